This is an optimization exercise on Yosys and OpenROAD, whose aim is small area, a short achievable clock period and few clock cycles per item, not a production implementation.
At most, simulation tests tie the RTL to the original design; equivalence was not proved.
Runs are listed by start time; runs that overlapped did not see each other's results, and the first one shown may already differ from the original design.
The series may have gaps, and a smaller design here may also do less where the tests do not look.
Only the layout flow was run in runs 6 to 8, 14, 15 and 30; the RTL was not checked for function there.
Power and IR drop assume default switching activity.

==> flow/design.v <==
package mac_ci_pkg;
    localparam int ACC_W = 64;
    localparam logic [2:0] OP_CLR    = 3'd0;
    localparam logic [2:0] OP_MAC    = 3'd1;
    localparam logic [2:0] OP_RDLO   = 3'd2;
    localparam logic [2:0] OP_RDHI   = 3'd3;
    localparam logic [2:0] OP_RDSTAT = 3'd4;
endpackage
module mac_csa (
    input  logic [31:0] a,
    input  logic [31:0] b,
    input  logic [63:0] acc,
    output logic [64:0] s,
    output logic [64:0] c
);
    wire t1 = b[0] ^ 1'b0;
    wire t2 = (b[1] & ~b[0] & ~1'b0) | (~b[1] & b[0] & 1'b0);
    wire t3 = (t1 & a[0]) ^ b[1];
    wire t4 = ((t1 & a[1]) | (t2 & a[0])) ^ b[1];
    wire t5 = ((t1 & a[2]) | (t2 & a[1])) ^ b[1];
    wire t6 = ((t1 & a[3]) | (t2 & a[2])) ^ b[1];
    wire t7 = ((t1 & a[4]) | (t2 & a[3])) ^ b[1];
    wire t8 = ((t1 & a[5]) | (t2 & a[4])) ^ b[1];
    wire t9 = ((t1 & a[6]) | (t2 & a[5])) ^ b[1];
    wire t10 = ((t1 & a[7]) | (t2 & a[6])) ^ b[1];
    wire t11 = ((t1 & a[8]) | (t2 & a[7])) ^ b[1];
    wire t12 = ((t1 & a[9]) | (t2 & a[8])) ^ b[1];
    wire t13 = ((t1 & a[10]) | (t2 & a[9])) ^ b[1];
    wire t14 = ((t1 & a[11]) | (t2 & a[10])) ^ b[1];
    wire t15 = ((t1 & a[12]) | (t2 & a[11])) ^ b[1];
    wire t16 = ((t1 & a[13]) | (t2 & a[12])) ^ b[1];
    wire t17 = ((t1 & a[14]) | (t2 & a[13])) ^ b[1];
    wire t18 = ((t1 & a[15]) | (t2 & a[14])) ^ b[1];
    wire t19 = ((t1 & a[16]) | (t2 & a[15])) ^ b[1];
    wire t20 = ((t1 & a[17]) | (t2 & a[16])) ^ b[1];
    wire t21 = ((t1 & a[18]) | (t2 & a[17])) ^ b[1];
    wire t22 = ((t1 & a[19]) | (t2 & a[18])) ^ b[1];
    wire t23 = ((t1 & a[20]) | (t2 & a[19])) ^ b[1];
    wire t24 = ((t1 & a[21]) | (t2 & a[20])) ^ b[1];
    wire t25 = ((t1 & a[22]) | (t2 & a[21])) ^ b[1];
    wire t26 = ((t1 & a[23]) | (t2 & a[22])) ^ b[1];
    wire t27 = ((t1 & a[24]) | (t2 & a[23])) ^ b[1];
    wire t28 = ((t1 & a[25]) | (t2 & a[24])) ^ b[1];
    wire t29 = ((t1 & a[26]) | (t2 & a[25])) ^ b[1];
    wire t30 = ((t1 & a[27]) | (t2 & a[26])) ^ b[1];
    wire t31 = ((t1 & a[28]) | (t2 & a[27])) ^ b[1];
    wire t32 = ((t1 & a[29]) | (t2 & a[28])) ^ b[1];
    wire t33 = ((t1 & a[30]) | (t2 & a[29])) ^ b[1];
    wire t34 = ((t1 & a[31]) | (t2 & a[30])) ^ b[1];
    wire t35 = ~(((t1 & a[31]) | (t2 & a[31])) ^ b[1]);
    wire t36 = b[2] ^ b[1];
    wire t37 = (b[3] & ~b[2] & ~b[1]) | (~b[3] & b[2] & b[1]);
    wire t38 = (t36 & a[0]) ^ b[3];
    wire t39 = ((t36 & a[1]) | (t37 & a[0])) ^ b[3];
    wire t40 = ((t36 & a[2]) | (t37 & a[1])) ^ b[3];
    wire t41 = ((t36 & a[3]) | (t37 & a[2])) ^ b[3];
    wire t42 = ((t36 & a[4]) | (t37 & a[3])) ^ b[3];
    wire t43 = ((t36 & a[5]) | (t37 & a[4])) ^ b[3];
    wire t44 = ((t36 & a[6]) | (t37 & a[5])) ^ b[3];
    wire t45 = ((t36 & a[7]) | (t37 & a[6])) ^ b[3];
    wire t46 = ((t36 & a[8]) | (t37 & a[7])) ^ b[3];
    wire t47 = ((t36 & a[9]) | (t37 & a[8])) ^ b[3];
    wire t48 = ((t36 & a[10]) | (t37 & a[9])) ^ b[3];
    wire t49 = ((t36 & a[11]) | (t37 & a[10])) ^ b[3];
    wire t50 = ((t36 & a[12]) | (t37 & a[11])) ^ b[3];
    wire t51 = ((t36 & a[13]) | (t37 & a[12])) ^ b[3];
    wire t52 = ((t36 & a[14]) | (t37 & a[13])) ^ b[3];
    wire t53 = ((t36 & a[15]) | (t37 & a[14])) ^ b[3];
    wire t54 = ((t36 & a[16]) | (t37 & a[15])) ^ b[3];
    wire t55 = ((t36 & a[17]) | (t37 & a[16])) ^ b[3];
    wire t56 = ((t36 & a[18]) | (t37 & a[17])) ^ b[3];
    wire t57 = ((t36 & a[19]) | (t37 & a[18])) ^ b[3];
    wire t58 = ((t36 & a[20]) | (t37 & a[19])) ^ b[3];
    wire t59 = ((t36 & a[21]) | (t37 & a[20])) ^ b[3];
    wire t60 = ((t36 & a[22]) | (t37 & a[21])) ^ b[3];
    wire t61 = ((t36 & a[23]) | (t37 & a[22])) ^ b[3];
    wire t62 = ((t36 & a[24]) | (t37 & a[23])) ^ b[3];
    wire t63 = ((t36 & a[25]) | (t37 & a[24])) ^ b[3];
    wire t64 = ((t36 & a[26]) | (t37 & a[25])) ^ b[3];
    wire t65 = ((t36 & a[27]) | (t37 & a[26])) ^ b[3];
    wire t66 = ((t36 & a[28]) | (t37 & a[27])) ^ b[3];
    wire t67 = ((t36 & a[29]) | (t37 & a[28])) ^ b[3];
    wire t68 = ((t36 & a[30]) | (t37 & a[29])) ^ b[3];
    wire t69 = ((t36 & a[31]) | (t37 & a[30])) ^ b[3];
    wire t70 = ~(((t36 & a[31]) | (t37 & a[31])) ^ b[3]);
    wire t71 = b[4] ^ b[3];
    wire t72 = (b[5] & ~b[4] & ~b[3]) | (~b[5] & b[4] & b[3]);
    wire t73 = (t71 & a[0]) ^ b[5];
    wire t74 = ((t71 & a[1]) | (t72 & a[0])) ^ b[5];
    wire t75 = ((t71 & a[2]) | (t72 & a[1])) ^ b[5];
    wire t76 = ((t71 & a[3]) | (t72 & a[2])) ^ b[5];
    wire t77 = ((t71 & a[4]) | (t72 & a[3])) ^ b[5];
    wire t78 = ((t71 & a[5]) | (t72 & a[4])) ^ b[5];
    wire t79 = ((t71 & a[6]) | (t72 & a[5])) ^ b[5];
    wire t80 = ((t71 & a[7]) | (t72 & a[6])) ^ b[5];
    wire t81 = ((t71 & a[8]) | (t72 & a[7])) ^ b[5];
    wire t82 = ((t71 & a[9]) | (t72 & a[8])) ^ b[5];
    wire t83 = ((t71 & a[10]) | (t72 & a[9])) ^ b[5];
    wire t84 = ((t71 & a[11]) | (t72 & a[10])) ^ b[5];
    wire t85 = ((t71 & a[12]) | (t72 & a[11])) ^ b[5];
    wire t86 = ((t71 & a[13]) | (t72 & a[12])) ^ b[5];
    wire t87 = ((t71 & a[14]) | (t72 & a[13])) ^ b[5];
    wire t88 = ((t71 & a[15]) | (t72 & a[14])) ^ b[5];
    wire t89 = ((t71 & a[16]) | (t72 & a[15])) ^ b[5];
    wire t90 = ((t71 & a[17]) | (t72 & a[16])) ^ b[5];
    wire t91 = ((t71 & a[18]) | (t72 & a[17])) ^ b[5];
    wire t92 = ((t71 & a[19]) | (t72 & a[18])) ^ b[5];
    wire t93 = ((t71 & a[20]) | (t72 & a[19])) ^ b[5];
    wire t94 = ((t71 & a[21]) | (t72 & a[20])) ^ b[5];
    wire t95 = ((t71 & a[22]) | (t72 & a[21])) ^ b[5];
    wire t96 = ((t71 & a[23]) | (t72 & a[22])) ^ b[5];
    wire t97 = ((t71 & a[24]) | (t72 & a[23])) ^ b[5];
    wire t98 = ((t71 & a[25]) | (t72 & a[24])) ^ b[5];
    wire t99 = ((t71 & a[26]) | (t72 & a[25])) ^ b[5];
    wire t100 = ((t71 & a[27]) | (t72 & a[26])) ^ b[5];
    wire t101 = ((t71 & a[28]) | (t72 & a[27])) ^ b[5];
    wire t102 = ((t71 & a[29]) | (t72 & a[28])) ^ b[5];
    wire t103 = ((t71 & a[30]) | (t72 & a[29])) ^ b[5];
    wire t104 = ((t71 & a[31]) | (t72 & a[30])) ^ b[5];
    wire t105 = ~(((t71 & a[31]) | (t72 & a[31])) ^ b[5]);
    wire t106 = b[6] ^ b[5];
    wire t107 = (b[7] & ~b[6] & ~b[5]) | (~b[7] & b[6] & b[5]);
    wire t108 = (t106 & a[0]) ^ b[7];
    wire t109 = ((t106 & a[1]) | (t107 & a[0])) ^ b[7];
    wire t110 = ((t106 & a[2]) | (t107 & a[1])) ^ b[7];
    wire t111 = ((t106 & a[3]) | (t107 & a[2])) ^ b[7];
    wire t112 = ((t106 & a[4]) | (t107 & a[3])) ^ b[7];
    wire t113 = ((t106 & a[5]) | (t107 & a[4])) ^ b[7];
    wire t114 = ((t106 & a[6]) | (t107 & a[5])) ^ b[7];
    wire t115 = ((t106 & a[7]) | (t107 & a[6])) ^ b[7];
    wire t116 = ((t106 & a[8]) | (t107 & a[7])) ^ b[7];
    wire t117 = ((t106 & a[9]) | (t107 & a[8])) ^ b[7];
    wire t118 = ((t106 & a[10]) | (t107 & a[9])) ^ b[7];
    wire t119 = ((t106 & a[11]) | (t107 & a[10])) ^ b[7];
    wire t120 = ((t106 & a[12]) | (t107 & a[11])) ^ b[7];
    wire t121 = ((t106 & a[13]) | (t107 & a[12])) ^ b[7];
    wire t122 = ((t106 & a[14]) | (t107 & a[13])) ^ b[7];
    wire t123 = ((t106 & a[15]) | (t107 & a[14])) ^ b[7];
    wire t124 = ((t106 & a[16]) | (t107 & a[15])) ^ b[7];
    wire t125 = ((t106 & a[17]) | (t107 & a[16])) ^ b[7];
    wire t126 = ((t106 & a[18]) | (t107 & a[17])) ^ b[7];
    wire t127 = ((t106 & a[19]) | (t107 & a[18])) ^ b[7];
    wire t128 = ((t106 & a[20]) | (t107 & a[19])) ^ b[7];
    wire t129 = ((t106 & a[21]) | (t107 & a[20])) ^ b[7];
    wire t130 = ((t106 & a[22]) | (t107 & a[21])) ^ b[7];
    wire t131 = ((t106 & a[23]) | (t107 & a[22])) ^ b[7];
    wire t132 = ((t106 & a[24]) | (t107 & a[23])) ^ b[7];
    wire t133 = ((t106 & a[25]) | (t107 & a[24])) ^ b[7];
    wire t134 = ((t106 & a[26]) | (t107 & a[25])) ^ b[7];
    wire t135 = ((t106 & a[27]) | (t107 & a[26])) ^ b[7];
    wire t136 = ((t106 & a[28]) | (t107 & a[27])) ^ b[7];
    wire t137 = ((t106 & a[29]) | (t107 & a[28])) ^ b[7];
    wire t138 = ((t106 & a[30]) | (t107 & a[29])) ^ b[7];
    wire t139 = ((t106 & a[31]) | (t107 & a[30])) ^ b[7];
    wire t140 = ~(((t106 & a[31]) | (t107 & a[31])) ^ b[7]);
    wire t141 = b[8] ^ b[7];
    wire t142 = (b[9] & ~b[8] & ~b[7]) | (~b[9] & b[8] & b[7]);
    wire t143 = (t141 & a[0]) ^ b[9];
    wire t144 = ((t141 & a[1]) | (t142 & a[0])) ^ b[9];
    wire t145 = ((t141 & a[2]) | (t142 & a[1])) ^ b[9];
    wire t146 = ((t141 & a[3]) | (t142 & a[2])) ^ b[9];
    wire t147 = ((t141 & a[4]) | (t142 & a[3])) ^ b[9];
    wire t148 = ((t141 & a[5]) | (t142 & a[4])) ^ b[9];
    wire t149 = ((t141 & a[6]) | (t142 & a[5])) ^ b[9];
    wire t150 = ((t141 & a[7]) | (t142 & a[6])) ^ b[9];
    wire t151 = ((t141 & a[8]) | (t142 & a[7])) ^ b[9];
    wire t152 = ((t141 & a[9]) | (t142 & a[8])) ^ b[9];
    wire t153 = ((t141 & a[10]) | (t142 & a[9])) ^ b[9];
    wire t154 = ((t141 & a[11]) | (t142 & a[10])) ^ b[9];
    wire t155 = ((t141 & a[12]) | (t142 & a[11])) ^ b[9];
    wire t156 = ((t141 & a[13]) | (t142 & a[12])) ^ b[9];
    wire t157 = ((t141 & a[14]) | (t142 & a[13])) ^ b[9];
    wire t158 = ((t141 & a[15]) | (t142 & a[14])) ^ b[9];
    wire t159 = ((t141 & a[16]) | (t142 & a[15])) ^ b[9];
    wire t160 = ((t141 & a[17]) | (t142 & a[16])) ^ b[9];
    wire t161 = ((t141 & a[18]) | (t142 & a[17])) ^ b[9];
    wire t162 = ((t141 & a[19]) | (t142 & a[18])) ^ b[9];
    wire t163 = ((t141 & a[20]) | (t142 & a[19])) ^ b[9];
    wire t164 = ((t141 & a[21]) | (t142 & a[20])) ^ b[9];
    wire t165 = ((t141 & a[22]) | (t142 & a[21])) ^ b[9];
    wire t166 = ((t141 & a[23]) | (t142 & a[22])) ^ b[9];
    wire t167 = ((t141 & a[24]) | (t142 & a[23])) ^ b[9];
    wire t168 = ((t141 & a[25]) | (t142 & a[24])) ^ b[9];
    wire t169 = ((t141 & a[26]) | (t142 & a[25])) ^ b[9];
    wire t170 = ((t141 & a[27]) | (t142 & a[26])) ^ b[9];
    wire t171 = ((t141 & a[28]) | (t142 & a[27])) ^ b[9];
    wire t172 = ((t141 & a[29]) | (t142 & a[28])) ^ b[9];
    wire t173 = ((t141 & a[30]) | (t142 & a[29])) ^ b[9];
    wire t174 = ((t141 & a[31]) | (t142 & a[30])) ^ b[9];
    wire t175 = ~(((t141 & a[31]) | (t142 & a[31])) ^ b[9]);
    wire t176 = b[10] ^ b[9];
    wire t177 = (b[11] & ~b[10] & ~b[9]) | (~b[11] & b[10] & b[9]);
    wire t178 = (t176 & a[0]) ^ b[11];
    wire t179 = ((t176 & a[1]) | (t177 & a[0])) ^ b[11];
    wire t180 = ((t176 & a[2]) | (t177 & a[1])) ^ b[11];
    wire t181 = ((t176 & a[3]) | (t177 & a[2])) ^ b[11];
    wire t182 = ((t176 & a[4]) | (t177 & a[3])) ^ b[11];
    wire t183 = ((t176 & a[5]) | (t177 & a[4])) ^ b[11];
    wire t184 = ((t176 & a[6]) | (t177 & a[5])) ^ b[11];
    wire t185 = ((t176 & a[7]) | (t177 & a[6])) ^ b[11];
    wire t186 = ((t176 & a[8]) | (t177 & a[7])) ^ b[11];
    wire t187 = ((t176 & a[9]) | (t177 & a[8])) ^ b[11];
    wire t188 = ((t176 & a[10]) | (t177 & a[9])) ^ b[11];
    wire t189 = ((t176 & a[11]) | (t177 & a[10])) ^ b[11];
    wire t190 = ((t176 & a[12]) | (t177 & a[11])) ^ b[11];
    wire t191 = ((t176 & a[13]) | (t177 & a[12])) ^ b[11];
    wire t192 = ((t176 & a[14]) | (t177 & a[13])) ^ b[11];
    wire t193 = ((t176 & a[15]) | (t177 & a[14])) ^ b[11];
    wire t194 = ((t176 & a[16]) | (t177 & a[15])) ^ b[11];
    wire t195 = ((t176 & a[17]) | (t177 & a[16])) ^ b[11];
    wire t196 = ((t176 & a[18]) | (t177 & a[17])) ^ b[11];
    wire t197 = ((t176 & a[19]) | (t177 & a[18])) ^ b[11];
    wire t198 = ((t176 & a[20]) | (t177 & a[19])) ^ b[11];
    wire t199 = ((t176 & a[21]) | (t177 & a[20])) ^ b[11];
    wire t200 = ((t176 & a[22]) | (t177 & a[21])) ^ b[11];
    wire t201 = ((t176 & a[23]) | (t177 & a[22])) ^ b[11];
    wire t202 = ((t176 & a[24]) | (t177 & a[23])) ^ b[11];
    wire t203 = ((t176 & a[25]) | (t177 & a[24])) ^ b[11];
    wire t204 = ((t176 & a[26]) | (t177 & a[25])) ^ b[11];
    wire t205 = ((t176 & a[27]) | (t177 & a[26])) ^ b[11];
    wire t206 = ((t176 & a[28]) | (t177 & a[27])) ^ b[11];
    wire t207 = ((t176 & a[29]) | (t177 & a[28])) ^ b[11];
    wire t208 = ((t176 & a[30]) | (t177 & a[29])) ^ b[11];
    wire t209 = ((t176 & a[31]) | (t177 & a[30])) ^ b[11];
    wire t210 = ~(((t176 & a[31]) | (t177 & a[31])) ^ b[11]);
    wire t211 = b[12] ^ b[11];
    wire t212 = (b[13] & ~b[12] & ~b[11]) | (~b[13] & b[12] & b[11]);
    wire t213 = (t211 & a[0]) ^ b[13];
    wire t214 = ((t211 & a[1]) | (t212 & a[0])) ^ b[13];
    wire t215 = ((t211 & a[2]) | (t212 & a[1])) ^ b[13];
    wire t216 = ((t211 & a[3]) | (t212 & a[2])) ^ b[13];
    wire t217 = ((t211 & a[4]) | (t212 & a[3])) ^ b[13];
    wire t218 = ((t211 & a[5]) | (t212 & a[4])) ^ b[13];
    wire t219 = ((t211 & a[6]) | (t212 & a[5])) ^ b[13];
    wire t220 = ((t211 & a[7]) | (t212 & a[6])) ^ b[13];
    wire t221 = ((t211 & a[8]) | (t212 & a[7])) ^ b[13];
    wire t222 = ((t211 & a[9]) | (t212 & a[8])) ^ b[13];
    wire t223 = ((t211 & a[10]) | (t212 & a[9])) ^ b[13];
    wire t224 = ((t211 & a[11]) | (t212 & a[10])) ^ b[13];
    wire t225 = ((t211 & a[12]) | (t212 & a[11])) ^ b[13];
    wire t226 = ((t211 & a[13]) | (t212 & a[12])) ^ b[13];
    wire t227 = ((t211 & a[14]) | (t212 & a[13])) ^ b[13];
    wire t228 = ((t211 & a[15]) | (t212 & a[14])) ^ b[13];
    wire t229 = ((t211 & a[16]) | (t212 & a[15])) ^ b[13];
    wire t230 = ((t211 & a[17]) | (t212 & a[16])) ^ b[13];
    wire t231 = ((t211 & a[18]) | (t212 & a[17])) ^ b[13];
    wire t232 = ((t211 & a[19]) | (t212 & a[18])) ^ b[13];
    wire t233 = ((t211 & a[20]) | (t212 & a[19])) ^ b[13];
    wire t234 = ((t211 & a[21]) | (t212 & a[20])) ^ b[13];
    wire t235 = ((t211 & a[22]) | (t212 & a[21])) ^ b[13];
    wire t236 = ((t211 & a[23]) | (t212 & a[22])) ^ b[13];
    wire t237 = ((t211 & a[24]) | (t212 & a[23])) ^ b[13];
    wire t238 = ((t211 & a[25]) | (t212 & a[24])) ^ b[13];
    wire t239 = ((t211 & a[26]) | (t212 & a[25])) ^ b[13];
    wire t240 = ((t211 & a[27]) | (t212 & a[26])) ^ b[13];
    wire t241 = ((t211 & a[28]) | (t212 & a[27])) ^ b[13];
    wire t242 = ((t211 & a[29]) | (t212 & a[28])) ^ b[13];
    wire t243 = ((t211 & a[30]) | (t212 & a[29])) ^ b[13];
    wire t244 = ((t211 & a[31]) | (t212 & a[30])) ^ b[13];
    wire t245 = ~(((t211 & a[31]) | (t212 & a[31])) ^ b[13]);
    wire t246 = b[14] ^ b[13];
    wire t247 = (b[15] & ~b[14] & ~b[13]) | (~b[15] & b[14] & b[13]);
    wire t248 = (t246 & a[0]) ^ b[15];
    wire t249 = ((t246 & a[1]) | (t247 & a[0])) ^ b[15];
    wire t250 = ((t246 & a[2]) | (t247 & a[1])) ^ b[15];
    wire t251 = ((t246 & a[3]) | (t247 & a[2])) ^ b[15];
    wire t252 = ((t246 & a[4]) | (t247 & a[3])) ^ b[15];
    wire t253 = ((t246 & a[5]) | (t247 & a[4])) ^ b[15];
    wire t254 = ((t246 & a[6]) | (t247 & a[5])) ^ b[15];
    wire t255 = ((t246 & a[7]) | (t247 & a[6])) ^ b[15];
    wire t256 = ((t246 & a[8]) | (t247 & a[7])) ^ b[15];
    wire t257 = ((t246 & a[9]) | (t247 & a[8])) ^ b[15];
    wire t258 = ((t246 & a[10]) | (t247 & a[9])) ^ b[15];
    wire t259 = ((t246 & a[11]) | (t247 & a[10])) ^ b[15];
    wire t260 = ((t246 & a[12]) | (t247 & a[11])) ^ b[15];
    wire t261 = ((t246 & a[13]) | (t247 & a[12])) ^ b[15];
    wire t262 = ((t246 & a[14]) | (t247 & a[13])) ^ b[15];
    wire t263 = ((t246 & a[15]) | (t247 & a[14])) ^ b[15];
    wire t264 = ((t246 & a[16]) | (t247 & a[15])) ^ b[15];
    wire t265 = ((t246 & a[17]) | (t247 & a[16])) ^ b[15];
    wire t266 = ((t246 & a[18]) | (t247 & a[17])) ^ b[15];
    wire t267 = ((t246 & a[19]) | (t247 & a[18])) ^ b[15];
    wire t268 = ((t246 & a[20]) | (t247 & a[19])) ^ b[15];
    wire t269 = ((t246 & a[21]) | (t247 & a[20])) ^ b[15];
    wire t270 = ((t246 & a[22]) | (t247 & a[21])) ^ b[15];
    wire t271 = ((t246 & a[23]) | (t247 & a[22])) ^ b[15];
    wire t272 = ((t246 & a[24]) | (t247 & a[23])) ^ b[15];
    wire t273 = ((t246 & a[25]) | (t247 & a[24])) ^ b[15];
    wire t274 = ((t246 & a[26]) | (t247 & a[25])) ^ b[15];
    wire t275 = ((t246 & a[27]) | (t247 & a[26])) ^ b[15];
    wire t276 = ((t246 & a[28]) | (t247 & a[27])) ^ b[15];
    wire t277 = ((t246 & a[29]) | (t247 & a[28])) ^ b[15];
    wire t278 = ((t246 & a[30]) | (t247 & a[29])) ^ b[15];
    wire t279 = ((t246 & a[31]) | (t247 & a[30])) ^ b[15];
    wire t280 = ~(((t246 & a[31]) | (t247 & a[31])) ^ b[15]);
    wire t281 = b[16] ^ b[15];
    wire t282 = (b[17] & ~b[16] & ~b[15]) | (~b[17] & b[16] & b[15]);
    wire t283 = (t281 & a[0]) ^ b[17];
    wire t284 = ((t281 & a[1]) | (t282 & a[0])) ^ b[17];
    wire t285 = ((t281 & a[2]) | (t282 & a[1])) ^ b[17];
    wire t286 = ((t281 & a[3]) | (t282 & a[2])) ^ b[17];
    wire t287 = ((t281 & a[4]) | (t282 & a[3])) ^ b[17];
    wire t288 = ((t281 & a[5]) | (t282 & a[4])) ^ b[17];
    wire t289 = ((t281 & a[6]) | (t282 & a[5])) ^ b[17];
    wire t290 = ((t281 & a[7]) | (t282 & a[6])) ^ b[17];
    wire t291 = ((t281 & a[8]) | (t282 & a[7])) ^ b[17];
    wire t292 = ((t281 & a[9]) | (t282 & a[8])) ^ b[17];
    wire t293 = ((t281 & a[10]) | (t282 & a[9])) ^ b[17];
    wire t294 = ((t281 & a[11]) | (t282 & a[10])) ^ b[17];
    wire t295 = ((t281 & a[12]) | (t282 & a[11])) ^ b[17];
    wire t296 = ((t281 & a[13]) | (t282 & a[12])) ^ b[17];
    wire t297 = ((t281 & a[14]) | (t282 & a[13])) ^ b[17];
    wire t298 = ((t281 & a[15]) | (t282 & a[14])) ^ b[17];
    wire t299 = ((t281 & a[16]) | (t282 & a[15])) ^ b[17];
    wire t300 = ((t281 & a[17]) | (t282 & a[16])) ^ b[17];
    wire t301 = ((t281 & a[18]) | (t282 & a[17])) ^ b[17];
    wire t302 = ((t281 & a[19]) | (t282 & a[18])) ^ b[17];
    wire t303 = ((t281 & a[20]) | (t282 & a[19])) ^ b[17];
    wire t304 = ((t281 & a[21]) | (t282 & a[20])) ^ b[17];
    wire t305 = ((t281 & a[22]) | (t282 & a[21])) ^ b[17];
    wire t306 = ((t281 & a[23]) | (t282 & a[22])) ^ b[17];
    wire t307 = ((t281 & a[24]) | (t282 & a[23])) ^ b[17];
    wire t308 = ((t281 & a[25]) | (t282 & a[24])) ^ b[17];
    wire t309 = ((t281 & a[26]) | (t282 & a[25])) ^ b[17];
    wire t310 = ((t281 & a[27]) | (t282 & a[26])) ^ b[17];
    wire t311 = ((t281 & a[28]) | (t282 & a[27])) ^ b[17];
    wire t312 = ((t281 & a[29]) | (t282 & a[28])) ^ b[17];
    wire t313 = ((t281 & a[30]) | (t282 & a[29])) ^ b[17];
    wire t314 = ((t281 & a[31]) | (t282 & a[30])) ^ b[17];
    wire t315 = ~(((t281 & a[31]) | (t282 & a[31])) ^ b[17]);
    wire t316 = b[18] ^ b[17];
    wire t317 = (b[19] & ~b[18] & ~b[17]) | (~b[19] & b[18] & b[17]);
    wire t318 = (t316 & a[0]) ^ b[19];
    wire t319 = ((t316 & a[1]) | (t317 & a[0])) ^ b[19];
    wire t320 = ((t316 & a[2]) | (t317 & a[1])) ^ b[19];
    wire t321 = ((t316 & a[3]) | (t317 & a[2])) ^ b[19];
    wire t322 = ((t316 & a[4]) | (t317 & a[3])) ^ b[19];
    wire t323 = ((t316 & a[5]) | (t317 & a[4])) ^ b[19];
    wire t324 = ((t316 & a[6]) | (t317 & a[5])) ^ b[19];
    wire t325 = ((t316 & a[7]) | (t317 & a[6])) ^ b[19];
    wire t326 = ((t316 & a[8]) | (t317 & a[7])) ^ b[19];
    wire t327 = ((t316 & a[9]) | (t317 & a[8])) ^ b[19];
    wire t328 = ((t316 & a[10]) | (t317 & a[9])) ^ b[19];
    wire t329 = ((t316 & a[11]) | (t317 & a[10])) ^ b[19];
    wire t330 = ((t316 & a[12]) | (t317 & a[11])) ^ b[19];
    wire t331 = ((t316 & a[13]) | (t317 & a[12])) ^ b[19];
    wire t332 = ((t316 & a[14]) | (t317 & a[13])) ^ b[19];
    wire t333 = ((t316 & a[15]) | (t317 & a[14])) ^ b[19];
    wire t334 = ((t316 & a[16]) | (t317 & a[15])) ^ b[19];
    wire t335 = ((t316 & a[17]) | (t317 & a[16])) ^ b[19];
    wire t336 = ((t316 & a[18]) | (t317 & a[17])) ^ b[19];
    wire t337 = ((t316 & a[19]) | (t317 & a[18])) ^ b[19];
    wire t338 = ((t316 & a[20]) | (t317 & a[19])) ^ b[19];
    wire t339 = ((t316 & a[21]) | (t317 & a[20])) ^ b[19];
    wire t340 = ((t316 & a[22]) | (t317 & a[21])) ^ b[19];
    wire t341 = ((t316 & a[23]) | (t317 & a[22])) ^ b[19];
    wire t342 = ((t316 & a[24]) | (t317 & a[23])) ^ b[19];
    wire t343 = ((t316 & a[25]) | (t317 & a[24])) ^ b[19];
    wire t344 = ((t316 & a[26]) | (t317 & a[25])) ^ b[19];
    wire t345 = ((t316 & a[27]) | (t317 & a[26])) ^ b[19];
    wire t346 = ((t316 & a[28]) | (t317 & a[27])) ^ b[19];
    wire t347 = ((t316 & a[29]) | (t317 & a[28])) ^ b[19];
    wire t348 = ((t316 & a[30]) | (t317 & a[29])) ^ b[19];
    wire t349 = ((t316 & a[31]) | (t317 & a[30])) ^ b[19];
    wire t350 = ~(((t316 & a[31]) | (t317 & a[31])) ^ b[19]);
    wire t351 = b[20] ^ b[19];
    wire t352 = (b[21] & ~b[20] & ~b[19]) | (~b[21] & b[20] & b[19]);
    wire t353 = (t351 & a[0]) ^ b[21];
    wire t354 = ((t351 & a[1]) | (t352 & a[0])) ^ b[21];
    wire t355 = ((t351 & a[2]) | (t352 & a[1])) ^ b[21];
    wire t356 = ((t351 & a[3]) | (t352 & a[2])) ^ b[21];
    wire t357 = ((t351 & a[4]) | (t352 & a[3])) ^ b[21];
    wire t358 = ((t351 & a[5]) | (t352 & a[4])) ^ b[21];
    wire t359 = ((t351 & a[6]) | (t352 & a[5])) ^ b[21];
    wire t360 = ((t351 & a[7]) | (t352 & a[6])) ^ b[21];
    wire t361 = ((t351 & a[8]) | (t352 & a[7])) ^ b[21];
    wire t362 = ((t351 & a[9]) | (t352 & a[8])) ^ b[21];
    wire t363 = ((t351 & a[10]) | (t352 & a[9])) ^ b[21];
    wire t364 = ((t351 & a[11]) | (t352 & a[10])) ^ b[21];
    wire t365 = ((t351 & a[12]) | (t352 & a[11])) ^ b[21];
    wire t366 = ((t351 & a[13]) | (t352 & a[12])) ^ b[21];
    wire t367 = ((t351 & a[14]) | (t352 & a[13])) ^ b[21];
    wire t368 = ((t351 & a[15]) | (t352 & a[14])) ^ b[21];
    wire t369 = ((t351 & a[16]) | (t352 & a[15])) ^ b[21];
    wire t370 = ((t351 & a[17]) | (t352 & a[16])) ^ b[21];
    wire t371 = ((t351 & a[18]) | (t352 & a[17])) ^ b[21];
    wire t372 = ((t351 & a[19]) | (t352 & a[18])) ^ b[21];
    wire t373 = ((t351 & a[20]) | (t352 & a[19])) ^ b[21];
    wire t374 = ((t351 & a[21]) | (t352 & a[20])) ^ b[21];
    wire t375 = ((t351 & a[22]) | (t352 & a[21])) ^ b[21];
    wire t376 = ((t351 & a[23]) | (t352 & a[22])) ^ b[21];
    wire t377 = ((t351 & a[24]) | (t352 & a[23])) ^ b[21];
    wire t378 = ((t351 & a[25]) | (t352 & a[24])) ^ b[21];
    wire t379 = ((t351 & a[26]) | (t352 & a[25])) ^ b[21];
    wire t380 = ((t351 & a[27]) | (t352 & a[26])) ^ b[21];
    wire t381 = ((t351 & a[28]) | (t352 & a[27])) ^ b[21];
    wire t382 = ((t351 & a[29]) | (t352 & a[28])) ^ b[21];
    wire t383 = ((t351 & a[30]) | (t352 & a[29])) ^ b[21];
    wire t384 = ((t351 & a[31]) | (t352 & a[30])) ^ b[21];
    wire t385 = ~(((t351 & a[31]) | (t352 & a[31])) ^ b[21]);
    wire t386 = b[22] ^ b[21];
    wire t387 = (b[23] & ~b[22] & ~b[21]) | (~b[23] & b[22] & b[21]);
    wire t388 = (t386 & a[0]) ^ b[23];
    wire t389 = ((t386 & a[1]) | (t387 & a[0])) ^ b[23];
    wire t390 = ((t386 & a[2]) | (t387 & a[1])) ^ b[23];
    wire t391 = ((t386 & a[3]) | (t387 & a[2])) ^ b[23];
    wire t392 = ((t386 & a[4]) | (t387 & a[3])) ^ b[23];
    wire t393 = ((t386 & a[5]) | (t387 & a[4])) ^ b[23];
    wire t394 = ((t386 & a[6]) | (t387 & a[5])) ^ b[23];
    wire t395 = ((t386 & a[7]) | (t387 & a[6])) ^ b[23];
    wire t396 = ((t386 & a[8]) | (t387 & a[7])) ^ b[23];
    wire t397 = ((t386 & a[9]) | (t387 & a[8])) ^ b[23];
    wire t398 = ((t386 & a[10]) | (t387 & a[9])) ^ b[23];
    wire t399 = ((t386 & a[11]) | (t387 & a[10])) ^ b[23];
    wire t400 = ((t386 & a[12]) | (t387 & a[11])) ^ b[23];
    wire t401 = ((t386 & a[13]) | (t387 & a[12])) ^ b[23];
    wire t402 = ((t386 & a[14]) | (t387 & a[13])) ^ b[23];
    wire t403 = ((t386 & a[15]) | (t387 & a[14])) ^ b[23];
    wire t404 = ((t386 & a[16]) | (t387 & a[15])) ^ b[23];
    wire t405 = ((t386 & a[17]) | (t387 & a[16])) ^ b[23];
    wire t406 = ((t386 & a[18]) | (t387 & a[17])) ^ b[23];
    wire t407 = ((t386 & a[19]) | (t387 & a[18])) ^ b[23];
    wire t408 = ((t386 & a[20]) | (t387 & a[19])) ^ b[23];
    wire t409 = ((t386 & a[21]) | (t387 & a[20])) ^ b[23];
    wire t410 = ((t386 & a[22]) | (t387 & a[21])) ^ b[23];
    wire t411 = ((t386 & a[23]) | (t387 & a[22])) ^ b[23];
    wire t412 = ((t386 & a[24]) | (t387 & a[23])) ^ b[23];
    wire t413 = ((t386 & a[25]) | (t387 & a[24])) ^ b[23];
    wire t414 = ((t386 & a[26]) | (t387 & a[25])) ^ b[23];
    wire t415 = ((t386 & a[27]) | (t387 & a[26])) ^ b[23];
    wire t416 = ((t386 & a[28]) | (t387 & a[27])) ^ b[23];
    wire t417 = ((t386 & a[29]) | (t387 & a[28])) ^ b[23];
    wire t418 = ((t386 & a[30]) | (t387 & a[29])) ^ b[23];
    wire t419 = ((t386 & a[31]) | (t387 & a[30])) ^ b[23];
    wire t420 = ~(((t386 & a[31]) | (t387 & a[31])) ^ b[23]);
    wire t421 = b[24] ^ b[23];
    wire t422 = (b[25] & ~b[24] & ~b[23]) | (~b[25] & b[24] & b[23]);
    wire t423 = (t421 & a[0]) ^ b[25];
    wire t424 = ((t421 & a[1]) | (t422 & a[0])) ^ b[25];
    wire t425 = ((t421 & a[2]) | (t422 & a[1])) ^ b[25];
    wire t426 = ((t421 & a[3]) | (t422 & a[2])) ^ b[25];
    wire t427 = ((t421 & a[4]) | (t422 & a[3])) ^ b[25];
    wire t428 = ((t421 & a[5]) | (t422 & a[4])) ^ b[25];
    wire t429 = ((t421 & a[6]) | (t422 & a[5])) ^ b[25];
    wire t430 = ((t421 & a[7]) | (t422 & a[6])) ^ b[25];
    wire t431 = ((t421 & a[8]) | (t422 & a[7])) ^ b[25];
    wire t432 = ((t421 & a[9]) | (t422 & a[8])) ^ b[25];
    wire t433 = ((t421 & a[10]) | (t422 & a[9])) ^ b[25];
    wire t434 = ((t421 & a[11]) | (t422 & a[10])) ^ b[25];
    wire t435 = ((t421 & a[12]) | (t422 & a[11])) ^ b[25];
    wire t436 = ((t421 & a[13]) | (t422 & a[12])) ^ b[25];
    wire t437 = ((t421 & a[14]) | (t422 & a[13])) ^ b[25];
    wire t438 = ((t421 & a[15]) | (t422 & a[14])) ^ b[25];
    wire t439 = ((t421 & a[16]) | (t422 & a[15])) ^ b[25];
    wire t440 = ((t421 & a[17]) | (t422 & a[16])) ^ b[25];
    wire t441 = ((t421 & a[18]) | (t422 & a[17])) ^ b[25];
    wire t442 = ((t421 & a[19]) | (t422 & a[18])) ^ b[25];
    wire t443 = ((t421 & a[20]) | (t422 & a[19])) ^ b[25];
    wire t444 = ((t421 & a[21]) | (t422 & a[20])) ^ b[25];
    wire t445 = ((t421 & a[22]) | (t422 & a[21])) ^ b[25];
    wire t446 = ((t421 & a[23]) | (t422 & a[22])) ^ b[25];
    wire t447 = ((t421 & a[24]) | (t422 & a[23])) ^ b[25];
    wire t448 = ((t421 & a[25]) | (t422 & a[24])) ^ b[25];
    wire t449 = ((t421 & a[26]) | (t422 & a[25])) ^ b[25];
    wire t450 = ((t421 & a[27]) | (t422 & a[26])) ^ b[25];
    wire t451 = ((t421 & a[28]) | (t422 & a[27])) ^ b[25];
    wire t452 = ((t421 & a[29]) | (t422 & a[28])) ^ b[25];
    wire t453 = ((t421 & a[30]) | (t422 & a[29])) ^ b[25];
    wire t454 = ((t421 & a[31]) | (t422 & a[30])) ^ b[25];
    wire t455 = ~(((t421 & a[31]) | (t422 & a[31])) ^ b[25]);
    wire t456 = b[26] ^ b[25];
    wire t457 = (b[27] & ~b[26] & ~b[25]) | (~b[27] & b[26] & b[25]);
    wire t458 = (t456 & a[0]) ^ b[27];
    wire t459 = ((t456 & a[1]) | (t457 & a[0])) ^ b[27];
    wire t460 = ((t456 & a[2]) | (t457 & a[1])) ^ b[27];
    wire t461 = ((t456 & a[3]) | (t457 & a[2])) ^ b[27];
    wire t462 = ((t456 & a[4]) | (t457 & a[3])) ^ b[27];
    wire t463 = ((t456 & a[5]) | (t457 & a[4])) ^ b[27];
    wire t464 = ((t456 & a[6]) | (t457 & a[5])) ^ b[27];
    wire t465 = ((t456 & a[7]) | (t457 & a[6])) ^ b[27];
    wire t466 = ((t456 & a[8]) | (t457 & a[7])) ^ b[27];
    wire t467 = ((t456 & a[9]) | (t457 & a[8])) ^ b[27];
    wire t468 = ((t456 & a[10]) | (t457 & a[9])) ^ b[27];
    wire t469 = ((t456 & a[11]) | (t457 & a[10])) ^ b[27];
    wire t470 = ((t456 & a[12]) | (t457 & a[11])) ^ b[27];
    wire t471 = ((t456 & a[13]) | (t457 & a[12])) ^ b[27];
    wire t472 = ((t456 & a[14]) | (t457 & a[13])) ^ b[27];
    wire t473 = ((t456 & a[15]) | (t457 & a[14])) ^ b[27];
    wire t474 = ((t456 & a[16]) | (t457 & a[15])) ^ b[27];
    wire t475 = ((t456 & a[17]) | (t457 & a[16])) ^ b[27];
    wire t476 = ((t456 & a[18]) | (t457 & a[17])) ^ b[27];
    wire t477 = ((t456 & a[19]) | (t457 & a[18])) ^ b[27];
    wire t478 = ((t456 & a[20]) | (t457 & a[19])) ^ b[27];
    wire t479 = ((t456 & a[21]) | (t457 & a[20])) ^ b[27];
    wire t480 = ((t456 & a[22]) | (t457 & a[21])) ^ b[27];
    wire t481 = ((t456 & a[23]) | (t457 & a[22])) ^ b[27];
    wire t482 = ((t456 & a[24]) | (t457 & a[23])) ^ b[27];
    wire t483 = ((t456 & a[25]) | (t457 & a[24])) ^ b[27];
    wire t484 = ((t456 & a[26]) | (t457 & a[25])) ^ b[27];
    wire t485 = ((t456 & a[27]) | (t457 & a[26])) ^ b[27];
    wire t486 = ((t456 & a[28]) | (t457 & a[27])) ^ b[27];
    wire t487 = ((t456 & a[29]) | (t457 & a[28])) ^ b[27];
    wire t488 = ((t456 & a[30]) | (t457 & a[29])) ^ b[27];
    wire t489 = ((t456 & a[31]) | (t457 & a[30])) ^ b[27];
    wire t490 = ~(((t456 & a[31]) | (t457 & a[31])) ^ b[27]);
    wire t491 = b[28] ^ b[27];
    wire t492 = (b[29] & ~b[28] & ~b[27]) | (~b[29] & b[28] & b[27]);
    wire t493 = (t491 & a[0]) ^ b[29];
    wire t494 = ((t491 & a[1]) | (t492 & a[0])) ^ b[29];
    wire t495 = ((t491 & a[2]) | (t492 & a[1])) ^ b[29];
    wire t496 = ((t491 & a[3]) | (t492 & a[2])) ^ b[29];
    wire t497 = ((t491 & a[4]) | (t492 & a[3])) ^ b[29];
    wire t498 = ((t491 & a[5]) | (t492 & a[4])) ^ b[29];
    wire t499 = ((t491 & a[6]) | (t492 & a[5])) ^ b[29];
    wire t500 = ((t491 & a[7]) | (t492 & a[6])) ^ b[29];
    wire t501 = ((t491 & a[8]) | (t492 & a[7])) ^ b[29];
    wire t502 = ((t491 & a[9]) | (t492 & a[8])) ^ b[29];
    wire t503 = ((t491 & a[10]) | (t492 & a[9])) ^ b[29];
    wire t504 = ((t491 & a[11]) | (t492 & a[10])) ^ b[29];
    wire t505 = ((t491 & a[12]) | (t492 & a[11])) ^ b[29];
    wire t506 = ((t491 & a[13]) | (t492 & a[12])) ^ b[29];
    wire t507 = ((t491 & a[14]) | (t492 & a[13])) ^ b[29];
    wire t508 = ((t491 & a[15]) | (t492 & a[14])) ^ b[29];
    wire t509 = ((t491 & a[16]) | (t492 & a[15])) ^ b[29];
    wire t510 = ((t491 & a[17]) | (t492 & a[16])) ^ b[29];
    wire t511 = ((t491 & a[18]) | (t492 & a[17])) ^ b[29];
    wire t512 = ((t491 & a[19]) | (t492 & a[18])) ^ b[29];
    wire t513 = ((t491 & a[20]) | (t492 & a[19])) ^ b[29];
    wire t514 = ((t491 & a[21]) | (t492 & a[20])) ^ b[29];
    wire t515 = ((t491 & a[22]) | (t492 & a[21])) ^ b[29];
    wire t516 = ((t491 & a[23]) | (t492 & a[22])) ^ b[29];
    wire t517 = ((t491 & a[24]) | (t492 & a[23])) ^ b[29];
    wire t518 = ((t491 & a[25]) | (t492 & a[24])) ^ b[29];
    wire t519 = ((t491 & a[26]) | (t492 & a[25])) ^ b[29];
    wire t520 = ((t491 & a[27]) | (t492 & a[26])) ^ b[29];
    wire t521 = ((t491 & a[28]) | (t492 & a[27])) ^ b[29];
    wire t522 = ((t491 & a[29]) | (t492 & a[28])) ^ b[29];
    wire t523 = ((t491 & a[30]) | (t492 & a[29])) ^ b[29];
    wire t524 = ((t491 & a[31]) | (t492 & a[30])) ^ b[29];
    wire t525 = ~(((t491 & a[31]) | (t492 & a[31])) ^ b[29]);
    wire t526 = b[30] ^ b[29];
    wire t527 = (b[31] & ~b[30] & ~b[29]) | (~b[31] & b[30] & b[29]);
    wire t528 = (t526 & a[0]) ^ b[31];
    wire t529 = ((t526 & a[1]) | (t527 & a[0])) ^ b[31];
    wire t530 = ((t526 & a[2]) | (t527 & a[1])) ^ b[31];
    wire t531 = ((t526 & a[3]) | (t527 & a[2])) ^ b[31];
    wire t532 = ((t526 & a[4]) | (t527 & a[3])) ^ b[31];
    wire t533 = ((t526 & a[5]) | (t527 & a[4])) ^ b[31];
    wire t534 = ((t526 & a[6]) | (t527 & a[5])) ^ b[31];
    wire t535 = ((t526 & a[7]) | (t527 & a[6])) ^ b[31];
    wire t536 = ((t526 & a[8]) | (t527 & a[7])) ^ b[31];
    wire t537 = ((t526 & a[9]) | (t527 & a[8])) ^ b[31];
    wire t538 = ((t526 & a[10]) | (t527 & a[9])) ^ b[31];
    wire t539 = ((t526 & a[11]) | (t527 & a[10])) ^ b[31];
    wire t540 = ((t526 & a[12]) | (t527 & a[11])) ^ b[31];
    wire t541 = ((t526 & a[13]) | (t527 & a[12])) ^ b[31];
    wire t542 = ((t526 & a[14]) | (t527 & a[13])) ^ b[31];
    wire t543 = ((t526 & a[15]) | (t527 & a[14])) ^ b[31];
    wire t544 = ((t526 & a[16]) | (t527 & a[15])) ^ b[31];
    wire t545 = ((t526 & a[17]) | (t527 & a[16])) ^ b[31];
    wire t546 = ((t526 & a[18]) | (t527 & a[17])) ^ b[31];
    wire t547 = ((t526 & a[19]) | (t527 & a[18])) ^ b[31];
    wire t548 = ((t526 & a[20]) | (t527 & a[19])) ^ b[31];
    wire t549 = ((t526 & a[21]) | (t527 & a[20])) ^ b[31];
    wire t550 = ((t526 & a[22]) | (t527 & a[21])) ^ b[31];
    wire t551 = ((t526 & a[23]) | (t527 & a[22])) ^ b[31];
    wire t552 = ((t526 & a[24]) | (t527 & a[23])) ^ b[31];
    wire t553 = ((t526 & a[25]) | (t527 & a[24])) ^ b[31];
    wire t554 = ((t526 & a[26]) | (t527 & a[25])) ^ b[31];
    wire t555 = ((t526 & a[27]) | (t527 & a[26])) ^ b[31];
    wire t556 = ((t526 & a[28]) | (t527 & a[27])) ^ b[31];
    wire t557 = ((t526 & a[29]) | (t527 & a[28])) ^ b[31];
    wire t558 = ((t526 & a[30]) | (t527 & a[29])) ^ b[31];
    wire t559 = ((t526 & a[31]) | (t527 & a[30])) ^ b[31];
    wire t560 = ~(((t526 & a[31]) | (t527 & a[31])) ^ b[31]);
    wire t561 = acc[22] ^ b[23];
    wire t562 = acc[22] & b[23];
    wire t563 = acc[23] ^ t26;
    wire t564 = acc[23] & t26;
    wire t565 = acc[24] ^ b[25] ^ t27;
    wire t566 = (acc[24] & b[25]) | (acc[24] & t27) | (b[25] & t27);
    wire t567 = t60 ^ t93;
    wire t568 = t60 & t93;
    wire t569 = acc[25] ^ t28 ^ t61;
    wire t570 = (acc[25] & t28) | (acc[25] & t61) | (t28 & t61);
    wire t571 = t94 ^ t127;
    wire t572 = t94 & t127;
    wire t573 = acc[26] ^ b[27] ^ t29;
    wire t574 = (acc[26] & b[27]) | (acc[26] & t29) | (b[27] & t29);
    wire t575 = t62 ^ t95 ^ t128;
    wire t576 = (t62 & t95) | (t62 & t128) | (t95 & t128);
    wire t577 = t161 ^ t194;
    wire t578 = t161 & t194;
    wire t579 = acc[27] ^ t30 ^ t63;
    wire t580 = (acc[27] & t30) | (acc[27] & t63) | (t30 & t63);
    wire t581 = t96 ^ t129 ^ t162;
    wire t582 = (t96 & t129) | (t96 & t162) | (t129 & t162);
    wire t583 = t195 ^ t228;
    wire t584 = t195 & t228;
    wire t585 = acc[28] ^ b[29] ^ t31;
    wire t586 = (acc[28] & b[29]) | (acc[28] & t31) | (b[29] & t31);
    wire t587 = t64 ^ t97 ^ t130;
    wire t588 = (t64 & t97) | (t64 & t130) | (t97 & t130);
    wire t589 = t163 ^ t196 ^ t229;
    wire t590 = (t163 & t196) | (t163 & t229) | (t196 & t229);
    wire t591 = t262 ^ t295;
    wire t592 = t262 & t295;
    wire t593 = acc[29] ^ t32 ^ t65;
    wire t594 = (acc[29] & t32) | (acc[29] & t65) | (t32 & t65);
    wire t595 = t98 ^ t131 ^ t164;
    wire t596 = (t98 & t131) | (t98 & t164) | (t131 & t164);
    wire t597 = t197 ^ t230 ^ t263;
    wire t598 = (t197 & t230) | (t197 & t263) | (t230 & t263);
    wire t599 = t296 ^ t329;
    wire t600 = t296 & t329;
    wire t601 = acc[30] ^ b[31] ^ t33;
    wire t602 = (acc[30] & b[31]) | (acc[30] & t33) | (b[31] & t33);
    wire t603 = t66 ^ t99 ^ t132;
    wire t604 = (t66 & t99) | (t66 & t132) | (t99 & t132);
    wire t605 = t165 ^ t198 ^ t231;
    wire t606 = (t165 & t198) | (t165 & t231) | (t198 & t231);
    wire t607 = t264 ^ t297 ^ t330;
    wire t608 = (t264 & t297) | (t264 & t330) | (t297 & t330);
    wire t609 = t363 ^ t396;
    wire t610 = t363 & t396;
    wire t611 = acc[31] ^ t34 ^ t67;
    wire t612 = (acc[31] & t34) | (acc[31] & t67) | (t34 & t67);
    wire t613 = t100 ^ t133 ^ t166;
    wire t614 = (t100 & t133) | (t100 & t166) | (t133 & t166);
    wire t615 = t199 ^ t232 ^ t265;
    wire t616 = (t199 & t232) | (t199 & t265) | (t232 & t265);
    wire t617 = t298 ^ t331 ^ t364;
    wire t618 = (t298 & t331) | (t298 & t364) | (t331 & t364);
    wire t619 = t397 ^ t430;
    wire t620 = t397 & t430;
    wire t621 = 1'b1 ^ acc[32] ^ t35;
    wire t622 = (1'b1 & acc[32]) | (1'b1 & t35) | (acc[32] & t35);
    wire t623 = t68 ^ t101 ^ t134;
    wire t624 = (t68 & t101) | (t68 & t134) | (t101 & t134);
    wire t625 = t167 ^ t200 ^ t233;
    wire t626 = (t167 & t200) | (t167 & t233) | (t200 & t233);
    wire t627 = t266 ^ t299 ^ t332;
    wire t628 = (t266 & t299) | (t266 & t332) | (t299 & t332);
    wire t629 = t365 ^ t398 ^ t431;
    wire t630 = (t365 & t398) | (t365 & t431) | (t398 & t431);
    wire t631 = 1'b1 ^ acc[33] ^ t69;
    wire t632 = (1'b1 & acc[33]) | (1'b1 & t69) | (acc[33] & t69);
    wire t633 = t102 ^ t135 ^ t168;
    wire t634 = (t102 & t135) | (t102 & t168) | (t135 & t168);
    wire t635 = t201 ^ t234 ^ t267;
    wire t636 = (t201 & t234) | (t201 & t267) | (t234 & t267);
    wire t637 = t300 ^ t333 ^ t366;
    wire t638 = (t300 & t333) | (t300 & t366) | (t333 & t366);
    wire t639 = t399 ^ t432;
    wire t640 = t399 & t432;
    wire t641 = acc[34] ^ t70 ^ t103;
    wire t642 = (acc[34] & t70) | (acc[34] & t103) | (t70 & t103);
    wire t643 = t136 ^ t169 ^ t202;
    wire t644 = (t136 & t169) | (t136 & t202) | (t169 & t202);
    wire t645 = t235 ^ t268 ^ t301;
    wire t646 = (t235 & t268) | (t235 & t301) | (t268 & t301);
    wire t647 = t334 ^ t367 ^ t400;
    wire t648 = (t334 & t367) | (t334 & t400) | (t367 & t400);
    wire t649 = 1'b1 ^ acc[35] ^ t104;
    wire t650 = (1'b1 & acc[35]) | (1'b1 & t104) | (acc[35] & t104);
    wire t651 = t137 ^ t170 ^ t203;
    wire t652 = (t137 & t170) | (t137 & t203) | (t170 & t203);
    wire t653 = t236 ^ t269 ^ t302;
    wire t654 = (t236 & t269) | (t236 & t302) | (t269 & t302);
    wire t655 = t335 ^ t368;
    wire t656 = t335 & t368;
    wire t657 = acc[36] ^ t105 ^ t138;
    wire t658 = (acc[36] & t105) | (acc[36] & t138) | (t105 & t138);
    wire t659 = t171 ^ t204 ^ t237;
    wire t660 = (t171 & t204) | (t171 & t237) | (t204 & t237);
    wire t661 = t270 ^ t303 ^ t336;
    wire t662 = (t270 & t303) | (t270 & t336) | (t303 & t336);
    wire t663 = 1'b1 ^ acc[37] ^ t139;
    wire t664 = (1'b1 & acc[37]) | (1'b1 & t139) | (acc[37] & t139);
    wire t665 = t172 ^ t205 ^ t238;
    wire t666 = (t172 & t205) | (t172 & t238) | (t205 & t238);
    wire t667 = t271 ^ t304;
    wire t668 = t271 & t304;
    wire t669 = acc[38] ^ t140 ^ t173;
    wire t670 = (acc[38] & t140) | (acc[38] & t173) | (t140 & t173);
    wire t671 = t206 ^ t239 ^ t272;
    wire t672 = (t206 & t239) | (t206 & t272) | (t239 & t272);
    wire t673 = 1'b1 ^ acc[39] ^ t174;
    wire t674 = (1'b1 & acc[39]) | (1'b1 & t174) | (acc[39] & t174);
    wire t675 = t207 ^ t240;
    wire t676 = t207 & t240;
    wire t677 = acc[40] ^ t175 ^ t208;
    wire t678 = (acc[40] & t175) | (acc[40] & t208) | (t175 & t208);
    wire t679 = 1'b1 ^ acc[41];
    wire t680 = 1'b1 & acc[41];
    wire t681 = acc[14] ^ b[15];
    wire t682 = acc[14] & b[15];
    wire t683 = acc[15] ^ t18;
    wire t684 = acc[15] & t18;
    wire t685 = acc[16] ^ b[17] ^ t19;
    wire t686 = (acc[16] & b[17]) | (acc[16] & t19) | (b[17] & t19);
    wire t687 = t52 ^ t85;
    wire t688 = t52 & t85;
    wire t689 = acc[17] ^ t20 ^ t53;
    wire t690 = (acc[17] & t20) | (acc[17] & t53) | (t20 & t53);
    wire t691 = t86 ^ t119;
    wire t692 = t86 & t119;
    wire t693 = acc[18] ^ b[19] ^ t21;
    wire t694 = (acc[18] & b[19]) | (acc[18] & t21) | (b[19] & t21);
    wire t695 = t54 ^ t87 ^ t120;
    wire t696 = (t54 & t87) | (t54 & t120) | (t87 & t120);
    wire t697 = t153 ^ t186;
    wire t698 = t153 & t186;
    wire t699 = acc[19] ^ t22 ^ t55;
    wire t700 = (acc[19] & t22) | (acc[19] & t55) | (t22 & t55);
    wire t701 = t88 ^ t121 ^ t154;
    wire t702 = (t88 & t121) | (t88 & t154) | (t121 & t154);
    wire t703 = t187 ^ t220;
    wire t704 = t187 & t220;
    wire t705 = acc[20] ^ b[21] ^ t23;
    wire t706 = (acc[20] & b[21]) | (acc[20] & t23) | (b[21] & t23);
    wire t707 = t56 ^ t89 ^ t122;
    wire t708 = (t56 & t89) | (t56 & t122) | (t89 & t122);
    wire t709 = t155 ^ t188 ^ t221;
    wire t710 = (t155 & t188) | (t155 & t221) | (t188 & t221);
    wire t711 = t254 ^ t287;
    wire t712 = t254 & t287;
    wire t713 = acc[21] ^ t24 ^ t57;
    wire t714 = (acc[21] & t24) | (acc[21] & t57) | (t24 & t57);
    wire t715 = t90 ^ t123 ^ t156;
    wire t716 = (t90 & t123) | (t90 & t156) | (t123 & t156);
    wire t717 = t189 ^ t222 ^ t255;
    wire t718 = (t189 & t222) | (t189 & t255) | (t222 & t255);
    wire t719 = t288 ^ t321;
    wire t720 = t288 & t321;
    wire t721 = t561 ^ t25 ^ t58;
    wire t722 = (t561 & t25) | (t561 & t58) | (t25 & t58);
    wire t723 = t91 ^ t124 ^ t157;
    wire t724 = (t91 & t124) | (t91 & t157) | (t124 & t157);
    wire t725 = t190 ^ t223 ^ t256;
    wire t726 = (t190 & t223) | (t190 & t256) | (t223 & t256);
    wire t727 = t289 ^ t322 ^ t355;
    wire t728 = (t289 & t322) | (t289 & t355) | (t322 & t355);
    wire t729 = t562 ^ t59 ^ t92;
    wire t730 = (t562 & t59) | (t562 & t92) | (t59 & t92);
    wire t731 = t125 ^ t158 ^ t191;
    wire t732 = (t125 & t158) | (t125 & t191) | (t158 & t191);
    wire t733 = t224 ^ t257 ^ t290;
    wire t734 = (t224 & t257) | (t224 & t290) | (t257 & t290);
    wire t735 = t323 ^ t356 ^ t389;
    wire t736 = (t323 & t356) | (t323 & t389) | (t356 & t389);
    wire t737 = t126 ^ t159 ^ t192;
    wire t738 = (t126 & t159) | (t126 & t192) | (t159 & t192);
    wire t739 = t225 ^ t258 ^ t291;
    wire t740 = (t225 & t258) | (t225 & t291) | (t258 & t291);
    wire t741 = t324 ^ t357 ^ t390;
    wire t742 = (t324 & t357) | (t324 & t390) | (t357 & t390);
    wire t743 = t423 ^ t564 ^ t565;
    wire t744 = (t423 & t564) | (t423 & t565) | (t564 & t565);
    wire t745 = t160 ^ t193 ^ t226;
    wire t746 = (t160 & t193) | (t160 & t226) | (t193 & t226);
    wire t747 = t259 ^ t292 ^ t325;
    wire t748 = (t259 & t292) | (t259 & t325) | (t292 & t325);
    wire t749 = t358 ^ t391 ^ t424;
    wire t750 = (t358 & t391) | (t358 & t424) | (t391 & t424);
    wire t751 = t566 ^ t568 ^ t569;
    wire t752 = (t566 & t568) | (t566 & t569) | (t568 & t569);
    wire t753 = t227 ^ t260 ^ t293;
    wire t754 = (t227 & t260) | (t227 & t293) | (t260 & t293);
    wire t755 = t326 ^ t359 ^ t392;
    wire t756 = (t326 & t359) | (t326 & t392) | (t359 & t392);
    wire t757 = t425 ^ t458 ^ t570;
    wire t758 = (t425 & t458) | (t425 & t570) | (t458 & t570);
    wire t759 = t572 ^ t573 ^ t575;
    wire t760 = (t572 & t573) | (t572 & t575) | (t573 & t575);
    wire t761 = t261 ^ t294 ^ t327;
    wire t762 = (t261 & t294) | (t261 & t327) | (t294 & t327);
    wire t763 = t360 ^ t393 ^ t426;
    wire t764 = (t360 & t393) | (t360 & t426) | (t393 & t426);
    wire t765 = t459 ^ t574 ^ t576;
    wire t766 = (t459 & t574) | (t459 & t576) | (t574 & t576);
    wire t767 = t578 ^ t579 ^ t581;
    wire t768 = (t578 & t579) | (t578 & t581) | (t579 & t581);
    wire t769 = t328 ^ t361 ^ t394;
    wire t770 = (t328 & t361) | (t328 & t394) | (t361 & t394);
    wire t771 = t427 ^ t460 ^ t493;
    wire t772 = (t427 & t460) | (t427 & t493) | (t460 & t493);
    wire t773 = t580 ^ t582 ^ t584;
    wire t774 = (t580 & t582) | (t580 & t584) | (t582 & t584);
    wire t775 = t585 ^ t587 ^ t589;
    wire t776 = (t585 & t587) | (t585 & t589) | (t587 & t589);
    wire t777 = t362 ^ t395 ^ t428;
    wire t778 = (t362 & t395) | (t362 & t428) | (t395 & t428);
    wire t779 = t461 ^ t494 ^ t586;
    wire t780 = (t461 & t494) | (t461 & t586) | (t494 & t586);
    wire t781 = t588 ^ t590 ^ t592;
    wire t782 = (t588 & t590) | (t588 & t592) | (t590 & t592);
    wire t783 = t593 ^ t595 ^ t597;
    wire t784 = (t593 & t595) | (t593 & t597) | (t595 & t597);
    wire t785 = t429 ^ t462 ^ t495;
    wire t786 = (t429 & t462) | (t429 & t495) | (t462 & t495);
    wire t787 = t528 ^ t594 ^ t596;
    wire t788 = (t528 & t594) | (t528 & t596) | (t594 & t596);
    wire t789 = t598 ^ t600 ^ t601;
    wire t790 = (t598 & t600) | (t598 & t601) | (t600 & t601);
    wire t791 = t603 ^ t605 ^ t607;
    wire t792 = (t603 & t605) | (t603 & t607) | (t605 & t607);
    wire t793 = t463 ^ t496 ^ t529;
    wire t794 = (t463 & t496) | (t463 & t529) | (t496 & t529);
    wire t795 = t602 ^ t604 ^ t606;
    wire t796 = (t602 & t604) | (t602 & t606) | (t604 & t606);
    wire t797 = t608 ^ t610 ^ t611;
    wire t798 = (t608 & t610) | (t608 & t611) | (t610 & t611);
    wire t799 = t613 ^ t615 ^ t617;
    wire t800 = (t613 & t615) | (t613 & t617) | (t615 & t617);
    wire t801 = t464 ^ t497 ^ t530;
    wire t802 = (t464 & t497) | (t464 & t530) | (t497 & t530);
    wire t803 = t612 ^ t614 ^ t616;
    wire t804 = (t612 & t614) | (t612 & t616) | (t614 & t616);
    wire t805 = t618 ^ t620 ^ t621;
    wire t806 = (t618 & t620) | (t618 & t621) | (t620 & t621);
    wire t807 = t623 ^ t625 ^ t627;
    wire t808 = (t623 & t625) | (t623 & t627) | (t625 & t627);
    wire t809 = t465 ^ t498 ^ t531;
    wire t810 = (t465 & t498) | (t465 & t531) | (t498 & t531);
    wire t811 = t622 ^ t624 ^ t626;
    wire t812 = (t622 & t624) | (t622 & t626) | (t624 & t626);
    wire t813 = t628 ^ t630 ^ t631;
    wire t814 = (t628 & t630) | (t628 & t631) | (t630 & t631);
    wire t815 = t633 ^ t635 ^ t637;
    wire t816 = (t633 & t635) | (t633 & t637) | (t635 & t637);
    wire t817 = t433 ^ t466 ^ t499;
    wire t818 = (t433 & t466) | (t433 & t499) | (t466 & t499);
    wire t819 = t532 ^ t632 ^ t634;
    wire t820 = (t532 & t632) | (t532 & t634) | (t632 & t634);
    wire t821 = t636 ^ t638 ^ t640;
    wire t822 = (t636 & t638) | (t636 & t640) | (t638 & t640);
    wire t823 = t641 ^ t643 ^ t645;
    wire t824 = (t641 & t643) | (t641 & t645) | (t643 & t645);
    wire t825 = t401 ^ t434 ^ t467;
    wire t826 = (t401 & t434) | (t401 & t467) | (t434 & t467);
    wire t827 = t500 ^ t533 ^ t642;
    wire t828 = (t500 & t533) | (t500 & t642) | (t533 & t642);
    wire t829 = t644 ^ t646 ^ t648;
    wire t830 = (t644 & t646) | (t644 & t648) | (t646 & t648);
    wire t831 = t649 ^ t651 ^ t653;
    wire t832 = (t649 & t651) | (t649 & t653) | (t651 & t653);
    wire t833 = t369 ^ t402 ^ t435;
    wire t834 = (t369 & t402) | (t369 & t435) | (t402 & t435);
    wire t835 = t468 ^ t501 ^ t534;
    wire t836 = (t468 & t501) | (t468 & t534) | (t501 & t534);
    wire t837 = t650 ^ t652 ^ t654;
    wire t838 = (t650 & t652) | (t650 & t654) | (t652 & t654);
    wire t839 = t656 ^ t657 ^ t659;
    wire t840 = (t656 & t657) | (t656 & t659) | (t657 & t659);
    wire t841 = t337 ^ t370 ^ t403;
    wire t842 = (t337 & t370) | (t337 & t403) | (t370 & t403);
    wire t843 = t436 ^ t469 ^ t502;
    wire t844 = (t436 & t469) | (t436 & t502) | (t469 & t502);
    wire t845 = t535 ^ t658 ^ t660;
    wire t846 = (t535 & t658) | (t535 & t660) | (t658 & t660);
    wire t847 = t662 ^ t663 ^ t665;
    wire t848 = (t662 & t663) | (t662 & t665) | (t663 & t665);
    wire t849 = t305 ^ t338 ^ t371;
    wire t850 = (t305 & t338) | (t305 & t371) | (t338 & t371);
    wire t851 = t404 ^ t437 ^ t470;
    wire t852 = (t404 & t437) | (t404 & t470) | (t437 & t470);
    wire t853 = t503 ^ t536 ^ t664;
    wire t854 = (t503 & t536) | (t503 & t664) | (t536 & t664);
    wire t855 = t666 ^ t668 ^ t669;
    wire t856 = (t666 & t668) | (t666 & t669) | (t668 & t669);
    wire t857 = t273 ^ t306 ^ t339;
    wire t858 = (t273 & t306) | (t273 & t339) | (t306 & t339);
    wire t859 = t372 ^ t405 ^ t438;
    wire t860 = (t372 & t405) | (t372 & t438) | (t405 & t438);
    wire t861 = t471 ^ t504 ^ t537;
    wire t862 = (t471 & t504) | (t471 & t537) | (t504 & t537);
    wire t863 = t670 ^ t672 ^ t673;
    wire t864 = (t670 & t672) | (t670 & t673) | (t672 & t673);
    wire t865 = t241 ^ t274 ^ t307;
    wire t866 = (t241 & t274) | (t241 & t307) | (t274 & t307);
    wire t867 = t340 ^ t373 ^ t406;
    wire t868 = (t340 & t373) | (t340 & t406) | (t373 & t406);
    wire t869 = t439 ^ t472 ^ t505;
    wire t870 = (t439 & t472) | (t439 & t505) | (t472 & t505);
    wire t871 = t538 ^ t674 ^ t676;
    wire t872 = (t538 & t674) | (t538 & t676) | (t674 & t676);
    wire t873 = t679 ^ t209 ^ t242;
    wire t874 = (t679 & t209) | (t679 & t242) | (t209 & t242);
    wire t875 = t275 ^ t308 ^ t341;
    wire t876 = (t275 & t308) | (t275 & t341) | (t308 & t341);
    wire t877 = t374 ^ t407 ^ t440;
    wire t878 = (t374 & t407) | (t374 & t440) | (t407 & t440);
    wire t879 = t473 ^ t506 ^ t539;
    wire t880 = (t473 & t506) | (t473 & t539) | (t506 & t539);
    wire t881 = acc[42] ^ t680 ^ t210;
    wire t882 = (acc[42] & t680) | (acc[42] & t210) | (t680 & t210);
    wire t883 = t243 ^ t276 ^ t309;
    wire t884 = (t243 & t276) | (t243 & t309) | (t276 & t309);
    wire t885 = t342 ^ t375 ^ t408;
    wire t886 = (t342 & t375) | (t342 & t408) | (t375 & t408);
    wire t887 = t441 ^ t474 ^ t507;
    wire t888 = (t441 & t474) | (t441 & t507) | (t474 & t507);
    wire t889 = 1'b1 ^ acc[43] ^ t244;
    wire t890 = (1'b1 & acc[43]) | (1'b1 & t244) | (acc[43] & t244);
    wire t891 = t277 ^ t310 ^ t343;
    wire t892 = (t277 & t310) | (t277 & t343) | (t310 & t343);
    wire t893 = t376 ^ t409 ^ t442;
    wire t894 = (t376 & t409) | (t376 & t442) | (t409 & t442);
    wire t895 = t475 ^ t508;
    wire t896 = t475 & t508;
    wire t897 = acc[44] ^ t245 ^ t278;
    wire t898 = (acc[44] & t245) | (acc[44] & t278) | (t245 & t278);
    wire t899 = t311 ^ t344 ^ t377;
    wire t900 = (t311 & t344) | (t311 & t377) | (t344 & t377);
    wire t901 = t410 ^ t443 ^ t476;
    wire t902 = (t410 & t443) | (t410 & t476) | (t443 & t476);
    wire t903 = 1'b1 ^ acc[45] ^ t279;
    wire t904 = (1'b1 & acc[45]) | (1'b1 & t279) | (acc[45] & t279);
    wire t905 = t312 ^ t345 ^ t378;
    wire t906 = (t312 & t345) | (t312 & t378) | (t345 & t378);
    wire t907 = t411 ^ t444;
    wire t908 = t411 & t444;
    wire t909 = acc[46] ^ t280 ^ t313;
    wire t910 = (acc[46] & t280) | (acc[46] & t313) | (t280 & t313);
    wire t911 = t346 ^ t379 ^ t412;
    wire t912 = (t346 & t379) | (t346 & t412) | (t379 & t412);
    wire t913 = 1'b1 ^ acc[47] ^ t314;
    wire t914 = (1'b1 & acc[47]) | (1'b1 & t314) | (acc[47] & t314);
    wire t915 = t347 ^ t380;
    wire t916 = t347 & t380;
    wire t917 = acc[48] ^ t315 ^ t348;
    wire t918 = (acc[48] & t315) | (acc[48] & t348) | (t315 & t348);
    wire t919 = 1'b1 ^ acc[49];
    wire t920 = 1'b1 & acc[49];
    wire t921 = acc[8] ^ b[9];
    wire t922 = acc[8] & b[9];
    wire t923 = acc[9] ^ t12;
    wire t924 = acc[9] & t12;
    wire t925 = acc[10] ^ b[11] ^ t13;
    wire t926 = (acc[10] & b[11]) | (acc[10] & t13) | (b[11] & t13);
    wire t927 = t46 ^ t79;
    wire t928 = t46 & t79;
    wire t929 = acc[11] ^ t14 ^ t47;
    wire t930 = (acc[11] & t14) | (acc[11] & t47) | (t14 & t47);
    wire t931 = t80 ^ t113;
    wire t932 = t80 & t113;
    wire t933 = acc[12] ^ b[13] ^ t15;
    wire t934 = (acc[12] & b[13]) | (acc[12] & t15) | (b[13] & t15);
    wire t935 = t48 ^ t81 ^ t114;
    wire t936 = (t48 & t81) | (t48 & t114) | (t81 & t114);
    wire t937 = t147 ^ t180;
    wire t938 = t147 & t180;
    wire t939 = acc[13] ^ t16 ^ t49;
    wire t940 = (acc[13] & t16) | (acc[13] & t49) | (t16 & t49);
    wire t941 = t82 ^ t115 ^ t148;
    wire t942 = (t82 & t115) | (t82 & t148) | (t115 & t148);
    wire t943 = t181 ^ t214;
    wire t944 = t181 & t214;
    wire t945 = t681 ^ t17 ^ t50;
    wire t946 = (t681 & t17) | (t681 & t50) | (t17 & t50);
    wire t947 = t83 ^ t116 ^ t149;
    wire t948 = (t83 & t116) | (t83 & t149) | (t116 & t149);
    wire t949 = t182 ^ t215 ^ t248;
    wire t950 = (t182 & t215) | (t182 & t248) | (t215 & t248);
    wire t951 = t682 ^ t51 ^ t84;
    wire t952 = (t682 & t51) | (t682 & t84) | (t51 & t84);
    wire t953 = t117 ^ t150 ^ t183;
    wire t954 = (t117 & t150) | (t117 & t183) | (t150 & t183);
    wire t955 = t216 ^ t249 ^ t683;
    wire t956 = (t216 & t249) | (t216 & t683) | (t249 & t683);
    wire t957 = t118 ^ t151 ^ t184;
    wire t958 = (t118 & t151) | (t118 & t184) | (t151 & t184);
    wire t959 = t217 ^ t250 ^ t283;
    wire t960 = (t217 & t250) | (t217 & t283) | (t250 & t283);
    wire t961 = t684 ^ t685 ^ t687;
    wire t962 = (t684 & t685) | (t684 & t687) | (t685 & t687);
    wire t963 = t152 ^ t185 ^ t218;
    wire t964 = (t152 & t185) | (t152 & t218) | (t185 & t218);
    wire t965 = t251 ^ t284 ^ t686;
    wire t966 = (t251 & t284) | (t251 & t686) | (t284 & t686);
    wire t967 = t688 ^ t689 ^ t691;
    wire t968 = (t688 & t689) | (t688 & t691) | (t689 & t691);
    wire t969 = t219 ^ t252 ^ t285;
    wire t970 = (t219 & t252) | (t219 & t285) | (t252 & t285);
    wire t971 = t318 ^ t690 ^ t692;
    wire t972 = (t318 & t690) | (t318 & t692) | (t690 & t692);
    wire t973 = t693 ^ t695 ^ t697;
    wire t974 = (t693 & t695) | (t693 & t697) | (t695 & t697);
    wire t975 = t253 ^ t286 ^ t319;
    wire t976 = (t253 & t286) | (t253 & t319) | (t286 & t319);
    wire t977 = t694 ^ t696 ^ t698;
    wire t978 = (t694 & t696) | (t694 & t698) | (t696 & t698);
    wire t979 = t699 ^ t701 ^ t703;
    wire t980 = (t699 & t701) | (t699 & t703) | (t701 & t703);
    wire t981 = t320 ^ t353 ^ t700;
    wire t982 = (t320 & t353) | (t320 & t700) | (t353 & t700);
    wire t983 = t702 ^ t704 ^ t705;
    wire t984 = (t702 & t704) | (t702 & t705) | (t704 & t705);
    wire t985 = t707 ^ t709 ^ t711;
    wire t986 = (t707 & t709) | (t707 & t711) | (t709 & t711);
    wire t987 = t354 ^ t706 ^ t708;
    wire t988 = (t354 & t706) | (t354 & t708) | (t706 & t708);
    wire t989 = t710 ^ t712 ^ t713;
    wire t990 = (t710 & t712) | (t710 & t713) | (t712 & t713);
    wire t991 = t715 ^ t717 ^ t719;
    wire t992 = (t715 & t717) | (t715 & t719) | (t717 & t719);
    wire t993 = t388 ^ t714 ^ t716;
    wire t994 = (t388 & t714) | (t388 & t716) | (t714 & t716);
    wire t995 = t718 ^ t720 ^ t721;
    wire t996 = (t718 & t720) | (t718 & t721) | (t720 & t721);
    wire t997 = t723 ^ t725 ^ t727;
    wire t998 = (t723 & t725) | (t723 & t727) | (t725 & t727);
    wire t999 = t722 ^ t724 ^ t726;
    wire t1000 = (t722 & t724) | (t722 & t726) | (t724 & t726);
    wire t1001 = t728 ^ t729 ^ t731;
    wire t1002 = (t728 & t729) | (t728 & t731) | (t729 & t731);
    wire t1003 = t733 ^ t735 ^ t563;
    wire t1004 = (t733 & t735) | (t733 & t563) | (t735 & t563);
    wire t1005 = t730 ^ t732 ^ t734;
    wire t1006 = (t730 & t732) | (t730 & t734) | (t732 & t734);
    wire t1007 = t736 ^ t737 ^ t739;
    wire t1008 = (t736 & t737) | (t736 & t739) | (t737 & t739);
    wire t1009 = t741 ^ t567 ^ t743;
    wire t1010 = (t741 & t567) | (t741 & t743) | (t567 & t743);
    wire t1011 = t738 ^ t740 ^ t742;
    wire t1012 = (t738 & t740) | (t738 & t742) | (t740 & t742);
    wire t1013 = t745 ^ t747 ^ t749;
    wire t1014 = (t745 & t747) | (t745 & t749) | (t747 & t749);
    wire t1015 = t571 ^ t744 ^ t751;
    wire t1016 = (t571 & t744) | (t571 & t751) | (t744 & t751);
    wire t1017 = t746 ^ t748 ^ t750;
    wire t1018 = (t746 & t748) | (t746 & t750) | (t748 & t750);
    wire t1019 = t753 ^ t755 ^ t577;
    wire t1020 = (t753 & t755) | (t753 & t577) | (t755 & t577);
    wire t1021 = t752 ^ t757 ^ t759;
    wire t1022 = (t752 & t757) | (t752 & t759) | (t757 & t759);
    wire t1023 = t754 ^ t756 ^ t761;
    wire t1024 = (t754 & t756) | (t754 & t761) | (t756 & t761);
    wire t1025 = t763 ^ t583 ^ t758;
    wire t1026 = (t763 & t583) | (t763 & t758) | (t583 & t758);
    wire t1027 = t760 ^ t765 ^ t767;
    wire t1028 = (t760 & t765) | (t760 & t767) | (t765 & t767);
    wire t1029 = t762 ^ t764 ^ t769;
    wire t1030 = (t762 & t764) | (t762 & t769) | (t764 & t769);
    wire t1031 = t771 ^ t591 ^ t766;
    wire t1032 = (t771 & t591) | (t771 & t766) | (t591 & t766);
    wire t1033 = t768 ^ t773 ^ t775;
    wire t1034 = (t768 & t773) | (t768 & t775) | (t773 & t775);
    wire t1035 = t770 ^ t772 ^ t777;
    wire t1036 = (t770 & t772) | (t770 & t777) | (t772 & t777);
    wire t1037 = t599 ^ t774 ^ t776;
    wire t1038 = (t599 & t774) | (t599 & t776) | (t774 & t776);
    wire t1039 = t779 ^ t781 ^ t783;
    wire t1040 = (t779 & t781) | (t779 & t783) | (t781 & t783);
    wire t1041 = t778 ^ t785 ^ t609;
    wire t1042 = (t778 & t785) | (t778 & t609) | (t785 & t609);
    wire t1043 = t780 ^ t782 ^ t784;
    wire t1044 = (t780 & t782) | (t780 & t784) | (t782 & t784);
    wire t1045 = t787 ^ t789 ^ t791;
    wire t1046 = (t787 & t789) | (t787 & t791) | (t789 & t791);
    wire t1047 = t786 ^ t793 ^ t619;
    wire t1048 = (t786 & t793) | (t786 & t619) | (t793 & t619);
    wire t1049 = t788 ^ t790 ^ t792;
    wire t1050 = (t788 & t790) | (t788 & t792) | (t790 & t792);
    wire t1051 = t795 ^ t797 ^ t799;
    wire t1052 = (t795 & t797) | (t795 & t799) | (t797 & t799);
    wire t1053 = t794 ^ t801 ^ t629;
    wire t1054 = (t794 & t801) | (t794 & t629) | (t801 & t629);
    wire t1055 = t796 ^ t798 ^ t800;
    wire t1056 = (t796 & t798) | (t796 & t800) | (t798 & t800);
    wire t1057 = t803 ^ t805 ^ t807;
    wire t1058 = (t803 & t805) | (t803 & t807) | (t805 & t807);
    wire t1059 = t802 ^ t809 ^ t639;
    wire t1060 = (t802 & t809) | (t802 & t639) | (t809 & t639);
    wire t1061 = t804 ^ t806 ^ t808;
    wire t1062 = (t804 & t806) | (t804 & t808) | (t806 & t808);
    wire t1063 = t811 ^ t813 ^ t815;
    wire t1064 = (t811 & t813) | (t811 & t815) | (t813 & t815);
    wire t1065 = t810 ^ t817 ^ t647;
    wire t1066 = (t810 & t817) | (t810 & t647) | (t817 & t647);
    wire t1067 = t812 ^ t814 ^ t816;
    wire t1068 = (t812 & t814) | (t812 & t816) | (t814 & t816);
    wire t1069 = t819 ^ t821 ^ t823;
    wire t1070 = (t819 & t821) | (t819 & t823) | (t821 & t823);
    wire t1071 = t818 ^ t825 ^ t655;
    wire t1072 = (t818 & t825) | (t818 & t655) | (t825 & t655);
    wire t1073 = t820 ^ t822 ^ t824;
    wire t1074 = (t820 & t822) | (t820 & t824) | (t822 & t824);
    wire t1075 = t827 ^ t829 ^ t831;
    wire t1076 = (t827 & t829) | (t827 & t831) | (t829 & t831);
    wire t1077 = t826 ^ t833 ^ t835;
    wire t1078 = (t826 & t833) | (t826 & t835) | (t833 & t835);
    wire t1079 = t661 ^ t828 ^ t830;
    wire t1080 = (t661 & t828) | (t661 & t830) | (t828 & t830);
    wire t1081 = t832 ^ t837 ^ t839;
    wire t1082 = (t832 & t837) | (t832 & t839) | (t837 & t839);
    wire t1083 = t834 ^ t836 ^ t841;
    wire t1084 = (t834 & t836) | (t834 & t841) | (t836 & t841);
    wire t1085 = t843 ^ t667 ^ t838;
    wire t1086 = (t843 & t667) | (t843 & t838) | (t667 & t838);
    wire t1087 = t840 ^ t845 ^ t847;
    wire t1088 = (t840 & t845) | (t840 & t847) | (t845 & t847);
    wire t1089 = t842 ^ t844 ^ t849;
    wire t1090 = (t842 & t844) | (t842 & t849) | (t844 & t849);
    wire t1091 = t851 ^ t671 ^ t846;
    wire t1092 = (t851 & t671) | (t851 & t846) | (t671 & t846);
    wire t1093 = t848 ^ t853 ^ t855;
    wire t1094 = (t848 & t853) | (t848 & t855) | (t853 & t855);
    wire t1095 = t850 ^ t852 ^ t857;
    wire t1096 = (t850 & t852) | (t850 & t857) | (t852 & t857);
    wire t1097 = t859 ^ t861 ^ t675;
    wire t1098 = (t859 & t861) | (t859 & t675) | (t861 & t675);
    wire t1099 = t854 ^ t856 ^ t863;
    wire t1100 = (t854 & t856) | (t854 & t863) | (t856 & t863);
    wire t1101 = t858 ^ t860 ^ t862;
    wire t1102 = (t858 & t860) | (t858 & t862) | (t860 & t862);
    wire t1103 = t865 ^ t867 ^ t869;
    wire t1104 = (t865 & t867) | (t865 & t869) | (t867 & t869);
    wire t1105 = t677 ^ t864 ^ t871;
    wire t1106 = (t677 & t864) | (t677 & t871) | (t864 & t871);
    wire t1107 = t866 ^ t868 ^ t870;
    wire t1108 = (t866 & t868) | (t866 & t870) | (t868 & t870);
    wire t1109 = t678 ^ t873 ^ t875;
    wire t1110 = (t678 & t873) | (t678 & t875) | (t873 & t875);
    wire t1111 = t877 ^ t879 ^ t872;
    wire t1112 = (t877 & t879) | (t877 & t872) | (t879 & t872);
    wire t1113 = t540 ^ t874 ^ t876;
    wire t1114 = (t540 & t874) | (t540 & t876) | (t874 & t876);
    wire t1115 = t878 ^ t880 ^ t881;
    wire t1116 = (t878 & t880) | (t878 & t881) | (t880 & t881);
    wire t1117 = t883 ^ t885 ^ t887;
    wire t1118 = (t883 & t885) | (t883 & t887) | (t885 & t887);
    wire t1119 = t541 ^ t882 ^ t884;
    wire t1120 = (t541 & t882) | (t541 & t884) | (t882 & t884);
    wire t1121 = t886 ^ t888 ^ t889;
    wire t1122 = (t886 & t888) | (t886 & t889) | (t888 & t889);
    wire t1123 = t891 ^ t893 ^ t895;
    wire t1124 = (t891 & t893) | (t891 & t895) | (t893 & t895);
    wire t1125 = t509 ^ t542 ^ t890;
    wire t1126 = (t509 & t542) | (t509 & t890) | (t542 & t890);
    wire t1127 = t892 ^ t894 ^ t896;
    wire t1128 = (t892 & t894) | (t892 & t896) | (t894 & t896);
    wire t1129 = t897 ^ t899 ^ t901;
    wire t1130 = (t897 & t899) | (t897 & t901) | (t899 & t901);
    wire t1131 = t477 ^ t510 ^ t543;
    wire t1132 = (t477 & t510) | (t477 & t543) | (t510 & t543);
    wire t1133 = t898 ^ t900 ^ t902;
    wire t1134 = (t898 & t900) | (t898 & t902) | (t900 & t902);
    wire t1135 = t903 ^ t905 ^ t907;
    wire t1136 = (t903 & t905) | (t903 & t907) | (t905 & t907);
    wire t1137 = t445 ^ t478 ^ t511;
    wire t1138 = (t445 & t478) | (t445 & t511) | (t478 & t511);
    wire t1139 = t544 ^ t904 ^ t906;
    wire t1140 = (t544 & t904) | (t544 & t906) | (t904 & t906);
    wire t1141 = t908 ^ t909 ^ t911;
    wire t1142 = (t908 & t909) | (t908 & t911) | (t909 & t911);
    wire t1143 = t413 ^ t446 ^ t479;
    wire t1144 = (t413 & t446) | (t413 & t479) | (t446 & t479);
    wire t1145 = t512 ^ t545 ^ t910;
    wire t1146 = (t512 & t545) | (t512 & t910) | (t545 & t910);
    wire t1147 = t912 ^ t913 ^ t915;
    wire t1148 = (t912 & t913) | (t912 & t915) | (t913 & t915);
    wire t1149 = t381 ^ t414 ^ t447;
    wire t1150 = (t381 & t414) | (t381 & t447) | (t414 & t447);
    wire t1151 = t480 ^ t513 ^ t546;
    wire t1152 = (t480 & t513) | (t480 & t546) | (t513 & t546);
    wire t1153 = t914 ^ t916 ^ t917;
    wire t1154 = (t914 & t916) | (t914 & t917) | (t916 & t917);
    wire t1155 = t919 ^ t349 ^ t382;
    wire t1156 = (t919 & t349) | (t919 & t382) | (t349 & t382);
    wire t1157 = t415 ^ t448 ^ t481;
    wire t1158 = (t415 & t448) | (t415 & t481) | (t448 & t481);
    wire t1159 = t514 ^ t547 ^ t918;
    wire t1160 = (t514 & t547) | (t514 & t918) | (t547 & t918);
    wire t1161 = acc[50] ^ t920 ^ t350;
    wire t1162 = (acc[50] & t920) | (acc[50] & t350) | (t920 & t350);
    wire t1163 = t383 ^ t416 ^ t449;
    wire t1164 = (t383 & t416) | (t383 & t449) | (t416 & t449);
    wire t1165 = t482 ^ t515 ^ t548;
    wire t1166 = (t482 & t515) | (t482 & t548) | (t515 & t548);
    wire t1167 = 1'b1 ^ acc[51] ^ t384;
    wire t1168 = (1'b1 & acc[51]) | (1'b1 & t384) | (acc[51] & t384);
    wire t1169 = t417 ^ t450 ^ t483;
    wire t1170 = (t417 & t450) | (t417 & t483) | (t450 & t483);
    wire t1171 = t516 ^ t549;
    wire t1172 = t516 & t549;
    wire t1173 = acc[52] ^ t385 ^ t418;
    wire t1174 = (acc[52] & t385) | (acc[52] & t418) | (t385 & t418);
    wire t1175 = t451 ^ t484 ^ t517;
    wire t1176 = (t451 & t484) | (t451 & t517) | (t484 & t517);
    wire t1177 = 1'b1 ^ acc[53] ^ t419;
    wire t1178 = (1'b1 & acc[53]) | (1'b1 & t419) | (acc[53] & t419);
    wire t1179 = t452 ^ t485;
    wire t1180 = t452 & t485;
    wire t1181 = acc[54] ^ t420 ^ t453;
    wire t1182 = (acc[54] & t420) | (acc[54] & t453) | (t420 & t453);
    wire t1183 = 1'b1 ^ acc[55];
    wire t1184 = 1'b1 & acc[55];
    wire t1185 = acc[4] ^ b[5];
    wire t1186 = acc[4] & b[5];
    wire t1187 = acc[5] ^ t8;
    wire t1188 = acc[5] & t8;
    wire t1189 = acc[6] ^ b[7] ^ t9;
    wire t1190 = (acc[6] & b[7]) | (acc[6] & t9) | (b[7] & t9);
    wire t1191 = t42 ^ t75;
    wire t1192 = t42 & t75;
    wire t1193 = acc[7] ^ t10 ^ t43;
    wire t1194 = (acc[7] & t10) | (acc[7] & t43) | (t10 & t43);
    wire t1195 = t76 ^ t109;
    wire t1196 = t76 & t109;
    wire t1197 = t921 ^ t11 ^ t44;
    wire t1198 = (t921 & t11) | (t921 & t44) | (t11 & t44);
    wire t1199 = t77 ^ t110 ^ t143;
    wire t1200 = (t77 & t110) | (t77 & t143) | (t110 & t143);
    wire t1201 = t922 ^ t45 ^ t78;
    wire t1202 = (t922 & t45) | (t922 & t78) | (t45 & t78);
    wire t1203 = t111 ^ t144 ^ t923;
    wire t1204 = (t111 & t144) | (t111 & t923) | (t144 & t923);
    wire t1205 = t112 ^ t145 ^ t178;
    wire t1206 = (t112 & t145) | (t112 & t178) | (t145 & t178);
    wire t1207 = t924 ^ t925 ^ t927;
    wire t1208 = (t924 & t925) | (t924 & t927) | (t925 & t927);
    wire t1209 = t146 ^ t179 ^ t926;
    wire t1210 = (t146 & t179) | (t146 & t926) | (t179 & t926);
    wire t1211 = t928 ^ t929 ^ t931;
    wire t1212 = (t928 & t929) | (t928 & t931) | (t929 & t931);
    wire t1213 = t213 ^ t930 ^ t932;
    wire t1214 = (t213 & t930) | (t213 & t932) | (t930 & t932);
    wire t1215 = t933 ^ t935 ^ t937;
    wire t1216 = (t933 & t935) | (t933 & t937) | (t935 & t937);
    wire t1217 = t934 ^ t936 ^ t938;
    wire t1218 = (t934 & t936) | (t934 & t938) | (t936 & t938);
    wire t1219 = t939 ^ t941 ^ t943;
    wire t1220 = (t939 & t941) | (t939 & t943) | (t941 & t943);
    wire t1221 = t940 ^ t942 ^ t944;
    wire t1222 = (t940 & t942) | (t940 & t944) | (t942 & t944);
    wire t1223 = t945 ^ t947 ^ t949;
    wire t1224 = (t945 & t947) | (t945 & t949) | (t947 & t949);
    wire t1225 = t946 ^ t948 ^ t950;
    wire t1226 = (t946 & t948) | (t946 & t950) | (t948 & t950);
    wire t1227 = t951 ^ t953 ^ t955;
    wire t1228 = (t951 & t953) | (t951 & t955) | (t953 & t955);
    wire t1229 = t952 ^ t954 ^ t957;
    wire t1230 = (t952 & t954) | (t952 & t957) | (t954 & t957);
    wire t1231 = t959 ^ t956 ^ t961;
    wire t1232 = (t959 & t956) | (t959 & t961) | (t956 & t961);
    wire t1233 = t958 ^ t960 ^ t963;
    wire t1234 = (t958 & t960) | (t958 & t963) | (t960 & t963);
    wire t1235 = t962 ^ t965 ^ t967;
    wire t1236 = (t962 & t965) | (t962 & t967) | (t965 & t967);
    wire t1237 = t964 ^ t969 ^ t966;
    wire t1238 = (t964 & t969) | (t964 & t966) | (t969 & t966);
    wire t1239 = t968 ^ t971 ^ t973;
    wire t1240 = (t968 & t971) | (t968 & t973) | (t971 & t973);
    wire t1241 = t970 ^ t975 ^ t972;
    wire t1242 = (t970 & t975) | (t970 & t972) | (t975 & t972);
    wire t1243 = t974 ^ t977 ^ t979;
    wire t1244 = (t974 & t977) | (t974 & t979) | (t977 & t979);
    wire t1245 = t976 ^ t978 ^ t980;
    wire t1246 = (t976 & t978) | (t976 & t980) | (t978 & t980);
    wire t1247 = t981 ^ t983 ^ t985;
    wire t1248 = (t981 & t983) | (t981 & t985) | (t983 & t985);
    wire t1249 = t982 ^ t984 ^ t986;
    wire t1250 = (t982 & t984) | (t982 & t986) | (t984 & t986);
    wire t1251 = t987 ^ t989 ^ t991;
    wire t1252 = (t987 & t989) | (t987 & t991) | (t989 & t991);
    wire t1253 = t988 ^ t990 ^ t992;
    wire t1254 = (t988 & t990) | (t988 & t992) | (t990 & t992);
    wire t1255 = t993 ^ t995 ^ t997;
    wire t1256 = (t993 & t995) | (t993 & t997) | (t995 & t997);
    wire t1257 = t994 ^ t996 ^ t998;
    wire t1258 = (t994 & t996) | (t994 & t998) | (t996 & t998);
    wire t1259 = t999 ^ t1001 ^ t1003;
    wire t1260 = (t999 & t1001) | (t999 & t1003) | (t1001 & t1003);
    wire t1261 = t1000 ^ t1002 ^ t1004;
    wire t1262 = (t1000 & t1002) | (t1000 & t1004) | (t1002 & t1004);
    wire t1263 = t1005 ^ t1007 ^ t1009;
    wire t1264 = (t1005 & t1007) | (t1005 & t1009) | (t1007 & t1009);
    wire t1265 = t1006 ^ t1008 ^ t1011;
    wire t1266 = (t1006 & t1008) | (t1006 & t1011) | (t1008 & t1011);
    wire t1267 = t1013 ^ t1010 ^ t1015;
    wire t1268 = (t1013 & t1010) | (t1013 & t1015) | (t1010 & t1015);
    wire t1269 = t1012 ^ t1014 ^ t1017;
    wire t1270 = (t1012 & t1014) | (t1012 & t1017) | (t1014 & t1017);
    wire t1271 = t1019 ^ t1016 ^ t1021;
    wire t1272 = (t1019 & t1016) | (t1019 & t1021) | (t1016 & t1021);
    wire t1273 = t1018 ^ t1020 ^ t1023;
    wire t1274 = (t1018 & t1020) | (t1018 & t1023) | (t1020 & t1023);
    wire t1275 = t1025 ^ t1022 ^ t1027;
    wire t1276 = (t1025 & t1022) | (t1025 & t1027) | (t1022 & t1027);
    wire t1277 = t1024 ^ t1029 ^ t1026;
    wire t1278 = (t1024 & t1029) | (t1024 & t1026) | (t1029 & t1026);
    wire t1279 = t1031 ^ t1028 ^ t1033;
    wire t1280 = (t1031 & t1028) | (t1031 & t1033) | (t1028 & t1033);
    wire t1281 = t1030 ^ t1035 ^ t1032;
    wire t1282 = (t1030 & t1035) | (t1030 & t1032) | (t1035 & t1032);
    wire t1283 = t1034 ^ t1037 ^ t1039;
    wire t1284 = (t1034 & t1037) | (t1034 & t1039) | (t1037 & t1039);
    wire t1285 = t1036 ^ t1041 ^ t1038;
    wire t1286 = (t1036 & t1041) | (t1036 & t1038) | (t1041 & t1038);
    wire t1287 = t1040 ^ t1043 ^ t1045;
    wire t1288 = (t1040 & t1043) | (t1040 & t1045) | (t1043 & t1045);
    wire t1289 = t1042 ^ t1047 ^ t1044;
    wire t1290 = (t1042 & t1047) | (t1042 & t1044) | (t1047 & t1044);
    wire t1291 = t1046 ^ t1049 ^ t1051;
    wire t1292 = (t1046 & t1049) | (t1046 & t1051) | (t1049 & t1051);
    wire t1293 = t1048 ^ t1053 ^ t1050;
    wire t1294 = (t1048 & t1053) | (t1048 & t1050) | (t1053 & t1050);
    wire t1295 = t1052 ^ t1055 ^ t1057;
    wire t1296 = (t1052 & t1055) | (t1052 & t1057) | (t1055 & t1057);
    wire t1297 = t1054 ^ t1059 ^ t1056;
    wire t1298 = (t1054 & t1059) | (t1054 & t1056) | (t1059 & t1056);
    wire t1299 = t1058 ^ t1061 ^ t1063;
    wire t1300 = (t1058 & t1061) | (t1058 & t1063) | (t1061 & t1063);
    wire t1301 = t1060 ^ t1065 ^ t1062;
    wire t1302 = (t1060 & t1065) | (t1060 & t1062) | (t1065 & t1062);
    wire t1303 = t1064 ^ t1067 ^ t1069;
    wire t1304 = (t1064 & t1067) | (t1064 & t1069) | (t1067 & t1069);
    wire t1305 = t1066 ^ t1071 ^ t1068;
    wire t1306 = (t1066 & t1071) | (t1066 & t1068) | (t1071 & t1068);
    wire t1307 = t1070 ^ t1073 ^ t1075;
    wire t1308 = (t1070 & t1073) | (t1070 & t1075) | (t1073 & t1075);
    wire t1309 = t1072 ^ t1077 ^ t1074;
    wire t1310 = (t1072 & t1077) | (t1072 & t1074) | (t1077 & t1074);
    wire t1311 = t1079 ^ t1076 ^ t1081;
    wire t1312 = (t1079 & t1076) | (t1079 & t1081) | (t1076 & t1081);
    wire t1313 = t1078 ^ t1083 ^ t1080;
    wire t1314 = (t1078 & t1083) | (t1078 & t1080) | (t1083 & t1080);
    wire t1315 = t1085 ^ t1082 ^ t1087;
    wire t1316 = (t1085 & t1082) | (t1085 & t1087) | (t1082 & t1087);
    wire t1317 = t1084 ^ t1089 ^ t1086;
    wire t1318 = (t1084 & t1089) | (t1084 & t1086) | (t1089 & t1086);
    wire t1319 = t1091 ^ t1088 ^ t1093;
    wire t1320 = (t1091 & t1088) | (t1091 & t1093) | (t1088 & t1093);
    wire t1321 = t1090 ^ t1095 ^ t1097;
    wire t1322 = (t1090 & t1095) | (t1090 & t1097) | (t1095 & t1097);
    wire t1323 = t1092 ^ t1094 ^ t1099;
    wire t1324 = (t1092 & t1094) | (t1092 & t1099) | (t1094 & t1099);
    wire t1325 = t1096 ^ t1098 ^ t1101;
    wire t1326 = (t1096 & t1098) | (t1096 & t1101) | (t1098 & t1101);
    wire t1327 = t1103 ^ t1100 ^ t1105;
    wire t1328 = (t1103 & t1100) | (t1103 & t1105) | (t1100 & t1105);
    wire t1329 = t1102 ^ t1104 ^ t1107;
    wire t1330 = (t1102 & t1104) | (t1102 & t1107) | (t1104 & t1107);
    wire t1331 = t1109 ^ t1106 ^ t1111;
    wire t1332 = (t1109 & t1106) | (t1109 & t1111) | (t1106 & t1111);
    wire t1333 = t1108 ^ t1110 ^ t1113;
    wire t1334 = (t1108 & t1110) | (t1108 & t1113) | (t1110 & t1113);
    wire t1335 = t1115 ^ t1117 ^ t1112;
    wire t1336 = (t1115 & t1117) | (t1115 & t1112) | (t1117 & t1112);
    wire t1337 = t1114 ^ t1116 ^ t1118;
    wire t1338 = (t1114 & t1116) | (t1114 & t1118) | (t1116 & t1118);
    wire t1339 = t1119 ^ t1121 ^ t1123;
    wire t1340 = (t1119 & t1121) | (t1119 & t1123) | (t1121 & t1123);
    wire t1341 = t1120 ^ t1122 ^ t1124;
    wire t1342 = (t1120 & t1122) | (t1120 & t1124) | (t1122 & t1124);
    wire t1343 = t1125 ^ t1127 ^ t1129;
    wire t1344 = (t1125 & t1127) | (t1125 & t1129) | (t1127 & t1129);
    wire t1345 = t1131 ^ t1126 ^ t1128;
    wire t1346 = (t1131 & t1126) | (t1131 & t1128) | (t1126 & t1128);
    wire t1347 = t1130 ^ t1133 ^ t1135;
    wire t1348 = (t1130 & t1133) | (t1130 & t1135) | (t1133 & t1135);
    wire t1349 = t1132 ^ t1137 ^ t1134;
    wire t1350 = (t1132 & t1137) | (t1132 & t1134) | (t1137 & t1134);
    wire t1351 = t1136 ^ t1139 ^ t1141;
    wire t1352 = (t1136 & t1139) | (t1136 & t1141) | (t1139 & t1141);
    wire t1353 = t1138 ^ t1143 ^ t1140;
    wire t1354 = (t1138 & t1143) | (t1138 & t1140) | (t1143 & t1140);
    wire t1355 = t1142 ^ t1145 ^ t1147;
    wire t1356 = (t1142 & t1145) | (t1142 & t1147) | (t1145 & t1147);
    wire t1357 = t1144 ^ t1149 ^ t1151;
    wire t1358 = (t1144 & t1149) | (t1144 & t1151) | (t1149 & t1151);
    wire t1359 = t1146 ^ t1148 ^ t1153;
    wire t1360 = (t1146 & t1148) | (t1146 & t1153) | (t1148 & t1153);
    wire t1361 = t1150 ^ t1152 ^ t1155;
    wire t1362 = (t1150 & t1152) | (t1150 & t1155) | (t1152 & t1155);
    wire t1363 = t1157 ^ t1154 ^ t1159;
    wire t1364 = (t1157 & t1154) | (t1157 & t1159) | (t1154 & t1159);
    wire t1365 = t1156 ^ t1158 ^ t1161;
    wire t1366 = (t1156 & t1158) | (t1156 & t1161) | (t1158 & t1161);
    wire t1367 = t1163 ^ t1165 ^ t1160;
    wire t1368 = (t1163 & t1165) | (t1163 & t1160) | (t1165 & t1160);
    wire t1369 = t1162 ^ t1164 ^ t1166;
    wire t1370 = (t1162 & t1164) | (t1162 & t1166) | (t1164 & t1166);
    wire t1371 = t1167 ^ t1169 ^ t1171;
    wire t1372 = (t1167 & t1169) | (t1167 & t1171) | (t1169 & t1171);
    wire t1373 = t550 ^ t1168 ^ t1170;
    wire t1374 = (t550 & t1168) | (t550 & t1170) | (t1168 & t1170);
    wire t1375 = t1172 ^ t1173 ^ t1175;
    wire t1376 = (t1172 & t1173) | (t1172 & t1175) | (t1173 & t1175);
    wire t1377 = t518 ^ t551 ^ t1174;
    wire t1378 = (t518 & t551) | (t518 & t1174) | (t551 & t1174);
    wire t1379 = t1176 ^ t1177 ^ t1179;
    wire t1380 = (t1176 & t1177) | (t1176 & t1179) | (t1177 & t1179);
    wire t1381 = t486 ^ t519 ^ t552;
    wire t1382 = (t486 & t519) | (t486 & t552) | (t519 & t552);
    wire t1383 = t1178 ^ t1180 ^ t1181;
    wire t1384 = (t1178 & t1180) | (t1178 & t1181) | (t1180 & t1181);
    wire t1385 = t1183 ^ t454 ^ t487;
    wire t1386 = (t1183 & t454) | (t1183 & t487) | (t454 & t487);
    wire t1387 = t520 ^ t553 ^ t1182;
    wire t1388 = (t520 & t553) | (t520 & t1182) | (t553 & t1182);
    wire t1389 = acc[56] ^ t1184 ^ t455;
    wire t1390 = (acc[56] & t1184) | (acc[56] & t455) | (t1184 & t455);
    wire t1391 = t488 ^ t521 ^ t554;
    wire t1392 = (t488 & t521) | (t488 & t554) | (t521 & t554);
    wire t1393 = 1'b1 ^ acc[57] ^ t489;
    wire t1394 = (1'b1 & acc[57]) | (1'b1 & t489) | (acc[57] & t489);
    wire t1395 = t522 ^ t555;
    wire t1396 = t522 & t555;
    wire t1397 = acc[58] ^ t490 ^ t523;
    wire t1398 = (acc[58] & t490) | (acc[58] & t523) | (t490 & t523);
    wire t1399 = 1'b1 ^ acc[59];
    wire t1400 = 1'b1 & acc[59];
    wire t1401 = acc[2] ^ b[3];
    wire t1402 = acc[2] & b[3];
    wire t1403 = acc[3] ^ t6;
    wire t1404 = acc[3] & t6;
    wire t1405 = t1185 ^ t7 ^ t40;
    wire t1406 = (t1185 & t7) | (t1185 & t40) | (t7 & t40);
    wire t1407 = t1186 ^ t41 ^ t74;
    wire t1408 = (t1186 & t41) | (t1186 & t74) | (t41 & t74);
    wire t1409 = t108 ^ t1188 ^ t1189;
    wire t1410 = (t108 & t1188) | (t108 & t1189) | (t1188 & t1189);
    wire t1411 = t1190 ^ t1192 ^ t1193;
    wire t1412 = (t1190 & t1192) | (t1190 & t1193) | (t1192 & t1193);
    wire t1413 = t1194 ^ t1196 ^ t1197;
    wire t1414 = (t1194 & t1196) | (t1194 & t1197) | (t1196 & t1197);
    wire t1415 = t1198 ^ t1200 ^ t1201;
    wire t1416 = (t1198 & t1200) | (t1198 & t1201) | (t1200 & t1201);
    wire t1417 = t1202 ^ t1205 ^ t1204;
    wire t1418 = (t1202 & t1205) | (t1202 & t1204) | (t1205 & t1204);
    wire t1419 = t1206 ^ t1208 ^ t1209;
    wire t1420 = (t1206 & t1208) | (t1206 & t1209) | (t1208 & t1209);
    wire t1421 = t1210 ^ t1212 ^ t1213;
    wire t1422 = (t1210 & t1212) | (t1210 & t1213) | (t1212 & t1213);
    wire t1423 = t1214 ^ t1216 ^ t1217;
    wire t1424 = (t1214 & t1216) | (t1214 & t1217) | (t1216 & t1217);
    wire t1425 = t1218 ^ t1220 ^ t1221;
    wire t1426 = (t1218 & t1220) | (t1218 & t1221) | (t1220 & t1221);
    wire t1427 = t1222 ^ t1224 ^ t1225;
    wire t1428 = (t1222 & t1224) | (t1222 & t1225) | (t1224 & t1225);
    wire t1429 = t1226 ^ t1229 ^ t1228;
    wire t1430 = (t1226 & t1229) | (t1226 & t1228) | (t1229 & t1228);
    wire t1431 = t1230 ^ t1233 ^ t1232;
    wire t1432 = (t1230 & t1233) | (t1230 & t1232) | (t1233 & t1232);
    wire t1433 = t1234 ^ t1237 ^ t1236;
    wire t1434 = (t1234 & t1237) | (t1234 & t1236) | (t1237 & t1236);
    wire t1435 = t1238 ^ t1241 ^ t1240;
    wire t1436 = (t1238 & t1241) | (t1238 & t1240) | (t1241 & t1240);
    wire t1437 = t1242 ^ t1244 ^ t1245;
    wire t1438 = (t1242 & t1244) | (t1242 & t1245) | (t1244 & t1245);
    wire t1439 = t1246 ^ t1248 ^ t1249;
    wire t1440 = (t1246 & t1248) | (t1246 & t1249) | (t1248 & t1249);
    wire t1441 = t1250 ^ t1252 ^ t1253;
    wire t1442 = (t1250 & t1252) | (t1250 & t1253) | (t1252 & t1253);
    wire t1443 = t1254 ^ t1256 ^ t1257;
    wire t1444 = (t1254 & t1256) | (t1254 & t1257) | (t1256 & t1257);
    wire t1445 = t1258 ^ t1260 ^ t1261;
    wire t1446 = (t1258 & t1260) | (t1258 & t1261) | (t1260 & t1261);
    wire t1447 = t1262 ^ t1265 ^ t1264;
    wire t1448 = (t1262 & t1265) | (t1262 & t1264) | (t1265 & t1264);
    wire t1449 = t1266 ^ t1269 ^ t1268;
    wire t1450 = (t1266 & t1269) | (t1266 & t1268) | (t1269 & t1268);
    wire t1451 = t1270 ^ t1273 ^ t1272;
    wire t1452 = (t1270 & t1273) | (t1270 & t1272) | (t1273 & t1272);
    wire t1453 = t1274 ^ t1277 ^ t1276;
    wire t1454 = (t1274 & t1277) | (t1274 & t1276) | (t1277 & t1276);
    wire t1455 = t1278 ^ t1281 ^ t1280;
    wire t1456 = (t1278 & t1281) | (t1278 & t1280) | (t1281 & t1280);
    wire t1457 = t1282 ^ t1285 ^ t1284;
    wire t1458 = (t1282 & t1285) | (t1282 & t1284) | (t1285 & t1284);
    wire t1459 = t1286 ^ t1289 ^ t1288;
    wire t1460 = (t1286 & t1289) | (t1286 & t1288) | (t1289 & t1288);
    wire t1461 = t1290 ^ t1293 ^ t1292;
    wire t1462 = (t1290 & t1293) | (t1290 & t1292) | (t1293 & t1292);
    wire t1463 = t1294 ^ t1297 ^ t1296;
    wire t1464 = (t1294 & t1297) | (t1294 & t1296) | (t1297 & t1296);
    wire t1465 = t1298 ^ t1301 ^ t1300;
    wire t1466 = (t1298 & t1301) | (t1298 & t1300) | (t1301 & t1300);
    wire t1467 = t1302 ^ t1305 ^ t1304;
    wire t1468 = (t1302 & t1305) | (t1302 & t1304) | (t1305 & t1304);
    wire t1469 = t1306 ^ t1309 ^ t1308;
    wire t1470 = (t1306 & t1309) | (t1306 & t1308) | (t1309 & t1308);
    wire t1471 = t1310 ^ t1313 ^ t1312;
    wire t1472 = (t1310 & t1313) | (t1310 & t1312) | (t1313 & t1312);
    wire t1473 = t1314 ^ t1317 ^ t1316;
    wire t1474 = (t1314 & t1317) | (t1314 & t1316) | (t1317 & t1316);
    wire t1475 = t1321 ^ t1318 ^ t1320;
    wire t1476 = (t1321 & t1318) | (t1321 & t1320) | (t1318 & t1320);
    wire t1477 = t1322 ^ t1325 ^ t1324;
    wire t1478 = (t1322 & t1325) | (t1322 & t1324) | (t1325 & t1324);
    wire t1479 = t1326 ^ t1329 ^ t1328;
    wire t1480 = (t1326 & t1329) | (t1326 & t1328) | (t1329 & t1328);
    wire t1481 = t1330 ^ t1333 ^ t1332;
    wire t1482 = (t1330 & t1333) | (t1330 & t1332) | (t1333 & t1332);
    wire t1483 = t1334 ^ t1337 ^ t1339;
    wire t1484 = (t1334 & t1337) | (t1334 & t1339) | (t1337 & t1339);
    wire t1485 = t1338 ^ t1340 ^ t1341;
    wire t1486 = (t1338 & t1340) | (t1338 & t1341) | (t1340 & t1341);
    wire t1487 = t1342 ^ t1345 ^ t1344;
    wire t1488 = (t1342 & t1345) | (t1342 & t1344) | (t1345 & t1344);
    wire t1489 = t1346 ^ t1349 ^ t1348;
    wire t1490 = (t1346 & t1349) | (t1346 & t1348) | (t1349 & t1348);
    wire t1491 = t1350 ^ t1353 ^ t1352;
    wire t1492 = (t1350 & t1353) | (t1350 & t1352) | (t1353 & t1352);
    wire t1493 = t1357 ^ t1354 ^ t1356;
    wire t1494 = (t1357 & t1354) | (t1357 & t1356) | (t1354 & t1356);
    wire t1495 = t1358 ^ t1361 ^ t1360;
    wire t1496 = (t1358 & t1361) | (t1358 & t1360) | (t1361 & t1360);
    wire t1497 = t1362 ^ t1365 ^ t1364;
    wire t1498 = (t1362 & t1365) | (t1362 & t1364) | (t1365 & t1364);
    wire t1499 = t1366 ^ t1369 ^ t1371;
    wire t1500 = (t1366 & t1369) | (t1366 & t1371) | (t1369 & t1371);
    wire t1501 = t1370 ^ t1372 ^ t1373;
    wire t1502 = (t1370 & t1372) | (t1370 & t1373) | (t1372 & t1373);
    wire t1503 = t1374 ^ t1376 ^ t1377;
    wire t1504 = (t1374 & t1376) | (t1374 & t1377) | (t1376 & t1377);
    wire t1505 = t1381 ^ t1378 ^ t1380;
    wire t1506 = (t1381 & t1378) | (t1381 & t1380) | (t1378 & t1380);
    wire t1507 = t1382 ^ t1385 ^ t1384;
    wire t1508 = (t1382 & t1385) | (t1382 & t1384) | (t1385 & t1384);
    wire t1509 = t1386 ^ t1389 ^ t1391;
    wire t1510 = (t1386 & t1389) | (t1386 & t1391) | (t1389 & t1391);
    wire t1511 = t1390 ^ t1392 ^ t1393;
    wire t1512 = (t1390 & t1392) | (t1390 & t1393) | (t1392 & t1393);
    wire t1513 = t556 ^ t1394 ^ t1396;
    wire t1514 = (t556 & t1394) | (t556 & t1396) | (t1394 & t1396);
    wire t1515 = t1399 ^ t524 ^ t557;
    wire t1516 = (t1399 & t524) | (t1399 & t557) | (t524 & t557);
    wire t1517 = acc[60] ^ t1400 ^ t525;
    wire t1518 = (acc[60] & t1400) | (acc[60] & t525) | (t1400 & t525);
    wire t1519 = 1'b1 ^ acc[61];
    wire t1520 = 1'b1 & acc[61];
    wire t1521 = acc[0] ^ b[1];
    wire t1522 = acc[0] & b[1];
    wire t1523 = acc[1] ^ t4;
    wire t1524 = acc[1] & t4;
    wire t1525 = t1401 ^ t5 ^ t38;
    wire t1526 = (t1401 & t5) | (t1401 & t38) | (t5 & t38);
    wire t1527 = t1402 ^ t39 ^ t1403;
    wire t1528 = (t1402 & t39) | (t1402 & t1403) | (t39 & t1403);
    wire t1529 = t73 ^ t1404 ^ t1405;
    wire t1530 = (t73 & t1404) | (t73 & t1405) | (t1404 & t1405);
    wire t1531 = t1406 ^ t1407 ^ t1187;
    wire t1532 = (t1406 & t1407) | (t1406 & t1187) | (t1407 & t1187);
    wire t1533 = t1408 ^ t1191 ^ t1409;
    wire t1534 = (t1408 & t1191) | (t1408 & t1409) | (t1191 & t1409);
    wire t1535 = t1195 ^ t1410 ^ t1411;
    wire t1536 = (t1195 & t1410) | (t1195 & t1411) | (t1410 & t1411);
    wire t1537 = t1199 ^ t1412 ^ t1413;
    wire t1538 = (t1199 & t1412) | (t1199 & t1413) | (t1412 & t1413);
    wire t1539 = t1414 ^ t1415 ^ t1203;
    wire t1540 = (t1414 & t1415) | (t1414 & t1203) | (t1415 & t1203);
    wire t1541 = t1416 ^ t1207 ^ t1417;
    wire t1542 = (t1416 & t1207) | (t1416 & t1417) | (t1207 & t1417);
    wire t1543 = t1211 ^ t1418 ^ t1419;
    wire t1544 = (t1211 & t1418) | (t1211 & t1419) | (t1418 & t1419);
    wire t1545 = t1215 ^ t1420 ^ t1421;
    wire t1546 = (t1215 & t1420) | (t1215 & t1421) | (t1420 & t1421);
    wire t1547 = t1219 ^ t1422 ^ t1423;
    wire t1548 = (t1219 & t1422) | (t1219 & t1423) | (t1422 & t1423);
    wire t1549 = t1223 ^ t1424 ^ t1425;
    wire t1550 = (t1223 & t1424) | (t1223 & t1425) | (t1424 & t1425);
    wire t1551 = t1426 ^ t1427 ^ t1227;
    wire t1552 = (t1426 & t1427) | (t1426 & t1227) | (t1427 & t1227);
    wire t1553 = t1428 ^ t1231 ^ t1429;
    wire t1554 = (t1428 & t1231) | (t1428 & t1429) | (t1231 & t1429);
    wire t1555 = t1235 ^ t1430 ^ t1431;
    wire t1556 = (t1235 & t1430) | (t1235 & t1431) | (t1430 & t1431);
    wire t1557 = t1239 ^ t1432 ^ t1433;
    wire t1558 = (t1239 & t1432) | (t1239 & t1433) | (t1432 & t1433);
    wire t1559 = t1243 ^ t1434 ^ t1435;
    wire t1560 = (t1243 & t1434) | (t1243 & t1435) | (t1434 & t1435);
    wire t1561 = t1247 ^ t1436 ^ t1437;
    wire t1562 = (t1247 & t1436) | (t1247 & t1437) | (t1436 & t1437);
    wire t1563 = t1251 ^ t1438 ^ t1439;
    wire t1564 = (t1251 & t1438) | (t1251 & t1439) | (t1438 & t1439);
    wire t1565 = t1255 ^ t1440 ^ t1441;
    wire t1566 = (t1255 & t1440) | (t1255 & t1441) | (t1440 & t1441);
    wire t1567 = t1259 ^ t1442 ^ t1443;
    wire t1568 = (t1259 & t1442) | (t1259 & t1443) | (t1442 & t1443);
    wire t1569 = t1444 ^ t1445 ^ t1263;
    wire t1570 = (t1444 & t1445) | (t1444 & t1263) | (t1445 & t1263);
    wire t1571 = t1446 ^ t1267 ^ t1447;
    wire t1572 = (t1446 & t1267) | (t1446 & t1447) | (t1267 & t1447);
    wire t1573 = t1271 ^ t1448 ^ t1449;
    wire t1574 = (t1271 & t1448) | (t1271 & t1449) | (t1448 & t1449);
    wire t1575 = t1275 ^ t1450 ^ t1451;
    wire t1576 = (t1275 & t1450) | (t1275 & t1451) | (t1450 & t1451);
    wire t1577 = t1279 ^ t1452 ^ t1453;
    wire t1578 = (t1279 & t1452) | (t1279 & t1453) | (t1452 & t1453);
    wire t1579 = t1283 ^ t1454 ^ t1455;
    wire t1580 = (t1283 & t1454) | (t1283 & t1455) | (t1454 & t1455);
    wire t1581 = t1287 ^ t1456 ^ t1457;
    wire t1582 = (t1287 & t1456) | (t1287 & t1457) | (t1456 & t1457);
    wire t1583 = t1291 ^ t1458 ^ t1459;
    wire t1584 = (t1291 & t1458) | (t1291 & t1459) | (t1458 & t1459);
    wire t1585 = t1295 ^ t1460 ^ t1461;
    wire t1586 = (t1295 & t1460) | (t1295 & t1461) | (t1460 & t1461);
    wire t1587 = t1299 ^ t1462 ^ t1463;
    wire t1588 = (t1299 & t1462) | (t1299 & t1463) | (t1462 & t1463);
    wire t1589 = t1303 ^ t1464 ^ t1465;
    wire t1590 = (t1303 & t1464) | (t1303 & t1465) | (t1464 & t1465);
    wire t1591 = t1307 ^ t1466 ^ t1467;
    wire t1592 = (t1307 & t1466) | (t1307 & t1467) | (t1466 & t1467);
    wire t1593 = t1311 ^ t1468 ^ t1469;
    wire t1594 = (t1311 & t1468) | (t1311 & t1469) | (t1468 & t1469);
    wire t1595 = t1315 ^ t1470 ^ t1471;
    wire t1596 = (t1315 & t1470) | (t1315 & t1471) | (t1470 & t1471);
    wire t1597 = t1319 ^ t1472 ^ t1473;
    wire t1598 = (t1319 & t1472) | (t1319 & t1473) | (t1472 & t1473);
    wire t1599 = t1323 ^ t1474 ^ t1475;
    wire t1600 = (t1323 & t1474) | (t1323 & t1475) | (t1474 & t1475);
    wire t1601 = t1327 ^ t1476 ^ t1477;
    wire t1602 = (t1327 & t1476) | (t1327 & t1477) | (t1476 & t1477);
    wire t1603 = t1331 ^ t1478 ^ t1479;
    wire t1604 = (t1331 & t1478) | (t1331 & t1479) | (t1478 & t1479);
    wire t1605 = t1335 ^ t1480 ^ t1481;
    wire t1606 = (t1335 & t1480) | (t1335 & t1481) | (t1480 & t1481);
    wire t1607 = t1336 ^ t1483 ^ t1482;
    wire t1608 = (t1336 & t1483) | (t1336 & t1482) | (t1483 & t1482);
    wire t1609 = t1343 ^ t1484 ^ t1485;
    wire t1610 = (t1343 & t1484) | (t1343 & t1485) | (t1484 & t1485);
    wire t1611 = t1347 ^ t1486 ^ t1487;
    wire t1612 = (t1347 & t1486) | (t1347 & t1487) | (t1486 & t1487);
    wire t1613 = t1351 ^ t1488 ^ t1489;
    wire t1614 = (t1351 & t1488) | (t1351 & t1489) | (t1488 & t1489);
    wire t1615 = t1355 ^ t1490 ^ t1491;
    wire t1616 = (t1355 & t1490) | (t1355 & t1491) | (t1490 & t1491);
    wire t1617 = t1359 ^ t1492 ^ t1493;
    wire t1618 = (t1359 & t1492) | (t1359 & t1493) | (t1492 & t1493);
    wire t1619 = t1363 ^ t1494 ^ t1495;
    wire t1620 = (t1363 & t1494) | (t1363 & t1495) | (t1494 & t1495);
    wire t1621 = t1367 ^ t1496 ^ t1497;
    wire t1622 = (t1367 & t1496) | (t1367 & t1497) | (t1496 & t1497);
    wire t1623 = t1368 ^ t1499 ^ t1498;
    wire t1624 = (t1368 & t1499) | (t1368 & t1498) | (t1499 & t1498);
    wire t1625 = t1375 ^ t1500 ^ t1501;
    wire t1626 = (t1375 & t1500) | (t1375 & t1501) | (t1500 & t1501);
    wire t1627 = t1379 ^ t1502 ^ t1503;
    wire t1628 = (t1379 & t1502) | (t1379 & t1503) | (t1502 & t1503);
    wire t1629 = t1383 ^ t1504 ^ t1505;
    wire t1630 = (t1383 & t1504) | (t1383 & t1505) | (t1504 & t1505);
    wire t1631 = t1387 ^ t1506 ^ t1507;
    wire t1632 = (t1387 & t1506) | (t1387 & t1507) | (t1506 & t1507);
    wire t1633 = t1388 ^ t1509 ^ t1508;
    wire t1634 = (t1388 & t1509) | (t1388 & t1508) | (t1509 & t1508);
    wire t1635 = t1395 ^ t1510 ^ t1511;
    wire t1636 = (t1395 & t1510) | (t1395 & t1511) | (t1510 & t1511);
    wire t1637 = t1397 ^ t1512 ^ t1513;
    wire t1638 = (t1397 & t1512) | (t1397 & t1513) | (t1512 & t1513);
    wire t1639 = t1398 ^ t1515 ^ t1514;
    wire t1640 = (t1398 & t1515) | (t1398 & t1514) | (t1515 & t1514);
    wire t1641 = t558 ^ t1516 ^ t1517;
    wire t1642 = (t558 & t1516) | (t558 & t1517) | (t1516 & t1517);
    wire t1643 = t1519 ^ t559 ^ t1518;
    wire t1644 = (t1519 & t559) | (t1519 & t1518) | (t559 & t1518);
    wire t1645 = acc[62] ^ t1520 ^ t560;
    wire t1646 = (acc[62] & t1520) | (acc[62] & t560) | (t1520 & t560);
    assign s[0] = t1521;
    assign c[0] = t3;
    assign s[1] = t1522;
    assign c[1] = t1523;
    assign s[2] = t1524;
    assign c[2] = t1525;
    assign s[3] = t1526;
    assign c[3] = t1527;
    assign s[4] = t1528;
    assign c[4] = t1529;
    assign s[5] = t1530;
    assign c[5] = t1531;
    assign s[6] = t1532;
    assign c[6] = t1533;
    assign s[7] = t1534;
    assign c[7] = t1535;
    assign s[8] = t1536;
    assign c[8] = t1537;
    assign s[9] = t1538;
    assign c[9] = t1539;
    assign s[10] = t1540;
    assign c[10] = t1541;
    assign s[11] = t1542;
    assign c[11] = t1543;
    assign s[12] = t1544;
    assign c[12] = t1545;
    assign s[13] = t1546;
    assign c[13] = t1547;
    assign s[14] = t1548;
    assign c[14] = t1549;
    assign s[15] = t1550;
    assign c[15] = t1551;
    assign s[16] = t1552;
    assign c[16] = t1553;
    assign s[17] = t1554;
    assign c[17] = t1555;
    assign s[18] = t1556;
    assign c[18] = t1557;
    assign s[19] = t1558;
    assign c[19] = t1559;
    assign s[20] = t1560;
    assign c[20] = t1561;
    assign s[21] = t1562;
    assign c[21] = t1563;
    assign s[22] = t1564;
    assign c[22] = t1565;
    assign s[23] = t1566;
    assign c[23] = t1567;
    assign s[24] = t1568;
    assign c[24] = t1569;
    assign s[25] = t1570;
    assign c[25] = t1571;
    assign s[26] = t1572;
    assign c[26] = t1573;
    assign s[27] = t1574;
    assign c[27] = t1575;
    assign s[28] = t1576;
    assign c[28] = t1577;
    assign s[29] = t1578;
    assign c[29] = t1579;
    assign s[30] = t1580;
    assign c[30] = t1581;
    assign s[31] = t1582;
    assign c[31] = t1583;
    assign s[32] = t1584;
    assign c[32] = t1585;
    assign s[33] = t1586;
    assign c[33] = t1587;
    assign s[34] = t1588;
    assign c[34] = t1589;
    assign s[35] = t1590;
    assign c[35] = t1591;
    assign s[36] = t1592;
    assign c[36] = t1593;
    assign s[37] = t1594;
    assign c[37] = t1595;
    assign s[38] = t1596;
    assign c[38] = t1597;
    assign s[39] = t1598;
    assign c[39] = t1599;
    assign s[40] = t1600;
    assign c[40] = t1601;
    assign s[41] = t1602;
    assign c[41] = t1603;
    assign s[42] = t1604;
    assign c[42] = t1605;
    assign s[43] = t1606;
    assign c[43] = t1607;
    assign s[44] = t1608;
    assign c[44] = t1609;
    assign s[45] = t1610;
    assign c[45] = t1611;
    assign s[46] = t1612;
    assign c[46] = t1613;
    assign s[47] = t1614;
    assign c[47] = t1615;
    assign s[48] = t1616;
    assign c[48] = t1617;
    assign s[49] = t1618;
    assign c[49] = t1619;
    assign s[50] = t1620;
    assign c[50] = t1621;
    assign s[51] = t1622;
    assign c[51] = t1623;
    assign s[52] = t1624;
    assign c[52] = t1625;
    assign s[53] = t1626;
    assign c[53] = t1627;
    assign s[54] = t1628;
    assign c[54] = t1629;
    assign s[55] = t1630;
    assign c[55] = t1631;
    assign s[56] = t1632;
    assign c[56] = t1633;
    assign s[57] = t1634;
    assign c[57] = t1635;
    assign s[58] = t1636;
    assign c[58] = t1637;
    assign s[59] = t1638;
    assign c[59] = t1639;
    assign s[60] = t1640;
    assign c[60] = t1641;
    assign s[61] = t1642;
    assign c[61] = t1643;
    assign s[62] = t1644;
    assign c[62] = t1645;
    assign s[63] = t1646;
    assign c[63] = ~acc[63];
    assign s[64] = 1'b1;
    assign c[64] = 1'b0;
endmodule
import mac_ci_pkg::*;
module mac_ci (
    input  logic        clk,
    input  logic        reset,
    input  logic        clk_en,
    input  logic        start,
    input  logic [2:0]  n,
    input  logic [31:0] dataa,
    input  logic [31:0] datab,
    output logic [31:0] result,
    output logic        done
);
    logic [ACC_W-1:0] acc_q;
    logic             sat_q;
    logic [ACC_W:0]   s_q, c_q;       
    logic             pend_q;         
    logic             done_q;
    logic             sel_lo_q, sel_hi_q, sel_st_q;
    logic [ACC_W:0]   s_d, c_d;
    logic [ACC_W:0]   sum;
    logic             ovf;
    logic [ACC_W-1:0] acc_sat;
    mac_csa u_csa (
        .a   (dataa),
        .b   (datab),
        .acc (acc_q),
        .s   (s_d),
        .c   (c_d)
    );
    always_comb begin
        sum     = s_q + c_q;
        ovf     = sum[ACC_W] ^ sum[ACC_W-1];
        acc_sat = ovf ? {sum[ACC_W], {(ACC_W-1){~sum[ACC_W]}}} : sum[ACC_W-1:0];
    end
    always_ff @(posedge clk) begin
        s_q <= s_d;
        c_q <= c_d;
    end
    always_ff @(posedge clk) begin
        if (reset) begin
            acc_q  <= '0;
            sat_q  <= 1'b0;
            pend_q <= 1'b0;
            done_q <= 1'b0;
        end else begin
            pend_q <= start && (n == OP_MAC);
            done_q <= start || (done_q && !clk_en);
            if (start && (n == OP_CLR)) begin
                acc_q <= '0;
                sat_q <= 1'b0;
            end else if (pend_q) begin
                acc_q <= acc_sat;
                sat_q <= sat_q | ovf;
            end
        end
    end
    always_ff @(posedge clk) begin
        if (start) begin
            sel_lo_q <= (n == OP_MAC) || (n == OP_RDLO);
            sel_hi_q <= (n == OP_RDHI);
            sel_st_q <= (n == OP_RDSTAT);
        end
    end
    always_comb begin
        if (pend_q)
            result = acc_sat[31:0];
        else
            result = ({32{sel_lo_q}} & acc_q[31:0])
                   | ({32{sel_hi_q}} & acc_q[ACC_W-1:32])
                   | {31'b0, sel_st_q & sat_q};
    end
    assign done = done_q;
endmodule
==> flow/run.sh <==
#!/bin/bash
# synth_recipe.tcl (not shown) runs the flow's synth.tcl, then flattens the netlist and writes it again
# the make line also repeats each setting of config.mk as NAME=value (left out here)
make -C /OpenROAD-flow-scripts/flow DESIGN_CONFIG=/design/flow/config.mk WORK_HOME=/design/flow/orfs CLKGATE_MAP_FILE= SYNTH_SCRIPT=/design/flow/synth_recipe.tcl finish
==> flow/config.mk <==
export PLATFORM = sky130hd
export DESIGN_NAME = mac_ci
export DESIGN_NICKNAME = mac_ci
export VERILOG_FILES = /design/flow/design.v
export SDC_FILE = /design/flow/constraint.sdc
export NUM_CORES = 4
export LEC_CHECK = 0
export CAP_MARGIN = 20
export CORE_MARGIN = 2
export CORE_UTILIZATION = 40
export SLEW_MARGIN = 20
==> flow/constraint.sdc <==
create_clock -name core_clock -period 10.0 [get_ports {clk}]
set_input_delay 2.0000 -clock core_clock [delete_from_list [all_inputs] [get_ports {clk}]]
set_output_delay 2.0000 -clock core_clock [all_outputs]
set_load 0.01 [all_outputs]
==> out/metrics.cfg, run 1 <==
[sta]
max_slew_margin_pct=24.3
clock.fmax_mhz=131
finalSetupViolCount=0
tightest_slew_ns=1.12
post-route-period-util_pct=76.4
skew_ns=0.0122
period_minus_slack_ns=7.64
hold_viol=0
slew_violations=0
fin_tns_setup_ns=0
rsz0062_at_grt=no

[logic_synthesis]
synth-edff-count=3
ys_seq_area_share_pct=9.54
yosysWarningCount=1
syn_avg_cell_area_sq_um=7.14
ys_ff_latch=198
synth_ff_type=dfxtp_1
syn_nets=6538
synthCells=5864
synthArstFlopShare_pct=0
synth_top_area_share_pct=23.2
yosysUniqueCellTypes=81
netlist_top_cells_area=fa_1, dfxtp_1, a21oi_1
netlist_area_sq_um=41900
synth_top_cell_by_area=fa_1

[critical_path]
cp_num_buf_inv=4
cp_top_family=compound AO/OA/AOI/OAI gates
reg2reg_slack_ns=5.54
cp-start-kind=register
slowest_delay_ns=0.61
path_cells=ha_1 -> inv_1 -> fa_1 -> nand2b_1 -> a21oi_1 -> o21ai_0 -> a21oi_1 -> a32oi_1 -> a211oi_1 -> o21ai_1 -> a211oi_4 -> buf_4 -> nor2_4 -> buf_4 -> a21oi_1 -> clkdlybuf4s50_1
critPathKind=register to output pin
crit_top_cell=a21oi_1
required_ns=8.00
critPathArrivalTime_ns=5.64
end_kind=output pin
cp_max_fo=44
critPathSlowestCell=clkdlybuf4s50_1

[global_route]
grt_overflow=0
grt_pass1_wl_um=255000
first_global_vias=38100
grtUsageTotal_pct=31.2
antenna_found_initial=6
grt_max_degree=109

[clock_network]
cts_sinks=198
numCtsBuffers=17
clk_path_buf_depth=2
post_cts_resized=0
cts_max_level=4
clock-root-buffer=clkbuf_16
holdBufCountCts=0
cts.clk_slew.worst_paths_ns=0.08
insertion_delay_ns=0.51
cts_setup_buffers=0
cts_tree=done

[routing]
vias=42100
wire_per_inst_um=25.2
drt_pass1_iterations=7
drc=0
drt-initial-drc-count=5923
ant_nets=0
via_per_inst=6.21
routed_wl_um=171000

[placed_design]
gp_congestion=0.970
hpwlAfterDp_um=127000
dpl_cell_area_sq_um=42600
port_buffers=103

[min_path]
hp-class=register to register

[finish]
insertedDiodeCount=0
fin_nets=6071
finish.instance_area_sq_um=43200
synthToLayoutAreaGrowth_pct=3.10
drive_gt1_share_pct=4.82

[floorplanning]
die_h_um=328
initial_core_util_pct=40.4
die_w_um=328
pin_count=104
core_area_sq_um=104000
dieArea_sq_um=107000
std_cell_rows=118

[flow_run]
drv_cap=0

[run_status]
status=finished clean

[power_and_ir_drop]
finalPower_w=0.0107
vdd_drop_max_v=0.000193
p_leak_nw=17.4
powerDensity_nw_per_um2=249

layout by cell type (no fill, tap or decap), drive strengths merged, types with 18 or more instances in the layout:
master / instances
xnor2: 44
a21o: 29
dfxtp: 195
o211ai: 21
buf: 165
nand2: 803
ha: 117
nand2b: 35
xor2: 37
fa: 486
clkdlybuf4s50: 44
maj3: 185
nand4: 22
nor2b: 139
inv: 618
o21ai: 398
a22oi: 165
a21oi: 612
a211oi: 80
o311a: 60
o31ai: 38
o221ai: 51
o22ai: 218
nor2: 400
a221oi: 185
clkbuf: 18
nand3: 47
and2: 32
a31oi: 23
synthesized netlist by cell type (19+ instances only):
library cell	n
nand2_1	803
a21oi_1	609
inv_1	609
clkbuf_1	548
fa_1	486
nor2_1	398
o21ai_0	392
o22ai_1	218
dfxtp_1	195
a221oi_1	185
maj3_1	185
a22oi_1	165
nor2b_1	139
buf_1	131
ha_1	117
a211oi_1	61
o311a_1	60
o221ai_1	50
nand3_1	47
xnor2_1	44
o31ai_1	38
xor2_1	37
nand2b_1	35
and2_1	30
a21o_1	29
a31oi_1	23
nand4_1	22
o211ai_1	19
power by group:
group	switching (W)	internal (W)
clock network	0.000380	0.000341
registers	0.000143	0.00119
logic	0.00544	0.00325
total	0.00596	0.00478
worst paths after layout:
kind | to | startpoint | cells after the start
setup / recovery | result[24] | c_q[0] | 16
hold reg to reg | c_q[63] | acc_q[63] | 1
setup reg to reg | acc_q[56] | c_q[0] | 15
hold / removal | c_q[63] | acc_q[63] | 1
routing by layer:
metal,vias to the layer above,routed length [um],track usage [%],part of all wire [%]
met5,-,27,0,0.016
met4,4,5500,8.86,3.2
met3,284,18800,6.93,11
met2,2310,73800,46.9,43
met1,20400,72800,44.8,43
li1,19100,-,-,-
flip-flops by register name, summed over array words and instances, names as in the netlist:
register / count
acc_q: 64
c_q: 64
s_q: 64
done_q: 1
pend_q: 1
sat_q: 1
sel_hi_q: 1
sel_lo_q: 1
sel_st_q: 1
stage by stage:
stage	util, %	std cells	hold WS [ns]	setup WS, ns
floorplan	-	5864	0.371	3.75
global route	41.6	6790	0.483	2.07
global placement	41.1	6758	0.429	2.54
finish	41.6	6790	0.451	2.36
CTS	41.6	6790	0.457	2.41
detailed placement	41.1	6758	0.432	2.46
area by class of cell:
type	instances	area (sq um)
clock buffers	18	439
clock inverters	14	158
multi-input cells	4357	33000
flip-flops and latches	198	4000
well taps	1380	1730
inverters	614	2300
repair buffers	209	1560
fillers	10800	60500
cell families (layout without fill, tap and decap cells):
| logic type | count (synthesis) | count (layout) | share of synthesized area [%] |
|---|---|---|---|
| compound gates | 1943 | 1943 | 29.8 |
| xor+xnor | 81 | 81 | 1.69 |
| fa+ha+maj | 788 | 788 | 31.2 |
| buf+inv | 1309 | 855 | 11.9 |
| flops | 198 | 198 | 9.54 |
| mux | 14 | 14 | 0.341 |
| simple gates | 1531 | 1531 | 15.6 |
Testbench counts, summed over its fixed seeds: cycles 9,658, ops 4,829.
==> run 2, diff against run 1 <==
--- a/flow/config.mk
+++ b/flow/config.mk
@@ -6,4 +6,5 @@
 export NUM_CORES = 4
 export LEC_CHECK = 0
+export ABC_AREA = 1
 export CAP_MARGIN = 20
 export CORE_MARGIN = 2
==> out/metrics.cfg, run 2 <==
[floorplanning]
die_h_um=292  ; was 328 um
std_cell_rows=105  ; was 118
die_w_um=292  ; was 328 um
initial_core_util_pct=40.4  ; about the same
core_area_sq_um=82000  ; was 104,000 sq um
dieArea_sq_um=85100  ; was 107,000 sq um
pin_count=104  ; unchanged

[power_and_ir_drop]
finalPower_w=0.0122  ; was 0.0107 W
powerDensity_nw_per_um2=343  ; was 249 nW/um^2
vdd_drop_max_v=0.000175  ; was 0.000193 V
p_leak_nw=17.1  ; was 17.4 nW

[run_status]
status=finished clean  ; unchanged

[placed_design]
hpwlAfterDp_um=101000  ; was 127,000 um
gp_congestion=1.03  ; was 0.970
port_buffers=103  ; unchanged
dp.cells=5148  ; was 6,758

[critical_path]
r2r_start=acc_q[38]  ; was c_q[0]
critPathArrivalTime_ns=7.71  ; was 5.64 ns
critPathKind=primary input to register  ; was register to output pin
startpoint=datab[7]  ; was c_q[0]
required_ns=10.39  ; was 8.00 ns
end_kind=register  ; was output pin
cp-start-kind=primary input  ; was register
cp_max_fo=31  ; was 44

[sta]
post-route-period-util_pct=73.1  ; was 76.4%
finalSetupViolCount=0  ; unchanged
clock.fmax_mhz=137  ; was 131 MHz
hold_viol=0  ; unchanged
skew_ns=0.0154  ; was 0.0122 ns
fin_tns_setup_ns=0  ; unchanged
slew_violations=0  ; unchanged
max_slew_margin_pct=23.1  ; was 24.3%
rsz0062_at_grt=no  ; unchanged
tightest_slew_ns=1.15  ; was 1.12 ns
period_minus_slack_ns=7.31  ; was 7.64 ns

[routing]
drt-initial-drc-count=3609  ; was 5,923
wire_per_inst_um=26.3  ; was 25.2 um
vias=30000  ; was 42,100
via_per_inst=5.78  ; was 6.21
drc=0  ; unchanged
ant_nets=0  ; unchanged
drt_pass1_iterations=6  ; was 7
routed_wl_um=136000  ; was 171,000 um

[finish]
drive_gt1_share_pct=6.38  ; was 4.82%
insertedDiodeCount=0  ; unchanged
final_cell_mix=inv_1, xor2_1, o22ai_1  ; was nand2_1, a21oi_1, inv_1
finalNonFillerCells=5179  ; was 6,790
fin_nets=4771  ; was 6,071
synthToLayoutAreaGrowth_pct=7.73  ; was 3.10%
final_common_cell=inv_1  ; was nand2_1
largest_registers=acc_q x64, c_q x64, s_q x64  ; unchanged

[logic_synthesis]
synth.top_cells.by_count=inv_1, xor2_1, o22ai_1, fa_1, nand2_1  ; was nand2_1, a21oi_1, inv_1, clkbuf_1, fa_1
syn_avg_cell_area_sq_um=7.93  ; was 7.14 sq um
syn_nets=4852  ; was 6,538
ys_seq_area_share_pct=12.1  ; was 9.54%
netlist_top_cells_area=fa_1, xor2_1, dfxtp_1  ; was fa_1, dfxtp_1, a21oi_1
synthCells=4178  ; was 5,864
synth_ff_type=dfxtp_1  ; unchanged
synthArstFlopShare_pct=0  ; unchanged
synth-edff-count=3  ; unchanged
yosysWarningCount=1  ; unchanged
synth_top_cell_by_area=fa_1  ; unchanged
yosysUniqueCellTypes=44  ; was 81
yosysMostFrequentCell=inv_1  ; was nand2_1
ys_ff_latch=198  ; unchanged
synth_top_area_share_pct=29.4  ; was 23.2%
netlist_area_sq_um=33100  ; was 41,900 sq um

[global_route]
antenna_found_initial=3  ; was 6
grt_pass1_wl_um=201000  ; was 255,000 um
grtUsageTotal_pct=32.0  ; was 31.2%
grt_overflow=0  ; unchanged
first_global_vias=30000  ; was 38,100
grt_max_degree=67  ; was 109

[clock_network]
cts.clk_slew.worst_paths_ns=0.08  ; about the same
cts_sinks=198  ; unchanged
cts_tree=done  ; unchanged
cts_setup_buffers=0  ; unchanged
post_cts_resized=0  ; unchanged
insertion_delay_ns=0.51  ; about the same
clock-root-buffer=clkbuf_16  ; unchanged
numCtsBuffers=17  ; unchanged
holdBufCountCts=0  ; unchanged
cts_max_level=4  ; unchanged
clk_path_buf_depth=2  ; unchanged

[flow_run]
drv_cap=0  ; unchanged

[min_path]
hp-class=register to register  ; unchanged
min-delay-start=acc_q[63]  ; unchanged

-- run 2: changes by cell type after synthesis, sizes merged, moves of 184 or more --
cell / change
a21oi: -496
nor2: -184
nand2: -311
o22ai: +277
clkbuf: -315
inv: +223
maj3: -185
o21ai: -306
a221oi: -185
xor2: +510
-- run 2: path summary, 6_finish.rpt --
kind	end	slack [ns]	depth (start not counted)
setup / recovery	c_q[34]	2.69	16
hold / removal	c_q[63]	0.42	1
setup reg to reg	c_q[40]	6.14	8
hold reg to reg	c_q[63]	0.42	1
-- run 2: worst max-delay path, cell delays in order --
cell	delay, ns
clkdlybuf4s50_1	0.87
inv_2	0.87
nand2_1	0.15
o21ai_2	0.08
buf_4	0.41
o22ai_1	0.14
xor2_1	0.21
fa_1	0.52
fa_1	0.55
inv_1	0.05
fa_1	0.46
fa_1	0.39
inv_1	0.08
fa_1	0.40
inv_1	0.08
fa_1	0.41
-- run 2: kinds of logic (layout without fill, tap and decap cells) --
| logic type | Yosys count | count (layout) | share of synthesized area [%] |
|---|---|---|---|
| and+or+nand+nor | 926 | 926 | 12.2 |
| DFF | 198 | 198 | 12.1 |
| AOI/OAI and AO/OA | 767 | 767 | 14.3 |
| xor gates and xnor gates | 551 | 551 | 14.6 |
| buffers and inverters | 1133 | 1064 | 13.1 |
| adders and majority gates | 603 | 603 | 33.8 |
-- run 2: per-layer routing --
metal / vias up / routed length [um] / track usage [%]
li1: 13000 / - / -
met1: 14600 / 54300 / 43.2
met2: 1986 / 57200 / 47.1
met3: 336 / 17600 / 9.54
met4: 4 / 6780 / 14.1
met5: - / 30 / 0
-- run 2: power by group --
group	total [W]	switching, W	internal [W]
Combinational	0.0101	0.00642	0.00368
Sequential	0.00138	0.000132	0.00125
Clock	0.000764	0.000366	0.000398
Total	0.0122	0.00691	0.00532
-- run 2: layout make-up --
type	instances	area (sq um)
inverters	836	3140
flip-flops and latches	198	4000
repair buffers	197	1720
multi-input cells	2847	24900
well taps	1070	1340
clock inverters	12	155
fillers	8274	46300
clock buffers	19	464
-- run 2: per-stage QoR --
step | cell area, sq um | hold WS [ns] | utilization (%) | setup WS [ns]
6_report | 35700 | 0.417 | 43.5 | 2.69
2_1_floorplan | 33100 | 0.363 | - | 3.73
5_1_grt | 35700 | 0.425 | 43.5 | 2.46
3_5_place_dp | 35100 | 0.405 | 42.8 | 2.24
4_1_cts | 35700 | 0.424 | 43.5 | 2.80
3_3_place_gp | 35100 | 0.408 | 42.8 | 2.32
==> run 3, diff against run 2 <==
--- a/flow/config.mk
+++ b/flow/config.mk
@@ -10,3 +10,4 @@
 export CORE_MARGIN = 2
 export CORE_UTILIZATION = 40
+export SETUP_SLACK_MARGIN = 3
 export SLEW_MARGIN = 20
==> out/metrics.cfg, run 3 <==
[min_path]
hold_depth=1  ; unchanged
hold_end=c_q[63]  ; unchanged
hp-class=register to register  ; unchanged
min-delay-start=acc_q[63]  ; unchanged

[clock_network]
cts_tree=done  ; unchanged
clk_path_buf_depth=2  ; unchanged
cts_max_level=4  ; unchanged
holdBufCountCts=0  ; unchanged
numCtsBuffers=17  ; unchanged
cts_sinks=198  ; unchanged
cts.clk_slew.worst_paths_ns=0.08  ; about the same
insertion_delay_ns=0.51  ; about the same
cts_setup_buffers=0  ; unchanged
clock-root-buffer=clkbuf_16  ; unchanged

[global_route]
grt_max_degree=67  ; unchanged
grt_pass1_wl_um=201000  ; unchanged
grtUsageTotal_pct=32.0  ; unchanged
first_global_vias=30000  ; unchanged
antenna_found_initial=3  ; unchanged
grt_overflow=0  ; unchanged

[sta]
setup_slack_ns=3.06  ; was 2.69 ns
tightest_slew_ns=1.16  ; was 1.15 ns
clock.fmax_mhz=144  ; was 137 MHz
hold_viol=0  ; unchanged
slew_violations=0  ; unchanged
skew_ns=0.0166  ; was 0.0154 ns
finalSetupViolCount=0  ; unchanged
post-route-period-util_pct=69.4  ; was 73.1%
period_minus_slack_ns=6.94  ; was 7.31 ns
max_slew_margin_pct=22.4  ; was 23.1%
rsz0062_at_grt=yes  ; was no
fin_tns_setup_ns=0  ; unchanged

[critical_path]
critPathKind=primary input to register  ; unchanged
path_cells=clkdlybuf4s50_1 -> buf_4 -> nand2_1 -> nand2_1 -> buf_4 -> o22ai_1 -> xor2_1 -> fa_1 -> fa_1 -> inv_1 -> fa_1 -> fa_1 -> inv_1 -> fa_1 -> inv_1 -> fa_1  ; was clkdlybuf4s50_1 -> inv_2 -> nand2_1 -> o21ai_2 -> buf_4 -> o22ai_1 -> xor2_1 -> fa_1 -> fa_1 -> inv_1 -> fa_1 -> fa_1 -> inv_1 -> fa_1 -> inv_1 -> fa_1
cp_num_buf_inv=6  ; unchanged
reg2reg_slack_ns=6.13  ; was 6.14 ns
cp-start-kind=primary input  ; unchanged
slowest_delay_ns=0.65  ; was 0.87 ns
critPathArrivalTime_ns=7.33  ; was 7.71 ns
cp_top_family=adder cells  ; unchanged
end_kind=register  ; unchanged
cp_max_fo=32  ; was 31
required_ns=10.39  ; about the same
crit_top_cell=fa_1  ; unchanged
critPathSlowestCell=clkdlybuf4s50_1  ; unchanged
r2r_cells=8  ; unchanged
r2r_start=acc_q[38]  ; unchanged
rr_endpoint=c_q[40]  ; unchanged

[logic_synthesis]
netlist_top_cells_area=fa_1, xor2_1, dfxtp_1  ; unchanged
yosysUniqueCellTypes=44  ; unchanged
yosysMostFrequentCell=inv_1  ; unchanged
synth_ff_type=dfxtp_1  ; unchanged
synth.top_cells.by_count=inv_1, xor2_1, o22ai_1, fa_1, nand2_1  ; unchanged
yosysWarningCount=1  ; unchanged
ys_ff_latch=198  ; unchanged
synth_top_area_share_pct=29.4  ; unchanged
synthArstFlopShare_pct=0  ; unchanged
syn_nets=4852  ; unchanged
syn_avg_cell_area_sq_um=7.93  ; unchanged
netlist_area_sq_um=33100  ; unchanged
synth_top_cell_by_area=fa_1  ; unchanged
ys_seq_area_share_pct=12.1  ; unchanged
synthCells=4178  ; unchanged
synth-edff-count=3  ; unchanged

[placed_design]
hpwlAfterDp_um=101000  ; unchanged
dpl_cell_area_sq_um=35100  ; unchanged
port_buffers=103  ; unchanged
place_ws_ns=2.24  ; unchanged
gp_congestion=1.03  ; unchanged
dp.cells=5148  ; unchanged

[finish]
drive_gt1_share_pct=6.45  ; was 6.38%
postLayoutCoreUtil_pct=43.6  ; was 43.5%
finalNonFillerCells=5179  ; unchanged
synthToLayoutAreaGrowth_pct=7.88  ; was 7.73%
final_common_cell=inv_1  ; unchanged
finish.instance_area_sq_um=35700  ; about the same
fin_nets=4771  ; unchanged
largest_registers=acc_q x64, c_q x64, s_q x64  ; unchanged
insertedDiodeCount=0  ; unchanged
final_cell_mix=inv_1, xor2_1, o22ai_1  ; unchanged

[floorplanning]
dieArea_sq_um=85100  ; unchanged
initial_core_util_pct=40.4  ; unchanged
die_w_um=292  ; unchanged
core_area_sq_um=82000  ; unchanged
std_cell_rows=105  ; unchanged
pin_count=104  ; unchanged
die_h_um=292  ; unchanged

[routing]
via_per_inst=5.78  ; about the same
drc=0  ; unchanged
drt-initial-drc-count=3554  ; was 3,609
drt_pass1_iterations=6  ; unchanged
ant_nets=0  ; unchanged
wire_per_inst_um=26.3  ; about the same
routed_wl_um=136000  ; about the same
vias=30000  ; about the same

[power_and_ir_drop]
powerDensity_nw_per_um2=343  ; about the same
vdd_drop_max_v=0.000175  ; unchanged
p_leak_nw=17.1  ; about the same

[run_status]
status=finished clean  ; unchanged

[flow_run]
drv_cap=0  ; unchanged

-- run 3: cell count changes in the layout (fill, tap and decap cells not counted) --
cell / previous run / this run
buf_4: 94 / 90
buf_6: 0 / 4
o21ai_2: 15 / 11
o21ai_4: 0 / 4
clkdlybuf4s50_1: 100 / 97
inv_2: 28 / 25
clkbuf_2: 0 / 2
clkinv_1: 12 / 11
clkinv_2: 0 / 1
clkinv_4: 3 / 4
clkinvlp_4: 0 / 1
dlymetal6s2s_1: 0 / 1
inv_4: 0 / 1
-- run 3: worst register-to-register path, delay by kind of cell (launching register included) --
kind	cells	cell delay, ns
flip-flops	1	0.53
adder cells (fa/ha/maj)	6	2.96
buffers and inverters	2	0.27
-- run 3: logic make-up after synthesis --
family	after synthesis	share of synthesized area (%)
AO/OA/AOI/OAI	767	14.3
buffers and inverters	1133	13.1
AND/OR/NAND/NOR	926	12.2
adder cells (fa/ha/maj)	603	33.8
flip-flops	198	12.1
XOR/XNOR	551	14.6
-- run 3: metrics by stage --
stage	hold WS [ns]	total power [W]
CTS	0.424	0.0120
floorplan	0.363	0.00789
finish	0.420	0.0122
global placement	0.408	0.0110
detailed placement	0.405	0.0112
global route	0.425	0.0136
-- run 3: worst max-delay path by stage --
| stage | startpoint | end | slack (ns) | cells past startpoint |
|---|---|---|---|---|
| after floorplan | datab[11] | c_q[34] | 3.73 | 16 |
| after global placement | datab[7] | c_q[34] | 2.32 | 16 |
| after detailed placement | datab[7] | c_q[34] | 2.24 | 16 |
| after CTS | datab[3] | c_q[30] | 3.00 | 16 |
| after global routing | datab[3] | c_q[35] | 2.96 | 16 |
| final | datab[3] | c_q[35] | 3.06 | 16 |
-- run 3: timing repair --
| item | CTS | global route |
|---|---|---|
| setup endpoints to repair | 16 | 31 |
| pin swaps | 0 | 0 |
| gates resized for setup | 2 | 19 |
-- run 3: per-layer routing --
metal	vias to the layer above	global-route usage (%)	part of all wire, %	wire, um
met2	1965	47.1	42	57100
met4	4	14.1	5.1	6900
li1	13000	-	-	-
met1	14600	43.2	40	54700
met5	-	0	0.022	30
met3	338	9.54	13	17300
-- run 3: area by class of cell --
class / count / area [sq um]
multi-input cells: 2847 / 24900
clock buffers: 19 / 464
fillers: 8283 / 46300
flip-flops and latches: 198 / 4000
clock inverters: 12 / 155
well taps: 1070 / 1340
inverters: 836 / 3150
repair buffers: 197 / 1730
-- run 3: where the power goes --
group	internal [W]	total [W]	switching (W)
Clock	0.000398	0.000768	0.000370
Sequential	0.00125	0.00138	0.000132
Combinational	0.00367	0.0101	0.00642
==> run 4, diff against run 3 <==
--- a/flow/config.mk
+++ b/flow/config.mk
@@ -10,4 +10,4 @@
 export CORE_MARGIN = 2
 export CORE_UTILIZATION = 40
-export SETUP_SLACK_MARGIN = 3
+export SETUP_SLACK_MARGIN = 4
 export SLEW_MARGIN = 20
==> out/metrics.cfg, run 4 <==
[run_status]
status=finished clean  ; unchanged

[critical_path]
required_ns=10.40  ; was 10.39 ns
path_cells=buf_6 -> buf_12 -> nor2_1 -> o21ai_4 -> buf_4 -> o22ai_1 -> xor2_1 -> fa_1 -> inv_1 -> fa_1 -> fa_1 -> fa_1 -> inv_1 -> fa_1 -> inv_1 -> fa_1  ; was clkdlybuf4s50_1 -> buf_4 -> nand2_1 -> nand2_1 -> buf_4 -> o22ai_1 -> xor2_1 -> fa_1 -> fa_1 -> inv_1 -> fa_1 -> fa_1 -> inv_1 -> fa_1 -> inv_1 -> fa_1
critPathArrivalTime_ns=6.42  ; was 7.33 ns
r2r_start=acc_q[34]  ; was acc_q[38]
end_kind=register  ; unchanged
critPathSlowestCell=fa_1  ; was clkdlybuf4s50_1
cp_max_fo=16  ; was 32
critPathKind=primary input to register  ; unchanged
startpoint=datab[1]  ; was datab[3]
crit_top_cell=fa_1  ; unchanged
cp-start-kind=primary input  ; unchanged
slowest_delay_ns=0.56  ; was 0.65 ns

[logic_synthesis]
synth_top_area_share_pct=29.4  ; unchanged
netlist_area_sq_um=33100  ; unchanged
synth_ff_type=dfxtp_1  ; unchanged
synth_top_cell_by_area=fa_1  ; unchanged
yosysWarningCount=1  ; unchanged
synthCells=4178  ; unchanged
netlist_top_cells_area=fa_1, xor2_1, dfxtp_1  ; unchanged
synth.top_cells.by_count=inv_1, xor2_1, o22ai_1, fa_1, nand2_1  ; unchanged
yosysUniqueCellTypes=44  ; unchanged
syn_nets=4852  ; unchanged
ys_ff_latch=198  ; unchanged
syn_avg_cell_area_sq_um=7.93  ; unchanged
ys_seq_area_share_pct=12.1  ; unchanged
synth-edff-count=3  ; unchanged
yosysMostFrequentCell=inv_1  ; unchanged
synthArstFlopShare_pct=0  ; unchanged

[power_and_ir_drop]
vdd_drop_max_v=0.000203  ; was 0.000175 V
p_leak_nw=18.3  ; was 17.1 nW
powerDensity_nw_per_um2=324  ; was 343 nW/um^2

[placed_design]
dpl_cell_area_sq_um=35100  ; about the same
hpwlAfterDp_um=99400  ; was 101,000 um
place_ws_ns=2.39  ; was 2.24 ns
port_buffers=103  ; unchanged
gp_congestion=0.987  ; was 1.03

[floorplanning]
die_w_um=292  ; unchanged
core_area_sq_um=82000  ; unchanged
pin_count=104  ; unchanged
dieArea_sq_um=85100  ; unchanged
std_cell_rows=105  ; unchanged
initial_core_util_pct=40.4  ; unchanged
die_h_um=292  ; unchanged

[global_route]
grt_max_degree=64  ; was 67
grtUsageTotal_pct=32.7  ; was 32.0%
grt_overflow=0  ; unchanged
first_global_vias=30900  ; was 30,000
grt_pass1_wl_um=205000  ; was 201,000 um
antenna_found_initial=2  ; was 3

[clock_network]
cts_sinks=198  ; unchanged
cts_tree=done  ; unchanged
numCtsBuffers=17  ; unchanged
clk_path_buf_depth=2  ; unchanged
insertion_delay_ns=0.52  ; was 0.51 ns
clock-root-buffer=clkbuf_16  ; unchanged
cts.clk_slew.worst_paths_ns=0.09  ; was 0.08 ns
cts_max_level=4  ; unchanged

[finish]
multi_input_area_sq_um=25600  ; was 24,900 sq um
drive_gt1_share_pct=11.2  ; was 6.45%
synthToLayoutAreaGrowth_pct=15.0  ; was 7.88%
fin_nets=4892  ; was 4,771
final_common_cell=inv_1  ; unchanged
final-seq-area_sq_um=4000  ; about the same
final_cell_mix=inv_1, xor2_1, o22ai_1  ; unchanged
largest_registers=acc_q x64, c_q x64, s_q x64  ; unchanged
finish.instance_area_sq_um=38100  ; was 35,700 sq um
fill_cells=8084  ; was 8,283

[routing]
drt-initial-drc-count=3964  ; was 3,554
drc=0  ; unchanged
ant_nets=0  ; unchanged
vias=31000  ; was 30,000
wire_per_inst_um=27.0  ; was 26.3 um
routed_wl_um=143000  ; was 136,000 um
via_per_inst=5.85  ; was 5.78
drt_pass1_iterations=7  ; was 6

[sta]
max_slew_margin_pct=32.3  ; was 22.4%
hold_viol=0  ; unchanged
tightest_slew_ns=1.01  ; was 1.16 ns
slew_violations=0  ; unchanged
setup_slack_ns=3.99  ; was 3.06 ns
clock.fmax_mhz=166  ; was 144 MHz
fin_tns_setup_ns=0  ; unchanged
rsz0062_at_grt=no  ; was yes
post-route-period-util_pct=60.1  ; was 69.4%
finalSetupViolCount=0  ; unchanged
period_minus_slack_ns=6.01  ; was 6.94 ns
skew_ns=0.0240  ; was 0.0166 ns

[min_path]
hp-class=register to register  ; unchanged
min-delay-start=acc_q[63]  ; unchanged

[flow_run]
drv_cap=0  ; unchanged

[run 4: critical path: cells and delay by family]
family	cells	cell delay, ns
fa+ha+maj	6	2.77
compound gates	2	0.35
simple gates	1	0.12
xor+xnor	1	0.20
buf+inv	6	0.95
[run 4: path summary, 6_finish.rpt]
kind	end	slack, ns	depth (start not counted)
setup reg to reg	c_q[35]	6.24	10
hold reg to reg	c_q[63]	0.42	1
setup / recovery	c_q[28]	3.99	16
hold / removal	c_q[63]	0.42	1
[run 4: through the flow]
step                      std cells  hold WS (ns)  util (%)  total power (W)
final                          5302         0.424      46.5           0.0123
after CTS                      5249         0.437      45.3           0.0119
after detailed placement       5148         0.411      42.8           0.0111
after global routing           5301         0.452      46.5           0.0136
after floorplan                4178         0.363         -          0.00790
after global placement         5148         0.413      42.8           0.0109
[run 4: cell type report]
cell class,count,area share (%)
multi-input combinational,2861,67.1
sequential,198,10.5
timing repair buffer,304,8.92
inverter,836,8.46
tap,1070,3.51
clock buffer,20,1.15
clock inverter,12,0.378
antenna,1,0.00657
[run 4: cell families after synthesis]
kind of cell	count (synthesis)	share of synthesized area, %
buffers and inverters	1133	13.1
AND/OR/NAND/NOR	926	12.2
AO/OA/AOI/OAI	767	14.3
adder cells (fa/ha/maj)	603	33.8
XOR/XNOR	551	14.6
flip-flops	198	12.1
[run 4: power by group]
part | switching (W) | leakage, nW | total (W) | internal, W
clock network | 0.000365 | 0.278 | 0.000738 | 0.000373
registers | 0.000152 | 1.65 | 0.00140 | 0.00125
logic | 0.00641 | 16.3 | 0.0102 | 0.00378
total | 0.00693 | 18.3 | 0.0123 | 0.00540
[run 4: metal layers]
layer | GRT usage, % | part of all wire, % | vias up
met2 | 48.0 | 42 | 2294
met5 | 0 | 0.037 | -
met3 | 11.2 | 13 | 485
met1 | 42.2 | 38 | 15000
li1 | - | - | 13300
met4 | 17.3 | 6.7 | 4
[run 4: repair_timing]
item | in CTS | in global routing
hold buffers | 0 | 0
gates cloned | 16 | 13
gates resized for setup | 208 | 115
pin swaps | 30 | 32
setup buffers | 53 | 39
endpoints found under the setup margin | 116 | 71
==> run 5, diff against run 4 <==
==> flow/flow/run.sh (new file) <==
#!/bin/bash
# Standard synthesis, then an inverter clean-up around the full-adder cells (fixinv.py),
# then the standard layout from the cleaned netlist.
set -euo pipefail
R=orfs/results/sky130hd/mac_ci/base
bash standard.sh synth > synth_std.log 2>&1
cp $R/1_2_yosys.v $R/1_2_yosys_std.v
python3 flow/fixinv.py $R/1_2_yosys_std.v $R/1_2_yosys.v > fixinv.log 2>&1
rm -f $R/1_synth.odb $R/1_synth.sdc
bash standard.sh finish > finish.log 2>&1
==> flow/flow/fixinv.py (new file) <==
#!/usr/bin/env python3
"""Polarity clean-up of a mapped sky130 netlist (written by yosys write_verilog -noattr).

A full adder is self-dual: fa(~a, ~b, ~c) = (~cout, ~sum). Yosys's extract_fa often picks
the inverted form of an adder and leaves inverters between adder cells. This script
chooses, for each fa cell, whether to use it in inverted form so that as few signals as
possible need an inverted copy, then removes every inverter and inserts one inverter per
signal that some sink needs inverted. The logic function of every output and register
input is unchanged; registers are untouched.

usage: fixinv.py IN.v OUT.v
"""
import re, sys, collections

src = open(sys.argv[1]).read()
lines = src.split('\n')

INV = re.compile(r'sky130_fd_sc_hd__(inv|clkinv)_\d+$')
FA = re.compile(r'sky130_fd_sc_hd__fa_\d+$')
OUTPINS = {'X', 'Y', 'Q', 'Q_N', 'SUM', 'COUT', 'HI', 'LO'}

# ---- parse module body into cells
head_re = re.compile(r'^\s*(sky130_fd_sc_hd__\w+)\s+(\\\S+|\S+)\s*\($')
pin_re = re.compile(r'^\s*\.(\w+)\((.*)\),?$')
cells = []          # [type, name, [(pin, net)], first_line, last_line]
i = 0
while i < len(lines):
    m = head_re.match(lines[i])
    if m:
        typ, name = m.group(1), m.group(2)
        pins = []
        j = i + 1
        while not lines[j].strip().startswith(');'):
            pm = pin_re.match(lines[j])
            assert pm, lines[j]
            nm = pm.group(2).strip()
            pins.append((pm.group(1), nm + ' ' if nm.startswith('\\') else nm))
            j += 1
        cells.append([typ, name, pins, i, j])
        i = j + 1
    else:
        i += 1

def is_out(typ, pin):
    return pin in OUTPINS

driver = {}                      # net -> (cell index, pin)
sinks = collections.defaultdict(list)   # net -> [(cell index, pin)]
for ci, (typ, name, pins, a, b) in enumerate(cells):
    for p, n in pins:
        if is_out(typ, p):
            driver[n] = (ci, p)
        else:
            sinks[n].append((ci, p))

inv_cells = {ci for ci, c in enumerate(cells) if INV.match(c[0])}
fa_cells = [ci for ci, c in enumerate(cells) if FA.match(c[0])]
XOR = re.compile(r'sky130_fd_sc_hd__x(n?)or2_(\d+)$')
xor_cells = [ci for ci, c in enumerate(cells) if XOR.match(c[0])]

def pin_net(ci, pin):
    for p, n in cells[ci][2]:
        if p == pin:
            return n
    raise KeyError

# root of a net through inverter chains: (root net, parity)
def root(n):
    par = 0
    while n in driver and driver[n][0] in inv_cells:
        n = pin_net(driver[n][0], 'A')
        par ^= 1
    return n, par

# every non-inverter sink pin: (cell, pin) -> (root, parity)
need = {}                        # (ci, pin) -> (root, parity)
for ci, c in enumerate(cells):
    if ci in inv_cells:
        continue
    for p, n in c[2]:
        if not is_out(c[0], p):
            need[(ci, p)] = root(n)
# module outputs driven through inverters: handled by keeping sinks list of port nets
port_out = set()
for l in lines:
    m = re.match(r'^\s*output\s+(\[[^\]]*\]\s*)?(\S+);', l)
    if m:
        port_out.add(m.group(2))
# nets that are ports (names); an inverter driving a port net must be kept as a sink
def base(n):
    return n.split('[')[0].lstrip('\\').strip()
port_sinks = []                  # (net driven by inverter that is an output port bit)
for ci in inv_cells:
    y = pin_net(ci, 'Y')
    if base(y) in port_out:
        port_sinks.append((y, root(y)))
assert not port_sinks, "inverter drives an output port; not handled"

fa_set = set(fa_cells) | set(xor_cells)
flip = {ci: 0 for ci in fa_set}
root_sinks = collections.defaultdict(list)   # root -> [(ci, pin, parity)]
for (ci, p), (r, par) in need.items():
    root_sinks[r].append((ci, p, par))

fa_in_set = set(fa_cells)
def drv_flip(r):
    d = driver.get(r)
    if d and d[0] in fa_set:
        return flip[d[0]]
    return 0

def root_cost(r):
    fd = drv_flip(r)
    for ci, p, par in root_sinks[r]:
        x = flip[ci] if ci in fa_in_set else 0
        if par ^ x ^ fd:
            return 1
    return 0

def fa_roots(ci):
    rs = set()
    for p, n in cells[ci][2]:
        if is_out(cells[ci][0], p):
            rs.add(n)
        elif ci in fa_in_set:
            rs.add(need[(ci, p)][0])
    return rs

before = sum(root_cost(r) for r in root_sinks)
improved = True
passes = 0
import random, math
rnd = random.Random(1)
nodes = sorted(fa_set)
roots_of = {ci: list(fa_roots(ci)) for ci in nodes}
cur = before
best = cur; best_flip = dict(flip)
T = 2.0
steps = 400000
for s in range(steps):
    T = 2.0 * (1 - s / steps) + 0.01
    ci = nodes[rnd.randrange(len(nodes))]
    rs = roots_of[ci]
    c0 = sum(root_cost(r) for r in rs)
    flip[ci] ^= 1
    c1 = sum(root_cost(r) for r in rs)
    d = c1 - c0
    if d <= 0 or rnd.random() < math.exp(-d / T):
        cur += d
        if cur < best:
            best = cur; best_flip = dict(flip)
    else:
        flip[ci] ^= 1
flip = best_flip
passes = steps
after = sum(root_cost(r) for r in root_sinks)

# ---- rewrite
inv_of = {}
new_cells = []
k = 0
def inv_net(r):
    global k
    if r not in inv_of:
        k += 1
        nn = f"_pfx{k}_"
        inv_of[r] = nn
        new_cells.append(f"  sky130_fd_sc_hd__inv_1 _pfxinv{k}_ (\n    .A({r}),\n    .Y({nn})\n  );")
    return inv_of[r]

newpin = {}
for (ci, p), (r, par) in need.items():
    x = flip[ci] if ci in fa_in_set else 0
    if par ^ x ^ drv_flip(r):
        newpin[(ci, p)] = inv_net(r)
    else:
        newpin[(ci, p)] = r

out = list(lines)
for ci in xor_cells:
    if flip[ci]:
        typ = cells[ci][0]
        m = XOR.match(typ)
        nt = f"sky130_fd_sc_hd__x{'' if m.group(1) else 'n'}or2_{m.group(2)}"
        a = cells[ci][3]
        out[a] = out[a].replace(typ, nt, 1)
        for li in range(a + 1, cells[ci][4]):
            pm = pin_re.match(lines[li])
            if pm.group(1) in ('X', 'Y'):
                comma = ',' if lines[li].rstrip().endswith(',') else ''
                nm = pm.group(2).strip()
                nm = nm + ' ' if nm.startswith('\\') else nm
                out[li] = f"    .{'Y' if m.group(1) == '' else 'X'}({nm}){comma}"

drop = set()
for ci in inv_cells:
    for l in range(cells[ci][3], cells[ci][4] + 1):
        drop.add(l)
for ci, (typ, name, pins, a, b) in enumerate(cells):
    if ci in inv_cells:
        continue
    for li in range(a + 1, b):
        pm = pin_re.match(lines[li])
        p = pm.group(1)
        if (ci, p) in newpin:
            comma = ',' if lines[li].rstrip().endswith(',') else ''
            out[li] = f"    .{p}({newpin[(ci, p)]}){comma}"
# declare new wires and add cells before endmodule
res = []
for li, l in enumerate(out):
    if li in drop:
        continue
    if l.strip() == 'endmodule':
        res.extend(new_cells)
    res.append(l)
# wire declarations right after the module header's port list (first 'wire' line)
for idx, l in enumerate(res):
    if re.match(r'^\s*wire\s', l):
        res[idx:idx] = [f"  wire _pfx{j}_;" for j in range(1, k + 1)]
        break
open(sys.argv[2], 'w').write('\n'.join(res))
print(f"fixinv: {len(inv_cells)} inverters before, {k} after "
      f"(root cost {before} -> {after}, {sum(flip.values())} of {len(fa_cells)} adders flipped, {passes} passes)")

if len(sys.argv) > 3:
    st = collections.Counter()
    for r, nn in inv_of.items():
        d = driver.get(r)
        dt = cells[d[0]][0].replace('sky130_fd_sc_hd__', '') + '.' + d[1] if d else 'port'
        sk = set()
        for ci, p, par in root_sinks[r]:
            x = flip[ci] if ci in fa_in_set else 0
            if par ^ x ^ drv_flip(r):
                sk.add(cells[ci][0].replace('sky130_fd_sc_hd__', ''))
        st[(dt, tuple(sorted(sk)))] += 1
    for kk, v in st.most_common(30):
        print(v, kk)
==> flow/standard.sh (new file) <==
#!/bin/bash
# synth_recipe.tcl (not shown) runs the flow's synth.tcl, then flattens the netlist and writes it again
# the make line also repeats each setting of config.mk as NAME=value (left out here)
make -C /OpenROAD-flow-scripts/flow DESIGN_CONFIG=/design/flow/config.mk WORK_HOME=/design/flow/orfs CLKGATE_MAP_FILE= SYNTH_SCRIPT=/design/flow/synth_recipe.tcl "${@:-finish}"
removed: flow/run.sh
==> out/metrics.cfg, run 5 <==
[run_status]
status=finished clean  ; unchanged

[critical_path]
crit_top_cell=fa_1  ; unchanged
critPathKind=primary input to register  ; unchanged
critPathArrivalTime_ns=6.30  ; was 6.42 ns
end_kind=register  ; unchanged
path_cells=clkdlybuf4s18_2 -> inv_1 -> buf_12 -> nand2_1 -> o21ai_2 -> buf_8 -> buf_4 -> o22ai_1 -> xor2_1 -> fa_1 -> fa_1 -> fa_1 -> fa_1 -> fa_1  ; was buf_6 -> buf_12 -> nor2_1 -> o21ai_4 -> buf_4 -> o22ai_1 -> xor2_1 -> fa_1 -> inv_1 -> fa_1 -> fa_1 -> fa_1 -> inv_1 -> fa_1 -> inv_1 -> fa_1
critPathSlowestCell=fa_1  ; unchanged
required_ns=10.36  ; was 10.40 ns
cp_max_fo=21  ; was 16
slowest_delay_ns=0.61  ; was 0.56 ns
r2r_cells=6  ; was 10
cp-start-kind=primary input  ; unchanged

[floorplanning]
initial_core_util_pct=40.3  ; was 40.4%
dieArea_sq_um=80200  ; was 85,100 sq um
die_h_um=283  ; was 292 um
pin_count=104  ; unchanged
die_w_um=283  ; was 292 um
std_cell_rows=102  ; was 105
core_area_sq_um=77300  ; was 82,000 sq um

[logic_synthesis]
synthCells=3663  ; was 4,178
yosysWarningCount=1  ; unchanged
syn_nets=4337  ; was 4,852
netlist_area_sq_um=31200  ; was 33,100 sq um
syn_avg_cell_area_sq_um=8.51  ; was 7.93 sq um

[global_route]
antenna_found_initial=3  ; was 2
grt_overflow=0  ; unchanged
grtUsageTotal_pct=31.9  ; was 32.7%
grt_pass1_wl_um=190000  ; was 205,000 um
first_global_vias=28400  ; was 30,900
grt_max_degree=68  ; was 64

[sta]
skew_ns=0.0202  ; was 0.0240 ns
hold_ws_ns=0.432  ; was 0.424 ns
finalSetupViolCount=0  ; unchanged
tightest_slew_ns=1.10  ; was 1.01 ns
fin_tns_setup_ns=0  ; unchanged
clock.fmax_mhz=168  ; was 166 MHz
max_slew_margin_pct=26.4  ; was 32.3%
slew_violations=0  ; unchanged
period_minus_slack_ns=5.94  ; was 6.01 ns
setup_slack_ns=4.06  ; was 3.99 ns
post-route-period-util_pct=59.4  ; was 60.1%
rsz0062_at_grt=yes  ; was no
hold_viol=0  ; unchanged

[clock_network]
cts_sinks=198  ; unchanged
cts_tree=done  ; unchanged
cts.clk_slew.worst_paths_ns=0.09  ; about the same
holdBufCountCts=0  ; unchanged
clk_path_buf_depth=2  ; unchanged
insertion_delay_ns=0.49  ; was 0.52 ns
numCtsBuffers=17  ; unchanged
cts_max_level=4  ; unchanged
clock-root-buffer=clkbuf_16  ; unchanged

[power_and_ir_drop]
power_frac_seq_pct=11.5  ; was 11.4%
combPwrFrac_pct=82.4  ; was 82.6%
power.internal_w=0.00564  ; was 0.00540 W
swShare_pct=53.6  ; was 56.2%
vdd_drop_max_v=0.000254  ; was 0.000203 V
p_switching_w=0.00652  ; was 0.00693 W
powerDensity_nw_per_um2=336  ; was 324 nW/um^2
p_leak_nw=15.3  ; was 18.3 nW
p_clk_share_pct=6.1  ; was 6.0%

[placed_design]
place_ws_ns=2.64  ; was 2.39 ns
dp.cells=4610  ; was 5,148
gp_congestion=0.992  ; was 0.987
hpwlAfterDp_um=94300  ; was 99,400 um
port_buffers=103  ; unchanged

[routing]
ant_nets=0  ; unchanged
drt-initial-drc-count=3720  ; was 3,964
routed_wl_um=132000  ; was 143,000 um
via_per_inst=6.01  ; was 5.85
drc=0  ; unchanged
vias=28500  ; was 31,000
drt_pass1_iterations=9  ; was 7
wire_per_inst_um=27.7  ; was 27.0 um

[finish]
final_common_cell=o22ai_1  ; was inv_1
fin_nets=4363  ; was 4,892
finalNonFillerCells=4743  ; was 5,302
final_cell_mix=o22ai_1, fa_1, nand2_1  ; was inv_1, xor2_1, o22ai_1
drive_gt1_share_pct=12.4  ; was 11.2%
synthToLayoutAreaGrowth_pct=15.9  ; was 15.0%
largest_registers=acc_q x64, c_q x64, s_q x64  ; unchanged

[min_path]
hold_depth=1  ; unchanged
hp-class=register to register  ; unchanged

[flow_run]
drv_cap=0  ; unchanged

[run 5: critical path, delay by kind of cell]
family                     cells  cell delay [ns]
adders and majority gates      5             2.58
and+or+nand+nor                1             0.09
buffers and inverters          5             1.26
AOI/OAI and AO/OA              2             0.18
xor gates and xnor gates       1             0.19
[run 5: final cells by class]
cell class,count,area (sq um)
Fill cell,7474,41200
Clock buffer,17,425
Multi-Input combinational cell,2855,25600
Clock inverter,15,208
Inverter,321,1250
Antenna cell,1,2.50
Timing Repair inverter,1,7.51
Tap cell,1040,1300
Timing Repair Buffer,295,3370
Sequential cell,198,4000
[run 5: metal layers]
| layer | part of all wire [%] | vias to the layer above | wire length, um | GRT usage [%] |
|---|---|---|---|---|
| li1 | - | 12200 | - | - |
| met1 | 38 | 13900 | 50100 | 41.5 |
| met2 | 43 | 1980 | 56700 | 48.5 |
| met3 | 13 | 393 | 16700 | 9.35 |
| met4 | 6.1 | 2 | 8030 | 15.5 |
| met5 | 0.0084 | - | 11 | 0 |
[run 5: worst paths after layout]
check,startpoint,end,slack [ns]
worst max-delay path,datab[23],c_q[39],4.06
worst min-delay path,acc_q[63],c_q[63],0.43
worst max register to register,acc_q[38],c_q[39],6.26
worst min register to register,acc_q[63],c_q[63],0.43
[run 5: timing repair]
item                       in CTS  in global routing
setup buffers                  45                 31
cloned                         16                  8
resized for setup             179                142
hold endpoints to repair        0                  0
pin swaps                      28                 53
setup endpoints to repair     114                 78
[run 5: stage by stage]
step | instance area, sq um | utilization, % | total power, W
after floorplan | 31200 | - | 0.00768
after global placement | 33100 | 42.8 | 0.0107
after detailed placement | 33100 | 42.8 | 0.0109
after CTS | 35200 | 45.5 | 0.0118
after global routing | 36100 | 46.7 | 0.0133
final | 36100 | 46.7 | 0.0122
[run 5: power by group through the flow]
| stage | registers [W] | clock network (W) | logic (W) |
|---|---|---|---|
| CTS | 0.00139 | 0.000757 | 0.00965 |
| global route | 0.00141 | 0.000788 | 0.0111 |
| floorplan | 0.00133 | 0 | 0.00635 |
| global placement | 0.00140 | 0 | 0.00931 |
| detailed placement | 0.00140 | 0 | 0.00946 |
| finish | 0.00139 | 0.000747 | 0.0100 |
==> run 6: too many edits to list; what changed since run 5 <==
flow/design.v: 1865 -> 2064 lines; modules unchanged: 0
  mac_csa: edited, 1784 -> 1716 lines, shown in part
  mac_fin: new, 262 lines, not shown
  mac_ci: edited, 72 -> 76 lines
  code outside the modules changed too, not shown
==> module mac_csa as of run 6, first 37 of 1716 lines <==
module mac_csa (
    input  logic [31:0] a,
    input  logic [31:0] b,
    input  logic [63:0] acc,
    output logic [189:0] cut
);
    wire t1 = b[1] & ~b[0];
    wire t2 = (b[0] & a[0]) ^ b[1];
    wire t3 = ((b[0] & a[1]) | (t1 & a[0])) ^ b[1];
    wire t4 = ((b[0] & a[2]) | (t1 & a[1])) ^ b[1];
    wire t5 = ((b[0] & a[3]) | (t1 & a[2])) ^ b[1];
    wire t6 = ((b[0] & a[4]) | (t1 & a[3])) ^ b[1];
    wire t7 = ((b[0] & a[5]) | (t1 & a[4])) ^ b[1];
    wire t8 = ((b[0] & a[6]) | (t1 & a[5])) ^ b[1];
    wire t9 = ((b[0] & a[7]) | (t1 & a[6])) ^ b[1];
    wire t10 = ((b[0] & a[8]) | (t1 & a[7])) ^ b[1];
    wire t11 = ((b[0] & a[9]) | (t1 & a[8])) ^ b[1];
    wire t12 = ((b[0] & a[10]) | (t1 & a[9])) ^ b[1];
    wire t13 = ((b[0] & a[11]) | (t1 & a[10])) ^ b[1];
    wire t14 = ((b[0] & a[12]) | (t1 & a[11])) ^ b[1];
    wire t15 = ((b[0] & a[13]) | (t1 & a[12])) ^ b[1];
    wire t16 = ((b[0] & a[14]) | (t1 & a[13])) ^ b[1];
    wire t17 = ((b[0] & a[15]) | (t1 & a[14])) ^ b[1];
    wire t18 = ((b[0] & a[16]) | (t1 & a[15])) ^ b[1];
    wire t19 = ((b[0] & a[17]) | (t1 & a[16])) ^ b[1];
    wire t20 = ((b[0] & a[18]) | (t1 & a[17])) ^ b[1];
    wire t21 = ((b[0] & a[19]) | (t1 & a[18])) ^ b[1];
    wire t22 = ((b[0] & a[20]) | (t1 & a[19])) ^ b[1];
    wire t23 = ((b[0] & a[21]) | (t1 & a[20])) ^ b[1];
    wire t24 = ((b[0] & a[22]) | (t1 & a[21])) ^ b[1];
    wire t25 = ((b[0] & a[23]) | (t1 & a[22])) ^ b[1];
    wire t26 = ((b[0] & a[24]) | (t1 & a[23])) ^ b[1];
    wire t27 = ((b[0] & a[25]) | (t1 & a[24])) ^ b[1];
    wire t28 = ((b[0] & a[26]) | (t1 & a[25])) ^ b[1];
    wire t29 = ((b[0] & a[27]) | (t1 & a[26])) ^ b[1];
    wire t30 = ((b[0] & a[28]) | (t1 & a[27])) ^ b[1];
    wire t31 = ((b[0] & a[29]) | (t1 & a[28])) ^ b[1];
==> module mac_ci, changes in run 6 <==
@@ -12,9 +12,10 @@
     logic [ACC_W-1:0] acc_q;
     logic             sat_q;
-    logic [ACC_W:0]   s_q, c_q;       
+    logic [NCUT-1:0]  cut_q;          
     logic             pend_q;         
     logic             done_q;
     logic             sel_lo_q, sel_hi_q, sel_st_q;
-    logic [ACC_W:0]   s_d, c_d;
+    logic [NCUT-1:0]  cut_d;
+    logic [ACC_W:0]   x, y;
     logic [ACC_W:0]   sum;
     logic             ovf;
@@ -24,15 +25,18 @@
         .b   (datab),
         .acc (acc_q),
-        .s   (s_d),
-        .c   (c_d)
+        .cut (cut_d)
+    );
+    mac_fin u_fin (
+        .cut (cut_q),
+        .x   (x),
+        .y   (y)
     );
     always_comb begin
-        sum     = s_q + c_q;
+        sum     = x + y;
         ovf     = sum[ACC_W] ^ sum[ACC_W-1];
         acc_sat = ovf ? {sum[ACC_W], {(ACC_W-1){~sum[ACC_W]}}} : sum[ACC_W-1:0];
     end
     always_ff @(posedge clk) begin
-        s_q <= s_d;
-        c_q <= c_d;
+        cut_q <= cut_d;
     end
     always_ff @(posedge clk) begin
==> out/metrics.cfg, run 6 <==
[finish]
fin_nets=4378  ; was 4,363
final_cell_mix=o22ai_1, fa_1, nand2_1  ; unchanged
synthToLayoutAreaGrowth_pct=13.1  ; was 15.9%
drive_gt1_share_pct=11.2  ; was 12.4%
largest-register=cut_q
largest_reg_flops=189
largest_registers=cut_q x189, acc_q x64  ; was acc_q x64, c_q x64, s_q x64
final_common_cell=o22ai_1  ; unchanged

[critical_path]
required_ns=10.46  ; was 10.36 ns
critPathArrivalTime_ns=6.41  ; was 6.30 ns
critPathSlowestCell=clkdlybuf4s50_1  ; was fa_1
slowest_delay_ns=0.66  ; was 0.61 ns
cp-start-kind=primary input  ; unchanged
end_kind=register  ; unchanged
path_cells=clkdlybuf4s50_1 -> buf_6 -> nand2_1 -> nand2_1 -> buf_4 -> o22ai_1 -> xnor2_1 -> fa_1 -> fa_1 -> fa_1 -> fa_1 -> fa_1  ; was clkdlybuf4s18_2 -> inv_1 -> buf_12 -> nand2_1 -> o21ai_2 -> buf_8 -> buf_4 -> o22ai_1 -> xor2_1 -> fa_1 -> fa_1 -> fa_1 -> fa_1 -> fa_1
critPathKind=primary input to register  ; unchanged
reg2reg_slack_ns=6.26  ; about the same
crit_top_cell=fa_1  ; unchanged
cp_max_fo=32  ; was 21

[floorplanning]
dieArea_sq_um=83400  ; was 80,200 sq um
initial_core_util_pct=40.4  ; was 40.3%
std_cell_rows=104  ; was 102
pin_count=104  ; unchanged
die_h_um=289  ; was 283 um
core_area_sq_um=80400  ; was 77,300 sq um
die_w_um=289  ; was 283 um

[placed_design]
place_ws_ns=2.69  ; was 2.64 ns
port_buffers=103  ; unchanged
gp_congestion=1.00  ; was 0.992
hpwlAfterDp_um=92700  ; was 94,300 um

[clock_network]
holdBufCountCts=0  ; unchanged
cts.clk_slew.worst_paths_ns=0.06  ; was 0.09 ns
cts_tree=done  ; unchanged
insertion_delay_ns=0.60  ; was 0.49 ns
cts_max_level=1  ; was 4
clk_path_buf_depth=3  ; was 2
cts_sinks=259  ; was 198
clock-root-buffer=clkbuf_16  ; unchanged
numCtsBuffers=31  ; was 17

[power_and_ir_drop]
powerDensity_nw_per_um2=421  ; was 336 nW/um^2
vdd_drop_max_v=0.000212  ; was 0.000254 V
p_leak_nw=15.3  ; about the same

[sta]
tightest_slew_ns=0.955  ; was 1.10 ns
finalSetupViolCount=0  ; unchanged
skew_ns=0.0192  ; was 0.0202 ns
slew_violations=0  ; unchanged
clock.fmax_mhz=168  ; about the same
rsz0062_at_grt=no  ; was yes
hold_viol=0  ; unchanged
max_slew_margin_pct=36.3  ; was 26.4%
post-route-period-util_pct=59.5  ; was 59.4%
fin_tns_setup_ns=0  ; unchanged
period_minus_slack_ns=5.95  ; was 5.94 ns
setup_slack_ns=4.05  ; was 4.06 ns

[min_path]
hp-class=register to register  ; unchanged

[global_route]
grt_pass1_wl_um=192000  ; was 190,000 um
grtUsageTotal_pct=31.2  ; was 31.9%
grt_max_degree=70  ; was 68
grt_overflow=0  ; unchanged
first_global_vias=28700  ; was 28,400
antenna_found_initial=4  ; was 3

[routing]
routed_wl_um=131000  ; was 132,000 um
wire_per_inst_um=27.4  ; was 27.7 um
vias=29000  ; was 28,500
via_per_inst=6.05  ; was 6.01
drt-initial-drc-count=3315  ; was 3,720
drt_pass1_iterations=5  ; was 9
drc=0  ; unchanged
ant_nets=0  ; unchanged

[logic_synthesis]
yosysWarningCount=1  ; unchanged
netlist_area_sq_um=32400  ; was 31,200 sq um
syn_nets=4399  ; was 4,337
syn_avg_cell_area_sq_um=8.71  ; was 8.51 sq um
synthCells=3725  ; was 3,663

[flow_run]
drv_cap=0  ; unchanged

[run_status]
status=finished clean  ; unchanged

run 6: cell types whose count changed in the layout (fill, tap and decap cells not counted), sizes merged, moves of 14 or more:
cell / change
dfxtp: +61
buf: -50
xnor2: -32
xor2: +32
dlygate4sd2: +26
clkbuf: +19
dlymetal6s2s: -14
run 6: power breakdown:
part	internal [W]	leakage [nW]	switching [W]
sequential	0.00152	2.16	0.000254
combinational	0.00477	12.6	0.00766
clock	0.000751	0.541	0.000490
run 6: final cells by class:
cell class | count | area [sq um]
diodes | 1 | 2.50
clock buffers | 41 | 893
clock inverters | 14 | 208
fillers | 7832 | 43700
inverters | 320 | 1220
multi-input cells | 2859 | 25700
flip-flops and latches | 259 | 5220
well taps | 1060 | 1330
repair buffers | 233 | 2150
run 6: metrics by stage:
stage	cells	cell area (sq um)	power (W)	hold slack (ns)	util, %
2_1_floorplan	3725	32400	0.00936	0.347	-
3_5_place_dp	4688	34400	0.0129	0.380	42.7
5_1_grt	4787	36700	0.0167	0.389	45.6
3_3_place_gp	4688	34400	0.0128	0.373	42.7
4_1_cts	4774	36400	0.0150	0.387	45.3
6_report	4787	36700	0.0154	0.384	45.6
run 6: path summary, 6_finish.rpt:
| path | from | end | cells after the start |
|---|---|---|---|
| worst max-delay path | datab[23] | cut_q[105] | 12 |
| worst min-delay path | acc_q[0] | cut_q[0] | 0 |
| worst max register to register | cut_q[47] | acc_q[30] | 18 |
| worst min register to register | acc_q[0] | cut_q[0] | 0 |
run 6: layer usage:
metal	global-route usage [%]	vias up	share of wire, %
met4	16.4	2	6.6
li1	-	12300	-
met5	0	-	0.011
met3	8.78	457	12
met2	47.0	2051	43
met1	40.9	14200	38
run 6: repair_timing:
action                                  in CTS  in global routing
gates resized for setup                    155                 52
endpoints found under the setup margin     109                 64
pin swaps                                   20                  8
gates cloned                                 7                  1
setup buffers                               24                 10
run 6: critical path: cells and delay by family:
family / cells / cell delay [ns]
AO/OA/AOI/OAI: 1 / 0.16
XOR/XNOR: 1 / 0.18
AND/OR/NAND/NOR: 2 / 0.26
adder cells (fa/ha/maj): 5 / 2.25
buffers and inverters: 3 / 1.50
==> run 7, diff against run 6 <==
--- a/flow/config.mk
+++ b/flow/config.mk
@@ -10,4 +10,4 @@
 export CORE_MARGIN = 2
 export CORE_UTILIZATION = 40
-export SETUP_SLACK_MARGIN = 4
+export SETUP_SLACK_MARGIN = 4.5
 export SLEW_MARGIN = 20
==> out/metrics.cfg, run 7 <==
[critical_path]
critPathKind=register to output pin  ; was primary input to register
end_kind=output pin  ; was register
required_ns=8.00  ; was 10.46 ns
critPathArrivalTime_ns=3.64  ; was 6.41 ns
cp-start-kind=register  ; was primary input
cp_max_fo=8  ; was 32

[global_route]
antenna_found_initial=3  ; was 4
grtUsageTotal_pct=33.0  ; was 31.2%
first_global_vias=29700  ; was 28,700
grt_max_degree=64  ; was 70
grt_overflow=0  ; unchanged
grt_pass1_wl_um=201000  ; was 192,000 um

[power_and_ir_drop]
p_leak_nw=16.6  ; was 15.3 nW
vdd_drop_max_v=0.000241  ; was 0.000212 V
powerDensity_nw_per_um2=441  ; was 421 nW/um^2

[finish]
final_common_cell=o22ai_1  ; unchanged
drive_gt1_share_pct=20.3  ; was 11.2%
final_cell_mix=o22ai_1, fa_1, nand2_1  ; unchanged
largest_reg_flops=189  ; unchanged
fin_nets=4504  ; was 4,378
largest_registers=cut_q x189, acc_q x64  ; unchanged
final-seq-area_sq_um=5250  ; was 5220 sq um
multi_input_area_sq_um=27000  ; was 25,700 sq um
synthToLayoutAreaGrowth_pct=23.2  ; was 13.1%
fill_cells=7464  ; was 7,832
largest-register=cut_q  ; unchanged

[clock_network]
cts_max_level=2  ; was 1
clk_path_buf_depth=3  ; unchanged
cts_tree=done  ; unchanged
insertion_delay_ns=0.58  ; was 0.60 ns
cts.clk_slew.worst_paths_ns=0.06  ; about the same
cts_sinks=259  ; unchanged
numCtsBuffers=34  ; was 31
clock-root-buffer=clkbuf_16  ; unchanged

[placed_design]
place_ws_ns=2.59  ; was 2.69 ns
port_buffers=103  ; unchanged
gp_congestion=0.993  ; was 1.00
hpwlAfterDp_um=93600  ; was 92,700 um

[floorplanning]
die_h_um=289  ; unchanged
pin_count=104  ; unchanged
core_area_sq_um=80400  ; unchanged
die_w_um=289  ; unchanged
initial_core_util_pct=40.4  ; unchanged
dieArea_sq_um=83400  ; unchanged
std_cell_rows=104  ; unchanged

[routing]
vias=30000  ; was 29,000
drt_pass1_iterations=9  ; was 5
wire_per_inst_um=28.6  ; was 27.4 um
drt-initial-drc-count=3979  ; was 3,315
drc=0  ; unchanged
routed_wl_um=141000  ; was 131,000 um
ant_nets=0  ; unchanged
via_per_inst=6.10  ; was 6.05

[sta]
fin_tns_setup_ns=0  ; unchanged
skew_ns=0.0395  ; was 0.0192 ns
finalSetupViolCount=0  ; unchanged
hold_ws_ns=0.386  ; was 0.384 ns
clock.fmax_mhz=177  ; was 168 MHz
slew_violations=0  ; unchanged
post-route-period-util_pct=56.4  ; was 59.5%
max_slew_margin_pct=41.5  ; was 36.3%
rsz0062_at_grt=yes  ; was no
period_minus_slack_ns=5.64  ; was 5.95 ns
setup_slack_ns=4.36  ; was 4.05 ns
tightest_slew_ns=0.878  ; was 0.955 ns
hold_viol=0  ; unchanged

[logic_synthesis]
yosysWarningCount=1  ; unchanged
netlist_area_sq_um=32400  ; unchanged
synthCells=3725  ; unchanged
syn_avg_cell_area_sq_um=8.71  ; unchanged
syn_nets=4399  ; unchanged

[run_status]
status=finished clean  ; unchanged

[min_path]
hp-class=register to register  ; unchanged

[flow_run]
drv_cap=0  ; unchanged

run 7: final timing paths:
path | start | slack, ns | cells after the start | end
max reg2reg | cut_q[51] | 6.28 | 17 | acc_q[3]
max | cut_q[50] | 4.36 | 17 | result[18]
min reg2reg | acc_q[0] | 0.39 | 0 | cut_q[0]
min | acc_q[0] | 0.39 | 0 | cut_q[0]
run 7: layout make-up:
type / count / area share [%]
Inverter: 320 / 3.10
Multi-Input combinational cell: 2857 / 67.5
Timing Repair Buffer: 358 / 10.1
Clock inverter: 15 / 0.460
Antenna cell: 3 / 0.0188
Clock buffer: 46 / 2.40
Sequential cell: 259 / 13.1
Tap cell: 1060 / 3.32
run 7: critical path, cell delays in order, from the launching register on:
cell and delay (ns):
dfxtp_2 0.33, fa_2 0.65, ha_4 0.25, nand2_2 0.07, nand2_2 0.06, nand2_1 0.09, nand2_2 0.07, nand2_1 0.07
nand2_2 0.08, a21oi_2 0.19, nand2_4 0.09, a21oi_4 0.24, clkinvlp_4 0.13, buf_6 0.15, nand3_4 0.11, buf_12 0.18
nand3_2 0.14, buf_6 0.15
run 7: through the flow:
stage	util (%)	std cells	total power [W]	cell area (sq um)
floorplan	-	3725	0.00937	32500
global placement	42.8	4690	0.0128	34400
detailed placement	42.8	4690	0.0130	34400
CTS	48.0	4860	0.0165	38600
global route	49.7	4916	0.0189	40000
finish	49.7	4918	0.0176	40000
run 7: metal layers:
layer  GRT usage (%)  routed length (um)  up-vias
met5               0                  13        -
met4            17.9               10200        2
met3            10.4               18200      568
met2            49.7               60400     2203
met1            42.1               51800    14600
li1                -                   -    12600
run 7: what timing repair did:
| item | 4_1_cts | 5_1_grt |
|---|---|---|
| hold buffers | 0 | 0 |
| gates resized for setup | 527 | 221 |
| setup endpoints to repair | 152 | 68 |
| pin swaps | 74 | 130 |
| gates cloned | 17 | 8 |
| setup buffers | 92 | 46 |
run 7: where the power goes:
| part | switching (W) | total (W) | leakage, nW | internal, W |
|---|---|---|---|---|
| logic | 0.00852 | 0.0145 | 13.9 | 0.00602 |
| registers | 0.000262 | 0.00179 | 2.16 | 0.00153 |
| clock network | 0.000533 | 0.00129 | 0.564 | 0.000755 |
| total | 0.00932 | 0.0176 | 16.6 | 0.00830 |
==> run 8, diff against run 7 <==
--- a/flow/flow/run.sh
+++ b/flow/flow/run.sh
@@ -8,3 +8,3 @@
 python3 flow/fixinv.py $R/1_2_yosys_std.v $R/1_2_yosys.v > fixinv.log 2>&1
 rm -f $R/1_synth.odb $R/1_synth.sdc
-bash standard.sh finish > finish.log 2>&1
+bash standard.sh "BUFFER_PORTS_ARGS=-buffer_cell sky130_fd_sc_hd__buf_2" finish > finish.log 2>&1
==> out/metrics.cfg, run 8 <==
[run_status]
status=finished clean  ; unchanged

[finish]
synthToLayoutAreaGrowth_pct=17.4  ; was 23.2%
fin_nets=4429  ; was 4,504
largest-register=cut_q  ; unchanged
final_cell_mix=o22ai_1, fa_1, nand2_1  ; unchanged
fill_cells=7616  ; was 7,464
largest_registers=cut_q x189, acc_q x64  ; unchanged
final_common_cell=o22ai_1  ; unchanged
largest_reg_flops=189  ; unchanged
postLayoutCoreUtil_pct=47.4  ; was 49.7%
drive_gt1_share_pct=19.0  ; was 20.3%

[logic_synthesis]
syn_nets=4399  ; unchanged
syn_avg_cell_area_sq_um=8.71  ; unchanged
synthCells=3725  ; unchanged
netlist_area_sq_um=32400  ; unchanged
yosysWarningCount=1  ; unchanged

[min_path]
hold_end=cut_q[0]  ; unchanged
min-delay-start=acc_q[0]  ; unchanged
hold_depth=0  ; unchanged
hp-class=register to register  ; unchanged

[routing]
ant_nets=0  ; unchanged
drt_pass1_iterations=6  ; was 9
vias=29200  ; was 30,000
via_per_inst=6.03  ; was 6.10
wire_per_inst_um=28.0  ; was 28.6 um
routed_wl_um=136000  ; was 141,000 um
drt-initial-drc-count=3353  ; was 3,979
drc=0  ; unchanged

[global_route]
grt_max_degree=68  ; was 64
grt_overflow=0  ; unchanged
grt_pass1_wl_um=196000  ; was 201,000 um
antenna_found_initial=5  ; was 3
first_global_vias=29200  ; was 29,700
grtUsageTotal_pct=32.1  ; was 33.0%

[clock_network]
holdBufCountCts=0  ; unchanged
cts.clk_slew.worst_paths_ns=0.06  ; about the same
cts_sinks=259  ; unchanged
clock-root-buffer=clkbuf_16  ; unchanged
clk_path_buf_depth=3  ; unchanged
insertion_delay_ns=0.57  ; was 0.58 ns
numCtsBuffers=34  ; unchanged
cts_tree=done  ; unchanged
cts_max_level=2  ; unchanged

[floorplanning]
die_w_um=289  ; unchanged
dieArea_sq_um=83400  ; unchanged
die_h_um=289  ; unchanged
pin_count=104  ; unchanged
core_area_sq_um=80400  ; unchanged
std_cell_rows=104  ; unchanged
initial_core_util_pct=40.4  ; unchanged

[sta]
hold_viol=0  ; unchanged
post-route-period-util_pct=56.2  ; was 56.4%
period_minus_slack_ns=5.62  ; was 5.64 ns
fin_tns_setup_ns=0  ; unchanged
rsz0062_at_grt=yes  ; unchanged
tightest_slew_ns=0.893  ; was 0.878 ns
setup_slack_ns=4.38  ; was 4.36 ns
max_slew_margin_pct=40.4  ; was 41.5%
slew_violations=0  ; unchanged
clock.fmax_mhz=178  ; was 177 MHz
skew_ns=0.0256  ; was 0.0395 ns
finalSetupViolCount=0  ; unchanged

[placed_design]
place_ws_ns=2.76  ; was 2.59 ns
hpwlAfterDp_um=93700  ; was 93,600 um
port_buffers=103  ; unchanged
gp_congestion=0.984  ; was 0.993

[critical_path]
r2r_start=cut_q[112]  ; was cut_q[51]
required_ns=8.00  ; about the same
critPathArrivalTime_ns=3.62  ; was 3.64 ns
end_kind=output pin  ; unchanged
cp-start-kind=register  ; unchanged
r2r_cells=17  ; unchanged
reg2reg_slack_ns=6.11  ; was 6.28 ns
cp_max_fo=8  ; unchanged
rr_endpoint=acc_q[16]  ; was acc_q[3]
critPathKind=register to output pin  ; unchanged

[power_and_ir_drop]
p_leak_nw=15.8  ; was 16.6 nW
vdd_drop_max_v=0.000222  ; was 0.000241 V
powerDensity_nw_per_um2=458  ; was 441 nW/um^2

[flow_run]
drv_cap=0  ; unchanged

run 8: power breakdown:
part	total, W	switching [W]	internal (W)	leakage, nW
clock network	0.00136	0.000521	0.000836	0.596
registers	0.00178	0.000257	0.00152	2.16
logic	0.0143	0.00847	0.00585	13.0
run 8: cell type report:
class / count / area [sq um] / area share (%)
inverter: 320 / 1240 / 3.25
clock inverter: 13 / 200 / 0.525
clock buffer: 46 / 1010 / 2.65
sequential: 259 / 5230 / 13.7
timing repair buffer: 282 / 2410 / 6.31
tap: 1060 / 1330 / 3.48
antenna: 4 / 10.0 / 0.0263
multi-input combinational: 2858 / 26700 / 70.0
run 8: through the flow:
stage | hold WS [ns] | instance area (sq um) | total power [W] | instances
floorplan | 0.347 | 32500 | 0.00937 | 3725
global placement | 0.376 | 33800 | 0.0129 | 4677
detailed placement | 0.379 | 33800 | 0.0130 | 4677
CTS | 0.383 | 37200 | 0.0164 | 4821
global route | 0.379 | 38100 | 0.0187 | 4839
finish | 0.376 | 38100 | 0.0175 | 4842
run 8: repair_timing:
action                     CTS  global route
cloned                       9             2
setup endpoints to repair  132            72
resized for setup          282           170
pin swaps                   51            78
setup buffers               76            15
run 8: routing by layer:
| metal | share of wire [%] | wire length (um) | up-vias | GRT usage (%) |
|---|---|---|---|---|
| li1 | - | - | 12400 | - |
| met1 | 37 | 50800 | 14300 | 41.0 |
| met2 | 42 | 57500 | 2028 | 47.8 |
| met3 | 13 | 17600 | 503 | 10.8 |
| met4 | 7.1 | 9580 | 6 | 17.8 |
| met5 | 0.095 | 129 | - | 0.852 |
run 8: how the worst max path moves through the flow:
stage | startpoint | end | slack (ns)
finish | cut_q[112] | result[10] | 4.38
global route | cut_q[50] | result[4] | 4.31
CTS | cut_q[121] | result[27] | 4.42
detailed placement | datab[21] | cut_q[102] | 2.76
global placement | datab[21] | cut_q[105] | 2.81
floorplan | datab[13] | cut_q[114] | 4.50
run 8: critical path, cell delays in order (launching register included):
cell and delay [ns]:
dfxtp_1 0.36, fa_2 0.53, ha_4 0.35, nand2_1 0.12, nor2_4 0.12, inv_2 0.07, nor2_4 0.11, nand2_1 0.09
nor3_2 0.25, a21oi_4 0.10, buf_12 0.14, clkinvlp_4 0.12, buf_12 0.15, nand3_4 0.22, nand3_2 0.20, buf_6 0.12
## Run 9: large edit since run 8, in outline
flow/design.v: 2064 -> 2023 lines; modules unchanged: 1
  mac_csa: edited, 1716 -> 1761 lines, shown in part
  mac_fin: edited, 262 -> 176 lines, not shown
  code outside the modules changed too, not shown
==> module mac_csa, changes in run 9, first 58 of 436 lines <==
@@ -3,5 +3,5 @@
     input  logic [31:0] b,
     input  logic [63:0] acc,
-    output logic [189:0] cut
+    output logic [148:0] cut
 );
     wire t1 = b[1] & ~b[0];
@@ -1524,193 +1524,238 @@
     wire t1518 = 1'b1 ^ acc[61];
     wire t1519 = 1'b1 & acc[61];
-    assign cut[0] = acc[0];   
-    assign cut[1] = b[1];   
-    assign cut[2] = t2;   
-    assign cut[3] = acc[1];   
-    assign cut[4] = t3;   
-    assign cut[5] = t1400;   
-    assign cut[6] = t4;   
-    assign cut[7] = t37;   
-    assign cut[8] = t1401;   
-    assign cut[9] = t1402;   
-    assign cut[10] = t38;   
-    assign cut[11] = t1403;   
-    assign cut[12] = t1404;   
-    assign cut[13] = t72;   
-    assign cut[14] = t1405;   
-    assign cut[15] = t1406;   
-    assign cut[16] = t1186;   
-    assign cut[17] = t1407;   
-    assign cut[18] = t1408;   
-    assign cut[19] = t1190;   
-    assign cut[20] = t1409;   
-    assign cut[21] = t1410;   
-    assign cut[22] = t1194;   
-    assign cut[23] = t1411;   
-    assign cut[24] = t1412;   
-    assign cut[25] = t1198;   
-    assign cut[26] = t1413;   
-    assign cut[27] = t1414;   
-    assign cut[28] = t1202;   
-    assign cut[29] = t1415;   
-    assign cut[30] = t1416;   
-    assign cut[31] = t1206;   
-    assign cut[32] = t1417;   
-    assign cut[33] = t1418;   
-    assign cut[34] = t1210;   
-    assign cut[35] = t1419;   
-    assign cut[36] = t1420;   
-    assign cut[37] = t1214;   
-    assign cut[38] = t1421;   
-    assign cut[39] = t1422;   
-    assign cut[40] = t1218;   
-    assign cut[41] = t1423;   
-    assign cut[42] = t1424;   
-    assign cut[43] = t1222;   
-    assign cut[44] = t1425;   
-    assign cut[45] = t1426;   
-    assign cut[46] = t1226;   
-    assign cut[47] = t1427;   
--- a/flow/config.mk
+++ b/flow/config.mk
@@ -10,4 +10,4 @@
 export CORE_MARGIN = 2
 export CORE_UTILIZATION = 40
-export SETUP_SLACK_MARGIN = 4.5
+export SETUP_SLACK_MARGIN = 4
 export SLEW_MARGIN = 20
==> out/metrics.cfg, run 9 <==
[run_status]
status=finished clean  ; unchanged

[placed_design]
dpl_cell_area_sq_um=33100  ; was 33,800 sq um
port_buffers=103  ; unchanged
place_ws_ns=3.06  ; was 2.76 ns
hpwlAfterDp_um=91800  ; was 93,700 um
gp_congestion=1.01  ; was 0.984
dp.cells=4621  ; was 4,677

[sta]
finalSetupViolCount=0  ; unchanged
fin_tns_setup_ns=0  ; unchanged
slew_violations=0  ; unchanged
setup_slack_ns=4.04  ; was 4.38 ns
post-route-period-util_pct=59.6  ; was 56.2%
hold_ws_ns=0.413  ; was 0.376 ns
clock.fmax_mhz=168  ; was 178 MHz
rsz0062_at_grt=no  ; was yes
tightest_slew_ns=1.06  ; was 0.893 ns
skew_ns=0.0323  ; was 0.0256 ns
max_slew_margin_pct=28.8  ; was 40.4%
period_minus_slack_ns=5.96  ; was 5.62 ns
hold_viol=0  ; unchanged

[floorplanning]
die_h_um=286  ; was 289 um
initial_core_util_pct=40.3  ; was 40.4%
dieArea_sq_um=81600  ; was 83,400 sq um
std_cell_rows=103  ; was 104
pin_count=104  ; unchanged
die_w_um=286  ; was 289 um
core_area_sq_um=78700  ; was 80,400 sq um

[routing]
via_per_inst=6.07  ; was 6.03
wire_per_inst_um=27.9  ; was 28.0 um
vias=28500  ; was 29,200
drt-initial-drc-count=3360  ; was 3,353
drt_pass1_iterations=7  ; was 6
drc=0  ; unchanged
ant_nets=0  ; unchanged
routed_wl_um=131000  ; was 136,000 um

[finish]
final_common_cell=o22ai_1  ; unchanged
largest-register=cut_q  ; unchanged
final_cell_mix=o22ai_1, fa_1, nand2_1  ; unchanged
finish.instance_area_sq_um=34600  ; was 38,100 sq um
finalNonFillerCells=4703  ; was 4,842
largest_reg_flops=148  ; was 189
fin_nets=4306  ; was 4,429
largest_registers=cut_q x148, acc_q x64  ; was cut_q x189, acc_q x64
drive_gt1_share_pct=12.0  ; was 19.0%
insertedDiodeCount=0  ; was 4
synthToLayoutAreaGrowth_pct=8.95  ; was 17.4%

[power_and_ir_drop]
p_leak_nw=14.7  ; was 15.8 nW
vdd_drop_max_v=0.000243  ; was 0.000222 V
powerDensity_nw_per_um2=368  ; was 458 nW/um^2

[clock_network]
holdBufCountCts=0  ; unchanged
cts_sinks=218  ; was 259
clk_path_buf_depth=3  ; unchanged
cts_tree=done  ; unchanged
cts_max_level=1  ; was 2
clock-root-buffer=clkbuf_16  ; unchanged
insertion_delay_ns=0.59  ; was 0.57 ns
numCtsBuffers=28  ; was 34
cts.clk_slew.worst_paths_ns=0.06  ; about the same

[global_route]
first_global_vias=28600  ; was 29,200
grt_max_degree=67  ; was 68
grt_pass1_wl_um=192000  ; was 196,000 um
antenna_found_initial=0  ; was 5
grt_overflow=0  ; unchanged
grtUsageTotal_pct=31.8  ; was 32.1%

[critical_path]
path_cells=buf_2 -> buf_4 -> nor2_2 -> inv_1 -> nand2_2 -> buf_4 -> o22ai_1 -> xor2_1 -> fa_1 -> fa_1 -> fa_1 -> fa_1 -> fa_1  ; was fa_2 -> ha_4 -> nand2_1 -> nor2_4 -> inv_2 -> nor2_4 -> nand2_1 -> nor3_2 -> a21oi_4 -> buf_12 -> clkinvlp_4 -> buf_12 -> nand3_4 -> nand3_2 -> buf_6
slowest_delay_ns=0.55  ; was 0.53 ns
reg2reg_slack_ns=6.12  ; was 6.11 ns
critPathArrivalTime_ns=6.40  ; was 3.62 ns
cp_num_buf_inv=4  ; was 5
cp_top_family=adder cells  ; was simple AND/OR/NAND/NOR gates
cp-start-kind=primary input  ; was register
required_ns=10.44  ; was 8.00 ns
end_kind=register  ; was output pin
critPathSlowestCell=fa_1  ; was fa_2
cp_max_fo=26  ; was 8
critPathKind=primary input to register  ; was register to output pin
crit_top_cell=fa_1

[logic_synthesis]
synthCells=3679  ; was 3,725
syn_avg_cell_area_sq_um=8.63  ; was 8.71 sq um
syn_nets=4353  ; was 4,399
netlist_area_sq_um=31700  ; was 32,400 sq um
yosysWarningCount=1  ; unchanged

[min_path]
hp-class=register to register  ; unchanged

[flow_run]
drv_cap=0  ; unchanged

==> run 9: cell types whose count changed in the layout (fill, tap and decap cells not counted), moves of 32 or more <==
| cell | change |
|---|---|
| ha_1 | +54 |
| buf_6 | -38 |
| a21oi_1 | +32 |
| ha_4 | -55 |
| buf_4 | -47 |
| nand2_2 | -46 |
| nand2_1 | +61 |
==> run 9: what timing repair did <==
action | in CTS | in global routing
setup buffers | 12 | 11
gates resized for setup | 14 | 30
pin swaps | 2 | 3
setup endpoints to repair | 88 | 58
gates cloned | 5 | 3
==> run 9: area by class of cell <==
type                       count  area, sq um
timing repair buffer         208         1400
inverter                     315         1200
clock inverter                13          166
tap                         1050         1310
multi-input combinational   2861        25300
sequential                   218         4400
clock buffer                  38          830
fill                        7679        44200
==> run 9: power by group <==
part	leakage, nW	internal [W]	switching (W)
clock	0.483	0.000660	0.000453
combinational	12.4	0.00380	0.00628
sequential	1.82	0.00133	0.000189
total	14.7	0.00579	0.00693
==> run 9: worst paths after layout <==
kind                  start         end  cells past startpoint
hold reg to reg   acc_q[63]  cut_q[147]                      1
setup / recovery   datab[1]   cut_q[41]                     13
hold / removal    acc_q[63]  cut_q[147]                      1
setup reg to reg  cut_q[48]   acc_q[51]                     15
==> run 9: metrics by stage <==
| stage | utilization [%] | power [W] |
|---|---|---|
| after floorplan | - | 0.00805 |
| after detailed placement | 42.0 | 0.0112 |
| after global placement | 42.0 | 0.0110 |
| final | 43.9 | 0.0127 |
| after global routing | 43.9 | 0.0138 |
| after CTS | 43.6 | 0.0124 |
==> run 9: layer usage <==
metal / wire length [um] / track usage [%]
met1: 49300 / 40.5
met2: 56100 / 48.1
met3: 16900 / 9.54
met4: 8850 / 17.6
met5: 0 / 0
Testbench counts for the RTL of run 9, summed over its fixed seeds: cycles 9,658, ops 4,829.
==> run 10, diff against run 9 <==
--- a/flow/config.mk
+++ b/flow/config.mk
@@ -10,4 +10,4 @@
 export CORE_MARGIN = 2
 export CORE_UTILIZATION = 40
-export SETUP_SLACK_MARGIN = 4
+export SETUP_SLACK_MARGIN = 4.4
 export SLEW_MARGIN = 20
==> out/metrics.cfg, run 10 <==
[run_status]
status=finished clean  ; unchanged

[placed_design]
gp_congestion=1.03  ; was 1.01
port_buffers=103  ; unchanged
hpwlAfterDp_um=92600  ; was 91,800 um
place_ws_ns=2.97  ; was 3.06 ns
dp.cells=4626  ; was 4,621

[finish]
final_cell_mix=o22ai_1, fa_1, nand2_1  ; unchanged
insertedDiodeCount=0  ; unchanged
drive_gt1_share_pct=16.7  ; was 12.0%
largest-register=cut_q  ; unchanged
synthToLayoutAreaGrowth_pct=14.6  ; was 8.95%
largest_registers=cut_q x148, acc_q x64  ; unchanged
multi_input_area_sq_um=26300  ; was 25,300 sq um
fill_cells=7493  ; was 7,679
fin_nets=4357  ; was 4,306
final-seq-area_sq_um=4420  ; was 4400 sq um
final_common_cell=o22ai_1  ; unchanged
finalNonFillerCells=4756  ; was 4,703
largest_reg_flops=148  ; unchanged

[power_and_ir_drop]
powerDensity_nw_per_um2=393  ; was 368 nW/um^2
power_frac_seq_pct=10.7  ; was 11.9%
p_clk_share_pct=8.0  ; was 8.7%
combPwrFrac_pct=81.3  ; was 79.3%
power.internal_w=0.00668  ; was 0.00579 W
p_switching_w=0.00762  ; was 0.00693 W
swShare_pct=53.3  ; was 54.5%
p_leak_nw=15.4  ; was 14.7 nW
vdd_drop_max_v=0.000230  ; was 0.000243 V

[clock_network]
cts_tree=done  ; unchanged
cts_sinks=218  ; unchanged
numCtsBuffers=29  ; was 28
clk_path_buf_depth=3  ; unchanged
clock-root-buffer=clkbuf_16  ; unchanged
cts_max_level=1  ; unchanged
insertion_delay_ns=0.60  ; was 0.59 ns
holdBufCountCts=0  ; unchanged
cts.clk_slew.worst_paths_ns=0.06  ; about the same

[routing]
drc=0  ; unchanged
drt_pass1_iterations=6  ; was 7
vias=29100  ; was 28,500
drt-initial-drc-count=3718  ; was 3,360
routed_wl_um=133000  ; was 131,000 um
ant_nets=0  ; unchanged
via_per_inst=6.12  ; was 6.07
wire_per_inst_um=28.0  ; was 27.9 um

[sta]
clock.fmax_mhz=177  ; was 168 MHz
max_slew_margin_pct=17.6  ; was 28.8%
hold_ws_ns=0.413  ; about the same
fin_tns_setup_ns=0  ; unchanged
slew_violations=0  ; unchanged
post-route-period-util_pct=56.6  ; was 59.6%
setup_slack_ns=4.34  ; was 4.04 ns
finalSetupViolCount=0  ; unchanged
tightest_slew_ns=1.24  ; was 1.06 ns
period_minus_slack_ns=5.66  ; was 5.96 ns
skew_ns=0.0213  ; was 0.0323 ns
hold_viol=0  ; unchanged
rsz0062_at_grt=yes  ; was no

[critical_path]
critPathKind=register to output pin  ; was primary input to register
cp_max_fo=8  ; was 26
required_ns=8.00  ; was 10.44 ns
critPathArrivalTime_ns=3.66  ; was 6.40 ns
r2r_cells=14  ; was 15
end_kind=output pin  ; was register
cp-start-kind=register  ; was primary input

[global_route]
grt_max_degree=71  ; was 67
antenna_found_initial=2  ; was 0
grt_overflow=0  ; unchanged
first_global_vias=29000  ; was 28,600
grtUsageTotal_pct=32.0  ; was 31.8%
grt_pass1_wl_um=194000  ; was 192,000 um

[min_path]
hp-class=register to register  ; unchanged
hold_depth=1  ; unchanged

[logic_synthesis]
syn_nets=4353  ; unchanged
syn_avg_cell_area_sq_um=8.63  ; unchanged
netlist_area_sq_um=31700  ; unchanged
synthCells=3679  ; unchanged
yosysWarningCount=1  ; unchanged

[flow_run]
drv_cap=0  ; unchanged

[floorplanning]
core_area_sq_um=78700  ; unchanged
initial_core_util_pct=40.3  ; unchanged
die_w_um=286  ; unchanged
std_cell_rows=103  ; unchanged
dieArea_sq_um=81600  ; unchanged
die_h_um=286  ; unchanged
pin_count=104  ; unchanged

## run 10: routing by layer
| metal | global-route usage (%) | vias to the layer above | share of wire [%] |
|---|---|---|---|
| met1 | 40.6 | 14300 | 37 |
| met2 | 48.7 | 2034 | 43 |
| met3 | 9.39 | 533 | 12 |
| met4 | 18.1 | 2 | 7.3 |
| li1 | - | 12200 | - |
| met5 | 0 | - | 0.0098 |
## run 10: worst max-delay path: stages (launching register included)
cell       delay (ns)
dfxtp_2          0.32
fa_2             0.55
ha_4             0.38
nand2_4          0.08
nor2_4           0.13
inv_2            0.07
nor2_4           0.13
nand2_2          0.09
nor3_4           0.23
a21oi_4          0.11
buf_6            0.13
buf_6            0.11
nand3_4          0.13
clkbuf_16        0.22
nand3_4          0.09
nand3_4          0.16
buf_6            0.11
## run 10: power by group through the flow
| stage | clock [W] | combinational, W | sequential [W] |
|---|---|---|---|
| 6_report | 0.00114 | 0.0116 | 0.00153 |
| 5_1_grt | 0.00118 | 0.0127 | 0.00155 |
| 4_1_cts | 0.00115 | 0.0106 | 0.00152 |
| 3_5_place_dp | 0 | 0.00968 | 0.00153 |
| 3_3_place_gp | 0 | 0.00952 | 0.00152 |
| 2_1_floorplan | 0 | 0.00661 | 0.00145 |
## run 10: what timing repair did
action                     CTS  global route
setup endpoints to repair  129            84
setup buffers               41            26
pin swaps                   31            89
gates cloned                 7             2
resized for setup          147           191
## run 10: final timing paths
check                           slack (ns)       from         end
worst max-delay path                  4.34  cut_q[93]  result[18]
worst min-delay path                  0.41  acc_q[63]  cut_q[147]
worst max register to register        6.20  cut_q[96]   acc_q[53]
worst min register to register        0.41  acc_q[63]  cut_q[147]
## run 10: cell type report
type                    instances  share of cell area (%)
multi-input cells            2860                    72.3
well taps                    1050                    3.61
clock inverters                19                   0.695
clock buffers                  35                    2.14
flip-flops and latches        218                    12.1
repair buffers                259                    5.85
inverters                     315                    3.30
## run 10: per-stage QoR
stage | total power [W] | util, % | instance area (sq um)
after floorplan | 0.00806 | - | 31800
after global placement | 0.0110 | 42.0 | 33100
after detailed placement | 0.0112 | 42.0 | 33100
after CTS | 0.0133 | 44.8 | 35300
after global routing | 0.0154 | 46.2 | 36400
final | 0.0143 | 46.2 | 36400
==> run 11, diff against run 10 <==
--- a/flow/config.mk
+++ b/flow/config.mk
@@ -10,4 +10,6 @@
 export CORE_MARGIN = 2
 export CORE_UTILIZATION = 40
+export CTS_BUF_LIST = sky130_fd_sc_hd__clkbuf_8
+export CTS_CLUSTER_SIZE = 30
 export SETUP_SLACK_MARGIN = 4.4
 export SLEW_MARGIN = 20
==> out/metrics.cfg, run 11 <==
[run_status]
status=finished clean  ; unchanged

[clock_network]
cts.clk_slew.worst_paths_ns=0.05  ; was 0.06 ns
cts_sinks=218  ; unchanged
holdBufCountCts=0  ; unchanged
clk_path_buf_depth=3  ; unchanged
insertion_delay_ns=0.65  ; was 0.60 ns
cts_tree=done  ; unchanged
numCtsBuffers=43  ; was 29
cts_max_level=2  ; was 1
clock-root-buffer=clkbuf_8  ; was clkbuf_16

[floorplanning]
initial_core_util_pct=40.3  ; unchanged
std_cell_rows=103  ; unchanged
core_area_sq_um=78700  ; unchanged
die_h_um=286  ; unchanged
dieArea_sq_um=81600  ; unchanged
pin_count=104  ; unchanged
die_w_um=286  ; unchanged

[power_and_ir_drop]
power.internal_w=0.00641  ; was 0.00668 W
combPwrFrac_pct=81.6  ; was 81.3%
p_clk_share_pct=7.4  ; was 8.0%
power_frac_seq_pct=11.0  ; was 10.7%
vdd_drop_max_v=0.000205  ; was 0.000230 V
swShare_pct=53.7  ; was 53.3%
p_leak_nw=15.3  ; was 15.4 nW
powerDensity_nw_per_um2=386  ; was 393 nW/um^2
p_switching_w=0.00742  ; was 0.00762 W

[routing]
ant_nets=0  ; unchanged
drc=0  ; unchanged
wire_per_inst_um=28.0  ; about the same
vias=29000  ; was 29,100
via_per_inst=6.08  ; was 6.12
drt_pass1_iterations=9  ; was 6
routed_wl_um=134000  ; was 133,000 um
drt-initial-drc-count=3556  ; was 3,718

[logic_synthesis]
netlist_area_sq_um=31700  ; unchanged
syn_nets=4353  ; unchanged
yosysWarningCount=1  ; unchanged
synthCells=3679  ; unchanged
syn_avg_cell_area_sq_um=8.63  ; unchanged

[global_route]
antenna_found_initial=3  ; was 2
grt_overflow=0  ; unchanged
grt_pass1_wl_um=195000  ; was 194,000 um
first_global_vias=29300  ; was 29,000
grt_max_degree=71  ; unchanged
grtUsageTotal_pct=32.3  ; was 32.0%

[placed_design]
dpl_cell_area_sq_um=33100  ; unchanged
gp_congestion=1.03  ; unchanged
hpwlAfterDp_um=92600  ; unchanged
dp.cells=4626  ; unchanged
port_buffers=103  ; unchanged

[sta]
max_slew_margin_pct=24.4  ; was 17.6%
slew_violations=0  ; unchanged
skew_ns=0.0581  ; was 0.0213 ns
finalSetupViolCount=0  ; unchanged
post-route-period-util_pct=56.9  ; was 56.6%
hold_viol=0  ; unchanged
tightest_slew_ns=1.13  ; was 1.24 ns
rsz0062_at_grt=yes  ; unchanged
period_minus_slack_ns=5.69  ; was 5.66 ns
clock.fmax_mhz=176  ; was 177 MHz
fin_tns_setup_ns=0  ; unchanged

[critical_path]
cp-start-kind=register  ; unchanged
crit_top_cell=nand2_1
cp_max_fo=8  ; unchanged
critPathArrivalTime_ns=3.69  ; was 3.66 ns
path_cells=fa_2 -> ha_4 -> nand2_4 -> inv_2 -> a21oi_2 -> nand2_1 -> nand2_1 -> nand2_1 -> nand2_1 -> nand2_2 -> a21oi_4 -> buf_6 -> clkinvlp_4 -> buf_8 -> buf_12 -> nand3_4 -> nand3_2 -> buf_6  ; was fa_2 -> ha_4 -> nand2_4 -> nor2_4 -> inv_2 -> nor2_4 -> nand2_2 -> nor3_4 -> a21oi_4 -> buf_6 -> buf_6 -> nand3_4 -> clkbuf_16 -> nand3_4 -> nand3_4 -> buf_6
critPathSlowestCell=fa_2  ; unchanged
slowest_delay_ns=0.69  ; was 0.55 ns
end_kind=output pin  ; unchanged
r2r_cells=16  ; was 14
critPathKind=register to output pin  ; unchanged
required_ns=8.00  ; about the same

[finish]
synthToLayoutAreaGrowth_pct=13.1  ; was 14.6%
finalNonFillerCells=4771  ; was 4,756
drive_gt1_share_pct=16.3  ; was 16.7%
final_common_cell=o22ai_1  ; unchanged
fin_nets=4364  ; was 4,357
largest-register=cut_q  ; unchanged
final_cell_mix=o22ai_1, fa_1, nand2_1  ; unchanged
largest_registers=cut_q x148, acc_q x64  ; unchanged
largest_reg_flops=148  ; unchanged
fill_cells=7588  ; was 7,493
finish.instance_area_sq_um=35900  ; was 36,400 sq um

[min_path]
hold_depth=1  ; unchanged
hp-class=register to register  ; unchanged

[flow_run]
drv_cap=0  ; unchanged

## run 11: repair_timing
| action | in CTS | in global routing |
|---|---|---|
| setup buffers | 53 | 7 |
| endpoints found under the setup margin | 128 | 86 |
| pin swaps | 36 | 39 |
| gates resized for setup | 180 | 85 |
| cloned | 8 | 1 |
## run 11: worst max-delay path: cells and delay by family, from the launching register on
family          cells  cell delay, ns
fa+ha+maj           2            0.95
simple gates        8            0.83
buf+inv             6            0.66
flops               1            0.32
compound gates      2            0.32
## run 11: metrics by stage
| step | hold WS (ns) | total power, W | setup WS [ns] | utilization [%] |
|---|---|---|---|---|
| CTS | 0.419 | 0.0133 | 4.34 | 45.0 |
| floorplan | 0.363 | 0.00806 | 4.38 | - |
| detailed placement | 0.407 | 0.0112 | 2.97 | 42.0 |
| finish | 0.419 | 0.0138 | 4.31 | 45.6 |
| global placement | 0.408 | 0.0110 | 3.03 | 42.0 |
| global route | 0.458 | 0.0150 | 4.19 | 45.6 |
## run 11: final timing paths
path | slack [ns] | endpoint | start
setup reg to reg | 6.21 | acc_q[53] | cut_q[91]
hold reg to reg | 0.42 | cut_q[147] | acc_q[63]
hold / removal | 0.42 | cut_q[147] | acc_q[63]
setup / recovery | 4.31 | result[8] | cut_q[94]
## run 11: power groups by stage
stage	logic [W]	clock network (W)	registers, W
6_report	0.0113	0.00102	0.00153
5_1_grt	0.0123	0.00106	0.00155
4_1_cts	0.0108	0.00102	0.00152
3_5_place_dp	0.00968	0	0.00153
3_3_place_gp	0.00952	0	0.00152
2_1_floorplan	0.00661	0	0.00145
## run 11: cell type report
class,count,area [sq um],share of cell area (%)
well taps,1050,1310,3.66
clock inverters,22,213,0.593
diodes,3,7.51,0.0209
repair buffers,252,1990,5.55
clock buffers,51,702,1.96
multi-input cells,2860,26100,72.6
inverters,315,1200,3.34
flip-flops and latches,218,4400,12.3
## run 11: metal layers
layer | routed length [um] | share of wire [%] | GRT usage [%]
met1 | 49500 | 37 | 40.8
met3 | 16800 | 13 | 9.86
met4 | 9370 | 7.0 | 18.6
met2 | 57800 | 43 | 49.0
met5 | 22 | 0.016 | 0
==> run 12, diff against run 11 <==
--- a/flow/config.mk
+++ b/flow/config.mk
@@ -9,7 +9,6 @@
 export CAP_MARGIN = 20
 export CORE_MARGIN = 2
-export CORE_UTILIZATION = 40
-export CTS_BUF_LIST = sky130_fd_sc_hd__clkbuf_8
-export CTS_CLUSTER_SIZE = 30
+export CORE_UTILIZATION = 60
+export PLACE_DENSITY = 0.75
 export SETUP_SLACK_MARGIN = 4.4
 export SLEW_MARGIN = 20
==> out/metrics.cfg, run 12 <==
[logic_synthesis]
yosysWarningCount=1  ; unchanged
syn_avg_cell_area_sq_um=8.63  ; unchanged
syn_nets=4353  ; unchanged
netlist_area_sq_um=31700  ; unchanged
synthCells=3679  ; unchanged

[clock_network]
cts_max_level=1  ; was 2
clock-root-buffer=clkbuf_16  ; was clkbuf_8
cts_tree=done  ; unchanged
cts.clk_slew.worst_paths_ns=0.06  ; was 0.05 ns
numCtsBuffers=25  ; was 43
insertion_delay_ns=0.57  ; was 0.65 ns
clk_path_buf_depth=3  ; unchanged
cts_sinks=218  ; unchanged

[floorplanning]
initial_core_util_pct=60.5  ; was 40.3%
dieArea_sq_um=54800  ; was 81,600 sq um
die_h_um=234  ; was 286 um
die_w_um=234  ; was 286 um
pin_count=104  ; unchanged
std_cell_rows=84  ; was 103
core_area_sq_um=52400  ; was 78,700 sq um

[global_route]
grt_max_degree=70  ; was 71
antenna_found_initial=2  ; was 3
first_global_vias=29900  ; was 29,300
grt_overflow=0  ; unchanged
grt_pass1_wl_um=188000  ; was 195,000 um
grtUsageTotal_pct=46.7  ; was 32.3%

[power_and_ir_drop]
p_switching_w=0.00752  ; was 0.00742 W
vdd_drop_max_v=0.000272  ; was 0.000205 V
swShare_pct=53.6  ; was 53.7%
power.internal_w=0.00652  ; was 0.00641 W
powerDensity_nw_per_um2=394  ; was 386 nW/um^2
power_frac_seq_pct=11.0  ; about the same
p_clk_share_pct=7.3  ; was 7.4%
p_leak_nw=15.4  ; was 15.3 nW
combPwrFrac_pct=81.8  ; was 81.6%

[critical_path]
cp-start-kind=register  ; unchanged
end_kind=output pin  ; unchanged
r2r_cells=19  ; was 16
startpoint=cut_q[83]  ; was cut_q[94]
crit_end=result[5]  ; was result[8]
reg2reg_slack_ns=6.21  ; about the same
cp_max_fo=5  ; was 8
critPathArrivalTime_ns=3.66  ; was 3.69 ns
critPathKind=register to output pin  ; unchanged
required_ns=8.00  ; about the same
r2r_start=cut_q[93]  ; was cut_q[91]
rr_endpoint=acc_q[22]  ; was acc_q[53]

[finish]
drive_gt1_share_pct=16.2  ; was 16.3%
largest_registers=cut_q x148, acc_q x64  ; unchanged
finalNonFillerCells=4381  ; was 4,771
largest_reg_flops=148  ; unchanged
largest-register=cut_q  ; unchanged
synthToLayoutAreaGrowth_pct=12.2  ; was 13.1%
insertedDiodeCount=0  ; was 3
fin_nets=4351  ; was 4,364
final_common_cell=o22ai_1  ; unchanged
final_cell_mix=o22ai_1, fa_1, nand2_1  ; unchanged
finish.instance_area_sq_um=35600  ; was 35,900 sq um

[sta]
period_minus_slack_ns=5.66  ; was 5.69 ns
setup_slack_ns=4.34  ; was 4.31 ns
skew_ns=0.0260  ; was 0.0581 ns
slew_violations=0  ; unchanged
hold_viol=0  ; unchanged
clock.fmax_mhz=177  ; was 176 MHz
max_slew_margin_pct=22.2  ; was 24.4%
rsz0062_at_grt=yes  ; unchanged
tightest_slew_ns=1.17  ; was 1.13 ns
fin_tns_setup_ns=0  ; unchanged
finalSetupViolCount=0  ; unchanged
post-route-period-util_pct=56.6  ; was 56.9%

[placed_design]
dpl_cell_area_sq_um=32700  ; was 33,100 sq um
gp_congestion=1.05  ; was 1.03
hpwlAfterDp_um=87300  ; was 92,600 um
place_ws_ns=3.00  ; was 2.97 ns
dp.cells=4269  ; was 4,626
port_buffers=103  ; unchanged

[routing]
routed_wl_um=129000  ; was 134,000 um
wire_per_inst_um=29.4  ; was 28.0 um
drt_pass1_iterations=13  ; was 9
drt-initial-drc-count=4660  ; was 3,556
via_per_inst=6.83  ; was 6.08
vias=29900  ; was 29,000
ant_nets=0  ; unchanged
drc=0  ; unchanged

[flow_run]
drv_cap=0  ; unchanged

[min_path]
hp-class=register to register  ; unchanged

[run_status]
status=finished clean  ; unchanged

run 12: power groups by stage:
stage | Clock [W] | Sequential (W) | Combinational [W]
after floorplan | 0 | 0.00145 | 0.00661
after global placement | 0 | 0.00152 | 0.00928
after detailed placement | 0 | 0.00153 | 0.00952
after CTS | 0.00101 | 0.00152 | 0.0103
after global routing | 0.00104 | 0.00156 | 0.0124
final | 0.00102 | 0.00154 | 0.0115
run 12: what timing repair did:
| item | in CTS | in global routing |
|---|---|---|
| pin swaps | 21 | 61 |
| gates cloned | 6 | 3 |
| hold buffers | 0 | 0 |
| setup buffers | 33 | 26 |
| setup endpoints to repair | 130 | 88 |
| gates resized for setup | 124 | 187 |
run 12: worst min-delay path by stage:
stage,from,cells after the start,endpoint
finish,acc_q[63],1,cut_q[147]
global route,acc_q[63],1,cut_q[147]
CTS,acc_q[63],1,cut_q[147]
detailed placement,acc_q[63],1,cut_q[147]
global placement,acc_q[63],1,cut_q[147]
floorplan,acc_q[63],1,cut_q[147]
run 12: metrics by stage:
step	hold slack (ns)	util, %	total power, W
6_report	0.450	67.9	0.0140
5_1_grt	0.455	67.9	0.0150
4_1_cts	0.456	65.9	0.0129
3_5_place_dp	0.431	62.3	0.0110
3_3_place_gp	0.427	62.3	0.0108
2_1_floorplan	0.363	-	0.00806
run 12: critical path: stages (launching register included):
cell and delay (ns):
dfxtp_2 0.33, fa_2 0.66, ha_4 0.27, a21oi_4 0.18, nand2_2 0.08, nand2_1 0.09, nand2_2 0.07, nand2_1 0.07
nand2_1 0.06, nand2_1 0.06, nand2_1 0.07, a21oi_4 0.19, buf_12 0.14, buf_12 0.12, nand3_4 0.14, clkbuf_16 0.20
nand3_2 0.08, nand3_2 0.10, buf_6 0.14
run 12: per-layer routing:
| metal | vias up | share of wire, % | global-route usage [%] |
|---|---|---|---|
| met4 | 0 | 8.3 | 29.2 |
| met3 | 755 | 16 | 21.0 |
| met1 | 14400 | 34 | 56.8 |
| li1 | 12200 | - | - |
| met2 | 2498 | 41 | 67.6 |
| met5 | - | 0 | 0 |
run 12: final cells by class:
type                       instances  area [sq um]
tap                              688           861
clock buffer                      34           699
timing repair buffer             258          2220
clock inverter                     9           173
multi-input combinational       2858         26000
inverter                         315          1210
fill                            4228         16800
timing repair inverter             1          7.51
sequential                       218          4420
==> run 13, diff against run 12 <==
--- a/flow/design.v
+++ b/flow/design.v
@@ -1945,4 +1945,655 @@
     assign y[64] = 1'b0;
 endmodule
+module mac_add (
+    input  logic [64:0] x,
+    input  logic [64:0] y,
+    output logic [64:0] sum
+);
+    wire t1 = x[0] ^ y[0];
+    wire t2 = x[1] ^ y[1];
+    wire t3 = x[2] ^ y[2];
+    wire t4 = x[3] ^ y[3];
+    wire t5 = x[4] ^ y[4];
+    wire t6 = x[5] ^ y[5];
+    wire t7 = x[6] ^ y[6];
+    wire t8 = x[7] ^ y[7];
+    wire t9 = x[8] ^ y[8];
+    wire t10 = x[9] ^ y[9];
+    wire t11 = x[10] ^ y[10];
+    wire t12 = x[11] ^ y[11];
+    wire t13 = x[12] ^ y[12];
+    wire t14 = x[13] ^ y[13];
+    wire t15 = x[14] ^ y[14];
+    wire t16 = x[15] ^ y[15];
+    wire t17 = x[16] ^ y[16];
+    wire t18 = x[17] ^ y[17];
+    wire t19 = x[18] ^ y[18];
+    wire t20 = x[19] ^ y[19];
+    wire t21 = x[20] ^ y[20];
+    wire t22 = x[21] ^ y[21];
+    wire t23 = x[22] ^ y[22];
+    wire t24 = x[23] ^ y[23];
+    wire t25 = x[24] ^ y[24];
+    wire t26 = x[25] ^ y[25];
+    wire t27 = x[26] ^ y[26];
+    wire t28 = x[27] ^ y[27];
+    wire t29 = x[28] ^ y[28];
+    wire t30 = x[29] ^ y[29];
+    wire t31 = x[30] ^ y[30];
+    wire t32 = x[31] ^ y[31];
+    wire t33 = x[32] ^ y[32];
+    wire t34 = x[33] ^ y[33];
+    wire t35 = x[34] ^ y[34];
+    wire t36 = x[35] ^ y[35];
+    wire t37 = x[36] ^ y[36];
+    wire t38 = x[37] ^ y[37];
+    wire t39 = x[38] ^ y[38];
+    wire t40 = x[39] ^ y[39];
+    wire t41 = x[40] ^ y[40];
+    wire t42 = x[41] ^ y[41];
+    wire t43 = x[42] ^ y[42];
+    wire t44 = x[43] ^ y[43];
+    wire t45 = x[44] ^ y[44];
+    wire t46 = x[45] ^ y[45];
+    wire t47 = x[46] ^ y[46];
+    wire t48 = x[47] ^ y[47];
+    wire t49 = x[48] ^ y[48];
+    wire t50 = x[49] ^ y[49];
+    wire t51 = x[50] ^ y[50];
+    wire t52 = x[51] ^ y[51];
+    wire t53 = x[52] ^ y[52];
+    wire t54 = x[53] ^ y[53];
+    wire t55 = x[54] ^ y[54];
+    wire t56 = x[55] ^ y[55];
+    wire t57 = x[56] ^ y[56];
+    wire t58 = x[57] ^ y[57];
+    wire t59 = x[58] ^ y[58];
+    wire t60 = x[59] ^ y[59];
+    wire t61 = x[60] ^ y[60];
+    wire t62 = x[61] ^ y[61];
+    wire t63 = x[62] ^ y[62];
+    wire t64 = x[63] ^ y[63];
+    wire t65 = x[64] ^ y[64];
+    wire t66 = x[0] & y[0];
+    wire t67 = x[1] & y[1];
+    wire t68 = x[2] & y[2];
+    wire t69 = x[3] & y[3];
+    wire t70 = x[4] & y[4];
+    wire t71 = x[5] & y[5];
+    wire t72 = x[6] & y[6];
+    wire t73 = x[7] & y[7];
+    wire t74 = x[8] & y[8];
+    wire t75 = x[9] & y[9];
+    wire t76 = x[10] & y[10];
+    wire t77 = x[11] & y[11];
+    wire t78 = x[12] & y[12];
+    wire t79 = x[13] & y[13];
+    wire t80 = x[14] & y[14];
+    wire t81 = x[15] & y[15];
+    wire t82 = x[16] & y[16];
+    wire t83 = x[17] & y[17];
+    wire t84 = x[18] & y[18];
+    wire t85 = x[19] & y[19];
+    wire t86 = x[20] & y[20];
+    wire t87 = x[21] & y[21];
+    wire t88 = x[22] & y[22];
+    wire t89 = x[23] & y[23];
+    wire t90 = x[24] & y[24];
+    wire t91 = x[25] & y[25];
+    wire t92 = x[26] & y[26];
+    wire t93 = x[27] & y[27];
+    wire t94 = x[28] & y[28];
+    wire t95 = x[29] & y[29];
+    wire t96 = x[30] & y[30];
+    wire t97 = x[31] & y[31];
+    wire t98 = x[32] & y[32];
+    wire t99 = x[33] & y[33];
+    wire t100 = x[34] & y[34];
+    wire t101 = x[35] & y[35];
+    wire t102 = x[36] & y[36];
+    wire t103 = x[37] & y[37];
+    wire t104 = x[38] & y[38];
+    wire t105 = x[39] & y[39];
+    wire t106 = x[40] & y[40];
+    wire t107 = x[41] & y[41];
+    wire t108 = x[42] & y[42];
+    wire t109 = x[43] & y[43];
+    wire t110 = x[44] & y[44];
+    wire t111 = x[45] & y[45];
+    wire t112 = x[46] & y[46];
+    wire t113 = x[47] & y[47];
+    wire t114 = x[48] & y[48];
+    wire t115 = x[49] & y[49];
+    wire t116 = x[50] & y[50];
+    wire t117 = x[51] & y[51];
+    wire t118 = x[52] & y[52];
+    wire t119 = x[53] & y[53];
+    wire t120 = x[54] & y[54];
+    wire t121 = x[55] & y[55];
+    wire t122 = x[56] & y[56];
+    wire t123 = x[57] & y[57];
+    wire t124 = x[58] & y[58];
+    wire t125 = x[59] & y[59];
+    wire t126 = x[60] & y[60];
+    wire t127 = x[61] & y[61];
+    wire t128 = x[62] & y[62];
+    wire t129 = x[63] & y[63];
+    wire t130 = x[64] & y[64];
+    wire t131 = t67 | (t2 & t66);
+    wire t132 = t2 & t1;
+    wire t133 = t69 | (t4 & t68);
+    wire t134 = t4 & t3;
+    wire t135 = t71 | (t6 & t70);
+    wire t136 = t6 & t5;
+    wire t137 = t73 | (t8 & t72);
+    wire t138 = t8 & t7;
+    wire t139 = t75 | (t10 & t74);
+    wire t140 = t10 & t9;
+    wire t141 = t77 | (t12 & t76);
+    wire t142 = t12 & t11;
+    wire t143 = t79 | (t14 & t78);
+    wire t144 = t14 & t13;
+    wire t145 = t81 | (t16 & t80);
+    wire t146 = t16 & t15;
+    wire t147 = t83 | (t18 & t82);
+    wire t148 = t18 & t17;
+    wire t149 = t85 | (t20 & t84);
+    wire t150 = t20 & t19;
+    wire t151 = t87 | (t22 & t86);
+    wire t152 = t22 & t21;
+    wire t153 = t89 | (t24 & t88);
+    wire t154 = t24 & t23;
+    wire t155 = t91 | (t26 & t90);
+    wire t156 = t26 & t25;
+    wire t157 = t93 | (t28 & t92);
+    wire t158 = t28 & t27;
+    wire t159 = t95 | (t30 & t94);
+    wire t160 = t30 & t29;
+    wire t161 = t97 | (t32 & t96);
+    wire t162 = t32 & t31;
+    wire t163 = t99 | (t34 & t98);
+    wire t164 = t34 & t33;
+    wire t165 = t101 | (t36 & t100);
+    wire t166 = t36 & t35;
+    wire t167 = t103 | (t38 & t102);
+    wire t168 = t38 & t37;
+    wire t169 = t105 | (t40 & t104);
+    wire t170 = t40 & t39;
+    wire t171 = t107 | (t42 & t106);
+    wire t172 = t42 & t41;
+    wire t173 = t109 | (t44 & t108);
+    wire t174 = t44 & t43;
+    wire t175 = t111 | (t46 & t110);
+    wire t176 = t46 & t45;
+    wire t177 = t113 | (t48 & t112);
+    wire t178 = t48 & t47;
+    wire t179 = t115 | (t50 & t114);
+    wire t180 = t50 & t49;
+    wire t181 = t117 | (t52 & t116);
+    wire t182 = t52 & t51;
+    wire t183 = t119 | (t54 & t118);
+    wire t184 = t54 & t53;
+    wire t185 = t121 | (t56 & t120);
+    wire t186 = t56 & t55;
+    wire t187 = t123 | (t58 & t122);
+    wire t188 = t58 & t57;
+    wire t189 = t125 | (t60 & t124);
+    wire t190 = t60 & t59;
+    wire t191 = t127 | (t62 & t126);
+    wire t192 = t62 & t61;
+    wire t193 = t129 | (t64 & t128);
+    wire t194 = t64 & t63;
+    wire t195 = t68 | (t3 & t131);
+    wire t196 = t3 & t132;
+    wire t197 = t133 | (t134 & t131);
+    wire t198 = t134 & t132;
+    wire t199 = t72 | (t7 & t135);
+    wire t200 = t7 & t136;
+    wire t201 = t137 | (t138 & t135);
+    wire t202 = t138 & t136;
+    wire t203 = t76 | (t11 & t139);
+    wire t204 = t11 & t140;
+    wire t205 = t141 | (t142 & t139);
+    wire t206 = t142 & t140;
+    wire t207 = t80 | (t15 & t143);
+    wire t208 = t15 & t144;
+    wire t209 = t145 | (t146 & t143);
+    wire t210 = t146 & t144;
+    wire t211 = t84 | (t19 & t147);
+    wire t212 = t19 & t148;
+    wire t213 = t149 | (t150 & t147);
+    wire t214 = t150 & t148;
+    wire t215 = t88 | (t23 & t151);
+    wire t216 = t23 & t152;
+    wire t217 = t153 | (t154 & t151);
+    wire t218 = t154 & t152;
+    wire t219 = t92 | (t27 & t155);
+    wire t220 = t27 & t156;
+    wire t221 = t157 | (t158 & t155);
+    wire t222 = t158 & t156;
+    wire t223 = t96 | (t31 & t159);
+    wire t224 = t31 & t160;
+    wire t225 = t161 | (t162 & t159);
+    wire t226 = t162 & t160;
+    wire t227 = t100 | (t35 & t163);
+    wire t228 = t35 & t164;
+    wire t229 = t165 | (t166 & t163);
+    wire t230 = t166 & t164;
+    wire t231 = t104 | (t39 & t167);
+    wire t232 = t39 & t168;
+    wire t233 = t169 | (t170 & t167);
+    wire t234 = t170 & t168;
+    wire t235 = t108 | (t43 & t171);
+    wire t236 = t43 & t172;
+    wire t237 = t173 | (t174 & t171);
+    wire t238 = t174 & t172;
+    wire t239 = t112 | (t47 & t175);
+    wire t240 = t47 & t176;
+    wire t241 = t177 | (t178 & t175);
+    wire t242 = t178 & t176;
+    wire t243 = t116 | (t51 & t179);
+    wire t244 = t51 & t180;
+    wire t245 = t181 | (t182 & t179);
+    wire t246 = t182 & t180;
+    wire t247 = t120 | (t55 & t183);
+    wire t248 = t55 & t184;
+    wire t249 = t185 | (t186 & t183);
+    wire t250 = t186 & t184;
+    wire t251 = t124 | (t59 & t187);
+    wire t252 = t59 & t188;
+    wire t253 = t189 | (t190 & t187);
+    wire t254 = t190 & t188;
+    wire t255 = t128 | (t63 & t191);
+    wire t256 = t63 & t192;
+    wire t257 = t193 | (t194 & t191);
+    wire t258 = t194 & t192;
+    wire t259 = t70 | (t5 & t197);
+    wire t260 = t5 & t198;
+    wire t261 = t135 | (t136 & t197);
+    wire t262 = t136 & t198;
+    wire t263 = t199 | (t200 & t197);
+    wire t264 = t200 & t198;
+    wire t265 = t201 | (t202 & t197);
+    wire t266 = t202 & t198;
+    wire t267 = t78 | (t13 & t205);
+    wire t268 = t13 & t206;
+    wire t269 = t143 | (t144 & t205);
+    wire t270 = t144 & t206;
+    wire t271 = t207 | (t208 & t205);
+    wire t272 = t208 & t206;
+    wire t273 = t209 | (t210 & t205);
+    wire t274 = t210 & t206;
+    wire t275 = t86 | (t21 & t213);
+    wire t276 = t21 & t214;
+    wire t277 = t151 | (t152 & t213);
+    wire t278 = t152 & t214;
+    wire t279 = t215 | (t216 & t213);
+    wire t280 = t216 & t214;
+    wire t281 = t217 | (t218 & t213);
+    wire t282 = t218 & t214;
+    wire t283 = t94 | (t29 & t221);
+    wire t284 = t29 & t222;
+    wire t285 = t159 | (t160 & t221);
+    wire t286 = t160 & t222;
+    wire t287 = t223 | (t224 & t221);
+    wire t288 = t224 & t222;
+    wire t289 = t225 | (t226 & t221);
+    wire t290 = t226 & t222;
+    wire t291 = t102 | (t37 & t229);
+    wire t292 = t37 & t230;
+    wire t293 = t167 | (t168 & t229);
+    wire t294 = t168 & t230;
+    wire t295 = t231 | (t232 & t229);
+    wire t296 = t232 & t230;
+    wire t297 = t233 | (t234 & t229);
+    wire t298 = t234 & t230;
+    wire t299 = t110 | (t45 & t237);
+    wire t300 = t45 & t238;
+    wire t301 = t175 | (t176 & t237);
+    wire t302 = t176 & t238;
+    wire t303 = t239 | (t240 & t237);
+    wire t304 = t240 & t238;
+    wire t305 = t241 | (t242 & t237);
+    wire t306 = t242 & t238;
+    wire t307 = t118 | (t53 & t245);
+    wire t308 = t53 & t246;
+    wire t309 = t183 | (t184 & t245);
+    wire t310 = t184 & t246;
+    wire t311 = t247 | (t248 & t245);
+    wire t312 = t248 & t246;
+    wire t313 = t249 | (t250 & t245);
+    wire t314 = t250 & t246;
+    wire t315 = t126 | (t61 & t253);
+    wire t316 = t61 & t254;
+    wire t317 = t191 | (t192 & t253);
+    wire t318 = t192 & t254;
+    wire t319 = t255 | (t256 & t253);
+    wire t320 = t256 & t254;
+    wire t321 = t257 | (t258 & t253);
+    wire t322 = t258 & t254;
+    wire t323 = t74 | (t9 & t265);
+    wire t324 = t9 & t266;
+    wire t325 = t139 | (t140 & t265);
+    wire t326 = t140 & t266;
+    wire t327 = t203 | (t204 & t265);
+    wire t328 = t204 & t266;
+    wire t329 = t205 | (t206 & t265);
+    wire t330 = t206 & t266;
+    wire t331 = t267 | (t268 & t265);
+    wire t332 = t268 & t266;
+    wire t333 = t269 | (t270 & t265);
+    wire t334 = t270 & t266;
+    wire t335 = t271 | (t272 & t265);
+    wire t336 = t272 & t266;
+    wire t337 = t273 | (t274 & t265);
+    wire t338 = t274 & t266;
+    wire t339 = t90 | (t25 & t281);
+    wire t340 = t25 & t282;
+    wire t341 = t155 | (t156 & t281);
+    wire t342 = t156 & t282;
+    wire t343 = t219 | (t220 & t281);
+    wire t344 = t220 & t282;
+    wire t345 = t221 | (t222 & t281);
+    wire t346 = t222 & t282;
+    wire t347 = t283 | (t284 & t281);
+    wire t348 = t284 & t282;
+    wire t349 = t285 | (t286 & t281);
+    wire t350 = t286 & t282;
+    wire t351 = t287 | (t288 & t281);
+    wire t352 = t288 & t282;
+    wire t353 = t289 | (t290 & t281);
+    wire t354 = t290 & t282;
+    wire t355 = t106 | (t41 & t297);
+    wire t356 = t41 & t298;
+    wire t357 = t171 | (t172 & t297);
+    wire t358 = t172 & t298;
+    wire t359 = t235 | (t236 & t297);
+    wire t360 = t236 & t298;
+    wire t361 = t237 | (t238 & t297);
+    wire t362 = t238 & t298;
+    wire t363 = t299 | (t300 & t297);
+    wire t364 = t300 & t298;
+    wire t365 = t301 | (t302 & t297);
+    wire t366 = t302 & t298;
+    wire t367 = t303 | (t304 & t297);
+    wire t368 = t304 & t298;
+    wire t369 = t305 | (t306 & t297);
+    wire t370 = t306 & t298;
+    wire t371 = t122 | (t57 & t313);
+    wire t372 = t57 & t314;
+    wire t373 = t187 | (t188 & t313);
+    wire t374 = t188 & t314;
+    wire t375 = t251 | (t252 & t313);
+    wire t376 = t252 & t314;
+    wire t377 = t253 | (t254 & t313);
+    wire t378 = t254 & t314;
+    wire t379 = t315 | (t316 & t313);
+    wire t380 = t316 & t314;
+    wire t381 = t317 | (t318 & t313);
+    wire t382 = t318 & t314;
+    wire t383 = t319 | (t320 & t313);
+    wire t384 = t320 & t314;
+    wire t385 = t321 | (t322 & t313);
+    wire t386 = t322 & t314;
+    wire t387 = t82 | (t17 & t337);
+    wire t388 = t17 & t338;
+    wire t389 = t147 | (t148 & t337);
+    wire t390 = t148 & t338;
+    wire t391 = t211 | (t212 & t337);
+    wire t392 = t212 & t338;
+    wire t393 = t213 | (t214 & t337);
+    wire t394 = t214 & t338;
+    wire t395 = t275 | (t276 & t337);
+    wire t396 = t276 & t338;
+    wire t397 = t277 | (t278 & t337);
+    wire t398 = t278 & t338;
+    wire t399 = t279 | (t280 & t337);
+    wire t400 = t280 & t338;
+    wire t401 = t281 | (t282 & t337);
+    wire t402 = t282 & t338;
+    wire t403 = t339 | (t340 & t337);
+    wire t404 = t340 & t338;
+    wire t405 = t341 | (t342 & t337);
+    wire t406 = t342 & t338;
+    wire t407 = t343 | (t344 & t337);
+    wire t408 = t344 & t338;
+    wire t409 = t345 | (t346 & t337);
+    wire t410 = t346 & t338;
+    wire t411 = t347 | (t348 & t337);
+    wire t412 = t348 & t338;
+    wire t413 = t349 | (t350 & t337);
+    wire t414 = t350 & t338;
+    wire t415 = t351 | (t352 & t337);
+    wire t416 = t352 & t338;
+    wire t417 = t353 | (t354 & t337);
+    wire t418 = t354 & t338;
+    wire t419 = t114 | (t49 & t369);
+    wire t420 = t49 & t370;
+    wire t421 = t179 | (t180 & t369);
+    wire t422 = t180 & t370;
+    wire t423 = t243 | (t244 & t369);
+    wire t424 = t244 & t370;
+    wire t425 = t245 | (t246 & t369);
+    wire t426 = t246 & t370;
+    wire t427 = t307 | (t308 & t369);
+    wire t428 = t308 & t370;
+    wire t429 = t309 | (t310 & t369);
+    wire t430 = t310 & t370;
+    wire t431 = t311 | (t312 & t369);
+    wire t432 = t312 & t370;
+    wire t433 = t313 | (t314 & t369);
+    wire t434 = t314 & t370;
+    wire t435 = t371 | (t372 & t369);
+    wire t436 = t372 & t370;
+    wire t437 = t373 | (t374 & t369);
+    wire t438 = t374 & t370;
+    wire t439 = t375 | (t376 & t369);
+    wire t440 = t376 & t370;
+    wire t441 = t377 | (t378 & t369);
+    wire t442 = t378 & t370;
+    wire t443 = t379 | (t380 & t369);
+    wire t444 = t380 & t370;
+    wire t445 = t381 | (t382 & t369);
+    wire t446 = t382 & t370;
+    wire t447 = t383 | (t384 & t369);
+    wire t448 = t384 & t370;
+    wire t449 = t385 | (t386 & t369);
+    wire t450 = t386 & t370;
+    wire t451 = t98 | (t33 & t417);
+    wire t452 = t33 & t418;
+    wire t453 = t163 | (t164 & t417);
+    wire t454 = t164 & t418;
+    wire t455 = t227 | (t228 & t417);
+    wire t456 = t228 & t418;
+    wire t457 = t229 | (t230 & t417);
+    wire t458 = t230 & t418;
+    wire t459 = t291 | (t292 & t417);
+    wire t460 = t292 & t418;
+    wire t461 = t293 | (t294 & t417);
+    wire t462 = t294 & t418;
+    wire t463 = t295 | (t296 & t417);
+    wire t464 = t296 & t418;
+    wire t465 = t297 | (t298 & t417);
+    wire t466 = t298 & t418;
+    wire t467 = t355 | (t356 & t417);
+    wire t468 = t356 & t418;
+    wire t469 = t357 | (t358 & t417);
+    wire t470 = t358 & t418;
+    wire t471 = t359 | (t360 & t417);
+    wire t472 = t360 & t418;
+    wire t473 = t361 | (t362 & t417);
+    wire t474 = t362 & t418;
+    wire t475 = t363 | (t364 & t417);
+    wire t476 = t364 & t418;
+    wire t477 = t365 | (t366 & t417);
+    wire t478 = t366 & t418;
+    wire t479 = t367 | (t368 & t417);
+    wire t480 = t368 & t418;
+    wire t481 = t369 | (t370 & t417);
+    wire t482 = t370 & t418;
+    wire t483 = t419 | (t420 & t417);
+    wire t484 = t420 & t418;
+    wire t485 = t421 | (t422 & t417);
+    wire t486 = t422 & t418;
+    wire t487 = t423 | (t424 & t417);
+    wire t488 = t424 & t418;
+    wire t489 = t425 | (t426 & t417);
+    wire t490 = t426 & t418;
+    wire t491 = t427 | (t428 & t417);
+    wire t492 = t428 & t418;
+    wire t493 = t429 | (t430 & t417);
+    wire t494 = t430 & t418;
+    wire t495 = t431 | (t432 & t417);
+    wire t496 = t432 & t418;
+    wire t497 = t433 | (t434 & t417);
+    wire t498 = t434 & t418;
+    wire t499 = t435 | (t436 & t417);
+    wire t500 = t436 & t418;
+    wire t501 = t437 | (t438 & t417);
+    wire t502 = t438 & t418;
+    wire t503 = t439 | (t440 & t417);
+    wire t504 = t440 & t418;
+    wire t505 = t441 | (t442 & t417);
+    wire t506 = t442 & t418;
+    wire t507 = t443 | (t444 & t417);
+    wire t508 = t444 & t418;
+    wire t509 = t445 | (t446 & t417);
+    wire t510 = t446 & t418;
+    wire t511 = t447 | (t448 & t417);
+    wire t512 = t448 & t418;
+    wire t513 = t449 | (t450 & t417);
+    wire t514 = t450 & t418;
+    wire t515 = t130 | (t65 & t513);
+    wire t516 = t65 & t514;
+    wire t517 = t2 ^ t66;
+    wire t518 = t3 ^ t131;
+    wire t519 = t4 ^ t195;
+    wire t520 = t5 ^ t197;
+    wire t521 = t6 ^ t259;
+    wire t522 = t7 ^ t261;
+    wire t523 = t8 ^ t263;
+    wire t524 = t9 ^ t265;
+    wire t525 = t10 ^ t323;
+    wire t526 = t11 ^ t325;
+    wire t527 = t12 ^ t327;
+    wire t528 = t13 ^ t329;
+    wire t529 = t14 ^ t331;
+    wire t530 = t15 ^ t333;
+    wire t531 = t16 ^ t335;
+    wire t532 = t17 ^ t337;
+    wire t533 = t18 ^ t387;
+    wire t534 = t19 ^ t389;
+    wire t535 = t20 ^ t391;
+    wire t536 = t21 ^ t393;
+    wire t537 = t22 ^ t395;
+    wire t538 = t23 ^ t397;
+    wire t539 = t24 ^ t399;
+    wire t540 = t25 ^ t401;
+    wire t541 = t26 ^ t403;
+    wire t542 = t27 ^ t405;
+    wire t543 = t28 ^ t407;
+    wire t544 = t29 ^ t409;
+    wire t545 = t30 ^ t411;
+    wire t546 = t31 ^ t413;
+    wire t547 = t32 ^ t415;
+    wire t548 = t33 ^ t417;
+    wire t549 = t34 ^ t451;
+    wire t550 = t35 ^ t453;
+    wire t551 = t36 ^ t455;
+    wire t552 = t37 ^ t457;
+    wire t553 = t38 ^ t459;
+    wire t554 = t39 ^ t461;
+    wire t555 = t40 ^ t463;
+    wire t556 = t41 ^ t465;
+    wire t557 = t42 ^ t467;
+    wire t558 = t43 ^ t469;
+    wire t559 = t44 ^ t471;
+    wire t560 = t45 ^ t473;
+    wire t561 = t46 ^ t475;
+    wire t562 = t47 ^ t477;
+    wire t563 = t48 ^ t479;
+    wire t564 = t49 ^ t481;
+    wire t565 = t50 ^ t483;
+    wire t566 = t51 ^ t485;
+    wire t567 = t52 ^ t487;
+    wire t568 = t53 ^ t489;
+    wire t569 = t54 ^ t491;
+    wire t570 = t55 ^ t493;
+    wire t571 = t56 ^ t495;
+    wire t572 = t57 ^ t497;
+    wire t573 = t58 ^ t499;
+    wire t574 = t59 ^ t501;
+    wire t575 = t60 ^ t503;
+    wire t576 = t61 ^ t505;
+    wire t577 = t62 ^ t507;
+    wire t578 = t63 ^ t509;
+    wire t579 = t64 ^ t511;
+    wire t580 = t65 ^ t513;
+    assign sum[0] = t1;
+    assign sum[1] = t517;
+    assign sum[2] = t518;
+    assign sum[3] = t519;
+    assign sum[4] = t520;
+    assign sum[5] = t521;
+    assign sum[6] = t522;
+    assign sum[7] = t523;
+    assign sum[8] = t524;
+    assign sum[9] = t525;
+    assign sum[10] = t526;
+    assign sum[11] = t527;
+    assign sum[12] = t528;
+    assign sum[13] = t529;
+    assign sum[14] = t530;
+    assign sum[15] = t531;
+    assign sum[16] = t532;
+    assign sum[17] = t533;
+    assign sum[18] = t534;
+    assign sum[19] = t535;
+    assign sum[20] = t536;
+    assign sum[21] = t537;
+    assign sum[22] = t538;
+    assign sum[23] = t539;
+    assign sum[24] = t540;
+    assign sum[25] = t541;
+    assign sum[26] = t542;
+    assign sum[27] = t543;
+    assign sum[28] = t544;
+    assign sum[29] = t545;
+    assign sum[30] = t546;
+    assign sum[31] = t547;
+    assign sum[32] = t548;
+    assign sum[33] = t549;
+    assign sum[34] = t550;
+    assign sum[35] = t551;
+    assign sum[36] = t552;
+    assign sum[37] = t553;
+    assign sum[38] = t554;
+    assign sum[39] = t555;
+    assign sum[40] = t556;
+    assign sum[41] = t557;
+    assign sum[42] = t558;
+    assign sum[43] = t559;
+    assign sum[44] = t560;
+    assign sum[45] = t561;
+    assign sum[46] = t562;
+    assign sum[47] = t563;
+    assign sum[48] = t564;
+    assign sum[49] = t565;
+    assign sum[50] = t566;
+    assign sum[51] = t567;
+    assign sum[52] = t568;
+    assign sum[53] = t569;
+    assign sum[54] = t570;
+    assign sum[55] = t571;
+    assign sum[56] = t572;
+    assign sum[57] = t573;
+    assign sum[58] = t574;
+    assign sum[59] = t575;
+    assign sum[60] = t576;
+    assign sum[61] = t577;
+    assign sum[62] = t578;
+    assign sum[63] = t579;
+    assign sum[64] = t580;
+endmodule
 import mac_ci_pkg::*;
 module mac_ci (
@@ -1979,6 +2630,10 @@
         .y   (y)
     );
+    mac_add u_add (
+        .x   (x),
+        .y   (y),
+        .sum (sum)
+    );
     always_comb begin
-        sum     = x + y;
         ovf     = sum[ACC_W] ^ sum[ACC_W-1];
         acc_sat = ovf ? {sum[ACC_W], {(ACC_W-1){~sum[ACC_W]}}} : sum[ACC_W-1:0];
--- a/flow/config.mk
+++ b/flow/config.mk
@@ -9,6 +9,5 @@
 export CAP_MARGIN = 20
 export CORE_MARGIN = 2
-export CORE_UTILIZATION = 60
-export PLACE_DENSITY = 0.75
+export CORE_UTILIZATION = 40
 export SETUP_SLACK_MARGIN = 4.4
 export SLEW_MARGIN = 20
==> out/metrics.cfg, run 13 <==
[global_route]
grt_max_degree=80  ; was 70
grt_overflow=0  ; unchanged
antenna_found_initial=4  ; was 2
first_global_vias=26600  ; was 29,900
grtUsageTotal_pct=30.8  ; was 46.7%
grt_pass1_wl_um=177000  ; was 188,000 um

[critical_path]
critPathArrivalTime_ns=3.79  ; was 3.66 ns
startpoint=cut_q[53]  ; was cut_q[83]
cp_top_family=simple AND/OR/NAND/NOR gates  ; was adder cells
r2r_start=cut_q[53]  ; was cut_q[93]
cp_max_fo=4  ; was 5
critPathSlowestCell=fa_2  ; unchanged
rr_endpoint=acc_q[36]  ; was acc_q[22]
cp-start-kind=register  ; unchanged
critPathKind=register to output pin  ; unchanged
reg2reg_slack_ns=6.12  ; was 6.21 ns
cp_num_buf_inv=4  ; unchanged
slowest_delay_ns=0.63  ; was 0.66 ns
end_kind=output pin  ; unchanged
r2r_cells=23  ; was 19
required_ns=8.00  ; about the same
crit_end=result[22]  ; was result[5]
crit_top_cell=nand2_2  ; was nand2_1
path_cells=fa_2 -> ha_4 -> nand2_2 -> nand2_2 -> nand2_2 -> nand2_2 -> nand2_2 -> nand2_2 -> a21oi_4 -> nand2_8 -> buf_6 -> a21oi_4 -> nand3_4 -> nand2_4 -> clkinvlp_4 -> buf_6 -> nand2_4 -> nand3_4 -> buf_6  ; was fa_2 -> ha_4 -> a21oi_4 -> nand2_2 -> nand2_1 -> nand2_2 -> nand2_1 -> nand2_1 -> nand2_1 -> nand2_1 -> a21oi_4 -> buf_12 -> buf_12 -> nand3_4 -> clkbuf_16 -> nand3_2 -> nand3_2 -> buf_6
path_depth=19  ; was 18

[finish]
final_cell_mix=o22ai_1, fa_1, xor2_1  ; was o22ai_1, fa_1, nand2_1
drive_gt1_share_pct=17.0  ; was 16.2%
largest_registers=cut_q x148, acc_q x64  ; unchanged
fill_cells=7024  ; was 4,228
largest_reg_flops=148  ; unchanged
largest-register=cut_q  ; unchanged
fin_nets=3966  ; was 4,351
final_common_cell=o22ai_1  ; unchanged
finish.instance_area_sq_um=34500  ; was 35,600 sq um
synthToLayoutAreaGrowth_pct=15.7  ; was 12.2%

[power_and_ir_drop]
p_switching_w=0.00617  ; was 0.00752 W
p_leak_nw=14.4  ; was 15.4 nW
powerDensity_nw_per_um2=356  ; was 394 nW/um^2
power_frac_seq_pct=12.2  ; was 11.0%
swShare_pct=50.2  ; was 53.6%
vdd_drop_max_v=0.000209  ; was 0.000272 V
power.internal_w=0.00611  ; was 0.00652 W
combPwrFrac_pct=78.6  ; was 81.8%
finalPower_w=0.0123  ; was 0.0140 W
p_clk_share_pct=9.1  ; was 7.3%

[logic_synthesis]
syn_avg_cell_area_sq_um=9.15  ; was 8.63 sq um
synthCells=3257  ; was 3,679
syn_nets=3935  ; was 4,353
netlist_area_sq_um=29800  ; was 31,700 sq um
yosysWarningCount=1  ; unchanged

[clock_network]
cts_tree=done  ; unchanged
cts_max_level=1  ; unchanged
cts.clk_slew.worst_paths_ns=0.06  ; about the same
numCtsBuffers=29  ; was 25
clk_path_buf_depth=3  ; unchanged
insertion_delay_ns=0.61  ; was 0.57 ns
cts_sinks=218  ; unchanged
clock-root-buffer=clkbuf_16  ; unchanged

[routing]
drt_pass1_iterations=7  ; was 13
routed_wl_um=120000  ; was 129,000 um
drc=0  ; unchanged
via_per_inst=6.14  ; was 6.83
vias=26300  ; was 29,900
wire_per_inst_um=28.0  ; was 29.4 um
drt-initial-drc-count=3477  ; was 4,660
ant_nets=0  ; unchanged

[sta]
rsz0062_at_grt=yes  ; unchanged
post-route-period-util_pct=57.9  ; was 56.6%
max_slew_margin_pct=40.3  ; was 22.2%
skew_ns=0.0291  ; was 0.0260 ns
finalSetupViolCount=0  ; unchanged
period_minus_slack_ns=5.79  ; was 5.66 ns
hold_viol=0  ; unchanged
fin_tns_setup_ns=0  ; unchanged
slew_violations=0  ; unchanged
hold_ws_ns=0.393  ; was 0.450 ns
tightest_slew_ns=0.895  ; was 1.17 ns
clock.fmax_mhz=173  ; was 177 MHz

[floorplanning]
pin_count=104  ; unchanged
initial_core_util_pct=40.2  ; was 60.5%
die_w_um=277  ; was 234 um
dieArea_sq_um=76700  ; was 54,800 sq um
die_h_um=277  ; was 234 um
std_cell_rows=100  ; was 84
core_area_sq_um=74100  ; was 52,400 sq um

[placed_design]
hpwlAfterDp_um=77600  ; was 87,300 um
gp_congestion=0.929  ; was 1.05
port_buffers=103  ; unchanged
dpl_cell_area_sq_um=31200  ; was 32,700 sq um

[flow_run]
drv_cap=0  ; unchanged

[run_status]
status=finished clean  ; unchanged

[min_path]
hp-class=register to register  ; unchanged

-- run 13: routing by layer --
metal	GRT usage, %	share of wire, %	vias to the layer above
met2	44.8	42	2035
li1	-	-	11000
met4	16.6	6.6	6
met5	0	0.023	-
met3	10.3	14	466
met1	40.4	38	12800
-- run 13: repair_timing --
| action | CTS | global route |
|---|---|---|
| pin swaps | 24 | 49 |
| endpoints found under the setup margin | 130 | 99 |
| hold buffers | 0 | 0 |
| setup buffers | 64 | 22 |
| gates resized for setup | 156 | 141 |
| gates cloned | 8 | 1 |
-- run 13: power by group through the flow --
stage          Clock (W)  Sequential, W  Combinational (W)
2_1_floorplan          0        0.00145            0.00587
3_3_place_gp           0        0.00151            0.00789
3_5_place_dp           0        0.00151            0.00804
4_1_cts          0.00113        0.00150            0.00896
5_1_grt          0.00117        0.00153             0.0106
6_report         0.00112        0.00150            0.00966
-- run 13: stage by stage --
stage | std cells | setup WS (ns) | util [%]
5_1_grt | 4279 | 4.10 | 46.5
2_1_floorplan | 3257 | 4.37 | -
3_5_place_dp | 4131 | 2.96 | 42.1
4_1_cts | 4256 | 4.22 | 45.4
6_report | 4280 | 4.21 | 46.5
3_3_place_gp | 4131 | 3.04 | 42.1
-- run 13: worst min-delay path by stage --
| stage | start | end | depth (start not counted) |
|---|---|---|---|
| after global placement | acc_q[63] | cut_q[147] | 1 |
| after CTS | acc_q[63] | cut_q[147] | 1 |
| final | acc_q[63] | cut_q[147] | 1 |
| after floorplan | acc_q[63] | cut_q[147] | 1 |
| after global routing | acc_q[63] | cut_q[147] | 1 |
| after detailed placement | acc_q[63] | cut_q[147] | 1 |
-- run 13: final cells by class --
class	instances	area [sq um]	share of cell area, %
flip-flops and latches	218	4410	12.8
clock inverters	17	224	0.650
diodes	1	2.50	0.00726
inverters	244	943	2.74
well taps	969	1210	3.52
clock buffers	36	802	2.33
repair buffers	286	2420	7.02
multi-input cells	2509	24500	71.0
-- run 13: worst register-to-register path, cell delays in order (launching register included) --
cell and delay [ns]:
dfxtp_2 0.32, fa_2 0.63, ha_4 0.24, nand2_2 0.06, nand2_2 0.08, nand2_2 0.08
nand2_2 0.07, nand2_2 0.07, nand2_2 0.06, a21oi_4 0.19, nand2_8 0.08, buf_6 0.14
a21oi_4 0.20, buf_6 0.14, clkinvlp_4 0.07, buf_6 0.14, nand2_8 0.08, buf_12 0.14
buf_4 0.12, buf_4 0.10, nand2_1 0.04, inv_1 0.07, buf_4 0.46, a21oi_1 0.18
Testbench counts for the RTL of run 13, summed over its fixed seeds: cycles 9,658, ops 4,829.
==> run 14, diff against run 13 <==
--- a/flow/design.v
+++ b/flow/design.v
@@ -2144,455 +2144,311 @@
     wire t193 = t129 | (t64 & t128);
     wire t194 = t64 & t63;
-    wire t195 = t68 | (t3 & t131);
-    wire t196 = t3 & t132;
-    wire t197 = t133 | (t134 & t131);
-    wire t198 = t134 & t132;
-    wire t199 = t72 | (t7 & t135);
-    wire t200 = t7 & t136;
-    wire t201 = t137 | (t138 & t135);
-    wire t202 = t138 & t136;
-    wire t203 = t76 | (t11 & t139);
-    wire t204 = t11 & t140;
-    wire t205 = t141 | (t142 & t139);
-    wire t206 = t142 & t140;
-    wire t207 = t80 | (t15 & t143);
-    wire t208 = t15 & t144;
-    wire t209 = t145 | (t146 & t143);
-    wire t210 = t146 & t144;
-    wire t211 = t84 | (t19 & t147);
-    wire t212 = t19 & t148;
-    wire t213 = t149 | (t150 & t147);
-    wire t214 = t150 & t148;
-    wire t215 = t88 | (t23 & t151);
-    wire t216 = t23 & t152;
-    wire t217 = t153 | (t154 & t151);
-    wire t218 = t154 & t152;
-    wire t219 = t92 | (t27 & t155);
-    wire t220 = t27 & t156;
-    wire t221 = t157 | (t158 & t155);
-    wire t222 = t158 & t156;
-    wire t223 = t96 | (t31 & t159);
-    wire t224 = t31 & t160;
-    wire t225 = t161 | (t162 & t159);
-    wire t226 = t162 & t160;
-    wire t227 = t100 | (t35 & t163);
-    wire t228 = t35 & t164;
-    wire t229 = t165 | (t166 & t163);
-    wire t230 = t166 & t164;
-    wire t231 = t104 | (t39 & t167);
-    wire t232 = t39 & t168;
-    wire t233 = t169 | (t170 & t167);
-    wire t234 = t170 & t168;
-    wire t235 = t108 | (t43 & t171);
-    wire t236 = t43 & t172;
-    wire t237 = t173 | (t174 & t171);
-    wire t238 = t174 & t172;
-    wire t239 = t112 | (t47 & t175);
-    wire t240 = t47 & t176;
-    wire t241 = t177 | (t178 & t175);
-    wire t242 = t178 & t176;
-    wire t243 = t116 | (t51 & t179);
-    wire t244 = t51 & t180;
-    wire t245 = t181 | (t182 & t179);
-    wire t246 = t182 & t180;
-    wire t247 = t120 | (t55 & t183);
-    wire t248 = t55 & t184;
-    wire t249 = t185 | (t186 & t183);
-    wire t250 = t186 & t184;
-    wire t251 = t124 | (t59 & t187);
-    wire t252 = t59 & t188;
-    wire t253 = t189 | (t190 & t187);
-    wire t254 = t190 & t188;
-    wire t255 = t128 | (t63 & t191);
-    wire t256 = t63 & t192;
-    wire t257 = t193 | (t194 & t191);
-    wire t258 = t194 & t192;
-    wire t259 = t70 | (t5 & t197);
-    wire t260 = t5 & t198;
-    wire t261 = t135 | (t136 & t197);
-    wire t262 = t136 & t198;
-    wire t263 = t199 | (t200 & t197);
-    wire t264 = t200 & t198;
-    wire t265 = t201 | (t202 & t197);
-    wire t266 = t202 & t198;
-    wire t267 = t78 | (t13 & t205);
-    wire t268 = t13 & t206;
-    wire t269 = t143 | (t144 & t205);
-    wire t270 = t144 & t206;
-    wire t271 = t207 | (t208 & t205);
-    wire t272 = t208 & t206;
-    wire t273 = t209 | (t210 & t205);
-    wire t274 = t210 & t206;
-    wire t275 = t86 | (t21 & t213);
-    wire t276 = t21 & t214;
-    wire t277 = t151 | (t152 & t213);
-    wire t278 = t152 & t214;
-    wire t279 = t215 | (t216 & t213);
-    wire t280 = t216 & t214;
-    wire t281 = t217 | (t218 & t213);
-    wire t282 = t218 & t214;
-    wire t283 = t94 | (t29 & t221);
-    wire t284 = t29 & t222;
-    wire t285 = t159 | (t160 & t221);
-    wire t286 = t160 & t222;
-    wire t287 = t223 | (t224 & t221);
-    wire t288 = t224 & t222;
-    wire t289 = t225 | (t226 & t221);
-    wire t290 = t226 & t222;
-    wire t291 = t102 | (t37 & t229);
-    wire t292 = t37 & t230;
-    wire t293 = t167 | (t168 & t229);
-    wire t294 = t168 & t230;
-    wire t295 = t231 | (t232 & t229);
-    wire t296 = t232 & t230;
-    wire t297 = t233 | (t234 & t229);
-    wire t298 = t234 & t230;
-    wire t299 = t110 | (t45 & t237);
-    wire t300 = t45 & t238;
-    wire t301 = t175 | (t176 & t237);
-    wire t302 = t176 & t238;
-    wire t303 = t239 | (t240 & t237);
-    wire t304 = t240 & t238;
-    wire t305 = t241 | (t242 & t237);
-    wire t306 = t242 & t238;
-    wire t307 = t118 | (t53 & t245);
-    wire t308 = t53 & t246;
-    wire t309 = t183 | (t184 & t245);
-    wire t310 = t184 & t246;
-    wire t311 = t247 | (t248 & t245);
-    wire t312 = t248 & t246;
-    wire t313 = t249 | (t250 & t245);
-    wire t314 = t250 & t246;
-    wire t315 = t126 | (t61 & t253);
-    wire t316 = t61 & t254;
-    wire t317 = t191 | (t192 & t253);
-    wire t318 = t192 & t254;
-    wire t319 = t255 | (t256 & t253);
-    wire t320 = t256 & t254;
-    wire t321 = t257 | (t258 & t253);
-    wire t322 = t258 & t254;
-    wire t323 = t74 | (t9 & t265);
-    wire t324 = t9 & t266;
-    wire t325 = t139 | (t140 & t265);
-    wire t326 = t140 & t266;
-    wire t327 = t203 | (t204 & t265);
-    wire t328 = t204 & t266;
-    wire t329 = t205 | (t206 & t265);
-    wire t330 = t206 & t266;
-    wire t331 = t267 | (t268 & t265);
-    wire t332 = t268 & t266;
-    wire t333 = t269 | (t270 & t265);
-    wire t334 = t270 & t266;
-    wire t335 = t271 | (t272 & t265);
-    wire t336 = t272 & t266;
-    wire t337 = t273 | (t274 & t265);
-    wire t338 = t274 & t266;
-    wire t339 = t90 | (t25 & t281);
-    wire t340 = t25 & t282;
-    wire t341 = t155 | (t156 & t281);
-    wire t342 = t156 & t282;
-    wire t343 = t219 | (t220 & t281);
-    wire t344 = t220 & t282;
-    wire t345 = t221 | (t222 & t281);
-    wire t346 = t222 & t282;
-    wire t347 = t283 | (t284 & t281);
-    wire t348 = t284 & t282;
-    wire t349 = t285 | (t286 & t281);
-    wire t350 = t286 & t282;
-    wire t351 = t287 | (t288 & t281);
-    wire t352 = t288 & t282;
-    wire t353 = t289 | (t290 & t281);
-    wire t354 = t290 & t282;
-    wire t355 = t106 | (t41 & t297);
-    wire t356 = t41 & t298;
-    wire t357 = t171 | (t172 & t297);
-    wire t358 = t172 & t298;
-    wire t359 = t235 | (t236 & t297);
-    wire t360 = t236 & t298;
-    wire t361 = t237 | (t238 & t297);
-    wire t362 = t238 & t298;
-    wire t363 = t299 | (t300 & t297);
-    wire t364 = t300 & t298;
-    wire t365 = t301 | (t302 & t297);
-    wire t366 = t302 & t298;
-    wire t367 = t303 | (t304 & t297);
-    wire t368 = t304 & t298;
-    wire t369 = t305 | (t306 & t297);
-    wire t370 = t306 & t298;
-    wire t371 = t122 | (t57 & t313);
-    wire t372 = t57 & t314;
-    wire t373 = t187 | (t188 & t313);
-    wire t374 = t188 & t314;
-    wire t375 = t251 | (t252 & t313);
-    wire t376 = t252 & t314;
-    wire t377 = t253 | (t254 & t313);
-    wire t378 = t254 & t314;
-    wire t379 = t315 | (t316 & t313);
-    wire t380 = t316 & t314;
-    wire t381 = t317 | (t318 & t313);
-    wire t382 = t318 & t314;
-    wire t383 = t319 | (t320 & t313);
-    wire t384 = t320 & t314;
-    wire t385 = t321 | (t322 & t313);
-    wire t386 = t322 & t314;
-    wire t387 = t82 | (t17 & t337);
-    wire t388 = t17 & t338;
-    wire t389 = t147 | (t148 & t337);
-    wire t390 = t148 & t338;
-    wire t391 = t211 | (t212 & t337);
-    wire t392 = t212 & t338;
-    wire t393 = t213 | (t214 & t337);
-    wire t394 = t214 & t338;
-    wire t395 = t275 | (t276 & t337);
-    wire t396 = t276 & t338;
-    wire t397 = t277 | (t278 & t337);
-    wire t398 = t278 & t338;
-    wire t399 = t279 | (t280 & t337);
-    wire t400 = t280 & t338;
-    wire t401 = t281 | (t282 & t337);
-    wire t402 = t282 & t338;
-    wire t403 = t339 | (t340 & t337);
-    wire t404 = t340 & t338;
-    wire t405 = t341 | (t342 & t337);
-    wire t406 = t342 & t338;
-    wire t407 = t343 | (t344 & t337);
-    wire t408 = t344 & t338;
-    wire t409 = t345 | (t346 & t337);
-    wire t410 = t346 & t338;
-    wire t411 = t347 | (t348 & t337);
-    wire t412 = t348 & t338;
-    wire t413 = t349 | (t350 & t337);
-    wire t414 = t350 & t338;
-    wire t415 = t351 | (t352 & t337);
-    wire t416 = t352 & t338;
-    wire t417 = t353 | (t354 & t337);
-    wire t418 = t354 & t338;
-    wire t419 = t114 | (t49 & t369);
-    wire t420 = t49 & t370;
-    wire t421 = t179 | (t180 & t369);
-    wire t422 = t180 & t370;
-    wire t423 = t243 | (t244 & t369);
-    wire t424 = t244 & t370;
-    wire t425 = t245 | (t246 & t369);
-    wire t426 = t246 & t370;
-    wire t427 = t307 | (t308 & t369);
-    wire t428 = t308 & t370;
-    wire t429 = t309 | (t310 & t369);
-    wire t430 = t310 & t370;
-    wire t431 = t311 | (t312 & t369);
-    wire t432 = t312 & t370;
-    wire t433 = t313 | (t314 & t369);
-    wire t434 = t314 & t370;
-    wire t435 = t371 | (t372 & t369);
-    wire t436 = t372 & t370;
-    wire t437 = t373 | (t374 & t369);
-    wire t438 = t374 & t370;
-    wire t439 = t375 | (t376 & t369);
-    wire t440 = t376 & t370;
-    wire t441 = t377 | (t378 & t369);
-    wire t442 = t378 & t370;
-    wire t443 = t379 | (t380 & t369);
-    wire t444 = t380 & t370;
-    wire t445 = t381 | (t382 & t369);
-    wire t446 = t382 & t370;
-    wire t447 = t383 | (t384 & t369);
-    wire t448 = t384 & t370;
-    wire t449 = t385 | (t386 & t369);
-    wire t450 = t386 & t370;
-    wire t451 = t98 | (t33 & t417);
-    wire t452 = t33 & t418;
-    wire t453 = t163 | (t164 & t417);
-    wire t454 = t164 & t418;
-    wire t455 = t227 | (t228 & t417);
-    wire t456 = t228 & t418;
-    wire t457 = t229 | (t230 & t417);
-    wire t458 = t230 & t418;
-    wire t459 = t291 | (t292 & t417);
-    wire t460 = t292 & t418;
-    wire t461 = t293 | (t294 & t417);
-    wire t462 = t294 & t418;
-    wire t463 = t295 | (t296 & t417);
-    wire t464 = t296 & t418;
-    wire t465 = t297 | (t298 & t417);
-    wire t466 = t298 & t418;
-    wire t467 = t355 | (t356 & t417);
-    wire t468 = t356 & t418;
-    wire t469 = t357 | (t358 & t417);
-    wire t470 = t358 & t418;
-    wire t471 = t359 | (t360 & t417);
-    wire t472 = t360 & t418;
-    wire t473 = t361 | (t362 & t417);
-    wire t474 = t362 & t418;
-    wire t475 = t363 | (t364 & t417);
-    wire t476 = t364 & t418;
-    wire t477 = t365 | (t366 & t417);
-    wire t478 = t366 & t418;
-    wire t479 = t367 | (t368 & t417);
-    wire t480 = t368 & t418;
-    wire t481 = t369 | (t370 & t417);
-    wire t482 = t370 & t418;
-    wire t483 = t419 | (t420 & t417);
-    wire t484 = t420 & t418;
-    wire t485 = t421 | (t422 & t417);
-    wire t486 = t422 & t418;
-    wire t487 = t423 | (t424 & t417);
-    wire t488 = t424 & t418;
-    wire t489 = t425 | (t426 & t417);
-    wire t490 = t426 & t418;
-    wire t491 = t427 | (t428 & t417);
-    wire t492 = t428 & t418;
-    wire t493 = t429 | (t430 & t417);
-    wire t494 = t430 & t418;
-    wire t495 = t431 | (t432 & t417);
-    wire t496 = t432 & t418;
-    wire t497 = t433 | (t434 & t417);
-    wire t498 = t434 & t418;
-    wire t499 = t435 | (t436 & t417);
-    wire t500 = t436 & t418;
-    wire t501 = t437 | (t438 & t417);
-    wire t502 = t438 & t418;
-    wire t503 = t439 | (t440 & t417);
-    wire t504 = t440 & t418;
-    wire t505 = t441 | (t442 & t417);
-    wire t506 = t442 & t418;
-    wire t507 = t443 | (t444 & t417);
-    wire t508 = t444 & t418;
-    wire t509 = t445 | (t446 & t417);
-    wire t510 = t446 & t418;
-    wire t511 = t447 | (t448 & t417);
-    wire t512 = t448 & t418;
-    wire t513 = t449 | (t450 & t417);
-    wire t514 = t450 & t418;
-    wire t515 = t130 | (t65 & t513);
-    wire t516 = t65 & t514;
-    wire t517 = t2 ^ t66;
-    wire t518 = t3 ^ t131;
-    wire t519 = t4 ^ t195;
-    wire t520 = t5 ^ t197;
-    wire t521 = t6 ^ t259;
-    wire t522 = t7 ^ t261;
-    wire t523 = t8 ^ t263;
-    wire t524 = t9 ^ t265;
-    wire t525 = t10 ^ t323;
-    wire t526 = t11 ^ t325;
-    wire t527 = t12 ^ t327;
-    wire t528 = t13 ^ t329;
-    wire t529 = t14 ^ t331;
-    wire t530 = t15 ^ t333;
-    wire t531 = t16 ^ t335;
-    wire t532 = t17 ^ t337;
-    wire t533 = t18 ^ t387;
-    wire t534 = t19 ^ t389;
-    wire t535 = t20 ^ t391;
-    wire t536 = t21 ^ t393;
-    wire t537 = t22 ^ t395;
-    wire t538 = t23 ^ t397;
-    wire t539 = t24 ^ t399;
-    wire t540 = t25 ^ t401;
-    wire t541 = t26 ^ t403;
-    wire t542 = t27 ^ t405;
-    wire t543 = t28 ^ t407;
-    wire t544 = t29 ^ t409;
-    wire t545 = t30 ^ t411;
-    wire t546 = t31 ^ t413;
-    wire t547 = t32 ^ t415;
-    wire t548 = t33 ^ t417;
-    wire t549 = t34 ^ t451;
-    wire t550 = t35 ^ t453;
-    wire t551 = t36 ^ t455;
-    wire t552 = t37 ^ t457;
-    wire t553 = t38 ^ t459;
-    wire t554 = t39 ^ t461;
-    wire t555 = t40 ^ t463;
-    wire t556 = t41 ^ t465;
-    wire t557 = t42 ^ t467;
-    wire t558 = t43 ^ t469;
-    wire t559 = t44 ^ t471;
-    wire t560 = t45 ^ t473;
-    wire t561 = t46 ^ t475;
-    wire t562 = t47 ^ t477;
-    wire t563 = t48 ^ t479;
-    wire t564 = t49 ^ t481;
-    wire t565 = t50 ^ t483;
-    wire t566 = t51 ^ t485;
-    wire t567 = t52 ^ t487;
-    wire t568 = t53 ^ t489;
-    wire t569 = t54 ^ t491;
-    wire t570 = t55 ^ t493;
-    wire t571 = t56 ^ t495;
-    wire t572 = t57 ^ t497;
-    wire t573 = t58 ^ t499;
-    wire t574 = t59 ^ t501;
-    wire t575 = t60 ^ t503;
-    wire t576 = t61 ^ t505;
-    wire t577 = t62 ^ t507;
-    wire t578 = t63 ^ t509;
-    wire t579 = t64 ^ t511;
-    wire t580 = t65 ^ t513;
+    wire t195 = t133 | (t134 & t131);
+    wire t196 = t134 & t132;
+    wire t197 = t137 | (t138 & t135);
+    wire t198 = t138 & t136;
+    wire t199 = t141 | (t142 & t139);
+    wire t200 = t142 & t140;
+    wire t201 = t145 | (t146 & t143);
+    wire t202 = t146 & t144;
+    wire t203 = t149 | (t150 & t147);
+    wire t204 = t150 & t148;
+    wire t205 = t153 | (t154 & t151);
+    wire t206 = t154 & t152;
+    wire t207 = t157 | (t158 & t155);
+    wire t208 = t158 & t156;
+    wire t209 = t161 | (t162 & t159);
+    wire t210 = t162 & t160;
+    wire t211 = t165 | (t166 & t163);
+    wire t212 = t166 & t164;
+    wire t213 = t169 | (t170 & t167);
+    wire t214 = t170 & t168;
+    wire t215 = t173 | (t174 & t171);
+    wire t216 = t174 & t172;
+    wire t217 = t177 | (t178 & t175);
+    wire t218 = t178 & t176;
+    wire t219 = t181 | (t182 & t179);
+    wire t220 = t182 & t180;
+    wire t221 = t185 | (t186 & t183);
+    wire t222 = t186 & t184;
+    wire t223 = t189 | (t190 & t187);
+    wire t224 = t190 & t188;
+    wire t225 = t193 | (t194 & t191);
+    wire t226 = t194 & t192;
+    wire t227 = t197 | (t198 & t195);
+    wire t228 = t198 & t196;
+    wire t229 = t201 | (t202 & t199);
+    wire t230 = t202 & t200;
+    wire t231 = t205 | (t206 & t203);
+    wire t232 = t206 & t204;
+    wire t233 = t209 | (t210 & t207);
+    wire t234 = t210 & t208;
+    wire t235 = t213 | (t214 & t211);
+    wire t236 = t214 & t212;
+    wire t237 = t217 | (t218 & t215);
+    wire t238 = t218 & t216;
+    wire t239 = t221 | (t222 & t219);
+    wire t240 = t222 & t220;
+    wire t241 = t225 | (t226 & t223);
+    wire t242 = t226 & t224;
+    wire t243 = t229 | (t230 & t227);
+    wire t244 = t230 & t228;
+    wire t245 = t233 | (t234 & t231);
+    wire t246 = t234 & t232;
+    wire t247 = t237 | (t238 & t235);
+    wire t248 = t238 & t236;
+    wire t249 = t241 | (t242 & t239);
+    wire t250 = t242 & t240;
+    wire t251 = t245 | (t246 & t243);
+    wire t252 = t246 & t244;
+    wire t253 = t249 | (t250 & t247);
+    wire t254 = t250 & t248;
+    wire t255 = t253 | (t254 & t251);
+    wire t256 = t254 & t252;
+    wire t257 = t247 | (t248 & t251);
+    wire t258 = t248 & t252;
+    wire t259 = t231 | (t232 & t243);
+    wire t260 = t232 & t244;
+    wire t261 = t235 | (t236 & t251);
+    wire t262 = t236 & t252;
+    wire t263 = t239 | (t240 & t257);
+    wire t264 = t240 & t258;
+    wire t265 = t199 | (t200 & t227);
+    wire t266 = t200 & t228;
+    wire t267 = t203 | (t204 & t243);
+    wire t268 = t204 & t244;
+    wire t269 = t207 | (t208 & t259);
+    wire t270 = t208 & t260;
+    wire t271 = t211 | (t212 & t251);
+    wire t272 = t212 & t252;
+    wire t273 = t215 | (t216 & t261);
+    wire t274 = t216 & t262;
+    wire t275 = t219 | (t220 & t257);
+    wire t276 = t220 & t258;
+    wire t277 = t223 | (t224 & t263);
+    wire t278 = t224 & t264;
+    wire t279 = t135 | (t136 & t195);
+    wire t280 = t136 & t196;
+    wire t281 = t139 | (t140 & t227);
+    wire t282 = t140 & t228;
+    wire t283 = t143 | (t144 & t265);
+    wire t284 = t144 & t266;
+    wire t285 = t147 | (t148 & t243);
+    wire t286 = t148 & t244;
+    wire t287 = t151 | (t152 & t267);
+    wire t288 = t152 & t268;
+    wire t289 = t155 | (t156 & t259);
+    wire t290 = t156 & t260;
+    wire t291 = t159 | (t160 & t269);
+    wire t292 = t160 & t270;
+    wire t293 = t163 | (t164 & t251);
+    wire t294 = t164 & t252;
+    wire t295 = t167 | (t168 & t271);
+    wire t296 = t168 & t272;
+    wire t297 = t171 | (t172 & t261);
+    wire t298 = t172 & t262;
+    wire t299 = t175 | (t176 & t273);
+    wire t300 = t176 & t274;
+    wire t301 = t179 | (t180 & t257);
+    wire t302 = t180 & t258;
+    wire t303 = t183 | (t184 & t275);
+    wire t304 = t184 & t276;
+    wire t305 = t187 | (t188 & t263);
+    wire t306 = t188 & t264;
+    wire t307 = t191 | (t192 & t277);
+    wire t308 = t192 & t278;
+    wire t309 = t68 | (t3 & t131);
+    wire t310 = t3 & t132;
+    wire t311 = t70 | (t5 & t195);
+    wire t312 = t5 & t196;
+    wire t313 = t72 | (t7 & t279);
+    wire t314 = t7 & t280;
+    wire t315 = t74 | (t9 & t227);
+    wire t316 = t9 & t228;
+    wire t317 = t76 | (t11 & t281);
+    wire t318 = t11 & t282;
+    wire t319 = t78 | (t13 & t265);
+    wire t320 = t13 & t266;
+    wire t321 = t80 | (t15 & t283);
+    wire t322 = t15 & t284;
+    wire t323 = t82 | (t17 & t243);
+    wire t324 = t17 & t244;
+    wire t325 = t84 | (t19 & t285);
+    wire t326 = t19 & t286;
+    wire t327 = t86 | (t21 & t267);
+    wire t328 = t21 & t268;
+    wire t329 = t88 | (t23 & t287);
+    wire t330 = t23 & t288;
+    wire t331 = t90 | (t25 & t259);
+    wire t332 = t25 & t260;
+    wire t333 = t92 | (t27 & t289);
+    wire t334 = t27 & t290;
+    wire t335 = t94 | (t29 & t269);
+    wire t336 = t29 & t270;
+    wire t337 = t96 | (t31 & t291);
+    wire t338 = t31 & t292;
+    wire t339 = t98 | (t33 & t251);
+    wire t340 = t33 & t252;
+    wire t341 = t100 | (t35 & t293);
+    wire t342 = t35 & t294;
+    wire t343 = t102 | (t37 & t271);
+    wire t344 = t37 & t272;
+    wire t345 = t104 | (t39 & t295);
+    wire t346 = t39 & t296;
+    wire t347 = t106 | (t41 & t261);
+    wire t348 = t41 & t262;
+    wire t349 = t108 | (t43 & t297);
+    wire t350 = t43 & t298;
+    wire t351 = t110 | (t45 & t273);
+    wire t352 = t45 & t274;
+    wire t353 = t112 | (t47 & t299);
+    wire t354 = t47 & t300;
+    wire t355 = t114 | (t49 & t257);
+    wire t356 = t49 & t258;
+    wire t357 = t116 | (t51 & t301);
+    wire t358 = t51 & t302;
+    wire t359 = t118 | (t53 & t275);
+    wire t360 = t53 & t276;
+    wire t361 = t120 | (t55 & t303);
+    wire t362 = t55 & t304;
+    wire t363 = t122 | (t57 & t263);
+    wire t364 = t57 & t264;
+    wire t365 = t124 | (t59 & t305);
+    wire t366 = t59 & t306;
+    wire t367 = t126 | (t61 & t277);
+    wire t368 = t61 & t278;
+    wire t369 = t128 | (t63 & t307);
+    wire t370 = t63 & t308;
+    wire t371 = t130 | (t65 & t255);
+    wire t372 = t65 & t256;
+    wire t373 = t2 ^ t66;
+    wire t374 = t3 ^ t131;
+    wire t375 = t4 ^ t309;
+    wire t376 = t5 ^ t195;
+    wire t377 = t6 ^ t311;
+    wire t378 = t7 ^ t279;
+    wire t379 = t8 ^ t313;
+    wire t380 = t9 ^ t227;
+    wire t381 = t10 ^ t315;
+    wire t382 = t11 ^ t281;
+    wire t383 = t12 ^ t317;
+    wire t384 = t13 ^ t265;
+    wire t385 = t14 ^ t319;
+    wire t386 = t15 ^ t283;
+    wire t387 = t16 ^ t321;
+    wire t388 = t17 ^ t243;
+    wire t389 = t18 ^ t323;
+    wire t390 = t19 ^ t285;
+    wire t391 = t20 ^ t325;
+    wire t392 = t21 ^ t267;
+    wire t393 = t22 ^ t327;
+    wire t394 = t23 ^ t287;
+    wire t395 = t24 ^ t329;
+    wire t396 = t25 ^ t259;
+    wire t397 = t26 ^ t331;
+    wire t398 = t27 ^ t289;
+    wire t399 = t28 ^ t333;
+    wire t400 = t29 ^ t269;
+    wire t401 = t30 ^ t335;
+    wire t402 = t31 ^ t291;
+    wire t403 = t32 ^ t337;
+    wire t404 = t33 ^ t251;
+    wire t405 = t34 ^ t339;
+    wire t406 = t35 ^ t293;
+    wire t407 = t36 ^ t341;
+    wire t408 = t37 ^ t271;
+    wire t409 = t38 ^ t343;
+    wire t410 = t39 ^ t295;
+    wire t411 = t40 ^ t345;
+    wire t412 = t41 ^ t261;
+    wire t413 = t42 ^ t347;
+    wire t414 = t43 ^ t297;
+    wire t415 = t44 ^ t349;
+    wire t416 = t45 ^ t273;
+    wire t417 = t46 ^ t351;
+    wire t418 = t47 ^ t299;
+    wire t419 = t48 ^ t353;
+    wire t420 = t49 ^ t257;
+    wire t421 = t50 ^ t355;
+    wire t422 = t51 ^ t301;
+    wire t423 = t52 ^ t357;
+    wire t424 = t53 ^ t275;
+    wire t425 = t54 ^ t359;
+    wire t426 = t55 ^ t303;
+    wire t427 = t56 ^ t361;
+    wire t428 = t57 ^ t263;
+    wire t429 = t58 ^ t363;
+    wire t430 = t59 ^ t305;
+    wire t431 = t60 ^ t365;
+    wire t432 = t61 ^ t277;
+    wire t433 = t62 ^ t367;
+    wire t434 = t63 ^ t307;
+    wire t435 = t64 ^ t369;
+    wire t436 = t65 ^ t255;
     assign sum[0] = t1;
-    assign sum[1] = t517;
-    assign sum[2] = t518;
-    assign sum[3] = t519;
-    assign sum[4] = t520;
-    assign sum[5] = t521;
-    assign sum[6] = t522;
-    assign sum[7] = t523;
-    assign sum[8] = t524;
-    assign sum[9] = t525;
-    assign sum[10] = t526;
-    assign sum[11] = t527;
-    assign sum[12] = t528;
-    assign sum[13] = t529;
-    assign sum[14] = t530;
-    assign sum[15] = t531;
-    assign sum[16] = t532;
-    assign sum[17] = t533;
-    assign sum[18] = t534;
-    assign sum[19] = t535;
-    assign sum[20] = t536;
-    assign sum[21] = t537;
-    assign sum[22] = t538;
-    assign sum[23] = t539;
-    assign sum[24] = t540;
-    assign sum[25] = t541;
-    assign sum[26] = t542;
-    assign sum[27] = t543;
-    assign sum[28] = t544;
-    assign sum[29] = t545;
-    assign sum[30] = t546;
-    assign sum[31] = t547;
-    assign sum[32] = t548;
-    assign sum[33] = t549;
-    assign sum[34] = t550;
-    assign sum[35] = t551;
-    assign sum[36] = t552;
-    assign sum[37] = t553;
-    assign sum[38] = t554;
-    assign sum[39] = t555;
-    assign sum[40] = t556;
-    assign sum[41] = t557;
-    assign sum[42] = t558;
-    assign sum[43] = t559;
-    assign sum[44] = t560;
-    assign sum[45] = t561;
-    assign sum[46] = t562;
-    assign sum[47] = t563;
-    assign sum[48] = t564;
-    assign sum[49] = t565;
-    assign sum[50] = t566;
-    assign sum[51] = t567;
-    assign sum[52] = t568;
-    assign sum[53] = t569;
-    assign sum[54] = t570;
-    assign sum[55] = t571;
-    assign sum[56] = t572;
-    assign sum[57] = t573;
-    assign sum[58] = t574;
-    assign sum[59] = t575;
-    assign sum[60] = t576;
-    assign sum[61] = t577;
-    assign sum[62] = t578;
-    assign sum[63] = t579;
-    assign sum[64] = t580;
+    assign sum[1] = t373;
+    assign sum[2] = t374;
+    assign sum[3] = t375;
+    assign sum[4] = t376;
+    assign sum[5] = t377;
+    assign sum[6] = t378;
+    assign sum[7] = t379;
+    assign sum[8] = t380;
+    assign sum[9] = t381;
+    assign sum[10] = t382;
+    assign sum[11] = t383;
+    assign sum[12] = t384;
+    assign sum[13] = t385;
+    assign sum[14] = t386;
+    assign sum[15] = t387;
+    assign sum[16] = t388;
+    assign sum[17] = t389;
+    assign sum[18] = t390;
+    assign sum[19] = t391;
+    assign sum[20] = t392;
+    assign sum[21] = t393;
+    assign sum[22] = t394;
+    assign sum[23] = t395;
+    assign sum[24] = t396;
+    assign sum[25] = t397;
+    assign sum[26] = t398;
+    assign sum[27] = t399;
+    assign sum[28] = t400;
+    assign sum[29] = t401;
+    assign sum[30] = t402;
+    assign sum[31] = t403;
+    assign sum[32] = t404;
+    assign sum[33] = t405;
+    assign sum[34] = t406;
+    assign sum[35] = t407;
+    assign sum[36] = t408;
+    assign sum[37] = t409;
+    assign sum[38] = t410;
+    assign sum[39] = t411;
+    assign sum[40] = t412;
+    assign sum[41] = t413;
+    assign sum[42] = t414;
+    assign sum[43] = t415;
+    assign sum[44] = t416;
+    assign sum[45] = t417;
+    assign sum[46] = t418;
+    assign sum[47] = t419;
+    assign sum[48] = t420;
+    assign sum[49] = t421;
+    assign sum[50] = t422;
+    assign sum[51] = t423;
+    assign sum[52] = t424;
+    assign sum[53] = t425;
+    assign sum[54] = t426;
+    assign sum[55] = t427;
+    assign sum[56] = t428;
+    assign sum[57] = t429;
+    assign sum[58] = t430;
+    assign sum[59] = t431;
+    assign sum[60] = t432;
+    assign sum[61] = t433;
+    assign sum[62] = t434;
+    assign sum[63] = t435;
+    assign sum[64] = t436;
 endmodule
 import mac_ci_pkg::*;
==> out/metrics.cfg, run 14 <==
[run_status]
status=finished clean  ; unchanged

[clock_network]
clock-root-buffer=clkbuf_16  ; unchanged
cts_max_level=1  ; unchanged
numCtsBuffers=28  ; was 29
insertion_delay_ns=0.58  ; was 0.61 ns
cts.clk_slew.worst_paths_ns=0.06  ; about the same
holdBufCountCts=0  ; unchanged
cts_tree=done  ; unchanged
cts_sinks=218  ; unchanged
clk_path_buf_depth=3  ; unchanged

[power_and_ir_drop]
vdd_drop_max_v=0.000264  ; was 0.000209 V
powerDensity_nw_per_um2=332  ; was 356 nW/um^2
p_leak_nw=13.6  ; was 14.4 nW

[critical_path]
critPathArrivalTime_ns=4.36  ; was 3.79 ns
critPathSlowestCell=fa_1  ; was fa_2
slowest_delay_ns=0.49  ; was 0.63 ns
crit_top_cell=nand2_4  ; was nand2_2
critPathKind=register to output pin  ; unchanged
cp_num_buf_inv=4  ; unchanged
required_ns=8.00  ; about the same
r2r_start=cut_q[48]  ; was cut_q[53]
end_kind=output pin  ; unchanged
reg2reg_slack_ns=5.84  ; was 6.12 ns
cp_max_fo=18  ; was 4
cp-start-kind=register  ; unchanged
r2r_cells=26  ; was 23
cp_top_family=simple AND/OR/NAND/NOR gates  ; unchanged
rr_endpoint=sat_q  ; was acc_q[36]

[flow_run]
drv_cap=0  ; unchanged

[placed_design]
hpwlAfterDp_um=78600  ; was 77,600 um
gp_congestion=0.937  ; was 0.929
dp.cells=4000  ; was 4,131
port_buffers=103  ; unchanged
dpl_cell_area_sq_um=30700  ; was 31,200 sq um

[sta]
fin_tns_setup_ns=0  ; unchanged
hold_viol=0  ; unchanged
finalSetupViolCount=0  ; unchanged
max_slew_margin_pct=31.9  ; was 40.3%
slew_violations=0  ; unchanged
clock.fmax_mhz=157  ; was 173 MHz
rsz0062_at_grt=yes  ; unchanged
tightest_slew_ns=1.02  ; was 0.895 ns
skew_ns=0.0195  ; was 0.0291 ns
period_minus_slack_ns=6.36  ; was 5.79 ns
post-route-period-util_pct=63.6  ; was 57.9%
hold_ws_ns=0.393  ; about the same

[global_route]
grtUsageTotal_pct=31.4  ; was 30.8%
grt_overflow=0  ; unchanged
antenna_found_initial=2  ; was 4
grt_pass1_wl_um=174000  ; was 177,000 um
grt_max_degree=59  ; was 80
first_global_vias=25900  ; was 26,600

[floorplanning]
initial_core_util_pct=40.4  ; was 40.2%
std_cell_rows=99  ; was 100
pin_count=104  ; unchanged
die_h_um=275  ; was 277 um
dieArea_sq_um=75700  ; was 76,700 sq um
core_area_sq_um=72800  ; was 74,100 sq um
die_w_um=275  ; was 277 um

[routing]
ant_nets=0  ; unchanged
wire_per_inst_um=28.9  ; was 28.0 um
via_per_inst=6.18  ; was 6.14
drt_pass1_iterations=9  ; was 7
vias=25300  ; was 26,300
drc=0  ; unchanged
drt-initial-drc-count=3379  ; was 3,477
routed_wl_um=118000  ; was 120,000 um

[finish]
largest_registers=cut_q x148, acc_q x64  ; unchanged
finalNonFillerCells=4093  ; was 4,280
fin_nets=3820  ; was 3,966
synthToLayoutAreaGrowth_pct=12.5  ; was 15.7%
finish.instance_area_sq_um=33100  ; was 34,500 sq um
final_common_cell=fa_1  ; was o22ai_1
postLayoutCoreUtil_pct=45.4  ; was 46.5%
largest_reg_flops=148  ; unchanged
drive_gt1_share_pct=13.2  ; was 17.0%
largest-register=cut_q  ; unchanged
final_cell_mix=fa_1, o22ai_1, nand2_1  ; was o22ai_1, fa_1, xor2_1
insertedDiodeCount=0  ; was 1

[logic_synthesis]
yosysWarningCount=1  ; unchanged
netlist_area_sq_um=29400  ; was 29,800 sq um
syn_avg_cell_area_sq_um=9.34  ; was 9.15 sq um
synthCells=3149  ; was 3,257
syn_nets=3853  ; was 3,935

[min_path]
min-delay-start=acc_q[63]  ; unchanged
hp-class=register to register  ; unchanged
hold_depth=1  ; unchanged
hold_end=cut_q[147]  ; unchanged

[run 14: where the power goes]
| group | total, W | leakage [nW] | internal (W) | switching (W) |
|---|---|---|---|---|
| Clock | 0.00110 | 0.486 | 0.000683 | 0.000419 |
| Sequential | 0.00158 | 1.82 | 0.00135 | 0.000230 |
| Combinational | 0.00829 | 11.3 | 0.00361 | 0.00468 |
| Total | 0.0110 | 13.6 | 0.00564 | 0.00533 |
[run 14: per-stage QoR]
stage / total power [W] / setup WS, ns
2_1_floorplan: 0.00674 / 4.41
5_1_grt: 0.0120 / 3.51
3_5_place_dp: 0.00907 / 3.08
6_report: 0.0110 / 3.64
4_1_cts: 0.0105 / 3.63
3_3_place_gp: 0.00893 / 3.10
[run 14: what timing repair did]
action	4_1_cts	5_1_grt
hold endpoints to repair	0	0
setup endpoints to repair	127	91
cloned	8	1
setup buffers	24	11
pin swaps	17	18
gates resized for setup	108	103
[run 14: worst max-delay path by stage]
stage	from	to	slack [ns]	cells past startpoint
2_1_floorplan	datab[13]	cut_q[45]	4.41	11
3_3_place_gp	datab[11]	cut_q[109]	3.10	11
3_5_place_dp	datab[11]	cut_q[109]	3.08	11
4_1_cts	cut_q[90]	result[19]	3.63	21
5_1_grt	cut_q[91]	result[22]	3.51	25
6_report	cut_q[48]	result[6]	3.64	25
[run 14: final cells by class]
type | instances | area [sq um]
fill | 6852 | 39800
multi-input combinational | 2403 | 23600
sequential | 218 | 4400
timing repair buffer | 225 | 1910
tap | 959 | 1200
inverter | 240 | 928
clock buffer | 37 | 796
clock inverter | 11 | 188
[run 14: routing by layer]
metal	track usage, %	up-vias	wire length, um
li1	-	10400	-
met2	46.0	2010	49400
met5	0	-	252
met1	40.6	12400	44000
met3	9.68	527	15800
met4	18.7	6	8840
## Run 15: large edit since run 14, in outline
flow/design.v: 2534 -> 3221 lines; modules unchanged: 2
  mac_csa: edited, 1761 -> 2304 lines, shown in part
  mac_add: edited, 507 -> 651 lines, not shown
==> module mac_csa as of run 15, first 56 of 2304 lines <==
module mac_csa (
    input  logic [31:0] a,
    input  logic [31:0] b,
    input  logic [63:0] acc,
    output logic [148:0] cut
);
    wire t1 = b[1] & ~b[0];
    wire t2 = a[0] ^ b[1];
    wire t3 = a[1] ^ b[1];
    wire t4 = a[2] ^ b[1];
    wire t5 = a[3] ^ b[1];
    wire t6 = a[4] ^ b[1];
    wire t7 = a[5] ^ b[1];
    wire t8 = a[6] ^ b[1];
    wire t9 = a[7] ^ b[1];
    wire t10 = a[8] ^ b[1];
    wire t11 = a[9] ^ b[1];
    wire t12 = a[10] ^ b[1];
    wire t13 = a[11] ^ b[1];
    wire t14 = a[12] ^ b[1];
    wire t15 = a[13] ^ b[1];
    wire t16 = a[14] ^ b[1];
    wire t17 = a[15] ^ b[1];
    wire t18 = a[16] ^ b[1];
    wire t19 = a[17] ^ b[1];
    wire t20 = a[18] ^ b[1];
    wire t21 = a[19] ^ b[1];
    wire t22 = a[20] ^ b[1];
    wire t23 = a[21] ^ b[1];
    wire t24 = a[22] ^ b[1];
    wire t25 = a[23] ^ b[1];
    wire t26 = a[24] ^ b[1];
    wire t27 = a[25] ^ b[1];
    wire t28 = a[26] ^ b[1];
    wire t29 = a[27] ^ b[1];
    wire t30 = a[28] ^ b[1];
    wire t31 = a[29] ^ b[1];
    wire t32 = a[30] ^ b[1];
    wire t33 = a[31] ^ b[1];
    wire t34 = a[31] ^ b[1];
    wire t35 = ((b[0] & t2) | (t1 & b[1]));
    wire t36 = ((b[0] & t3) | (t1 & t2));
    wire t37 = ((b[0] & t4) | (t1 & t3));
    wire t38 = ((b[0] & t5) | (t1 & t4));
    wire t39 = ((b[0] & t6) | (t1 & t5));
    wire t40 = ((b[0] & t7) | (t1 & t6));
    wire t41 = ((b[0] & t8) | (t1 & t7));
    wire t42 = ((b[0] & t9) | (t1 & t8));
    wire t43 = ((b[0] & t10) | (t1 & t9));
    wire t44 = ((b[0] & t11) | (t1 & t10));
    wire t45 = ((b[0] & t12) | (t1 & t11));
    wire t46 = ((b[0] & t13) | (t1 & t12));
    wire t47 = ((b[0] & t14) | (t1 & t13));
    wire t48 = ((b[0] & t15) | (t1 & t14));
    wire t49 = ((b[0] & t16) | (t1 & t15));
    wire t50 = ((b[0] & t17) | (t1 & t16));
==> out/metrics.cfg, run 15 <==
[run_status]
status=finished clean  ; unchanged

[global_route]
first_global_vias=25700  ; was 25,900
grtUsageTotal_pct=29.5  ; was 31.4%
grt_overflow=0  ; unchanged
grt_max_degree=55  ; was 59
antenna_found_initial=5  ; was 2
grt_pass1_wl_um=172000  ; was 174,000 um

[floorplanning]
std_cell_rows=101  ; was 99
die_h_um=281  ; was 275 um
initial_core_util_pct=40.4  ; about the same
die_w_um=281  ; was 275 um
dieArea_sq_um=79000  ; was 75,700 sq um
core_area_sq_um=75900  ; was 72,800 sq um
pin_count=104  ; unchanged

[placed_design]
place_ws_ns=2.85  ; was 3.08 ns
hpwlAfterDp_um=86900  ; was 78,600 um
gp_congestion=0.943  ; was 0.937
port_buffers=103  ; unchanged

[clock_network]
cts_max_level=1  ; unchanged
insertion_delay_ns=0.59  ; was 0.58 ns
holdBufCountCts=0  ; unchanged
cts_sinks=218  ; unchanged
clk_path_buf_depth=3  ; unchanged
cts.clk_slew.worst_paths_ns=0.06  ; about the same
numCtsBuffers=29  ; was 28
cts_tree=done  ; unchanged
clock-root-buffer=clkbuf_16  ; unchanged

[sta]
setup_slack_ns=4.22  ; was 3.64 ns
period_minus_slack_ns=5.78  ; was 6.36 ns
hold_viol=0  ; unchanged
max_slew_margin_pct=37.5  ; was 31.9%
tightest_slew_ns=0.937  ; was 1.02 ns
rsz0062_at_grt=yes  ; unchanged
skew_ns=0.0341  ; was 0.0195 ns
finalSetupViolCount=0  ; unchanged
slew_violations=0  ; unchanged
fin_tns_setup_ns=0  ; unchanged
clock.fmax_mhz=173  ; was 157 MHz
post-route-period-util_pct=57.8  ; was 63.6%

[finish]
largest_registers=cut_q x148, acc_q x64  ; unchanged
largest-register=cut_q  ; unchanged
largest_reg_flops=148  ; unchanged
postLayoutCoreUtil_pct=45.5  ; was 45.4%
fin_nets=4147  ; was 3,820
synthToLayoutAreaGrowth_pct=12.5  ; about the same
final_common_cell=fa_1  ; unchanged
drive_gt1_share_pct=13.3  ; was 13.2%
final_cell_mix=fa_1, xnor2_1, inv_1  ; was fa_1, o22ai_1, nand2_1

[logic_synthesis]
yosysWarningCount=1  ; unchanged
syn_avg_cell_area_sq_um=8.92  ; was 9.34 sq um
netlist_area_sq_um=30700  ; was 29,400 sq um
synthCells=3441  ; was 3,149
syn_nets=4134  ; was 3,853

[critical_path]
cp_max_fo=11  ; was 18
cp-start-kind=register  ; unchanged
critPathKind=register to output pin  ; unchanged
crit_top_cell=nand2_2  ; was nand2_4
path_cells=fa_1 -> ha_4 -> nand2_2 -> nand2_2 -> nand2_2 -> nand2_4 -> a21oi_4 -> nand2_2 -> buf_12 -> a21oi_4 -> nand2_2 -> nand2_4 -> nand3_4 -> nand2_4 -> clkinvlp_4 -> buf_8 -> nand2_1 -> nand3_2 -> buf_2
reg2reg_slack_ns=6.42  ; was 5.84 ns
slowest_delay_ns=0.58  ; was 0.49 ns
end_kind=output pin  ; unchanged
critPathArrivalTime_ns=3.78  ; was 4.36 ns
critPathSlowestCell=fa_1  ; unchanged
required_ns=8.00  ; about the same

[routing]
drt-initial-drc-count=3029  ; was 3,379
drt_pass1_iterations=6  ; was 9
wire_per_inst_um=26.1  ; was 28.9 um
routed_wl_um=118000  ; about the same
via_per_inst=5.81  ; was 6.18
ant_nets=0  ; unchanged
vias=26200  ; was 25,300
drc=0  ; unchanged

[min_path]
hp-class=register to register  ; unchanged

[power_and_ir_drop]
powerDensity_nw_per_um2=323  ; was 332 nW/um^2
vdd_drop_max_v=0.000187  ; was 0.000264 V
p_leak_nw=14.9  ; was 13.6 nW

[flow_run]
drv_cap=0  ; unchanged

## run 15: through the flow
stage / instances / instance area (sq um) / hold slack [ns] / total power (W)
floorplan: 3441 / 30700 / 0.363 / 0.00684
global placement: 4352 / 31800 / 0.378 / 0.00899
detailed placement: 4352 / 31800 / 0.376 / 0.00912
CTS: 4478 / 34000 / 0.390 / 0.0108
global route: 4506 / 34500 / 0.404 / 0.0121
finish: 4507 / 34500 / 0.389 / 0.0112
## run 15: power by group
part / switching (W) / internal, W / leakage, nW
sequential: 0.000170 / 0.00129 / 1.82
combinational: 0.00512 / 0.00350 / 12.6
clock: 0.000447 / 0.000636 / 0.466
total: 0.00574 / 0.00542 / 14.9
## run 15: final cells by class
| cell class | count | area, sq um |
|---|---|---|
| diodes | 2 | 5.00 |
| clock buffers | 37 | 827 |
| clock inverters | 15 | 155 |
| fillers | 7337 | 41400 |
| inverters | 382 | 1540 |
| multi-input cells | 2593 | 24500 |
| flip-flops and latches | 218 | 4400 |
| well taps | 1030 | 1290 |
| repair buffers | 212 | 1710 |
| repair inverters | 18 | 120 |
## run 15: worst paths after layout
check | start | cells past startpoint | endpoint
max | cut_q[100] | 19 | result[22]
min reg2reg | acc_q[63] | 1 | cut_q[147]
max reg2reg | cut_q[100] | 18 | acc_q[48]
min | acc_q[63] | 1 | cut_q[147]
## run 15: repair_timing
| action | 4_1_cts | 5_1_grt |
|---|---|---|
| cloned | 22 | 2 |
| setup buffers | 52 | 25 |
| pin swaps | 19 | 22 |
| resized for setup | 150 | 85 |
| endpoints found under the setup margin | 135 | 97 |
## run 15: per-layer routing
layer / GRT usage [%] / share of wire [%] / up-vias
met2: 44.6 / 43 / 1609
met1: 40.3 / 41 / 13000
met4: 10.2 / 4.4 / 8
met3: 8.22 / 12 / 290
li1: - / - / 11300
met5: 0 / 0.036 / -
## run 15: worst max-delay path: cells and delay by family, from the launching register on
| family | cells | cell delay (ns) |
|---|---|---|
| and+or+nand+nor | 11 | 1.03 |
| adders and majority gates | 2 | 0.80 |
| buffers and inverters | 4 | 0.60 |
| AOI/OAI and AO/OA | 2 | 0.40 |
| DFF | 1 | 0.32 |
==> run 16, diff against run 15 <==
--- a/flow/design.v
+++ b/flow/design.v
@@ -1,5 +1,5 @@
 package mac_ci_pkg;
     localparam int ACC_W = 64;
-    localparam int NCUT  = 149;
+    localparam int NCUT  = 129;
     localparam logic [2:0] OP_CLR    = 3'd0;
     localparam logic [2:0] OP_MAC    = 3'd1;
@@ -12,5 +12,5 @@
     input  logic [31:0] b,
     input  logic [63:0] acc,
-    output logic [148:0] cut
+    output logic [128:0] cut
 );
     wire t1 = b[1] & ~b[0];
@@ -2124,42 +2124,82 @@
     wire t2109 = t1801 ^ t1984 ^ t1985;
     wire t2110 = (t1801 & t1984) | (t1801 & t1985) | (t1984 & t1985);
-    wire t2111 = t1885 ^ t2026 ^ t2027;
-    wire t2112 = (t1885 & t2026) | (t1885 & t2027) | (t2026 & t2027);
-    wire t2113 = t1889 ^ t2028 ^ t2029;
-    wire t2114 = (t1889 & t2028) | (t1889 & t2029) | (t2028 & t2029);
-    wire t2115 = t1893 ^ t2030 ^ t2031;
-    wire t2116 = (t1893 & t2030) | (t1893 & t2031) | (t2030 & t2031);
-    wire t2117 = t1897 ^ t2032 ^ t2033;
-    wire t2118 = (t1897 & t2032) | (t1897 & t2033) | (t2032 & t2033);
-    wire t2119 = t1901 ^ t2034 ^ t2035;
-    wire t2120 = (t1901 & t2034) | (t1901 & t2035) | (t2034 & t2035);
-    wire t2121 = t1905 ^ t2036 ^ t2037;
-    wire t2122 = (t1905 & t2036) | (t1905 & t2037) | (t2036 & t2037);
-    wire t2123 = t1909 ^ t2038 ^ t2039;
-    wire t2124 = (t1909 & t2038) | (t1909 & t2039) | (t2038 & t2039);
-    wire t2125 = t1910 ^ t2041 ^ t2040;
-    wire t2126 = (t1910 & t2041) | (t1910 & t2040) | (t2041 & t2040);
-    wire t2127 = t1917 ^ t2042 ^ t2043;
-    wire t2128 = (t1917 & t2042) | (t1917 & t2043) | (t2042 & t2043);
-    wire t2129 = t1921 ^ t2044 ^ t2045;
-    wire t2130 = (t1921 & t2044) | (t1921 & t2045) | (t2044 & t2045);
-    wire t2131 = t1925 ^ t2046 ^ t2047;
-    wire t2132 = (t1925 & t2046) | (t1925 & t2047) | (t2046 & t2047);
-    wire t2133 = t1929 ^ t2048 ^ t2049;
-    wire t2134 = (t1929 & t2048) | (t1929 & t2049) | (t2048 & t2049);
-    wire t2135 = t1930 ^ t2051 ^ t2050;
-    wire t2136 = (t1930 & t2051) | (t1930 & t2050) | (t2051 & t2050);
-    wire t2137 = t1937 ^ t2052 ^ t2053;
-    wire t2138 = (t1937 & t2052) | (t1937 & t2053) | (t2052 & t2053);
-    wire t2139 = t1939 ^ t2054 ^ t2055;
-    wire t2140 = (t1939 & t2054) | (t1939 & t2055) | (t2054 & t2055);
-    wire t2141 = t1940 ^ t2057 ^ t2056;
-    wire t2142 = (t1940 & t2057) | (t1940 & t2056) | (t2057 & t2056);
-    wire t2143 = t1100 ^ t2058 ^ t2059;
-    wire t2144 = (t1100 & t2058) | (t1100 & t2059) | (t2058 & t2059);
-    wire t2145 = t2061 ^ t1101 ^ t2060;
-    wire t2146 = (t2061 & t1101) | (t2061 & t2060) | (t1101 & t2060);
-    wire t2147 = acc[62] ^ t2062 ^ t1102;
-    wire t2148 = (acc[62] & t2062) | (acc[62] & t1102) | (t2062 & t1102);
+    wire t2111 = t1986 ^ t1987 ^ t1805;
+    wire t2112 = (t1986 & t1987) | (t1986 & t1805) | (t1987 & t1805);
+    wire t2113 = t1988 ^ t1809 ^ t1989;
+    wire t2114 = (t1988 & t1809) | (t1988 & t1989) | (t1809 & t1989);
+    wire t2115 = t1813 ^ t1990 ^ t1991;
+    wire t2116 = (t1813 & t1990) | (t1813 & t1991) | (t1990 & t1991);
+    wire t2117 = t1817 ^ t1992 ^ t1993;
+    wire t2118 = (t1817 & t1992) | (t1817 & t1993) | (t1992 & t1993);
+    wire t2119 = t1821 ^ t1994 ^ t1995;
+    wire t2120 = (t1821 & t1994) | (t1821 & t1995) | (t1994 & t1995);
+    wire t2121 = t1825 ^ t1996 ^ t1997;
+    wire t2122 = (t1825 & t1996) | (t1825 & t1997) | (t1996 & t1997);
+    wire t2123 = t1829 ^ t1998 ^ t1999;
+    wire t2124 = (t1829 & t1998) | (t1829 & t1999) | (t1998 & t1999);
+    wire t2125 = t1833 ^ t2000 ^ t2001;
+    wire t2126 = (t1833 & t2000) | (t1833 & t2001) | (t2000 & t2001);
+    wire t2127 = t1837 ^ t2002 ^ t2003;
+    wire t2128 = (t1837 & t2002) | (t1837 & t2003) | (t2002 & t2003);
+    wire t2129 = t1841 ^ t2004 ^ t2005;
+    wire t2130 = (t1841 & t2004) | (t1841 & t2005) | (t2004 & t2005);
+    wire t2131 = t1845 ^ t2006 ^ t2007;
+    wire t2132 = (t1845 & t2006) | (t1845 & t2007) | (t2006 & t2007);
+    wire t2133 = t1849 ^ t2008 ^ t2009;
+    wire t2134 = (t1849 & t2008) | (t1849 & t2009) | (t2008 & t2009);
+    wire t2135 = t1853 ^ t2010 ^ t2011;
+    wire t2136 = (t1853 & t2010) | (t1853 & t2011) | (t2010 & t2011);
+    wire t2137 = t1857 ^ t2012 ^ t2013;
+    wire t2138 = (t1857 & t2012) | (t1857 & t2013) | (t2012 & t2013);
+    wire t2139 = t1861 ^ t2014 ^ t2015;
+    wire t2140 = (t1861 & t2014) | (t1861 & t2015) | (t2014 & t2015);
+    wire t2141 = t1865 ^ t2016 ^ t2017;
+    wire t2142 = (t1865 & t2016) | (t1865 & t2017) | (t2016 & t2017);
+    wire t2143 = t1869 ^ t2018 ^ t2019;
+    wire t2144 = (t1869 & t2018) | (t1869 & t2019) | (t2018 & t2019);
+    wire t2145 = t1873 ^ t2020 ^ t2021;
+    wire t2146 = (t1873 & t2020) | (t1873 & t2021) | (t2020 & t2021);
+    wire t2147 = t1877 ^ t2022 ^ t2023;
+    wire t2148 = (t1877 & t2022) | (t1877 & t2023) | (t2022 & t2023);
+    wire t2149 = t1878 ^ t2025 ^ t2024;
+    wire t2150 = (t1878 & t2025) | (t1878 & t2024) | (t2025 & t2024);
+    wire t2151 = t1885 ^ t2026 ^ t2027;
+    wire t2152 = (t1885 & t2026) | (t1885 & t2027) | (t2026 & t2027);
+    wire t2153 = t1889 ^ t2028 ^ t2029;
+    wire t2154 = (t1889 & t2028) | (t1889 & t2029) | (t2028 & t2029);
+    wire t2155 = t1893 ^ t2030 ^ t2031;
+    wire t2156 = (t1893 & t2030) | (t1893 & t2031) | (t2030 & t2031);
+    wire t2157 = t1897 ^ t2032 ^ t2033;
+    wire t2158 = (t1897 & t2032) | (t1897 & t2033) | (t2032 & t2033);
+    wire t2159 = t1901 ^ t2034 ^ t2035;
+    wire t2160 = (t1901 & t2034) | (t1901 & t2035) | (t2034 & t2035);
+    wire t2161 = t1905 ^ t2036 ^ t2037;
+    wire t2162 = (t1905 & t2036) | (t1905 & t2037) | (t2036 & t2037);
+    wire t2163 = t1909 ^ t2038 ^ t2039;
+    wire t2164 = (t1909 & t2038) | (t1909 & t2039) | (t2038 & t2039);
+    wire t2165 = t1910 ^ t2041 ^ t2040;
+    wire t2166 = (t1910 & t2041) | (t1910 & t2040) | (t2041 & t2040);
+    wire t2167 = t1917 ^ t2042 ^ t2043;
+    wire t2168 = (t1917 & t2042) | (t1917 & t2043) | (t2042 & t2043);
+    wire t2169 = t1921 ^ t2044 ^ t2045;
+    wire t2170 = (t1921 & t2044) | (t1921 & t2045) | (t2044 & t2045);
+    wire t2171 = t1925 ^ t2046 ^ t2047;
+    wire t2172 = (t1925 & t2046) | (t1925 & t2047) | (t2046 & t2047);
+    wire t2173 = t1929 ^ t2048 ^ t2049;
+    wire t2174 = (t1929 & t2048) | (t1929 & t2049) | (t2048 & t2049);
+    wire t2175 = t1930 ^ t2051 ^ t2050;
+    wire t2176 = (t1930 & t2051) | (t1930 & t2050) | (t2051 & t2050);
+    wire t2177 = t1937 ^ t2052 ^ t2053;
+    wire t2178 = (t1937 & t2052) | (t1937 & t2053) | (t2052 & t2053);
+    wire t2179 = t1939 ^ t2054 ^ t2055;
+    wire t2180 = (t1939 & t2054) | (t1939 & t2055) | (t2054 & t2055);
+    wire t2181 = t1940 ^ t2057 ^ t2056;
+    wire t2182 = (t1940 & t2057) | (t1940 & t2056) | (t2057 & t2056);
+    wire t2183 = t1100 ^ t2058 ^ t2059;
+    wire t2184 = (t1100 & t2058) | (t1100 & t2059) | (t2058 & t2059);
+    wire t2185 = t2061 ^ t1101 ^ t2060;
+    wire t2186 = (t2061 & t1101) | (t2061 & t2060) | (t1101 & t2060);
+    wire t2187 = acc[62] ^ t2062 ^ t1102;
+    wire t2188 = (acc[62] & t2062) | (acc[62] & t1102) | (t2062 & t1102);
     assign cut[0] = t2063;   
     assign cut[1] = t35;   
@@ -2211,150 +2251,90 @@
     assign cut[47] = t2109;   
     assign cut[48] = t2110;   
-    assign cut[49] = t1986;   
-    assign cut[50] = t1987;   
-    assign cut[51] = t1805;   
-    assign cut[52] = t1988;   
-    assign cut[53] = t1809;   
-    assign cut[54] = t1989;   
-    assign cut[55] = t1813;   
-    assign cut[56] = t1990;   
-    assign cut[57] = t1991;   
-    assign cut[58] = t1817;   
-    assign cut[59] = t1992;   
-    assign cut[60] = t1993;   
-    assign cut[61] = t1821;   
-    assign cut[62] = t1994;   
-    assign cut[63] = t1995;   
-    assign cut[64] = t1825;   
-    assign cut[65] = t1996;   
-    assign cut[66] = t1997;   
-    assign cut[67] = t1829;   
-    assign cut[68] = t1998;   
-    assign cut[69] = t1999;   
-    assign cut[70] = t1833;   
-    assign cut[71] = t2000;   
-    assign cut[72] = t2001;   
-    assign cut[73] = t1837;   
-    assign cut[74] = t2002;   
-    assign cut[75] = t2003;   
-    assign cut[76] = t1841;   
-    assign cut[77] = t2004;   
-    assign cut[78] = t2005;   
-    assign cut[79] = t1845;   
-    assign cut[80] = t2006;   
-    assign cut[81] = t2007;   
-    assign cut[82] = t1849;   
-    assign cut[83] = t2008;   
-    assign cut[84] = t2009;   
-    assign cut[85] = t1853;   
-    assign cut[86] = t2010;   
-    assign cut[87] = t2011;   
-    assign cut[88] = t1857;   
-    assign cut[89] = t2012;   
-    assign cut[90] = t2013;   
-    assign cut[91] = t1861;   
-    assign cut[92] = t2014;   
-    assign cut[93] = t2015;   
-    assign cut[94] = t1865;   
-    assign cut[95] = t2016;   
-    assign cut[96] = t2017;   
-    assign cut[97] = t1869;   
-    assign cut[98] = t2018;   
-    assign cut[99] = t2019;   
-    assign cut[100] = t1873;   
-    assign cut[101] = t2020;   
-    assign cut[102] = t2021;   
-    assign cut[103] = t1877;   
-    assign cut[104] = t2022;   
-    assign cut[105] = t2023;   
-    assign cut[106] = t1878;   
-    assign cut[107] = t2025;   
-    assign cut[108] = t2024;   
-    assign cut[109] = t2111;   
-    assign cut[110] = t2112;   
-    assign cut[111] = t2113;   
-    assign cut[112] = t2114;   
-    assign cut[113] = t2115;   
-    assign cut[114] = t2116;   
-    assign cut[115] = t2117;   
-    assign cut[116] = t2118;   
-    assign cut[117] = t2119;   
-    assign cut[118] = t2120;   
-    assign cut[119] = t2121;   
-    assign cut[120] = t2122;   
-    assign cut[121] = t2123;   
-    assign cut[122] = t2124;   
-    assign cut[123] = t2125;   
-    assign cut[124] = t2126;   
-    assign cut[125] = t2127;   
-    assign cut[126] = t2128;   
-    assign cut[127] = t2129;   
-    assign cut[128] = t2130;   
-    assign cut[129] = t2131;   
-    assign cut[130] = t2132;   
-    assign cut[131] = t2133;   
-    assign cut[132] = t2134;   
-    assign cut[133] = t2135;   
-    assign cut[134] = t2136;   
-    assign cut[135] = t2137;   
-    assign cut[136] = t2138;   
-    assign cut[137] = t2139;   
-    assign cut[138] = t2140;   
-    assign cut[139] = t2141;   
-    assign cut[140] = t2142;   
-    assign cut[141] = t2143;   
-    assign cut[142] = t2144;   
-    assign cut[143] = t2145;   
-    assign cut[144] = t2146;   
-    assign cut[145] = t2147;   
-    assign cut[146] = t2148;   
-    assign cut[147] = ~acc[63];   
-    assign cut[148] = 1'b1;   
+    assign cut[49] = t2111;   
+    assign cut[50] = t2112;   
+    assign cut[51] = t2113;   
+    assign cut[52] = t2114;   
+    assign cut[53] = t2115;   
+    assign cut[54] = t2116;   
+    assign cut[55] = t2117;   
+    assign cut[56] = t2118;   
+    assign cut[57] = t2119;   
+    assign cut[58] = t2120;   
+    assign cut[59] = t2121;   
+    assign cut[60] = t2122;   
+    assign cut[61] = t2123;   
+    assign cut[62] = t2124;   
+    assign cut[63] = t2125;   
+    assign cut[64] = t2126;   
+    assign cut[65] = t2127;   
+    assign cut[66] = t2128;   
+    assign cut[67] = t2129;   
+    assign cut[68] = t2130;   
+    assign cut[69] = t2131;   
+    assign cut[70] = t2132;   
+    assign cut[71] = t2133;   
+    assign cut[72] = t2134;   
+    assign cut[73] = t2135;   
+    assign cut[74] = t2136;   
+    assign cut[75] = t2137;   
+    assign cut[76] = t2138;   
+    assign cut[77] = t2139;   
+    assign cut[78] = t2140;   
+    assign cut[79] = t2141;   
+    assign cut[80] = t2142;   
+    assign cut[81] = t2143;   
+    assign cut[82] = t2144;   
+    assign cut[83] = t2145;   
+    assign cut[84] = t2146;   
+    assign cut[85] = t2147;   
+    assign cut[86] = t2148;   
+    assign cut[87] = t2149;   
+    assign cut[88] = t2150;   
+    assign cut[89] = t2151;   
+    assign cut[90] = t2152;   
+    assign cut[91] = t2153;   
+    assign cut[92] = t2154;   
+    assign cut[93] = t2155;   
+    assign cut[94] = t2156;   
+    assign cut[95] = t2157;   
+    assign cut[96] = t2158;   
+    assign cut[97] = t2159;   
+    assign cut[98] = t2160;   
+    assign cut[99] = t2161;   
+    assign cut[100] = t2162;   
+    assign cut[101] = t2163;   
+    assign cut[102] = t2164;   
+    assign cut[103] = t2165;   
+    assign cut[104] = t2166;   
+    assign cut[105] = t2167;   
+    assign cut[106] = t2168;   
+    assign cut[107] = t2169;   
+    assign cut[108] = t2170;   
+    assign cut[109] = t2171;   
+    assign cut[110] = t2172;   
+    assign cut[111] = t2173;   
+    assign cut[112] = t2174;   
+    assign cut[113] = t2175;   
+    assign cut[114] = t2176;   
+    assign cut[115] = t2177;   
+    assign cut[116] = t2178;   
+    assign cut[117] = t2179;   
+    assign cut[118] = t2180;   
+    assign cut[119] = t2181;   
+    assign cut[120] = t2182;   
+    assign cut[121] = t2183;   
+    assign cut[122] = t2184;   
+    assign cut[123] = t2185;   
+    assign cut[124] = t2186;   
+    assign cut[125] = t2187;   
+    assign cut[126] = t2188;   
+    assign cut[127] = ~acc[63];   
+    assign cut[128] = 1'b1;   
 endmodule
 module mac_fin (
-    input  logic [148:0] cut,
+    input  logic [128:0] cut,
     output logic [64:0] x,
     output logic [64:0] y
 );
-    wire t1 = cut[48] ^ cut[49] ^ cut[50];
-    wire t2 = (cut[48] & cut[49]) | (cut[48] & cut[50]) | (cut[49] & cut[50]);
-    wire t3 = cut[52] ^ cut[53] ^ cut[54];
-    wire t4 = (cut[52] & cut[53]) | (cut[52] & cut[54]) | (cut[53] & cut[54]);
-    wire t5 = cut[55] ^ cut[56] ^ cut[57];
-    wire t6 = (cut[55] & cut[56]) | (cut[55] & cut[57]) | (cut[56] & cut[57]);
-    wire t7 = cut[58] ^ cut[59] ^ cut[60];
-    wire t8 = (cut[58] & cut[59]) | (cut[58] & cut[60]) | (cut[59] & cut[60]);
-    wire t9 = cut[61] ^ cut[62] ^ cut[63];
-    wire t10 = (cut[61] & cut[62]) | (cut[61] & cut[63]) | (cut[62] & cut[63]);
-    wire t11 = cut[64] ^ cut[65] ^ cut[66];
-    wire t12 = (cut[64] & cut[65]) | (cut[64] & cut[66]) | (cut[65] & cut[66]);
-    wire t13 = cut[67] ^ cut[68] ^ cut[69];
-    wire t14 = (cut[67] & cut[68]) | (cut[67] & cut[69]) | (cut[68] & cut[69]);
-    wire t15 = cut[70] ^ cut[71] ^ cut[72];
-    wire t16 = (cut[70] & cut[71]) | (cut[70] & cut[72]) | (cut[71] & cut[72]);
-    wire t17 = cut[73] ^ cut[74] ^ cut[75];
-    wire t18 = (cut[73] & cut[74]) | (cut[73] & cut[75]) | (cut[74] & cut[75]);
-    wire t19 = cut[76] ^ cut[77] ^ cut[78];
-    wire t20 = (cut[76] & cut[77]) | (cut[76] & cut[78]) | (cut[77] & cut[78]);
-    wire t21 = cut[79] ^ cut[80] ^ cut[81];
-    wire t22 = (cut[79] & cut[80]) | (cut[79] & cut[81]) | (cut[80] & cut[81]);
-    wire t23 = cut[82] ^ cut[83] ^ cut[84];
-    wire t24 = (cut[82] & cut[83]) | (cut[82] & cut[84]) | (cut[83] & cut[84]);
-    wire t25 = cut[85] ^ cut[86] ^ cut[87];
-    wire t26 = (cut[85] & cut[86]) | (cut[85] & cut[87]) | (cut[86] & cut[87]);
-    wire t27 = cut[88] ^ cut[89] ^ cut[90];
-    wire t28 = (cut[88] & cut[89]) | (cut[88] & cut[90]) | (cut[89] & cut[90]);
-    wire t29 = cut[91] ^ cut[92] ^ cut[93];
-    wire t30 = (cut[91] & cut[92]) | (cut[91] & cut[93]) | (cut[92] & cut[93]);
-    wire t31 = cut[94] ^ cut[95] ^ cut[96];
-    wire t32 = (cut[94] & cut[95]) | (cut[94] & cut[96]) | (cut[95] & cut[96]);
-    wire t33 = cut[97] ^ cut[98] ^ cut[99];
-    wire t34 = (cut[97] & cut[98]) | (cut[97] & cut[99]) | (cut[98] & cut[99]);
-    wire t35 = cut[100] ^ cut[101] ^ cut[102];
-    wire t36 = (cut[100] & cut[101]) | (cut[100] & cut[102]) | (cut[101] & cut[102]);
-    wire t37 = cut[103] ^ cut[104] ^ cut[105];
-    wire t38 = (cut[103] & cut[104]) | (cut[103] & cut[105]) | (cut[104] & cut[105]);
-    wire t39 = cut[106] ^ cut[107] ^ cut[108];
-    wire t40 = (cut[106] & cut[107]) | (cut[106] & cut[108]) | (cut[107] & cut[108]);
     assign x[0] = cut[0];
     assign y[0] = cut[1];
@@ -2405,85 +2385,85 @@
     assign x[23] = cut[46];
     assign y[23] = cut[47];
-    assign x[24] = t1;
-    assign y[24] = cut[51];
-    assign x[25] = t2;
-    assign y[25] = t3;
-    assign x[26] = t4;
-    assign y[26] = t5;
-    assign x[27] = t6;
-    assign y[27] = t7;
-    assign x[28] = t8;
-    assign y[28] = t9;
-    assign x[29] = t10;
-    assign y[29] = t11;
-    assign x[30] = t12;
-    assign y[30] = t13;
-    assign x[31] = t14;
-    assign y[31] = t15;
-    assign x[32] = t16;
-    assign y[32] = t17;
-    assign x[33] = t18;
-    assign y[33] = t19;
-    assign x[34] = t20;
-    assign y[34] = t21;
-    assign x[35] = t22;
-    assign y[35] = t23;
-    assign x[36] = t24;
-    assign y[36] = t25;
-    assign x[37] = t26;
-    assign y[37] = t27;
-    assign x[38] = t28;
-    assign y[38] = t29;
-    assign x[39] = t30;
-    assign y[39] = t31;
-    assign x[40] = t32;
-    assign y[40] = t33;
-    assign x[41] = t34;
-    assign y[41] = t35;
-    assign x[42] = t36;
-    assign y[42] = t37;
-    assign x[43] = t38;
-    assign y[43] = t39;
-    assign x[44] = t40;
-    assign y[44] = cut[109];
-    assign x[45] = cut[110];
-    assign y[45] = cut[111];
-    assign x[46] = cut[112];
-    assign y[46] = cut[113];
-    assign x[47] = cut[114];
-    assign y[47] = cut[115];
-    assign x[48] = cut[116];
-    assign y[48] = cut[117];
-    assign x[49] = cut[118];
-    assign y[49] = cut[119];
-    assign x[50] = cut[120];
-    assign y[50] = cut[121];
-    assign x[51] = cut[122];
-    assign y[51] = cut[123];
-    assign x[52] = cut[124];
-    assign y[52] = cut[125];
-    assign x[53] = cut[126];
-    assign y[53] = cut[127];
-    assign x[54] = cut[128];
-    assign y[54] = cut[129];
-    assign x[55] = cut[130];
-    assign y[55] = cut[131];
-    assign x[56] = cut[132];
-    assign y[56] = cut[133];
-    assign x[57] = cut[134];
-    assign y[57] = cut[135];
-    assign x[58] = cut[136];
-    assign y[58] = cut[137];
-    assign x[59] = cut[138];
-    assign y[59] = cut[139];
-    assign x[60] = cut[140];
-    assign y[60] = cut[141];
-    assign x[61] = cut[142];
-    assign y[61] = cut[143];
-    assign x[62] = cut[144];
-    assign y[62] = cut[145];
-    assign x[63] = cut[146];
-    assign y[63] = cut[147];
-    assign x[64] = cut[148];
+    assign x[24] = cut[48];
+    assign y[24] = cut[49];
+    assign x[25] = cut[50];
+    assign y[25] = cut[51];
+    assign x[26] = cut[52];
+    assign y[26] = cut[53];
+    assign x[27] = cut[54];
+    assign y[27] = cut[55];
+    assign x[28] = cut[56];
+    assign y[28] = cut[57];
+    assign x[29] = cut[58];
+    assign y[29] = cut[59];
+    assign x[30] = cut[60];
+    assign y[30] = cut[61];
+    assign x[31] = cut[62];
+    assign y[31] = cut[63];
+    assign x[32] = cut[64];
+    assign y[32] = cut[65];
+    assign x[33] = cut[66];
+    assign y[33] = cut[67];
+    assign x[34] = cut[68];
+    assign y[34] = cut[69];
+    assign x[35] = cut[70];
+    assign y[35] = cut[71];
+    assign x[36] = cut[72];
+    assign y[36] = cut[73];
+    assign x[37] = cut[74];
+    assign y[37] = cut[75];
+    assign x[38] = cut[76];
+    assign y[38] = cut[77];
+    assign x[39] = cut[78];
+    assign y[39] = cut[79];
+    assign x[40] = cut[80];
+    assign y[40] = cut[81];
+    assign x[41] = cut[82];
+    assign y[41] = cut[83];
+    assign x[42] = cut[84];
+    assign y[42] = cut[85];
+    assign x[43] = cut[86];
+    assign y[43] = cut[87];
+    assign x[44] = cut[88];
+    assign y[44] = cut[89];
+    assign x[45] = cut[90];
+    assign y[45] = cut[91];
+    assign x[46] = cut[92];
+    assign y[46] = cut[93];
+    assign x[47] = cut[94];
+    assign y[47] = cut[95];
+    assign x[48] = cut[96];
+    assign y[48] = cut[97];
+    assign x[49] = cut[98];
+    assign y[49] = cut[99];
+    assign x[50] = cut[100];
+    assign y[50] = cut[101];
+    assign x[51] = cut[102];
+    assign y[51] = cut[103];
+    assign x[52] = cut[104];
+    assign y[52] = cut[105];
+    assign x[53] = cut[106];
+    assign y[53] = cut[107];
+    assign x[54] = cut[108];
+    assign y[54] = cut[109];
+    assign x[55] = cut[110];
+    assign y[55] = cut[111];
+    assign x[56] = cut[112];
+    assign y[56] = cut[113];
+    assign x[57] = cut[114];
+    assign y[57] = cut[115];
+    assign x[58] = cut[116];
+    assign y[58] = cut[117];
+    assign x[59] = cut[118];
+    assign y[59] = cut[119];
+    assign x[60] = cut[120];
+    assign y[60] = cut[121];
+    assign x[61] = cut[122];
+    assign y[61] = cut[123];
+    assign x[62] = cut[124];
+    assign y[62] = cut[125];
+    assign x[63] = cut[126];
+    assign y[63] = cut[127];
+    assign x[64] = cut[128];
     assign y[64] = 1'b0;
 endmodule
==> out/metrics.cfg, run 16 <==
[clock_network]
cts_tree=done  ; unchanged
clock-root-buffer=clkbuf_16  ; unchanged
numCtsBuffers=17  ; was 29
clk_path_buf_depth=2  ; was 3
cts.clk_slew.worst_paths_ns=0.08  ; was 0.06 ns
cts_max_level=4  ; was 1
cts_sinks=198  ; was 218
holdBufCountCts=0  ; unchanged
insertion_delay_ns=0.50  ; was 0.59 ns

[global_route]
grt_pass1_wl_um=168000  ; was 172,000 um
first_global_vias=25000  ; was 25,700
grt_max_degree=61  ; was 55
antenna_found_initial=3  ; was 5
grt_overflow=0  ; unchanged
grtUsageTotal_pct=29.7  ; was 29.5%

[critical_path]
end_kind=register  ; was output pin
crit_top_cell=fa_1  ; was nand2_2
r2r_cells=8  ; was 18
cp_num_buf_inv=4  ; unchanged
path_cells=buf_12 -> buf_12 -> ha_4 -> clkinvlp_4 -> nor2_2 -> a21oi_1 -> fa_1 -> inv_2 -> fa_1 -> fa_1 -> fa_2 -> fa_1 -> fa_1  ; was fa_1 -> ha_4 -> nand2_2 -> nand2_2 -> nand2_2 -> nand2_4 -> a21oi_4 -> nand2_2 -> buf_12 -> a21oi_4 -> nand2_2 -> nand2_4 -> nand3_4 -> nand2_4 -> clkinvlp_4 -> buf_8 -> nand2_1 -> nand3_2 -> buf_2
slowest_delay_ns=0.56  ; was 0.58 ns
critPathKind=primary input to register  ; was register to output pin
path_depth=13  ; was 19
cp_top_family=adder cells  ; was simple AND/OR/NAND/NOR gates
cp-start-kind=primary input  ; was register
critPathSlowestCell=fa_1  ; unchanged
critPathArrivalTime_ns=5.98  ; was 3.78 ns
cp_max_fo=15  ; was 11
required_ns=10.37  ; was 8.00 ns

[routing]
wire_per_inst_um=26.2  ; was 26.1 um
drt-initial-drc-count=3332  ; was 3,029
drc=0  ; unchanged
ant_nets=0  ; unchanged
vias=25900  ; was 26,200
routed_wl_um=117000  ; was 118,000 um
via_per_inst=5.82  ; was 5.81
drt_pass1_iterations=6  ; unchanged

[placed_design]
hpwlAfterDp_um=87800  ; was 86,900 um
port_buffers=103  ; unchanged
dpl_cell_area_sq_um=31400  ; was 31,800 sq um
gp_congestion=0.979  ; was 0.943

[sta]
skew_ns=0.0190  ; was 0.0341 ns
finalSetupViolCount=0  ; unchanged
fin_tns_setup_ns=0  ; unchanged
clock.fmax_mhz=178  ; was 173 MHz
max_slew_margin_pct=34.9  ; was 37.5%
period_minus_slack_ns=5.62  ; was 5.78 ns
slew_violations=0  ; unchanged
rsz0062_at_grt=yes  ; unchanged
tightest_slew_ns=0.977  ; was 0.937 ns
hold_viol=0  ; unchanged
post-route-period-util_pct=56.2  ; was 57.8%

[floorplanning]
std_cell_rows=100  ; was 101
die_h_um=279  ; was 281 um
dieArea_sq_um=77900  ; was 79,000 sq um
core_area_sq_um=74700  ; was 75,900 sq um
pin_count=104  ; unchanged
initial_core_util_pct=40.5  ; was 40.4%
die_w_um=279  ; was 281 um

[finish]
drive_gt1_share_pct=14.9  ; was 13.3%
synthToLayoutAreaGrowth_pct=13.8  ; was 12.5%
fill_cells=7062  ; was 7,337
largest_registers=cut_q x128, acc_q x64  ; was cut_q x148, acc_q x64
final_cell_mix=fa_1, xnor2_1, inv_1  ; unchanged
finish.instance_area_sq_um=34400  ; was 34,500 sq um
fin_nets=4169  ; was 4,147
largest-register=cut_q  ; unchanged
largest_reg_flops=128  ; was 148
final_common_cell=fa_1  ; unchanged

[power_and_ir_drop]
p_clk_share_pct=7.0  ; was 9.7%
power_frac_seq_pct=13.4  ; was 13.1%
vdd_drop_max_v=0.000206  ; was 0.000187 V
power.internal_w=0.00480  ; was 0.00542 W
combPwrFrac_pct=79.7  ; was 77.2%
p_switching_w=0.00523  ; was 0.00574 W
powerDensity_nw_per_um2=291  ; was 323 nW/um^2
swShare_pct=52.1  ; was 51.4%
p_leak_nw=14.9  ; about the same

[flow_run]
drv_cap=0  ; unchanged

[logic_synthesis]
syn_avg_cell_area_sq_um=8.78  ; was 8.92 sq um
yosysWarningCount=1  ; unchanged
synthCells=3447  ; was 3,441
syn_nets=4140  ; was 4,134
netlist_area_sq_um=30300  ; was 30,700 sq um

[min_path]
hold_depth=1  ; unchanged
hp-class=register to register  ; unchanged

[run_status]
status=finished clean  ; unchanged

[run 16: layout make-up]
class,count,area [sq um],area share [%]
multi-input combinational,2622,24700,71.8
sequential,198,4000,11.6
timing repair buffer,245,2290,6.66
inverter,382,1610,4.66
tap,969,1210,3.52
clock buffer,18,429,1.25
clock inverter,14,134,0.389
timing repair inverter,10,56.3,0.163
antenna,1,2.50,0.00727
[run 16: power groups by stage]
stage | combinational [W] | clock [W] | sequential (W)
after floorplan | 0.00535 | 0 | 0.00129
after global placement | 0.00734 | 0 | 0.00135
after detailed placement | 0.00755 | 0 | 0.00135
after CTS | 0.00776 | 0.000714 | 0.00134
after global routing | 0.00890 | 0.000740 | 0.00136
final | 0.00799 | 0.000699 | 0.00134
[run 16: path summary, 6_finish.rpt]
check	slack, ns	from	to
setup reg to reg	6.31	acc_q[36]	cut_q[75]
setup / recovery	4.38	datab[7]	cut_q[63]
hold / removal	0.42	acc_q[63]	cut_q[127]
hold reg to reg	0.42	acc_q[63]	cut_q[127]
[run 16: metal layers]
metal / wire, um / GRT usage, % / vias up
li1: - / - / 11300
met1: 47000 / 40.5 / 12700
met2: 49700 / 44.0 / 1615
met3: 13800 / 7.90 / 309
met4: 6240 / 13.1 / 4
met5: 23 / 0 / -
[run 16: repair_timing]
| item | in CTS | in global routing |
|---|---|---|
| pin swaps | 8 | 40 |
| setup buffers | 52 | 59 |
| gates resized for setup | 165 | 101 |
| endpoints found under the setup margin | 118 | 83 |
| cloned | 19 | 7 |
[run 16: per-stage QoR]
stage	hold WS, ns	std cells	setup slack, ns	utilization, %	power [W]
2_1_floorplan	0.363	3447	4.31	-	0.00664
3_5_place_dp	0.387	4288	2.73	42.0	0.00890
3_3_place_gp	0.381	4288	2.81	42.0	0.00869
5_1_grt	0.442	4458	4.35	46.1	0.0110
6_report	0.423	4459	4.38	46.1	0.0100
4_1_cts	0.404	4391	4.37	44.6	0.00981
Testbench counts for the RTL of run 16, summed over its fixed seeds: cycles 9,658, ops 4,829.
==> run 17, diff against run 16 <==
--- a/flow/config.mk
+++ b/flow/config.mk
@@ -10,4 +10,4 @@
 export CORE_MARGIN = 2
 export CORE_UTILIZATION = 40
-export SETUP_SLACK_MARGIN = 4.4
+export SETUP_SLACK_MARGIN = 4.7
 export SLEW_MARGIN = 20
==> out/metrics.cfg, run 17 <==
[sta]
post-route-period-util_pct=55.1  ; was 56.2%
hold_viol=0  ; unchanged
period_minus_slack_ns=5.51  ; was 5.62 ns
slew_violations=0  ; unchanged
fin_tns_setup_ns=0  ; unchanged
clock.fmax_mhz=181  ; was 178 MHz
max_slew_margin_pct=38.8  ; was 34.9%
tightest_slew_ns=0.919  ; was 0.977 ns
finalSetupViolCount=0  ; unchanged
skew_ns=0.0162  ; was 0.0190 ns
hold_ws_ns=0.410  ; was 0.423 ns
rsz0062_at_grt=yes  ; unchanged

[flow_run]
drv_cap=0  ; unchanged

[floorplanning]
initial_core_util_pct=40.5  ; unchanged
pin_count=104  ; unchanged
core_area_sq_um=74700  ; unchanged
dieArea_sq_um=77900  ; unchanged
die_h_um=279  ; unchanged
die_w_um=279  ; unchanged
std_cell_rows=100  ; unchanged

[finish]
multi_input_area_sq_um=25700  ; was 24,700 sq um
postLayoutCoreUtil_pct=49.1  ; was 46.1%
synthToLayoutAreaGrowth_pct=21.2  ; was 13.8%
fin_nets=4265  ; was 4,169
drive_gt1_share_pct=22.2  ; was 14.9%
fill_cells=6862  ; was 7,062
final-seq-area_sq_um=4000  ; unchanged
final_common_cell=fa_1  ; unchanged
finalNonFillerCells=4555  ; was 4,459
final_cell_mix=fa_1, xnor2_1, inv_1  ; unchanged
largest_registers=cut_q x128, acc_q x64  ; unchanged
largest_reg_flops=128  ; unchanged
largest-register=cut_q  ; unchanged

[routing]
routed_wl_um=123000  ; was 117,000 um
vias=26600  ; was 25,900
ant_nets=0  ; unchanged
drt_pass1_iterations=5  ; was 6
via_per_inst=5.83  ; was 5.82
drt-initial-drc-count=3083  ; was 3,332
drc=0  ; unchanged
wire_per_inst_um=26.9  ; was 26.2 um

[clock_network]
clock-root-buffer=clkbuf_16  ; unchanged
insertion_delay_ns=0.51  ; was 0.50 ns
cts_max_level=4  ; unchanged
clk_path_buf_depth=2  ; unchanged
cts_tree=done  ; unchanged
numCtsBuffers=17  ; unchanged
holdBufCountCts=0  ; unchanged
cts.clk_slew.worst_paths_ns=0.08  ; about the same
cts_sinks=198  ; unchanged

[critical_path]
critPathArrivalTime_ns=5.91  ; was 5.98 ns
cp_top_family=adder cells  ; unchanged
slowest_delay_ns=0.64  ; was 0.56 ns
required_ns=10.40  ; was 10.37 ns
path_cells=buf_4 -> xor2_1 -> a21oi_2 -> fa_2 -> inv_2 -> fa_2 -> fa_2 -> fa_2 -> fa_2 -> fa_2  ; was buf_12 -> buf_12 -> ha_4 -> clkinvlp_4 -> nor2_2 -> a21oi_1 -> fa_1 -> inv_2 -> fa_1 -> fa_1 -> fa_2 -> fa_1 -> fa_1
cp-start-kind=primary input  ; unchanged
cp_num_buf_inv=2  ; was 4
critPathSlowestCell=fa_2  ; was fa_1
crit_top_cell=fa_2  ; was fa_1
end_kind=register  ; unchanged
cp_max_fo=17  ; was 15
critPathKind=primary input to register  ; unchanged

[logic_synthesis]
yosysWarningCount=1  ; unchanged
syn_avg_cell_area_sq_um=8.78  ; unchanged
syn_nets=4140  ; unchanged
synthCells=3447  ; unchanged
netlist_area_sq_um=30300  ; unchanged

[global_route]
first_global_vias=26100  ; was 25,000
grt_max_degree=59  ; was 61
grtUsageTotal_pct=31.2  ; was 29.7%
antenna_found_initial=5  ; was 3
grt_overflow=0  ; unchanged
grt_pass1_wl_um=177000  ; was 168,000 um

[placed_design]
hpwlAfterDp_um=87700  ; was 87,800 um
dp.cells=4286  ; was 4,288
port_buffers=103  ; unchanged
gp_congestion=0.962  ; was 0.979

[min_path]
hp-class=register to register  ; unchanged

[run_status]
status=finished clean  ; unchanged

[power_and_ir_drop]
p_leak_nw=15.7  ; was 14.9 nW
powerDensity_nw_per_um2=285  ; was 291 nW/um^2
vdd_drop_max_v=0.000237  ; was 0.000206 V

==> run 17: worst paths after layout <==
| check | cells past startpoint | slack [ns] | startpoint | to |
|---|---|---|---|---|
| setup reg to reg | 6 | 6.23 | acc_q[38] | cut_q[79] |
| hold reg to reg | 1 | 0.41 | acc_q[63] | cut_q[127] |
| setup / recovery | 10 | 4.49 | dataa[18] | cut_q[63] |
| hold / removal | 1 | 0.41 | acc_q[63] | cut_q[127] |
==> run 17: per-layer routing <==
layer  track usage (%)  share of wire (%)
met1              41.9                 40
met2              47.1                 44
met3              9.12                 12
met4              12.5                4.6
met5                 0              0.019
==> run 17: cell type report <==
type	count	share of cell area, %
Antenna cell	1	0.00682
Clock buffer	18	1.17
Clock inverter	14	0.443
Sequential cell	198	10.9
Inverter	382	4.65
Multi-Input combinational cell	2620	70.1
Tap cell	969	3.31
Timing Repair inverter	18	0.372
Timing Repair Buffer	335	9.03
==> run 17: power by group <==
part | internal (W) | switching, W | leakage, nW | total, W
clock network | 0.000355 | 0.000384 | 0.280 | 0.000739
logic | 0.00357 | 0.00480 | 13.8 | 0.00837
registers | 0.00121 | 0.000150 | 1.65 | 0.00136
total | 0.00513 | 0.00533 | 15.7 | 0.0105
==> run 17: timing repair <==
action                     in CTS  in global routing
setup buffers                 122                 77
setup endpoints to repair     120                 85
cloned                         27                  9
pin swaps                      67                 96
hold endpoints to repair        0                  0
gates resized for setup       304                165
==> run 17: metrics by stage <==
step	worst slack (ns)	total power (W)	cell area (sq um)
2_1_floorplan	4.32	0.00679	32000
3_3_place_gp	2.99	0.00874	31800
3_5_place_dp	2.94	0.00892	31800
4_1_cts	4.55	0.0101	35200
5_1_grt	4.46	0.0115	36700
6_report	4.49	0.0105	36700
==> run 18, diff against run 17 <==
==> flow/flow/fixinv.py (replaced) <==
#!/usr/bin/env python3
"""Polarity clean-up of a mapped sky130 netlist (written by yosys write_verilog -noattr).

A full adder is self-dual: fa(~a, ~b, ~c) = (~cout, ~sum). Yosys's extract_fa often picks
the inverted form of an adder and leaves inverters between adder cells. This script
chooses, for each fa cell, whether to use it in inverted form, and for some simple gates
whether to swap them for their output-inverted twin (xor2/xnor2, nand2/and2, ...), so that
as few signals as possible need an inverted copy. It then removes every inverter and
inserts one inverter per signal that some sink needs inverted. The logic function of every
output and register input is unchanged; registers are untouched.

usage: fixinv.py IN.v OUT.v [stats]
"""
import re, sys, collections, random, math

src = open(sys.argv[1]).read()
lines = src.split('\n')
P = 'sky130_fd_sc_hd__'
INV = re.compile(P + r'(inv|clkinv)_\d+$')
FA = re.compile(P + r'fa_\d+$')
OUTPINS = {'X', 'Y', 'Q', 'Q_N', 'SUM', 'COUT', 'HI', 'LO'}
INV_AREA = 3.7536
# output-inverted twins with identical input pins: type -> (twin, twin output pin, area change)
TWINS = {}
def twin(a, ao, b, bo, aa, ba):
    TWINS[P + a] = (P + b, bo, ba - aa)
    TWINS[P + b] = (P + a, ao, aa - ba)
twin('xor2_1', 'X', 'xnor2_1', 'Y', 8.7584, 8.7584)
twin('o22ai_1', 'Y', 'o22a_1', 'X', 6.256, 8.7584)
twin('a22oi_1', 'Y', 'a22o_1', 'X', 7.5072, 8.7584)
twin('a21oi_1', 'Y', 'a21o_1', 'X', 5.0048, 7.5072)
twin('o21ai_0', 'Y', 'o21a_1', 'X', 5.0048, 7.5072)
twin('nand2_1', 'Y', 'and2_1', 'X', 3.7536, 6.256)
twin('nor2_1', 'Y', 'or2_1', 'X', 3.7536, 6.256)
twin('nand3_1', 'Y', 'and3_1', 'X', 5.0048, 6.256)
twin('nor3_1', 'Y', 'or3_1', 'X', 5.0048, 6.256)

# ---- parse module body into cells
head_re = re.compile(r'^\s*(sky130_fd_sc_hd__\w+)\s+(\\\S+|\S+)\s*\($')
pin_re = re.compile(r'^\s*\.(\w+)\((.*)\),?$')
cells = []          # [type, name, [(pin, net)], first_line, last_line]
i = 0
while i < len(lines):
    m = head_re.match(lines[i])
    if m:
        pins = []
        j = i + 1
        while not lines[j].strip().startswith(');'):
            pm = pin_re.match(lines[j])
            assert pm, lines[j]
            nm = pm.group(2).strip()
            pins.append((pm.group(1), nm + ' ' if nm.startswith('\\') else nm))
            j += 1
        cells.append([m.group(1), m.group(2), pins, i, j])
        i = j + 1
    else:
        i += 1

driver = {}
for ci, (typ, name, pins, a, b) in enumerate(cells):
    for p, n in pins:
        if p in OUTPINS:
            driver[n] = ci

inv_cells = {ci for ci, c in enumerate(cells) if INV.match(c[0])}
fa_cells = {ci for ci, c in enumerate(cells) if FA.match(c[0])}

def pin_net(ci, pin):
    for p, n in cells[ci][2]:
        if p == pin:
            return n
    raise KeyError(pin)

def root(n):
    par = 0
    while n in driver and driver[n] in inv_cells:
        n = pin_net(driver[n], 'A')
        par ^= 1
    return n, par

ports_out = set()
for l in lines:
    m = re.match(r'^\s*output\s+(\[[^\]]*\]\s*)?(\S+);', l)
    if m:
        ports_out.add(m.group(2))
def is_port_net(n):
    return n.split('[')[0].strip().lstrip('\\') in ports_out
for ci in inv_cells:
    assert not is_port_net(pin_net(ci, 'Y')), "inverter drives an output port"

need = {}                                     # (ci, pin) -> (root, parity)
for ci, c in enumerate(cells):
    if ci in inv_cells:
        continue
    for p, n in c[2]:
        if p not in OUTPINS:
            need[(ci, p)] = root(n)

fixed = set()
for n, ci in driver.items():
    if is_port_net(n):
        fixed.add(ci)
tw_cells = {ci for ci, c in enumerate(cells) if c[0] in TWINS and ci not in fixed}
fa_flip = fa_cells - fixed
nodes = sorted(fa_flip | tw_cells)
flip = {ci: 0 for ci in nodes}

root_sinks = collections.defaultdict(list)     # root -> [(ci, parity)]
for (ci, p), (r, par) in need.items():
    root_sinks[r].append((ci, par))

def drv_flip(r):
    d = driver.get(r)
    return flip.get(d, 0) if d is not None else 0

def sink_flip(ci):
    return flip[ci] if ci in fa_flip else 0

def root_cost(r):
    fd = drv_flip(r)
    for ci, par in root_sinks[r]:
        if par ^ sink_flip(ci) ^ fd:
            return INV_AREA
    return 0.0

def node_roots(ci):
    rs = set()
    for p, n in cells[ci][2]:
        if p in OUTPINS:
            if n in root_sinks:
                rs.add(n)
        elif ci in fa_flip:
            rs.add(need[(ci, p)][0])
    return list(rs)

def node_cost(ci):
    return TWINS[cells[ci][0]][2] if (ci in tw_cells and flip[ci]) else 0.0

roots_of = {ci: node_roots(ci) for ci in nodes}
def total():
    return sum(root_cost(r) for r in root_sinks) + sum(node_cost(ci) for ci in nodes)

before_inv = len(inv_cells)
cost0 = total()
best = cur = cost0
best_flip = dict(flip)
rnd = random.Random(1)
steps = 60 * len(nodes) * 20
for s in range(steps):
    T = 4.0 * (1 - s / steps) ** 2 + 0.02
    ci = nodes[rnd.randrange(len(nodes))]
    rs = roots_of[ci]
    c0 = sum(root_cost(r) for r in rs) + node_cost(ci)
    flip[ci] ^= 1
    c1 = sum(root_cost(r) for r in rs) + node_cost(ci)
    d = c1 - c0
    if d <= 0 or rnd.random() < math.exp(-d / T):
        cur += d
        if cur < best - 1e-9:
            best = cur
            best_flip = dict(flip)
    else:
        flip[ci] ^= 1
flip = best_flip
# greedy polish
improved = True
while improved:
    improved = False
    for ci in nodes:
        rs = roots_of[ci]
        c0 = sum(root_cost(r) for r in rs) + node_cost(ci)
        flip[ci] ^= 1
        c1 = sum(root_cost(r) for r in rs) + node_cost(ci)
        if c1 < c0 - 1e-9:
            improved = True
        else:
            flip[ci] ^= 1

# ---- rewrite
inv_of = {}
new_cells = []
k = 0
def inv_net(r):
    global k
    if r not in inv_of:
        k += 1
        nn = f"_pfx{k}_"
        inv_of[r] = nn
        new_cells.append(f"  {P}inv_1 _pfxinv{k}_ (\n    .A({r}),\n    .Y({nn})\n  );")
    return inv_of[r]

newpin = {}
for (ci, p), (r, par) in need.items():
    newpin[(ci, p)] = inv_net(r) if par ^ sink_flip(ci) ^ drv_flip(r) else r

out = list(lines)
ntw = 0
for ci in tw_cells:
    if flip[ci]:
        ntw += 1
        typ = cells[ci][0]
        nt, npin, _ = TWINS[typ]
        a = cells[ci][3]
        out[a] = out[a].replace(typ, nt, 1)
        for li in range(a + 1, cells[ci][4]):
            pm = pin_re.match(lines[li])
            if pm.group(1) in OUTPINS:
                comma = ',' if lines[li].rstrip().endswith(',') else ''
                nm = pm.group(2).strip()
                nm = nm + ' ' if nm.startswith('\\') else nm
                out[li] = f"    .{npin}({nm}){comma}"
drop = set()
for ci in inv_cells:
    drop.update(range(cells[ci][3], cells[ci][4] + 1))
for ci, (typ, name, pins, a, b) in enumerate(cells):
    if ci in inv_cells:
        continue
    for li in range(a + 1, b):
        pm = pin_re.match(lines[li])
        p = pm.group(1)
        if (ci, p) in newpin:
            comma = ',' if lines[li].rstrip().endswith(',') else ''
            out[li] = f"    .{p}({newpin[(ci, p)]}){comma}"
res = []
for li, l in enumerate(out):
    if li in drop:
        continue
    if l.strip() == 'endmodule':
        res.extend(new_cells)
    res.append(l)
for idx, l in enumerate(res):
    if re.match(r'^\s*wire\s', l):
        res[idx:idx] = [f"  wire _pfx{j}_;" for j in range(1, k + 1)]
        break
open(sys.argv[2], 'w').write('\n'.join(res))
print(f"fixinv: {before_inv} inverters before, {k} after; {sum(flip[c] for c in fa_flip)} of "
      f"{len(fa_cells)} adders flipped, {ntw} of {len(tw_cells)} gates swapped for their twin; "
      f"cost {cost0:.1f} -> {best:.1f} um2")

if len(sys.argv) > 3:
    st = collections.Counter()
    for r in inv_of:
        d = driver.get(r)
        dt = cells[d][0].replace(P, '') if d is not None else 'port'
        sk = set()
        for ci, par in root_sinks[r]:
            if par ^ sink_flip(ci) ^ drv_flip(r):
                sk.add(cells[ci][0].replace(P, ''))
        st[(dt, tuple(sorted(sk)))] += 1
    for kk, v in st.most_common(30):
        print(v, kk)
--- a/flow/config.mk
+++ b/flow/config.mk
@@ -10,4 +10,4 @@
 export CORE_MARGIN = 2
 export CORE_UTILIZATION = 40
-export SETUP_SLACK_MARGIN = 4.7
+export SETUP_SLACK_MARGIN = 4.4
 export SLEW_MARGIN = 20
==> out/metrics.cfg, run 18 <==
[run_status]
status=finished clean  ; unchanged

[critical_path]
reg2reg_slack_ns=6.42  ; was 6.23 ns
cp-start-kind=primary input  ; unchanged
crit_top_cell=fa_1  ; was fa_2
critPathKind=primary input to register  ; unchanged
cp_num_buf_inv=1  ; was 2
critPathSlowestCell=buf_2  ; was fa_2
cp_top_family=adder cells  ; unchanged
required_ns=10.37  ; was 10.40 ns
slowest_delay_ns=0.56  ; was 0.64 ns
end_kind=register  ; unchanged
cp_max_fo=17  ; unchanged
critPathArrivalTime_ns=5.96  ; was 5.91 ns
path_cells=buf_2 -> xnor2_1 -> o22ai_2 -> fa_1 -> fa_1 -> fa_1 -> fa_1 -> fa_1 -> fa_1  ; was buf_4 -> xor2_1 -> a21oi_2 -> fa_2 -> inv_2 -> fa_2 -> fa_2 -> fa_2 -> fa_2 -> fa_2

[sta]
max_slew_margin_pct=32.9  ; was 38.8%
period_minus_slack_ns=5.60  ; was 5.51 ns
slew_violations=0  ; unchanged
post-route-period-util_pct=56.0  ; was 55.1%
tightest_slew_ns=1.01  ; was 0.919 ns
hold_viol=0  ; unchanged
fin_tns_setup_ns=0  ; unchanged
skew_ns=0.0176  ; was 0.0162 ns
setup_slack_ns=4.40  ; was 4.49 ns
rsz0062_at_grt=yes  ; unchanged
clock.fmax_mhz=179  ; was 181 MHz
finalSetupViolCount=0  ; unchanged

[placed_design]
place_ws_ns=2.73  ; was 2.94 ns
hpwlAfterDp_um=87000  ; was 87,700 um
gp_congestion=0.988  ; was 0.962
port_buffers=103  ; unchanged
dp.cells=4117  ; was 4,286

[floorplanning]
std_cell_rows=100  ; unchanged
pin_count=104  ; unchanged
core_area_sq_um=74200  ; was 74,700 sq um
dieArea_sq_um=77000  ; was 77,900 sq um
initial_core_util_pct=40.3  ; was 40.5%
die_w_um=277  ; was 279 um
die_h_um=277  ; was 279 um

[routing]
vias=25500  ; was 26,600
drt_pass1_iterations=6  ; was 5
wl_met3_um=14000  ; was 14,400 um
routed_wl_um=117000  ; was 123,000 um
drc=0  ; unchanged
routed-wl-met2_um=50500  ; was 53,500 um
wire_per_inst_um=27.4  ; was 26.9 um
ant_nets=0  ; unchanged
drt-initial-drc-count=3316  ; was 3,083
via_per_inst=5.94  ; was 5.83
met1_length_um=47000  ; was 49,000 um
routed.top_layer=met5  ; unchanged

[clock_network]
cts_sinks=198  ; unchanged
insertion_delay_ns=0.50  ; was 0.51 ns
clock-root-buffer=clkbuf_16  ; unchanged
cts_tree=done  ; unchanged
cts.clk_slew.worst_paths_ns=0.08  ; about the same
numCtsBuffers=17  ; unchanged
cts_max_level=4  ; unchanged
holdBufCountCts=0  ; unchanged
clk_path_buf_depth=2  ; unchanged

[finish]
largest-register=cut_q  ; unchanged
finalNonFillerCells=4292  ; was 4,555
final_cell_mix=fa_1, xnor2_1, nand2_1  ; was fa_1, xnor2_1, inv_1
fin_nets=4000  ; was 4,265
final_common_cell=fa_1  ; unchanged
drive_gt1_share_pct=15.3  ; was 22.2%
largest_registers=cut_q x128, acc_q x64  ; unchanged
synthToLayoutAreaGrowth_pct=13.9  ; was 21.2%
postLayoutCoreUtil_pct=45.9  ; was 49.1%
largest_reg_flops=128  ; unchanged

[logic_synthesis]
netlist_area_sq_um=29900  ; was 30,300 sq um
syn_avg_cell_area_sq_um=9.13  ; was 8.78 sq um
yosysWarningCount=1  ; unchanged
synthCells=3275  ; was 3,447
syn_nets=3968  ; was 4,140

[min_path]
hp-class=register to register  ; unchanged

[power_and_ir_drop]
p_leak_nw=14.7  ; was 15.7 nW
powerDensity_nw_per_um2=290  ; was 285 nW/um^2
vdd_drop_max_v=0.000212  ; was 0.000237 V

[global_route]
grt_max_degree=52  ; was 59
grt_overflow=0  ; unchanged
antenna_found_initial=4  ; was 5
first_global_vias=24800  ; was 26,100
grt_pass1_wl_um=169000  ; was 177,000 um
grtUsageTotal_pct=30.2  ; was 31.2%

[flow_run]
drv_cap=0  ; unchanged

[run 18: final cells by class]
| class | count | area (sq um) |
|---|---|---|
| antenna | 3 | 7.51 |
| sequential | 198 | 4000 |
| tap | 969 | 1210 |
| timing repair buffer | 242 | 2170 |
| inverter | 210 | 981 |
| clock inverter | 14 | 148 |
| multi-input combinational | 2619 | 25000 |
| clock buffer | 18 | 429 |
| fill | 7022 | 40100 |
| timing repair inverter | 19 | 113 |
[run 18: power breakdown]
group	switching [W]	total, W	internal [W]
logic	0.00452	0.00780	0.00327
clock network	0.000361	0.000732	0.000371
registers	0.000140	0.00135	0.00121
total	0.00502	0.00987	0.00485
[run 18: stage by stage]
step	hold slack [ns]	total power, W	instance area, sq um
after floorplan	0.363	0.00660	30800
after global placement	0.382	0.00856	31200
after detailed placement	0.374	0.00877	31200
after CTS	0.405	0.00970	33200
after global routing	0.439	0.0109	34100
final	0.410	0.00987	34100
[run 18: worst reg2reg max path: cells and delay by family, from the launching register on]
kind                       cells  cell delay [ns]
adders and majority gates      6             2.78
DFF                            1             0.69
[run 18: worst paths after layout]
kind / cells after the start / startpoint / to
hold reg to reg: 1 / acc_q[63] / cut_q[127]
setup reg to reg: 6 / acc_q[38] / cut_q[81]
hold / removal: 1 / acc_q[63] / cut_q[127]
setup / recovery: 9 / dataa[16] / cut_q[61]
[run 18: metal layers]
| metal | track usage (%) | vias to the layer above |
|---|---|---|
| li1 | - | 11000 |
| met1 | 41.2 | 12600 |
| met2 | 44.7 | 1592 |
| met3 | 8.41 | 290 |
| met4 | 12.7 | 4 |
| met5 | 0 | - |
[run 18: what timing repair did]
| item | 4_1_cts | 5_1_grt |
|---|---|---|
| pin swaps | 9 | 15 |
| resized for setup | 170 | 59 |
| cloned | 25 | 7 |
| endpoints found under the setup margin | 118 | 85 |
| setup buffers | 55 | 53 |
==> run 19, diff against run 18 <==
--- a/flow/config.mk
+++ b/flow/config.mk
@@ -10,4 +10,6 @@
 export CORE_MARGIN = 2
 export CORE_UTILIZATION = 40
+export CTS_BUF_LIST = sky130_fd_sc_hd__clkbuf_8
+export CTS_CLUSTER_SIZE = 30
 export SETUP_SLACK_MARGIN = 4.4
 export SLEW_MARGIN = 20
==> out/metrics.cfg, run 19 <==
[run_status]
status=finished clean  ; unchanged

[routing]
via_per_inst=5.94  ; about the same
ant_nets=0  ; unchanged
drc=0  ; unchanged
drt_pass1_iterations=6  ; unchanged
vias=25400  ; was 25,500
routed_wl_um=117000  ; about the same
drt-initial-drc-count=3288  ; was 3,316
wire_per_inst_um=27.3  ; was 27.4 um

[placed_design]
port_buffers=103  ; unchanged
gp_congestion=0.988  ; unchanged
dpl_cell_area_sq_um=31200  ; unchanged
place_ws_ns=2.73  ; unchanged
hpwlAfterDp_um=87000  ; unchanged

[clock_network]
cts_max_level=4  ; unchanged
cts_sinks=198  ; unchanged
cts.clk_slew.worst_paths_ns=0.11  ; was 0.08 ns
clock-root-buffer=clkbuf_8  ; was clkbuf_16
insertion_delay_ns=0.59  ; was 0.50 ns
clk_path_buf_depth=2  ; unchanged
cts_tree=done  ; unchanged
numCtsBuffers=17  ; unchanged

[finish]
largest_reg_flops=128  ; unchanged
fill_cells=7098  ; was 7,022
largest-register=cut_q  ; unchanged
synthToLayoutAreaGrowth_pct=12.1  ; was 13.9%
largest_registers=cut_q x128, acc_q x64  ; unchanged
final_cell_mix=fa_1, xnor2_1, nand2_1  ; unchanged
final_common_cell=fa_1  ; unchanged
postLayoutCoreUtil_pct=45.2  ; was 45.9%
final-seq-area_sq_um=4000  ; unchanged
fin_nets=3979  ; was 4,000
multi_input_area_sq_um=25000  ; about the same
drive_gt1_share_pct=14.8  ; was 15.3%
finish.instance_area_sq_um=33500  ; was 34,100 sq um

[flow_run]
drv_cap=0  ; unchanged

[floorplanning]
dieArea_sq_um=77000  ; unchanged
die_h_um=277  ; unchanged
core_area_sq_um=74200  ; unchanged
die_w_um=277  ; unchanged
std_cell_rows=100  ; unchanged
pin_count=104  ; unchanged
initial_core_util_pct=40.3  ; unchanged

[logic_synthesis]
syn_avg_cell_area_sq_um=9.13  ; unchanged
synthCells=3275  ; unchanged
syn_nets=3968  ; unchanged
yosysWarningCount=1  ; unchanged
netlist_area_sq_um=29900  ; unchanged

[power_and_ir_drop]
p_leak_nw=14.5  ; was 14.7 nW
vdd_drop_max_v=0.000185  ; was 0.000212 V
finalPower_w=0.00974  ; was 0.00987 W
powerDensity_nw_per_um2=290  ; about the same

[critical_path]
r2r_start=acc_q[38]  ; unchanged
critPathSlowestCell=fa_1  ; was buf_2
reg2reg_slack_ns=6.43  ; was 6.42 ns
critPathKind=primary input to register  ; unchanged
rr_endpoint=cut_q[79]  ; was cut_q[81]
startpoint=datab[3]  ; was dataa[16]
slowest_delay_ns=0.56  ; about the same
cp-start-kind=primary input  ; unchanged
required_ns=10.46  ; was 10.37 ns
r2r_cells=6  ; unchanged
critPathArrivalTime_ns=6.05  ; was 5.96 ns
end_kind=register  ; unchanged
crit_top_cell=fa_1  ; unchanged
path_cells=buf_12 -> ha_2 -> inv_6 -> nor2_1 -> a21o_1 -> fa_1 -> fa_1 -> fa_1 -> fa_1 -> fa_1 -> fa_1  ; was buf_2 -> xnor2_1 -> o22ai_2 -> fa_1 -> fa_1 -> fa_1 -> fa_1 -> fa_1 -> fa_1
cp_max_fo=35  ; was 17

[min_path]
hold_end=cut_q[127]  ; unchanged
hp-class=register to register  ; unchanged
hold_depth=1  ; unchanged
min-delay-start=acc_q[63]  ; unchanged

[sta]
slew_violations=0  ; unchanged
max_slew_margin_pct=32.0  ; was 32.9%
fin_tns_setup_ns=0  ; unchanged
rsz0062_at_grt=yes  ; unchanged
setup_slack_ns=4.41  ; was 4.40 ns
clock.fmax_mhz=179  ; about the same
hold_viol=0  ; unchanged
finalSetupViolCount=0  ; unchanged
skew_ns=0.0277  ; was 0.0176 ns
period_minus_slack_ns=5.59  ; was 5.60 ns
post-route-period-util_pct=55.9  ; was 56.0%
tightest_slew_ns=1.02  ; was 1.01 ns

[global_route]
grt_max_degree=52  ; unchanged
grtUsageTotal_pct=29.9  ; was 30.2%
antenna_found_initial=5  ; was 4
first_global_vias=24400  ; was 24,800
grt_pass1_wl_um=168000  ; was 169,000 um
grt_overflow=0  ; unchanged

==> run 19: metrics by stage <==
stage / std cells / hold WS (ns)
6_report: 4273 / 0.415
5_1_grt: 4271 / 0.448
4_1_cts: 4203 / 0.413
3_5_place_dp: 4117 / 0.374
3_3_place_gp: 4117 / 0.382
2_1_floorplan: 3275 / 0.363
==> run 19: final cells by class <==
cell class | instances | area share, %
flip-flops and latches | 198 | 11.9
diodes | 5 | 0.0373
inverters | 210 | 2.91
multi-input cells | 2619 | 74.5
clock inverters | 15 | 0.452
clock buffers | 17 | 0.698
well taps | 969 | 3.62
repair buffers | 224 | 5.58
repair inverters | 16 | 0.269
==> run 19: worst max path at each step <==
stage / endpoint / slack (ns) / depth (start not counted)
floorplan: cut_q[69] / 4.37 / 11
global placement: cut_q[59] / 2.77 / 13
detailed placement: cut_q[61] / 2.73 / 13
CTS: cut_q[69] / 4.40 / 14
global route: cut_q[61] / 4.32 / 11
finish: cut_q[61] / 4.41 / 11
==> run 19: layer usage <==
metal / track usage, % / up-vias / part of all wire [%]
met5: 0 / - / 0.011
met2: 44.5 / 1575 / 43
li1: - / 10900 / -
met1: 41.8 / 12600 / 41
met3: 7.33 / 235 / 12
met4: 11.7 / 2 / 4.4
==> run 19: critical path: cells and delay by family <==
family                     cells  cell delay (ns)
adders and majority gates      7             3.27
buffers and inverters          2             0.47
AOI/OAI and AO/OA              1             0.18
and+or+nand+nor                1             0.08
==> run 19: report_power, final <==
| part | internal (W) | switching [W] |
|---|---|---|
| sequential | 0.00121 | 0.000146 |
| clock | 0.000223 | 0.000345 |
| combinational | 0.00327 | 0.00455 |
| total | 0.00470 | 0.00504 |
==> run 19: what timing repair did <==
item	CTS	global route
setup buffers	35	58
resized for setup	147	70
cloned	19	7
endpoints found under the setup margin	115	78
pin swaps	6	17
hold buffers	0	0
## Run 20: large edit since run 19, in outline
flow/design.v: 3201 -> 3256 lines; modules unchanged: 0
  mac_csa: edited, 2324 -> 2420 lines, not shown
  mac_fin: edited, 136 -> 138 lines, not shown
  mac_add: edited, 651 -> 605 lines, shown in part
  mac_ci: edited, 80 -> 83 lines
  code outside the modules changed too, not shown
==> module mac_add as of run 20, first 62 of 605 lines <==
module mac_add (
    input  logic [64:0] x,
    input  logic [64:0] y,
    input  logic cin,
    output logic [64:0] sum
);
    wire t1 = x[16] ^ y[16];
    wire t2 = x[17] ^ y[17];
    wire t3 = x[18] ^ y[18];
    wire t4 = x[19] ^ y[19];
    wire t5 = x[20] ^ y[20];
    wire t6 = x[21] ^ y[21];
    wire t7 = x[22] ^ y[22];
    wire t8 = x[23] ^ y[23];
    wire t9 = x[24] ^ y[24];
    wire t10 = x[25] ^ y[25];
    wire t11 = x[26] ^ y[26];
    wire t12 = x[27] ^ y[27];
    wire t13 = x[28] ^ y[28];
    wire t14 = x[29] ^ y[29];
    wire t15 = x[30] ^ y[30];
    wire t16 = x[31] ^ y[31];
    wire t17 = x[32] ^ y[32];
    wire t18 = x[33] ^ y[33];
    wire t19 = x[34] ^ y[34];
    wire t20 = x[35] ^ y[35];
    wire t21 = x[36] ^ y[36];
    wire t22 = x[37] ^ y[37];
    wire t23 = x[38] ^ y[38];
    wire t24 = x[39] ^ y[39];
    wire t25 = x[40] ^ y[40];
    wire t26 = x[41] ^ y[41];
    wire t27 = x[42] ^ y[42];
    wire t28 = x[43] ^ y[43];
    wire t29 = x[44] ^ y[44];
    wire t30 = x[45] ^ y[45];
    wire t31 = x[46] ^ y[46];
    wire t32 = x[47] ^ y[47];
    wire t33 = x[48] ^ y[48];
    wire t34 = x[49] ^ y[49];
    wire t35 = x[50] ^ y[50];
    wire t36 = x[51] ^ y[51];
    wire t37 = x[52] ^ y[52];
    wire t38 = x[53] ^ y[53];
    wire t39 = x[54] ^ y[54];
    wire t40 = x[55] ^ y[55];
    wire t41 = x[56] ^ y[56];
    wire t42 = x[57] ^ y[57];
    wire t43 = x[58] ^ y[58];
    wire t44 = x[59] ^ y[59];
    wire t45 = x[60] ^ y[60];
    wire t46 = x[61] ^ y[61];
    wire t47 = x[62] ^ y[62];
    wire t48 = x[63] ^ y[63];
    wire t49 = x[64] ^ y[64];
    wire t50 = x[16] & y[16];
    wire t51 = x[17] & y[17];
    wire t52 = x[18] & y[18];
    wire t53 = x[19] & y[19];
    wire t54 = x[20] & y[20];
    wire t55 = x[21] & y[21];
    wire t56 = x[22] & y[22];
==> module mac_ci, changes in run 20 <==
@@ -18,4 +18,5 @@
     logic [NCUT-1:0]  cut_d;
     logic [ACC_W:0]   x, y;
+    logic             cin;
     logic [ACC_W:0]   sum;
     logic             ovf;
@@ -30,9 +31,11 @@
         .cut (cut_q),
         .x   (x),
-        .y   (y)
+        .y   (y),
+        .cin (cin)
     );
     mac_add u_add (
         .x   (x),
         .y   (y),
+        .cin (cin),
         .sum (sum)
     );
--- a/flow/config.mk
+++ b/flow/config.mk
@@ -10,6 +10,4 @@
 export CORE_MARGIN = 2
 export CORE_UTILIZATION = 40
-export CTS_BUF_LIST = sky130_fd_sc_hd__clkbuf_8
-export CTS_CLUSTER_SIZE = 30
-export SETUP_SLACK_MARGIN = 4.4
+export SETUP_SLACK_MARGIN = 4.25
 export SLEW_MARGIN = 20
==> out/metrics.cfg, run 20 <==
[run_status]
status=finished clean  ; unchanged

[routing]
wire_per_inst_um=27.2  ; was 27.3 um
routed_wl_um=116000  ; was 117,000 um
vias=25300  ; was 25,400
drc=0  ; unchanged
drt-initial-drc-count=2833  ; was 3,288
ant_nets=0  ; unchanged
drt_pass1_iterations=8  ; was 6
via_per_inst=5.91  ; was 5.94

[logic_synthesis]
netlist_area_sq_um=29700  ; was 29,900 sq um
synthCells=3281  ; was 3,275
syn_avg_cell_area_sq_um=9.04  ; was 9.13 sq um
syn_nets=3974  ; was 3,968
yosysWarningCount=1  ; unchanged

[clock_network]
clk_path_buf_depth=2  ; unchanged
cts.clk_slew.worst_paths_ns=0.09  ; was 0.11 ns
cts_max_level=4  ; unchanged
insertion_delay_ns=0.52  ; was 0.59 ns
clock-root-buffer=clkbuf_16  ; was clkbuf_8
cts_tree=done  ; unchanged
cts_sinks=183  ; was 198
numCtsBuffers=17  ; unchanged

[sta]
slew_violations=0  ; unchanged
skew_ns=0.0183  ; was 0.0277 ns
max_slew_margin_pct=26.9  ; was 32.0%
period_minus_slack_ns=5.73  ; was 5.59 ns
finalSetupViolCount=0  ; unchanged
setup_slack_ns=4.27  ; was 4.41 ns
tightest_slew_ns=1.10  ; was 1.02 ns
post-route-period-util_pct=57.3  ; was 55.9%
hold_viol=0  ; unchanged
fin_tns_setup_ns=0  ; unchanged
clock.fmax_mhz=175  ; was 179 MHz
hold_ws_ns=0.407  ; was 0.415 ns
rsz0062_at_grt=no  ; was yes

[min_path]
hp-class=register to register  ; unchanged

[finish]
synthToLayoutAreaGrowth_pct=12.0  ; was 12.1%
drive_gt1_share_pct=14.7  ; was 14.8%
final_cell_mix=fa_1, xnor2_1, nand2_1  ; unchanged
largest_reg_flops=113  ; was 128
largest-register=cut_q  ; unchanged
final_common_cell=fa_1  ; unchanged
largest_registers=cut_q x113, acc_q x64  ; was cut_q x128, acc_q x64
fin_nets=3997  ; was 3,979

[global_route]
grt_pass1_wl_um=167000  ; was 168,000 um
grtUsageTotal_pct=30.0  ; was 29.9%
grt_max_degree=69  ; was 52
grt_overflow=0  ; unchanged
antenna_found_initial=4  ; was 5
first_global_vias=25200  ; was 24,400

[floorplanning]
die_h_um=276  ; was 277 um
core_area_sq_um=73200  ; was 74,200 sq um
std_cell_rows=99  ; was 100
dieArea_sq_um=76400  ; was 77,000 sq um
initial_core_util_pct=40.5  ; was 40.3%
pin_count=104  ; unchanged
die_w_um=276  ; was 277 um

[critical_path]
end_kind=register  ; unchanged
critPathKind=primary input to register  ; unchanged
required_ns=10.39  ; was 10.46 ns
critPathArrivalTime_ns=6.12  ; was 6.05 ns
cp_max_fo=26  ; was 35
cp-start-kind=primary input  ; unchanged

[power_and_ir_drop]
powerDensity_nw_per_um2=295  ; was 290 nW/um^2
vdd_drop_max_v=0.000196  ; was 0.000185 V
p_leak_nw=14.5  ; about the same

[placed_design]
gp_congestion=0.949  ; was 0.988
place_ws_ns=2.61  ; was 2.73 ns
hpwlAfterDp_um=86800  ; was 87,000 um
port_buffers=103  ; unchanged

[flow_run]
drv_cap=0  ; unchanged

[run 20: through the flow]
step / std cells / total power, W / instance area [sq um] / utilization [%]
2_1_floorplan: 3281 / 0.00667 / 30000 / -
3_3_place_gp: 4118 / 0.00855 / 30700 / 41.9
3_5_place_dp: 4120 / 0.00869 / 30700 / 42.0
4_1_cts: 4205 / 0.00954 / 32200 / 44.0
5_1_grt: 4277 / 0.0109 / 33200 / 45.4
6_report: 4279 / 0.00980 / 33200 / 45.4
[run 20: worst paths after layout]
kind              slack (ns)         end      start  cells after the start
setup / recovery        4.27   cut_q[45]  datab[13]                     12
hold / removal          0.41  cut_q[111]  acc_q[63]                      1
setup reg to reg        6.34   acc_q[42]  cut_q[70]                     16
hold reg to reg         0.41  cut_q[111]  acc_q[63]                      1
[run 20: critical path: stages]
cell and delay, ns:
buf_2 0.15, buf_12 0.16, buf_4 0.14, ha_4 0.35
inv_4 0.15, o22ai_2 0.34, fa_1 0.50, fa_1 0.51
fa_1 0.44, fa_1 0.39, fa_1 0.53, fa_1 0.44
[run 20: repair_timing]
item | CTS | global route
pin swaps | 1 | 14
setup endpoints to repair | 122 | 74
setup buffers | 37 | 61
hold buffers | 0 | 0
gates cloned | 16 | 10
resized for setup | 135 | 77
[run 20: final cells by class]
class	instances	area [sq um]
fill	7044	40000
multi-input combinational	2633	24700
sequential	183	3690
timing repair buffer	235	1940
tap	959	1200
inverter	218	960
clock buffer	17	425
clock inverter	15	158
timing repair inverter	16	103
antenna	3	7.51
[run 20: per-layer routing]
layer	routed length, um	track usage [%]	up-vias
li1	-	-	10900
met1	44500	37.1	12600
met2	51700	47.4	1410
met3	11200	6.30	358
met4	9050	19.3	4
met5	26	0	-
[run 20: power breakdown]
part | leakage, nW | internal, W | switching, W
Sequential | 1.52 | 0.00115 | 0.000134
Combinational | 12.7 | 0.00334 | 0.00446
Clock | 0.283 | 0.000334 | 0.000387
Total | 14.5 | 0.00482 | 0.00498
Testbench counts for the RTL of run 20, summed over its fixed seeds: cycles 9,658, ops 4,829.
==> run 21, diff against run 20 <==
==> flow/design.v: back to that of run 16 <==
--- a/flow/config.mk
+++ b/flow/config.mk
@@ -7,7 +7,7 @@
 export LEC_CHECK = 0
 export ABC_AREA = 1
-export CAP_MARGIN = 20
+export CAP_MARGIN = 5
 export CORE_MARGIN = 2
 export CORE_UTILIZATION = 40
 export SETUP_SLACK_MARGIN = 4.25
-export SLEW_MARGIN = 20
+export SLEW_MARGIN = 5
==> out/metrics.cfg, run 21 <==
[run_status]
status=finished clean  ; unchanged

[clock_network]
cts_max_level=4  ; unchanged
cts_tree=done  ; unchanged
clk_path_buf_depth=2  ; unchanged
clock-root-buffer=clkbuf_16  ; unchanged
insertion_delay_ns=0.52  ; about the same
cts_sinks=198  ; was 183
numCtsBuffers=17  ; unchanged
cts.clk_slew.worst_paths_ns=0.08  ; was 0.09 ns

[global_route]
grt_pass1_wl_um=168000  ; was 167,000 um
grt_overflow=0  ; unchanged
first_global_vias=24600  ; was 25,200
grt_max_degree=52  ; was 69
antenna_found_initial=4  ; unchanged
grtUsageTotal_pct=29.9  ; was 30.0%

[min_path]
min-delay-start=acc_q[63]  ; unchanged
hp-class=register to register  ; unchanged

[routing]
wire_per_inst_um=27.4  ; was 27.2 um
ant_nets=0  ; unchanged
wl_met3_um=13500  ; was 11,200 um
routed_wl_um=116000  ; about the same
routed-wl-met2_um=49600  ; was 51,700 um
drc=0  ; unchanged
via_per_inst=5.92  ; was 5.91
drt_pass1_iterations=7  ; was 8
met1_length_um=47000  ; was 44,500 um
routed.top_layer=met5  ; unchanged
vias=25200  ; was 25,300
drt-initial-drc-count=3159  ; was 2,833

[sta]
max_slew_margin_pct=34.0  ; was 26.9%
rsz0062_at_grt=yes  ; was no
clock.fmax_mhz=175  ; about the same
hold_viol=0  ; unchanged
skew_ns=0.0175  ; was 0.0183 ns
fin_tns_setup_ns=0  ; unchanged
period_minus_slack_ns=5.72  ; was 5.73 ns
finalSetupViolCount=0  ; unchanged
tightest_slew_ns=0.980  ; was 1.10 ns
post-route-period-util_pct=57.2  ; was 57.3%
slew_violations=0  ; unchanged

[floorplanning]
initial_core_util_pct=40.3  ; was 40.5%
std_cell_rows=100  ; was 99
core_area_sq_um=74200  ; was 73,200 sq um
dieArea_sq_um=77000  ; was 76,400 sq um
die_h_um=277  ; was 276 um
pin_count=104  ; unchanged
die_w_um=277  ; was 276 um

[critical_path]
cp_max_fo=16  ; was 26
r2r_cells=6  ; was 16
slowest_delay_ns=0.51  ; was 0.53 ns
critPathArrivalTime_ns=6.11  ; was 6.12 ns
r2r_start=acc_q[38]  ; was cut_q[70]
crit_end=cut_q[53]  ; was cut_q[45]
end_kind=register  ; unchanged
startpoint=datab[3]  ; was datab[13]
cp-start-kind=primary input  ; unchanged
rr_endpoint=cut_q[79]  ; was acc_q[42]
crit_top_cell=fa_1  ; unchanged
reg2reg_slack_ns=6.37  ; was 6.34 ns
path_cells=buf_12 -> buf_12 -> inv_1 -> nor2_1 -> nand2_1 -> nand2_4 -> clkinvlp_2 -> o22ai_1 -> ha_1 -> fa_1 -> fa_1 -> fa_1 -> fa_1 -> fa_1  ; was buf_2 -> buf_12 -> buf_4 -> ha_4 -> inv_4 -> o22ai_2 -> fa_1 -> fa_1 -> fa_1 -> fa_1 -> fa_1 -> fa_1
critPathKind=primary input to register  ; unchanged
critPathSlowestCell=clkinvlp_2  ; was fa_1
required_ns=10.39  ; about the same

[finish]
largest_reg_flops=128  ; was 113
postLayoutCoreUtil_pct=44.5  ; was 45.4%
final_cell_mix=fa_1, xnor2_1, o22ai_1  ; was fa_1, xnor2_1, nand2_1
final_common_cell=fa_1  ; unchanged
largest_registers=cut_q x128, acc_q x64  ; was cut_q x113, acc_q x64
fill_cells=7177  ; was 7,044
multi_input_area_sq_um=24600  ; was 24,700 sq um
final-seq-area_sq_um=4000  ; was 3690 sq um
synthToLayoutAreaGrowth_pct=10.4  ; was 12.0%
drive_gt1_share_pct=12.5  ; was 14.7%
fin_nets=3964  ; was 3,997
largest-register=cut_q  ; unchanged

[logic_synthesis]
yosysWarningCount=1  ; unchanged
syn_avg_cell_area_sq_um=9.13  ; was 9.04 sq um
netlist_area_sq_um=29900  ; was 29,700 sq um
syn_nets=3968  ; was 3,974
synthCells=3275  ; was 3,281

[power_and_ir_drop]
p_leak_nw=14.3  ; was 14.5 nW
powerDensity_nw_per_um2=293  ; was 295 nW/um^2
finalPower_w=0.00969  ; was 0.00980 W
vdd_drop_max_v=0.000177  ; was 0.000196 V

[flow_run]
drv_cap=0  ; unchanged

[placed_design]
gp_congestion=0.987  ; was 0.949
hpwlAfterDp_um=87900  ; was 86,800 um
port_buffers=103  ; unchanged

run 21: changes by cell type in the layout (fill, tap and decap cells not counted), moves of 15 or more:
cell     change
xnor2_1     +16
a21oi_2     -29
nand2_1     -21
buf_4       -27
nand3_1     -22
a21o_1      -24
o22ai_1     +24
a21oi_1     +30
dfxtp_1     +15
run 21: metrics by stage:
| step | hold slack, ns | instance area, sq um | instances | setup slack [ns] |
|---|---|---|---|---|
| 3_5_place_dp | 0.389 | 30900 | 4120 | 2.76 |
| 2_1_floorplan | 0.363 | 30100 | 3275 | 4.23 |
| 5_1_grt | 0.423 | 33000 | 4253 | 4.19 |
| 3_3_place_gp | 0.383 | 30900 | 4120 | 2.86 |
| 6_report | 0.401 | 33000 | 4254 | 4.28 |
| 4_1_cts | 0.406 | 32400 | 4214 | 4.23 |
run 21: final cells by class:
type                       instances  area share [%]
clock buffer                      17            1.29
timing repair buffer             203            4.79
tap                              969            3.67
inverter                         210            2.77
clock inverter                    15           0.360
sequential                       198            12.1
antenna                            1         0.00758
timing repair inverter            22           0.406
multi-input combinational       2619            74.6
run 21: report_power, final:
group	internal (W)	total [W]	switching [W]	leakage (nW)
clock network	0.000323	0.000692	0.000370	0.265
registers	0.00121	0.00135	0.000145	1.65
logic	0.00318	0.00764	0.00446	12.3
total	0.00471	0.00969	0.00497	14.3
run 21: worst min-delay path by stage:
stage | end | slack (ns) | cells past startpoint
detailed placement | cut_q[127] | 0.39 | 1
finish | cut_q[127] | 0.40 | 1
CTS | cut_q[127] | 0.41 | 1
global route | cut_q[127] | 0.42 | 1
global placement | cut_q[127] | 0.38 | 1
floorplan | cut_q[127] | 0.36 | 1
run 21: critical path: cells and delay by family:
kind | cells | cell delay [ns]
AO/OA/AOI/OAI | 1 | 0.34
buffers and inverters | 4 | 0.91
AND/OR/NAND/NOR | 3 | 0.38
adder cells (fa/ha/maj) | 6 | 2.45
run 21: per-layer routing:
| metal | track usage [%] | vias up |
|---|---|---|
| li1 | - | 10900 |
| met1 | 40.7 | 12400 |
| met2 | 44.3 | 1564 |
| met3 | 7.60 | 307 |
| met4 | 14.4 | 2 |
| met5 | 0 | - |
run 21: timing repair:
item | 4_1_cts | 5_1_grt
pin swaps | 4 | 10
setup buffers | 37 | 33
endpoints found under the hold margin | 0 | 0
gates cloned | 25 | 6
resized for setup | 130 | 59
hold buffers | 0 | 0
endpoints found under the setup margin | 107 | 91
Testbench counts for the RTL of run 21, summed over its fixed seeds: cycles 9,658, ops 4,829.
==> run 22, diff against run 21 <==
--- a/flow/config.mk
+++ b/flow/config.mk
@@ -7,7 +7,9 @@
 export LEC_CHECK = 0
 export ABC_AREA = 1
-export CAP_MARGIN = 5
+export CAP_MARGIN = 20
 export CORE_MARGIN = 2
 export CORE_UTILIZATION = 40
+export CTS_BUF_LIST = sky130_fd_sc_hd__clkbuf_8
+export CTS_CLUSTER_SIZE = 16
 export SETUP_SLACK_MARGIN = 4.25
-export SLEW_MARGIN = 5
+export SLEW_MARGIN = 20
==> out/metrics.cfg, run 22 <==
[clock_network]
cts_max_level=4  ; unchanged
clock-root-buffer=clkbuf_8  ; was clkbuf_16
cts_tree=done  ; unchanged
cts.clk_slew.worst_paths_ns=0.12  ; was 0.08 ns
insertion_delay_ns=0.59  ; was 0.52 ns
clk_path_buf_depth=2  ; unchanged
cts_sinks=198  ; unchanged
numCtsBuffers=17  ; unchanged

[finish]
final_common_cell=fa_1  ; unchanged
largest_reg_flops=128  ; unchanged
fill_cells=7221  ; was 7,177
drive_gt1_share_pct=12.1  ; was 12.5%
synthToLayoutAreaGrowth_pct=9.22  ; was 10.4%
largest_registers=cut_q x128, acc_q x64  ; unchanged
largest-register=cut_q  ; unchanged
final_cell_mix=fa_1, xnor2_1, o22ai_1  ; unchanged
finish.instance_area_sq_um=32700  ; was 33,000 sq um
fin_nets=3955  ; was 3,964

[logic_synthesis]
yosysWarningCount=1  ; unchanged
netlist_area_sq_um=29900  ; unchanged
synthCells=3275  ; unchanged
syn_nets=3968  ; unchanged
syn_avg_cell_area_sq_um=9.13  ; unchanged

[power_and_ir_drop]
vdd_drop_max_v=0.000187  ; was 0.000177 V
p_clk_share_pct=5.5  ; was 7.1%
power.internal_w=0.00457  ; was 0.00471 W
swShare_pct=51.9  ; was 51.4%
p_leak_nw=14.1  ; was 14.3 nW
combPwrFrac_pct=80.3  ; was 78.9%
power_frac_seq_pct=14.2  ; was 14.0%
powerDensity_nw_per_um2=291  ; was 293 nW/um^2
p_switching_w=0.00494  ; was 0.00497 W

[placed_design]
hpwlAfterDp_um=87900  ; unchanged
port_buffers=103  ; unchanged
dpl_cell_area_sq_um=30900  ; unchanged
gp_congestion=0.987  ; unchanged

[critical_path]
critPathArrivalTime_ns=6.20  ; was 6.11 ns
r2r_start=acc_q[36]  ; was acc_q[38]
r2r_cells=6  ; unchanged
end_kind=register  ; unchanged
cp-start-kind=primary input  ; unchanged
reg2reg_slack_ns=6.38  ; was 6.37 ns
startpoint=datab[17]  ; was datab[3]
required_ns=10.48  ; was 10.39 ns
cp_max_fo=14  ; was 16
rr_endpoint=cut_q[75]  ; was cut_q[79]
critPathKind=primary input to register  ; unchanged

[min_path]
hold_depth=1  ; unchanged
hold_end=cut_q[127]  ; unchanged
min-delay-start=acc_q[63]  ; unchanged
hp-class=register to register  ; unchanged

[sta]
hold_viol=0  ; unchanged
rsz0062_at_grt=yes  ; unchanged
max_slew_margin_pct=33.1  ; was 34.0%
clock.fmax_mhz=175  ; about the same
fin_tns_setup_ns=0  ; unchanged
slew_violations=0  ; unchanged
finalSetupViolCount=0  ; unchanged
skew_ns=0.0278  ; was 0.0175 ns
post-route-period-util_pct=57.2  ; about the same
tightest_slew_ns=1.00  ; was 0.980 ns
period_minus_slack_ns=5.72  ; about the same

[global_route]
grtUsageTotal_pct=29.7  ; was 29.9%
grt_max_degree=52  ; unchanged
grt_overflow=0  ; unchanged
grt_pass1_wl_um=167000  ; was 168,000 um
first_global_vias=24400  ; was 24,600
antenna_found_initial=4  ; unchanged

[run_status]
status=finished clean  ; unchanged

[floorplanning]
die_w_um=277  ; unchanged
core_area_sq_um=74200  ; unchanged
pin_count=104  ; unchanged
dieArea_sq_um=77000  ; unchanged
initial_core_util_pct=40.3  ; unchanged
std_cell_rows=100  ; unchanged
die_h_um=277  ; unchanged

[routing]
drt-initial-drc-count=3370  ; was 3,159
drt_pass1_iterations=6  ; was 7
routed_wl_um=116000  ; about the same
drc=0  ; unchanged
vias=25200  ; about the same
wire_per_inst_um=27.2  ; was 27.4 um
ant_nets=0  ; unchanged
via_per_inst=5.93  ; was 5.92

[flow_run]
drv_cap=0  ; unchanged

## run 22: layout make-up
cell class | count | area, sq um | share of cell area, %
multi-input cells | 2619 | 24600 | 75.3
flip-flops and latches | 198 | 4000 | 12.2
repair buffers | 196 | 1460 | 4.47
well taps | 969 | 1210 | 3.71
inverters | 210 | 922 | 2.82
clock buffers | 17 | 234 | 0.716
repair inverters | 20 | 120 | 0.368
clock inverters | 15 | 119 | 0.364
diodes | 3 | 7.51 | 0.0230
## run 22: what timing repair did
action | in CTS | in global routing
pin swaps | 4 | 8
setup buffers | 29 | 36
endpoints found under the hold margin | 0 | 0
hold buffers | 0 | 0
resized for setup | 109 | 70
setup endpoints to repair | 100 | 94
gates cloned | 21 | 6
## run 22: critical path, cell delays in order
cell	delay, ns
buf_4	0.19
buf_12	0.18
ha_4	0.36
clkinvlp_2	0.54
o22ai_1	0.56
fa_1	0.52
fa_1	0.45
fa_1	0.44
fa_1	0.51
fa_1	0.42
## run 22: power by group through the flow
stage | clock network [W] | logic (W) | registers (W)
floorplan | 0 | 0.00522 | 0.00129
detailed placement | 0 | 0.00730 | 0.00136
global route | 0.000560 | 0.00850 | 0.00137
CTS | 0.000535 | 0.00745 | 0.00135
global placement | 0 | 0.00711 | 0.00136
finish | 0.000522 | 0.00764 | 0.00135
## run 22: stage by stage
step           cells  hold WS, ns  worst slack, ns  util, %  total power (W)
2_1_floorplan   3275        0.363             4.23        -          0.00651
3_3_place_gp    4120        0.383             2.86     41.6          0.00847
3_5_place_dp    4120        0.389             2.76     41.6          0.00867
4_1_cts         4202        0.415             4.26     43.1          0.00933
5_1_grt         4245        0.432             4.23     44.0           0.0104
6_report        4247        0.412             4.28     44.0          0.00951
## run 22: per-layer routing
metal / GRT usage (%) / share of wire [%] / vias to the layer above
met5: 0 / 0.011 / -
met4: 12.7 / 5.1 / 2
met3: 7.86 / 12 / 272
met2: 44.2 / 43 / 1614
met1: 40.7 / 40 / 12400
li1: - / - / 10900
## run 22: how the worst max path moves through the flow
stage / end / slack [ns] / depth (start not counted)
after floorplan: cut_q[65] / 4.23 / 14
after detailed placement: cut_q[71] / 2.76 / 13
after CTS: cut_q[65] / 4.26 / 12
final: cut_q[101] / 4.28 / 10
after global placement: cut_q[71] / 2.86 / 13
after global routing: cut_q[67] / 4.23 / 15
==> run 23, diff against run 22 <==
--- a/flow/config.mk
+++ b/flow/config.mk
@@ -10,6 +10,4 @@
 export CORE_MARGIN = 2
 export CORE_UTILIZATION = 40
-export CTS_BUF_LIST = sky130_fd_sc_hd__clkbuf_8
-export CTS_CLUSTER_SIZE = 16
 export SETUP_SLACK_MARGIN = 4.25
 export SLEW_MARGIN = 20
==> out/metrics.cfg, run 23 <==
[sta]
slew_violations=0  ; unchanged
skew_ns=0.0175  ; was 0.0278 ns
period_minus_slack_ns=5.72  ; about the same
max_slew_margin_pct=34.0  ; was 33.1%
finalSetupViolCount=0  ; unchanged
clock.fmax_mhz=175  ; about the same
rsz0062_at_grt=yes  ; unchanged
tightest_slew_ns=0.980  ; was 1.00 ns
fin_tns_setup_ns=0  ; unchanged
hold_ws_ns=0.401  ; was 0.412 ns
hold_viol=0  ; unchanged
post-route-period-util_pct=57.2  ; about the same

[global_route]
grtUsageTotal_pct=29.9  ; was 29.7%
grt_pass1_wl_um=168000  ; was 167,000 um
grt_overflow=0  ; unchanged
first_global_vias=24600  ; was 24,400
antenna_found_initial=4  ; unchanged
grt_max_degree=52  ; unchanged

[critical_path]
cp_max_fo=16  ; was 14
required_ns=10.39  ; was 10.48 ns
critPathArrivalTime_ns=6.11  ; was 6.20 ns
cp-start-kind=primary input  ; unchanged
end_kind=register  ; unchanged
critPathKind=primary input to register  ; unchanged

[routing]
ant_nets=0  ; unchanged
drt_pass1_iterations=7  ; was 6
vias=25200  ; about the same
via_per_inst=5.92  ; was 5.93
wire_per_inst_um=27.4  ; was 27.2 um
drt-initial-drc-count=3159  ; was 3,370
drc=0  ; unchanged
routed_wl_um=116000  ; about the same

[logic_synthesis]
synthCells=3275  ; unchanged
yosysWarningCount=1  ; unchanged
syn_nets=3968  ; unchanged
syn_avg_cell_area_sq_um=9.13  ; unchanged
netlist_area_sq_um=29900  ; unchanged

[floorplanning]
std_cell_rows=100  ; unchanged
pin_count=104  ; unchanged
initial_core_util_pct=40.3  ; unchanged
core_area_sq_um=74200  ; unchanged
die_h_um=277  ; unchanged
die_w_um=277  ; unchanged
dieArea_sq_um=77000  ; unchanged

[finish]
largest_reg_flops=128  ; unchanged
fin_nets=3964  ; was 3,955
final_cell_mix=fa_1, xnor2_1, o22ai_1  ; unchanged
final_common_cell=fa_1  ; unchanged
synthToLayoutAreaGrowth_pct=10.4  ; was 9.22%
largest-register=cut_q  ; unchanged
drive_gt1_share_pct=12.5  ; was 12.1%
postLayoutCoreUtil_pct=44.5  ; was 44.0%
largest_registers=cut_q x128, acc_q x64  ; unchanged
fill_cells=7177  ; was 7,221

[power_and_ir_drop]
powerDensity_nw_per_um2=293  ; was 291 nW/um^2
p_leak_nw=14.3  ; was 14.1 nW
vdd_drop_max_v=0.000177  ; was 0.000187 V
finalPower_w=0.00969  ; was 0.00951 W

[clock_network]
cts_sinks=198  ; unchanged
numCtsBuffers=17  ; unchanged
cts.clk_slew.worst_paths_ns=0.08  ; was 0.12 ns
insertion_delay_ns=0.52  ; was 0.59 ns
clk_path_buf_depth=2  ; unchanged
cts_max_level=4  ; unchanged
cts_tree=done  ; unchanged
holdBufCountCts=0  ; unchanged
clock-root-buffer=clkbuf_16  ; was clkbuf_8

[run_status]
status=finished clean  ; unchanged

[placed_design]
gp_congestion=0.987  ; unchanged
hpwlAfterDp_um=87900  ; unchanged
port_buffers=103  ; unchanged

[flow_run]
drv_cap=0  ; unchanged

[min_path]
hp-class=register to register  ; unchanged

## run 23: stage by stage
step | setup WS [ns] | instance area (sq um) | cells
3_5_place_dp | 2.76 | 30900 | 4120
5_1_grt | 4.19 | 33000 | 4253
2_1_floorplan | 4.23 | 30100 | 3275
3_3_place_gp | 2.86 | 30900 | 4120
4_1_cts | 4.23 | 32400 | 4214
6_report | 4.28 | 33000 | 4254
## run 23: where the power goes
part | total [W] | internal [W] | switching (W)
Clock | 0.000692 | 0.000323 | 0.000370
Sequential | 0.00135 | 0.00121 | 0.000145
Combinational | 0.00764 | 0.00318 | 0.00446
## run 23: layout make-up
type | instances | area, sq um | area share, %
flip-flops and latches | 198 | 4000 | 12.1
diodes | 1 | 2.50 | 0.00758
well taps | 969 | 1210 | 3.67
multi-input cells | 2619 | 24600 | 74.6
clock inverters | 15 | 119 | 0.360
repair inverters | 22 | 134 | 0.406
repair buffers | 203 | 1580 | 4.79
inverters | 210 | 915 | 2.77
clock buffers | 17 | 425 | 1.29
## run 23: final timing paths
kind / cells past startpoint / slack (ns) / start / endpoint
setup / recovery: 14 / 4.28 / datab[3] / cut_q[53]
hold / removal: 1 / 0.40 / acc_q[63] / cut_q[127]
hold reg to reg: 1 / 0.40 / acc_q[63] / cut_q[127]
setup reg to reg: 6 / 6.37 / acc_q[38] / cut_q[79]
## run 23: metal layers
layer / share of wire (%) / track usage (%) / vias up
met5: 0.011 / 0 / -
met4: 5.4 / 14.4 / 2
met3: 12 / 7.60 / 307
met2: 43 / 44.3 / 1564
met1: 40 / 40.7 / 12400
li1: - / - / 10900
## run 23: worst max-delay path: stages
cell,delay [ns]
buf_12,0.15
buf_12,0.16
inv_1,0.09
nor2_1,0.13
nand2_1,0.13
nand2_4,0.12
clkinvlp_2,0.51
o22ai_1,0.34
ha_1,0.24
fa_1,0.45
fa_1,0.46
fa_1,0.39
fa_1,0.51
fa_1,0.40
## run 23: timing repair
item                                    CTS  global route
endpoints found under the setup margin  107            91
pin swaps                                 4            10
gates resized for setup                 130            59
setup buffers                            37            33
gates cloned                             25             6
==> run 24, diff against run 23 <==
==> flow/flow/run.sh (replaced) <==
#!/bin/bash
# Standard synthesis, then a clean-up of the combinational logic: inverter clean-up around
# the full-adder cells (fixinv.py) and a re-run of ABC with adders and registers kept
# (reabc.sh), twice; then the standard layout from the cleaned netlist.
set -euo pipefail
R=orfs/results/sky130hd/mac_ci/base
L=orfs/logs/sky130hd/mac_ci/base
bash standard.sh synth > synth_std.log 2>&1
cp $R/1_2_yosys.v $R/1_2_yosys_std.v
python3 flow/fixinv.py $R/1_2_yosys_std.v $R/1_2_fix1.v > fixinv1.log 2>&1
bash flow/reabc.sh $R/1_2_fix1.v $R/1_2_abc1.v $L/1_2_yosys.log > reabc1.log 2>&1
python3 flow/fixinv.py $R/1_2_abc1.v $R/1_2_fix2.v > fixinv2.log 2>&1
bash flow/reabc.sh $R/1_2_fix2.v $R/1_2_yosys.v $L/1_2_yosys.log > reabc2.log 2>&1
rm -f $R/1_synth.odb $R/1_synth.sdc
bash standard.sh "BUFFER_PORTS_ARGS=-buffer_cell sky130_fd_sc_hd__buf_2" finish > finish.log 2>&1
--- a/flow/flow/fixinv.py
+++ b/flow/flow/fixinv.py
@@ -177,5 +177,9 @@
             flip[ci] ^= 1
 
-# ---- rewrite
+# ---- rewrite (new names must not clash with names already in the netlist)
+tag = 0
+while f"_fi{tag}n" in src:
+    tag += 1
+PFX = f"_fi{tag}n"
 inv_of = {}
 new_cells = []
@@ -185,7 +189,7 @@
     if r not in inv_of:
         k += 1
-        nn = f"_pfx{k}_"
+        nn = f"{PFX}{k}_"
         inv_of[r] = nn
-        new_cells.append(f"  {P}inv_1 _pfxinv{k}_ (\n    .A({r}),\n    .Y({nn})\n  );")
+        new_cells.append(f"  {P}inv_1 {PFX}i{k}_ (\n    .A({r}),\n    .Y({nn})\n  );")
     return inv_of[r]
 
@@ -231,5 +235,5 @@
 for idx, l in enumerate(res):
     if re.match(r'^\s*wire\s', l):
-        res[idx:idx] = [f"  wire _pfx{j}_;" for j in range(1, k + 1)]
+        res[idx:idx] = [f"  wire {PFX}{j}_;" for j in range(1, k + 1)]
         break
 open(sys.argv[2], 'w').write('\n'.join(res))
==> flow/flow/reabc.sh (new file) <==
#!/bin/bash
# usage: reabc.sh IN.v OUT.v SYNTH_LOG
# Re-run ABC (the same area script, liberty and don't-use list as the standard synthesis)
# on the combinational logic of a mapped netlist. Full adders, half adders and registers
# are kept as they are (black boxes), so register names and cells do not change.
set -euo pipefail
IN=$1; OUT=$2; LOG=$3
LIB=$(grep -o -- '-liberty [^ ]*' "$LOG" | head -1 | cut -d' ' -f2)
DU=$(grep -o -- '-dont_use [^ ]*' "$LOG" | sort -u | tr '\n' ' ')
SCRIPT=$(grep -o -- 'abc -script [^ ]*' "$LOG" | head -1 | cut -d' ' -f3)
YOSYS=yosys
[[ -x "$FLOW_HOME/../tools/install/yosys/bin/yosys" ]] && YOSYS="$FLOW_HOME/../tools/install/yosys/bin/yosys"
KEEP=$(grep -o -E 'sky130_fd_sc_hd__(fa|ha|dfxtp|edfxtp|dfrtp|dfstp|dfxbp|conb)_[0-9]+' "$IN" | sort -u | tr '\n' ' ')
cat > "$OUT.ys" <<EOT
read_liberty -ignore_miss_func $LIB
blackbox $KEEP
read_verilog $IN
hierarchy -top $FLOW_TOP
flatten
opt -purge
abc -script $SCRIPT -liberty $LIB $DU
opt_clean -purge
tee -o $OUT.stat stat -liberty $LIB
write_verilog -noattr -noexpr $OUT
EOT
"$YOSYS" -q "$OUT.ys"
==> out/metrics.cfg, run 24 <==
[run_status]
status=finished clean  ; unchanged

[routing]
met1_length_um=45300  ; was 47,000 um
routed.top_layer=met5  ; unchanged
drc=0  ; unchanged
routed-wl-met2_um=47500  ; was 49,600 um
drt-initial-drc-count=3242  ; was 3,159
wire_per_inst_um=26.5  ; was 27.4 um
routed_wl_um=113000  ; was 116,000 um
drt_pass1_iterations=5  ; was 7
via_per_inst=5.98  ; was 5.92
wl_met3_um=13100  ; was 13,500 um
ant_nets=0  ; unchanged
vias=25500  ; was 25,200

[global_route]
antenna_found_initial=1  ; was 4
grt_max_degree=43  ; was 52
grt_pass1_wl_um=164000  ; was 168,000 um
first_global_vias=24400  ; was 24,600
grtUsageTotal_pct=30.2  ; was 29.9%
grt_overflow=0  ; unchanged

[clock_network]
clock-root-buffer=clkbuf_16  ; unchanged
cts.clk_slew.worst_paths_ns=0.09  ; was 0.08 ns
cts_tree=done  ; unchanged
numCtsBuffers=17  ; unchanged
cts_sinks=198  ; unchanged
insertion_delay_ns=0.50  ; was 0.52 ns
clk_path_buf_depth=2  ; unchanged
cts_max_level=4  ; unchanged

[floorplanning]
die_w_um=273  ; was 277 um
pin_count=104  ; unchanged
die_h_um=273  ; was 277 um
dieArea_sq_um=74400  ; was 77,000 sq um
std_cell_rows=98  ; was 100
initial_core_util_pct=40.4  ; was 40.3%
core_area_sq_um=71500  ; was 74,200 sq um

[finish]
final_cell_mix=xnor2_1, fa_1, nand2_1  ; was fa_1, xnor2_1, o22ai_1
largest-register=cut_q  ; unchanged
fin_nets=3993  ; was 3,964
final_common_cell=xnor2_1  ; was fa_1
synthToLayoutAreaGrowth_pct=13.3  ; was 10.4%
drive_gt1_share_pct=13.3  ; was 12.5%
insertedDiodeCount=0  ; was 1
fill_cells=6941  ; was 7,177
largest_registers=cut_q x128, acc_q x64  ; unchanged
largest_reg_flops=128  ; unchanged

[power_and_ir_drop]
powerDensity_nw_per_um2=316  ; was 293 nW/um^2
vdd_drop_max_v=0.000186  ; was 0.000177 V
p_leak_nw=13.5  ; was 14.3 nW
finalPower_w=0.0103  ; was 0.00969 W

[sta]
max_slew_margin_pct=23.6  ; was 34.0%
period_minus_slack_ns=5.77  ; was 5.72 ns
clock.fmax_mhz=173  ; was 175 MHz
fin_tns_setup_ns=0  ; unchanged
rsz0062_at_grt=yes  ; unchanged
post-route-period-util_pct=57.7  ; was 57.2%
tightest_slew_ns=1.13  ; was 0.980 ns
skew_ns=0.0225  ; was 0.0175 ns
slew_violations=0  ; unchanged
hold_viol=0  ; unchanged
finalSetupViolCount=0  ; unchanged

[placed_design]
hpwlAfterDp_um=86800  ; was 87,900 um
gp_congestion=0.995  ; was 0.987
port_buffers=103  ; unchanged

[logic_synthesis]
syn_nets=3852  ; was 3,968
netlist_area_sq_um=28900  ; was 29,900 sq um
synthCells=3159  ; was 3,275
syn_avg_cell_area_sq_um=9.14  ; was 9.13 sq um
yosysWarningCount=1  ; unchanged

[critical_path]
critPathArrivalTime_ns=6.15  ; was 6.11 ns
cp-start-kind=primary input  ; unchanged
critPathKind=primary input to register  ; unchanged
end_kind=register  ; unchanged
required_ns=10.38  ; was 10.39 ns
cp_max_fo=30  ; was 16

[min_path]
hp-class=register to register  ; unchanged

[flow_run]
drv_cap=0  ; unchanged

==> run 24: per-stage QoR <==
step	setup WS [ns]	std cells	util, %	hold slack, ns	instance area [sq um]
final	4.23	4263	45.8	0.416	32700
after global routing	4.15	4263	45.8	0.445	32700
after CTS	4.25	4207	44.5	0.415	31800
after detailed placement	2.73	4121	42.4	0.392	30300
after global placement	2.77	4121	42.4	0.408	30300
after floorplan	4.29	3159	-	0.371	28900
==> run 24: what timing repair did <==
action	in CTS	in global routing
pin swaps	0	10
setup buffers	35	52
cloned	19	4
endpoints found under the setup margin	98	90
resized for setup	98	104
hold buffers	0	0
==> run 24: report_power, final <==
part / internal, W / switching [W] / total [W]
combinational: 0.00331 / 0.00481 / 0.00813
sequential: 0.00126 / 0.000181 / 0.00144
clock: 0.000384 / 0.000377 / 0.000761
total: 0.00496 / 0.00537 / 0.0103
==> run 24: layer usage <==
metal,up-vias,track usage (%)
met5,-,0
met4,2,16.2
met3,309,7.46
met2,1668,43.8
met1,12500,41.4
li1,11000,-
==> run 24: worst paths after layout <==
path / startpoint / endpoint / slack, ns / depth (start not counted)
max: datab[7] / cut_q[73] / 4.23 / 12
min: acc_q[63] / cut_q[127] / 0.42 / 1
max reg2reg: acc_q[27] / cut_q[57] / 6.58 / 6
min reg2reg: acc_q[63] / cut_q[127] / 0.42 / 1
==> run 24: cell type report <==
class                   instances  area (sq um)  share of cell area, %
multi-input cells            2614         24000                   73.2
flip-flops and latches        198          3990                   12.2
repair buffers                231          1900                   5.80
well taps                     950          1190                   3.63
inverters                     220           931                   2.84
clock buffers                  17           425                   1.30
clock inverters                15           198                  0.604
repair inverters               18           125                  0.382
==> run 24: worst max-delay path, stage by stage <==
cell and delay [ns]:
buf_2 0.14, buf_12 0.16, ha_2 0.38, inv_1 0.08, buf_12 0.16, o22ai_1 0.29, fa_1 0.51, fa_1 0.56
fa_1 0.43, fa_1 0.40, fa_1 0.52, fa_1 0.43
==> run 25, diff against run 24 <==
--- a/flow/flow/reabc.sh
+++ b/flow/flow/reabc.sh
@@ -24,3 +24,3 @@
 write_verilog -noattr -noexpr $OUT
 EOT
-"$YOSYS" -q "$OUT.ys"
+"$YOSYS" -s "$OUT.ys"
==> out/metrics.cfg, run 25 <==
[sta]
slew_violations=0  ; unchanged
period_minus_slack_ns=5.77  ; unchanged
hold_ws_ns=0.416  ; unchanged
tightest_slew_ns=1.13  ; unchanged
max_slew_margin_pct=23.6  ; unchanged
finalSetupViolCount=0  ; unchanged
hold_viol=0  ; unchanged
post-route-period-util_pct=57.7  ; unchanged
fin_tns_setup_ns=0  ; unchanged
skew_ns=0.0225  ; unchanged
rsz0062_at_grt=yes  ; unchanged
clock.fmax_mhz=173  ; unchanged

[power_and_ir_drop]
p_leak_nw=13.5  ; unchanged
combPwrFrac_pct=78.7  ; about the same
power_frac_seq_pct=14.0  ; about the same
powerDensity_nw_per_um2=316  ; unchanged
swShare_pct=52.0  ; unchanged
p_switching_w=0.00537  ; unchanged
power.internal_w=0.00496  ; unchanged
vdd_drop_max_v=0.000186  ; unchanged
p_clk_share_pct=7.4  ; about the same

[placed_design]
port_buffers=103  ; unchanged
hpwlAfterDp_um=86800  ; unchanged
gp_congestion=0.995  ; unchanged

[global_route]
first_global_vias=24400  ; unchanged
grt_max_degree=43  ; unchanged
grt_overflow=0  ; unchanged
grtUsageTotal_pct=30.2  ; unchanged
antenna_found_initial=1  ; unchanged
grt_pass1_wl_um=164000  ; unchanged

[finish]
largest_reg_flops=128  ; unchanged
final_cell_mix=xnor2_1, fa_1, nand2_1  ; unchanged
fill_cells=6941  ; unchanged
fin_nets=3993  ; unchanged
drive_gt1_share_pct=13.3  ; unchanged
largest_registers=cut_q x128, acc_q x64  ; unchanged
insertedDiodeCount=0  ; unchanged
synthToLayoutAreaGrowth_pct=13.3  ; unchanged
largest-register=cut_q  ; unchanged
final_common_cell=xnor2_1  ; unchanged

[logic_synthesis]
yosysWarningCount=1  ; unchanged
syn_avg_cell_area_sq_um=9.14  ; unchanged
synthCells=3159  ; unchanged
syn_nets=3852  ; unchanged
netlist_area_sq_um=28900  ; unchanged

[routing]
routed_wl_um=113000  ; unchanged
ant_nets=0  ; unchanged
drc=0  ; unchanged
drt_pass1_iterations=5  ; unchanged
via_per_inst=5.98  ; unchanged
drt-initial-drc-count=3242  ; unchanged
vias=25500  ; unchanged
wire_per_inst_um=26.5  ; unchanged

[critical_path]
required_ns=10.38  ; about the same
critPathKind=primary input to register  ; unchanged
end_kind=register  ; unchanged
cp-start-kind=primary input  ; unchanged
critPathArrivalTime_ns=6.15  ; about the same
cp_max_fo=30  ; unchanged

[clock_network]
insertion_delay_ns=0.50  ; about the same
cts.clk_slew.worst_paths_ns=0.09  ; about the same
clk_path_buf_depth=2  ; unchanged
holdBufCountCts=0  ; unchanged
numCtsBuffers=17  ; unchanged
cts_sinks=198  ; unchanged
clock-root-buffer=clkbuf_16  ; unchanged
cts_max_level=4  ; unchanged
cts_tree=done  ; unchanged

[flow_run]
drv_cap=0  ; unchanged

[min_path]
hp-class=register to register  ; unchanged

[floorplanning]
pin_count=104  ; unchanged
std_cell_rows=98  ; unchanged
die_w_um=273  ; unchanged
dieArea_sq_um=74400  ; unchanged
initial_core_util_pct=40.4  ; unchanged
core_area_sq_um=71500  ; unchanged
die_h_um=273  ; unchanged

[run_status]
status=finished clean  ; unchanged

==> run 25: critical path, cell delays in order <==
cell	delay, ns
buf_2	0.14
buf_12	0.16
ha_2	0.38
inv_1	0.08
buf_12	0.16
o22ai_1	0.29
fa_1	0.51
fa_1	0.56
fa_1	0.43
fa_1	0.40
fa_1	0.52
fa_1	0.43
==> run 25: power by group through the flow <==
stage	clock, W	combinational, W	sequential (W)
floorplan	0	0.00544	0.00137
global placement	0	0.00767	0.00146
detailed placement	0	0.00786	0.00146
CTS	0.000768	0.00795	0.00144
global route	0.000796	0.00909	0.00146
finish	0.000761	0.00813	0.00144
==> run 25: layout make-up <==
type / count / area [sq um] / share of cell area [%]
multi-input cells: 2614 / 24000 / 73.2
flip-flops and latches: 198 / 3990 / 12.2
repair buffers: 231 / 1900 / 5.80
well taps: 950 / 1190 / 3.63
inverters: 220 / 931 / 2.84
clock buffers: 17 / 425 / 1.30
clock inverters: 15 / 198 / 0.604
repair inverters: 18 / 125 / 0.382
==> run 25: path summary, 6_finish.rpt <==
check / startpoint / slack, ns / depth (start not counted) / end
worst min-delay path: acc_q[63] / 0.42 / 1 / cut_q[127]
worst max-delay path: datab[7] / 4.23 / 12 / cut_q[73]
worst max register to register: acc_q[27] / 6.58 / 6 / cut_q[57]
worst min register to register: acc_q[63] / 0.42 / 1 / cut_q[127]
==> run 25: what timing repair did <==
| item | CTS | global route |
|---|---|---|
| setup buffers | 35 | 52 |
| resized for setup | 98 | 104 |
| gates cloned | 19 | 4 |
| pin swaps | 0 | 10 |
| setup endpoints to repair | 98 | 90 |
==> run 25: layer usage <==
metal	track usage, %	part of all wire (%)
met1	41.4	40
met2	43.8	42
met4	16.2	6.4
met3	7.46	12
met5	0	0.0062
==> run 25: through the flow <==
stage | power (W) | instance area (sq um) | worst slack [ns] | utilization (%) | instances
after floorplan | 0.00681 | 28900 | 4.29 | - | 3159
after global placement | 0.00913 | 30300 | 2.77 | 42.4 | 4121
after detailed placement | 0.00932 | 30300 | 2.73 | 42.4 | 4121
after CTS | 0.0102 | 31800 | 4.25 | 44.5 | 4207
after global routing | 0.0113 | 32700 | 4.15 | 45.8 | 4263
final | 0.0103 | 32700 | 4.23 | 45.8 | 4263
==> run 26, diff against run 25 <==
--- a/flow/config.mk
+++ b/flow/config.mk
@@ -10,4 +10,4 @@
 export CORE_MARGIN = 2
 export CORE_UTILIZATION = 40
-export SETUP_SLACK_MARGIN = 4.25
+export SETUP_SLACK_MARGIN = 4.0
 export SLEW_MARGIN = 20
==> out/metrics.cfg, run 26 <==
[floorplanning]
core_area_sq_um=71500  ; unchanged
die_w_um=273  ; unchanged
initial_core_util_pct=40.4  ; unchanged
die_h_um=273  ; unchanged
std_cell_rows=98  ; unchanged
dieArea_sq_um=74400  ; unchanged
pin_count=104  ; unchanged

[placed_design]
port_buffers=103  ; unchanged
dpl_cell_area_sq_um=30300  ; unchanged
hpwlAfterDp_um=86800  ; unchanged
gp_congestion=0.995  ; unchanged

[sta]
slew_violations=0  ; unchanged
post-route-period-util_pct=60.1  ; was 57.7%
skew_ns=0.0172  ; was 0.0225 ns
clock.fmax_mhz=166  ; was 173 MHz
rsz0062_at_grt=yes  ; unchanged
fin_tns_setup_ns=0  ; unchanged
hold_ws_ns=0.412  ; was 0.416 ns
finalSetupViolCount=0  ; unchanged
period_minus_slack_ns=6.01  ; was 5.77 ns
tightest_slew_ns=1.08  ; was 1.13 ns
hold_viol=0  ; unchanged
max_slew_margin_pct=27.3  ; was 23.6%

[clock_network]
cts_max_level=4  ; unchanged
clk_path_buf_depth=2  ; unchanged
cts.clk_slew.worst_paths_ns=0.09  ; about the same
cts_tree=done  ; unchanged
holdBufCountCts=0  ; unchanged
insertion_delay_ns=0.50  ; about the same
clock-root-buffer=clkbuf_16  ; unchanged
numCtsBuffers=17  ; unchanged
cts_sinks=198  ; unchanged

[critical_path]
reg2reg_slack_ns=6.40  ; was 6.58 ns
r2r_start=cut_q[0]  ; was acc_q[27]
cp_max_fo=21  ; was 30
required_ns=10.38  ; about the same
crit_end=cut_q[73]  ; unchanged
cp-start-kind=primary input  ; unchanged
startpoint=datab[9]  ; was datab[7]
cp_num_buf_inv=2  ; was 4
rr_endpoint=acc_q[54]  ; was cut_q[57]
path_cells=buf_2 -> ha_1 -> clkinvlp_4 -> o22ai_1 -> fa_1 -> fa_1 -> fa_1 -> fa_1 -> fa_1 -> fa_1  ; was buf_2 -> buf_12 -> ha_2 -> inv_1 -> buf_12 -> o22ai_1 -> fa_1 -> fa_1 -> fa_1 -> fa_1 -> fa_1 -> fa_1
cp_top_family=adder cells  ; unchanged
r2r_cells=18  ; was 6
critPathKind=primary input to register  ; unchanged
critPathArrivalTime_ns=6.39  ; was 6.15 ns
crit_top_cell=fa_1  ; unchanged
end_kind=register  ; unchanged
path_depth=10  ; was 12
critPathSlowestCell=fa_1  ; unchanged
slowest_delay_ns=0.56  ; about the same

[finish]
fin_nets=3933  ; was 3,993
final_cell_mix=xnor2_1, fa_1, nand2_1  ; unchanged
multi_input_area_sq_um=23600  ; was 24,000 sq um
final-seq-area_sq_um=3990  ; unchanged
fill_cells=7058  ; was 6,941
final_common_cell=xnor2_1  ; unchanged
largest_registers=cut_q x128, acc_q x64  ; unchanged
largest-register=cut_q  ; unchanged
synthToLayoutAreaGrowth_pct=9.54  ; was 13.3%
drive_gt1_share_pct=9.78  ; was 13.3%
insertedDiodeCount=0  ; unchanged
largest_reg_flops=128  ; unchanged
finish.instance_area_sq_um=31600  ; was 32,700 sq um

[global_route]
first_global_vias=24200  ; was 24,400
grt_max_degree=43  ; unchanged
grtUsageTotal_pct=29.6  ; was 30.2%
grt_overflow=0  ; unchanged
gr-max-usage-layer=met2  ; unchanged
grt_use_met1_pct=40.2  ; was 41.4%
grtUsageMet3_pct=7.93  ; was 7.46%
grt_pass1_wl_um=161000  ; was 164,000 um
grt_use_met2_pct=42.7  ; was 43.8%
antenna_found_initial=2  ; was 1

[routing]
drt-initial-drc-count=2864  ; was 3,242
via_per_inst=5.94  ; was 5.98
routed_wl_um=111000  ; was 113,000 um
vias=25000  ; was 25,500
wire_per_inst_um=26.3  ; was 26.5 um
ant_nets=0  ; unchanged
drc=0  ; unchanged
drt_pass1_iterations=6  ; was 5

[power_and_ir_drop]
powerDensity_nw_per_um2=322  ; was 316 nW/um^2
p_leak_nw=13.0  ; was 13.5 nW
vdd_drop_max_v=0.000176  ; was 0.000186 V

[run_status]
status=finished clean  ; unchanged

[logic_synthesis]
syn_avg_cell_area_sq_um=9.14  ; unchanged
yosysWarningCount=1  ; unchanged
syn_nets=3852  ; unchanged
netlist_area_sq_um=28900  ; unchanged
synthCells=3159  ; unchanged

[min_path]
hp-class=register to register  ; unchanged

[flow_run]
drv_cap=0  ; unchanged

-- run 26: worst min path at each step --
| stage | startpoint | to | slack, ns | cells past startpoint |
|---|---|---|---|---|
| final | acc_q[63] | cut_q[127] | 0.41 | 1 |
| after global routing | acc_q[63] | cut_q[127] | 0.44 | 1 |
| after CTS | acc_q[63] | cut_q[127] | 0.42 | 1 |
| after detailed placement | acc_q[63] | cut_q[127] | 0.39 | 1 |
| after global placement | acc_q[63] | cut_q[127] | 0.41 | 1 |
| after floorplan | acc_q[63] | cut_q[127] | 0.37 | 1 |
-- run 26: routing by layer --
metal	vias up	part of all wire [%]
met2	1539	42
met5	-	0.012
met4	2	6.4
met1	12300	41
met3	273	11
li1	10900	-
-- run 26: timing repair --
item | 4_1_cts | 5_1_grt
gates cloned | 8 | 6
endpoints found under the hold margin | 0 | 0
endpoints found under the setup margin | 73 | 59
setup buffers | 15 | 21
gates resized for setup | 49 | 35
-- run 26: power breakdown --
| part | switching, W | total [W] | internal, W |
|---|---|---|---|
| clock | 0.000375 | 0.000759 | 0.000384 |
| sequential | 0.000181 | 0.00144 | 0.00126 |
| combinational | 0.00475 | 0.00798 | 0.00323 |
-- run 26: metrics by stage --
stage | setup slack [ns] | utilization (%) | total power (W) | std cells
after floorplan | 4.29 | - | 0.00681 | 3159
after global placement | 2.77 | 42.4 | 0.00913 | 4121
after detailed placement | 2.73 | 42.4 | 0.00932 | 4121
after CTS | 4.01 | 43.8 | 0.0101 | 4176
after global routing | 3.97 | 44.3 | 0.0112 | 4203
final | 3.99 | 44.3 | 0.0102 | 4203
-- run 26: area by class of cell --
| cell class | instances | share of cell area, % |
|---|---|---|
| timing repair inverter | 13 | 0.245 |
| timing repair buffer | 177 | 3.94 |
| inverter | 220 | 2.88 |
| multi-input combinational | 2613 | 74.6 |
| sequential | 198 | 12.6 |
| tap | 950 | 3.76 |
| clock inverter | 15 | 0.625 |
| clock buffer | 17 | 1.34 |
==> run 27, diff against run 26 <==
--- a/flow/config.mk
+++ b/flow/config.mk
@@ -10,4 +10,4 @@
 export CORE_MARGIN = 2
 export CORE_UTILIZATION = 40
-export SETUP_SLACK_MARGIN = 4.0
+export SETUP_SLACK_MARGIN = 4.45
 export SLEW_MARGIN = 20
==> out/metrics.cfg, run 27 <==
[run_status]
status=finished clean  ; unchanged

[critical_path]
cp-start-kind=primary input  ; unchanged
path_cells=clkbuf_4 -> buf_12 -> clkinvlp_4 -> nand3_1 -> nand2_8 -> clkinvlp_4 -> buf_4 -> o22ai_2 -> fa_1 -> fa_1 -> fa_1 -> fa_2 -> fa_1 -> fa_1  ; was buf_2 -> ha_1 -> clkinvlp_4 -> o22ai_1 -> fa_1 -> fa_1 -> fa_1 -> fa_1 -> fa_1 -> fa_1
critPathKind=primary input to register  ; unchanged
critPathArrivalTime_ns=5.99  ; was 6.39 ns
required_ns=10.36  ; was 10.38 ns
slowest_delay_ns=0.53  ; was 0.56 ns
critPathSlowestCell=fa_1  ; unchanged
cp_max_fo=5  ; was 21
startpoint=datab[17]  ; was datab[9]
r2r_start=acc_q[36]  ; was cut_q[0]
end_kind=register  ; unchanged
crit_top_cell=fa_1  ; unchanged

[sta]
finalSetupViolCount=0  ; unchanged
max_slew_margin_pct=32.3  ; was 27.3%
hold_viol=0  ; unchanged
setup_slack_ns=4.37  ; was 3.99 ns
clock.fmax_mhz=178  ; was 166 MHz
period_minus_slack_ns=5.63  ; was 6.01 ns
fin_tns_setup_ns=0  ; unchanged
slew_violations=0  ; unchanged
hold_ws_ns=0.419  ; was 0.412 ns
post-route-period-util_pct=56.3  ; was 60.1%
rsz0062_at_grt=yes  ; unchanged
tightest_slew_ns=1.01  ; was 1.08 ns
skew_ns=0.00937  ; was 0.0172 ns

[routing]
wire_per_inst_um=27.3  ; was 26.3 um
drt-initial-drc-count=2953  ; was 2,864
drt_pass1_iterations=6  ; unchanged
ant_nets=0  ; unchanged
via_per_inst=6.06  ; was 5.94
vias=26200  ; was 25,000
drc=0  ; unchanged
routed_wl_um=118000  ; was 111,000 um

[global_route]
antenna_found_initial=3  ; was 2
grt_overflow=0  ; unchanged
grtUsageMet3_pct=8.91  ; was 7.93%
grtUsageTotal_pct=31.2  ; was 29.6%
grt_use_met2_pct=47.1  ; was 42.7%
grt_use_met1_pct=38.9  ; was 40.2%
grt_pass1_wl_um=170000  ; was 161,000 um
first_global_vias=26000  ; was 24,200
gr-max-usage-layer=met2  ; unchanged
grt_max_degree=42  ; was 43

[floorplanning]
dieArea_sq_um=74400  ; unchanged
core_area_sq_um=71500  ; unchanged
std_cell_rows=98  ; unchanged
pin_count=104  ; unchanged
initial_core_util_pct=40.4  ; unchanged
die_w_um=273  ; unchanged
die_h_um=273  ; unchanged

[power_and_ir_drop]
powerDensity_nw_per_um2=311  ; was 322 nW/um^2
vdd_drop_max_v=0.000252  ; was 0.000176 V
p_leak_nw=14.1  ; was 13.0 nW

[min_path]
min-delay-start=acc_q[63]  ; unchanged
hp-class=register to register  ; unchanged

[flow_run]
drv_cap=0  ; unchanged

[finish]
synthToLayoutAreaGrowth_pct=19.7  ; was 9.54%
largest-register=cut_q  ; unchanged
largest_reg_flops=128  ; unchanged
drive_gt1_share_pct=18.8  ; was 9.78%
postLayoutCoreUtil_pct=48.4  ; was 44.3%
largest_registers=cut_q x128, acc_q x64  ; unchanged
final_cell_mix=xnor2_1, fa_1, nand2_1  ; unchanged
finalNonFillerCells=4324  ; was 4,203
fin_nets=4054  ; was 3,933
final_common_cell=xnor2_1  ; unchanged

[placed_design]
gp_congestion=0.986  ; was 0.995
dp.cells=4123  ; was 4,121
port_buffers=103  ; unchanged
hpwlAfterDp_um=84000  ; was 86,800 um
place_ws_ns=2.64  ; was 2.73 ns

[clock_network]
holdBufCountCts=0  ; unchanged
insertion_delay_ns=0.48  ; was 0.50 ns
clk_path_buf_depth=2  ; unchanged
cts.clk_slew.worst_paths_ns=0.08  ; was 0.09 ns
cts_tree=done  ; unchanged
numCtsBuffers=17  ; unchanged
clock-root-buffer=clkbuf_16  ; unchanged
cts_max_level=4  ; unchanged
cts_sinks=198  ; unchanged

[logic_synthesis]
syn_avg_cell_area_sq_um=9.14  ; unchanged
netlist_area_sq_um=28900  ; unchanged
syn_nets=3852  ; unchanged
yosysWarningCount=1  ; unchanged
synthCells=3159  ; unchanged

## run 27: changes by cell type in the layout (fill, tap and decap cells not counted), moves of 34 or more
| cell | delta |
|---|---|
| buf_4 | +67 |
| fa_1 | -34 |
| o22ai_1 | -86 |
| clkinvlp_4 | +34 |
| fa_2 | +34 |
| o22ai_2 | +66 |
## run 27: where the power goes
group	internal [W]	leakage, nW	switching, W	total, W
clock	0.000381	0.283	0.000341	0.000722
combinational	0.00355	12.2	0.00500	0.00856
sequential	0.00126	1.65	0.000200	0.00146
## run 27: area by class of cell
class | count | area, sq um
fill | 6730 | 36900
multi-input combinational | 2614 | 24800
sequential | 198 | 3990
timing repair buffer | 281 | 2800
tap | 950 | 1190
inverter | 220 | 966
clock buffer | 20 | 457
timing repair inverter | 29 | 208
clock inverter | 11 | 125
antenna | 1 | 2.50
## run 27: through the flow
| stage | power (W) | area [sq um] |
|---|---|---|
| finish | 0.0107 | 34600 |
| global route | 0.0117 | 34600 |
| CTS | 0.0104 | 33000 |
| detailed placement | 0.00945 | 30400 |
| global placement | 0.00927 | 30400 |
| floorplan | 0.00683 | 29000 |
## run 27: what timing repair did
item,in CTS,in global routing
pin swaps,12,47
setup endpoints to repair,113,93
gates cloned,36,13
hold endpoints to repair,0,0
setup buffers,78,42
gates resized for setup,214,209
## run 27: critical path, delay by kind of cell
kind	cells	cell delay, ns
buf+inv	5	0.79
compound gates	1	0.11
simple gates	2	0.33
fa+ha+maj	6	2.73
## run 27: metal layers
metal / share of wire, % / routed length, um / up-vias
met5: 0.019 / 23 / -
met4: 8.4 / 9900 / 4
met3: 11 / 13600 / 468
met2: 43 / 50500 / 1716
met1: 37 / 44100 / 12800
li1: - / - / 11200
## run 27: worst paths after layout
path                            slack (ns)    endpoint  cells after the start
worst max-delay path                  4.37   cut_q[69]                     14
worst min-delay path                  0.42  cut_q[127]                      1
worst max register to register        6.38   cut_q[75]                      6
worst min register to register        0.42  cut_q[127]                      1
==> run 28, diff against run 27 <==
--- a/flow/config.mk
+++ b/flow/config.mk
@@ -10,4 +10,5 @@
 export CORE_MARGIN = 2
 export CORE_UTILIZATION = 40
-export SETUP_SLACK_MARGIN = 4.45
+export PLACE_DENSITY = 0.7
+export SETUP_SLACK_MARGIN = 4.25
 export SLEW_MARGIN = 20
==> out/metrics.cfg, run 28 <==
[critical_path]
cp-start-kind=primary input  ; unchanged
cp_max_fo=17  ; was 5
end_kind=register  ; unchanged
required_ns=10.40  ; was 10.36 ns
critPathKind=primary input to register  ; unchanged
critPathArrivalTime_ns=6.19  ; was 5.99 ns

[logic_synthesis]
synthCells=3159  ; unchanged
yosysWarningCount=1  ; unchanged
syn_avg_cell_area_sq_um=9.14  ; unchanged
syn_nets=3852  ; unchanged
netlist_area_sq_um=28900  ; unchanged

[routing]
ant_nets=0  ; unchanged
wire_per_inst_um=26.4  ; was 27.3 um
drt-initial-drc-count=3511  ; was 2,953
drt_pass1_iterations=7  ; was 6
drc=0  ; unchanged
routed_wl_um=113000  ; was 118,000 um
vias=26100  ; was 26,200
via_per_inst=6.12  ; was 6.06

[clock_network]
cts_sinks=198  ; unchanged
numCtsBuffers=17  ; unchanged
clk_path_buf_depth=2  ; unchanged
cts_tree=done  ; unchanged
holdBufCountCts=0  ; unchanged
clock-root-buffer=clkbuf_16  ; unchanged
insertion_delay_ns=0.51  ; was 0.48 ns
cts_max_level=4  ; unchanged
cts.clk_slew.worst_paths_ns=0.09  ; was 0.08 ns

[finish]
final-seq-area_sq_um=3990  ; unchanged
final_cell_mix=xnor2_1, fa_1, nand2_1  ; unchanged
fill_cells=6704  ; was 6,730
synthToLayoutAreaGrowth_pct=13.2  ; was 19.7%
largest_registers=cut_q x128, acc_q x64  ; unchanged
final_common_cell=xnor2_1  ; unchanged
fin_nets=4003  ; was 4,054
drive_gt1_share_pct=13.1  ; was 18.8%
multi_input_area_sq_um=23900  ; was 24,800 sq um
largest_reg_flops=128  ; unchanged
largest-register=cut_q  ; unchanged

[global_route]
grt_overflow=0  ; unchanged
grt_max_degree=42  ; unchanged
grtUsageTotal_pct=29.5  ; was 31.2%
antenna_found_initial=1  ; was 3
grt_pass1_wl_um=161000  ; was 170,000 um
first_global_vias=24700  ; was 26,000

[floorplanning]
initial_core_util_pct=40.4  ; unchanged
die_w_um=273  ; unchanged
pin_count=104  ; unchanged
die_h_um=273  ; unchanged
std_cell_rows=98  ; unchanged
dieArea_sq_um=74400  ; unchanged
core_area_sq_um=71500  ; unchanged

[sta]
fin_tns_setup_ns=0  ; unchanged
hold_ws_ns=0.445  ; was 0.419 ns
period_minus_slack_ns=5.79  ; was 5.63 ns
slew_violations=0  ; unchanged
finalSetupViolCount=0  ; unchanged
clock.fmax_mhz=173  ; was 178 MHz
skew_ns=0.0165  ; was 0.00937 ns
max_slew_margin_pct=31.3  ; was 32.3%
rsz0062_at_grt=yes  ; unchanged
setup_slack_ns=4.21  ; was 4.37 ns
hold_viol=0  ; unchanged
post-route-period-util_pct=57.9  ; was 56.3%
tightest_slew_ns=1.02  ; was 1.01 ns

[placed_design]
port_buffers=103  ; unchanged
gp_congestion=1.03  ; was 0.986
hpwlAfterDp_um=85800  ; was 84,000 um
place_ws_ns=2.93  ; was 2.64 ns

[power_and_ir_drop]
powerDensity_nw_per_um2=316  ; was 311 nW/um^2
p_leak_nw=13.5  ; was 14.1 nW
p_clk_share_pct=7.7  ; was 6.7%
power_frac_seq_pct=13.9  ; was 13.6%
power.internal_w=0.00498  ; was 0.00520 W
swShare_pct=51.8  ; was 51.6%
p_switching_w=0.00536  ; was 0.00554 W
vdd_drop_max_v=0.000188  ; was 0.000252 V
combPwrFrac_pct=78.4  ; was 79.7%

[min_path]
hp-class=register to register  ; unchanged

[flow_run]
drv_cap=0  ; unchanged

[run_status]
status=finished clean  ; unchanged

## run 28: repair_timing
item | CTS | global route
pin swaps | 0 | 5
gates resized for setup | 84 | 104
cloned | 19 | 13
setup buffers | 37 | 53
endpoints found under the setup margin | 89 | 95
## run 28: per-layer routing
layer,track usage (%),vias up,wire (um)
met5,0,-,0
met4,15.9,0,7670
met3,9.34,374,16200
met2,42.2,2022,46100
met1,39.6,12700,43000
li1,-,11100,-
## run 28: area by class of cell
class | instances | share of cell area [%]
Antenna cell | 1 | 0.00765
Clock buffer | 17 | 1.30
Clock inverter | 15 | 0.719
Inverter | 220 | 2.80
Multi-Input combinational cell | 2614 | 73.1
Sequential cell | 198 | 12.2
Tap cell | 950 | 3.63
Timing Repair Buffer | 234 | 5.66
Timing Repair inverter | 25 | 0.543
## run 28: power by group through the flow
stage	registers [W]	logic, W	clock network, W
finish	0.00144	0.00810	0.000797
global route	0.00146	0.00903	0.000830
CTS	0.00144	0.00784	0.000803
detailed placement	0.00145	0.00775	0
global placement	0.00145	0.00749	0
floorplan	0.00137	0.00544	0
## run 28: worst paths after layout
path,from,end,depth (start not counted),slack (ns)
worst max-delay path,dataa[25],cut_q[69],9,4.21
worst min-delay path,acc_q[63],cut_q[127],1,0.44
worst max register to register,acc_q[25],cut_q[53],6,6.47
worst min register to register,acc_q[63],cut_q[127],1,0.44
## run 28: worst max-delay path, cell delays in order
cell,delay (ns)
buf_2,0.71
xnor2_1,0.36
o22ai_4,0.28
fa_2,0.50
fa_1,0.57
fa_1,0.43
fa_1,0.40
fa_1,0.51
fa_1,0.41
## run 28: stage by stage
step                cells  util (%)  power (W)  instance area (sq um)
finish               4274      45.7     0.0103                  32700
global route         4273      45.7     0.0113                  32700
CTS                  4207      44.3     0.0101                  31700
detailed placement   4119      42.4    0.00920                  30300
global placement     4118      42.4    0.00894                  30300
floorplan            3159         -    0.00681                  28900
==> run 29, diff against run 28 <==
==> flow/design.v: back to that of run 20 <==
--- a/flow/config.mk
+++ b/flow/config.mk
@@ -10,5 +10,4 @@
 export CORE_MARGIN = 2
 export CORE_UTILIZATION = 40
-export PLACE_DENSITY = 0.7
 export SETUP_SLACK_MARGIN = 4.25
 export SLEW_MARGIN = 20
==> out/metrics.cfg, run 29 <==
[run_status]
status=finished clean  ; unchanged

[flow_run]
drv_cap=0  ; unchanged

[global_route]
grtUsageTotal_pct=29.5  ; about the same
antenna_found_initial=2  ; was 1
grt_pass1_wl_um=160000  ; was 161,000 um
first_global_vias=24200  ; was 24,700
grt_overflow=0  ; unchanged
grt_max_degree=38  ; was 42

[sta]
skew_ns=0.0114  ; was 0.0165 ns
period_minus_slack_ns=5.72  ; was 5.79 ns
fin_tns_setup_ns=0  ; unchanged
max_slew_margin_pct=35.6  ; was 31.3%
rsz0062_at_grt=yes  ; unchanged
hold_ws_ns=0.405  ; was 0.445 ns
finalSetupViolCount=0  ; unchanged
hold_viol=0  ; unchanged
post-route-period-util_pct=57.2  ; was 57.9%
clock.fmax_mhz=175  ; was 173 MHz
tightest_slew_ns=0.964  ; was 1.02 ns
slew_violations=0  ; unchanged

[finish]
insertedDiodeCount=0  ; was 1
largest-register=cut_q  ; unchanged
final_common_cell=fa_1  ; was xnor2_1
fill_cells=6775  ; was 6,704
final_cell_mix=fa_1, nand2_1, xnor2_1  ; was xnor2_1, fa_1, nand2_1
synthToLayoutAreaGrowth_pct=14.1  ; was 13.2%
drive_gt1_share_pct=13.3  ; was 13.1%
largest_reg_flops=113  ; was 128
largest_registers=cut_q x113, acc_q x64  ; was cut_q x128, acc_q x64
fin_nets=3912  ; was 4,003

[clock_network]
clock-root-buffer=clkbuf_16  ; unchanged
cts_tree=done  ; unchanged
clk_path_buf_depth=2  ; unchanged
cts_max_level=4  ; unchanged
insertion_delay_ns=0.47  ; was 0.51 ns
numCtsBuffers=17  ; unchanged
cts_sinks=183  ; was 198
cts.clk_slew.worst_paths_ns=0.07  ; was 0.09 ns

[routing]
wire_per_inst_um=26.0  ; was 26.4 um
vias=24600  ; was 26,100
drt-initial-drc-count=2869  ; was 3,511
drt_pass1_iterations=5  ; was 7
via_per_inst=5.89  ; was 6.12
routed_wl_um=109000  ; was 113,000 um
drc=0  ; unchanged
ant_nets=0  ; unchanged

[power_and_ir_drop]
powerDensity_nw_per_um2=309  ; was 316 nW/um^2
p_leak_nw=13.2  ; was 13.5 nW
vdd_drop_max_v=0.000173  ; was 0.000188 V

[min_path]
min-delay-start=acc_q[63]  ; unchanged
hp-class=register to register  ; unchanged

[critical_path]
critPathKind=primary input to register  ; unchanged
cp_max_fo=17  ; unchanged
end_kind=register  ; unchanged
cp_top_family=adder cells  ; unchanged
crit_top_cell=fa_1  ; unchanged
slowest_delay_ns=0.52  ; was 0.71 ns
required_ns=10.35  ; was 10.40 ns
path_cells=buf_12 -> buf_12 -> inv_1 -> nor2_2 -> nand2_4 -> nand2_4 -> clkinvlp_4 -> o22ai_2 -> fa_1 -> fa_1 -> fa_1 -> fa_1 -> fa_1 -> fa_1  ; was buf_2 -> xnor2_1 -> o22ai_4 -> fa_2 -> fa_1 -> fa_1 -> fa_1 -> fa_1 -> fa_1
critPathArrivalTime_ns=6.07  ; was 6.19 ns
cp_num_buf_inv=4  ; was 1
cp-start-kind=primary input  ; unchanged
r2r_start=acc_q[34]  ; was acc_q[25]
critPathSlowestCell=fa_1  ; was buf_2
startpoint=datab[19]  ; was dataa[25]

[logic_synthesis]
syn_avg_cell_area_sq_um=9.15  ; was 9.14 sq um
synthCells=3086  ; was 3,159
yosysWarningCount=1  ; unchanged
netlist_area_sq_um=28200  ; was 28,900 sq um
syn_nets=3779  ; was 3,852

[placed_design]
port_buffers=103  ; unchanged
gp_congestion=0.960  ; was 1.03
hpwlAfterDp_um=81200  ; was 85,800 um

[floorplanning]
die_h_um=270  ; was 273 um
std_cell_rows=97  ; was 98
initial_core_util_pct=40.4  ; about the same
dieArea_sq_um=72700  ; was 74,400 sq um
die_w_um=270  ; was 273 um
pin_count=104  ; unchanged
core_area_sq_um=69900  ; was 71,500 sq um

==> run 29: per-stage QoR <==
stage	cell area, sq um	worst slack [ns]	cells	utilization [%]	total power (W)
after floorplan	28200	4.24	3086	-	0.00652
after global placement	29700	2.73	4043	42.5	0.00870
after detailed placement	29700	2.76	4043	42.5	0.00889
after CTS	31200	4.22	4127	44.6	0.00971
after global routing	32200	4.16	4172	46.1	0.0110
final	32200	4.28	4172	46.1	0.00996
==> run 29: final timing paths <==
check	endpoint	slack (ns)	depth (start not counted)
hold reg to reg	cut_q[111]	0.40	1
hold / removal	cut_q[111]	0.40	1
setup / recovery	cut_q[47]	4.28	14
setup reg to reg	cut_q[55]	6.44	6
==> run 29: worst register-to-register path, delay by kind of cell, from the launching register on <==
kind	cells	cell delay, ns
adder cells (fa/ha/maj)	6	2.86
flip-flops	1	0.60
==> run 29: final cells by class <==
class	instances	area [sq um]	area share [%]
multi-input combinational	2578	23800	73.9
sequential	183	3690	11.5
timing repair buffer	218	1940	6.02
tap	940	1180	3.65
inverter	205	870	2.70
clock buffer	18	439	1.36
clock inverter	14	175	0.544
timing repair inverter	16	118	0.365
==> run 29: where the power goes <==
| group | internal [W] | switching, W | leakage [nW] |
|---|---|---|---|
| clock | 0.000401 | 0.000328 | 0.292 |
| sequential | 0.00117 | 0.000177 | 1.52 |
| combinational | 0.00338 | 0.00450 | 11.4 |
==> run 29: layer usage <==
metal  wire [um]  track usage, %  up-vias
met1       44600            40.8    12100
met3       12700            8.34      234
met2       45900            42.9     1501
li1            -               -    10800
met5          22               0        -
met4        5330            13.3        4
==> run 29: repair_timing <==
item | 4_1_cts | 5_1_grt
setup buffers | 32 | 39
hold buffers | 0 | 0
endpoints found under the setup margin | 89 | 92
pin swaps | 1 | 7
gates cloned | 20 | 6
resized for setup | 115 | 111
Testbench counts for the RTL of run 29, summed over its fixed seeds: cycles 9,658, ops 4,829.
--- run 30: outline of the changes from run 29 ---
flow/design.v: 3256 -> 3276 lines; modules unchanged: 1
  mac_csa: edited, 2420 -> 2458 lines, not shown
  mac_fin: edited, 138 -> 138 lines, not shown
  mac_add: edited, 605 -> 587 lines, shown in part
  code outside the modules changed too, not shown
==> module mac_add as of run 30, first 62 of 587 lines <==
module mac_add (
    input  logic [64:0] x,
    input  logic [64:0] y,
    input  logic cin,
    output logic [64:0] sum
);
    wire t1 = x[22] ^ y[22];
    wire t2 = x[23] ^ y[23];
    wire t3 = x[24] ^ y[24];
    wire t4 = x[25] ^ y[25];
    wire t5 = x[26] ^ y[26];
    wire t6 = x[27] ^ y[27];
    wire t7 = x[28] ^ y[28];
    wire t8 = x[29] ^ y[29];
    wire t9 = x[30] ^ y[30];
    wire t10 = x[31] ^ y[31];
    wire t11 = x[32] ^ y[32];
    wire t12 = x[33] ^ y[33];
    wire t13 = x[34] ^ y[34];
    wire t14 = x[35] ^ y[35];
    wire t15 = x[36] ^ y[36];
    wire t16 = x[37] ^ y[37];
    wire t17 = x[38] ^ y[38];
    wire t18 = x[39] ^ y[39];
    wire t19 = x[40] ^ y[40];
    wire t20 = x[41] ^ y[41];
    wire t21 = x[42] ^ y[42];
    wire t22 = x[43] ^ y[43];
    wire t23 = x[44] ^ y[44];
    wire t24 = x[45] ^ y[45];
    wire t25 = x[46] ^ y[46];
    wire t26 = x[47] ^ y[47];
    wire t27 = x[48] ^ y[48];
    wire t28 = x[49] ^ y[49];
    wire t29 = x[50] ^ y[50];
    wire t30 = x[51] ^ y[51];
    wire t31 = x[52] ^ y[52];
    wire t32 = x[53] ^ y[53];
    wire t33 = x[54] ^ y[54];
    wire t34 = x[55] ^ y[55];
    wire t35 = x[56] ^ y[56];
    wire t36 = x[57] ^ y[57];
    wire t37 = x[58] ^ y[58];
    wire t38 = x[59] ^ y[59];
    wire t39 = x[60] ^ y[60];
    wire t40 = x[61] ^ y[61];
    wire t41 = x[62] ^ y[62];
    wire t42 = x[63] ^ y[63];
    wire t43 = x[64] ^ y[64];
    wire t44 = x[22] & y[22];
    wire t45 = x[23] & y[23];
    wire t46 = x[24] & y[24];
    wire t47 = x[25] & y[25];
    wire t48 = x[26] & y[26];
    wire t49 = x[27] & y[27];
    wire t50 = x[28] & y[28];
    wire t51 = x[29] & y[29];
    wire t52 = x[30] & y[30];
    wire t53 = x[31] & y[31];
    wire t54 = x[32] & y[32];
    wire t55 = x[33] & y[33];
    wire t56 = x[34] & y[34];
==> out/metrics.cfg, run 30 <==
[run_status]
status=finished clean  ; unchanged

[critical_path]
slowest_delay_ns=0.61  ; was 0.52 ns
path_depth=16  ; was 14
critPathSlowestCell=buf_2  ; was fa_1
critPathArrivalTime_ns=6.26  ; was 6.07 ns
r2r_cells=14  ; was 6
end_kind=register  ; unchanged
path_cells=buf_2 -> xnor2_1 -> o22ai_1 -> ha_2 -> fa_2 -> fa_1 -> fa_1 -> ha_4 -> nand2_1 -> a21oi_1 -> nor2_1 -> inv_1 -> a21oi_2 -> o21ai_4 -> fa_2 -> xor2_1  ; was buf_12 -> buf_12 -> inv_1 -> nor2_2 -> nand2_4 -> nand2_4 -> clkinvlp_4 -> o22ai_2 -> fa_1 -> fa_1 -> fa_1 -> fa_1 -> fa_1 -> fa_1
cp-start-kind=primary input  ; unchanged
required_ns=10.41  ; was 10.35 ns
cp_max_fo=18  ; was 17
cp_num_buf_inv=2  ; was 4
critPathKind=primary input to register  ; unchanged
cp_top_family=adder cells  ; unchanged

[power_and_ir_drop]
powerDensity_nw_per_um2=335  ; was 309 nW/um^2
vdd_drop_max_v=0.000261  ; was 0.000173 V
p_leak_nw=13.7  ; was 13.2 nW

[sta]
hold_ws_ns=0.401  ; was 0.405 ns
tightest_slew_ns=1.02  ; was 0.964 ns
slew_violations=0  ; unchanged
post-route-period-util_pct=58.5  ; was 57.2%
clock.fmax_mhz=171  ; was 175 MHz
hold_viol=0  ; unchanged
rsz0062_at_grt=yes  ; unchanged
period_minus_slack_ns=5.85  ; was 5.72 ns
fin_tns_setup_ns=0  ; unchanged
max_slew_margin_pct=31.5  ; was 35.6%
finalSetupViolCount=0  ; unchanged
skew_ns=0.0268  ; was 0.0114 ns

[floorplanning]
die_h_um=270  ; about the same
core_area_sq_um=70000  ; was 69,900 sq um
initial_core_util_pct=40.4  ; about the same
dieArea_sq_um=72900  ; was 72,700 sq um
pin_count=104  ; unchanged
std_cell_rows=97  ; unchanged
die_w_um=270  ; about the same

[logic_synthesis]
syn_nets=3787  ; was 3,779
netlist_area_sq_um=28300  ; was 28,200 sq um
syn_avg_cell_area_sq_um=9.16  ; was 9.15 sq um
synthCells=3092  ; was 3,086
yosysWarningCount=1  ; unchanged

[finish]
fin_nets=3998  ; was 3,912
drive_gt1_share_pct=18.9  ; was 13.3%
finalNonFillerCells=4257  ; was 4,172
largest_registers=cut_q x107, acc_q x64  ; was cut_q x113, acc_q x64
multi_input_area_sq_um=24700  ; was 23,800 sq um
synthToLayoutAreaGrowth_pct=19.2  ; was 14.1%
final_common_cell=fa_1  ; unchanged
largest_reg_flops=107  ; was 113
final-seq-area_sq_um=3580  ; was 3690 sq um
fill_cells=6507  ; was 6,775
largest-register=cut_q  ; unchanged
final_cell_mix=fa_1, xnor2_1, nand2_1  ; was fa_1, nand2_1, xnor2_1

[clock_network]
numCtsBuffers=17  ; unchanged
insertion_delay_ns=0.51  ; was 0.47 ns
clock-root-buffer=clkbuf_16  ; unchanged
cts_max_level=4  ; unchanged
clk_path_buf_depth=2  ; unchanged
cts.clk_slew.worst_paths_ns=0.09  ; was 0.07 ns
cts_tree=done  ; unchanged
cts_sinks=177  ; was 183
holdBufCountCts=0  ; unchanged

[routing]
vias=25500  ; was 24,600
via_per_inst=6.00  ; was 5.89
drt_pass1_iterations=6  ; was 5
routed_wl_um=113000  ; was 109,000 um
drt-initial-drc-count=3241  ; was 2,869
ant_nets=0  ; unchanged
drc=0  ; unchanged
wire_per_inst_um=26.6  ; was 26.0 um

[placed_design]
port_buffers=103  ; unchanged
dp.cells=4056  ; was 4,043
hpwlAfterDp_um=81900  ; was 81,200 um
gp_congestion=0.956  ; was 0.960

[global_route]
grt_overflow=0  ; unchanged
grtUsageTotal_pct=30.6  ; was 29.5%
grt_max_degree=59  ; was 38
antenna_found_initial=2  ; unchanged
grt_pass1_wl_um=165000  ; was 160,000 um
first_global_vias=24900  ; was 24,200

[min_path]
hp-class=register to register  ; unchanged
hold_depth=1  ; unchanged

[flow_run]
drv_cap=0  ; unchanged

-- run 30: cell count changes in the layout (fill, tap and decap cells not counted), sizes merged, moves of 5 or more --
cell / change
o22ai: -25
dfxtp: -6
nor2: +15
nand2: -25
buf: +72
a31oi: -7
inv: +7
xnor2: -14
o21ai: -13
nand4: -8
bufbuf: +5
o21bai: +32
o221ai: +30
nand3: +33
-- run 30: where the power goes --
group | internal, W | switching (W) | leakage [nW] | total, W
registers | 0.00113 | 0.000159 | 1.47 | 0.00129
clock network | 0.000387 | 0.000352 | 0.308 | 0.000739
logic | 0.00405 | 0.00524 | 11.9 | 0.00928
total | 0.00557 | 0.00575 | 13.7 | 0.0113
-- run 30: layout make-up --
| class | instances | area share (%) |
|---|---|---|
| antenna | 1 | 0.00741 |
| clock buffer | 18 | 1.30 |
| clock inverter | 14 | 0.571 |
| inverter | 209 | 2.88 |
| multi-input combinational | 2589 | 73.0 |
| sequential | 177 | 10.6 |
| tap | 940 | 3.48 |
| timing repair buffer | 292 | 7.74 |
| timing repair inverter | 17 | 0.367 |
-- run 30: timing repair --
action,4_1_cts,5_1_grt
cloned,25,3
pin swaps,64,52
resized for setup,229,139
setup buffers,107,33
endpoints found under the setup margin,112,56
-- run 30: per-layer routing --
metal	wire length, um	GRT usage [%]	up-vias	share of wire, %
li1	-	-	11000	-
met1	44200	40.3	12400	39
met2	48800	45.8	1752	43
met3	13900	9.25	333	12
met4	6420	14.7	2	5.7
met5	12	0	-	0.011
-- run 30: worst paths after layout --
path	from	to	slack (ns)
setup / recovery	dataa[2]	cut_q[17]	4.15
hold / removal	acc_q[63]	cut_q[105]	0.40
setup reg to reg	acc_q[16]	cut_q[107]	6.03
hold reg to reg	acc_q[63]	cut_q[105]	0.40
-- run 30: stage by stage --
stage	setup WS [ns]	total power (W)	area (sq um)	util (%)
after CTS	4.25	0.0110	32800	46.8
after floorplan	4.12	0.00735	28700	-
after global routing	4.00	0.0124	33800	48.2
final	4.15	0.0113	33800	48.2
after detailed placement	2.42	0.00980	30100	42.9
after global placement	2.54	0.00970	30100	42.9
==> run 31, diff against run 30 <==
==> flow/design.v: back to that of run 20 <==
--- a/flow/config.mk
+++ b/flow/config.mk
@@ -10,4 +10,4 @@
 export CORE_MARGIN = 2
 export CORE_UTILIZATION = 40
-export SETUP_SLACK_MARGIN = 4.25
+export SETUP_SLACK_MARGIN = 4.35
 export SLEW_MARGIN = 20
==> out/metrics.cfg, run 31 <==
[critical_path]
slowest_delay_ns=0.53  ; was 0.61 ns
cp_num_buf_inv=3  ; was 2
critPathArrivalTime_ns=6.06  ; was 6.26 ns
end_kind=register  ; unchanged
critPathKind=primary input to register  ; unchanged
cp_top_family=adder cells  ; unchanged
crit_top_cell=fa_1
cp-start-kind=primary input  ; unchanged
path_cells=buf_12 -> inv_1 -> nor2_1 -> nand2_1 -> nand2_4 -> clkinvlp_4 -> o21ai_1 -> fa_1 -> fa_1 -> fa_2 -> fa_1 -> fa_1 -> fa_1  ; was buf_2 -> xnor2_1 -> o22ai_1 -> ha_2 -> fa_2 -> fa_1 -> fa_1 -> ha_4 -> nand2_1 -> a21oi_1 -> nor2_1 -> inv_1 -> a21oi_2 -> o21ai_4 -> fa_2 -> xor2_1
critPathSlowestCell=fa_1  ; was buf_2
cp_max_fo=35  ; was 18
required_ns=10.38  ; was 10.41 ns

[logic_synthesis]
netlist_area_sq_um=28200  ; was 28,300 sq um
synthCells=3086  ; was 3,092
yosysWarningCount=1  ; unchanged
syn_avg_cell_area_sq_um=9.15  ; was 9.16 sq um
syn_nets=3779  ; was 3,787

[sta]
tightest_slew_ns=0.959  ; was 1.02 ns
hold_viol=0  ; unchanged
clock.fmax_mhz=176  ; was 171 MHz
slew_violations=0  ; unchanged
max_slew_margin_pct=36.1  ; was 31.5%
finalSetupViolCount=0  ; unchanged
skew_ns=0.0152  ; was 0.0268 ns
period_minus_slack_ns=5.68  ; was 5.85 ns
post-route-period-util_pct=56.8  ; was 58.5%
hold_ws_ns=0.406  ; was 0.401 ns
rsz0062_at_grt=yes  ; unchanged
fin_tns_setup_ns=0  ; unchanged
setup_slack_ns=4.32  ; was 4.15 ns

[finish]
multi_input_area_sq_um=23900  ; was 24,700 sq um
drive_gt1_share_pct=14.4  ; was 18.9%
largest-register=cut_q  ; unchanged
synthToLayoutAreaGrowth_pct=15.4  ; was 19.2%
largest_reg_flops=113  ; was 107
final_common_cell=fa_1  ; unchanged
final_cell_mix=fa_1, xnor2_1, nand2_1  ; unchanged
fill_cells=6686  ; was 6,507
insertedDiodeCount=0  ; was 1
final-seq-area_sq_um=3690  ; was 3580 sq um
fin_nets=3934  ; was 3,998
finalNonFillerCells=4194  ; was 4,257
largest_registers=cut_q x113, acc_q x64  ; was cut_q x107, acc_q x64

[clock_network]
cts_sinks=183  ; was 177
cts.clk_slew.worst_paths_ns=0.07  ; was 0.09 ns
cts_tree=done  ; unchanged
clk_path_buf_depth=2  ; unchanged
clock-root-buffer=clkbuf_16  ; unchanged
numCtsBuffers=17  ; unchanged
cts_max_level=4  ; unchanged
insertion_delay_ns=0.52  ; was 0.51 ns

[placed_design]
port_buffers=103  ; unchanged
gp_congestion=0.948  ; was 0.956
hpwlAfterDp_um=81100  ; was 81,900 um
place_ws_ns=2.61  ; was 2.42 ns
dp.cells=4041  ; was 4,056

[run_status]
status=finished clean  ; unchanged

[power_and_ir_drop]
finalPower_w=0.00993  ; was 0.0113 W
p_leak_nw=13.4  ; was 13.7 nW
powerDensity_nw_per_um2=305  ; was 335 nW/um^2
vdd_drop_max_v=0.000279  ; was 0.000261 V

[floorplanning]
std_cell_rows=97  ; unchanged
initial_core_util_pct=40.4  ; about the same
pin_count=104  ; unchanged
die_w_um=270  ; about the same
dieArea_sq_um=72700  ; was 72,900 sq um
die_h_um=270  ; about the same
core_area_sq_um=69900  ; was 70,000 sq um

[routing]
via_per_inst=5.92  ; was 6.00
routed_wl_um=110000  ; was 113,000 um
drt-initial-drc-count=2956  ; was 3,241
vias=24800  ; was 25,500
wire_per_inst_um=26.3  ; was 26.6 um
ant_nets=0  ; unchanged
drt_pass1_iterations=6  ; unchanged
drc=0  ; unchanged

[global_route]
grt_use_met1_pct=40.7  ; was 40.3%
grt_overflow=0  ; unchanged
gr-max-usage-layer=met2  ; unchanged
antenna_found_initial=2  ; unchanged
grt_pass1_wl_um=160000  ; was 165,000 um
grtUsageTotal_pct=29.7  ; was 30.6%
grt_use_met2_pct=44.2  ; was 45.8%
first_global_vias=24100  ; was 24,900
grt_max_degree=36  ; was 59
grtUsageMet3_pct=8.50  ; was 9.25%

[min_path]
hp-class=register to register  ; unchanged

[flow_run]
drv_cap=0  ; unchanged

[run 31: cell types whose count changed in the layout (fill, tap and decap cells not counted), sizes merged, moves of 14 or more]
cell	change
xnor2	+14
o22ai	+25
nor2	-15
o221ai	-30
nand2	+25
o21bai	-32
nand3	-33
buf	-57
[run 31: cell type report]
cell class	instances	share of cell area (%)
Inverter	205	2.70
Clock buffer	18	1.35
Sequential cell	183	11.3
Multi-Input combinational cell	2578	73.5
Tap cell	940	3.61
Timing Repair Buffer	239	6.61
Timing Repair inverter	17	0.396
Clock inverter	14	0.476
[run 31: where the power goes]
group	switching [W]	total [W]	leakage, nW	internal (W)
sequential	0.000188	0.00136	1.52	0.00117
clock	0.000358	0.000698	0.292	0.000340
combinational	0.00448	0.00788	11.6	0.00340
[run 31: per-stage QoR]
| stage | cell area (sq um) | util [%] |
|---|---|---|
| after global placement | 29700 | 42.5 |
| after detailed placement | 29700 | 42.5 |
| after global routing | 32600 | 46.6 |
| after CTS | 31400 | 44.9 |
| final | 32600 | 46.6 |
| after floorplan | 28300 | - |
[run 31: final timing paths]
| check | startpoint | to | slack [ns] | depth (start not counted) |
|---|---|---|---|---|
| setup / recovery | datab[19] | cut_q[53] | 4.32 | 13 |
| hold / removal | acc_q[63] | cut_q[111] | 0.41 | 1 |
| hold reg to reg | acc_q[63] | cut_q[111] | 0.41 | 1 |
| setup reg to reg | acc_q[38] | cut_q[63] | 6.45 | 6 |
[run 31: what timing repair did]
item / CTS / global route
gates cloned: 18 / 9
setup buffers: 37 / 57
hold buffers: 0 / 0
setup endpoints to repair: 114 / 72
pin swaps: 5 / 23
resized for setup: 132 / 125
[run 31: per-layer routing]
metal  share of wire [%]  wire length (um)
met5                   0                 0
met2                  43             47100
met3                  12             13100
met4                 4.6              5070
met1                  41             44900
Testbench counts for the RTL of run 31, summed over its fixed seeds: cycles 9,658, ops 4,829.

[afterwards: timing with drivers on the ports]
How much do the figures lean on ideal ports? The routed layouts below were timed once more, with nothing changed but the port constraints.
Step 1: set_driving_cell puts a clkbuf_16 on clk and a buf_2 on each other input, an assumption about the parent block.
Step 2 adds t to the input delays and takes it off the output delays; t is the mean of the earliest and latest rising clock arrival at the registers after step 1. Input paths then give back, and output paths get back, about the clock's delay inside the block.
Three values: ideal ports, drivers, drivers and shift; two values: the first two.
| run | t (ns) | setup slack, ns | pins driven straight from the clock port |
|---|---|---|---|
| run 1 | 0.559 | 2.359 / 2.300 / 2.330 | 1 |
| run 2 | 0.563 | 2.686 / 2.722 / 2.159 | 1 |
| run 3 | 0.565 | 3.064 / 3.099 / 2.534 | 1 |
| run 4 | 0.575 | 3.986 / 4.006 / 3.431 | 1 |
| run 5 | 0.540 | 4.060 / 4.035 / 3.551 | 1 |
| run 6 | 0.653 | 4.046 / 4.061 / 3.434 | 1 |
| run 7 | 0.623 | 4.362 / 4.298 / 3.891 | 1 |
| run 8 | 0.621 | 4.378 / 4.314 / 3.922 | 1 |
| run 9 | 0.642 | 4.040 / 4.034 / 3.440 | 1 |
| run 10 | 0.651 | 4.345 / 4.279 / 3.831 | 1 |
| run 11 | 0.692 | 4.306 / 4.239 / 3.668 | 1 |
| run 12 | 0.625 | 4.342 / 4.277 / 3.861 | 1 |
| run 13 | 0.652 | 4.207 / 4.147 / 3.810 | 1 |
| run 14 | 0.625 | 3.639 / 3.579 / 3.839 | 1 |
| run 15 | 0.640 | 4.219 / 4.156 / 3.831 | 1 |
| run 16 | 0.563 | 4.385 / 4.354 / 3.791 | 1 |
| run 17 | 0.575 | 4.485 / 4.454 / 3.878 | 1 |
| run 18 | 0.561 | 4.405 / 4.409 / 3.848 | 1 |
| run 19 | 0.643 | 4.406 / 4.345 / 3.703 | 1 |
| run 20 | 0.579 | 4.272 / 4.276 / 3.697 | 1 |
| run 21 | 0.573 | 4.281 / 4.280 / 3.707 | 1 |
| run 22 | 0.639 | 4.283 / 4.303 / 3.663 | 1 |
| run 23 | 0.573 | 4.281 / 4.280 / 3.707 | 1 |
| run 24 | 0.553 | 4.230 / 4.239 / 3.685 | 1 |
| run 25 | 0.553 | 4.230 / 4.239 / 3.685 | 1 |
| run 26 | 0.553 | 3.990 / 4.032 / 3.479 | 1 |
| run 27 | 0.546 | 4.371 / 4.372 / 3.825 | 1 |
| run 28 | 0.559 | 4.209 / 4.243 / 3.684 | 1 |
| run 29 | 0.527 | 4.281 / 4.261 / 3.734 | 1 |
| run 30 | 0.553 | 4.153 / 4.166 / 3.613 | 1 |
| run 31 | 0.570 | 4.320 / 4.281 / 3.711 | 1 |
After both steps setup and hold are still met in every run listed. The setup slack of run 19, which loses most, moves by -0.061 ns with the drivers and by -0.703 ns with both steps.
